What follows belongs to an exercise in optimizing a design on an open flow for a short achievable clock period and few clock cycles; a production flow would make more cautious choices.
Only simulation tests tie the RTL to the original design; equivalence was not proved.
The runs stand in the order in which they began. Some may have run side by side, so a run need not build on the results above it, and the first need not be the original design.
The series may have gaps, and a smaller design here may also do less where the tests do not look.
Power is estimated from default activity; no workload was simulated.

## design/flow/config.mk

```make
export PLATFORM = sky130hd
export DESIGN_NAME = processor
export DESIGN_NICKNAME = processor
export VERILOG_FILES = /design/flow/design.v
export SDC_FILE = /design/flow/constraint.sdc
export NUM_CORES = 4
export LEC_CHECK = 0
export CAP_MARGIN = 20
export CORE_MARGIN = 2
export CORE_UTILIZATION = 40
export SLEW_MARGIN = 20
```

## design/flow/constraint.sdc

```tcl
create_clock -name core_clock -period 5.5 [get_ports {clock}]
set_input_delay 1.1000 -clock core_clock [delete_from_list [all_inputs] [get_ports {clock}]]
set_output_delay 1.1000 -clock core_clock [all_outputs]
set_load 0.01 [all_outputs]
```

## design/flow/design.v

```verilog
package cpu_pkg;
    localparam int word_width = 32;
    typedef logic [word_width-1:0] word_t;
    typedef logic [4:0]            reg_idx_t;
    typedef logic [4:0]            opcode_t;
    typedef logic [4:0]            alu_op_t;
    typedef logic [1:0]            fwd_sel_t;
    localparam opcode_t op_rtype = 5'b00000;
    localparam opcode_t op_j     = 5'b00001;
    localparam opcode_t op_bne   = 5'b00010;
    localparam opcode_t op_jal   = 5'b00011;
    localparam opcode_t op_addi  = 5'b00101;
    localparam opcode_t op_blt   = 5'b00110;
    localparam opcode_t op_sw    = 5'b00111;
    localparam opcode_t op_lw    = 5'b01000;
    localparam alu_op_t alu_add = 5'b00000;
    localparam alu_op_t alu_sub = 5'b00001;
    localparam alu_op_t alu_and = 5'b00010;
    localparam alu_op_t alu_or  = 5'b00011;
    localparam alu_op_t alu_sll = 5'b00100;
    localparam alu_op_t alu_sra = 5'b00101;
    localparam int opcode_lsb   = 27;
    localparam int rd_lsb       = 22;
    localparam int rs_lsb       = 17;
    localparam int rt_lsb       = 12;
    localparam int shamt_lsb    = 7;
    localparam int aluop_lsb    = 2;
    localparam int imm_width    = 17;
    localparam int target_width = 27;
    localparam reg_idx_t link_reg = 5'd31;
    localparam fwd_sel_t fwd_reg = 2'd0;
    localparam fwd_sel_t fwd_wb  = 2'd1;
    localparam fwd_sel_t fwd_mem = 2'd2;
    typedef struct packed {
        logic       reg_write;
        logic       use_imm;
        alu_op_t    alu_op;
        logic [4:0] shamt;
        reg_idx_t   dest;
        logic       mem_write;
        logic       mem_read;
        logic       is_jump;
        logic       is_jal;
        logic       is_bne;
        logic       is_blt;
        reg_idx_t   src_a;
        reg_idx_t   src_b;
    } ctrl_t;
    localparam ctrl_t nop_ctrl = '0;
    typedef struct packed {
        word_t pc;
        word_t rs_val;
        word_t rt_val;
        word_t imm;
        word_t target;
        ctrl_t ctrl;
    } dx_t;
    typedef struct packed {
        word_t result;
        word_t store_data;
        ctrl_t ctrl;
    } xm_t;
    typedef struct packed {
        word_t result;
        word_t load_data;
        ctrl_t ctrl;
    } mw_t;
endpackage
`timescale 1ns/1ns
module instr_decoder (
    input  cpu_pkg::word_t instr,
    output cpu_pkg::ctrl_t ctrl,
    output cpu_pkg::word_t imm,
    output cpu_pkg::word_t target
);
    cpu_pkg::opcode_t  opcode;
    cpu_pkg::reg_idx_t rd;
    cpu_pkg::reg_idx_t rs;
    cpu_pkg::reg_idx_t rt;
    logic     writes;
    assign opcode = instr[cpu_pkg::opcode_lsb +: 5];
    assign rd     = instr[cpu_pkg::rd_lsb +: 5];
    assign rs     = instr[cpu_pkg::rs_lsb +: 5];
    assign rt     = instr[cpu_pkg::rt_lsb +: 5];
    assign imm    = {{(cpu_pkg::word_width - cpu_pkg::imm_width){instr[cpu_pkg::imm_width-1]}}, instr[cpu_pkg::imm_width-1:0]};
    assign target = {{(cpu_pkg::word_width - cpu_pkg::target_width){1'b0}}, instr[cpu_pkg::target_width-1:0]};
    always_comb begin
        ctrl        = cpu_pkg::nop_ctrl;
        writes      = 1'b0;
        ctrl.shamt  = instr[cpu_pkg::shamt_lsb +: 5];
        ctrl.alu_op = cpu_pkg::alu_add;
        ctrl.dest   = rd;
        case (opcode)
            cpu_pkg::op_rtype: begin
                writes      = 1'b1;
                ctrl.alu_op = instr[cpu_pkg::aluop_lsb +: 5];
                ctrl.src_a  = rs;
                ctrl.src_b  = rt;
            end
            cpu_pkg::op_addi: begin
                writes       = 1'b1;
                ctrl.use_imm = 1'b1;
                ctrl.src_a   = rs;
            end
            cpu_pkg::op_lw: begin
                writes        = 1'b1;
                ctrl.use_imm  = 1'b1;
                ctrl.mem_read = 1'b1;
                ctrl.src_a    = rs;
            end
            cpu_pkg::op_sw: begin
                ctrl.use_imm   = 1'b1;
                ctrl.mem_write = 1'b1;
                ctrl.src_a     = rs;
                ctrl.src_b     = rd;
            end
            cpu_pkg::op_j: begin
                ctrl.is_jump = 1'b1;
            end
            cpu_pkg::op_jal: begin
                writes      = 1'b1;
                ctrl.is_jal = 1'b1;
                ctrl.dest   = cpu_pkg::link_reg;
            end
            cpu_pkg::op_bne: begin
                ctrl.is_bne = 1'b1;
                ctrl.src_a  = rs;
                ctrl.src_b  = rd;
            end
            cpu_pkg::op_blt: begin
                ctrl.is_blt = 1'b1;
                ctrl.src_a  = rs;
                ctrl.src_b  = rd;
            end
            default: begin
                writes = 1'b0;
            end
        endcase
        ctrl.reg_write = writes && (ctrl.dest != '0);
    end
endmodule
`timescale 1ns/1ns
module alu (
    input  cpu_pkg::word_t   a,
    input  cpu_pkg::word_t   b,
    input  cpu_pkg::alu_op_t op,
    input  logic [4:0]       shamt,
    output cpu_pkg::word_t   result,
    output logic             not_equal,
    output logic             less_than
);
    always_comb begin
        case (op)
            cpu_pkg::alu_add: result = a + b;
            cpu_pkg::alu_sub: result = a - b;
            cpu_pkg::alu_and: result = a & b;
            cpu_pkg::alu_or:  result = a | b;
            cpu_pkg::alu_sll: result = a << shamt;
            cpu_pkg::alu_sra: result = cpu_pkg::word_t'($signed(a) >>> shamt);
            default: result = '0;
        endcase
    end
    assign not_equal = (a != b);
    assign less_than = ($signed(a) < $signed(b));
endmodule
`timescale 1ns/1ns
module hazard_unit (
    input  cpu_pkg::dx_t      dx,
    input  cpu_pkg::xm_t      xm,
    input  cpu_pkg::mw_t      mw,
    input  cpu_pkg::ctrl_t    dec_ctrl,
    output cpu_pkg::fwd_sel_t fwd_a,
    output cpu_pkg::fwd_sel_t fwd_b,
    output logic              store_fwd,
    output logic              dec_fwd_a,
    output logic              dec_fwd_b,
    output logic              stall
);
    logic xm_can_fwd;
    logic xm_hits_a, xm_hits_b, mw_hits_a, mw_hits_b, mw_hits_store;
    logic mw_hits_dec_a, mw_hits_dec_b, dx_hits_dec_a, dx_hits_dec_b;
    assign xm_hits_a     = xm.ctrl.reg_write && (xm.ctrl.dest != '0) && (xm.ctrl.dest == dx.ctrl.src_a);
    assign xm_hits_b     = xm.ctrl.reg_write && (xm.ctrl.dest != '0) && (xm.ctrl.dest == dx.ctrl.src_b);
    assign mw_hits_a     = mw.ctrl.reg_write && (mw.ctrl.dest != '0) && (mw.ctrl.dest == dx.ctrl.src_a);
    assign mw_hits_b     = mw.ctrl.reg_write && (mw.ctrl.dest != '0) && (mw.ctrl.dest == dx.ctrl.src_b);
    assign mw_hits_store = mw.ctrl.reg_write && (mw.ctrl.dest != '0) && (mw.ctrl.dest == xm.ctrl.src_b);
    assign mw_hits_dec_a = mw.ctrl.reg_write && (mw.ctrl.dest != '0) && (mw.ctrl.dest == dec_ctrl.src_a);
    assign mw_hits_dec_b = mw.ctrl.reg_write && (mw.ctrl.dest != '0) && (mw.ctrl.dest == dec_ctrl.src_b);
    assign dx_hits_dec_a = dx.ctrl.reg_write && (dx.ctrl.dest != '0) && (dx.ctrl.dest == dec_ctrl.src_a);
    assign dx_hits_dec_b = dx.ctrl.reg_write && (dx.ctrl.dest != '0) && (dx.ctrl.dest == dec_ctrl.src_b);
    assign xm_can_fwd = !xm.ctrl.mem_read;
    always_comb begin
        if (xm_can_fwd && xm_hits_a) begin
            fwd_a = cpu_pkg::fwd_mem;
        end else if (mw_hits_a) begin
            fwd_a = cpu_pkg::fwd_wb;
        end else begin
            fwd_a = cpu_pkg::fwd_reg;
        end
    end
    always_comb begin
        if (xm_can_fwd && xm_hits_b) begin
            fwd_b = cpu_pkg::fwd_mem;
        end else if (mw_hits_b) begin
            fwd_b = cpu_pkg::fwd_wb;
        end else begin
            fwd_b = cpu_pkg::fwd_reg;
        end
    end
    assign store_fwd = xm.ctrl.mem_write && mw_hits_store;
    assign dec_fwd_a = mw_hits_dec_a;
    assign dec_fwd_b = mw_hits_dec_b;
    assign stall = dx.ctrl.mem_read &&
                   (dx_hits_dec_a ||
                    (dx_hits_dec_b && !dec_ctrl.mem_write));
endmodule
`timescale 1ns/1ns
module fetch_stage (
    input  logic           clock,
    input  logic           reset,
    input  logic           stall,
    input  logic           redirect,
    input  cpu_pkg::word_t redirect_pc,
    input  cpu_pkg::word_t instr_in,
    output cpu_pkg::word_t pc,
    output cpu_pkg::word_t fd_pc,
    output cpu_pkg::word_t fd_instr
);
    cpu_pkg::word_t pc_next;
    always_comb begin
        if (redirect) begin
            pc_next = redirect_pc;
        end else if (stall) begin
            pc_next = pc;
        end else begin
            pc_next = pc + cpu_pkg::word_t'(1);
        end
    end
    always_ff @(posedge clock) begin
        if (reset) begin
            pc       <= '0;
            fd_instr <= '0;
        end else begin
            pc <= pc_next;
            if (redirect) begin
                fd_instr <= '0;
            end else if (!stall) begin
                fd_instr <= instr_in;
            end
        end
    end
    always_ff @(posedge clock) begin
        if (reset) begin
            fd_pc <= '0;
        end else if (redirect || !stall) begin
            fd_pc <= pc;
        end
    end
endmodule
`timescale 1ns/1ns
module execute_stage (
    input  cpu_pkg::dx_t      dx,
    input  cpu_pkg::fwd_sel_t fwd_a,
    input  cpu_pkg::fwd_sel_t fwd_b,
    input  cpu_pkg::word_t    mem_val,
    input  cpu_pkg::word_t    wb_val,
    output cpu_pkg::word_t    result,
    output cpu_pkg::word_t    store_val,
    output logic              redirect,
    output cpu_pkg::word_t    redirect_pc
);
    cpu_pkg::word_t op_a;
    cpu_pkg::word_t op_b_reg;
    cpu_pkg::word_t op_b;
    cpu_pkg::word_t alu_out;
    cpu_pkg::word_t pc_plus_one;
    cpu_pkg::word_t branch_pc;
    logic  not_equal;
    logic  less_than;
    logic  branch_taken;
    always_comb begin
        case (fwd_a)
            cpu_pkg::fwd_mem: op_a = mem_val;
            cpu_pkg::fwd_wb:  op_a = wb_val;
            default: op_a = dx.rs_val;
        endcase
    end
    always_comb begin
        case (fwd_b)
            cpu_pkg::fwd_mem: op_b_reg = mem_val;
            cpu_pkg::fwd_wb:  op_b_reg = wb_val;
            default: op_b_reg = dx.rt_val;
        endcase
    end
    assign op_b      = dx.ctrl.use_imm ? dx.imm : op_b_reg;
    assign store_val = op_b_reg;
    alu alu_i (
        .a         (op_a),
        .b         (op_b),
        .op        (dx.ctrl.alu_op),
        .shamt     (dx.ctrl.shamt),
        .result    (alu_out),
        .not_equal (not_equal),
        .less_than (less_than)
    );
    assign pc_plus_one = dx.pc + cpu_pkg::word_t'(1);
    assign branch_pc   = pc_plus_one + dx.imm;
    assign branch_taken = (dx.ctrl.is_bne && not_equal) ||
                          (dx.ctrl.is_blt && not_equal && !less_than);
    assign redirect    = branch_taken || dx.ctrl.is_jump || dx.ctrl.is_jal;
    assign redirect_pc = branch_taken ? branch_pc : dx.target;
    assign result = dx.ctrl.is_jal ? pc_plus_one : alu_out;
endmodule
`timescale 1ns/1ns
module processor (
    input  logic           clock,
    input  logic           reset,
    output cpu_pkg::word_t address_imem,
    input  cpu_pkg::word_t q_imem,
    output cpu_pkg::word_t address_dmem,
    output cpu_pkg::word_t data,
    output logic           wren,
    input  cpu_pkg::word_t q_dmem,
    output logic             ctrl_writeEnable,
    output cpu_pkg::reg_idx_t ctrl_writeReg,
    output cpu_pkg::reg_idx_t ctrl_readRegA,
    output cpu_pkg::reg_idx_t ctrl_readRegB,
    output cpu_pkg::word_t    data_writeReg,
    input  cpu_pkg::word_t    data_readRegA,
    input  cpu_pkg::word_t    data_readRegB
);
    cpu_pkg::word_t    pc;
    cpu_pkg::word_t    fd_pc;
    cpu_pkg::word_t    fd_instr;
    cpu_pkg::ctrl_t    dec_ctrl;
    cpu_pkg::word_t    dec_imm;
    cpu_pkg::word_t    dec_target;
    cpu_pkg::word_t    ex_result;
    cpu_pkg::word_t    store_val;
    cpu_pkg::word_t    redirect_pc;
    cpu_pkg::word_t    wb_data;
    logic     redirect;
    logic     stall;
    logic     store_fwd;
    logic     dec_fwd_a;
    logic     dec_fwd_b;
    cpu_pkg::fwd_sel_t fwd_a;
    cpu_pkg::fwd_sel_t fwd_b;
    cpu_pkg::dx_t      dx_d;
    cpu_pkg::dx_t      dx_q;
    cpu_pkg::xm_t      xm_d;
    cpu_pkg::xm_t      xm_q;
    cpu_pkg::mw_t      mw_d;
    cpu_pkg::mw_t      mw_q;
    fetch_stage fetch_stage_i (
        .clock       (clock),
        .reset       (reset),
        .stall       (stall),
        .redirect    (redirect),
        .redirect_pc (redirect_pc),
        .instr_in    (q_imem),
        .pc          (pc),
        .fd_pc       (fd_pc),
        .fd_instr    (fd_instr)
    );
    assign address_imem = pc;
    instr_decoder instr_decoder_i (
        .instr  (fd_instr),
        .ctrl   (dec_ctrl),
        .imm    (dec_imm),
        .target (dec_target)
    );
    assign ctrl_readRegA = dec_ctrl.src_a;
    assign ctrl_readRegB = dec_ctrl.src_b;
    hazard_unit hazard_unit_i (
        .dx        (dx_q),
        .xm        (xm_q),
        .mw        (mw_q),
        .dec_ctrl  (dec_ctrl),
        .fwd_a     (fwd_a),
        .fwd_b     (fwd_b),
        .store_fwd (store_fwd),
        .dec_fwd_a (dec_fwd_a),
        .dec_fwd_b (dec_fwd_b),
        .stall     (stall)
    );
    always_comb begin
        dx_d.pc     = fd_pc;
        dx_d.rs_val = dec_fwd_a ? wb_data : data_readRegA;
        dx_d.rt_val = dec_fwd_b ? wb_data : data_readRegB;
        dx_d.imm    = dec_imm;
        dx_d.target = dec_target;
        dx_d.ctrl   = (stall || redirect) ? cpu_pkg::nop_ctrl : dec_ctrl;
    end
    always_ff @(posedge clock) begin
        if (reset) begin
            dx_q <= '0;
        end else begin
            dx_q <= dx_d;
        end
    end
    execute_stage execute_stage_i (
        .dx          (dx_q),
        .fwd_a       (fwd_a),
        .fwd_b       (fwd_b),
        .mem_val     (xm_q.result),
        .wb_val      (wb_data),
        .result      (ex_result),
        .store_val   (store_val),
        .redirect    (redirect),
        .redirect_pc (redirect_pc)
    );
    assign xm_d.result     = ex_result;
    assign xm_d.store_data = store_val;
    assign xm_d.ctrl       = dx_q.ctrl;
    always_ff @(posedge clock) begin
        if (reset) begin
            xm_q <= '0;
        end else begin
            xm_q <= xm_d;
        end
    end
    assign address_dmem = xm_q.result;
    assign data         = store_fwd ? wb_data : xm_q.store_data;
    assign wren         = xm_q.ctrl.mem_write;
    assign mw_d.result    = xm_q.result;
    assign mw_d.load_data = q_dmem;
    assign mw_d.ctrl      = xm_q.ctrl;
    always_ff @(posedge clock) begin
        if (reset) begin
            mw_q <= '0;
        end else begin
            mw_q <= mw_d;
        end
    end
    assign wb_data          = mw_q.ctrl.mem_read ? mw_q.load_data : mw_q.result;
    assign ctrl_writeEnable = mw_q.ctrl.reg_write;
    assign ctrl_writeReg    = mw_q.ctrl.dest;
    assign data_writeReg    = wb_data;
endmodule
```

## design/flow/run.sh

```bash
#!/bin/bash
# synth_recipe.tcl (not shown) runs the flow's synth.tcl, then flattens the netlist and writes it again
# the make line also repeats each setting of config.mk as NAME=value (left out here)
make -C /OpenROAD-flow-scripts/flow DESIGN_CONFIG=/design/flow/config.mk WORK_HOME=/design/flow/orfs CLKGATE_MAP_FILE= SYNTH_SCRIPT=/design/flow/synth_recipe.tcl finish
```

==> metrics.md, run 1 <==
| Metric | Value |
|---|---|
| Crit path DAT | between 5000 and 6000 ps |
| DR iter-0 viols | about 3k |
| Residual DRC count | 0 |
| Core Box Area | 0.06751 mm² |
| Fin. Hold Viols | 0 |
| Routed WL | roughly 120000 µm |
| Pin count of the biggest net entering global routing | 152 |
| CTS tree | done |
| Total GRT Usage | 0.3259 |
| Die Ht | 265.7 µm |
| Number of global-route vias before repair | 27.09k |
| Gate Count Post-Synth | 3573 |
| Pleak | 13.54 nW |
| Most area-consuming cells after synthesis | dfxtp_1 (29%), ha_1 (6.0%), a21oi_1 (5.7%) |
| Number of flops mapped to enable cells by yosys | 0 |
| Fin area | about 0.034 mm² |
| Crit end category | flop |
| Syn avg cell area | 7.669 µm² |
| Yosys reg bits | 400 |
| I/O pin cnt | 275 |
| Kind of critical path | reg2reg |
| Wire per inst | 24.75 µm |
| Gr ovfl total | 0 |
| IO Port Bufs | roughly 270 |
| RSZ-0062 raised after global routing | false |
| Async S/R FF share, synth | 0 |
| GP Congestion | 1.053 |
| Max cap viols | 0 |
| Worst vdd ir | 283.4 µV |
| Measured slew at the worst slew-check pin | 1250 ps |
| CTS Buf Count | 44 |
| Fmax | around 190 MHz |
| Vias per Instance | 5.848 |
| DPL Wire Length | around 93000 µm |
| Top FF cell, synth | dfxtp_1 |
| First-pass GRT wire length | 174400 µm |
| Rel. slew slack | 0.1635 |
| TritonCTS Sinks | 400 |
| Seq/Total Area, Yosys | 0.2922 |
| Post-layout min period | 5288 ps |
| Total power per unit cell area | approximately 260 mW/mm² |
| Clk latency of the worst-skew pair | between 600 and 700 ps |
| Crit start category | flop |
| CTS H-Tree Depth | 2 |
| Die area | 0.07062 mm² |
| Hold Path Class | reg2reg |
| Drt first pass iters | 8 |
| Root Buffer | clkbuf_16 |
| Fill cell count | roughly 6.6k |
| Final ANT Viol Nets | 0 |
| Post-synth top area share | 0.2922 |
| Yosys top cell by area | dfxtp_1 |
| Final period util | 0.9614 |
| Initial Util | 0.4059 |
| Syn nets | 3838 |
| Max-slew violations | 0 |
| Share of layout cells above drive strength 1 | 0.1332 |
| Status | finished clean |
| Cell Area, Placed | 0.03233 mm² |
| Area of the mapped netlist | around 0.027 mm² |
| Clk buf depth | 3 |
| # nets final | 4157 |
| Syn. warnings | 6 |
| Skew final | around 55 ps |
| Area Overhead vs Synth | 23.91% |
| Clock slew at reported path FFs | 60 ps |
| Synth cell types | 93 |
| Worst-path maximum fanout | 17 |
| # rows | 95 |
| Req. time, crit path | 5990 ps |
| Total power | 8.768 mW |
| TNS Setup | 0 ps |
| Die width | roughly 270 µm |
| Final setup fails | 0 |
| Vias | roughly 28k |
| N_diodes | 0 |
| Initial antenna violation count | 6 |
==> critical path, cell delays in order (launching register included) <==
cell and delay [ps]:
dfxtp_1 350, or4_4 500, buf_4 160, o211ai_4 340
buf_12 220, buf_4 160, nor3_1 80, o31ai_4 290
ha_1 330, nand2b_1 160, a21oi_1 210, o21ai_1 150
a311oi_1 270, o21ai_0 240, o211ai_1 170, buf_4 170
mux2_2 410, o211ai_4 290, buf_4 250, nor2_1 50
a2111oi_0 340
==> per-layer routing <==
layer	global-route usage	vias to the layer above	share of wire
met1	0.4076	13341	0.41
li1	-	13153	-
met2	0.5417	1246	0.46
met4	0.1704	4	0.059
met3	0.05000	322	0.069
met5	0	-	0.00024
==> sequential cells by signal, indices dropped and copies added (netlist names) <==
| register | flops |
|---|---|
| dx_q | 156 |
| fetch_stage_i.fd_instr | 32 |
| fetch_stage_i.fd_pc | 32 |
| fetch_stage_i.pc | 32 |
| mw_q | 71 |
| xm_q | 77 |
==> per-stage QoR <==
stage | setup slack, ps | util | instances | hold WS [ps]
floorplan | 81.04 | - | 3573 | 413.8
global placement | 168.8 | 0.4789 | 4718 | 433.5
detailed placement | 49.81 | 0.4789 | 4718 | 438.4
CTS | 119.8 | 0.5019 | 4798 | 443.8
global route | 26.56 | 0.5029 | 4799 | 457.2
finish | 212.0 | 0.5029 | 4799 | 444.3
==> final timing paths <==
check                          startpoint                      end  slack [ps]  cells past startpoint
setup / recovery                 mw_q[18]      fetch_stage_i.pc[7]         210                     20
hold / removal    fetch_stage_i.fd_pc[15]  fetch_stage_i.fd_pc[15]         440                      2
setup reg to reg                 mw_q[18]      fetch_stage_i.pc[7]         210                     20
hold reg to reg   fetch_stage_i.fd_pc[15]  fetch_stage_i.fd_pc[15]         440                      2
==> power by group <==
group | switching [mW] | internal [mW] | total, mW
combinational | 1.36 | 1.01 | 2.37
clock | 1.33 | 1.82 | 3.14
sequential | 0.188 | 3.07 | 3.25
==> logic make-up (layout without fill, tap and decap cells) <==
kind of cell	after synthesis	after routing	synth area share
AND/OR/NAND/NOR	1323	1323	0.2261
AO/OA/AOI/OAI	981	981	0.2444
buffers and inverters	450	803	0.07127
flip-flops	400	400	0.2922
XOR/XNOR	155	155	0.04954
adder cells (fa/ha/maj)	135	135	0.06246
multiplexers	129	129	0.05402
==> what timing repair did <==
item,in CTS,in global routing
endpoints found under the setup margin,2,117
setup buffers,0,1
hold buffers,0,0
pin swaps,0,2
gates resized for setup,1,13
gates cloned,0,0
==> final cells by class <==
| class | count | area, µm² | area share |
|---|---|---|---|
| sequential | 400 | 8015 | 0.2361 |
| clock inverter | 23 | 332.8 | 0.009802 |
| multi-input combinational | 2723 | 17590 | 0.5181 |
| inverter | 162 | 608.1 | 0.01791 |
| clock buffer | 57 | 1210 | 0.03563 |
| timing repair buffer | 561 | 5102 | 0.1503 |
| tap | 873 | 1092 | 0.03217 |
==> cell usage in the layout (no fill, tap or decap), types with 80 or more instances in the layout <==
cell type          n
a211oi_1          80
a21oi_1          313
buf_4            271
clkdlybuf4s50_1  273
dfxtp_1          394
ha_1             132
inv_1            142
mux2i_1           87
nand2_1          401
nor2_1           386
nor2b_1          162
nor3_1            83
o21ai_0          177
xnor2_1          109
==> Yosys cell counts, types with 19 or more instances <==
cell,count
ha_1,132
o21ai_0,179
nor2_1,390
nand2_1,401
dfxtp_1,400
nand3_1,51
a21o_1,27
clkbuf_1,182
and2_1,55
o22ai_1,25
a221oi_1,28
o31ai_4,23
mux2_2,27
and3_1,33
o21bai_1,19
o211ai_1,31
o21a_1,27
xnor2_1,109
inv_1,142
a211oi_1,80
a31oi_1,21
xor2_1,46
nor3_1,88
nor2b_1,162
o21ai_1,26
nand4_1,62
buf_1,23
buf_4,49
mux2i_1,88
a21oi_1,314
buf_2,28
Testbench counts, summed over its fixed seeds: cycles 37,934.
==> inputs of run 2 (changes only) <==
==> design/flow/design.v (replaced) <==
package cpu_pkg;
    typedef logic [31:0] word_t;
    typedef logic [4:0]  reg_idx_t;
endpackage
`timescale 1ns/1ns
module processor (
    input  logic           clock,
    input  logic           reset,
    output cpu_pkg::word_t address_imem,
    input  cpu_pkg::word_t q_imem,
    output cpu_pkg::word_t address_dmem,
    output cpu_pkg::word_t data,
    output logic           wren,
    input  cpu_pkg::word_t q_dmem,
    output logic             ctrl_writeEnable,
    output cpu_pkg::reg_idx_t ctrl_writeReg,
    output cpu_pkg::reg_idx_t ctrl_readRegA,
    output cpu_pkg::reg_idx_t ctrl_readRegB,
    output cpu_pkg::word_t    data_writeReg,
    input  cpu_pkg::word_t    data_readRegA,
    input  cpu_pkg::word_t    data_readRegB
);
    localparam logic [2:0] f_add = 3'd0, f_sub = 3'd1, f_and = 3'd2, f_or = 3'd3,
                           f_sll = 3'd4, f_sra = 3'd5, f_zero = 3'd6;
    logic [31:0] pc;
    logic        e_we;
    logic [4:0]  e_dest;
    logic        e_ld, e_st, e_br, e_bne, e_pred;
    logic [2:0]  e_fn;
    logic [4:0]  e_sh;
    logic [31:0] e_a, e_b, e_addr, e_alt;
    logic        e_fa, e_fb;
    logic        w_we;
    logic [4:0]  w_dest;
    logic [31:0] w_res;
    logic [31:0] ins;
    logic [4:0]  op, rd, rs, rt, rb;
    logic        is_r, is_addi, is_lw, is_sw, is_bne, is_blt, is_j, is_jal, is_br;
    logic [31:0] imm;
    assign ins     = q_imem;
    assign op      = ins[31:27];
    assign rd      = ins[26:22];
    assign rs      = ins[21:17];
    assign rt      = ins[16:12];
    assign imm     = {{15{ins[16]}}, ins[16:0]};
    assign is_r    = (op == 5'b00000);
    assign is_addi = (op == 5'b00101);
    assign is_lw   = (op == 5'b01000);
    assign is_sw   = (op == 5'b00111);
    assign is_bne  = (op == 5'b00010);
    assign is_blt  = (op == 5'b00110);
    assign is_j    = (op == 5'b00001);
    assign is_jal  = (op == 5'b00011);
    assign is_br   = is_bne | is_blt;
    assign rb      = is_r ? rt : rd;
    assign address_imem  = pc;
    assign ctrl_readRegA = rs;
    assign ctrl_readRegB = rb;
    logic        fd_we;
    logic [4:0]  fd_dest;
    assign fd_we   = ((is_r | is_addi | is_lw) && rd != 5'd0) || is_jal;
    assign fd_dest = is_jal ? 5'd31 : rd;
    logic        wfa, wfb, eha, ehb;
    logic [31:0] ra, rbv;
    assign wfa = w_we && (w_dest == rs);
    assign wfb = w_we && (w_dest == rb);
    assign ra  = wfa ? w_res : data_readRegA;
    assign rbv = wfb ? w_res : data_readRegB;
    assign eha = e_we && (e_dest == rs);
    assign ehb = e_we && (e_dest == rb);
    logic [31:0] pc1, br_target, fd_next, pc_next;
    logic        fd_resolved, fd_taken, take_br, stall, mispredict, kill;
    assign pc1       = pc + 32'd1;
    assign br_target = pc1 + imm;
    assign fd_resolved = !(eha || ehb);
    assign fd_taken    = is_bne ? (ra != rbv) : ($signed(rbv) < $signed(ra));
    assign take_br     = is_br && (fd_resolved ? fd_taken : imm[31]);
    always_comb begin
        if (is_j || is_jal) begin
            fd_next = {5'b0, ins[26:0]};
        end else if (take_br) begin
            fd_next = br_target;
        end else begin
            fd_next = pc1;
        end
    end
    assign stall = (is_lw || is_sw) && eha;
    assign kill  = stall || mispredict;
    always_comb begin
        if (mispredict) begin
            pc_next = e_alt;
        end else if (stall) begin
            pc_next = pc;
        end else begin
            pc_next = fd_next;
        end
    end
    logic [2:0] fd_fn;
    always_comb begin
        fd_fn = f_add;
        if (is_r) begin
            case (ins[6:2])
                5'd0: fd_fn = f_add;
                5'd1: fd_fn = f_sub;
                5'd2: fd_fn = f_and;
                5'd3: fd_fn = f_or;
                5'd4: fd_fn = f_sll;
                5'd5: fd_fn = f_sra;
                default: fd_fn = f_zero;
            endcase
        end
    end
    always_ff @(posedge clock) begin
        if (reset) begin
            pc     <= '0;
            e_we   <= 1'b0;
            e_dest <= '0;
            e_ld   <= 1'b0;
            e_st   <= 1'b0;
            e_br   <= 1'b0;
            e_bne  <= 1'b0;
            e_pred <= 1'b0;
            e_fn   <= '0;
            e_sh   <= '0;
            e_a    <= '0;
            e_b    <= '0;
            e_addr <= '0;
            e_alt  <= '0;
            e_fa   <= 1'b0;
            e_fb   <= 1'b0;
        end else begin
            pc     <= pc_next;
            e_we   <= fd_we && !kill;
            e_dest <= fd_dest;
            e_ld   <= is_lw;
            e_st   <= is_sw && !kill;
            e_br   <= is_br && !fd_resolved && !kill;
            e_bne  <= is_bne;
            e_pred <= imm[31];
            e_fn   <= fd_fn;
            e_sh   <= ins[11:7];
            e_a    <= is_jal ? pc1 : ra;
            e_b    <= is_addi ? imm : (is_jal ? 32'd0 : rbv);
            e_addr <= ra + imm;
            e_alt  <= imm[31] ? pc1 : br_target;
            e_fa   <= eha && !is_jal;
            e_fb   <= ehb && !is_addi && !is_jal;
        end
    end
    logic [31:0] op_a, op_b, alu, res;
    logic        taken_e;
    assign op_a = e_fa ? w_res : e_a;
    assign op_b = e_fb ? w_res : e_b;
    always_comb begin
        case (e_fn)
            f_add:   alu = op_a + op_b;
            f_sub:   alu = op_a - op_b;
            f_and:   alu = op_a & op_b;
            f_or:    alu = op_a | op_b;
            f_sll:   alu = op_a << e_sh;
            f_sra:   alu = 32'($signed(op_a) >>> e_sh);
            default: alu = 32'd0;
        endcase
    end
    assign res = e_ld ? q_dmem : alu;
    assign taken_e    = e_bne ? (op_a != op_b) : ($signed(op_b) < $signed(op_a));
    assign mispredict = e_br && (taken_e != e_pred);
    assign address_dmem = e_addr;
    assign data         = op_b;
    assign wren         = e_st;
    always_ff @(posedge clock) begin
        if (reset) begin
            w_we   <= 1'b0;
            w_dest <= '0;
            w_res  <= '0;
        end else begin
            w_we   <= e_we;
            w_dest <= e_dest;
            w_res  <= res;
        end
    end
    assign ctrl_writeEnable = w_we;
    assign ctrl_writeReg    = w_dest;
    assign data_writeReg    = w_res;
endmodule
==> run 2 against run 1 <==
Maximum frequency is 0.45% higher. Wire length is 14% lower. Critical path depth up 3. Register-to-register slack improved by 400 ps. Final cell count decreased by 15%. Area after synthesis down 17%. Clock power shrank 34%. Setup slack improved by 24 ps. Sequential power is 43% lower. Cell area shrank 15%. Highest routed layer unchanged.
==> metrics.md, run 2 <==
| Metric | Value |
|---|---|
| WP depth | 23 (+15%) |
| Max cap viols | 0 (unchanged) |
| CP peak stage delay | 430 ps (-70 ps) |
| Vias | 24.65k (-12%) |
| Gate Count Post-Synth | 2950 (-17%) |
| DR iter-0 viols | 2496 (-19%) |
| Hold Path Class | reg2reg |
| Status | finished clean |
| Commonest non-fill, non-tap cell in the layout | nor2_1 |
| Post-route worst setup slack | 235.8 ps (+23.71 ps) |
| DP Worst Slack | -832.1 ps (-881.9 ps) |
| Cell Area, Placed | 0.02748 mm² (-15%) |
| Core Box Area | 0.05617 mm² (-17%) |
| Initial antenna violation count | 1 (-5) |
| Worst Reg-to-Reg Cells | 14 (-30%) |
| Pleak | 12.48 nW (-7.9%) |
| Async S/R FF share, synth | 0 (unchanged) |
| Worst-path maximum fanout | 13 (-4) |
| # rows | 87 (-8.4%) |
| Slowest CP cell | and4b_2 |
| Final period util | 0.9571 (-0.004310) |
| CTS tree | done |
| Most area-consuming cells after synthesis | dfxtp_1 (19%), ha_1 (12%), mux2i_1 (9.1%) |
| Fill cell count | 5475 (-18%) |
| Drt first pass iters | 6 (-2) |
| GP Congestion | 1.021 (-3.0%) |
| Area share of and/or/nand/nor cells after synthesis | 0.1795 (-0.04659) |
| Hold Buf Count CTS | 0 (unchanged) |
| Kind of critical path | in2reg |
| Die Ht | 241.9 µm (-9.0%) |
| Yosys top cell by area | dfxtp_1 |
| Rel. slew slack | 0.2259 (+0.06240) |
| Area of the multi-input gates | 0.01701 mm² (-3.3%) |
| Max-slew violations | 0 (unchanged) |
| Post-synth top area share | 0.1937 (-0.09848) |
| Post-synthesis compound-gate area fraction | 0.2484 (+0.004006) |
| Crit-path leading delay family | simple AND/OR/NAND/NOR gates |
| Seq/Total Area, Yosys | 0.1937 (-0.09848) |
| TritonCTS Sinks | 219 (-45%) |
| Root Buffer | clkbuf_16 |
| Fin. Hold Viols | 0 (unchanged) |
| Measured slew at the worst slew-check pin | 1161 ps (-88.98 ps) |
| Area Overhead vs Synth | 26.94% |
| Final setup fails | 0 (unchanged) |
| Finished Core Util | 0.5114 (+0.008495) |
| Skew final | 42.94 ps (-11.58 ps) |
| Synth cell types | 86 (-7.5%) |
| Area of the mapped netlist | 0.02263 mm² (-17%) |
| Wire per inst | 24.90 µm (+0.59%) |
| Req. time, crit path | 5910 ps (-80 ps) |
| Residual DRC count | 0 (unchanged) |
| IO Port Bufs | 274 (unchanged) |
| Post-synthesis xor/xnor area fraction | 0.04103 (-0.008515) |
| Buf/Inv on CP | 5 (unchanged) |
| Share of layout cells above drive strength 1 | 0.1322 (-0.001020) |
| CTS H-Tree Depth | 1 (-1) |
| Register area | 0.004393 mm² (-45%) |
| Clk buf depth | 3 (unchanged) |
| Mux share of post-synthesis cell area | 0.1501 (+0.09610) |
| I/O pin cnt | 275 (unchanged) |
| Routed WL | 101900 µm (-14%) |
| Top FF cell, synth | dfxtp_1 |
| Gr ovfl total | 0 (unchanged) |
| DPL Wire Length | 81780 µm (-12%) |
| Total GRT Usage | 0.3318 (+0.005838) |
| Clock slew at reported path FFs | 60 ps (about the same) |
| Count leader, synth | nor2_1 |
| Crit path top cell by count | buf_12 |
| Pin count of the biggest net entering global routing | 74 (-51%) |
| Syn. warnings | 1 (-5) |
| Syn avg cell area | 7.671 µm² (about the same) |
| Number of global-route vias before repair | 23.87k (-12%) |
| Crit path DAT | 5680 ps (-90 ps) |
| Vias per Instance | 6.024 (+3.0%) |
| Largest family of logic cells by synthesized area | compound AO/OA/AOI/OAI gates |
| Initial Util | 0.4029 (-0.002997) |
| CTS Buf Count | 28 (-36%) |
| CP Cell Sequence | clkbuf_2 > nor2_4 > nand3b_4 > mux2i_4 > xnor2_1 > nor4_2 > and4b_2 > buf_12 > buf_12 > mux2_2 > ha_1 > nand3_1 > o21bai_1 > a31o_2 > a21oi_2 > mux2i_1 > and3_1 > a41oi_4 > buf_12 > buf_4 > nor2_1 > a211oi_1 > o32ai_1 |
| Worst vdd ir | 197.5 µV (-30%) |
| Clk latency of the worst-skew pair | 590 ps (-30 ps) |
| Post-layout min period | 5264 ps (-23.70 ps) |
| Yosys reg bits | 219 (-45%) |
| Syn nets | 3306 (-14%) |
| Fmax | 190.0 MHz (+0.45%) |
| Crit start category | input port |
| Die area | 0.05849 mm² (-17%) |
| N_diodes | 0 (unchanged) |
| Final ANT Viol Nets | 0 (unchanged) |
| Crit end category | flop |
| TNS Setup | 0 ps (unchanged) |
| Number of flops mapped to enable cells by yosys | 0 (unchanged) |
| Hold depth | 2 (unchanged) |
| Adder-Cell Fraction of Synth Area | 0.1263 (+0.06382) |
| First-pass GRT wire length | 150600 µm (-14%) |
| RSZ-0062 raised after global routing | false |
| Fin area | 0.02873 mm² (-15%) |
| # nets final | 3670 (-12%) |
| Die width | 241.9 µm (-9.0%) |
| Commonest cells after routing, fill and taps aside | nor2_1 (368), clkdlybuf4s50_1 (267), nand2_1 (252), buf_4 (237), a21oi_1 (228) |
| Post-synth top cells | nor2_1 (370), nand2_1 (253), a21oi_1 (231) |
| Total power per unit cell area | 213.1 mW/mm² (-17%) |
==> run 2: cell count changes after synthesis, sizes merged, moves of 44 or more <==
cell | before | now
and2 | 56 | 9
mux2i | 91 | 207
ha | 132 | 222
nor2b | 162 | 32
a21oi | 327 | 231
buf | 106 | 59
nand4 | 62 | 17
nor3 | 93 | 49
clkbuf | 182 | 129
nand2 | 401 | 253
dfxtp | 400 | 219
xnor2 | 109 | 60
==> run 2: layer usage <==
metal / global-route usage / routed length [µm] / vias up
li1: - / - / 11423
met1: 0.4432 / 42810 / 11791
met2: 0.5457 / 46860 / 1227
met3: 0.04118 / 7975 / 209
met4: 0.1258 / 4226 / 2
met5: 0 / 13 / -
==> run 2: per-stage QoR <==
step                      cells  total power, mW  hold WS (ps)
after CTS                  4078            6.088         452.2
final                      4092            6.120         449.1
after global routing       4092            6.363         476.0
after detailed placement   4026            4.029         444.2
after global placement     4026            4.019         436.8
after floorplan            2950            3.055         431.8
==> run 2: kinds of logic (layout without fill, tap and decap cells) <==
logic type               Yosys count  count (layout)
buffers and inverters            349             735
multiplexers                     290             290
AO/OA/AOI/OAI                    850             850
adder cells (fa/ha/maj)          226             226
flip-flops                       219             219
AND/OR/NAND/NOR                  910             910
XOR/XNOR                         106             106
==> run 2: worst paths after layout <==
| check | endpoint | startpoint | slack, ps |
|---|---|---|---|
| max | pc[16] | q_imem[30] | 240 |
| min | pc[13] | e_alt[13] | 450 |
| max reg2reg | w_res[31] | e_fa | 610 |
| min reg2reg | pc[13] | e_alt[13] | 450 |
==> run 2: worst reg2reg max path, stage by stage (launching register included) <==
cell	delay [ps]
dfxtp_2	460
buf_12	220
buf_4	260
mux2i_1	600
inv_1	230
ha_1	300
a21oi_1	420
nand2_1	110
a311o_1	410
a31o_2	320
a221o_1	400
a21o_1	210
a211oi_1	250
a211oi_1	80
nor4_1	470
==> run 2: repair_timing <==
| item | in CTS | in global routing |
|---|---|---|
| gates cloned | 0 | 2 |
| resized for setup | 8 | 15 |
| setup endpoints to repair | 30 | 32 |
| setup buffers | 0 | 12 |
| pin swaps | 1 | 8 |
==> run 2: final cells by class <==
cell class / instances / share of cell area
clock buffer: 37 / 0.02805
multi-input combinational: 2382 / 0.5922
sequential: 219 / 0.1529
tap: 756 / 0.03293
clock inverter: 15 / 0.007666
inverter: 161 / 0.02104
timing repair buffer: 522 / 0.1652
==> run 2: power by group <==
| group | switching (mW) | internal, mW | leakage (nW) | total, mW |
|---|---|---|---|---|
| logic | 1.27 | 0.938 | 10.2 | 2.20 |
| clock network | 0.792 | 1.26 | 0.500 | 2.06 |
| registers | 0.146 | 1.71 | 1.81 | 1.86 |
Testbench counts for the RTL of run 2, summed over its fixed seeds: cycles 28,407.
==> inputs of run 3 (changes only) <==
==> design/flow/design.v (replaced) <==
package cpu_pkg;
    typedef logic [31:0] word_t;
    typedef logic [4:0]  reg_idx_t;
endpackage
`timescale 1ns/1ns
module processor (
    input  logic           clock,
    input  logic           reset,
    output cpu_pkg::word_t address_imem,
    input  cpu_pkg::word_t q_imem,
    output cpu_pkg::word_t address_dmem,
    output cpu_pkg::word_t data,
    output logic           wren,
    input  cpu_pkg::word_t q_dmem,
    output logic             ctrl_writeEnable,
    output cpu_pkg::reg_idx_t ctrl_writeReg,
    output cpu_pkg::reg_idx_t ctrl_readRegA,
    output cpu_pkg::reg_idx_t ctrl_readRegB,
    output cpu_pkg::word_t    data_writeReg,
    input  cpu_pkg::word_t    data_readRegA,
    input  cpu_pkg::word_t    data_readRegB
);
    logic [31:0] pc;
    logic        e_we;
    logic [4:0]  e_dest;
    logic        e_st, e_br, e_bne, e_pred;
    logic        e_rld, e_rand, e_ror, e_rsll, e_rsra;
    logic [4:0]  e_sh;
    logic [31:0] e_a, e_b, e_addr, e_alt;
    logic        e_fa, e_fb;
    logic        e_s_aa, e_s_wa, e_s_aw, e_s_ww, e_s_as, e_s_ws, e_s_sw, e_c_aa, e_c_wa, e_c_aw;
    logic        w_we;
    logic [4:0]  w_dest;
    logic [31:0] w_res;
    logic [31:0] ins;
    logic [4:0]  op, rd, rs, rt, rb;
    logic        is_r, is_addi, is_lw, is_sw, is_bne, is_blt, is_j, is_jal, is_br, is_mem;
    logic [31:0] imm;
    assign ins     = q_imem;
    assign op      = ins[31:27];
    assign rd      = ins[26:22];
    assign rs      = ins[21:17];
    assign rt      = ins[16:12];
    assign imm     = {{15{ins[16]}}, ins[16:0]};
    assign is_r    = (op == 5'b00000);
    assign is_addi = (op == 5'b00101);
    assign is_lw   = (op == 5'b01000);
    assign is_sw   = (op == 5'b00111);
    assign is_bne  = (op == 5'b00010);
    assign is_blt  = (op == 5'b00110);
    assign is_j    = (op == 5'b00001);
    assign is_jal  = (op == 5'b00011);
    assign is_br   = is_bne | is_blt;
    assign is_mem  = is_lw | is_sw;
    assign rb      = is_r ? rt : rd;
    assign address_imem  = pc;
    assign ctrl_readRegA = rs;
    assign ctrl_readRegB = rb;
    logic        fd_we;
    logic [4:0]  fd_dest;
    assign fd_we   = ((is_r | is_addi | is_lw) && rd != 5'd0) || is_jal;
    assign fd_dest = is_jal ? 5'd31 : rd;
    logic        wfa, wfb, wf_rt, wf_rd, eha, ehb, eh_rt, eh_rd;
    logic [31:0] ra, rbv;
    assign wfa   = w_we && (w_dest == rs);
    assign wf_rt = w_we && (w_dest == rt);
    assign wf_rd = w_we && (w_dest == rd);
    assign wfb   = is_r ? wf_rt : wf_rd;
    assign ra    = wfa ? w_res : data_readRegA;
    assign rbv   = wfb ? w_res : data_readRegB;
    assign eha   = e_we && (e_dest == rs);
    assign eh_rt = e_we && (e_dest == rt);
    assign eh_rd = e_we && (e_dest == rd);
    assign ehb   = is_r ? eh_rt : eh_rd;
    logic [31:0] pc1, br_target, fd_next, pc_next;
    logic        fd_resolved, fd_taken, take_br, stall, mispredict, kill;
    assign pc1       = pc + 32'd1;
    assign br_target = pc1 + imm;
    assign fd_resolved = !(eha || eh_rd || wfa || wf_rd);
    assign fd_taken    = is_bne ? (data_readRegA != data_readRegB)
                                : ($signed(data_readRegB) < $signed(data_readRegA));
    assign take_br     = is_br && (fd_resolved ? fd_taken : imm[31]);
    always_comb begin
        if (is_j || is_jal) begin
            fd_next = {5'b0, ins[26:0]};
        end else if (take_br) begin
            fd_next = br_target;
        end else begin
            fd_next = pc1;
        end
    end
    assign stall = is_mem && eha;
    assign kill  = stall || mispredict;
    always_comb begin
        if (mispredict) begin
            pc_next = e_alt;
        end else if (stall) begin
            pc_next = pc;
        end else begin
            pc_next = fd_next;
        end
    end
    logic [31:0] addr_rf, addr_w;
    assign addr_rf = data_readRegA + imm;
    assign addr_w  = w_res + imm;
    logic [4:0] fn;
    logic       fn_add, fn_sub, fn_and, fn_or, fn_sll, fn_sra;
    assign fn     = ins[6:2];
    assign fn_add = is_r && fn == 5'd0;
    assign fn_sub = is_r && fn == 5'd1;
    assign fn_and = is_r && fn == 5'd2;
    assign fn_or  = is_r && fn == 5'd3;
    assign fn_sll = is_r && fn == 5'd4;
    assign fn_sra = is_r && fn == 5'd5;
    logic fa_d, fb_d;
    assign fa_d = eha && !is_jal;
    assign fb_d = ehb && !is_addi && !is_jal;
    always_ff @(posedge clock) begin
        if (reset) begin
            pc     <= '0;
            e_we   <= 1'b0;
            e_st   <= 1'b0;
            e_br   <= 1'b0;
            e_addr <= '0;
        end else begin
            pc     <= pc_next;
            e_we   <= fd_we && !kill;
            e_st   <= is_sw && !kill;
            e_br   <= is_br && !fd_resolved && !kill;
            e_addr <= ({32{wfa}} & addr_w) | ({32{!wfa}} & addr_rf);
        end
    end
    always_ff @(posedge clock) begin
        e_dest <= fd_dest;
        e_bne  <= is_bne;
        e_pred <= imm[31];
        e_s_aa <= (fn_add || is_addi || is_jal) && !fa_d && !fb_d;
        e_s_wa <= (fn_add || is_addi || is_jal) &&  fa_d && !fb_d;
        e_s_aw <= (fn_add || is_addi || is_jal) && !fa_d &&  fb_d;
        e_s_ww <= (fn_add || is_addi || is_jal) &&  fa_d &&  fb_d;
        e_s_as <= fn_sub && !fa_d && !fb_d;
        e_s_ws <= fn_sub &&  fa_d && !fb_d;
        e_s_sw <= fn_sub && !fa_d &&  fb_d;
        e_c_aa <= !fa_d && !fb_d;
        e_c_wa <=  fa_d && !fb_d;
        e_c_aw <= !fa_d &&  fb_d;
        e_rld  <= is_lw;
        e_rand <= fn_and;
        e_ror  <= fn_or;
        e_rsll <= fn_sll;
        e_rsra <= fn_sra;
        e_sh   <= ins[11:7];
        e_a    <= is_jal ? pc1 : ra;
        e_b    <= is_addi ? imm : (is_jal ? 32'd0 : rbv);
        e_alt  <= imm[31] ? pc1 : br_target;
        e_fa   <= fa_d;
        e_fb   <= fb_d;
    end
    logic [31:0] op_a, op_b, s_aa, s_wa, s_aw, s_as, s_ws, s_sw, sum, other, res;
    logic        taken_e, ne, lt;
    assign op_a = e_fa ? w_res : e_a;
    assign op_b = e_fb ? w_res : e_b;
    assign s_aa = e_a + e_b;
    assign s_wa = w_res + e_b;
    assign s_aw = e_a + w_res;
    assign s_as = e_a - e_b;
    assign s_ws = w_res - e_b;
    assign s_sw = e_a - w_res;
    assign sum = ({32{e_s_aa}} & s_aa) | ({32{e_s_wa}} & s_wa) | ({32{e_s_aw}} & s_aw) |
                 ({32{e_s_ww}} & {w_res[30:0], 1'b0}) |
                 ({32{e_s_as}} & s_as) | ({32{e_s_ws}} & s_ws) | ({32{e_s_sw}} & s_sw);
    always_comb begin
        other = 32'd0;
        if (e_rld)  other = other | q_dmem;
        if (e_rand) other = other | (op_a & op_b);
        if (e_ror)  other = other | (op_a | op_b);
        if (e_rsll) other = other | (op_a << e_sh);
        if (e_rsra) other = other | 32'($signed(op_a) >>> e_sh);
    end
    assign res = sum | other;
    logic ne_aa, ne_wa, ne_aw, lt_aa, lt_wa, lt_aw;
    assign ne_aa = (e_a != e_b);
    assign ne_wa = (w_res != e_b);
    assign ne_aw = (e_a != w_res);
    assign lt_aa = ($signed(e_b) < $signed(e_a));
    assign lt_wa = ($signed(e_b) < $signed(w_res));
    assign lt_aw = ($signed(w_res) < $signed(e_a));
    assign ne = (e_c_aa & ne_aa) | (e_c_wa & ne_wa) | (e_c_aw & ne_aw);
    assign lt = (e_c_aa & lt_aa) | (e_c_wa & lt_wa) | (e_c_aw & lt_aw);
    assign taken_e    = e_bne ? ne : lt;
    assign mispredict = e_br && (taken_e != e_pred);
    assign address_dmem = e_addr;
    assign data         = op_b;
    assign wren         = e_st;
    always_ff @(posedge clock) begin
        if (reset) begin
            w_we <= 1'b0;
        end else begin
            w_we <= e_we;
        end
    end
    always_ff @(posedge clock) begin
        w_dest <= e_dest;
        w_res  <= res;
    end
    assign ctrl_writeEnable = w_we;
    assign ctrl_writeReg    = w_dest;
    assign data_writeReg    = w_res;
endmodule
--- a/design/flow/config.mk
+++ b/design/flow/config.mk
@@ -5,7 +5,9 @@
 export SDC_FILE = /design/flow/constraint.sdc
 export NUM_CORES = 4
 export LEC_CHECK = 0
+export ABC_CLOCK_PERIOD_IN_PS = 2500
 export CAP_MARGIN = 20
 export CORE_MARGIN = 2
 export CORE_UTILIZATION = 40
+export SETUP_SLACK_MARGIN = 2.5
 export SLEW_MARGIN = 20
==> run 3 against run 2 <==
Sequential share of layout area is 4.7 points lower. Largest cell class unchanged. Clock power increased by 13%. First-iteration DRC count rose by 75%. Wire length increased by 64%. Core utilization grew 5.6 points. Setup slack improved by 1300 ps. Still clean on timing, DRC and antenna. Via count increased by 58%. Total power is 130% higher.
==> metrics.md, run 3 <==
| Metric | Value |
|---|---|
| Routed WL | 166700 µm (+64%) |
| Critical Path End | pc[28] |
| CP peak stage delay | 480 ps (+50 ps) |
| Clk buf depth | 3 (unchanged) |
| Syn avg cell area | 7.225 µm² (-5.8%) |
| Syn nets | 5052 (+53%) |
| # nets final | 5551 (+51%) |
| DPL Wire Length | 121100 µm (+48%) |
| Sw Ratio | 0.4840 (+0.1240) |
| Max-slew violations | 0 (unchanged) |
| First-pass GRT wire length | 238500 µm (+58%) |
| GP Congestion | 1.014 (-0.69%) |
| Register area | 0.004847 mm² (+10%) |
| Commonest non-fill, non-tap cell in the layout | nand2_1 |
| Gr busiest metal | met2 |
| Initial antenna violation count | 2 (+1) |
| Crit start category | flop |
| Max cap viols | 0 (unchanged) |
| Clock group share of total power | 0.165 (-0.171) |
| I/O pin cnt | 275 (unchanged) |
| Final setup fails | 0 (unchanged) |
| Number of global-route vias before repair | 36.67k (+54%) |
| Area of the mapped netlist | 0.03254 mm² (+44%) |
| Area Overhead vs Synth | 40.52% |
| Met1 Usage GRT | 0.5000 (+0.05683) |
| Top FF cell, synth | dfxtp_1 |
| Global routing met2 resource utilization | 0.5863 (+0.04055) |
| Crit end category | flop |
| Internal Power | 7.287 mW (+86%) |
| Drt first pass iters | 6 (unchanged) |
| Skew final | 30.67 ps (-12.27 ps) |
| Vias | 38.94k (+58%) |
| Vias per Instance | 6.398 (+6.2%) |
| Clk latency of the worst-skew pair | 630 ps (+40 ps) |
| Die Ht | 289.2 µm (+20%) |
| CP Cell Sequence | and3_4 > nand4_1 > nor3_4 > buf_4 > xor2_2 > ha_1 > o21ai_1 > nand2b_1 > a21oi_2 > a2111oi_4 > o41ai_4 > nor3b_2 > a2111oi_2 > mux2i_1 > nand3_1 > a31oi_1 |
| Final period util | 0.7257 (-0.2315) |
| Share of layout cells above drive strength 1 | 0.2894 (+0.1572) |
| Seq pwr share | 0.154 (-0.150) |
| Worst vdd ir | 296.7 µV (+50%) |
| Synth cell types | 92 (+7.0%) |
| Post-synth top cells | nand2_1 (475), a21oi_1 (413), ha_1 (409) |
| Fin. Hold Viols | 0 (unchanged) |
| Crit path DAT | 4450 ps (-1230 ps) |
| Core Box Area | 0.08055 mm² (+43%) |
| Measured slew at the worst slew-check pin | 1033 ps (-128.5 ps) |
| Count leader, synth | nand2_1 |
| Yosys top cell by area | ha_1 |
| Post-layout min period | 3991 ps (-1273 ps) |
| Commonest cells after routing, fill and taps aside | nand2_1 (460), nor2_1 (364), buf_4 (336), a21oi_1 (335) |
| Yosys reg bits | 230 (+5.0%) |
| Min-delay src | e_alt[1] |
| Worst reg2reg path endpoint | pc[28] |
| CTS H-Tree Depth | 1 (unchanged) |
| TNS Setup | 0 ps (unchanged) |
| Share of power burned in combinational logic | 0.682 (+0.322) |
| Slowest CP cell | dfxtp_1 |
| Fill cell count | 7334 (+34%) |
| Pin count of the biggest net entering global routing | 73 (-1.4%) |
| Fmax | 250.5 MHz (+32%) |
| IO Port Bufs | 274 (unchanged) |
| Hold Buf Count CTS | 0 (unchanged) |
| N_diodes | 0 (unchanged) |
| CTS tree | done |
| # rows | 104 (+20%) |
| TritonCTS Sinks | 230 (+5.0%) |
| Status | finished clean |
| CTS Buf Count | 31 (+11%) |
| Total GRT Usage | 0.3778 (+0.04606) |
| Worst Reg-to-Reg Cells | 16 (+2) |
| Root Buffer | clkbuf_16 |
| Async S/R FF share, synth | 0 (unchanged) |
| Seq/Total Area, Yosys | 0.1415 (-0.05224) |
| Post-synth top area share | 0.1573 (-0.03648) |
| Residual DRC count | 0 (unchanged) |
| Gr ovfl total | 0 (unchanged) |
| RSZ-0062 raised after global routing | true |
| Most area-consuming cells after synthesis | ha_1 (16%), dfxtp_1 (14%), a21oi_1 (6.4%) |
| Initial Util | 0.4040 (+0.001108) |
| Register-to-register setup slack | 1510 ps (+900 ps) |
| Pleak | 19.31 nW (+55%) |
| Die area | 0.08365 mm² (+43%) |
| Critical Path Source | pc[13] |
| Total power per unit cell area | 308.9 mW/mm² (+45%) |
| DR iter-0 viols | 4366 (+75%) |
| Gate Count Post-Synth | 4504 (+53%) |
| Number of flops mapped to enable cells by yosys | 0 (unchanged) |
| Met3 Use GR | 0.07323 (+0.03205) |
| Hold Path Class | reg2reg |
| Die width | 289.2 µm (+20%) |
| Rel. slew slack | 0.3090 (+0.08315) |
| Final ANT Viol Nets | 0 (unchanged) |
| Worst-path maximum fanout | 5 (-8) |
| Wire per inst | 27.38 µm (+10%) |
| Kind of critical path | reg2reg |
| Clock slew at reported path FFs | 60 ps (about the same) |
| Area of the multi-input gates | 0.03042 mm² (+79%) |
| Hold slack | 432.1 ps (-17.08 ps) |
| Req. time, crit path | 5960 ps (+50 ps) |
| Total net switching power | 6.836 mW (+210%) |
| Syn. warnings | 1 (unchanged) |
| Reg-to-reg startpoint | pc[13] |
## run 3: stage by stage
stage / power [mW] / cell area [µm²] / utilization / std cells / setup slack [ps]
6_report: 14.12 / 45730 / 0.5677 / 6087 / 1509
4_1_cts: 13.09 / 43670 / 0.5422 / 5996 / 1667
3_3_place_gp: 9.428 / 37490 / 0.4655 / 5691 / 596.9
5_1_grt: 14.72 / 45730 / 0.5677 / 6087 / 1338
2_1_floorplan: 7.062 / 33690 / - / 4504 / 1705
3_5_place_dp: 9.419 / 37490 / 0.4655 / 5691 / 533.2
## run 3: repair_timing
item                                    in CTS  in global routing
gates cloned                                 7                  2
pin swaps                                  234                201
setup buffers                              241                 89
gates resized for setup                   1000                358
endpoints found under the setup margin     218                154
## run 3: layer usage
layer / share of wire / routed length, µm
met5: 0.00014 / 23
met3: 0.11 / 17620
met1: 0.40 / 67140
met4: 0.061 / 10180
met2: 0.43 / 71710
## run 3: worst min-delay path by stage
| stage | to | slack (ps) | depth (start not counted) |
|---|---|---|---|
| 2_1_floorplan | w_dest[1] | 400 | 0 |
| 3_3_place_gp | pc[2] | 420 | 1 |
| 3_5_place_dp | pc[14] | 420 | 1 |
| 4_1_cts | w_dest[3] | 430 | 0 |
| 5_1_grt | w_dest[4] | 450 | 0 |
| 6_report | pc[1] | 430 | 2 |
## run 3: power by group through the flow
stage	combinational, mW	sequential, mW	clock, mW
final	9.63	2.17	2.32
after global routing	10.1	2.18	2.41
after CTS	8.61	2.15	2.34
after detailed placement	6.91	2.51	0
after global placement	6.92	2.50	0
after floorplan	4.77	2.29	0
## run 3: kinds of logic (layout without fill, tap and decap cells)
| logic type | Yosys count | after routing | share of synthesized area |
|---|---|---|---|
| buf+inv | 547 | 1070 | 0.06652 |
| flops | 230 | 230 | 0.1415 |
| compound gates | 1500 | 1500 | 0.2937 |
| mux | 239 | 239 | 0.09151 |
| simple gates | 1380 | 1380 | 0.1928 |
| fa+ha+maj | 418 | 418 | 0.1628 |
| xor+xnor | 190 | 190 | 0.05114 |
## run 3: worst max-delay path, delay by kind of cell (launching register included)
kind                       cells  cell delay (ps)
AOI/OAI and AO/OA              6             1340
and+or+nand+nor                6             1170
DFF                            1              480
adders and majority gates      1              310
xor gates and xnor gates       1              240
buffers and inverters          1              180
muxes                          1              130
## run 3: area by class of cell
class	count	share of cell area
clock inverter	18	0.005992
inverter	276	0.02400
multi-input combinational	3727	0.6652
tap	1060	0.02900
clock buffer	39	0.01894
timing repair buffer	737	0.1508
sequential	230	0.1060
Testbench counts for the RTL of run 3, summed over its fixed seeds: cycles 28,521.
==> inputs of run 4 (changes only) <==
--- a/design/flow/design.v
+++ b/design/flow/design.v
@@ -20,7 +20,9 @@
     input  cpu_pkg::word_t    data_readRegA,
     input  cpu_pkg::word_t    data_readRegB
 );
-    logic [31:0] pc;
+    logic [31:0] pc, pc_q, alt_q;
+    logic        rd_q;
+    assign pc = rd_q ? alt_q : pc_q;
     logic        e_we;
     logic [4:0]  e_dest;
     logic        e_st, e_br, e_bne, e_pred;
@@ -28,10 +30,10 @@
     logic [4:0]  e_sh;
     logic [31:0] e_a, e_b, e_addr, e_alt;
     logic        e_fa, e_fb;
-    logic        e_s_aa, e_s_wa, e_s_aw, e_s_ww, e_s_as, e_s_ws, e_s_sw, e_c_aa, e_c_wa, e_c_aw;
+    logic        e_s_aa, e_s_wa, e_s_aw, e_s_ww, e_s_sw, e_cin, e_c_aa, e_c_wa, e_c_aw;
     logic        w_we;
     logic [4:0]  w_dest;
-    logic [31:0] w_res;
+    logic [31:0] w_res, w_resn;
     logic [31:0] ins;
     logic [4:0]  op, rd, rs, rt, rb;
     logic        is_r, is_addi, is_lw, is_sw, is_bne, is_blt, is_j, is_jal, is_br, is_mem;
@@ -66,8 +68,8 @@
     assign wf_rt = w_we && (w_dest == rt);
     assign wf_rd = w_we && (w_dest == rd);
     assign wfb   = is_r ? wf_rt : wf_rd;
-    assign ra    = wfa ? w_res : data_readRegA;
-    assign rbv   = wfb ? w_res : data_readRegB;
+    assign ra    = wfa ? ~w_resn : data_readRegA;
+    assign rbv   = wfb ? ~w_resn : data_readRegB;
     assign eha   = e_we && (e_dest == rs);
     assign eh_rt = e_we && (e_dest == rt);
     assign eh_rd = e_we && (e_dest == rd);
@@ -75,7 +77,9 @@
     logic [31:0] pc1, br_target, fd_next, pc_next;
     logic        fd_resolved, fd_taken, take_br, stall, mispredict, kill;
     assign pc1       = pc + 32'd1;
-    assign br_target = pc1 + imm;
+    logic [32:0] bt;
+    assign bt        = {pc, 1'b1} + {imm, 1'b1};
+    assign br_target = bt[32:1];
     assign fd_resolved = !(eha || eh_rd || wfa || wf_rd);
     assign fd_taken    = is_bne ? (data_readRegA != data_readRegB)
                                 : ($signed(data_readRegB) < $signed(data_readRegA));
@@ -91,18 +95,10 @@
     end
     assign stall = is_mem && eha;
     assign kill  = stall || mispredict;
-    always_comb begin
-        if (mispredict) begin
-            pc_next = e_alt;
-        end else if (stall) begin
-            pc_next = pc;
-        end else begin
-            pc_next = fd_next;
-        end
-    end
+    assign pc_next = stall ? pc : fd_next;
     logic [31:0] addr_rf, addr_w;
     assign addr_rf = data_readRegA + imm;
-    assign addr_w  = w_res + imm;
+    assign addr_w  = ~w_resn + imm;
     logic [4:0] fn;
     logic       fn_add, fn_sub, fn_and, fn_or, fn_sll, fn_sra;
     assign fn     = ins[6:2];
@@ -117,13 +113,15 @@
     assign fb_d = ehb && !is_addi && !is_jal;
     always_ff @(posedge clock) begin
         if (reset) begin
-            pc     <= '0;
+            pc_q   <= '0;
+            rd_q   <= 1'b0;
             e_we   <= 1'b0;
             e_st   <= 1'b0;
             e_br   <= 1'b0;
             e_addr <= '0;
         end else begin
-            pc     <= pc_next;
+            pc_q   <= pc_next;
+            rd_q   <= mispredict;
             e_we   <= fd_we && !kill;
             e_st   <= is_sw && !kill;
             e_br   <= is_br && !fd_resolved && !kill;
@@ -131,16 +129,16 @@
         end
     end
     always_ff @(posedge clock) begin
+        alt_q  <= e_alt;
         e_dest <= fd_dest;
         e_bne  <= is_bne;
         e_pred <= imm[31];
-        e_s_aa <= (fn_add || is_addi || is_jal) && !fa_d && !fb_d;
-        e_s_wa <= (fn_add || is_addi || is_jal) &&  fa_d && !fb_d;
+        e_s_aa <= (fn_add || fn_sub || is_addi || is_jal) && !fa_d && !fb_d;
+        e_s_wa <= (fn_add || fn_sub || is_addi || is_jal) &&  fa_d && !fb_d;
         e_s_aw <= (fn_add || is_addi || is_jal) && !fa_d &&  fb_d;
         e_s_ww <= (fn_add || is_addi || is_jal) &&  fa_d &&  fb_d;
-        e_s_as <= fn_sub && !fa_d && !fb_d;
-        e_s_ws <= fn_sub &&  fa_d && !fb_d;
         e_s_sw <= fn_sub && !fa_d &&  fb_d;
+        e_cin  <= fn_sub;
         e_c_aa <= !fa_d && !fb_d;
         e_c_wa <=  fa_d && !fb_d;
         e_c_aw <= !fa_d &&  fb_d;
@@ -151,24 +149,26 @@
         e_rsra <= fn_sra;
         e_sh   <= ins[11:7];
         e_a    <= is_jal ? pc1 : ra;
-        e_b    <= is_addi ? imm : (is_jal ? 32'd0 : rbv);
+        e_b    <= is_addi ? imm : (is_jal ? 32'd0 : (fn_sub ? ~rbv : rbv));
         e_alt  <= imm[31] ? pc1 : br_target;
         e_fa   <= fa_d;
         e_fb   <= fb_d;
     end
-    logic [31:0] op_a, op_b, s_aa, s_wa, s_aw, s_as, s_ws, s_sw, sum, other, res;
+    logic [31:0] op_a, op_b, s_aa, s_wa, s_aw, s_sw, sum, other, res;
     logic        taken_e, ne, lt;
     assign op_a = e_fa ? w_res : e_a;
     assign op_b = e_fb ? w_res : e_b;
-    assign s_aa = e_a + e_b;
-    assign s_wa = w_res + e_b;
-    assign s_aw = e_a + w_res;
-    assign s_as = e_a - e_b;
-    assign s_ws = w_res - e_b;
-    assign s_sw = e_a - w_res;
+    logic [32:0] x_aa, x_wa, x_aw, x_sw;
+    assign x_aa = {e_a, 1'b1} + {e_b, e_cin};
+    assign x_wa = {w_res, 1'b1} + {e_b, e_cin};
+    assign x_aw = {e_a, 1'b1} + {w_res, 1'b0};
+    assign x_sw = {e_a, 1'b1} + {w_resn, 1'b1};
+    assign s_aa = x_aa[32:1];
+    assign s_wa = x_wa[32:1];
+    assign s_aw = x_aw[32:1];
+    assign s_sw = x_sw[32:1];
     assign sum = ({32{e_s_aa}} & s_aa) | ({32{e_s_wa}} & s_wa) | ({32{e_s_aw}} & s_aw) |
-                 ({32{e_s_ww}} & {w_res[30:0], 1'b0}) |
-                 ({32{e_s_as}} & s_as) | ({32{e_s_ws}} & s_ws) | ({32{e_s_sw}} & s_sw);
+                 ({32{e_s_sw}} & s_sw) | ({32{e_s_ww}} & {w_res[30:0], 1'b0});
     always_comb begin
         other = 32'd0;
         if (e_rld)  other = other | q_dmem;
@@ -202,6 +202,7 @@
     always_ff @(posedge clock) begin
         w_dest <= e_dest;
         w_res  <= res;
+        w_resn <= ~res;
     end
     assign ctrl_writeEnable = w_we;
     assign ctrl_writeReg    = w_dest;
==> run 4 against run 3 <==
Still clean on timing, DRC and antenna. Wire length is 12% lower. Die area is 4.0% lower. Largest cell class unchanged. Synthesized cell count is 8.4% lower.
==> metrics.md, run 4 <==
| Metric | Value |
|---|---|
| # rows | 102 (-1.9%) |
| Crit start category | flop |
| Worst-path maximum fanout | 5 (unchanged) |
| Total power | 8.550 mW (-39%) |
| Commonest non-fill, non-tap cell in the layout | nor2_1 |
| Total power per unit cell area | 188.7 mW/mm² (-39%) |
| Share of layout cells above drive strength 1 | 0.3289 (+0.03950) |
| # nets final | 5164 (-7.0%) |
| Area of the mapped netlist | 0.03124 mm² (-4.0%) |
| Count leader, synth | a21oi_1 |
| Clock slew at reported path FFs | 60 ps (about the same) |
| Total GRT Usage | 0.3360 (-0.04180) |
| RSZ-0062 raised after global routing | true |
| Status | finished clean |
| Die area | 0.08034 mm² (-4.0%) |
| Yosys top cell by area | dfxtp_1 |
| Post-synth top area share | 0.1884 (+0.03115) |
| Pin count of the biggest net entering global routing | 65 (-11%) |
| Area Overhead vs Synth | 45.01% |
| Initial Util | 0.4039 (about the same) |
| Fill cell count | 6860 (-6.5%) |
| IO Port Bufs | 274 (unchanged) |
| Wire per inst | 25.50 µm (-6.9%) |
| Crit path DAT | 4140 ps (-310 ps) |
| Req. time, crit path | 5950 ps (about the same) |
| Initial antenna violation count | 2 (unchanged) |
| Commonest cells after routing, fill and taps aside | nor2_1 (372), nand2_1 (337), buf_4 (324), a21oi_1 (308), inv_1 (241) |
| Number of flops mapped to enable cells by yosys | 0 (unchanged) |
| Number of global-route vias before repair | 33.64k (-8.3%) |
| Rel. slew slack | 0.3088 (about the same) |
| Async S/R FF share, synth | 0 (unchanged) |
| Non-Filler Instances | 5746 (-5.6%) |
| Fin. Hold Viols | 0 (unchanged) |
| DPL Wire Length | 103000 µm (-15%) |
| Final period util | 0.6706 (-0.05509) |
| Post-synth top cells | a21oi_1 (421), nor2_1 (412), ha_1 (346), nand2_1 (346), dfxtp_1 (294) |
| DR iter-0 viols | 3778 (-13%) |
| Clk buf depth | 3 (unchanged) |
| Vias | 35.24k (-9.5%) |
| Residual DRC count | 0 (unchanged) |
| Drt first pass iters | 6 (unchanged) |
| Hold Path Class | reg2reg |
| Syn avg cell area | 7.571 µm² (+4.8%) |
| Die Ht | 283.5 µm (-2.0%) |
| Pleak | 18.79 nW (-2.7%) |
| Kind of critical path | reg2reg |
| Worst vdd ir | 182.4 µV (-39%) |
| GP Congestion | 1.015 (+0.15%) |
| Hold slack | 321.0 ps (-111.1 ps) |
| I/O pin cnt | 275 (unchanged) |
| Post-layout min period | 3688 ps (-303.0 ps) |
| Placed Cells | 5305 (-6.8%) |
| Crit end category | flop |
| Synth cell types | 93 (+1.1%) |
| DP Worst Slack | 370.3 ps (-162.9 ps) |
| Seq/Total Area, Yosys | 0.1884 (+0.04692) |
| Routed WL | 146500 µm (-12%) |
| Yosys reg bits | 294 (+28%) |
| Syn nets | 4609 (-8.8%) |
| TritonCTS Sinks | 294 (+28%) |
| Skew final | 39.96 ps (+9.289 ps) |
| First-pass GRT wire length | 208700 µm (-13%) |
| Post-route worst setup slack | 1812 ps (+303.0 ps) |
| Gate Count Post-Synth | 4126 (-8.4%) |
| Measured slew at the worst slew-check pin | 1037 ps (+4.190 ps) |
| Most area-consuming cells after synthesis | dfxtp_1 (19%), ha_1 (14%), a21oi_1 (6.7%) |
| Final setup fails | 0 (unchanged) |
| Max-slew violations | 0 (unchanged) |
| Die width | 283.5 µm (-2.0%) |
| CTS Buf Count | 37 (+19%) |
| Syn. warnings | 1 (unchanged) |
| N_diodes | 0 (unchanged) |
| TNS Setup | 0 ps (unchanged) |
| Clk latency of the worst-skew pair | 570 ps (-60 ps) |
| Core Box Area | 0.07734 mm² (-4.0%) |
| CTS H-Tree Depth | 2 (+1) |
| Max cap viols | 0 (unchanged) |
| Final ANT Viol Nets | 0 (unchanged) |
| Top FF cell, synth | dfxtp_1 |
| Vias per Instance | 6.134 (-4.1%) |
| Root Buffer | clkbuf_16 |
| CTS tree | done |
| Gr ovfl total | 0 (unchanged) |
| Fmax | 271.1 MHz (+8.2%) |
run 4: path summary, 6_finish.rpt:
check | start | to | slack [ps] | cells after the start
setup / recovery | rd_q | pc_q[30] | 1810 | 16
hold / removal | e_alt[17] | alt_q[17] | 320 | 0
setup reg to reg | rd_q | pc_q[30] | 1810 | 16
hold reg to reg | e_alt[17] | alt_q[17] | 320 | 0
run 4: stage by stage:
stage | util | area (µm²)
floorplan | - | 32260
global placement | 0.4650 | 35960
finish | 0.5857 | 45300
global route | 0.5857 | 45300
detailed placement | 0.4650 | 35960
CTS | 0.5525 | 42730
run 4: logic make-up after synthesis:
logic type / count (synthesis) / synth area share
AOI/OAI and AO/OA: 1253 / 0.2533
xor gates and xnor gates: 279 / 0.07823
adders and majority gates: 353 / 0.1431
buffers and inverters: 493 / 0.06112
DFF: 294 / 0.1884
muxes: 241 / 0.09625
and+or+nand+nor: 1213 / 0.1796
run 4: layout make-up:
cell class	instances	area [µm²]	share of cell area
clock buffers	51	1091	0.02409
repair buffers	721	6849	0.1512
well taps	1040	1301	0.02873
flip-flops and latches	294	6120	0.1351
multi-input cells	3340	28670	0.6329
inverters	287	1131	0.02497
clock inverters	13	136.4	0.003011
run 4: routing by layer:
metal	track usage	up-vias	wire, µm
li1	-	16006	-
met1	0.4425	16883	59090
met2	0.5423	1886	65660
met3	0.04695	465	12830
met4	0.1577	4	8908
met5	0	-	39
run 4: where the power goes:
part / switching (mW) / internal, mW
clock: 1.05 / 1.48
sequential: 0.205 / 2.29
combinational: 1.95 / 1.57
run 4: critical path: stages, from the launching register on:
cell,delay [ps]
dfxtp_4,370
buf_12,150
buf_6,120
buf_6,110
mux2_4,320
ha_4,160
a21o_1,210
a21oi_1,240
a21o_1,230
a21oi_2,110
o221a_2,280
or4_4,470
nand4_1,130
nand4_1,110
o211ai_1,110
xnor2_1,130
a221o_1,290
run 4: repair_timing:
action | CTS | global route
gates cloned | 8 | 5
pin swaps | 257 | 241
hold buffers | 0 | 0
setup buffers | 268 | 96
endpoints found under the hold margin | 0 | 0
resized for setup | 1235 | 427
setup endpoints to repair | 304 | 243
Testbench counts for the RTL of run 4, summed over its fixed seeds: cycles 28,521.
==> inputs of run 5 (changes only) <==
--- a/design/flow/design.v
+++ b/design/flow/design.v
@@ -24,6 +24,7 @@
     logic        rd_q;
     assign pc = rd_q ? alt_q : pc_q;
     logic        e_we;
+    logic        e_wev, e_stv, e_brv;
     logic [4:0]  e_dest;
     logic        e_st, e_br, e_bne, e_pred;
     logic        e_rld, e_rand, e_ror, e_rsll, e_rsra;
@@ -54,7 +55,7 @@
     assign is_jal  = (op == 5'b00011);
     assign is_br   = is_bne | is_blt;
     assign is_mem  = is_lw | is_sw;
-    assign rb      = is_r ? rt : rd;
+    assign rb      = ins[28] ? rd : rt;
     assign address_imem  = pc;
     assign ctrl_readRegA = rs;
     assign ctrl_readRegB = rb;
@@ -67,19 +68,22 @@
     assign wfa   = w_we && (w_dest == rs);
     assign wf_rt = w_we && (w_dest == rt);
     assign wf_rd = w_we && (w_dest == rd);
-    assign wfb   = is_r ? wf_rt : wf_rd;
+    assign wfb   = ins[28] ? wf_rd : wf_rt;
     assign ra    = wfa ? ~w_resn : data_readRegA;
     assign rbv   = wfb ? ~w_resn : data_readRegB;
-    assign eha   = e_we && (e_dest == rs);
-    assign eh_rt = e_we && (e_dest == rt);
-    assign eh_rd = e_we && (e_dest == rd);
-    assign ehb   = is_r ? eh_rt : eh_rd;
+    assign eha   = e_wev && (e_dest == rs);
+    assign eh_rt = e_wev && (e_dest == rt);
+    assign eh_rd = e_wev && (e_dest == rd);
+    assign ehb   = ins[28] ? eh_rd : eh_rt;
     logic [31:0] pc1, br_target, fd_next, pc_next;
     logic        fd_resolved, fd_taken, take_br, stall, mispredict, kill;
-    assign pc1       = pc + 32'd1;
-    logic [32:0] bt;
-    assign bt        = {pc, 1'b1} + {imm, 1'b1};
-    assign br_target = bt[32:1];
+    logic [31:0] alt1_q, pcq1;
+    logic [32:0] bt_q, bt_alt;
+    assign pcq1      = pc_q + 32'd1;
+    assign pc1       = ({32{rd_q}} & alt1_q) | ({32{!rd_q}} & pcq1);
+    assign bt_q      = {pc_q, 1'b1} + {imm, 1'b1};
+    assign bt_alt    = {alt_q, 1'b1} + {imm, 1'b1};
+    assign br_target = ({32{rd_q}} & bt_alt[32:1]) | ({32{!rd_q}} & bt_q[32:1]);
     assign fd_resolved = !(eha || eh_rd || wfa || wf_rd);
     assign fd_taken    = is_bne ? (data_readRegA != data_readRegB)
                                 : ($signed(data_readRegB) < $signed(data_readRegA));
@@ -94,7 +98,7 @@
         end
     end
     assign stall = is_mem && eha;
-    assign kill  = stall || mispredict;
+    assign kill  = stall;
     assign pc_next = stall ? pc : fd_next;
     logic [31:0] addr_rf, addr_w;
     assign addr_rf = data_readRegA + imm;
@@ -130,6 +134,7 @@
     end
     always_ff @(posedge clock) begin
         alt_q  <= e_alt;
+        alt1_q <= e_alt + 32'd1;
         e_dest <= fd_dest;
         e_bne  <= is_bne;
         e_pred <= imm[31];
@@ -188,15 +193,18 @@
     assign ne = (e_c_aa & ne_aa) | (e_c_wa & ne_wa) | (e_c_aw & ne_aw);
     assign lt = (e_c_aa & lt_aa) | (e_c_wa & lt_wa) | (e_c_aw & lt_aw);
     assign taken_e    = e_bne ? ne : lt;
-    assign mispredict = e_br && (taken_e != e_pred);
+    assign e_wev      = e_we && !rd_q;
+    assign e_stv      = e_st && !rd_q;
+    assign e_brv      = e_br && !rd_q;
+    assign mispredict = e_brv && (taken_e != e_pred);
     assign address_dmem = e_addr;
     assign data         = op_b;
-    assign wren         = e_st;
+    assign wren         = e_stv;
     always_ff @(posedge clock) begin
         if (reset) begin
             w_we <= 1'b0;
         end else begin
-            w_we <= e_we;
+            w_we <= e_wev;
         end
     end
     always_ff @(posedge clock) begin
==> run 5 against run 4 <==
Area after synthesis rose by 12%. Cell area rose by 7.3%. Via count rose by 11%. Non-clock buffer count fell by 28. Die area rose by 12%. Total power rose by 11%. Core utilization fell by 2.6 points. Critical path depth fell by 1. First-iteration DRC count rose by 4.4%. Flip-flop and latch count rose by 32. Final cell count rose by 9.5%. Critical endpoint is now pc_q[15].
==> metrics.md, run 5 <==
| Metric | Value |
|---|---|
| Final period util | 0.6050 (-0.06561) |
| Fmax | 300.5 MHz (+11%) |
| Synth cell types | 100 (+7.5%) |
| Yosys top cell by area | dfxtp_1 |
| Clock group share of total power | 0.282 (-0.014) |
| Buf/Inv on CP | 4 (+1) |
| WP depth | 15 (-1) |
| Gr ovfl total | 0 (unchanged) |
| Area share of and/or/nand/nor cells after synthesis | 0.1895 (+0.009909) |
| Max cap viols | 0 (unchanged) |
| CTS Buf Count | 39 (+5.4%) |
| Share of layout cells above drive strength 1 | 0.2943 (-0.03463) |
| Worst-path maximum fanout | 4 (-1) |
| Async S/R FF share, synth | 0 (unchanged) |
| Drt first pass iters | 6 (unchanged) |
| Core Box Area | 0.08689 mm² (+12%) |
| Routed WL | 163100 µm (+11%) |
| Post-synthesis xor/xnor area fraction | 0.07618 (-0.002044) |
| CTS H-Tree Depth | 2 (unchanged) |
| Fin. Hold Viols | 0 (unchanged) |
| GP Congestion | 1.021 (+0.58%) |
| Max-slew violations | 0 (unchanged) |
| Sw Ratio | 0.3827 (+0.007887) |
| Post-synth top area share | 0.1861 (-0.002297) |
| Crit end category | flop |
| Syn nets | 5111 (+11%) |
| Yosys reg bits | 326 (+11%) |
| Fill cell count | 7885 (+15%) |
| Largest family of logic cells by synthesized area | compound AO/OA/AOI/OAI gates |
| Commonest non-fill, non-tap cell in the layout | nor2_1 |
| Skew final | 29.27 ps (-10.69 ps) |
| Number of global-route vias before repair | 36.81k (+9.4%) |
| CP Cell Sequence | buf_2 > inv_4 > ha_4 > a21o_1 > a21o_1 > a21oi_4 > o22ai_4 > o32ai_4 > mux2i_4 > buf_6 > buf_6 > o21ba_4 > and3_1 > a21oi_1 > a221oi_1 |
| Hold Path Class | reg2reg |
| First-pass GRT wire length | 233400 µm (+12%) |
| Non-Filler Instances | 6289 (+9.5%) |
| Adder-Cell Fraction of Synth Area | 0.1394 (-0.003628) |
| Pin count of the biggest net entering global routing | 65 (unchanged) |
| Die Ht | 300.1 µm (+5.9%) |
| Kind of critical path | in2reg |
| Clock slew at reported path FFs | 60 ps (about the same) |
| N_diodes | 0 (unchanged) |
| DR iter-0 viols | 3943 (+4.4%) |
| Crit path DAT | 3790 ps (-350 ps) |
| Top FF cell, synth | dfxtp_1 |
| Measured slew at the worst slew-check pin | 1167 ps (+130.5 ps) |
| Vias per Instance | 6.239 (+1.7%) |
| Vias | 39.24k (+11%) |
| Residual DRC count | 0 (unchanged) |
| Post-layout min period | 3327 ps (-360.9 ps) |
| RSZ-0062 raised after global routing | true |
| Status | finished clean |
| Share of power burned in combinational logic | 0.418 (+0.006) |
| Clk latency of the worst-skew pair | 580 ps (about the same) |
| Worst Reg-to-Reg Cells | 13 (-3) |
| Seq pwr share | 0.300 (+0.008) |
| # nets final | 5620 (+8.8%) |
| Crit start category | input port |
| Hold Buf Count CTS | 0 (unchanged) |
| Clk buf depth | 3 (unchanged) |
| Worst vdd ir | 221.6 µV (+22%) |
| Req. time, crit path | 5960 ps (about the same) |
| Final setup fails | 0 (unchanged) |
| Die area | 0.09005 mm² (+12%) |
| Most area-consuming cells after synthesis | dfxtp_1 (19%), ha_1 (13%), a21oi_1 (5.9%) |
| DPL Wire Length | 118500 µm (+15%) |
| Gate Count Post-Synth | 4595 (+11%) |
| Final ANT Viol Nets | 0 (unchanged) |
| Internal Power | 5.835 mW (+9.2%) |
| Count leader, synth | nor2_1 |
| Root Buffer | clkbuf_16 |
| TNS Setup | 0 ps (unchanged) |
| CTS tree | done |
| Initial antenna violation count | 2 (unchanged) |
| I/O pin cnt | 275 (unchanged) |
| Syn avg cell area | 7.631 µm² (+0.80%) |
| # rows | 108 (+5.9%) |
| Area of the mapped netlist | 0.03506 mm² (+12%) |
| Area Overhead vs Synth | 38.58% |
| Number of flops mapped to enable cells by yosys | 0 (unchanged) |
| Hold depth | 0 (unchanged) |
| Total power per unit cell area | 194.5 mW/mm² (+3.1%) |
| Total net switching power | 3.617 mW (+13%) |
| Post-synthesis compound-gate area fraction | 0.2543 (+0.0009641) |
| Slowest CP cell | mux2i_4 |
| Commonest cells after routing, fill and taps aside | nor2_1 (394), nand2_1 (357), a21oi_1 (318), buf_4 (310), ha_1 (246) |
| Placed Cells | 5878 (+11%) |
| Post-synth top cells | nor2_1 (423), a21oi_1 (413), ha_1 (378) |
| Total GRT Usage | 0.3404 (+0.004395) |
| Syn. warnings | 1 (unchanged) |
| Crit-path leading delay family | compound AO/OA/AOI/OAI gates |
| Pleak | 20.31 nW (+8.1%) |
| Die width | 300.1 µm (+5.9%) |
| Rel. slew slack | 0.2207 (-0.08806) |
| Wire per inst | 25.93 µm (+1.7%) |
| Seq/Total Area, Yosys | 0.1861 (-0.002297) |
| CP peak stage delay | 400 ps (-70 ps) |
| Mux share of post-synthesis cell area | 0.09731 (+0.001055) |
| TritonCTS Sinks | 326 (+11%) |
| Initial Util | 0.4036 (about the same) |
| IO Port Bufs | 274 (unchanged) |
## run 5: cell types whose count changed after synthesis, sizes merged, moves of 15 or more
| cell | delta |
|---|---|
| nand2 | +31 |
| o211ai | +18 |
| buf | +23 |
| nand2b | +18 |
| dfxtp | +32 |
| nand3 | +26 |
| ha | +32 |
| mux2 | +19 |
| o21ai | +61 |
| a21o | +15 |
| nor3 | +36 |
| and3 | +28 |
| xor2 | +23 |
## run 5: repair_timing
action                                  4_1_cts  5_1_grt
setup buffers                               180      143
endpoints found under the setup margin      299      205
gates resized for setup                    1137      515
gates cloned                                 14        3
pin swaps                                   186      263
## run 5: path summary, 6_finish.rpt
| path | from | end | slack [ps] |
|---|---|---|---|
| worst min-delay path | e_alt[4] | alt_q[4] | 380 |
| worst max-delay path | data_readRegA[5] | pc_q[15] | 2170 |
| worst min register to register | e_alt[4] | alt_q[4] | 380 |
| worst max register to register | e_fa | w_res[28] | 2220 |
## run 5: kinds of logic (layout without fill, tap and decap cells)
family | after synthesis | after routing
buffers and inverters | 505 | 1042
adder cells (fa/ha/maj) | 386 | 386
AND/OR/NAND/NOR | 1404 | 1405
flip-flops | 326 | 326
AO/OA/AOI/OAI | 1396 | 1397
multiplexers | 273 | 273
XOR/XNOR | 305 | 305
## run 5: power by group through the flow
stage / clock network [mW] / logic, mW / registers (mW)
6_report: 2.66 / 3.95 / 2.84
5_1_grt: 2.78 / 4.21 / 2.85
4_1_cts: 2.69 / 3.47 / 2.82
3_5_place_dp: 0 / 3.06 / 2.88
3_3_place_gp: 0 / 3.05 / 2.88
2_1_floorplan: 0 / 2.06 / 2.77
## run 5: routing by layer
metal / GRT usage / wire, µm
met3: 0.04625 / 14390
met2: 0.5569 / 73590
met5: 0 / 13
met4: 0.1664 / 10020
met1: 0.4404 / 65080
## run 5: area by class of cell
cell class,instances,area [µm²],share of cell area
Clock inverter,16,108.9,0.002240
Inverter,278,1112,0.02289
Timing Repair Buffer,693,6765,0.1392
Multi-Input combinational cell,3766,31180,0.6418
Sequential cell,326,6778,0.1395
Clock buffer,55,1199,0.02467
Tap cell,1155,1445,0.02974
## run 5: stage by stage
step / setup slack (ps) / utilization / area, µm² / hold slack [ps] / total power, mW
after detailed placement: 544.1 / 0.4536 / 39410 / 366.9 / 5.939
final: 2173 / 0.5593 / 48590 / 377.6 / 9.452
after global placement: 652.2 / 0.4536 / 39410 / 366.9 / 5.933
after CTS: 2224 / 0.5221 / 45360 / 375.6 / 8.990
after global routing: 2114 / 0.5593 / 48590 / 381.4 / 9.843
after floorplan: 1939 / - / 35550 / 350.1 / 4.836
Testbench counts for the RTL of run 5, summed over its fixed seeds: cycles 28,521.
==> inputs of run 6 (changes only) <==
--- a/design/flow/design.v
+++ b/design/flow/design.v
@@ -26,7 +26,7 @@
     logic        e_we;
     logic        e_wev, e_stv, e_brv;
     logic [4:0]  e_dest;
-    logic        e_st, e_br, e_bne, e_pred;
+    logic        e_st, e_br, e_bne, e_pred, e_addi, e_dec, e_nz, e_pos, e_neg;
     logic        e_rld, e_rand, e_ror, e_rsll, e_rsra;
     logic [4:0]  e_sh;
     logic [31:0] e_a, e_b, e_addr, e_alt;
@@ -87,7 +87,14 @@
     assign fd_resolved = !(eha || eh_rd || wfa || wf_rd);
     assign fd_taken    = is_bne ? (data_readRegA != data_readRegB)
                                 : ($signed(data_readRegB) < $signed(data_readRegA));
-    assign take_br     = is_br && (fd_resolved ? fd_taken : imm[31]);
+    logic pred;
+    assign pred        = imm[31] || is_bne;
+    logic        fuse_ok, fused_taken;
+    assign fuse_ok     = e_wev && e_addi && !e_fa &&
+                         ((rs == 5'd0 && rd == e_dest) || (rd == 5'd0 && rs == e_dest)) &&
+                         (is_bne || (is_blt && e_dec));
+    assign fused_taken = is_bne ? e_nz : ((rd == 5'd0) ? e_pos : e_neg);
+    assign take_br     = is_br && (fd_resolved ? fd_taken : (fuse_ok ? fused_taken : pred));
     always_comb begin
         if (is_j || is_jal) begin
             fd_next = {5'b0, ins[26:0]};
@@ -128,7 +135,7 @@
             rd_q   <= mispredict;
             e_we   <= fd_we && !kill;
             e_st   <= is_sw && !kill;
-            e_br   <= is_br && !fd_resolved && !kill;
+            e_br   <= is_br && !fd_resolved && !fuse_ok && !kill;
             e_addr <= ({32{wfa}} & addr_w) | ({32{!wfa}} & addr_rf);
         end
     end
@@ -137,7 +144,12 @@
         alt1_q <= e_alt + 32'd1;
         e_dest <= fd_dest;
         e_bne  <= is_bne;
-        e_pred <= imm[31];
+        e_pred <= pred;
+        e_addi <= is_addi;
+        e_dec  <= (ins[16:0] == 17'h1ffff);
+        e_nz   <= ((ra ^ imm) != {ra[30:0] | imm[30:0], 1'b0});
+        e_pos  <= (!ra[31] && |ra[30:1]) || (ra[31] && ~|ra[30:0]);
+        e_neg  <= (ra[31] && |ra[30:0]) || ~|ra;
         e_s_aa <= (fn_add || fn_sub || is_addi || is_jal) && !fa_d && !fb_d;
         e_s_wa <= (fn_add || fn_sub || is_addi || is_jal) &&  fa_d && !fb_d;
         e_s_aw <= (fn_add || is_addi || is_jal) && !fa_d &&  fb_d;
@@ -155,7 +167,7 @@
         e_sh   <= ins[11:7];
         e_a    <= is_jal ? pc1 : ra;
         e_b    <= is_addi ? imm : (is_jal ? 32'd0 : (fn_sub ? ~rbv : rbv));
-        e_alt  <= imm[31] ? pc1 : br_target;
+        e_alt  <= pred ? pc1 : br_target;
         e_fa   <= fa_d;
         e_fb   <= fb_d;
     end
==> run 6 against run 5 <==
Still clean on timing, DRC and antenna. Clock skew rose by 25 ps. Sequential power rose by 3%. Critical path depth fell by 6. Synthesized cell count rose by 4.6%. Die area rose by 3.7%. Worst hold slack got worse by 11 ps. Final cell count rose by 4.5%. Global-route usage rose by 4.4 points. Highest routed layer unchanged.
==> metrics.md, run 6 <==
| Metric | Value |
|---|---|
| Total power per unit cell area | 197.7 mW/mm² (+1.7%) |
| Total GRT Usage | 0.3847 (+0.04424) |
| Initial antenna violation count | 9 (+7) |
| DPL Wire Length | 140200 µm (+18%) |
| DR iter-0 viols | 4738 (+20%) |
| IO Port Bufs | 274 (unchanged) |
| Most area-consuming cells after synthesis | dfxtp_1 (18%), ha_1 (14%), a21oi_1 (5.6%) |
| Die width | 305.6 µm (+1.8%) |
| Core Box Area | 0.09001 mm² (+3.6%) |
| Fill cell count | 8259 (+4.7%) |
| Req. time, crit path | 5950 ps (about the same) |
| Skew final | 53.84 ps (+24.57 ps) |
| Commonest non-fill, non-tap cell in the layout | nand2_1 |
| Crit-path leading delay family | compound AO/OA/AOI/OAI gates |
| Clock slew at reported path FFs | 80 ps (+20 ps) |
| GP Congestion | 1.023 (+0.17%) |
| Die area | 0.09338 mm² (+3.7%) |
| Post-synth top area share | 0.1821 (-0.003982) |
| Number of flops mapped to enable cells by yosys | 0 (unchanged) |
| Final ANT Viol Nets | 0 (unchanged) |
| CTS Buf Count | 42 (+7.7%) |
| Buf/Inv on CP | 0 (-4) |
| Wire per inst | 29.10 µm (+12%) |
| Hold Path Class | reg2reg |
| Syn avg cell area | 7.567 µm² (-0.84%) |
| Synth cell types | 95 (-5.0%) |
| Final period util | 0.6535 (+0.04851) |
| Pleak | 20.94 nW (+3.1%) |
| Finished Core Util | 0.5701 (+0.01086) |
| Yosys top cell by area | dfxtp_1 |
| First-pass GRT wire length | 267700 µm (+15%) |
| Fmax | 278.2 MHz (-7.4%) |
| Register-to-register setup slack | 1910 ps (-310 ps) |
| Root Buffer | clkbuf_16 |
| Worst Reg-to-Reg Cells | 9 (-4) |
| Vias per Instance | 6.384 (+2.3%) |
| Syn. warnings | 1 (unchanged) |
| Vias | 41.95k (+6.9%) |
| Die Ht | 305.6 µm (+1.8%) |
| Initial Util | 0.4042 (+0.0006215) |
| # rows | 110 (+1.9%) |
| Hold depth | 0 (unchanged) |
| Reg-to-reg startpoint | e_sh[0] |
| Slowest CP cell | mux4_2 |
| Share of layout cells above drive strength 1 | 0.2981 (+0.003777) |
| Max cap viols | 0 (unchanged) |
| CP Cell Sequence | mux4_2 > and3_1 > a221o_1 > nand2_1 > o21ai_0 > a31oi_1 > nand3_1 > a21o_1 > or4_1 |
| Rel. slew slack | 0.2920 (+0.07135) |
| Min-delay src | e_alt[8] |
| # nets final | 5905 (+5.1%) |
| Drt first pass iters | 8 (+2) |
| CTS tree | done |
| Syn nets | 5355 (+4.8%) |
| Max-slew violations | 0 (unchanged) |
| Worst vdd ir | 245.1 µV (+11%) |
| Clk buf depth | 3 (unchanged) |
| Yosys reg bits | 331 (+1.5%) |
| Crit start category | flop |
| Measured slew at the worst slew-check pin | 1062 ps (-105.4 ps) |
| TritonCTS Sinks | 331 (+1.5%) |
| Worst-path maximum fanout | 14 (+10) |
| Gate Count Post-Synth | 4808 (+4.6%) |
| Seq/Total Area, Yosys | 0.1821 (-0.003982) |
| Count leader, synth | nand2_1 |
| Area of the mapped netlist | 0.03638 mm² (+3.8%) |
| Clk latency of the worst-skew pair | 620 ps (+40 ps) |
| Crit end category | flop |
| TNS Setup | 0 ps (unchanged) |
| Routed WL | 191200 µm (+17%) |
| Hold Path Sink | alt_q[8] |
| Area Overhead vs Synth | 41.05% |
| Worst reg2reg path endpoint | w_res[28] |
| Gr ovfl total | 0 (unchanged) |
| CTS H-Tree Depth | 2 (unchanged) |
| Final setup fails | 0 (unchanged) |
| Post-layout min period | 3594 ps (+266.8 ps) |
| Kind of critical path | reg2reg |
| I/O pin cnt | 275 (unchanged) |
| Async S/R FF share, synth | 0 (unchanged) |
| RSZ-0062 raised after global routing | true |
| Crit path DAT | 4050 ps (+260 ps) |
| Residual DRC count | 0 (unchanged) |
| Post-synth top cells | nand2_1 (482), a21oi_1 (409), ha_1 (409) |
| Status | finished clean |
| Commonest cells after routing, fill and taps aside | nand2_1 (459), nor2_1 (338), buf_4 (337), a21oi_1 (296), o21ai_0 (280) |
| Pin count of the biggest net entering global routing | 49 (-25%) |
| Fin. Hold Viols | 0 (unchanged) |
| CP peak stage delay | 580 ps (+180 ps) |
| Top FF cell, synth | dfxtp_1 |
| Number of global-route vias before repair | 38.74k (+5.2%) |
| Hold Buf Count CTS | 0 (unchanged) |
run 6: cell type report:
cell class                 instances  area (µm²)  share of cell area
inverter                         296        1177             0.02294
sequential                       331        6897              0.1344
clock buffer                      54        1200             0.02338
clock inverter                    23       269.0            0.005242
antenna                            4       10.01           0.0001951
multi-input combinational       3953       33100              0.6451
timing repair inverter             1       7.507           0.0001463
tap                             1176        1471             0.02867
timing repair buffer             733        7182              0.1400
run 6: worst max-delay path by stage:
stage | cells after the start | to | start | slack (ps)
after floorplan | 11 | e_addr[31] | data_readRegA[1] | 1910
after detailed placement | 13 | e_nz | q_imem[18] | 530
after global placement | 13 | e_nz | q_imem[18] | 550
final | 9 | w_res[28] | e_sh[0] | 1910
after CTS | 14 | w_res[27] | e_a[1] | 1970
after global routing | 12 | w_res[28] | w_res[15] | 1890
run 6: power by group:
group          total (mW)  switching [mW]  internal, mW
Sequential           2.92           0.322          2.60
Clock                3.00            1.29          1.72
Combinational        4.22            2.40          1.82
run 6: worst reg2reg max path, delay by kind of cell (launching register included):
family,cells,cell delay (ps)
muxes,1,590
AOI/OAI and AO/OA,4,1260
DFF,1,510
and+or+nand+nor,4,1090
run 6: per-stage QoR:
step	instances	cell area, µm²	worst slack (ps)	total power, mW	hold WS [ps]
5_1_grt	6568	51310	1887	10.48	377.1
3_3_place_gp	6139	41790	549.9	6.286	364.4
2_1_floorplan	4808	37770	1909	5.026	350.1
4_1_cts	6451	48800	1971	9.721	367.5
3_5_place_dp	6139	41790	531.6	6.284	362.3
6_report	6571	51320	1906	10.15	366.4
run 6: cell families (layout without fill, tap and decap cells):
group                      count (synthesis)  in the layout  share of synthesized area
AOI/OAI and AO/OA                       1370           1372                     0.2379
xor gates and xnor gates                 327            327                    0.07872
adders and majority gates                417            417                     0.1451
buffers and inverters                    528           1107                    0.05585
DFF                                      331            331                     0.1821
muxes                                    289            289                    0.09685
other                                      0              4                          0
and+or+nand+nor                         1546           1548                     0.2035
run 6: routing by layer:
| layer | GRT usage | share of wire | vias up |
|---|---|---|---|
| met2 | 0.5762 | 0.42 | 2646 |
| met5 | 0 | 0.00014 | - |
| li1 | - | - | 18652 |
| met1 | 0.5101 | 0.40 | 20006 |
| met4 | 0.2527 | 0.081 | 4 |
| met3 | 0.06149 | 0.10 | 642 |
run 6: timing repair:
action	4_1_cts	5_1_grt
pin swaps	239	217
setup buffers	219	111
resized for setup	1261	458
endpoints found under the setup margin	312	224
endpoints found under the hold margin	0	0
cloned	16	5
Testbench counts for the RTL of run 6, summed over its fixed seeds: cycles 27,767.
==> inputs of run 7 (changes only) <==
--- a/design/flow/design.v
+++ b/design/flow/design.v
@@ -30,8 +30,8 @@
     logic        e_rld, e_rand, e_ror, e_rsll, e_rsra;
     logic [4:0]  e_sh;
     logic [31:0] e_a, e_b, e_addr, e_alt;
-    logic        e_fa, e_fb;
-    logic        e_s_aa, e_s_wa, e_s_aw, e_s_ww, e_s_sw, e_cin, e_c_aa, e_c_wa, e_c_aw;
+    logic        e_fa;
+    logic        e_rsum, e_cin, e_fbp, e_fbn;
     logic        w_we;
     logic [4:0]  w_dest;
     logic [31:0] w_res, w_resn;
@@ -150,42 +150,28 @@
         e_nz   <= ((ra ^ imm) != {ra[30:0] | imm[30:0], 1'b0});
         e_pos  <= (!ra[31] && |ra[30:1]) || (ra[31] && ~|ra[30:0]);
         e_neg  <= (ra[31] && |ra[30:0]) || ~|ra;
-        e_s_aa <= (fn_add || fn_sub || is_addi || is_jal) && !fa_d && !fb_d;
-        e_s_wa <= (fn_add || fn_sub || is_addi || is_jal) &&  fa_d && !fb_d;
-        e_s_aw <= (fn_add || is_addi || is_jal) && !fa_d &&  fb_d;
-        e_s_ww <= (fn_add || is_addi || is_jal) &&  fa_d &&  fb_d;
-        e_s_sw <= fn_sub && !fa_d &&  fb_d;
+        e_rsum <= fn_add || fn_sub || is_addi || is_jal;
         e_cin  <= fn_sub;
-        e_c_aa <= !fa_d && !fb_d;
-        e_c_wa <=  fa_d && !fb_d;
-        e_c_aw <= !fa_d &&  fb_d;
+        e_fbp  <= fb_d && !fn_sub;
+        e_fbn  <= fb_d && fn_sub;
         e_rld  <= is_lw;
         e_rand <= fn_and;
         e_ror  <= fn_or;
         e_rsll <= fn_sll;
         e_rsra <= fn_sra;
         e_sh   <= ins[11:7];
-        e_a    <= is_jal ? pc1 : ra;
-        e_b    <= is_addi ? imm : (is_jal ? 32'd0 : (fn_sub ? ~rbv : rbv));
+        e_a    <= fa_d ? 32'd0 : (is_jal ? pc1 : ra);
+        e_b    <= fb_d ? 32'd0 : (is_addi ? imm : (is_jal ? 32'd0 : (fn_sub ? ~rbv : rbv)));
         e_alt  <= pred ? pc1 : br_target;
         e_fa   <= fa_d;
-        e_fb   <= fb_d;
-    end
-    logic [31:0] op_a, op_b, s_aa, s_wa, s_aw, s_sw, sum, other, res;
+    end
+    logic [31:0] op_a, op_b, sum, other, res;
+    logic [32:0] x;
     logic        taken_e, ne, lt;
-    assign op_a = e_fa ? w_res : e_a;
-    assign op_b = e_fb ? w_res : e_b;
-    logic [32:0] x_aa, x_wa, x_aw, x_sw;
-    assign x_aa = {e_a, 1'b1} + {e_b, e_cin};
-    assign x_wa = {w_res, 1'b1} + {e_b, e_cin};
-    assign x_aw = {e_a, 1'b1} + {w_res, 1'b0};
-    assign x_sw = {e_a, 1'b1} + {w_resn, 1'b1};
-    assign s_aa = x_aa[32:1];
-    assign s_wa = x_wa[32:1];
-    assign s_aw = x_aw[32:1];
-    assign s_sw = x_sw[32:1];
-    assign sum = ({32{e_s_aa}} & s_aa) | ({32{e_s_wa}} & s_wa) | ({32{e_s_aw}} & s_aw) |
-                 ({32{e_s_sw}} & s_sw) | ({32{e_s_ww}} & {w_res[30:0], 1'b0});
+    assign op_a = e_a | ({32{e_fa}} & w_res);
+    assign op_b = e_b | ({32{e_fbp}} & w_res) | ({32{e_fbn}} & w_resn);
+    assign x   = {op_a, 1'b1} + {op_b, e_cin};
+    assign sum = x[32:1];
     always_comb begin
         other = 32'd0;
         if (e_rld)  other = other | q_dmem;
@@ -194,16 +180,9 @@
         if (e_rsll) other = other | (op_a << e_sh);
         if (e_rsra) other = other | 32'($signed(op_a) >>> e_sh);
     end
-    assign res = sum | other;
-    logic ne_aa, ne_wa, ne_aw, lt_aa, lt_wa, lt_aw;
-    assign ne_aa = (e_a != e_b);
-    assign ne_wa = (w_res != e_b);
-    assign ne_aw = (e_a != w_res);
-    assign lt_aa = ($signed(e_b) < $signed(e_a));
-    assign lt_wa = ($signed(e_b) < $signed(w_res));
-    assign lt_aw = ($signed(w_res) < $signed(e_a));
-    assign ne = (e_c_aa & ne_aa) | (e_c_wa & ne_wa) | (e_c_aw & ne_aw);
-    assign lt = (e_c_aa & lt_aa) | (e_c_wa & lt_wa) | (e_c_aw & lt_aw);
+    assign res = ({32{e_rsum}} & sum) | other;
+    assign ne = (op_a != op_b);
+    assign lt = ($signed(op_b) < $signed(op_a));
     assign taken_e    = e_bne ? ne : lt;
     assign e_wev      = e_we && !rd_q;
     assign e_stv      = e_st && !rd_q;
==> run 7 against run 6 <==
Wire length shrank 26%. Register-to-register slack gained 90 ps. Synthesized cell count shrank 22%. Clock-buffer cell count shrank 5. Critical endpoint is now rd_q. Maximum frequency grew 2.6%. Still clean. Highest routed layer unchanged. Largest cell class unchanged. Clock skew shrank 15 ps. Flip-flop and latch count shrank 6. Largest power group unchanged.
==> metrics.md, run 7 <==
| Metric | Value |
|---|---|
| Residual DRC count | 0 (unchanged) |
| Top FF cell, synth | dfxtp_1 |
| Final period util | 0.6371 (-0.01635) |
| Commonest non-fill, non-tap cell in the layout | nand2_1 |
| Hold depth | 0 (unchanged) |
| TritonCTS Sinks | 325 (-1.8%) |
| Fin. Hold Viols | 0 (unchanged) |
| GP Congestion | 1.016 (-0.62%) |
| Post-synth top area share | 0.2259 (+0.04373) |
| Pleak | 18.23 nW (-13%) |
| Total power per unit cell area | 217.3 mW/mm² (+9.9%) |
| CTS H-Tree Depth | 2 (unchanged) |
| Post-layout min period | 3504 ps (-89.94 ps) |
| Initial antenna violation count | 11 (+2) |
| Pin count of the biggest net entering global routing | 63 (+29%) |
| Final ANT Viol Nets | 0 (unchanged) |
| Number of global-route vias before repair | 31.42k (-19%) |
| Register-to-register setup slack | 2000 ps (+90 ps) |
| Rel. slew slack | 0.3519 (+0.05981) |
| Total net switching power | 3.379 mW (-16%) |
| Clk latency of the worst-skew pair | 610 ps (about the same) |
| Gr ovfl total | 0 (unchanged) |
| Routed WL | 142000 µm (-26%) |
| Worst Reg-to-Reg Cells | 13 (+4) |
| Synth cell types | 85 (-11%) |
| Async S/R FF share, synth | 0 (unchanged) |
| Seq/Total Area, Yosys | 0.2259 (+0.04373) |
| Internal Power | 5.844 mW (-4.7%) |
| Die area | 0.07417 mm² (-21%) |
| Critical Path End | rd_q |
| Gate Count Post-Synth | 3737 (-22%) |
| Seq pwr share | 0.303 (+0.015) |
| # rows | 98 (-11%) |
| Mux share of post-synthesis cell area | 0.08105 (-0.01579) |
| Sw Ratio | 0.3663 (-0.02919) |
| Fmax | 285.4 MHz (+2.6%) |
| DR iter-0 viols | 3381 (-29%) |
| Vias | 33.08k (-21%) |
| Most area-consuming cells after synthesis | dfxtp_1 (23%), ha_1 (12%), a21oi_1 (5.8%) |
| Area share of and/or/nand/nor cells after synthesis | 0.1739 (-0.02954) |
| Critical Path Source | e_fbp |
| Root Buffer | clkbuf_16 |
| Clk buf depth | 3 (unchanged) |
| Req. time, crit path | 6040 ps (+90 ps) |
| Measured slew at the worst slew-check pin | 968.6 ps (-93.29 ps) |
| Count leader, synth | nand2_1 |
| RSZ-0062 raised after global routing | true |
| Total GRT Usage | 0.3617 (-0.02294) |
| Worst vdd ir | 222.0 µV (-9.4%) |
| CTS Buf Count | 41 (-2.4%) |
| Fill cell count | 6260 (-24%) |
| Share of layout cells above drive strength 1 | 0.3113 (+0.01319) |
| Status | finished clean |
| Reg-to-reg startpoint | e_fbp |
| Clock group share of total power | 0.321 (+0.025) |
| Final setup fails | 0 (unchanged) |
| Crit start category | flop |
| CTS tree | done |
| Max-slew violations | 0 (unchanged) |
| I/O pin cnt | 275 (unchanged) |
| Yosys reg bits | 325 (-1.8%) |
| Worst reg2reg path endpoint | rd_q |
| Clock slew at reported path FFs | 60 ps (-20 ps) |
| IO Port Bufs | 274 (unchanged) |
| Post-synthesis xor/xnor area fraction | 0.06932 (-0.009397) |
| Vias per Instance | 6.231 (-2.4%) |
| Core Box Area | 0.07136 mm² (-21%) |
| Total power | 9.223 mW (-9.1%) |
| Kind of critical path | reg2reg |
| Max cap viols | 0 (unchanged) |
| Area Overhead vs Synth | 47.32% |
| Commonest cells after routing, fill and taps aside | nand2_1 (347), buf_4 (313), dfxtp_1 (307), nor2_1 (248), a21oi_1 (230) |
| Worst-path maximum fanout | 7 (-7) |
| Largest family of logic cells by synthesized area | compound AO/OA/AOI/OAI gates |
| Skew final | 39.26 ps (-14.58 ps) |
| Post-synthesis compound-gate area fraction | 0.2651 (+0.02722) |
| Crit path DAT | 4040 ps (about the same) |
| Die Ht | 272.4 µm (-11%) |
| Number of flops mapped to enable cells by yosys | 0 (unchanged) |
| Hold Path Class | reg2reg |
| # nets final | 4742 (-20%) |
| First-pass GRT wire length | 202500 µm (-24%) |
| Post-synth top cells | nand2_1 (360), a21oi_1 (335), dfxtp_1 (325) |
| Syn nets | 4157 (-22%) |
| Wire per inst | 26.75 µm (-8.1%) |
| DPL Wire Length | 101400 µm (-28%) |
| Adder-Cell Fraction of Synth Area | 0.1273 (-0.01779) |
| Syn avg cell area | 7.708 µm² (+1.9%) |
| TNS Setup | 0 ps (unchanged) |
| Syn. warnings | 1 (unchanged) |
| Initial Util | 0.4036 (-0.0005442) |
| Yosys top cell by area | dfxtp_1 |
| Die width | 272.4 µm (-11%) |
| Crit end category | flop |
| Drt first pass iters | 6 (-2) |
| Area of the mapped netlist | 0.02881 mm² (-21%) |
| Share of power burned in combinational logic | 0.376 (-0.040) |
==> run 7: cell count changes after synthesis, moves of 93 or more <==
| cell | before | now |
|---|---|---|
| o21ai_0 | 388 | 267 |
| nand2_1 | 482 | 360 |
| nor2_1 | 390 | 287 |
| xnor2_1 | 223 | 130 |
| ha_1 | 409 | 285 |
==> run 7: repair_timing <==
| item | in CTS | in global routing |
|---|---|---|
| hold buffers | 0 | 0 |
| setup buffers | 235 | 117 |
| gates cloned | 12 | 1 |
| pin swaps | 238 | 217 |
| setup endpoints to repair | 309 | 230 |
| gates resized for setup | 1138 | 405 |
==> run 7: layer usage <==
metal | part of all wire | up-vias | track usage
li1 | - | 14856 | -
met3 | 0.088 | 604 | 0.07661
met5 | 0.00039 | - | 0
met2 | 0.45 | 1778 | 0.5819
met1 | 0.38 | 15836 | 0.4293
met4 | 0.083 | 8 | 0.2551
==> run 7: cells by family (layout without fill, tap and decap cells) <==
logic type,after synthesis,in the layout
adders and majority gates,290,290
AOI/OAI and AO/OA,1181,1182
buffers and inverters,430,1042
and+or+nand+nor,1068,1071
DFF,325,325
muxes,215,215
xor gates and xnor gates,228,228
other,0,6
==> run 7: through the flow <==
step                        util  cells  setup slack (ps)  hold slack, ps  area, µm²
final                     0.5946   5309              1996           352.7      42430
after detailed placement  0.4668   4864             329.2           342.8      33310
after floorplan                -   3737              1895           330.8      29470
after CTS                 0.5607   5185              2074           354.7      40010
after global routing      0.5945   5306              2004           360.9      42430
after global placement    0.4667   4863             311.8           335.2      33300
==> run 7: cell type report <==
class / instances / area (µm²) / share of cell area
clock inverters: 25 / 346.6 / 0.008167
repair buffers: 738 / 7181 / 0.1692
multi-input cells: 2986 / 25110 / 0.5917
diodes: 6 / 15.01 / 0.0003538
flip-flops and latches: 325 / 6541 / 0.1542
well taps: 950 / 1189 / 0.02801
inverters: 230 / 938.4 / 0.02211
clock buffers: 49 / 1116 / 0.02630
==> run 7: worst min-delay path by stage <==
stage / start / endpoint / slack, ps
detailed placement: e_alt[5] / alt_q[5] / 340
CTS: e_alt[5] / alt_q[5] / 350
finish: e_alt[5] / alt_q[5] / 350
global placement: e_alt[5] / alt_q[5] / 340
floorplan: e_alt[29] / alt_q[29] / 330
global route: e_alt[5] / alt_q[5] / 360
==> run 7: worst max-delay path: stages (launching register included) <==
cell      delay [ps]
dfxtp_4          400
buf_12           160
buf_12           130
buf_4            130
a221oi_4         320
ha_4             290
inv_1            180
a21oi_2          260
o21ai_0          240
nor3_4           420
o32ai_2          130
a211oi_2         280
xor2_1           240
and4_1           230
==> run 7: power groups by stage <==
stage          clock, mW  sequential [mW]  combinational, mW
3_5_place_dp           0             2.81               2.63
6_report            2.96             2.80               3.46
4_1_cts             2.98             2.79               3.08
2_1_floorplan          0             2.74               1.70
3_3_place_gp           0             2.81               2.64
5_1_grt             3.07             2.81               3.67
Testbench counts for the RTL of run 7, summed over its fixed seeds: cycles 27,767.
==> inputs of run 8 (changes only) <==
--- a/design/flow/design.v
+++ b/design/flow/design.v
@@ -31,10 +31,11 @@
     logic [4:0]  e_sh;
     logic [31:0] e_a, e_b, e_addr, e_alt;
     logic        e_fa;
-    logic        e_rsum, e_cin, e_fbp, e_fbn;
+    logic        e_rsum, e_cin;
     logic        w_we;
     logic [4:0]  w_dest;
-    logic [31:0] w_res, w_resn;
+    logic [31:0] w_res;
+    logic [31:0] sum, other, res;
     logic [31:0] ins;
     logic [4:0]  op, rd, rs, rt, rb;
     logic        is_r, is_addi, is_lw, is_sw, is_bne, is_blt, is_j, is_jal, is_br, is_mem;
@@ -69,8 +70,8 @@
     assign wf_rt = w_we && (w_dest == rt);
     assign wf_rd = w_we && (w_dest == rd);
     assign wfb   = ins[28] ? wf_rd : wf_rt;
-    assign ra    = wfa ? ~w_resn : data_readRegA;
-    assign rbv   = wfb ? ~w_resn : data_readRegB;
+    assign ra    = wfa ? w_res : data_readRegA;
+    assign rbv   = wfb ? w_res : data_readRegB;
     assign eha   = e_wev && (e_dest == rs);
     assign eh_rt = e_wev && (e_dest == rt);
     assign eh_rd = e_wev && (e_dest == rd);
@@ -95,21 +96,23 @@
                          (is_bne || (is_blt && e_dec));
     assign fused_taken = is_bne ? e_nz : ((rd == 5'd0) ? e_pos : e_neg);
     assign take_br     = is_br && (fd_resolved ? fd_taken : (fuse_ok ? fused_taken : pred));
+    assign stall = is_mem && eha;
+    assign kill  = stall;
+    logic [31:0] nbr_next;
     always_comb begin
         if (is_j || is_jal) begin
-            fd_next = {5'b0, ins[26:0]};
-        end else if (take_br) begin
-            fd_next = br_target;
+            nbr_next = {5'b0, ins[26:0]};
+        end else if (stall) begin
+            nbr_next = pc;
         end else begin
-            fd_next = pc1;
+            nbr_next = pc1;
         end
     end
-    assign stall = is_mem && eha;
-    assign kill  = stall;
-    assign pc_next = stall ? pc : fd_next;
+    assign fd_next = ({32{take_br}} & br_target) | ({32{!take_br}} & nbr_next);
+    assign pc_next = fd_next;
     logic [31:0] addr_rf, addr_w;
     assign addr_rf = data_readRegA + imm;
-    assign addr_w  = ~w_resn + imm;
+    assign addr_w  = w_res + imm;
     logic [4:0] fn;
     logic       fn_add, fn_sub, fn_and, fn_or, fn_sll, fn_sra;
     assign fn     = ins[6:2];
@@ -122,16 +125,21 @@
     logic fa_d, fb_d;
     assign fa_d = eha && !is_jal;
     assign fb_d = ehb && !is_addi && !is_jal;
+    logic nz_rf, nz_w, pos_rf, pos_w, neg_rf, neg_w;
+    assign nz_rf  = ((data_readRegA ^ imm) != {data_readRegA[30:0] | imm[30:0], 1'b0});
+    assign nz_w   = ((w_res ^ imm) != {w_res[30:0] | imm[30:0], 1'b0});
+    assign pos_rf = (!data_readRegA[31] && |data_readRegA[30:1]) || (data_readRegA[31] && ~|data_readRegA[30:0]);
+    assign pos_w  = (!w_res[31] && |w_res[30:1]) || (w_res[31] && ~|w_res[30:0]);
+    assign neg_rf = (data_readRegA[31] && |data_readRegA[30:0]) || ~|data_readRegA;
+    assign neg_w  = (w_res[31] && |w_res[30:0]) || ~|w_res;
     always_ff @(posedge clock) begin
         if (reset) begin
-            pc_q   <= '0;
-            rd_q   <= 1'b0;
+            rd_q   <= 1'b1;
             e_we   <= 1'b0;
             e_st   <= 1'b0;
             e_br   <= 1'b0;
             e_addr <= '0;
         end else begin
-            pc_q   <= pc_next;
             rd_q   <= mispredict;
             e_we   <= fd_we && !kill;
             e_st   <= is_sw && !kill;
@@ -140,56 +148,52 @@
         end
     end
     always_ff @(posedge clock) begin
-        alt_q  <= e_alt;
-        alt1_q <= e_alt + 32'd1;
+        pc_q   <= pc_next;
+        alt_q  <= reset ? 32'd0 : e_alt;
+        alt1_q <= reset ? 32'd1 : e_alt + 32'd1;
         e_dest <= fd_dest;
         e_bne  <= is_bne;
         e_pred <= pred;
         e_addi <= is_addi;
         e_dec  <= (ins[16:0] == 17'h1ffff);
-        e_nz   <= ((ra ^ imm) != {ra[30:0] | imm[30:0], 1'b0});
-        e_pos  <= (!ra[31] && |ra[30:1]) || (ra[31] && ~|ra[30:0]);
-        e_neg  <= (ra[31] && |ra[30:0]) || ~|ra;
+        e_nz   <= wfa ? nz_w : nz_rf;
+        e_pos  <= wfa ? pos_w : pos_rf;
+        e_neg  <= wfa ? neg_w : neg_rf;
         e_rsum <= fn_add || fn_sub || is_addi || is_jal;
         e_cin  <= fn_sub;
-        e_fbp  <= fb_d && !fn_sub;
-        e_fbn  <= fb_d && fn_sub;
         e_rld  <= is_lw;
         e_rand <= fn_and;
         e_ror  <= fn_or;
         e_rsll <= fn_sll;
         e_rsra <= fn_sra;
         e_sh   <= ins[11:7];
-        e_a    <= fa_d ? 32'd0 : (is_jal ? pc1 : ra);
-        e_b    <= fb_d ? 32'd0 : (is_addi ? imm : (is_jal ? 32'd0 : (fn_sub ? ~rbv : rbv)));
+        e_a    <= fa_d ? res : (is_jal ? pc1 : ra);
+        e_b    <= fb_d ? (fn_sub ? ~res : res) : (is_addi ? imm : (is_jal ? 32'd0 : (fn_sub ? ~rbv : rbv)));
         e_alt  <= pred ? pc1 : br_target;
         e_fa   <= fa_d;
     end
-    logic [31:0] op_a, op_b, sum, other, res;
     logic [32:0] x;
     logic        taken_e, ne, lt;
-    assign op_a = e_a | ({32{e_fa}} & w_res);
-    assign op_b = e_b | ({32{e_fbp}} & w_res) | ({32{e_fbn}} & w_resn);
-    assign x   = {op_a, 1'b1} + {op_b, e_cin};
+    assign x   = {e_a, 1'b1} + {e_b, e_cin};
     assign sum = x[32:1];
     always_comb begin
         other = 32'd0;
         if (e_rld)  other = other | q_dmem;
-        if (e_rand) other = other | (op_a & op_b);
-        if (e_ror)  other = other | (op_a | op_b);
-        if (e_rsll) other = other | (op_a << e_sh);
-        if (e_rsra) other = other | 32'($signed(op_a) >>> e_sh);
+        if (e_rand) other = other | (e_a & e_b);
+        if (e_ror)  other = other | (e_a | e_b);
+        if (e_rsll) other = other | (e_a << e_sh);
+        if (e_rsra) other = other | 32'($signed(e_a) >>> e_sh);
     end
     assign res = ({32{e_rsum}} & sum) | other;
-    assign ne = (op_a != op_b);
-    assign lt = ($signed(op_b) < $signed(op_a));
+    assign ne = (e_a != e_b);
+    assign lt = ($signed(e_b) < $signed(e_a));
     assign taken_e    = e_bne ? ne : lt;
     assign e_wev      = e_we && !rd_q;
     assign e_stv      = e_st && !rd_q;
     assign e_brv      = e_br && !rd_q;
     assign mispredict = e_brv && (taken_e != e_pred);
     assign address_dmem = e_addr;
-    assign data         = op_b;
+    assign data         = e_b;
     assign wren         = e_stv;
     always_ff @(posedge clock) begin
         if (reset) begin
@@ -201,7 +205,6 @@
     always_ff @(posedge clock) begin
         w_dest <= e_dest;
         w_res  <= res;
-        w_resn <= ~res;
     end
     assign ctrl_writeEnable = w_we;
     assign ctrl_writeReg    = w_dest;
==> run 8 against run 7 <==
Still clean. Non-clock buffer count down 102. Register-to-register slack improved by 230 ps. Wire length shrank 0.79%. Core utilization fell by 2.8 points. Final cell count down 1.6%. Sequential power is 4% higher. Die area up 1.9%. Critical path depth grew 3. Clock-buffer cell count decreased by 2. Maximum frequency increased by 2.5%. Clock power decreased by 17%. Setup slack better by 87 ps. Critical path type is now in2reg. Largest cell class unchanged.
==> metrics.md, run 8 <==
| Metric | Value |
|---|---|
| Met1 Usage GRT | 0.4388 (+0.009504) |
| Fin. Hold Viols | 0 (unchanged) |
| Drt first pass iters | 6 (unchanged) |
| Root Buffer | clkbuf_16 |
| Total power | 10.37 mW (+12%) |
| Status | finished clean |
| CP peak stage delay | 440 ps (+20 ps) |
| CTS H-Tree Depth | 2 (unchanged) |
| Syn. warnings | 1 (unchanged) |
| Pleak | 17.04 nW (-6.5%) |
| Req. time, crit path | 5950 ps (-90 ps) |
| Top FF cell, synth | dfxtp_1 |
| Gr ovfl total | 0 (unchanged) |
| Vias | 32.61k (-1.4%) |
| Synth cell types | 89 (+4.7%) |
| Measured slew at the worst slew-check pin | 1110 ps (+141.3 ps) |
| Pin count of the biggest net entering global routing | 69 (+9.5%) |
| Wire per inst | 26.96 µm (+0.79%) |
| Async S/R FF share, synth | 0 (unchanged) |
| Worst vdd ir | 239.7 µV (+8.0%) |
| Crit start category | input port |
| Seq/Total Area, Yosys | 0.1984 (-0.02751) |
| Yosys reg bits | 291 (-10%) |
| Number of flops mapped to enable cells by yosys | 0 (unchanged) |
| Kind of critical path | in2reg |
| Core Box Area | 0.07283 mm² (+2.1%) |
| First-pass GRT wire length | 198300 µm (-2.1%) |
| CTS tree | done |
| Slowest CP cell | a2111oi_4 |
| Die width | 275.0 µm (+0.96%) |
| Rel. slew slack | 0.2522 (-0.09966) |
| Buf/Inv on CP | 5 (+1) |
| IO Port Bufs | 274 (unchanged) |
| Routed WL | 140900 µm (-0.79%) |
| Syn nets | 4223 (+1.6%) |
| CTS Buf Count | 37 (-9.8%) |
| Crit path DAT | 3870 ps (-170 ps) |
| Number of global-route vias before repair | 30.38k (-3.3%) |
| Final period util | 0.6213 (-0.01581) |
| Commonest cells after routing, fill and taps aside | nand2_1 (335), nor2_1 (302), buf_4 (260), dfxtp_1 (232), a21oi_1 (231) |
| DR iter-0 viols | 3475 (+2.8%) |
| Max cap viols | 0 (unchanged) |
| Commonest non-fill, non-tap cell in the layout | nand2_1 |
| Initial antenna violation count | 8 (-3) |
| Gate Count Post-Synth | 3772 (+0.94%) |
| Area Overhead vs Synth | 40.64% |
| Clk latency of the worst-skew pair | 600 ps (about the same) |
| CP Cell Sequence | buf_6 > buf_8 > clkinvlp_4 > buf_6 > ha_4 > o21a_4 > a2111oi_4 > o31ai_4 > o221ai_4 > buf_12 > o221ai_4 > o41ai_4 > xor2_1 > nor2_1 > a21oi_1 > nor2_1 |
| Fin area | 0.04130 mm² (-2.7%) |
| Die area | 0.07560 mm² (+1.9%) |
| Crit-path leading delay family | compound AO/OA/AOI/OAI gates |
| Vias per Instance | 6.240 (+0.14%) |
| Global routing met2 resource utilization | 0.5604 (-0.02153) |
| Gr busiest metal | met2 |
| TritonCTS Sinks | 291 (-10%) |
| Fmax | 292.6 MHz (+2.5%) |
| Hold Buf Count CTS | 0 (unchanged) |
| Yosys top cell by area | dfxtp_1 |
| Total GRT Usage | 0.3508 (-0.01091) |
| Post-layout min period | 3417 ps (-86.95 ps) |
| Area of the mapped netlist | 0.02937 mm² (+2.0%) |
| Die Ht | 275.0 µm (+0.96%) |
| Worst-path maximum fanout | 5 (-2) |
| Most area-consuming cells after synthesis | dfxtp_1 (20%), ha_1 (13%), a21oi_1 (5.1%) |
| Max-slew violations | 0 (unchanged) |
| Total power per unit cell area | 250.9 mW/mm² (+15%) |
| Clk buf depth | 3 (unchanged) |
| Final setup fails | 0 (unchanged) |
| Count leader, synth | nand2_1 |
| TNS Setup | 0 ps (unchanged) |
| Met3 Use GR | 0.06677 (-0.009840) |
| # nets final | 4689 (-1.1%) |
| Syn avg cell area | 7.786 µm² (+1.0%) |
| DPL Wire Length | 100800 µm (-0.54%) |
| Post-synth top cells | nand2_1 (349), nor2_1 (329), ha_1 (316) |
| Hold Path Class | reg2reg |
| Skew final | 45.47 ps (+6.207 ps) |
| Initial Util | 0.4032 (-0.0004240) |
| Clock slew at reported path FFs | 60 ps (about the same) |
| RSZ-0062 raised after global routing | true |
| I/O pin cnt | 275 (unchanged) |
| Cell Area, Placed | 0.03383 mm² (+1.6%) |
| GP Congestion | 1.024 (+0.74%) |
| Residual DRC count | 0 (unchanged) |
| Share of layout cells above drive strength 1 | 0.2958 (-0.01545) |
| # rows | 99 (+1.0%) |
| Final ANT Viol Nets | 0 (unchanged) |
| Crit end category | flop |
| Post-synth top area share | 0.1984 (-0.02751) |
## run 8: changes by cell type in the layout (fill, tap and decap cells not counted), moves of 30 or more
cell	before	now
mux2i_1	136	104
buf_6	124	73
o22ai_1	48	13
mux4_2	8	61
o211ai_1	41	77
clkdlybuf4s50_1	106	140
dfxtp_1	307	232
dfxtp_4	5	35
buf_4	313	260
a221oi_4	32	2
nor2_1	248	302
## run 8: per-layer routing
layer  vias up  part of all wire
li1      14598                 -
met1     15691              0.39
met3       460             0.097
met4         4             0.071
met2      1858              0.45
met5         -           0.00021
## run 8: cell type report
type / instances / area (µm²)
diodes: 1 / 2.502
clock buffers: 47 / 1015
clock inverters: 20 / 185.2
fillers: 6648 / 31530
inverters: 218 / 930.9
multi-input cells: 3053 / 25710
flip-flops and latches: 291 / 5987
well taps: 959 / 1200
repair buffers: 636 / 6262
repair inverters: 1 / 11.26
## run 8: kinds of logic after synthesis
logic type | share of synthesized area
AOI/OAI and AO/OA | 0.2424
xor gates and xnor gates | 0.07486
adders and majority gates | 0.1380
buffers and inverters | 0.05794
DFF | 0.1984
muxes | 0.1053
and+or+nand+nor | 0.1831
## run 8: where the power goes
part           leakage, nW  switching (mW)  internal [mW]
logic                 14.0            2.76           2.24
clock network        0.574            1.09           1.38
registers             2.43           0.455           2.44
## run 8: per-stage QoR
step           setup WS [ps]  utilization  hold WS (ps)  instances
2_1_floorplan           1509            -         395.0       3772
3_3_place_gp           609.5       0.4644         427.4       4869
3_5_place_dp           608.5       0.4645         430.0       4869
4_1_cts                 2112       0.5380         438.2       5137
5_1_grt                 2007       0.5671         453.5       5225
6_report                2083       0.5671         435.0       5226
## run 8: worst paths after layout
| kind | cells past startpoint | startpoint | endpoint | slack (ps) |
|---|---|---|---|---|
| max | 16 | q_imem[2] | e_addr[29] | 2080 |
| min | 0 | e_dest[0] | w_dest[0] | 430 |
| max reg2reg | 14 | pc_q[0] | pc_q[24] | 2230 |
| min reg2reg | 0 | e_dest[0] | w_dest[0] | 430 |
## run 8: timing repair
| action | in CTS | in global routing |
|---|---|---|
| setup buffers | 188 | 83 |
| gates resized for setup | 938 | 443 |
| setup endpoints to repair | 227 | 167 |
| pin swaps | 202 | 220 |
| gates cloned | 13 | 5 |
Testbench counts for the RTL of run 8, summed over its fixed seeds: cycles 27,767.
==> inputs of run 9 (changes only) <==
--- a/design/flow/design.v
+++ b/design/flow/design.v
@@ -29,7 +29,7 @@
     logic        e_st, e_br, e_bne, e_pred, e_addi, e_dec, e_nz, e_pos, e_neg;
     logic        e_rld, e_rand, e_ror, e_rsll, e_rsra;
     logic [4:0]  e_sh;
-    logic [31:0] e_a, e_b, e_addr, e_alt;
+    logic [31:0] e_a, e_b, e_addr, e_pc1, e_imm;
     logic        e_fa;
     logic        e_rsum, e_cin;
     logic        w_we;
@@ -96,7 +96,7 @@
                          (is_bne || (is_blt && e_dec));
     assign fused_taken = is_bne ? e_nz : ((rd == 5'd0) ? e_pos : e_neg);
     assign take_br     = is_br && (fd_resolved ? fd_taken : (fuse_ok ? fused_taken : pred));
-    assign stall = is_mem && eha;
+    assign stall = is_mem && (eha || wfa);
     assign kill  = stall;
     logic [31:0] nbr_next;
     always_comb begin
@@ -110,9 +110,8 @@
     end
     assign fd_next = ({32{take_br}} & br_target) | ({32{!take_br}} & nbr_next);
     assign pc_next = fd_next;
-    logic [31:0] addr_rf, addr_w;
+    logic [31:0] addr_rf;
     assign addr_rf = data_readRegA + imm;
-    assign addr_w  = w_res + imm;
     logic [4:0] fn;
     logic       fn_add, fn_sub, fn_and, fn_or, fn_sll, fn_sra;
     assign fn     = ins[6:2];
@@ -138,19 +137,18 @@
             e_we   <= 1'b0;
             e_st   <= 1'b0;
             e_br   <= 1'b0;
-            e_addr <= '0;
         end else begin
             rd_q   <= mispredict;
             e_we   <= fd_we && !kill;
             e_st   <= is_sw && !kill;
             e_br   <= is_br && !fd_resolved && !fuse_ok && !kill;
-            e_addr <= ({32{wfa}} & addr_w) | ({32{!wfa}} & addr_rf);
         end
     end
     always_ff @(posedge clock) begin
         pc_q   <= pc_next;
+        e_addr <= addr_rf;
         alt_q  <= reset ? 32'd0 : e_alt;
-        alt1_q <= reset ? 32'd1 : e_alt + 32'd1;
+        alt1_q <= reset ? 32'd1 : e_alt1;
         e_dest <= fd_dest;
         e_bne  <= is_bne;
         e_pred <= pred;
@@ -167,9 +165,13 @@
         e_rsll <= fn_sll;
         e_rsra <= fn_sra;
         e_sh   <= ins[11:7];
-        e_a    <= fa_d ? res : (is_jal ? pc1 : ra);
-        e_b    <= fb_d ? (fn_sub ? ~res : res) : (is_addi ? imm : (is_jal ? 32'd0 : (fn_sub ? ~rbv : rbv)));
-        e_alt  <= pred ? pc1 : br_target;
+        e_a    <= ({32{fa_d && e_rsum}} & sum) | ({32{fa_d && !e_rsum}} & other) |
+                  ({32{!fa_d}} & (is_jal ? pc1 : ra));
+        e_b    <= ({32{fb_d && e_rsum}} & (sum ^ {32{fn_sub}})) |
+                  ({32{fb_d && !e_rsum}} & (other ^ {32{fn_sub}})) |
+                  ({32{!fb_d}} & (is_addi ? imm : (is_jal ? 32'd0 : (fn_sub ? ~rbv : rbv))));
+        e_pc1  <= pc1;
+        e_imm  <= imm;
         e_fa   <= fa_d;
     end
     logic [32:0] x;
@@ -192,6 +194,13 @@
     assign e_stv      = e_st && !rd_q;
     assign e_brv      = e_br && !rd_q;
     assign mispredict = e_brv && (taken_e != e_pred);
+    logic [31:0] e_alt, e_alt1, e_pc2;
+    logic [32:0] e_bt, e_bt1;
+    assign e_pc2  = e_pc1 + 32'd1;
+    assign e_bt   = {1'b0, e_pc1} + {1'b0, e_imm};
+    assign e_bt1  = {e_pc1, 1'b1} + {e_imm, 1'b1};
+    assign e_alt  = e_pred ? e_pc1 : e_bt[31:0];
+    assign e_alt1 = e_pred ? e_pc2 : e_bt1[32:1];
     assign address_dmem = e_addr;
     assign data         = e_b;
     assign wren         = e_stv;
==> run 9 against run 8 <==
Wire length grew 12%. Core utilization grew 0.29 points. Largest power group unchanged. Area after synthesis grew 6.1%. Synthesized cell count grew 6.3%. Maximum frequency shrank 4.5%.
==> metrics.md, run 9 <==
| Metric | Value |
|---|---|
| Residual DRC count | 0 (unchanged) |
| DPL Wire Length | 116100 µm (+15%) |
| TritonCTS Sinks | 303 (+4.1%) |
| Commonest non-fill, non-tap cell in the layout | nand2_1 |
| Hold Path Class | reg2reg |
| Die Ht | 283.1 µm (+2.9%) |
| Area of the multi-input gates | 0.02722 mm² (+5.9%) |
| Worst vdd ir | 310.1 µV (+29%) |
| Skew final | 49.72 ps (+4.243 ps) |
| Yosys reg bits | 303 (+4.1%) |
| Final period util | 0.6505 (+0.02915) |
| Die width | 283.1 µm (+2.9%) |
| Total power | 11.48 mW (+11%) |
| Wire per inst | 28.19 µm (+4.5%) |
| Clk latency of the worst-skew pair | 610 ps (about the same) |
| Final setup fails | 0 (unchanged) |
| Pin count of the biggest net entering global routing | 69 (unchanged) |
| CTS H-Tree Depth | 2 (unchanged) |
| # nets final | 4987 (+6.4%) |
| Die area | 0.08012 mm² (+6.0%) |
| IO Port Bufs | 274 (unchanged) |
| Initial antenna violation count | 7 (-1) |
| Measured slew at the worst slew-check pin | 1236 ps (+126.3 ps) |
| Drt first pass iters | 8 (+2) |
| Count leader, synth | nand2_1 |
| Crit path DAT | 4020 ps (+150 ps) |
| Fmax | 279.5 MHz (-4.5%) |
| Seq/Total Area, Yosys | 0.1947 (-0.003634) |
| Total GRT Usage | 0.3693 (+0.01852) |
| Status | finished clean |
| Yosys top cell by area | dfxtp_1 |
| First-pass GRT wire length | 222100 µm (+12%) |
| Area Overhead vs Synth | 41.52% |
| Crit end category | flop |
| Pleak | 18.35 nW (+7.6%) |
| Final ANT Viol Nets | 0 (unchanged) |
| Req. time, crit path | 5950 ps (about the same) |
| RSZ-0062 raised after global routing | true |
| Commonest cells after routing, fill and taps aside | nand2_1 (349), nor2_1 (323), buf_4 (320), a21oi_1 (259), dfxtp_1 (242) |
| DR iter-0 viols | 4051 (+17%) |
| Crit start category | flop |
| Max-slew violations | 0 (unchanged) |
| Share of layout cells above drive strength 1 | 0.3088 (+0.01301) |
| Syn nets | 4464 (+5.7%) |
| Top FF cell, synth | dfxtp_1 |
| Gr ovfl total | 0 (unchanged) |
| Post-synth top cells | nand2_1 (373), nor2_1 (352), a21oi_1 (336) |
| Worst-path maximum fanout | 2 (-3) |
| Register area | 0.006225 mm² (+4.0%) |
| Clock slew at reported path FFs | 70 ps (about the same) |
| Initial Util | 0.4028 (-0.0004461) |
| Syn avg cell area | 7.766 µm² (-0.25%) |
| Syn. warnings | 1 (unchanged) |
| Finished Core Util | 0.5700 (+0.002903) |
| Hold Buf Count CTS | 0 (unchanged) |
| Area of the mapped netlist | 0.03115 mm² (+6.1%) |
| Post-synth top area share | 0.1947 (-0.003634) |
| Most area-consuming cells after synthesis | dfxtp_1 (19%), ha_1 (13%), xnor2_1 (5.7%) |
| Gate Count Post-Synth | 4011 (+6.3%) |
| Total power per unit cell area | 260.4 mW/mm² (+3.8%) |
| Async S/R FF share, synth | 0 (unchanged) |
| GP Congestion | 1.027 (+0.28%) |
| Rel. slew slack | 0.1671 (-0.08507) |
| Core Box Area | 0.07734 mm² (+6.2%) |
| Kind of critical path | reg2reg |
| Number of flops mapped to enable cells by yosys | 0 (unchanged) |
| Vias | 35.36k (+8.4%) |
| I/O pin cnt | 275 (unchanged) |
| Vias per Instance | 6.312 (+1.2%) |
| Routed WL | 157900 µm (+12%) |
| Max cap viols | 0 (unchanged) |
| CTS Buf Count | 37 (unchanged) |
| Root Buffer | clkbuf_16 |
| Number of global-route vias before repair | 32.75k (+7.8%) |
| Fill cell count | 7037 (+5.9%) |
| Synth cell types | 89 (unchanged) |
| Post-layout min period | 3578 ps (+160.3 ps) |
| Fin. Hold Viols | 0 (unchanged) |
| CTS tree | done |
| # rows | 102 (+3.0%) |
| Clk buf depth | 3 (unchanged) |
| TNS Setup | 0 ps (unchanged) |
==> run 9: worst paths after layout <==
check                                  to  cells past startpoint  startpoint  slack [ps]
worst max-delay path              e_b[21]                     12      e_a[0]        1920
worst max register to register    e_b[21]                     12      e_a[0]        1920
worst min register to register  w_dest[3]                      0   e_dest[3]         470
worst min-delay path            w_dest[3]                      0   e_dest[3]         470
==> run 9: report_power, final <==
group          internal [mW]  switching, mW
Combinational           2.53           3.27
Sequential              2.50          0.449
Clock                   1.63           1.10
==> run 9: area by class of cell <==
type,count,share of cell area
flip-flops and latches,303,0.1412
diodes,3,0.0001703
clock buffers,49,0.02364
repair buffers,714,0.1572
well taps,1040,0.02952
clock inverters,15,0.006216
repair inverters,3,0.0009934
inverters,240,0.02364
multi-input cells,3235,0.6174
==> run 9: metrics by stage <==
stage	instances	setup slack, ps	area, µm²	hold WS [ps]
detailed placement	5174	638.5	35660	435.6
global placement	5174	686.9	35660	432.3
finish	5602	1922	44080	466.4
floorplan	4011	1709	32240	396.1
global route	5599	1934	44080	468.7
CTS	5456	2070	41680	457.0
==> run 9: what timing repair did <==
item | in CTS | in global routing
cloned | 17 | 2
setup endpoints to repair | 230 | 163
pin swaps | 200 | 186
setup buffers | 201 | 141
resized for setup | 1129 | 374
==> run 9: logic make-up (layout without fill, tap and decap cells) <==
family                     after synthesis  in the layout  share of synthesized area
AOI/OAI and AO/OA                     1156           1156                     0.2363
xor gates and xnor gates               320            320                    0.08997
adders and majority gates              323            323                     0.1312
buffers and inverters                  473           1021                    0.06146
DFF                                    303            303                     0.1947
muxes                                  271            271                     0.1136
other                                    0              3                          0
and+or+nand+nor                       1165           1165                     0.1727
==> run 9: layer usage <==
layer	vias up	wire [µm]	track usage
li1	15538	-	-
met1	17070	59850	0.4571
met2	2144	70060	0.5867
met3	596	15580	0.07882
met4	14	12240	0.2269
met5	-	178	0
==> run 9: worst max-delay path, cell delays in order, from the launching register on <==
cell and delay, ps:
dfxtp_4 350, fa_2 390, a211oi_4 280, o21ai_2 120, a32oi_2 270, nand4_1 260
and2_4 250, buf_6 130, a221oi_4 320, xnor2_4 230, a21o_1 200, o21ai_0 110
a22oi_2 510
Testbench counts for the RTL of run 9, summed over its fixed seeds: cycles 27,830.
==> inputs of run 10 (changes only) <==
==> design/flow/flow/run.sh (new file) <==
#!/bin/bash
# The standard layout, with the port buffers made of buf_4 cells instead of
# the default choice; every tool's output goes to standard.log in this folder.
set -euo pipefail
export BUFFER_PORTS_ARGS="-buffer_cell sky130_fd_sc_hd__buf_4"
bash standard.sh > standard.log 2>&1
==> design/flow/standard.sh (new file) <==
#!/bin/bash
# synth_recipe.tcl (not shown) runs the flow's synth.tcl, then flattens the netlist and writes it again
# the make line also repeats each setting of config.mk as NAME=value (left out here)
make -C /OpenROAD-flow-scripts/flow DESIGN_CONFIG=/design/flow/config.mk WORK_HOME=/design/flow/orfs CLKGATE_MAP_FILE= SYNTH_SCRIPT=/design/flow/synth_recipe.tcl "${@:-finish}"
removed: design/flow/run.sh
==> run 10 against run 9 <==
Maximum frequency barely moved. Core utilization fell by 2.6 points. Clock skew fell by 12 ps. Global-route usage fell by 1.0 points. Cell area fell by 4.5%. Clock-buffer cell count rose by 2. Sequential power barely moved. Still clean. Synthesized cell count did not move. Largest power group unchanged. Sequential share of layout area rose by 0.69 points. Final cell count fell by 2.3%. Flip-flop and latch count did not move. Critical path depth rose by 3.
==> metrics.md, run 10 <==
| Metric | Value |
|---|---|
| Cell Area, Placed | 0.03471 mm² (-2.7%) |
| Synth cell types | 89 (unchanged) |
| IO Port Bufs | 274 (unchanged) |
| Commonest non-fill, non-tap cell in the layout | buf_4 |
| Clock group share of total power | 0.231 (-0.007) |
| Die width | 283.1 µm (unchanged) |
| Top FF cell, synth | dfxtp_1 |
| Routed WL | 154600 µm (-2.1%) |
| Non-Filler Instances | 5474 (-2.3%) |
| Critical Path Source | q_imem[5] |
| # nets final | 4856 (-2.6%) |
| Share of power burned in combinational logic | 0.503 (-0.002) |
| Syn nets | 4464 (unchanged) |
| Worst-path maximum fanout | 5 (+3) |
| Final period util | 0.6501 (about the same) |
| Total power per unit cell area | 262.4 mW/mm² (+0.78%) |
| Area of the mapped netlist | 0.03115 mm² (unchanged) |
| DR iter-0 viols | 4259 (+5.1%) |
| CTS tree | done |
| Fin. Hold Viols | 0 (unchanged) |
| Share of layout cells above drive strength 1 | 0.3093 (+0.0004852) |
| Vias per Instance | 6.332 (+0.31%) |
| Rel. slew slack | 0.1112 (-0.05595) |
| CTS Buf Count | 36 (-2.7%) |
| Yosys top cell by area | dfxtp_1 |
| Drt first pass iters | 6 (-2) |
| Area Overhead vs Synth | 35.17% |
| Worst vdd ir | 250.5 µV (-19%) |
| Final setup fails | 0 (unchanged) |
| Core Box Area | 0.07734 mm² (unchanged) |
| Crit start category | input port |
| Count leader, synth | nand2_1 |
| Initial antenna violation count | 4 (-3) |
| Async S/R FF share, synth | 0 (unchanged) |
| Crit end category | flop |
| Measured slew at the worst slew-check pin | 1319 ps (+83.04 ps) |
| Pleak | 17.69 nW (-3.6%) |
| Max cap viols | 0 (unchanged) |
| Hold Path Class | reg2reg |
| Gr ovfl total | 0 (unchanged) |
| Seq pwr share | 0.266 (+0.009) |
| Pin count of the biggest net entering global routing | 80 (+16%) |
| RSZ-0062 raised after global routing | true |
| TritonCTS Sinks | 303 (unchanged) |
| First-pass GRT wire length | 216500 µm (-2.5%) |
| Wire per inst | 28.23 µm (+0.17%) |
| Status | finished clean |
| Post-layout min period | 3575 ps (-2.280 ps) |
| Internal Power | 6.355 mW (-4.5%) |
| DPL Wire Length | 113100 µm (-2.6%) |
| Syn avg cell area | 7.766 µm² (unchanged) |
| # rows | 102 (unchanged) |
| Post-route worst setup slack | 1925 ps (+2.280 ps) |
| Finished Core Util | 0.5444 (-0.02556) |
| Initial Util | 0.4028 (unchanged) |
| TNS Setup | 0 ps (unchanged) |
| Hold Buf Count CTS | 0 (unchanged) |
| Die area | 0.08012 mm² (unchanged) |
| Residual DRC count | 0 (unchanged) |
| CTS H-Tree Depth | 2 (unchanged) |
| Commonest cells after routing, fill and taps aside | buf_4 (453), nand2_1 (351), nor2_1 (321), a21oi_1 (270), dfxtp_1 (239) |
| Most area-consuming cells after synthesis | dfxtp_1 (19%), ha_1 (13%), xnor2_1 (5.7%) |
| Fill cell count | 7218 (+2.6%) |
| Gate Count Post-Synth | 4011 (unchanged) |
| Reg-to-reg startpoint | pc_q[5] |
| Syn. warnings | 1 (unchanged) |
| Die Ht | 283.1 µm (unchanged) |
| Seq/Total Area, Yosys | 0.1947 (unchanged) |
| Crit path DAT | 4040 ps (+20 ps) |
| Post-synth top area share | 0.1947 (unchanged) |
| Max-slew violations | 0 (unchanged) |
| Final ANT Viol Nets | 0 (unchanged) |
| Sw Ratio | 0.4248 (+0.004829) |
| Clk buf depth | 3 (unchanged) |
| Fin area | 0.04211 mm² (-4.5%) |
| Vias | 34.66k (-2.0%) |
| GP Congestion | 1.039 (+1.2%) |
| Clk latency of the worst-skew pair | 590 ps (-20 ps) |
| Number of global-route vias before repair | 32.18k (-1.8%) |
| Post-synth top cells | nand2_1 (373), nor2_1 (352), a21oi_1 (336) |
| Yosys reg bits | 303 (unchanged) |
| Kind of critical path | in2reg |
| Skew final | 37.33 ps (-12.39 ps) |
| Number of flops mapped to enable cells by yosys | 0 (unchanged) |
| DP Worst Slack | 1056 ps (+418.0 ps) |
| Total net switching power | 4.693 mW (-2.6%) |
| Total GRT Usage | 0.3592 (-0.01010) |
| Req. time, crit path | 5970 ps (+20 ps) |
| Fmax | 279.7 MHz (about the same) |
| Placed Cells | 5139 (-0.68%) |
| I/O pin cnt | 275 (unchanged) |
| Root Buffer | clkbuf_16 |
| Clock slew at reported path FFs | 50 ps (-20 ps) |
| Min-delay src | e_dest[2] |
run 10: cell count changes in the layout (fill, tap and decap cells not counted), sizes merged:
| cell | previous run | this run |
|---|---|---|
| clkdlybuf4s50 | 139 | 0 |
| bufinv | 6 | 3 |
| clkdlybuf4s15 | 20 | 0 |
| buf | 513 | 571 |
| clkinv | 4 | 9 |
| clkinvlp | 8 | 13 |
| clkbuf | 63 | 57 |
| dlygate4sd2 | 22 | 0 |
| inv | 240 | 232 |
| diode | 3 | 5 |
run 10: path summary, 6_finish.rpt:
path / end / slack (ps) / cells after the start
max: pc_q[28] / 1920 / 15
min reg2reg: w_dest[2] / 440 / 0
min: w_dest[2] / 440 / 0
max reg2reg: pc_q[28] / 2070 / 12
run 10: layout make-up:
class                   count  area (µm²)  share of cell area
diodes                      5       12.51           0.0002972
clock buffers              51        1060             0.02517
clock inverters            13       178.9            0.004249
inverters                 240        1037             0.02463
multi-input cells        3235       26670              0.6333
flip-flops and latches    303        6236              0.1481
well taps                1040        1301             0.03090
repair buffers            583        5567              0.1322
repair inverters            4       47.55            0.001129
run 10: power by group through the flow:
stage	Combinational [mW]	Clock (mW)	Sequential [mW]
floorplan	3.05	0	2.80
global placement	4.49	0	2.99
detailed placement	4.48	0	2.98
CTS	5.04	2.56	2.92
global route	5.88	2.64	2.95
finish	5.56	2.55	2.94
run 10: kinds of logic (layout without fill, tap and decap cells):
| family | Yosys count | after routing | synth area share |
|---|---|---|---|
| AO/OA/AOI/OAI | 1156 | 1156 | 0.2363 |
| other | 0 | 5 | 0 |
| XOR/XNOR | 320 | 320 | 0.08997 |
| flip-flops | 303 | 303 | 0.1947 |
| buffers and inverters | 473 | 891 | 0.06146 |
| adder cells (fa/ha/maj) | 323 | 323 | 0.1312 |
| multiplexers | 271 | 271 | 0.1136 |
| AND/OR/NAND/NOR | 1165 | 1165 | 0.1727 |
run 10: metrics by stage:
step / power [mW] / hold slack [ps]
3_5_place_dp: 7.463 / 425.1
6_report: 11.05 / 440.1
5_1_grt: 11.47 / 448.5
2_1_floorplan: 5.846 / 396.1
4_1_cts: 10.52 / 439.2
3_3_place_gp: 7.474 / 430.4
run 10: repair_timing:
action                                 in CTS  in global routing
gates resized for setup                   544                326
endpoints found under the hold margin       0                  0
pin swaps                                 116                152
setup buffers                             146                100
gates cloned                               14                  6
setup endpoints to repair                 213                150
run 10: routing by layer:
metal | track usage | wire [µm] | vias up
met3 | 0.07866 | 16640 | 596
met5 | 0.001786 | 13 | -
li1 | - | - | 15270
met1 | 0.4400 | 57390 | 16561
met4 | 0.2140 | 11110 | 2
met2 | 0.5776 | 69400 | 2232
run 10: worst max-delay path, cell delays in order:
cell and delay, ps:
buf_16 120, buf_4 130, buf_6 110, buf_12 140
ha_4 160, or3_4 380, o211a_1 230, o21a_1 220
a221o_1 390, buf_6 160, a21oi_4 190, o21ai_0 140
xnor2_1 250, nor2_1 80, o32ai_2 240
==> inputs of run 11 (changes only) <==
--- a/design/flow/design.v
+++ b/design/flow/design.v
@@ -27,8 +27,7 @@
     logic        e_wev, e_stv, e_brv;
     logic [4:0]  e_dest;
     logic        e_st, e_br, e_bne, e_pred, e_addi, e_dec, e_nz, e_pos, e_neg;
-    logic        e_rld, e_rand, e_ror, e_rsll, e_rsra;
-    logic [4:0]  e_sh;
+    logic        e_rld, e_rand, e_ror, e_rpass;
     logic [31:0] e_a, e_b, e_addr, e_pc1, e_imm;
     logic        e_fa;
     logic        e_rsum, e_cin;
@@ -78,13 +77,14 @@
     assign ehb   = ins[28] ? eh_rd : eh_rt;
     logic [31:0] pc1, br_target, fd_next, pc_next;
     logic        fd_resolved, fd_taken, take_br, stall, mispredict, kill;
+    logic        is_shift;
+    logic [31:0] sh_res;
     logic [31:0] alt1_q, pcq1;
-    logic [32:0] bt_q, bt_alt;
+    logic [32:0] bt_q;
     assign pcq1      = pc_q + 32'd1;
     assign pc1       = ({32{rd_q}} & alt1_q) | ({32{!rd_q}} & pcq1);
     assign bt_q      = {pc_q, 1'b1} + {imm, 1'b1};
-    assign bt_alt    = {alt_q, 1'b1} + {imm, 1'b1};
-    assign br_target = ({32{rd_q}} & bt_alt[32:1]) | ({32{!rd_q}} & bt_q[32:1]);
+    assign br_target = bt_q[32:1];
     assign fd_resolved = !(eha || eh_rd || wfa || wf_rd);
     assign fd_taken    = is_bne ? (data_readRegA != data_readRegB)
                                 : ($signed(data_readRegB) < $signed(data_readRegA));
@@ -95,8 +95,8 @@
                          ((rs == 5'd0 && rd == e_dest) || (rd == 5'd0 && rs == e_dest)) &&
                          (is_bne || (is_blt && e_dec));
     assign fused_taken = is_bne ? e_nz : ((rd == 5'd0) ? e_pos : e_neg);
-    assign take_br     = is_br && (fd_resolved ? fd_taken : (fuse_ok ? fused_taken : pred));
-    assign stall = is_mem && (eha || wfa);
+    assign take_br     = is_br && !rd_q && (fd_resolved ? fd_taken : (fuse_ok ? fused_taken : pred));
+    assign stall = (is_mem && (eha || wfa)) || (is_shift && eha) || (rd_q && is_br);
     assign kill  = stall;
     logic [31:0] nbr_next;
     always_comb begin
@@ -121,6 +121,17 @@
     assign fn_or  = is_r && fn == 5'd3;
     assign fn_sll = is_r && fn == 5'd4;
     assign fn_sra = is_r && fn == 5'd5;
+    assign is_shift = fn_sll || fn_sra;
+    logic [31:0] shl_rf, shr_rf, shl_w, shr_w;
+    logic        sel_l, sel_r;
+    assign shl_rf = data_readRegA << ins[11:7];
+    assign shr_rf = 32'($signed(data_readRegA) >>> ins[11:7]);
+    assign shl_w  = w_res << ins[11:7];
+    assign shr_w  = 32'($signed(w_res) >>> ins[11:7]);
+    assign sel_l  = (ins[6:2] == 5'd4);
+    assign sel_r  = !sel_l;
+    assign sh_res = ({32{!wfa && sel_l}} & shl_rf) | ({32{!wfa && sel_r}} & shr_rf) |
+                    ({32{wfa && sel_l}} & shl_w) | ({32{wfa && sel_r}} & shr_w);
     logic fa_d, fb_d;
     assign fa_d = eha && !is_jal;
     assign fb_d = ehb && !is_addi && !is_jal;
@@ -162,11 +173,9 @@
         e_rld  <= is_lw;
         e_rand <= fn_and;
         e_ror  <= fn_or;
-        e_rsll <= fn_sll;
-        e_rsra <= fn_sra;
-        e_sh   <= ins[11:7];
+        e_rpass <= is_shift;
         e_a    <= ({32{fa_d && e_rsum}} & sum) | ({32{fa_d && !e_rsum}} & other) |
-                  ({32{!fa_d}} & (is_jal ? pc1 : ra));
+                  ({32{!fa_d}} & (is_jal ? pc1 : (is_shift ? sh_res : ra)));
         e_b    <= ({32{fb_d && e_rsum}} & (sum ^ {32{fn_sub}})) |
                   ({32{fb_d && !e_rsum}} & (other ^ {32{fn_sub}})) |
                   ({32{!fb_d}} & (is_addi ? imm : (is_jal ? 32'd0 : (fn_sub ? ~rbv : rbv))));
@@ -183,8 +192,7 @@
         if (e_rld)  other = other | q_dmem;
         if (e_rand) other = other | (e_a & e_b);
         if (e_ror)  other = other | (e_a | e_b);
-        if (e_rsll) other = other | (e_a << e_sh);
-        if (e_rsra) other = other | 32'($signed(e_a) >>> e_sh);
+        if (e_rpass) other = other | e_a;
     end
     assign res = ({32{e_rsum}} & sum) | other;
     assign ne = (e_a != e_b);
==> design/flow/run.sh (new file) <==
#!/bin/bash
# synth_recipe.tcl (not shown) runs the flow's synth.tcl, then flattens the netlist and writes it again
# the make line also repeats each setting of config.mk as NAME=value (left out here)
make -C /OpenROAD-flow-scripts/flow DESIGN_CONFIG=/design/flow/config.mk WORK_HOME=/design/flow/orfs CLKGATE_MAP_FILE= SYNTH_SCRIPT=/design/flow/synth_recipe.tcl finish
removed: design/flow/flow/run.sh
removed: design/flow/standard.sh
==> run 11 against run 10 <==
Die area increased by 3.4%. Still clean. Clock-buffer cell count increased by 3. Synthesized cell count increased by 2.3%.
==> metrics.md, run 11 <==
| Metric | Value |
|---|---|
| Syn. warnings | 1 (unchanged) |
| Fin. Hold Viols | 0 (unchanged) |
| Synth cell types | 93 (+4.5%) |
| GP Congestion | 1.036 (-0.22%) |
| Syn avg cell area | 7.856 µm² (+1.2%) |
| Measured slew at the worst slew-check pin | 1187 ps (-132.0 ps) |
| Hold Path Class | reg2reg |
| DPL Wire Length | 124400 µm (+10%) |
| Crit path DAT | 4150 ps (+110 ps) |
| Post-synth top cells | nor2_1 (488), nand2_1 (343), a21oi_1 (316) |
| Final setup fails | 0 (unchanged) |
| Kind of critical path | in2reg |
| Die Ht | 287.8 µm (+1.7%) |
| DR iter-0 viols | 5016 (+18%) |
| CTS Buf Count | 41 (+14%) |
| Crit end category | flop |
| Root Buffer | clkbuf_16 |
| Most area-consuming cells after synthesis | dfxtp_1 (19%), ha_1 (11%), mux4_2 (8.5%) |
| Total GRT Usage | 0.4001 (+0.04090) |
| Clock group share of total power | 0.260 (+0.029) |
| Die area | 0.08285 mm² (+3.4%) |
| Count leader, synth | nor2_1 |
| Yosys top cell by area | dfxtp_1 |
| Wire per inst | 30.97 µm (+9.7%) |
| Yosys reg bits | 302 (-0.33%) |
| Post-layout min period | 3668 ps (+93.15 ps) |
| Number of global-route vias before repair | 33.96k (+5.5%) |
| Residual DRC count | 0 (unchanged) |
| RSZ-0062 raised after global routing | true |
| Rel. slew slack | 0.2001 (+0.08894) |
| Pin count of the biggest net entering global routing | 89 (+11%) |
| Pleak | 17.89 nW (+1.1%) |
| Worst-path maximum fanout | 7 (+2) |
| Crit start category | input port |
| Req. time, crit path | 5980 ps (about the same) |
| Post-synth top area share | 0.1876 (-0.007109) |
| Finished Core Util | 0.5462 (+0.001732) |
| IO Port Bufs | 274 (unchanged) |
| Seq pwr share | 0.265 (about the same) |
| Share of power burned in combinational logic | 0.475 (-0.028) |
| Gr ovfl total | 0 (unchanged) |
| Area Overhead vs Synth | 35.86% |
| Clock slew at reported path FFs | 60 ps (about the same) |
| Drt first pass iters | 8 (+2) |
| Area of the mapped netlist | 0.03222 mm² (+3.4%) |
| Met2 WL | 68950 µm (-0.66%) |
| Max-slew violations | 0 (unchanged) |
| Routed WL | 174400 µm (+13%) |
| Total power per unit cell area | 247.8 mW/mm² (-5.6%) |
| # rows | 104 (+2.0%) |
| Initial Util | 0.4020 (-0.0007654) |
| Skew final | 34.62 ps (-2.706 ps) |
| Metal-1 WL | 68950 µm (+20%) |
| Number of flops mapped to enable cells by yosys | 0 (unchanged) |
| Met3 WL | 23280 µm (+40%) |
| I/O pin cnt | 275 (unchanged) |
| Die width | 287.8 µm (+1.7%) |
| Clk latency of the worst-skew pair | 610 ps (+20 ps) |
| Core Box Area | 0.08016 mm² (+3.6%) |
| Max cap viols | 0 (unchanged) |
| Clk buf depth | 3 (unchanged) |
| Top Layer Used | met5 |
| Worst vdd ir | 262.9 µV (+4.9%) |
| CTS tree | done |
| CTS H-Tree Depth | 2 (unchanged) |
| TNS Setup | 0 ps (unchanged) |
| Async S/R FF share, synth | 0 (unchanged) |
| Top FF cell, synth | dfxtp_1 |
| First-pass GRT wire length | 242200 µm (+12%) |
| Sw Ratio | 0.4190 (-0.005793) |
| TritonCTS Sinks | 302 (-0.33%) |
| Commonest non-fill, non-tap cell in the layout | nor2_1 |
| Status | finished clean |
| Seq/Total Area, Yosys | 0.1876 (-0.007109) |
| Vias | 36.47k (+5.2%) |
| Final ANT Viol Nets | 0 (unchanged) |
| # nets final | 4957 (+2.1%) |
| Final period util | 0.6670 (+0.01694) |
| Gate Count Post-Synth | 4102 (+2.3%) |
| Fmax | 272.6 MHz (-2.5%) |
| Vias per Instance | 6.477 (+2.3%) |
| Internal Power | 6.303 mW (-0.82%) |
| Total net switching power | 4.546 mW (-3.1%) |
| Share of layout cells above drive strength 1 | 0.2923 (-0.01701) |
| Commonest cells after routing, fill and taps aside | nor2_1 (458), nand2_1 (326), buf_4 (291), a21oi_1 (254), dfxtp_1 (233) |
| Syn nets | 4523 (+1.3%) |
| Initial antenna violation count | 8 (+4) |
| Total power | 10.85 mW (-1.8%) |
[run 11: per-stage QoR]
stage	setup slack [ps]	hold slack (ps)	instance area, µm²	std cells
2_1_floorplan	1710	396.7	32820	4102
3_3_place_gp	382.0	412.5	36560	5294
3_5_place_dp	342.4	414.2	36560	5294
4_1_cts	2051	422.3	42070	5565
5_1_grt	1861	430.2	43770	5629
6_report	1832	431.9	43780	5631
[run 11: layer usage]
| layer | track usage | vias up |
|---|---|---|
| li1 | - | 15677 |
| met1 | 0.5355 | 17516 |
| met2 | 0.5564 | 2651 |
| met3 | 0.1277 | 615 |
| met4 | 0.2355 | 12 |
| met5 | 0.02209 | - |
[run 11: worst max-delay path, cell delays in order]
cell,delay (ps)
buf_2,210
ha_4,320
nand4_1,220
a2111oi_2,370
a211oi_1,110
o21ai_2,130
a21oi_2,120
xnor2_2,350
o211ai_1,190
a211oi_4,300
buf_6,200
buf_12,180
mux2_4,320
[run 11: layout make-up]
type	count	area, µm²
sequential	302	6197
clock buffer	54	1186
timing repair buffer	685	6870
inverter	219	953.4
clock inverter	20	203.9
antenna	4	10.01
fill	7408	36380
tap	1060	1326
multi-input combinational	3287	27030
[run 11: path summary, 6_finish.rpt]
check | endpoint | slack (ps) | start | cells past startpoint
min reg2reg | w_dest[1] | 430 | e_dest[1] | 0
max reg2reg | pc_q[17] | 2050 | pc_q[2] | 9
min | w_dest[1] | 430 | e_dest[1] | 0
max | pc_q[16] | 1830 | data_readRegB[11] | 13
[run 11: power groups by stage]
stage | Sequential [mW] | Combinational [mW] | Clock (mW)
2_1_floorplan | 2.77 | 2.75 | 0
4_1_cts | 2.86 | 4.73 | 2.82
3_3_place_gp | 2.89 | 4.30 | 0
6_report | 2.88 | 5.15 | 2.82
5_1_grt | 2.90 | 5.40 | 2.91
3_5_place_dp | 2.89 | 4.28 | 0
[run 11: cells by family (layout without fill, tap and decap cells)]
| family | after synthesis | in the layout | synth area share |
|---|---|---|---|
| AO/OA/AOI/OAI | 1109 | 1109 | 0.2183 |
| XOR/XNOR | 332 | 332 | 0.09024 |
| adder cells (fa/ha/maj) | 291 | 291 | 0.1142 |
| buffers and inverters | 514 | 978 | 0.06733 |
| flip-flops | 302 | 302 | 0.1876 |
| multiplexers | 334 | 334 | 0.1533 |
| other | 0 | 4 | 0 |
| AND/OR/NAND/NOR | 1220 | 1221 | 0.1691 |
[run 11: what timing repair did]
item                                   in CTS  in global routing
setup endpoints to repair                 224                162
gates resized for setup                   996                359
endpoints found under the hold margin       0                  0
pin swaps                                 162                159
hold buffers                                0                  0
gates cloned                               19                  2
setup buffers                             178                 60
Testbench counts for the RTL of run 11, summed over its fixed seeds: cycles 27,913.
==> inputs of run 12 (changes only) <==
--- a/design/flow/design.v
+++ b/design/flow/design.v
@@ -95,7 +95,13 @@
                          ((rs == 5'd0 && rd == e_dest) || (rd == 5'd0 && rs == e_dest)) &&
                          (is_bne || (is_blt && e_dec));
     assign fused_taken = is_bne ? e_nz : ((rd == 5'd0) ? e_pos : e_neg);
-    assign take_br     = is_br && !rd_q && (fd_resolved ? fd_taken : (fuse_ok ? fused_taken : pred));
+    logic fd_ne, fd_lt, k_ne, k_lt, k_other;
+    assign fd_ne   = (data_readRegA != data_readRegB);
+    assign fd_lt   = ($signed(data_readRegB) < $signed(data_readRegA));
+    assign k_ne    = is_bne && !rd_q && fd_resolved;
+    assign k_lt    = is_blt && !rd_q && fd_resolved;
+    assign k_other = is_br && !rd_q && !fd_resolved && (fuse_ok ? fused_taken : pred);
+    assign take_br = (k_ne && fd_ne) || (k_lt && fd_lt) || k_other;
     assign stall = (is_mem && (eha || wfa)) || (is_shift && eha) || (rd_q && is_br);
     assign kill  = stall;
     logic [31:0] nbr_next;
==> run 12 against run 11 <==
Still clean. Worst hold slack better by 25 ps. Final cell count is 3.1% higher. Wire length is 5.0% higher. Largest power group unchanged.
==> metrics.md, run 12 <==
| Metric | Value |
|---|---|
| Worst vdd ir | 244.7 µV (-6.9%) |
| Gr busiest metal | met2 |
| Total GRT Usage | 0.4053 (+0.005196) |
| I/O pin cnt | 275 (unchanged) |
| CTS tree | done |
| Residual DRC count | 0 (unchanged) |
| Post-synth top area share | 0.1831 (-0.004508) |
| Worst-path maximum fanout | 7 (unchanged) |
| Die area | 0.08486 mm² (+2.4%) |
| Synth cell types | 99 (+6.5%) |
| First-pass GRT wire length | 253100 µm (+4.5%) |
| Clock slew at reported path FFs | 60 ps (about the same) |
| Status | finished clean |
| Final period util | 0.6059 (-0.06114) |
| Max cap viols | 0 (unchanged) |
| IO Port Bufs | 274 (unchanged) |
| Post-route worst setup slack | 2168 ps (+336.3 ps) |
| Syn. warnings | 1 (unchanged) |
| Post-layout min period | 3332 ps (-336.3 ps) |
| Hold Buf Count CTS | 0 (unchanged) |
| Root Buffer | clkbuf_16 |
| Vias per Instance | 6.711 (+3.6%) |
| CTS H-Tree Depth | 2 (unchanged) |
| Fmax | 300.1 MHz (+10%) |
| TNS Setup | 0 ps (unchanged) |
| Total power | 11.65 mW (+7.4%) |
| Number of flops mapped to enable cells by yosys | 0 (unchanged) |
| Share of layout cells above drive strength 1 | 0.3464 (+0.05412) |
| Count leader, synth | nor2_1 |
| Syn nets | 4583 (+1.3%) |
| Seq/Total Area, Yosys | 0.1831 (-0.004508) |
| Async S/R FF share, synth | 0 (unchanged) |
| Wire per inst | 31.52 µm (+1.8%) |
| Pin count of the biggest net entering global routing | 68 (-24%) |
| Drt first pass iters | 9 (+1) |
| DPL Wire Length | 128500 µm (+3.3%) |
| Yosys top cell by area | dfxtp_1 |
| Final ANT Viol Nets | 0 (unchanged) |
| TritonCTS Sinks | 302 (unchanged) |
| DP Worst Slack | 560.8 ps (+218.5 ps) |
| Placed Cells | 5357 (+1.2%) |
| Met3 Use GR | 0.1511 (+0.02345) |
| Pleak | 19.12 nW (+6.9%) |
| # rows | 105 (+0.96%) |
| Clk latency of the worst-skew pair | 580 ps (-30 ps) |
| Crit path DAT | 3820 ps (-330 ps) |
| Global routing met2 resource utilization | 0.5546 (-0.001798) |
| Fin. Hold Viols | 0 (unchanged) |
| Initial Util | 0.4034 (+0.001389) |
| # nets final | 5125 (+3.4%) |
| Top FF cell, synth | dfxtp_1 |
| Gr ovfl total | 0 (unchanged) |
| Total power per unit cell area | 246.2 mW/mm² (-0.66%) |
| Crit start category | input port |
| CTS Buf Count | 39 (-4.9%) |
| Hold Path Class | reg2reg |
| Post-synth top cells | nor2_1 (410), nand2_1 (380), a21oi_1 (348) |
| GP Congestion | 1.060 (+2.3%) |
| Kind of critical path | in2reg |
| Commonest cells after routing, fill and taps aside | buf_4 (381), nor2_1 (365), nand2_1 (357), a21oi_1 (261), dfxtp_1 (240) |
| Commonest non-fill, non-tap cell in the layout | buf_4 |
| Area of the mapped netlist | 0.03302 mm² (+2.5%) |
| Die width | 291.3 µm (+1.2%) |
| Max-slew violations | 0 (unchanged) |
| Finished Core Util | 0.5781 (+0.03194) |
| Most area-consuming cells after synthesis | dfxtp_1 (18%), ha_1 (11%), mux4_2 (11%) |
| Clk buf depth | 3 (unchanged) |
| RSZ-0062 raised after global routing | true |
| Yosys reg bits | 302 (unchanged) |
| Vias | 38.97k (+6.8%) |
| Non-Filler Instances | 5807 (+3.1%) |
| Skew final | 15.62 ps (-19.00 ps) |
| Req. time, crit path | 5990 ps (about the same) |
| DR iter-0 viols | 5879 (+17%) |
| Number of global-route vias before repair | 35.50k (+4.5%) |
| Final setup fails | 0 (unchanged) |
| Initial antenna violation count | 11 (+3) |
| Core Box Area | 0.08185 mm² (+2.1%) |
| Measured slew at the worst slew-check pin | 1160 ps (-27.12 ps) |
| Routed WL | 183000 µm (+5.0%) |
| Area Overhead vs Synth | 43.31% |
| Crit end category | flop |
| Gate Count Post-Synth | 4162 (+1.5%) |
| Rel. slew slack | 0.2257 (+0.02561) |
| Met1 Usage GRT | 0.5442 (+0.008658) |
| Die Ht | 291.3 µm (+1.2%) |
| Syn avg cell area | 7.933 µm² (+0.98%) |
## run 12: cell types whose count changed after synthesis, sizes merged, moves of 13 or more
cell   delta
a21oi    +35
a31oi    +13
inv      +20
mux2i    -55
mux4     +34
nand2    +38
nand3    +22
nor2     -78
nor4     +13
o21ai    -36
o22ai    +16
xnor2    -43
## run 12: path summary, 6_finish.rpt
check / startpoint / endpoint / slack [ps] / cells past startpoint
max: q_imem[12] / e_b[17] / 2170 / 12
min: e_dest[1] / w_dest[1] / 460 / 0
max reg2reg: e_b[15] / e_a[24] / 2200 / 12
min reg2reg: e_dest[1] / w_dest[1] / 460 / 0
## run 12: metal layers
layer / part of all wire / vias up
met2: 0.39 / 3268
li1: - / 16376
met5: 0.00081 / -
met4: 0.072 / 14
met1: 0.39 / 18602
met3: 0.15 / 709
## run 12: worst max-delay path, cell delays in order
cell and delay, ps:
buf_2 160, buf_12 160, buf_4 140, xnor2_1 110, nand2_1 120, nor3_4 50
buf_12 140, a21oi_2 430, nor2_1 80, a21oi_1 820, o221ai_1 250, a21oi_2 250
## run 12: metrics by stage
stage                     instance area (µm²)  hold slack (ps)
after floorplan                         33970            395.2
after global placement                  37640            410.6
after detailed placement                37640            410.8
after CTS                               44590            419.2
after global routing                    47300            461.4
final                                   47320            456.6
## run 12: area by class of cell
cell class                      count  area, µm²
Clock inverter                     23      351.6
Clock buffer                       45       1039
Antenna cell                        6      15.01
Inverter                          240       1020
Multi-Input combinational cell   3319      29140
Tap cell                         1070       1339
Sequential cell                   302       6171
Timing Repair Buffer              802       8244
Fill cell                        7167      34530
## run 12: power by group
group | total (mW) | leakage, nW | internal (mW) | switching (mW)
Sequential | 2.93 | 2.53 | 2.50 | 0.425
Combinational | 5.83 | 15.9 | 2.46 | 3.37
Clock | 2.89 | 0.683 | 1.74 | 1.15
## run 12: cells by family after synthesis
kind of cell,count (synthesis),synth area share
xor+xnor,289,0.07708
mux,312,0.1556
compound gates,1197,0.2349
flops,302,0.1831
fa+ha+maj,291,0.1114
simple gates,1222,0.1691
buf+inv,549,0.06874
## run 12: repair_timing
item / CTS / global route
cloned: 37 / 4
setup buffers: 212 / 123
setup endpoints to repair: 223 / 166
gates resized for setup: 1088 / 464
pin swaps: 209 / 200
endpoints found under the hold margin: 0 / 0
Testbench counts for the RTL of run 12, summed over its fixed seeds: cycles 27,913.
==> inputs of run 13 (changes only) <==
--- a/design/flow/design.v
+++ b/design/flow/design.v
@@ -2,6 +2,41 @@
     typedef logic [31:0] word_t;
     typedef logic [4:0]  reg_idx_t;
 endpackage
+`timescale 1ns/1ns
+module slt32 (
+    input  logic [31:0] a,
+    input  logic [31:0] b,
+    output logic        lt      
+);
+    logic [31:0] x, y;
+    assign x = {~a[31], a[30:0]};
+    assign y = {~b[31], b[30:0]};
+    logic [31:0] l0, e0;
+    logic [15:0] l1, e1;
+    logic [7:0]  l2, e2;
+    logic [3:0]  l3, e3;
+    logic [1:0]  l4, e4;
+    assign l0 = ~x & y;
+    assign e0 = ~(x ^ y);
+    genvar i;
+    for (i = 0; i < 16; i++) begin : g1
+        assign l1[i] = l0[2*i+1] | (e0[2*i+1] & l0[2*i]);
+        assign e1[i] = e0[2*i+1] & e0[2*i];
+    end
+    for (i = 0; i < 8; i++) begin : g2
+        assign l2[i] = l1[2*i+1] | (e1[2*i+1] & l1[2*i]);
+        assign e2[i] = e1[2*i+1] & e1[2*i];
+    end
+    for (i = 0; i < 4; i++) begin : g3
+        assign l3[i] = l2[2*i+1] | (e2[2*i+1] & l2[2*i]);
+        assign e3[i] = e2[2*i+1] & e2[2*i];
+    end
+    for (i = 0; i < 2; i++) begin : g4
+        assign l4[i] = l3[2*i+1] | (e3[2*i+1] & l3[2*i]);
+        assign e4[i] = e3[2*i+1] & e3[2*i];
+    end
+    assign lt = l4[1] | (e4[1] & l4[0]);
+endmodule
 `timescale 1ns/1ns
 module processor (
     input  logic           clock,
@@ -97,7 +132,7 @@
     assign fused_taken = is_bne ? e_nz : ((rd == 5'd0) ? e_pos : e_neg);
     logic fd_ne, fd_lt, k_ne, k_lt, k_other;
     assign fd_ne   = (data_readRegA != data_readRegB);
-    assign fd_lt   = ($signed(data_readRegB) < $signed(data_readRegA));
+    slt32 fd_cmp (.a(data_readRegB), .b(data_readRegA), .lt(fd_lt));
     assign k_ne    = is_bne && !rd_q && fd_resolved;
     assign k_lt    = is_blt && !rd_q && fd_resolved;
     assign k_other = is_br && !rd_q && !fd_resolved && (fuse_ok ? fused_taken : pred);
@@ -202,7 +237,7 @@
     end
     assign res = ({32{e_rsum}} & sum) | other;
     assign ne = (e_a != e_b);
-    assign lt = ($signed(e_b) < $signed(e_a));
+    slt32 e_cmp (.a(e_b), .b(e_a), .lt(lt));
     assign taken_e    = e_bne ? ne : lt;
     assign e_wev      = e_we && !rd_q;
     assign e_stv      = e_st && !rd_q;
==> run 13 against run 12 <==
Still clean. Core utilization is 1.8 points lower. Global-route usage increased by 1.1 points. Worst hold slack got worse by 28 ps. Clock skew rose by 4.8 ps. Via count is 3.4% lower. Setup slack lost 16 ps. Register-to-register slack improved by 90 ps. Die area down 1.9%. Flip-flop and latch count unchanged.
==> metrics.md, run 13 <==
| Metric | Value |
|---|---|
| Fin. Hold Viols | 0 (unchanged) |
| Yosys reg bits | 302 (unchanged) |
| Worst-path maximum fanout | 6 (-1) |
| Area Overhead vs Synth | 39.03% |
| Status | finished clean |
| IO Port Bufs | 274 (unchanged) |
| Crit end category | flop |
| Commonest cells after routing, fill and taps aside | nor2_1 (434), buf_4 (364), nand2_1 (342), dfxtp_1 (252), a21oi_1 (240) |
| Die width | 288.5 µm (-0.98%) |
| Placed Cells | 5349 (-0.15%) |
| Wire per inst | 31.86 µm (+1.1%) |
| Initial antenna violation count | 7 (-4) |
| Seq/Total Area, Yosys | 0.1868 (+0.003688) |
| Post-synth top cells | nor2_1 (473), nand2_1 (359), a21oi_1 (323) |
| Skew final | 20.45 ps (+4.834 ps) |
| RSZ-0062 raised after global routing | true |
| Pleak | 18.94 nW (-0.93%) |
| Initial Util | 0.4031 (about the same) |
| DPL Wire Length | 132600 µm (+3.2%) |
| Kind of critical path | in2reg |
| Fill cell count | 7288 (+1.7%) |
| Max cap viols | 0 (unchanged) |
| Fmax | 298.7 MHz (-0.46%) |
| Hold Path Class | reg2reg |
| TritonCTS Sinks | 302 (unchanged) |
| Share of layout cells above drive strength 1 | 0.2970 (-0.04941) |
| Gate Count Post-Synth | 4169 (+0.17%) |
| CTS H-Tree Depth | 2 (unchanged) |
| Total power per unit cell area | 253.3 mW/mm² (+2.9%) |
| Clock slew at reported path FFs | 60 ps (about the same) |
| Register area | 0.006156 mm² (-0.24%) |
| Count leader, synth | nor2_1 |
| Worst vdd ir | 197.6 µV (-19%) |
| DR iter-0 viols | 5754 (-2.1%) |
| TNS Setup | 0 ps (unchanged) |
| Pin count of the biggest net entering global routing | 88 (+29%) |
| Non-Filler Instances | 5748 (-1.0%) |
| Measured slew at the worst slew-check pin | 1256 ps (+95.57 ps) |
| Crit path DAT | 3860 ps (+40 ps) |
| Hold slack | 428.7 ps (-27.86 ps) |
| Gr ovfl total | 0 (unchanged) |
| Commonest non-fill, non-tap cell in the layout | nor2_1 |
| Total GRT Usage | 0.4167 (+0.01137) |
| I/O pin cnt | 275 (unchanged) |
| Yosys top cell by area | dfxtp_1 |
| Top FF cell, synth | dfxtp_1 |
| Drt first pass iters | 7 (-2) |
| Clk buf depth | 3 (unchanged) |
| Total power | 11.40 mW (-2.1%) |
| Most area-consuming cells after synthesis | dfxtp_1 (19%), ha_1 (11%), mux4_2 (8.7%) |
| Area of the multi-input gates | 0.02736 mm² (-6.1%) |
| # rows | 104 (-0.95%) |
| Synth cell types | 94 (-5.1%) |
| Async S/R FF share, synth | 0 (unchanged) |
| Number of flops mapped to enable cells by yosys | 0 (unchanged) |
| Syn nets | 4590 (+0.15%) |
| # nets final | 5075 (-0.98%) |
| Vias per Instance | 6.549 (-2.4%) |
| Syn avg cell area | 7.763 µm² (-2.1%) |
| Rel. slew slack | 0.1540 (-0.07173) |
| Hold Buf Count CTS | 0 (unchanged) |
| Residual DRC count | 0 (unchanged) |
| Area of the mapped netlist | 0.03236 mm² (-2.0%) |
| Clk latency of the worst-skew pair | 580 ps (about the same) |
| Final period util | 0.6087 (+0.002822) |
| Die area | 0.08320 mm² (-1.9%) |
| Req. time, crit path | 6010 ps (+20 ps) |
| GP Congestion | 1.119 (+5.6%) |
| CTS Buf Count | 39 (unchanged) |
| Root Buffer | clkbuf_16 |
| Final ANT Viol Nets | 0 (unchanged) |
| First-pass GRT wire length | 250900 µm (-0.87%) |
| Vias | 37.64k (-3.4%) |
| Die Ht | 288.5 µm (-0.98%) |
| Routed WL | 183100 µm (about the same) |
| Core Box Area | 0.08029 mm² (-1.9%) |
| CTS tree | done |
| Final setup fails | 0 (unchanged) |
| Syn. warnings | 1 (unchanged) |
| Number of global-route vias before repair | 34.26k (-3.5%) |
| Post-layout min period | 3348 ps (+15.52 ps) |
| Post-synth top area share | 0.1868 (+0.003688) |
| Max-slew violations | 0 (unchanged) |
| Crit start category | input port |
run 13: area by class of cell:
cell class | instances | share of cell area
Antenna cell | 5 | 0.0002781
Clock buffer | 55 | 0.02505
Clock inverter | 15 | 0.005506
Inverter | 258 | 0.02430
Multi-Input combinational cell | 3297 | 0.6080
Sequential cell | 302 | 0.1368
Tap cell | 1060 | 0.02947
Timing Repair Buffer | 755 | 0.1704
Timing Repair inverter | 1 | 0.0001946
run 13: timing repair:
| action | CTS | global route |
|---|---|---|
| endpoints found under the setup margin | 218 | 157 |
| gates cloned | 22 | 5 |
| pin swaps | 164 | 157 |
| gates resized for setup | 913 | 372 |
| setup buffers | 171 | 126 |
run 13: through the flow:
stage | setup slack (ps) | util | instance area, µm²
finish | 2152 | 0.5605 | 45000
global route | 2097 | 0.5604 | 44990
CTS | 2190 | 0.5299 | 42550
detailed placement | 600.1 | 0.4623 | 37120
global placement | 656.5 | 0.4623 | 37120
floorplan | 1665 | - | 33610
run 13: worst paths after layout:
path / start / to / slack (ps) / depth (start not counted)
worst min register to register: e_dest[2] / w_dest[2] / 430 / 0
worst max register to register: pc_q[1] / pc_q[30] / 2290 / 12
worst max-delay path: data_readRegB[11] / pc_q[29] / 2150 / 13
worst min-delay path: e_dest[2] / w_dest[2] / 430 / 0
run 13: cell families (layout without fill, tap and decap cells):
group                    Yosys count  in the layout  synth area share
AND/OR/NAND/NOR                 1249           1251            0.1735
AO/OA/AOI/OAI                   1126           1126            0.2211
buffers and inverters            572           1084           0.07125
multiplexers                     342            342            0.1560
flip-flops                       302            302            0.1868
adder cells (fa/ha/maj)          291            291            0.1137
XOR/XNOR                         287            287           0.07767
other                              0              5                 0
run 13: metal layers:
layer	global-route usage	share of wire	vias up
met5	0	0.00020	-
li1	-	-	15977
met1	0.5742	0.40	17940
met3	0.1292	0.14	676
met4	0.2225	0.070	4
met2	0.5758	0.39	3044
run 13: report_power, final:
part | internal (mW) | switching [mW]
clock | 1.71 | 1.13
sequential | 2.51 | 0.398
combinational | 2.39 | 3.26
total | 6.61 | 4.79
run 13: worst max-delay path, stage by stage:
cell,delay [ps]
clkdlybuf4s15_2,260
inv_2,100
ha_1,300
a21o_1,210
a2111oi_2,300
o22ai_1,150
o211a_1,260
o2111a_1,270
a21o_4,240
buf_12,140
buf_16,150
or3_1,300
o21ai_1,70
Testbench counts for the RTL of run 13, summed over its fixed seeds: cycles 27,913.
==> inputs of run 14 (changes only) <==
--- a/design/flow/design.v
+++ b/design/flow/design.v
@@ -2,41 +2,6 @@
     typedef logic [31:0] word_t;
     typedef logic [4:0]  reg_idx_t;
 endpackage
-`timescale 1ns/1ns
-module slt32 (
-    input  logic [31:0] a,
-    input  logic [31:0] b,
-    output logic        lt      
-);
-    logic [31:0] x, y;
-    assign x = {~a[31], a[30:0]};
-    assign y = {~b[31], b[30:0]};
-    logic [31:0] l0, e0;
-    logic [15:0] l1, e1;
-    logic [7:0]  l2, e2;
-    logic [3:0]  l3, e3;
-    logic [1:0]  l4, e4;
-    assign l0 = ~x & y;
-    assign e0 = ~(x ^ y);
-    genvar i;
-    for (i = 0; i < 16; i++) begin : g1
-        assign l1[i] = l0[2*i+1] | (e0[2*i+1] & l0[2*i]);
-        assign e1[i] = e0[2*i+1] & e0[2*i];
-    end
-    for (i = 0; i < 8; i++) begin : g2
-        assign l2[i] = l1[2*i+1] | (e1[2*i+1] & l1[2*i]);
-        assign e2[i] = e1[2*i+1] & e1[2*i];
-    end
-    for (i = 0; i < 4; i++) begin : g3
-        assign l3[i] = l2[2*i+1] | (e2[2*i+1] & l2[2*i]);
-        assign e3[i] = e2[2*i+1] & e2[2*i];
-    end
-    for (i = 0; i < 2; i++) begin : g4
-        assign l4[i] = l3[2*i+1] | (e3[2*i+1] & l3[2*i]);
-        assign e4[i] = e3[2*i+1] & e3[2*i];
-    end
-    assign lt = l4[1] | (e4[1] & l4[0]);
-endmodule
 `timescale 1ns/1ns
 module processor (
     input  logic           clock,
@@ -132,7 +97,7 @@
     assign fused_taken = is_bne ? e_nz : ((rd == 5'd0) ? e_pos : e_neg);
     logic fd_ne, fd_lt, k_ne, k_lt, k_other;
     assign fd_ne   = (data_readRegA != data_readRegB);
-    slt32 fd_cmp (.a(data_readRegB), .b(data_readRegA), .lt(fd_lt));
+    assign fd_lt   = ($signed(data_readRegB) < $signed(data_readRegA));
     assign k_ne    = is_bne && !rd_q && fd_resolved;
     assign k_lt    = is_blt && !rd_q && fd_resolved;
     assign k_other = is_br && !rd_q && !fd_resolved && (fuse_ok ? fused_taken : pred);
@@ -237,7 +202,7 @@
     end
     assign res = ({32{e_rsum}} & sum) | other;
     assign ne = (e_a != e_b);
-    slt32 e_cmp (.a(e_b), .b(e_a), .lt(lt));
+    assign lt = ($signed(e_b) < $signed(e_a));
     assign taken_e    = e_bne ? ne : lt;
     assign e_wev      = e_we && !rd_q;
     assign e_stv      = e_st && !rd_q;
==> design/flow/config.mk (replaced) <==
export PLATFORM = sky130hd
export DESIGN_NAME = processor
export DESIGN_NICKNAME = processor
export VERILOG_FILES = /design/flow/design.v
export SDC_FILE = /design/flow/constraint.sdc
export NUM_CORES = 4
export LEC_CHECK = 0
export CAP_MARGIN = 20
export CORE_MARGIN = 2
export CORE_UTILIZATION = 40
export SETUP_SLACK_MARGIN = 2.2
export SLEW_MARGIN = 20
==> run 14 against run 13 <==
Worst hold slack got worse by 2.1 ps. Clock-buffer cell count fell by 12. First-iteration DRC count shrank 7.4%. Setup slack lost 97 ps. Critical path type unchanged. Largest power group unchanged. Highest routed layer unchanged.
==> metrics.md, run 14 <==
| Metric | Value |
|---|---|
| Pleak | 16.95 nW (-11%) |
| Initial antenna violation count | 10 (+3) |
| Post-synth top area share | 0.1831 (-0.003688) |
| Slowest CP cell | a21oi_1 |
| Vias per Instance | 6.622 (+1.1%) |
| Crit start category | input port |
| CTS tree | done |
| Die width | 291.3 µm (+0.99%) |
| Rel. slew slack | 0.2280 (+0.07400) |
| Initial Util | 0.4034 (about the same) |
| Measured slew at the worst slew-check pin | 1158 ps (-97.73 ps) |
| DPL Wire Length | 128100 µm (-3.3%) |
| Top FF cell, synth | dfxtp_1 |
| Hold Buf Count CTS | 0 (unchanged) |
| Fmax | 290.3 MHz (-2.8%) |
| Routed WL | 175000 µm (-4.4%) |
| Synth cell types | 99 (+5.3%) |
| Gate Count Post-Synth | 4162 (-0.17%) |
| Residual DRC count | 0 (unchanged) |
| Max cap viols | 0 (unchanged) |
| Core Box Area | 0.08185 mm² (+1.9%) |
| Crit end category | flop |
| Clk buf depth | 3 (unchanged) |
| TritonCTS Sinks | 302 (unchanged) |
| # rows | 105 (+0.96%) |
| Fill cell count | 7817 (+7.3%) |
| Number of flops mapped to enable cells by yosys | 0 (unchanged) |
| Final ANT Viol Nets | 0 (unchanged) |
| Vias | 36.78k (-2.3%) |
| Fin. Hold Viols | 0 (unchanged) |
| Syn nets | 4583 (-0.15%) |
| Most area-consuming cells after synthesis | dfxtp_1 (18%), ha_1 (11%), mux4_2 (11%) |
| Crit path DAT | 3940 ps (+80 ps) |
| Drt first pass iters | 8 (+1) |
| Worst vdd ir | 222.4 µV (+13%) |
| Crit-path leading delay family | compound AO/OA/AOI/OAI gates |
| Finished Core Util | 0.5154 (-0.04507) |
| Count leader, synth | nor2_1 |
| CP peak stage delay | 800 ps (+500 ps) |
| Hold depth | 0 (unchanged) |
| Gr ovfl total | 0 (unchanged) |
| GP Congestion | 1.040 (-7.0%) |
| Worst-path maximum fanout | 10 (+4) |
| Max-slew violations | 0 (unchanged) |
| Yosys reg bits | 302 (unchanged) |
| Worst Reg-to-Reg Cells | 11 (-1) |
| Area Overhead vs Synth | 27.76% |
| I/O pin cnt | 275 (unchanged) |
| TNS Setup | 0 ps (unchanged) |
| Clk latency of the worst-skew pair | 600 ps (+20 ps) |
| Area of the mapped netlist | 0.03302 mm² (+2.0%) |
| Die area | 0.08486 mm² (+2.0%) |
| Wire per inst | 31.50 µm (-1.1%) |
| Yosys top cell by area | dfxtp_1 |
| CTS Buf Count | 39 (unchanged) |
| Hold Path Sink | w_dest[0] |
| Register-to-register setup slack | 2200 ps (-90 ps) |
| Buf/Inv on CP | 4 (unchanged) |
| Post-synth top cells | nor2_1 (410), nand2_1 (380), a21oi_1 (348) |
| Hold Path Class | reg2reg |
| IO Port Bufs | 274 (unchanged) |
| Final setup fails | 0 (unchanged) |
| CP Cell Sequence | dlygate4sd2_1 > buf_6 > buf_6 > xnor2_1 > nand4_1 > nor3_4 > buf_4 > a21oi_2 > nor2_1 > a21oi_1 > o21ai_0 > o21ai_0 |
| First-pass GRT wire length | 243400 µm (-3.0%) |
| Async S/R FF share, synth | 0 (unchanged) |
| Die Ht | 291.3 µm (+0.99%) |
| Commonest non-fill, non-tap cell in the layout | nor2_1 |
| Reg-to-reg startpoint | e_a[14] |
| Kind of critical path | in2reg |
| Pin count of the biggest net entering global routing | 76 (-14%) |
| Post-layout min period | 3445 ps (+97.25 ps) |
| Total GRT Usage | 0.3903 (-0.02645) |
| Seq/Total Area, Yosys | 0.1831 (-0.003688) |
| Root Buffer | clkbuf_16 |
| Final period util | 0.6264 (+0.01768) |
| Commonest cells after routing, fill and taps aside | nor2_1 (400), nand2_1 (372), a21oi_1 (313), dfxtp_1 (257), ha_1 (217) |
| Share of layout cells above drive strength 1 | 0.2253 (-0.07176) |
| Worst reg2reg path endpoint | e_b[22] |
| Status | finished clean |
| Syn avg cell area | 7.933 µm² (+2.2%) |
| # nets final | 4870 (-4.0%) |
| RSZ-0062 raised after global routing | true |
| Total power per unit cell area | 260.3 mW/mm² (+2.7%) |
| Req. time, crit path | 6000 ps (about the same) |
| Min-delay src | e_dest[0] |
| Skew final | 25.76 ps (+5.306 ps) |
| Number of global-route vias before repair | 33.52k (-2.2%) |
| Syn. warnings | 1 (unchanged) |
| Clock slew at reported path FFs | 60 ps (about the same) |
| DR iter-0 viols | 5330 (-7.4%) |
| CTS H-Tree Depth | 2 (unchanged) |
==> run 14: cell types whose count changed after synthesis, moves of 12 or more <==
cell / previous run / this run
a21o_1: 90 / 70
o211ai_1: 23 / 37
nand3_1: 59 / 89
and3_1: 38 / 25
nand2_1: 359 / 380
o21ai_0: 280 / 255
nor2_1: 473 / 410
o221ai_1: 11 / 23
mux4_2: 125 / 156
inv_1: 253 / 231
a21oi_1: 323 / 348
mux2i_1: 167 / 105
==> run 14: how the worst max path moves through the flow <==
stage | slack, ps | from | depth (start not counted) | endpoint
2_1_floorplan | 1170 | q_imem[7] | 17 | e_addr[30]
3_3_place_gp | 750 | q_imem[23] | 11 | pc_q[20]
3_5_place_dp | 600 | data_readRegA[31] | 12 | pc_q[20]
5_1_grt | 2090 | q_imem[15] | 12 | e_b[19]
4_1_cts | 2060 | pc_q[0] | 3 | address_imem[0]
6_report | 2060 | q_imem[15] | 12 | e_b[19]
==> run 14: cell type report <==
class	instances	area, µm²	area share
clock buffers	43	1011	0.02397
clock inverters	28	390.4	0.009254
multi-input cells	3315	26800	0.6353
inverters	240	984.7	0.02334
repair buffers	551	5508	0.1306
flip-flops and latches	302	6137	0.1455
diodes	5	12.51	0.0002966
well taps	1070	1339	0.03174
==> run 14: timing repair <==
action,4_1_cts,5_1_grt
setup endpoints to repair,170,122
pin swaps,74,58
gates cloned,14,6
setup buffers,78,48
resized for setup,455,260
==> run 14: report_power, final <==
| part | leakage (nW) | total [mW] | internal [mW] | switching [mW] |
|---|---|---|---|---|
| combinational | 13.8 | 5.16 | 2.10 | 3.05 |
| clock | 0.667 | 2.88 | 1.69 | 1.19 |
| sequential | 2.53 | 2.94 | 2.50 | 0.441 |
==> run 14: cells by family after synthesis <==
family / after synthesis / share of synthesized area
AND/OR/NAND/NOR: 1222 / 0.1691
AO/OA/AOI/OAI: 1197 / 0.2349
buffers and inverters: 549 / 0.06874
multiplexers: 312 / 0.1556
flip-flops: 302 / 0.1831
adder cells (fa/ha/maj): 291 / 0.1114
XOR/XNOR: 289 / 0.07708
==> run 14: metal layers <==
layer,vias up,share of wire,global-route usage
met5,-,0.00018,0
met4,4,0.064,0.2033
met3,511,0.14,0.1285
met2,2752,0.39,0.5260
met1,17668,0.41,0.5453
li1,15843,-,-
==> run 14: per-stage QoR <==
stage                     hold slack, ps  std cells  area, µm²  total power [mW]  setup slack, ps
after floorplan                    395.2       4162      33760             5.676             1166
after global placement             414.1       5332      37330             7.498            754.3
after detailed placement           411.5       5332      37330             7.458            597.5
after CTS                          419.9       5495      40970             10.61             2063
after global routing               432.7       5552      42180             11.35             2088
final                              426.6       5554      42180             10.98             2055
Testbench counts for the RTL of run 14, summed over its fixed seeds: cycles 27,913.
==> inputs of run 15 (changes only) <==
--- a/design/flow/design.v
+++ b/design/flow/design.v
@@ -2,6 +2,41 @@
     typedef logic [31:0] word_t;
     typedef logic [4:0]  reg_idx_t;
 endpackage
+`timescale 1ns/1ns
+module slt32 (
+    input  logic [31:0] a,
+    input  logic [31:0] b,
+    output logic        lt      
+);
+    logic [31:0] x, y;
+    assign x = {~a[31], a[30:0]};
+    assign y = {~b[31], b[30:0]};
+    logic [31:0] l0, e0;
+    logic [15:0] l1, e1;
+    logic [7:0]  l2, e2;
+    logic [3:0]  l3, e3;
+    logic [1:0]  l4, e4;
+    assign l0 = ~x & y;
+    assign e0 = ~(x ^ y);
+    genvar i;
+    for (i = 0; i < 16; i++) begin : g1
+        assign l1[i] = l0[2*i+1] | (e0[2*i+1] & l0[2*i]);
+        assign e1[i] = e0[2*i+1] & e0[2*i];
+    end
+    for (i = 0; i < 8; i++) begin : g2
+        assign l2[i] = l1[2*i+1] | (e1[2*i+1] & l1[2*i]);
+        assign e2[i] = e1[2*i+1] & e1[2*i];
+    end
+    for (i = 0; i < 4; i++) begin : g3
+        assign l3[i] = l2[2*i+1] | (e2[2*i+1] & l2[2*i]);
+        assign e3[i] = e2[2*i+1] & e2[2*i];
+    end
+    for (i = 0; i < 2; i++) begin : g4
+        assign l4[i] = l3[2*i+1] | (e3[2*i+1] & l3[2*i]);
+        assign e4[i] = e3[2*i+1] & e3[2*i];
+    end
+    assign lt = l4[1] | (e4[1] & l4[0]);
+endmodule
 `timescale 1ns/1ns
 module processor (
     input  logic           clock,
@@ -97,7 +132,7 @@
     assign fused_taken = is_bne ? e_nz : ((rd == 5'd0) ? e_pos : e_neg);
     logic fd_ne, fd_lt, k_ne, k_lt, k_other;
     assign fd_ne   = (data_readRegA != data_readRegB);
-    assign fd_lt   = ($signed(data_readRegB) < $signed(data_readRegA));
+    slt32 fd_cmp (.a(data_readRegB), .b(data_readRegA), .lt(fd_lt));
     assign k_ne    = is_bne && !rd_q && fd_resolved;
     assign k_lt    = is_blt && !rd_q && fd_resolved;
     assign k_other = is_br && !rd_q && !fd_resolved && (fuse_ok ? fused_taken : pred);
@@ -202,7 +237,7 @@
     end
     assign res = ({32{e_rsum}} & sum) | other;
     assign ne = (e_a != e_b);
-    assign lt = ($signed(e_b) < $signed(e_a));
+    slt32 e_cmp (.a(e_b), .b(e_a), .lt(lt));
     assign taken_e    = e_bne ? ne : lt;
     assign e_wev      = e_we && !rd_q;
     assign e_stv      = e_st && !rd_q;
==> design/flow/flow/run.sh (new file) <==
#!/bin/bash
# The standard layout, with the port buffers made of buf_4 cells instead of
# the default choice; every tool's output goes to standard.log in this folder.
set -euo pipefail
export BUFFER_PORTS_ARGS="-buffer_cell sky130_fd_sc_hd__buf_4"
bash standard.sh > standard.log 2>&1
==> design/flow/standard.sh (new file) <==
#!/bin/bash
# synth_recipe.tcl (not shown) runs the flow's synth.tcl, then flattens the netlist and writes it again
# the make line also repeats each setting of config.mk as NAME=value (left out here)
make -C /OpenROAD-flow-scripts/flow DESIGN_CONFIG=/design/flow/config.mk WORK_HOME=/design/flow/orfs CLKGATE_MAP_FILE= SYNTH_SCRIPT=/design/flow/synth_recipe.tcl "${@:-finish}"
--- a/design/flow/config.mk
+++ b/design/flow/config.mk
@@ -5,8 +5,9 @@
 export SDC_FILE = /design/flow/constraint.sdc
 export NUM_CORES = 4
 export LEC_CHECK = 0
+export ABC_CLOCK_PERIOD_IN_PS = 2500
 export CAP_MARGIN = 20
 export CORE_MARGIN = 2
 export CORE_UTILIZATION = 40
-export SETUP_SLACK_MARGIN = 2.2
+export SETUP_SLACK_MARGIN = 2.5
 export SLEW_MARGIN = 20
removed: design/flow/run.sh
==> run 15 against run 14 <==
Synthesized cell count up 0.17%. Combinational power up 8.5%. Wire length up 8.6%. Flip-flop and latch count unchanged. Setup slack better by 130 ps. Clock-buffer cell count up 10. Maximum frequency up 3.9%. Non-clock buffer count up 112. Worst hold slack better by 6.7 ps. Via count up 3.4%. Critical path depth unchanged.
==> metrics.md, run 15 <==
| Metric | Value |
|---|---|
| Status | finished clean |
| I/O pin cnt | 275 (unchanged) |
| Crit start category | input port |
| CP peak stage delay | 590 ps (-210 ps) |
| Post-synth top area share | 0.1868 (+0.003688) |
| Yosys top cell by area | dfxtp_1 |
| CTS H-Tree Depth | 2 (unchanged) |
| Initial Util | 0.4031 (about the same) |
| DPL Wire Length | 131300 µm (+2.5%) |
| Total GRT Usage | 0.4349 (+0.04466) |
| Pleak | 18.42 nW (+8.7%) |
| Yosys reg bits | 302 (unchanged) |
| Syn nets | 4590 (+0.15%) |
| Number of global-route vias before repair | 34.61k (+3.3%) |
| Placed Cells | 5317 (-0.28%) |
| Vias per Instance | 6.719 (+1.5%) |
| RSZ-0062 raised after global routing | true |
| Synth cell types | 94 (-5.1%) |
| Clk buf depth | 3 (unchanged) |
| DR iter-0 viols | 5667 (+6.3%) |
| CTS Buf Count | 40 (+2.6%) |
| TritonCTS Sinks | 302 (unchanged) |
| Clock slew at reported path FFs | 70 ps (about the same) |
| Syn. warnings | 1 (unchanged) |
| Worst vdd ir | 366.1 µV (+65%) |
| Share of layout cells above drive strength 1 | 0.3166 (+0.09128) |
| Total power per unit cell area | 257.0 mW/mm² (-1.3%) |
| Critical Path Source | q_imem[9] |
| Max cap viols | 0 (unchanged) |
| Min-delay src | e_dest[4] |
| Post-layout min period | 3317 ps (-128.2 ps) |
| Crit path top cell by count | nor2_1 |
| Drt first pass iters | 9 (+1) |
| Fmax | 301.5 MHz (+3.9%) |
| Die Ht | 288.5 µm (-0.98%) |
| Kind of critical path | in2reg |
| Reg-to-reg startpoint | w_res[13] |
| Post-synth top cells | nor2_1 (473), nand2_1 (359), a21oi_1 (323) |
| Hold Path Class | reg2reg |
| Share of power burned in combinational logic | 0.497 (+0.027) |
| Gr ovfl total | 0 (unchanged) |
| Req. time, crit path | 5960 ps (-40 ps) |
| Rel. slew slack | 0.2184 (-0.009595) |
| Count leader, synth | nor2_1 |
| Pin count of the biggest net entering global routing | 71 (-6.6%) |
| Max-slew violations | 0 (unchanged) |
| Seq/Total Area, Yosys | 0.1868 (+0.003688) |
| Die width | 288.5 µm (-0.98%) |
| CP Cell Sequence | buf_16 > clkinv_16 > buf_8 > buf_4 > nor2_1 > nor2_1 > mux4_2 > and2_4 > o22ai_2 > a21oi_2 > a211oi_4 > nor3_2 |
| Final setup fails | 0 (unchanged) |
| Most area-consuming cells after synthesis | dfxtp_1 (19%), ha_1 (11%), mux4_2 (8.7%) |
| IO Port Bufs | 274 (unchanged) |
| DP Worst Slack | 444.9 ps (-152.6 ps) |
| Crit end category | flop |
| Commonest non-fill, non-tap cell in the layout | buf_4 |
| First-pass GRT wire length | 259100 µm (+6.5%) |
| Sw Ratio | 0.4259 (-0.0005000) |
| Commonest cells after routing, fill and taps aside | buf_4 (525), nor2_1 (448), nand2_1 (335), dfxtp_1 (270), a21oi_1 (246) |
| # rows | 104 (-0.95%) |
| Crit-path leading delay family | buffers and inverters |
| Fin. Hold Viols | 0 (unchanged) |
| Skew final | 53.11 ps (+27.35 ps) |
| Area Overhead vs Synth | 35.60% |
| Root Buffer | clkbuf_16 |
| Measured slew at the worst slew-check pin | 1160 ps (+2.133 ps) |
| Core Box Area | 0.08029 mm² (-1.9%) |
| Routed WL | 190000 µm (+8.6%) |
| Total net switching power | 4.803 mW (+2.6%) |
| Async S/R FF share, synth | 0 (unchanged) |
| Worst-path maximum fanout | 24 (+14) |
| Post-route worst setup slack | 2183 ps (+128.2 ps) |
| Fill cell count | 7415 (-5.1%) |
| # nets final | 4983 (+2.3%) |
| Final ANT Viol Nets | 0 (unchanged) |
| Clock group share of total power | 0.248 (-0.015) |
| Wire per inst | 33.59 µm (+6.6%) |
| Clk latency of the worst-skew pair | 610 ps (about the same) |
| Crit path DAT | 3780 ps (-160 ps) |
| Gate Count Post-Synth | 4169 (+0.17%) |
| Number of flops mapped to enable cells by yosys | 0 (unchanged) |
| Final period util | 0.6031 (-0.02331) |
| Non-Filler Instances | 5657 (+1.9%) |
| Internal Power | 6.474 mW (+2.8%) |
| Hold Buf Count CTS | 0 (unchanged) |
| CTS tree | done |
| GP Congestion | 1.059 (+1.8%) |
| Vias | 38.01k (+3.4%) |
| Buf/Inv on CP | 4 (unchanged) |
| Syn avg cell area | 7.763 µm² (-2.1%) |
| Slowest CP cell | a211oi_4 |
| Area of the mapped netlist | 0.03236 mm² (-2.0%) |
| Top FF cell, synth | dfxtp_1 |
| Residual DRC count | 0 (unchanged) |
| Seq pwr share | 0.255 (-0.013) |
| TNS Setup | 0 ps (unchanged) |
| Initial antenna violation count | 10 (unchanged) |
| Die area | 0.08320 mm² (-1.9%) |
## run 15: cell count changes after synthesis, moves of 25 or more
| cell | delta |
|---|---|
| mux2i_1 | +62 |
| nand3_1 | -30 |
| mux4_2 | -31 |
| nor2_1 | +63 |
| a21oi_1 | -25 |
| o21ai_0 | +25 |
## run 15: cell type report
cell class	count	area, µm²	area share
inverters	258	1121	0.02555
repair inverters	1	11.26	0.0002566
flip-flops and latches	302	6118	0.1394
multi-input cells	3296	27280	0.6217
repair buffers	663	6643	0.1514
clock buffers	53	1121	0.02555
clock inverters	17	245.2	0.005588
diodes	7	17.52	0.0003991
well taps	1060	1326	0.03022
## run 15: what timing repair did
item | in CTS | in global routing
pin swaps | 121 | 143
endpoints found under the setup margin | 191 | 130
setup buffers | 131 | 96
cloned | 29 | 4
hold endpoints to repair | 0 | 0
resized for setup | 498 | 330
## run 15: power by group through the flow
stage	clock, mW	sequential [mW]	combinational [mW]
floorplan	0	2.79	2.93
global placement	0	2.90	4.50
detailed placement	0	2.90	4.49
CTS	2.80	2.86	5.05
global route	2.89	2.90	5.85
finish	2.80	2.88	5.60
## run 15: path summary, 6_finish.rpt
| kind | end | slack, ps | depth (start not counted) |
|---|---|---|---|
| worst max register to register | e_a[30] | 2210 | 10 |
| worst min-delay path | w_dest[4] | 430 | 0 |
| worst max-delay path | e_a[30] | 2180 | 12 |
| worst min register to register | w_dest[4] | 430 | 0 |
## run 15: routing by layer
layer,up-vias,global-route usage,share of wire
li1,15820,-,-
met1,18361,0.5638,0.38
met2,3006,0.6108,0.40
met3,819,0.1631,0.14
met4,6,0.2587,0.079
met5,-,0,0.00026
## run 15: through the flow
stage          cell area (µm²)  hold WS, ps  utilization  power (mW)
2_1_floorplan            33610        396.5            -       5.721
3_3_place_gp             36200        416.9       0.4508       7.397
3_5_place_dp             36200        421.8       0.4508       7.385
4_1_cts                  41540        429.0       0.5174       10.71
5_1_grt                  43870        437.3       0.5464       11.64
6_report                 43890        433.4       0.5466       11.28
## run 15: logic make-up after synthesis
group	Yosys count	share of synthesized area
DFF	302	0.1868
muxes	342	0.1560
buffers and inverters	572	0.07125
and+or+nand+nor	1249	0.1735
adders and majority gates	291	0.1137
xor gates and xnor gates	287	0.07767
AOI/OAI and AO/OA	1126	0.2211
Testbench counts for the RTL of run 15, summed over its fixed seeds: cycles 27,913.
==> inputs of run 16 (changes only) <==
--- a/design/flow/design.v
+++ b/design/flow/design.v
@@ -62,7 +62,9 @@
     logic        e_wev, e_stv, e_brv;
     logic [4:0]  e_dest;
     logic        e_st, e_br, e_bne, e_pred, e_addi, e_dec, e_nz, e_pos, e_neg;
-    logic        e_rld, e_rand, e_ror, e_rpass;
+    logic        e_rld, e_rand, e_ror, e_rsll, e_rsra;
+    logic [3:0]  e_sh0, e_sh1;
+    logic [1:0]  e_sh2;
     logic [31:0] e_a, e_b, e_addr, e_pc1, e_imm;
     logic        e_fa;
     logic        e_rsum, e_cin;
@@ -113,7 +115,6 @@
     logic [31:0] pc1, br_target, fd_next, pc_next;
     logic        fd_resolved, fd_taken, take_br, stall, mispredict, kill;
     logic        is_shift;
-    logic [31:0] sh_res;
     logic [31:0] alt1_q, pcq1;
     logic [32:0] bt_q;
     assign pcq1      = pc_q + 32'd1;
@@ -137,7 +138,7 @@
     assign k_lt    = is_blt && !rd_q && fd_resolved;
     assign k_other = is_br && !rd_q && !fd_resolved && (fuse_ok ? fused_taken : pred);
     assign take_br = (k_ne && fd_ne) || (k_lt && fd_lt) || k_other;
-    assign stall = (is_mem && (eha || wfa)) || (is_shift && eha) || (rd_q && is_br);
+    assign stall = (is_mem && (eha || wfa)) || (rd_q && is_br);
     assign kill  = stall;
     logic [31:0] nbr_next;
     always_comb begin
@@ -163,16 +164,6 @@
     assign fn_sll = is_r && fn == 5'd4;
     assign fn_sra = is_r && fn == 5'd5;
     assign is_shift = fn_sll || fn_sra;
-    logic [31:0] shl_rf, shr_rf, shl_w, shr_w;
-    logic        sel_l, sel_r;
-    assign shl_rf = data_readRegA << ins[11:7];
-    assign shr_rf = 32'($signed(data_readRegA) >>> ins[11:7]);
-    assign shl_w  = w_res << ins[11:7];
-    assign shr_w  = 32'($signed(w_res) >>> ins[11:7]);
-    assign sel_l  = (ins[6:2] == 5'd4);
-    assign sel_r  = !sel_l;
-    assign sh_res = ({32{!wfa && sel_l}} & shl_rf) | ({32{!wfa && sel_r}} & shr_rf) |
-                    ({32{wfa && sel_l}} & shl_w) | ({32{wfa && sel_r}} & shr_w);
     logic fa_d, fb_d;
     assign fa_d = eha && !is_jal;
     assign fb_d = ehb && !is_addi && !is_jal;
@@ -214,9 +205,13 @@
         e_rld  <= is_lw;
         e_rand <= fn_and;
         e_ror  <= fn_or;
-        e_rpass <= is_shift;
+        e_rsll <= fn_sll;
+        e_rsra <= fn_sra;
+        e_sh0  <= 4'b0001 << ins[8:7];
+        e_sh1  <= 4'b0001 << ins[10:9];
+        e_sh2  <= {ins[11], !ins[11]};
         e_a    <= ({32{fa_d && e_rsum}} & sum) | ({32{fa_d && !e_rsum}} & other) |
-                  ({32{!fa_d}} & (is_jal ? pc1 : (is_shift ? sh_res : ra)));
+                  ({32{!fa_d}} & (is_jal ? pc1 : ra));
         e_b    <= ({32{fb_d && e_rsum}} & (sum ^ {32{fn_sub}})) |
                   ({32{fb_d && !e_rsum}} & (other ^ {32{fn_sub}})) |
                   ({32{!fb_d}} & (is_addi ? imm : (is_jal ? 32'd0 : (fn_sub ? ~rbv : rbv))));
@@ -224,6 +219,17 @@
         e_imm  <= imm;
         e_fa   <= fa_d;
     end
+    logic [31:0] l1, l2, shl, r1, r2, shr;
+    assign l1  = ({32{e_sh0[0]}} & e_a) | ({32{e_sh0[1]}} & (e_a << 1)) |
+                 ({32{e_sh0[2]}} & (e_a << 2)) | ({32{e_sh0[3]}} & (e_a << 3));
+    assign l2  = ({32{e_sh1[0]}} & l1) | ({32{e_sh1[1]}} & (l1 << 4)) |
+                 ({32{e_sh1[2]}} & (l1 << 8)) | ({32{e_sh1[3]}} & (l1 << 12));
+    assign shl = ({32{e_sh2[0]}} & l2) | ({32{e_sh2[1]}} & (l2 << 16));
+    assign r1  = ({32{e_sh0[0]}} & e_a) | ({32{e_sh0[1]}} & 32'($signed(e_a) >>> 1)) |
+                 ({32{e_sh0[2]}} & 32'($signed(e_a) >>> 2)) | ({32{e_sh0[3]}} & 32'($signed(e_a) >>> 3));
+    assign r2  = ({32{e_sh1[0]}} & r1) | ({32{e_sh1[1]}} & 32'($signed(r1) >>> 4)) |
+                 ({32{e_sh1[2]}} & 32'($signed(r1) >>> 8)) | ({32{e_sh1[3]}} & 32'($signed(r1) >>> 12));
+    assign shr = ({32{e_sh2[0]}} & r2) | ({32{e_sh2[1]}} & 32'($signed(r2) >>> 16));
     logic [32:0] x;
     logic        taken_e, ne, lt;
     assign x   = {e_a, 1'b1} + {e_b, e_cin};
@@ -233,7 +239,8 @@
         if (e_rld)  other = other | q_dmem;
         if (e_rand) other = other | (e_a & e_b);
         if (e_ror)  other = other | (e_a | e_b);
-        if (e_rpass) other = other | e_a;
+        if (e_rsll) other = other | shl;
+        if (e_rsra) other = other | shr;
     end
     assign res = ({32{e_rsum}} & sum) | other;
     assign ne = (e_a != e_b);
==> design/flow/run.sh (new file) <==
#!/bin/bash
# synth_recipe.tcl (not shown) runs the flow's synth.tcl, then flattens the netlist and writes it again
# the make line also repeats each setting of config.mk as NAME=value (left out here)
make -C /OpenROAD-flow-scripts/flow DESIGN_CONFIG=/design/flow/config.mk WORK_HOME=/design/flow/orfs CLKGATE_MAP_FILE= SYNTH_SCRIPT=/design/flow/synth_recipe.tcl finish
removed: design/flow/flow/run.sh
removed: design/flow/standard.sh
==> run 16 against run 15 <==
Synthesized cell count fell by 9.3%. Critical endpoint is now pc_q[16]. Cell area decreased by 13%. Die area fell by 12%. Highest routed layer unchanged. Still clean on timing, DRC and antenna.
==> metrics.md, run 16 <==
| Metric | Value |
|---|---|
| Status | finished clean |
| Area Overhead vs Synth | 34.58% |
| Die Ht | 270.8 µm (-6.1%) |
| Post-synth top area share | 0.2194 (+0.03263) |
| DR iter-0 viols | 4401 (-22%) |
| Fmax | 301.7 MHz (about the same) |
| Req. time, crit path | 6050 ps (+90 ps) |
| Yosys top cell by area | dfxtp_1 |
| DPL Wire Length | 105100 µm (-20%) |
| First-pass GRT wire length | 197400 µm (-24%) |
| Post-route worst setup slack | 2185 ps (+2.270 ps) |
| Crit end category | flop |
| TNS Setup | 0 ps (unchanged) |
| Async S/R FF share, synth | 0 (unchanged) |
| Met3 WL | 16420 µm (-40%) |
| Area of the mapped netlist | 0.02846 mm² (-12%) |
| Post-layout min period | 3315 ps (-2.270 ps) |
| Root Buffer | clkbuf_16 |
| CP peak stage delay | 890 ps (+300 ps) |
| Met2 WL | 55140 µm (-27%) |
| Crit path top cell by count | nand3_1 |
| Fin. Hold Viols | 0 (unchanged) |
| CP Cell Sequence | ha_1 > nand3_1 > nor3_1 > buf_4 > nand3_1 > xor2_1 > o21ai_0 > mux2i_1 > a21oi_1 > mux2_4 |
| Vias | 31.77k (-16%) |
| TritonCTS Sinks | 312 (+3.3%) |
| Kind of critical path | reg2reg |
| Total GRT Usage | 0.3583 (-0.07662) |
| Crit start category | flop |
| Total power per unit cell area | 280.0 mW/mm² (+9.0%) |
| # nets final | 4578 (-8.1%) |
| Area of the multi-input gates | 0.02301 mm² (-16%) |
| Max cap viols | 0 (unchanged) |
| CTS H-Tree Depth | 2 (unchanged) |
| Core Box Area | 0.07027 mm² (-12%) |
| Total power | 10.72 mW (-4.9%) |
| Rel. slew slack | 0.2257 (+0.007283) |
| Final setup fails | 0 (unchanged) |
| Die width | 270.8 µm (-6.1%) |
| Final period util | 0.6026 (about the same) |
| Most area-consuming cells after synthesis | dfxtp_1 (22%), ha_1 (13%), xnor2_1 (6.1%) |
| Seq/Total Area, Yosys | 0.2194 (+0.03263) |
| Syn. warnings | 1 (unchanged) |
| Hold Buf Count CTS | 0 (unchanged) |
| Measured slew at the worst slew-check pin | 1149 ps (-10.81 ps) |
| Die area | 0.07331 mm² (-12%) |
| GP Congestion | 1.023 (-3.4%) |
| Top Layer Used | met5 |
| Fin area | 0.03831 mm² (-13%) |
| Syn nets | 4204 (-8.4%) |
| RSZ-0062 raised after global routing | true |
| Clk buf depth | 3 (unchanged) |
| Hold Path Class | reg2reg |
| Cell Area, Placed | 0.03248 mm² (-10%) |
| CTS tree | done |
| Pin count of the biggest net entering global routing | 71 (unchanged) |
| Initial Util | 0.4051 (+0.001957) |
| Initial antenna violation count | 7 (-3) |
| Metal-1 WL | 60290 µm (-17%) |
| Gate Count Post-Synth | 3783 (-9.3%) |
| Commonest cells after routing, fill and taps aside | nand2_1 (405), nor2_1 (275), a21oi_1 (253), dfxtp_1 (251), inv_1 (234) |
| # rows | 97 (-6.7%) |
| Worst-path maximum fanout | 6 (-75%) |
| Register area | 0.006415 mm² (+4.8%) |
| Post-synth top cells | nand2_1 (412), a21oi_1 (320), dfxtp_1 (312) |
| Final ANT Viol Nets | 0 (unchanged) |
| Wire per inst | 27.13 µm (-19%) |
| Clock slew at reported path FFs | 60 ps (about the same) |
| Pleak | 16.45 nW (-11%) |
| Gr ovfl total | 0 (unchanged) |
| Drt first pass iters | 6 (-3) |
| Top FF cell, synth | dfxtp_1 |
| Synth cell types | 84 (-11%) |
| CTS Buf Count | 38 (-5.0%) |
| Max-slew violations | 0 (unchanged) |
| Skew final | 37.13 ps (-15.98 ps) |
| Syn avg cell area | 7.524 µm² (-3.1%) |
| IO Port Bufs | 274 (unchanged) |
| Slowest CP cell | o21ai_0 |
| Commonest non-fill, non-tap cell in the layout | nand2_1 |
| Yosys reg bits | 312 (+3.3%) |
| Residual DRC count | 0 (unchanged) |
| Count leader, synth | nand2_1 |
| Vias per Instance | 6.199 (-7.7%) |
| Worst vdd ir | 262.9 µV (-28%) |
| Routed WL | 139000 µm (-27%) |
| Fill cell count | 6603 (-11%) |
| I/O pin cnt | 275 (unchanged) |
| Number of flops mapped to enable cells by yosys | 0 (unchanged) |
| Number of global-route vias before repair | 29.24k (-16%) |
| DP Worst Slack | 697.6 ps (+252.7 ps) |
| Crit path DAT | 3860 ps (+80 ps) |
| Finished Core Util | 0.5451 (-0.001484) |
| Clk latency of the worst-skew pair | 600 ps (about the same) |
| Share of layout cells above drive strength 1 | 0.2264 (-0.09017) |
run 16: kinds of logic after synthesis:
family,after synthesis,share of synthesized area
and+or+nand+nor,1113,0.1793
xor gates and xnor gates,302,0.09292
adders and majority gates,291,0.1292
AOI/OAI and AO/OA,1125,0.2574
buffers and inverters,490,0.06681
DFF,312,0.2194
muxes,150,0.05486
run 16: cell type report:
type,count,area share
Tap cell,940,0.03070
Sequential cell,312,0.1675
Multi-Input combinational cell,2982,0.6006
Antenna cell,2,0.0001307
Timing Repair Buffer,546,0.1372
Inverter,276,0.02881
Timing Repair inverter,1,0.0001307
Clock inverter,16,0.006859
Clock buffer,50,0.02812
run 16: path summary, 6_finish.rpt:
path | start | to | slack, ps | cells past startpoint
worst min register to register | e_dest[3] | w_dest[3] | 430 | 0
worst max register to register | pc_q[1] | pc_q[16] | 2190 | 10
worst max-delay path | pc_q[1] | pc_q[16] | 2190 | 10
worst min-delay path | e_dest[3] | w_dest[3] | 430 | 0
run 16: power by group:
group	internal (mW)	switching, mW
clock network	1.63	1.15
registers	2.58	0.462
logic	2.09	2.81
total	6.31	4.42
run 16: critical path, delay by kind of cell, from the launching register on:
family / cells / cell delay (ps)
buf+inv: 1 / 190
fa+ha+maj: 1 / 280
simple gates: 3 / 560
xor+xnor: 1 / 160
mux: 2 / 410
flops: 1 / 580
compound gates: 2 / 1100
run 16: stage by stage:
stage               hold slack, ps  instances
floorplan                    396.5       3783
global placement             418.2       4861
detailed placement           417.2       4861
CTS                          423.9       5038
global route                 431.7       5123
finish                       425.7       5125
run 16: what timing repair did:
| item | in CTS | in global routing |
|---|---|---|
| setup endpoints to repair | 201 | 141 |
| pin swaps | 126 | 120 |
| resized for setup | 744 | 316 |
| setup buffers | 102 | 80 |
| cloned | 9 | 5 |
run 16: layer usage:
layer / global-route usage / vias to the layer above
li1: - / 14267
met1: 0.5225 / 15161
met2: 0.4998 / 2018
met3: 0.07677 / 318
met4: 0.1553 / 6
met5: 0 / -
Testbench counts for the RTL of run 16, summed over its fixed seeds: cycles 27,831.
==> inputs of run 17 (changes only) <==
--- a/design/flow/design.v
+++ b/design/flow/design.v
@@ -36,6 +36,31 @@
         assign e4[i] = e3[2*i+1] & e3[2*i];
     end
     assign lt = l4[1] | (e4[1] & l4[0]);
+endmodule
+`timescale 1ns/1ns
+module carries32 (
+    input  logic [31:0] a,
+    input  logic [31:0] b,
+    input  logic        cin,
+    output logic [31:0] c
+);
+    logic [32:0] g [0:6];
+    logic [32:0] p [0:6];
+    assign g[0] = {a & b, cin};
+    assign p[0] = {a ^ b, 1'b0};
+    genvar l, i;
+    for (l = 0; l < 6; l++) begin : lvl
+        for (i = 0; i < 33; i++) begin : bit_
+            if (i >= (1 << l)) begin : comb
+                assign g[l+1][i] = g[l][i] | (p[l][i] & g[l][i-(1<<l)]);
+                assign p[l+1][i] = p[l][i] & p[l][i-(1<<l)];
+            end else begin : pass
+                assign g[l+1][i] = g[l][i];
+                assign p[l+1][i] = p[l][i];
+            end
+        end
+    end
+    assign c = g[6][31:0];
 endmodule
 `timescale 1ns/1ns
 module processor (
@@ -71,7 +96,7 @@
     logic        w_we;
     logic [4:0]  w_dest;
     logic [31:0] w_res;
-    logic [31:0] sum, other, res;
+    logic [31:0] other, res, hs, cy;
     logic [31:0] ins;
     logic [4:0]  op, rd, rs, rt, rb;
     logic        is_r, is_addi, is_lw, is_sw, is_bne, is_blt, is_j, is_jal, is_br, is_mem;
@@ -116,11 +141,12 @@
     logic        fd_resolved, fd_taken, take_br, stall, mispredict, kill;
     logic        is_shift;
     logic [31:0] alt1_q, pcq1;
-    logic [32:0] bt_q;
+    logic [31:0] bt_hs, bt_cy;
     assign pcq1      = pc_q + 32'd1;
     assign pc1       = ({32{rd_q}} & alt1_q) | ({32{!rd_q}} & pcq1);
-    assign bt_q      = {pc_q, 1'b1} + {imm, 1'b1};
-    assign br_target = bt_q[32:1];
+    assign bt_hs     = pc_q ^ imm;
+    carries32 bt_carries (.a(pc_q), .b(imm), .cin(1'b1), .c(bt_cy));
+    assign br_target = bt_hs ^ bt_cy;
     assign fd_resolved = !(eha || eh_rd || wfa || wf_rd);
     assign fd_taken    = is_bne ? (data_readRegA != data_readRegB)
                                 : ($signed(data_readRegB) < $signed(data_readRegA));
@@ -150,7 +176,10 @@
             nbr_next = pc1;
         end
     end
-    assign fd_next = ({32{take_br}} & br_target) | ({32{!take_br}} & nbr_next);
+    logic [31:0] nx_c0, nx_c1;
+    assign nx_c0   = ({32{take_br}} & bt_hs) | ({32{!take_br}} & nbr_next);
+    assign nx_c1   = ({32{take_br}} & ~bt_hs) | ({32{!take_br}} & nbr_next);
+    assign fd_next = (bt_cy & nx_c1) | (~bt_cy & nx_c0);
     assign pc_next = fd_next;
     logic [31:0] addr_rf;
     assign addr_rf = data_readRegA + imm;
@@ -174,6 +203,17 @@
     assign pos_w  = (!w_res[31] && |w_res[30:1]) || (w_res[31] && ~|w_res[30:0]);
     assign neg_rf = (data_readRegA[31] && |data_readRegA[30:0]) || ~|data_readRegA;
     assign neg_w  = (w_res[31] && |w_res[30:0]) || ~|w_res;
+    logic [31:0] a_rest, b_rest, a_c0, a_c1, b_c0, b_c1;
+    logic        fa_s, fb_s;
+    assign fa_s   = fa_d && e_rsum;
+    assign fb_s   = fb_d && e_rsum;
+    assign a_rest = ({32{fa_d && !e_rsum}} & other) | ({32{!fa_d}} & (is_jal ? pc1 : ra));
+    assign b_rest = ({32{fb_d && !e_rsum}} & (other ^ {32{fn_sub}})) |
+                    ({32{!fb_d}} & (is_addi ? imm : (is_jal ? 32'd0 : (fn_sub ? ~rbv : rbv))));
+    assign a_c0   = ({32{fa_s}} & hs) | a_rest;
+    assign a_c1   = ({32{fa_s}} & ~hs) | a_rest;
+    assign b_c0   = ({32{fb_s}} & (hs ^ {32{fn_sub}})) | b_rest;
+    assign b_c1   = ({32{fb_s}} & ~(hs ^ {32{fn_sub}})) | b_rest;
     always_ff @(posedge clock) begin
         if (reset) begin
             rd_q   <= 1'b1;
@@ -210,11 +250,8 @@
         e_sh0  <= 4'b0001 << ins[8:7];
         e_sh1  <= 4'b0001 << ins[10:9];
         e_sh2  <= {ins[11], !ins[11]};
-        e_a    <= ({32{fa_d && e_rsum}} & sum) | ({32{fa_d && !e_rsum}} & other) |
-                  ({32{!fa_d}} & (is_jal ? pc1 : ra));
-        e_b    <= ({32{fb_d && e_rsum}} & (sum ^ {32{fn_sub}})) |
-                  ({32{fb_d && !e_rsum}} & (other ^ {32{fn_sub}})) |
-                  ({32{!fb_d}} & (is_addi ? imm : (is_jal ? 32'd0 : (fn_sub ? ~rbv : rbv))));
+        e_a    <= (cy & a_c1) | (~cy & a_c0);
+        e_b    <= (cy & b_c1) | (~cy & b_c0);
         e_pc1  <= pc1;
         e_imm  <= imm;
         e_fa   <= fa_d;
@@ -230,10 +267,9 @@
     assign r2  = ({32{e_sh1[0]}} & r1) | ({32{e_sh1[1]}} & 32'($signed(r1) >>> 4)) |
                  ({32{e_sh1[2]}} & 32'($signed(r1) >>> 8)) | ({32{e_sh1[3]}} & 32'($signed(r1) >>> 12));
     assign shr = ({32{e_sh2[0]}} & r2) | ({32{e_sh2[1]}} & 32'($signed(r2) >>> 16));
-    logic [32:0] x;
     logic        taken_e, ne, lt;
-    assign x   = {e_a, 1'b1} + {e_b, e_cin};
-    assign sum = x[32:1];
+    assign hs = e_a ^ e_b;
+    carries32 alu_carries (.a(e_a), .b(e_b), .cin(e_cin), .c(cy));
     always_comb begin
         other = 32'd0;
         if (e_rld)  other = other | q_dmem;
@@ -242,7 +278,10 @@
         if (e_rsll) other = other | shl;
         if (e_rsra) other = other | shr;
     end
-    assign res = ({32{e_rsum}} & sum) | other;
+    logic [31:0] res_c0, res_c1;
+    assign res_c0 = ({32{e_rsum}} & hs) | other;
+    assign res_c1 = ({32{e_rsum}} & ~hs) | other;
+    assign res    = (cy & res_c1) | (~cy & res_c0);
     assign ne = (e_a != e_b);
     slt32 e_cmp (.a(e_b), .b(e_a), .lt(lt));
     assign taken_e    = e_bne ? ne : lt;
==> run 17 against run 16 <==
Still clean. Critical endpoint is now e_b[24]. Non-clock buffer count is 25 higher. Combinational power rose by 2%. Worst hold slack better by 13 ps. Area after synthesis shrank 0.68%. Flip-flop and latch count unchanged. Global-route usage increased by 3.1 points. Cell area fell by 0.28%. Synthesized cell count down 0.50%. Sequential share of layout area barely moved. Maximum frequency is 1.6% higher. Total power grew 1.1%.
==> metrics.md, run 17 <==
| Metric | Value |
|---|---|
| Count leader, synth | nand2_1 |
| Metal-1 WL | 57970 µm (-3.8%) |
| Vias per Instance | 6.245 (+0.74%) |
| Status | finished clean |
| Hold slack | 439.0 ps (+13.32 ps) |
| DPL Wire Length | 111700 µm (+6.2%) |
| Initial antenna violation count | 6 (-1) |
| # rows | 97 (unchanged) |
| CTS tree | done |
| Fmax | 306.7 MHz (+1.6%) |
| Hold Buf Count CTS | 0 (unchanged) |
| Worst vdd ir | 217.7 µV (-17%) |
| Register area | 0.006394 mm² (-0.33%) |
| Pleak | 16.12 nW (-2.0%) |
| Syn nets | 4184 (-0.48%) |
| Area Overhead vs Synth | 35.12% |
| DR iter-0 viols | 3816 (-13%) |
| TNS Setup | 0 ps (unchanged) |
| Fin. Hold Viols | 0 (unchanged) |
| IO Port Bufs | 274 (unchanged) |
| Number of flops mapped to enable cells by yosys | 0 (unchanged) |
| Pin count of the biggest net entering global routing | 98 (+38%) |
| Skew final | 26.10 ps (-11.03 ps) |
| Die width | 269.9 µm (-0.34%) |
| Max-slew violations | 0 (unchanged) |
| Crit end category | flop |
| RSZ-0062 raised after global routing | true |
| Post-layout min period | 3261 ps (-53.78 ps) |
| # nets final | 4590 (+0.26%) |
| Core Box Area | 0.07003 mm² (-0.35%) |
| Worst-path maximum fanout | 6 (unchanged) |
| Vias | 32.14k (+1.2%) |
| Synth cell types | 94 (+12%) |
| Clk buf depth | 3 (unchanged) |
| GP Congestion | 1.060 (+3.6%) |
| Initial Util | 0.4037 (-0.001365) |
| Fill cell count | 6690 (+1.3%) |
| Yosys top cell by area | dfxtp_1 |
| Yosys reg bits | 312 (unchanged) |
| Met3 WL | 14460 µm (-12%) |
| Most area-consuming cells after synthesis | dfxtp_1 (22%), ha_1 (13%), xnor2_1 (6.0%) |
| Top Layer Used | met4 |
| Commonest cells after routing, fill and taps aside | nand2_1 (403), nor2_1 (289), a21oi_1 (287), dfxtp_1 (252), inv_1 (226) |
| Met2 WL | 65170 µm (+18%) |
| First-pass GRT wire length | 210400 µm (+6.6%) |
| Final ANT Viol Nets | 0 (unchanged) |
| Clk latency of the worst-skew pair | 610 ps (about the same) |
| Non-Filler Instances | 5146 (+0.41%) |
| CTS H-Tree Depth | 2 (unchanged) |
| Area of the multi-input gates | 0.02290 mm² (-0.48%) |
| Routed WL | 149600 µm (+7.6%) |
| Rel. slew slack | 0.3549 (+0.1292) |
| I/O pin cnt | 275 (unchanged) |
| Die area | 0.07282 mm² (-0.67%) |
| Req. time, crit path | 5960 ps (-90 ps) |
| Kind of critical path | in2reg |
| Post-synth top area share | 0.2209 (+0.001505) |
| Async S/R FF share, synth | 0 (unchanged) |
| Drt first pass iters | 7 (+1) |
| Crit path DAT | 3720 ps (-140 ps) |
| Top FF cell, synth | dfxtp_1 |
| Wire per inst | 29.07 µm (+7.2%) |
| Die Ht | 269.9 µm (-0.34%) |
| Gate Count Post-Synth | 3764 (-0.50%) |
| Final period util | 0.5929 (-0.009778) |
| Area of the mapped netlist | 0.02827 mm² (-0.68%) |
| Crit start category | input port |
| Measured slew at the worst slew-check pin | 957.5 ps (-191.8 ps) |
| Total power per unit cell area | 283.9 mW/mm² (+1.4%) |
| Commonest non-fill, non-tap cell in the layout | nand2_1 |
| Syn avg cell area | 7.511 µm² (-0.18%) |
| Clock slew at reported path FFs | 60 ps (about the same) |
| Post-synth top cells | nand2_1 (419), a21oi_1 (330), dfxtp_1 (312) |
| Finished Core Util | 0.5455 (about the same) |
| Final setup fails | 0 (unchanged) |
| Max cap viols | 0 (unchanged) |
| Gr ovfl total | 0 (unchanged) |
| Root Buffer | clkbuf_16 |
| Hold Path Class | reg2reg |
| Seq/Total Area, Yosys | 0.2209 (+0.001505) |
| CTS Buf Count | 40 (+5.3%) |
| Syn. warnings | 4 (+3) |
| Placed Cells | 4851 (-0.21%) |
| Number of global-route vias before repair | 30.17k (+3.2%) |
| Share of layout cells above drive strength 1 | 0.2295 (+0.003077) |
| Total GRT Usage | 0.3888 (+0.03055) |
| TritonCTS Sinks | 312 (unchanged) |
| Residual DRC count | 0 (unchanged) |
-- run 17: cell count changes in the layout (fill, tap and decap cells not counted), sizes merged, moves of 10 or more --
cell | before | now
a211oi | 58 | 38
a21oi | 323 | 333
buf | 307 | 327
clkbuf | 59 | 105
dlygate4sd2 | 49 | 32
dlymetal6s2s | 20 | 5
inv | 267 | 257
nand2 | 412 | 422
nand2b | 22 | 33
nand4 | 107 | 92
nor2 | 295 | 306
o21ai | 228 | 257
-- run 17: worst max-delay path: stages --
cell and delay, ps:
buf_8 100, buf_4 120, xor2_1 150, nor4_1 360, and3_1 310, a21oi_4 80
buf_12 160, buf_4 190, mux2i_4 350, o22ai_1 160, a31o_4 230, a211oi_4 380
-- run 17: power breakdown --
group          switching [mW]  internal (mW)  total (mW)  leakage, nW
Combinational            2.89           2.11        5.00         12.8
Clock                    1.19           1.67        2.87        0.685
Sequential              0.392           2.59        2.98         2.62
Total                    4.48           6.37        10.8         16.1
-- run 17: worst paths after layout --
path,cells after the start,startpoint,slack [ps],endpoint
min reg2reg,0,e_dest[2],440,w_dest[2]
max reg2reg,14,e_a[19],2260,e_b[30]
max,12,q_imem[25],2240,e_b[24]
min,0,e_dest[2],440,w_dest[2]
-- run 17: logic make-up (layout without fill, tap and decap cells) --
kind of cell    Yosys count  count (layout)  synth area share
compound gates         1125            1126            0.2569
xor+xnor                302             302           0.09356
fa+ha+maj               290             290            0.1291
buf+inv                 475             909           0.06532
flops                   312             312            0.2209
mux                     152             152           0.05621
other cells               0               5                 0
simple gates           1108            1110            0.1779
-- run 17: what timing repair did --
item                                    in CTS  in global routing
endpoints found under the setup margin     210                159
cloned                                       7                  3
setup buffers                              127                 80
gates resized for setup                    741                346
pin swaps                                  109                140
-- run 17: final cells by class --
type / count / share of cell area
antenna: 5 / 0.0003275
clock inverter: 18 / 0.006813
tap: 940 / 0.03079
multi-input combinational: 2980 / 0.5994
timing repair buffer: 571 / 0.1379
clock buffer: 55 / 0.03004
inverter: 264 / 0.02725
timing repair inverter: 1 / 0.0001310
sequential: 312 / 0.1674
-- run 17: metal layers --
| metal | vias up | GRT usage |
|---|---|---|
| met5 | - | 0 |
| met4 | 0 | 0.2551 |
| met3 | 531 | 0.07148 |
| met2 | 2008 | 0.6090 |
| met1 | 15352 | 0.4891 |
| li1 | 14246 | - |
-- run 17: through the flow --
step / area, µm² / total power, mW / setup slack [ps]
6_report: 38200 / 10.85 / 2239
5_1_grt: 38200 / 11.24 / 2189
4_1_cts: 36710 / 10.44 / 2313
3_5_place_dp: 32270 / 7.193 / 578.7
3_3_place_gp: 32270 / 7.220 / 588.0
2_1_floorplan: 28560 / 5.559 / 1989
Testbench counts for the RTL of run 17, summed over its fixed seeds: cycles 27,831.
==> inputs of run 18 (changes only) <==
--- a/design/flow/design.v
+++ b/design/flow/design.v
@@ -182,7 +182,9 @@
     assign fd_next = (bt_cy & nx_c1) | (~bt_cy & nx_c0);
     assign pc_next = fd_next;
     logic [31:0] addr_rf;
-    assign addr_rf = data_readRegA + imm;
+    logic [31:0] addr_cy;
+    carries32 addr_carries (.a(data_readRegA), .b(imm), .cin(1'b0), .c(addr_cy));
+    assign addr_rf = data_readRegA ^ imm ^ addr_cy;
     logic [4:0] fn;
     logic       fn_add, fn_sub, fn_and, fn_or, fn_sll, fn_sra;
     assign fn     = ins[6:2];
==> run 18 against run 17 <==
First-iteration DRC count up 19%. Sequential power hardly changed. Clock power shrank 1%. Register-to-register slack got worse by 80 ps. Sequential share of layout area grew 0.14 points. Area after synthesis down 0.41%. Combinational power fell by 4.4%. Clock skew grew 9.5 ps. Die area fell by 0.40%. Core utilization is 0.39 points lower. Flip-flop and latch count did not move.
==> metrics.md, run 18 <==
| Metric | Value |
|---|---|
| Fin area | 0.03786 mm² (-0.88%) |
| Max-slew violations | 0 (unchanged) |
| Largest family of logic cells by synthesized area | compound AO/OA/AOI/OAI gates |
| TNS Setup | 0 ps (unchanged) |
| Root Buffer | clkbuf_16 |
| Commonest non-fill, non-tap cell in the layout | nand2_1 |
| Non-Filler Instances | 5127 (-0.37%) |
| Seq/Total Area, Yosys | 0.2218 (+0.0009033) |
| Internal Power | 6.266 mW (-1.6%) |
| Clock slew at reported path FFs | 60 ps (about the same) |
| DR iter-0 viols | 4540 (+19%) |
| Most area-consuming cells after synthesis | dfxtp_1 (22%), ha_1 (13%), a21oi_1 (6.1%) |
| Met1 Usage GRT | 0.4723 (-0.01681) |
| First-pass GRT wire length | 207200 µm (-1.5%) |
| Crit path DAT | 3830 ps (+110 ps) |
| Pin count of the biggest net entering global routing | 64 (-35%) |
| Cell Area, Placed | 0.03214 mm² (-0.40%) |
| CTS H-Tree Depth | 2 (unchanged) |
| Drt first pass iters | 11 (+4) |
| Hold Buf Count CTS | 0 (unchanged) |
| CTS Buf Count | 39 (-2.5%) |
| DP Worst Slack | 505.8 ps (-72.87 ps) |
| Commonest cells after routing, fill and taps aside | nand2_1 (417), nor2_1 (322), a21oi_1 (289), dfxtp_1 (255), inv_1 (224) |
| Gate Count Post-Synth | 3782 (+0.48%) |
| Worst-path maximum fanout | 5 (-1) |
| Min-delay src | e_dest[0] |
| Rel. slew slack | 0.2433 (-0.1116) |
| Core Box Area | 0.06991 mm² (-0.17%) |
| Register-to-register setup slack | 2180 ps (-80 ps) |
| Kind of critical path | reg2reg |
| Post-layout min period | 3317 ps (+56.00 ps) |
| TritonCTS Sinks | 312 (unchanged) |
| Area of the mapped netlist | 0.02816 mm² (-0.41%) |
| CP Cell Sequence | inv_2 > ha_4 > and3_4 > a2111oi_4 > buf_4 > o21ai_4 > nand4b_1 > o211ai_4 > a211oi_4 > buf_6 > xnor2_4 > a21o_1 > a21oi_1 > a311oi_1 > buf_4 |
| Pleak | 15.67 nW (-2.8%) |
| Async S/R FF share, synth | 0 (unchanged) |
| Seq pwr share | 0.282 (+0.007) |
| Number of global-route vias before repair | 30.21k (+0.12%) |
| Clk buf depth | 3 (unchanged) |
| Die width | 269.3 µm (-0.20%) |
| Post-synthesis xor/xnor area fraction | 0.09332 (-0.0002396) |
| Post-route worst setup slack | 2183 ps (-56.00 ps) |
| Slowest CP cell | dfxtp_4 |
| Syn nets | 4202 (+0.43%) |
| Skew final | 35.65 ps (+9.549 ps) |
| Post-synthesis compound-gate area fraction | 0.2541 (-0.002816) |
| Top FF cell, synth | dfxtp_1 |
| Final period util | 0.6030 (+0.01018) |
| Placed Cells | 4848 (-0.062%) |
| RSZ-0062 raised after global routing | true |
| Synth cell types | 94 (unchanged) |
| Post-synth top area share | 0.2218 (+0.0009033) |
| Fmax | 301.5 MHz (-1.7%) |
| Routed WL | 148700 µm (-0.63%) |
| Measured slew at the worst slew-check pin | 1123 ps (+165.6 ps) |
| Gr busiest metal | met2 |
| Total GRT Usage | 0.3840 (-0.004829) |
| Mux share of post-synthesis cell area | 0.04417 (-0.01204) |
| Max cap viols | 0 (unchanged) |
| I/O pin cnt | 275 (unchanged) |
| Critical Path Source | e_a[1] |
| Req. time, crit path | 6010 ps (+50 ps) |
| Global routing met2 resource utilization | 0.6045 (-0.004476) |
| Hold slack | 434.9 ps (-4.124 ps) |
| Fill cell count | 6616 (-1.1%) |
| Count leader, synth | nand2_1 |
| Crit start category | flop |
| CTS tree | done |
| Sw Ratio | 0.4088 (-0.003880) |
| Share of layout cells above drive strength 1 | 0.2271 (-0.002359) |
| Hold Path Class | reg2reg |
| Area Overhead vs Synth | 34.48% |
| Fin. Hold Viols | 0 (unchanged) |
| Vias per Instance | 6.301 (+0.89%) |
| Clk latency of the worst-skew pair | 590 ps (-20 ps) |
| Vias | 32.30k (+0.52%) |
| Final setup fails | 0 (unchanged) |
| # nets final | 4573 (-0.37%) |
| Total net switching power | 4.333 mW (-3.2%) |
| Worst vdd ir | 214.4 µV (-1.5%) |
| Clock group share of total power | 0.267 (+0.003) |
| Total power | 10.60 mW (-2.3%) |
| Post-synth top cells | nand2_1 (426), a21oi_1 (342), nor2_1 (340) |
| Adder-Cell Fraction of Synth Area | 0.1297 (+0.0005280) |
| Initial Util | 0.4028 (-0.0009457) |
| # rows | 97 (unchanged) |
| Wire per inst | 29.00 µm (-0.26%) |
| Syn. warnings | 4 (unchanged) |
| Die area | 0.07253 mm² (-0.40%) |
| GP Congestion | 1.055 (-0.52%) |
| Yosys top cell by area | dfxtp_1 |
| Die Ht | 269.3 µm (-0.20%) |
| Share of power burned in combinational logic | 0.451 (-0.010) |
| Area share of and/or/nand/nor cells after synthesis | 0.1910 (+0.01308) |
| Status | finished clean |
| Number of flops mapped to enable cells by yosys | 0 (unchanged) |
| Finished Core Util | 0.5416 (-0.003867) |
| Residual DRC count | 0 (unchanged) |
| Total power per unit cell area | 279.9 mW/mm² (-1.4%) |
| Reg-to-reg startpoint | e_a[1] |
| CP peak stage delay | 390 ps (about the same) |
| DPL Wire Length | 110400 µm (-1.2%) |
| Met3 Use GR | 0.08362 (+0.01214) |
| Crit end category | flop |
| Syn avg cell area | 7.445 µm² (-0.88%) |
| Register area | 0.006390 mm² (about the same) |
| Initial antenna violation count | 7 (+1) |
| Gr ovfl total | 0 (unchanged) |
| Crit path top cell by count | buf_4 |
| IO Port Bufs | 274 (unchanged) |
| Yosys reg bits | 312 (unchanged) |
| Area of the multi-input gates | 0.02286 mm² (-0.15%) |
| Final ANT Viol Nets | 0 (unchanged) |
-- run 18: changes by cell type after synthesis, moves of 12 or more --
cell / delta
a21oi_1: +12
mux2i_1: -33
nor2_1: +34
nor3_1: +19
o21ai_0: +18
o21ai_1: -38
o21bai_1: -17
o22ai_1: -14
-- run 18: worst paths after layout --
path / end / cells after the start
hold reg to reg: w_dest[0] / 0
hold / removal: w_dest[0] / 0
setup / recovery: e_b[27] / 15
setup reg to reg: e_b[27] / 15
-- run 18: kinds of logic after synthesis --
family / after synthesis
adder cells (fa/ha/maj): 290
AND/OR/NAND/NOR: 1181
multiplexers: 118
AO/OA/AOI/OAI: 1105
buffers and inverters: 476
flip-flops: 312
XOR/XNOR: 300
-- run 18: cell type report --
cell class                      instances  area share
Timing Repair Buffer                  541      0.1323
Tap cell                              940     0.03106
Sequential cell                       312      0.1688
Timing Repair inverter                  1   0.0001322
Inverter                              261     0.02749
Antenna cell                            4   0.0002644
Clock buffer                           53     0.02852
Clock inverter                         18    0.007633
Multi-Input combinational cell       2997      0.6038
-- run 18: worst max-delay path: cells and delay by family (launching register included) --
family	cells	cell delay [ps]
flip-flops	1	390
adder cells (fa/ha/maj)	1	230
AND/OR/NAND/NOR	2	330
buffers and inverters	4	620
XOR/XNOR	1	140
AO/OA/AOI/OAI	7	1530
-- run 18: power groups by stage --
stage | Clock (mW) | Sequential (mW) | Combinational, mW
after floorplan | 0 | 2.86 | 2.57
after global placement | 0 | 3.02 | 4.00
after detailed placement | 0 | 3.02 | 3.98
after CTS | 2.83 | 2.97 | 4.37
after global routing | 2.91 | 3.02 | 5.04
final | 2.83 | 2.99 | 4.78
-- run 18: timing repair --
action                                  CTS  global route
gates cloned                             13             2
pin swaps                               121            99
endpoints found under the setup margin  208           143
endpoints found under the hold margin     0             0
setup buffers                           112            77
resized for setup                       812           380
-- run 18: routing by layer --
metal	routed length (µm)	vias up	share of wire
met5	21	-	0.00014
met4	13010	4	0.088
met3	15630	629	0.11
met2	64360	2131	0.43
met1	55650	15273	0.37
li1	-	14267	-
Testbench counts for the RTL of run 18, summed over its fixed seeds: cycles 27,831.
==> inputs of run 19 (changes only) <==
--- a/design/flow/design.v
+++ b/design/flow/design.v
@@ -138,18 +138,15 @@
     assign eh_rd = e_wev && (e_dest == rd);
     assign ehb   = ins[28] ? eh_rd : eh_rt;
     logic [31:0] pc1, br_target, fd_next, pc_next;
-    logic        fd_resolved, fd_taken, take_br, stall, mispredict, kill;
+    logic        fd_resolved, take_br, stall, mispredict, kill;
     logic        is_shift;
     logic [31:0] alt1_q, pcq1;
-    logic [31:0] bt_hs, bt_cy;
+    logic [31:0] bt_cy;
     assign pcq1      = pc_q + 32'd1;
     assign pc1       = ({32{rd_q}} & alt1_q) | ({32{!rd_q}} & pcq1);
-    assign bt_hs     = pc_q ^ imm;
     carries32 bt_carries (.a(pc_q), .b(imm), .cin(1'b1), .c(bt_cy));
-    assign br_target = bt_hs ^ bt_cy;
+    assign br_target = pc_q ^ imm ^ bt_cy;
     assign fd_resolved = !(eha || eh_rd || wfa || wf_rd);
-    assign fd_taken    = is_bne ? (data_readRegA != data_readRegB)
-                                : ($signed(data_readRegB) < $signed(data_readRegA));
     logic pred;
     assign pred        = imm[31] || is_bne;
     logic        fuse_ok, fused_taken;
@@ -176,10 +173,7 @@
             nbr_next = pc1;
         end
     end
-    logic [31:0] nx_c0, nx_c1;
-    assign nx_c0   = ({32{take_br}} & bt_hs) | ({32{!take_br}} & nbr_next);
-    assign nx_c1   = ({32{take_br}} & ~bt_hs) | ({32{!take_br}} & nbr_next);
-    assign fd_next = (bt_cy & nx_c1) | (~bt_cy & nx_c0);
+    assign fd_next = ({32{take_br}} & br_target) | ({32{!take_br}} & nbr_next);
     assign pc_next = fd_next;
     logic [31:0] addr_rf;
     logic [31:0] addr_cy;
@@ -205,17 +199,17 @@
     assign pos_w  = (!w_res[31] && |w_res[30:1]) || (w_res[31] && ~|w_res[30:0]);
     assign neg_rf = (data_readRegA[31] && |data_readRegA[30:0]) || ~|data_readRegA;
     assign neg_w  = (w_res[31] && |w_res[30:0]) || ~|w_res;
-    logic [31:0] a_rest, b_rest, a_c0, a_c1, b_c0, b_c1;
-    logic        fa_s, fb_s;
-    assign fa_s   = fa_d && e_rsum;
-    assign fb_s   = fb_d && e_rsum;
-    assign a_rest = ({32{fa_d && !e_rsum}} & other) | ({32{!fa_d}} & (is_jal ? pc1 : ra));
-    assign b_rest = ({32{fb_d && !e_rsum}} & (other ^ {32{fn_sub}})) |
-                    ({32{!fb_d}} & (is_addi ? imm : (is_jal ? 32'd0 : (fn_sub ? ~rbv : rbv))));
-    assign a_c0   = ({32{fa_s}} & hs) | a_rest;
-    assign a_c1   = ({32{fa_s}} & ~hs) | a_rest;
-    assign b_c0   = ({32{fb_s}} & (hs ^ {32{fn_sub}})) | b_rest;
-    assign b_c1   = ({32{fb_s}} & ~(hs ^ {32{fn_sub}})) | b_rest;
+    logic [31:0] an, bn, af0, af1, bf0, bf1, a_c0, a_c1, b_c0, b_c1;
+    assign an   = is_jal ? pc1 : ra;
+    assign bn   = is_addi ? imm : (is_jal ? 32'd0 : (fn_sub ? ~rbv : rbv));
+    assign af0  = ({32{e_rsum}} & hs) | other;
+    assign af1  = ({32{e_rsum}} & ~hs) | other;
+    assign bf0  = af0 ^ {32{fn_sub}};
+    assign bf1  = af1 ^ {32{fn_sub}};
+    assign a_c0 = ({32{fa_d}} & af0) | ({32{!fa_d}} & an);
+    assign a_c1 = ({32{fa_d}} & af1) | ({32{!fa_d}} & an);
+    assign b_c0 = ({32{fb_d}} & bf0) | ({32{!fb_d}} & bn);
+    assign b_c1 = ({32{fb_d}} & bf1) | ({32{!fb_d}} & bn);
     always_ff @(posedge clock) begin
         if (reset) begin
             rd_q   <= 1'b1;
@@ -280,10 +274,7 @@
         if (e_rsll) other = other | shl;
         if (e_rsra) other = other | shr;
     end
-    logic [31:0] res_c0, res_c1;
-    assign res_c0 = ({32{e_rsum}} & hs) | other;
-    assign res_c1 = ({32{e_rsum}} & ~hs) | other;
-    assign res    = (cy & res_c1) | (~cy & res_c0);
+    assign res = (cy & af1) | (~cy & af0);
     assign ne = (e_a != e_b);
     slt32 e_cmp (.a(e_b), .b(e_a), .lt(lt));
     assign taken_e    = e_bne ? ne : lt;
==> run 19 against run 18 <==
Critical endpoint is now e_addr[30]. Maximum frequency rose by 0.72%. Combinational power rose by 1%. Cell area increased by 1.0%. Register-to-register slack gained 200 ps. Largest power group unchanged. Critical path depth fell by 1. Largest cell class unchanged.
==> metrics.md, run 19 <==
| Metric | Value |
|---|---|
| Final period util | 0.5988 (-0.004289) |
| Max-slew violations | 0 (unchanged) |
| Seq pwr share | 0.279 (-0.003) |
| TNS Setup | 0 ps (unchanged) |
| Measured slew at the worst slew-check pin | 1193 ps (+69.74 ps) |
| Count leader, synth | nand2_1 |
| Async S/R FF share, synth | 0 (unchanged) |
| Commonest non-fill, non-tap cell in the layout | nand2_1 |
| Area Overhead vs Synth | 37.58% |
| # rows | 96 (-1.0%) |
| Syn nets | 4125 (-1.8%) |
| Total net switching power | 4.325 mW (-0.19%) |
| Crit start category | input port |
| IO Port Bufs | 274 (unchanged) |
| Post-route worst setup slack | 2207 ps (+23.59 ps) |
| CTS H-Tree Depth | 2 (unchanged) |
| DR iter-0 viols | 4128 (-9.1%) |
| GP Congestion | 1.055 (about the same) |
| First-pass GRT wire length | 194500 µm (-6.2%) |
| Syn. warnings | 4 (unchanged) |
| Final ANT Viol Nets | 0 (unchanged) |
| CTS tree | done |
| Clock slew at reported path FFs | 60 ps (about the same) |
| TritonCTS Sinks | 312 (unchanged) |
| Final setup fails | 0 (unchanged) |
| Fin area | 0.03825 mm² (+1.0%) |
| Top FF cell, synth | dfxtp_1 |
| Wire per inst | 26.83 µm (-7.5%) |
| Req. time, crit path | 6000 ps (about the same) |
| Area of the mapped netlist | 0.02780 mm² (-1.3%) |
| Yosys top cell by area | dfxtp_1 |
| Seq/Total Area, Yosys | 0.2247 (+0.002846) |
| Initial antenna violation count | 4 (-3) |
| Most area-consuming cells after synthesis | dfxtp_1 (22%), ha_1 (13%), nand2_1 (5.7%) |
| Status | finished clean |
| Internal Power | 6.276 mW (+0.15%) |
| Pin count of the biggest net entering global routing | 73 (+14%) |
| DP Worst Slack | 680.1 ps (+174.3 ps) |
| Yosys reg bits | 312 (unchanged) |
| Post-synth top cells | nand2_1 (421), a21oi_1 (313), dfxtp_1 (312) |
| Die Ht | 267.6 µm (-0.63%) |
| Synth cell types | 91 (-3.2%) |
| Rel. slew slack | 0.1964 (-0.04699) |
| Number of global-route vias before repair | 29.51k (-2.3%) |
| Residual DRC count | 0 (unchanged) |
| Vias per Instance | 6.172 (-2.0%) |
| RSZ-0062 raised after global routing | true |
| Hold depth | 0 (unchanged) |
| Crit end category | flop |
| Share of power burned in combinational logic | 0.457 (+0.006) |
| Die width | 267.6 µm (-0.63%) |
| Pleak | 16.09 nW (+2.7%) |
| Total power per unit cell area | 277.2 mW/mm² (-0.99%) |
| Largest family of logic cells by synthesized area | compound AO/OA/AOI/OAI gates |
| Fmax | 303.7 MHz (+0.72%) |
| Kind of critical path | in2reg |
| Post-synthesis xor/xnor area fraction | 0.09105 (-0.002269) |
| Gr ovfl total | 0 (unchanged) |
| Sw Ratio | 0.4080 (-0.0008205) |
| Commonest cells after routing, fill and taps aside | nand2_1 (409), nor2_1 (292), a21oi_1 (264), dfxtp_1 (252), buf_4 (239) |
| CTS Buf Count | 39 (unchanged) |
| Routed WL | 137100 µm (-7.8%) |
| Worst vdd ir | 251.6 µV (+17%) |
| Post-synth top area share | 0.2247 (+0.002846) |
| Max cap viols | 0 (unchanged) |
| Core Box Area | 0.06871 mm² (-1.7%) |
| Hold Path Class | reg2reg |
| Gate Count Post-Synth | 3705 (-2.0%) |
| Post-synthesis compound-gate area fraction | 0.2552 (+0.001144) |
| Cell Area, Placed | 0.03188 mm² (-0.80%) |
| Number of flops mapped to enable cells by yosys | 0 (unchanged) |
| Mux share of post-synthesis cell area | 0.04627 (+0.002097) |
| Adder-Cell Fraction of Synth Area | 0.1313 (+0.001663) |
| Worst Reg-to-Reg Cells | 12 (-3) |
| I/O pin cnt | 275 (unchanged) |
| Skew final | 29.36 ps (-6.287 ps) |
| Vias | 31.53k (-2.4%) |
| Post-layout min period | 3293 ps (-23.59 ps) |
| Clk latency of the worst-skew pair | 600 ps (about the same) |
| Clock group share of total power | 0.264 (-0.003) |
| Share of layout cells above drive strength 1 | 0.2407 (+0.01355) |
| Initial Util | 0.4046 (+0.001851) |
| Die area | 0.07162 mm² (-1.2%) |
| Drt first pass iters | 9 (-2) |
| # nets final | 4566 (-0.15%) |
| Crit path DAT | 3790 ps (-40 ps) |
| Area share of and/or/nand/nor cells after synthesis | 0.1861 (-0.004931) |
| Worst-path maximum fanout | 3 (-2) |
| DPL Wire Length | 102600 µm (-7.0%) |
| Hold Buf Count CTS | 0 (unchanged) |
| Total GRT Usage | 0.3657 (-0.01836) |
| Syn avg cell area | 7.503 µm² (+0.79%) |
| Clk buf depth | 3 (unchanged) |
| Root Buffer | clkbuf_16 |
| Fin. Hold Viols | 0 (unchanged) |
==> run 19: cell count changes after synthesis, moves of 20 or more <==
cell | before | now
a21o_1 | 96 | 70
a21oi_1 | 342 | 313
buf_2 | 7 | 27
clkbuf_1 | 179 | 146
mux2i_1 | 68 | 88
nor2_1 | 340 | 309
o21ai_0 | 227 | 269
xnor2_1 | 195 | 173
==> run 19: worst paths after layout <==
path	startpoint	end	slack, ps
worst max-delay path	q_imem[3]	e_addr[30]	2210
worst max register to register	e_a[15]	e_a[28]	2380
worst min-delay path	e_dest[1]	w_dest[1]	430
worst min register to register	e_dest[1]	w_dest[1]	430
==> run 19: timing repair <==
action | in CTS | in global routing
setup buffers | 148 | 82
pin swaps | 115 | 141
cloned | 7 | 2
setup endpoints to repair | 202 | 126
gates resized for setup | 898 | 321
==> run 19: layout make-up <==
class                   count  area (µm²)
fillers                  6392       30460
multi-input cells        2923       22430
flip-flops and latches    312        6416
repair buffers            605        5787
well taps                 931        1165
clock buffers              51        1122
inverters                 265        1062
clock inverters            20       262.8
diodes                      1       2.502
==> run 19: critical path: stages <==
cell,delay (ps)
buf_6,70
buf_6,100
clkinvlp_4,90
ha_4,230
o211a_1,240
o31a_1,120
o41a_1,370
o211ai_2,240
a21oi_2,100
a2bb2oi_2,150
a41o_1,210
o41ai_2,230
mux2_1,380
a211oi_2,140
==> run 19: metrics by stage <==
step                total power [mW]  utilization  hold slack, ps  instances
floorplan                      5.434            -           395.2       3705
global placement               7.013       0.4641           411.3       4796
finish                         10.60       0.5567           427.3       5108
CTS                            10.18       0.5329           420.2       5022
global route                   11.04       0.5566           442.5       5107
detailed placement             6.994       0.4641           416.8       4796
==> run 19: cells by family after synthesis <==
group	Yosys count
muxes	124
buffers and inverters	470
xor gates and xnor gates	289
adders and majority gates	290
DFF	312
AOI/OAI and AO/OA	1093
and+or+nand+nor	1127
==> run 19: layer usage <==
metal,up-vias,GRT usage,wire (µm)
li1,14145,-,-
met1,14916,0.4564,53110
met2,1949,0.5763,60170
met3,510,0.07567,13520
met4,6,0.2250,10230
met5,-,0,39
==> run 19: power by group through the flow <==
stage,combinational [mW],sequential [mW],clock [mW]
floorplan,2.56,2.87,0
global placement,4.03,2.98,0
detailed placement,4.01,2.98,0
CTS,4.43,2.94,2.82
global route,5.15,2.99,2.90
finish,4.85,2.96,2.80
Testbench counts for the RTL of run 19, summed over its fixed seeds: cycles 27,831.
==> inputs of run 20 (changes only) <==
--- a/design/flow/design.v
+++ b/design/flow/design.v
@@ -62,6 +62,19 @@
     end
     assign c = g[6][31:0];
 endmodule
+module add_simm17 (
+    input  logic [31:0] a,
+    input  logic [16:0] imm,
+    output logic [31:0] s
+);
+    logic [31:0] c;
+    logic [14:0] h0, h1;
+    carries32 lo_carries (.a({15'd0, a[16:0]}), .b({15'd0, imm}), .cin(1'b0), .c(c));
+    assign s[16:0] = a[16:0] ^ imm ^ c[16:0];
+    assign h0 = imm[16] ? a[31:17] - 15'd1 : a[31:17];
+    assign h1 = imm[16] ? a[31:17] : a[31:17] + 15'd1;
+    assign s[31:17] = ({15{c[17]}} & h1) | ({15{!c[17]}} & h0);
+endmodule
 `timescale 1ns/1ns
 module processor (
     input  logic           clock,
@@ -176,9 +189,7 @@
     assign fd_next = ({32{take_br}} & br_target) | ({32{!take_br}} & nbr_next);
     assign pc_next = fd_next;
     logic [31:0] addr_rf;
-    logic [31:0] addr_cy;
-    carries32 addr_carries (.a(data_readRegA), .b(imm), .cin(1'b0), .c(addr_cy));
-    assign addr_rf = data_readRegA ^ imm ^ addr_cy;
+    add_simm17 addr_add (.a(data_readRegA), .imm(ins[16:0]), .s(addr_rf));
     logic [4:0] fn;
     logic       fn_add, fn_sub, fn_and, fn_or, fn_sll, fn_sra;
     assign fn     = ins[6:2];
==> run 20 against run 19 <==
Sequential share of layout area shrank 0.20 points. Critical path type is now reg2reg. Critical path depth shrank 1. Total power is essentially flat. Critical endpoint is now e_b[21]. Still clean on timing, DRC and antenna. Register-to-register slack lost 99 ps.
==> metrics.md, run 20 <==
| Metric | Value |
|---|---|
| RSZ-0062 raised after global routing | true |
| Area Overhead vs Synth | 37.39% |
| Final period util | 0.5852 (-0.01355) |
| Drt first pass iters | 9 (unchanged) |
| Hold Path Class | reg2reg |
| Gate Count Post-Synth | 3739 (+0.92%) |
| First-pass GRT wire length | 208400 µm (+7.2%) |
| Commonest cells after routing, fill and taps aside | nand2_1 (382), buf_4 (269), nor2_1 (264), dfxtp_1 (251), a21oi_1 (248) |
| Kind of critical path | reg2reg |
| Number of flops mapped to enable cells by yosys | 0 (unchanged) |
| CTS tree | done |
| Non-Filler Instances | 5162 (+1.1%) |
| Syn. warnings | 4 (unchanged) |
| Clock slew at reported path FFs | 60 ps (about the same) |
| Crit end category | flop |
| Synth cell types | 90 (-1.1%) |
| Sw Ratio | 0.4121 (+0.004092) |
| Fill cell count | 6567 (+2.7%) |
| # rows | 97 (+1.0%) |
| Seq/Total Area, Yosys | 0.2222 (-0.002510) |
| Gr ovfl total | 0 (unchanged) |
| Wire per inst | 28.59 µm (+6.6%) |
| I/O pin cnt | 275 (unchanged) |
| Hold slack | 440.2 ps (+12.86 ps) |
| Clk buf depth | 3 (unchanged) |
| Async S/R FF share, synth | 0 (unchanged) |
| Crit start category | flop |
| Area of the mapped netlist | 0.02811 mm² (+1.1%) |
| Hold Buf Count CTS | 0 (unchanged) |
| Post-synth top area share | 0.2222 (-0.002510) |
| Final ANT Viol Nets | 0 (unchanged) |
| Share of layout cells above drive strength 1 | 0.2524 (+0.01177) |
| Cell Area, Placed | 0.03208 mm² (+0.60%) |
| IO Port Bufs | 274 (unchanged) |
| Total net switching power | 4.365 mW (+0.93%) |
| Skew final | 38.46 ps (+9.099 ps) |
| TritonCTS Sinks | 312 (unchanged) |
| Pin count of the biggest net entering global routing | 60 (-18%) |
| Vias per Instance | 6.249 (+1.2%) |
| Syn nets | 4148 (+0.56%) |
| Post-synth top cells | nand2_1 (399), dfxtp_1 (312), o21ai_0 (303) |
| Metal-1 WL | 56060 µm (+5.6%) |
| Die area | 0.07242 mm² (+1.1%) |
| Seq pwr share | 0.278 (about the same) |
| Final setup fails | 0 (unchanged) |
| Max-slew violations | 0 (unchanged) |
| Pleak | 16.19 nW (+0.61%) |
| Worst-path maximum fanout | 5 (+2) |
| Status | finished clean |
| Rel. slew slack | 0.2263 (+0.02999) |
| Fin. Hold Viols | 0 (unchanged) |
| Measured slew at the worst slew-check pin | 1159 ps (-33.97 ps) |
| Routed WL | 147600 µm (+7.7%) |
| DPL Wire Length | 109400 µm (+6.6%) |
| Count leader, synth | nand2_1 |
| Clock group share of total power | 0.264 (about the same) |
| Core Box Area | 0.06979 mm² (+1.6%) |
| Die Ht | 269.1 µm (+0.55%) |
| TNS Setup | 0 ps (unchanged) |
| Critical Path Source | e_a[15] |
| Fmax | 310.7 MHz (+2.3%) |
| Req. time, crit path | 5970 ps (-30 ps) |
| Top Layer Used | met5 |
| Fin area | 0.03863 mm² (+0.99%) |
| Total GRT Usage | 0.3846 (+0.01893) |
| Internal Power | 6.228 mW (-0.76%) |
| CTS H-Tree Depth | 2 (unchanged) |
| Most area-consuming cells after synthesis | dfxtp_1 (22%), ha_1 (12%), o21ai_0 (5.4%) |
| Residual DRC count | 0 (unchanged) |
| Yosys top cell by area | dfxtp_1 |
| Clk latency of the worst-skew pair | 600 ps (about the same) |
| Total power per unit cell area | 274.2 mW/mm² (-1.1%) |
| Met2 WL | 65050 µm (+8.1%) |
| Syn avg cell area | 7.519 µm² (+0.21%) |
| Root Buffer | clkbuf_16 |
| Die width | 269.1 µm (+0.55%) |
| Vias | 32.26k (+2.3%) |
| Share of power burned in combinational logic | 0.458 (about the same) |
| Initial Util | 0.4029 (-0.001760) |
| Initial antenna violation count | 15 (+11) |
| Reg-to-reg startpoint | e_a[15] |
| Max cap viols | 0 (unchanged) |
| Commonest non-fill, non-tap cell in the layout | nand2_1 |
| Crit path DAT | 3690 ps (-100 ps) |
| CTS Buf Count | 40 (+2.6%) |
| GP Congestion | 1.060 (+0.45%) |
| Top FF cell, synth | dfxtp_1 |
| # nets final | 4598 (+0.70%) |
| Min-delay src | e_dest[2] |
| Yosys reg bits | 312 (unchanged) |
| DR iter-0 viols | 4388 (+6.3%) |
| Met3 WL | 14080 µm (+4.1%) |
| Number of global-route vias before repair | 30.33k (+2.8%) |
| Placed Cells | 4837 (+0.85%) |
| Worst vdd ir | 195.0 µV (-22%) |
| Post-layout min period | 3219 ps (-74.54 ps) |
-- run 20: routing by layer --
layer | up-vias | track usage
li1 | 14347 | -
met1 | 15336 | 0.4724
met2 | 1933 | 0.6135
met3 | 620 | 0.07979
met4 | 20 | 0.2426
met5 | - | 0
-- run 20: worst paths after layout --
kind	end	slack, ps	depth (start not counted)
max	e_b[21]	2280	13
min	w_dest[2]	440	0
max reg2reg	e_b[21]	2280	13
min reg2reg	w_dest[2]	440	0
-- run 20: metrics by stage --
step / setup slack (ps) / total power, mW / utilization
2_1_floorplan: 2153 / 5.345 / -
3_3_place_gp: 810.7 / 6.977 / 0.4596
3_5_place_dp: 722.3 / 6.938 / 0.4596
4_1_cts: 2212 / 10.20 / 0.5308
5_1_grt: 2269 / 11.00 / 0.5534
6_report: 2281 / 10.59 / 0.5535
-- run 20: cell families after synthesis --
kind of cell / count (synthesis) / synth area share
AOI/OAI and AO/OA: 1140 / 0.2640
xor gates and xnor gates: 281 / 0.08754
adders and majority gates: 279 / 0.1250
buffers and inverters: 486 / 0.06720
DFF: 312 / 0.2222
muxes: 136 / 0.05091
and+or+nand+nor: 1105 / 0.1832
-- run 20: critical path, stage by stage, from the launching register on --
cell and delay [ps]:
dfxtp_2 320, buf_6 120, inv_4 40, ha_4 230, o211a_1 230, a221o_1 300
a311o_1 360, a31oi_4 300, nor4_4 70, mux2_4 320, o21ai_4 270, buf_6 160
o21ai_1 70, o21ai_2 300
-- run 20: timing repair --
action / in CTS / in global routing
pin swaps: 118 / 106
cloned: 10 / 4
resized for setup: 878 / 328
setup buffers: 177 / 59
setup endpoints to repair: 217 / 161
-- run 20: final cells by class --
cell class / instances / area [µm²] / share of cell area
multi-input combinational: 2943 / 22700 / 0.5876
sequential: 312 / 6402 / 0.1658
timing repair buffer: 629 / 5919 / 0.1533
tap: 940 / 1176 / 0.03045
inverter: 262 / 1057 / 0.02737
clock buffer: 46 / 1044 / 0.02702
clock inverter: 26 / 312.8 / 0.008098
timing repair inverter: 1 / 11.26 / 0.0002915
antenna: 3 / 7.507 / 0.0001944
-- run 20: power groups by stage --
stage | clock network [mW] | logic (mW) | registers [mW]
6_report | 2.80 | 4.85 | 2.95
3_3_place_gp | 0 | 4.00 | 2.97
5_1_grt | 2.90 | 5.13 | 2.98
4_1_cts | 2.81 | 4.46 | 2.93
2_1_floorplan | 0 | 2.50 | 2.84
3_5_place_dp | 0 | 3.97 | 2.97
Testbench counts for the RTL of run 20, summed over its fixed seeds: cycles 27,831.
==> inputs of run 21 (changes only) <==
--- a/design/flow/config.mk
+++ b/design/flow/config.mk
@@ -9,5 +9,5 @@
 export CAP_MARGIN = 20
 export CORE_MARGIN = 2
 export CORE_UTILIZATION = 40
-export SETUP_SLACK_MARGIN = 2.5
+export SETUP_SLACK_MARGIN = 3.0
 export SLEW_MARGIN = 20
==> run 21 against run 20 <==
Clock power shrank 3%. Core utilization grew 6.1 points. Register-to-register slack is essentially flat. Total power grew 5.7%. Die area is the same. Non-clock buffer count grew 155. Maximum frequency shrank 0.13%. Combinational power grew 12%. Setup slack lost 4.2 ps. Largest power group unchanged. Highest routed layer unchanged.
==> metrics.md, run 21 <==
| Metric | Value |
|---|---|
| Wire per inst | 28.57 µm (about the same) |
| Synth cell types | 90 (unchanged) |
| Area of the mapped netlist | 0.02811 mm² (unchanged) |
| Gate Count Post-Synth | 3739 (unchanged) |
| Clock slew at reported path FFs | 60 ps (about the same) |
| Final setup fails | 0 (unchanged) |
| # rows | 97 (unchanged) |
| Status | finished clean |
| Core Box Area | 0.06979 mm² (unchanged) |
| Clk buf depth | 3 (unchanged) |
| Clock group share of total power | 0.244 (-0.020) |
| Syn avg cell area | 7.519 µm² (unchanged) |
| Crit start category | flop |
| Measured slew at the worst slew-check pin | 1168 ps (+9.547 ps) |
| Total power per unit cell area | 261.1 mW/mm² (-4.8%) |
| Skew final | 43.13 ps (+4.667 ps) |
| # nets final | 4753 (+3.4%) |
| Crit end category | flop |
| Hold Path Class | reg2reg |
| Number of global-route vias before repair | 31.99k (+5.5%) |
| DP Worst Slack | 838.4 ps (+116.2 ps) |
| Vias per Instance | 6.284 (+0.56%) |
| Met2 WL | 67970 µm (+4.5%) |
| Async S/R FF share, synth | 0 (unchanged) |
| Register area | 0.006544 mm² (+2.2%) |
| Seq/Total Area, Yosys | 0.2222 (unchanged) |
| Total GRT Usage | 0.3953 (+0.01075) |
| Count leader, synth | nand2_1 |
| Met3 WL | 14740 µm (+4.7%) |
| Root Buffer | clkbuf_16 |
| CTS Buf Count | 39 (-2.5%) |
| GP Congestion | 1.012 (-4.5%) |
| Vias | 33.43k (+3.6%) |
| Gr ovfl total | 0 (unchanged) |
| Fmax | 310.3 MHz (-0.13%) |
| Syn nets | 4148 (unchanged) |
| Fin. Hold Viols | 0 (unchanged) |
| RSZ-0062 raised after global routing | true |
| Area Overhead vs Synth | 52.45% |
| Most area-consuming cells after synthesis | dfxtp_1 (22%), ha_1 (12%), o21ai_0 (5.4%) |
| Share of power burned in combinational logic | 0.487 (+0.029) |
| DPL Wire Length | 107700 µm (-1.6%) |
| IO Port Bufs | 274 (unchanged) |
| Post-synth top area share | 0.2222 (unchanged) |
| Residual DRC count | 0 (unchanged) |
| Pleak | 17.68 nW (+9.2%) |
| Post-route worst setup slack | 2277 ps (-4.160 ps) |
| Req. time, crit path | 5950 ps (-20 ps) |
| Crit path DAT | 3680 ps (about the same) |
| Commonest non-fill, non-tap cell in the layout | nand2_1 |
| Share of layout cells above drive strength 1 | 0.3632 (+0.1108) |
| Rel. slew slack | 0.2158 (-0.01053) |
| CTS tree | done |
| Syn. warnings | 4 (unchanged) |
| Kind of critical path | reg2reg |
| Initial antenna violation count | 10 (-5) |
| Die area | 0.07242 mm² (unchanged) |
| Routed WL | 152000 µm (+3.0%) |
| Worst-path maximum fanout | 4 (-1) |
| Top Layer Used | met5 |
| Die width | 269.1 µm (unchanged) |
| Worst vdd ir | 328.1 µV (+68%) |
| I/O pin cnt | 275 (unchanged) |
| Commonest cells after routing, fill and taps aside | nand2_1 (358), buf_4 (336), nor2_1 (238), a21oi_1 (197), dfxtp_1 (194) |
| Final period util | 0.5860 (+0.0007564) |
| Total net switching power | 4.616 mW (+5.7%) |
| TritonCTS Sinks | 312 (unchanged) |
| Post-layout min period | 3223 ps (+4.160 ps) |
| Pin count of the biggest net entering global routing | 60 (unchanged) |
| Sw Ratio | 0.4124 (about the same) |
| Clk latency of the worst-skew pair | 610 ps (about the same) |
| Seq pwr share | 0.269 (-0.009) |
| Final ANT Viol Nets | 0 (unchanged) |
| Metal-1 WL | 57100 µm (+1.9%) |
| Internal Power | 6.576 mW (+5.6%) |
| DR iter-0 viols | 3874 (-12%) |
| Initial Util | 0.4029 (unchanged) |
| First-pass GRT wire length | 215900 µm (+3.6%) |
| Post-synth top cells | nand2_1 (399), dfxtp_1 (312), o21ai_0 (303) |
| Yosys top cell by area | dfxtp_1 |
| Yosys reg bits | 312 (unchanged) |
| Fill cell count | 6072 (-7.5%) |
| Number of flops mapped to enable cells by yosys | 0 (unchanged) |
| Top FF cell, synth | dfxtp_1 |
| Die Ht | 269.1 µm (unchanged) |
| CTS H-Tree Depth | 2 (unchanged) |
| TNS Setup | 0 ps (unchanged) |
| Max cap viols | 0 (unchanged) |
| Drt first pass iters | 8 (-1) |
| Hold slack | 416.0 ps (-24.19 ps) |
| Area of the multi-input gates | 0.02475 mm² (+9.0%) |
| Max-slew violations | 0 (unchanged) |
-- run 21: cell counts after synthesis --
No cell type changed its count.
-- run 21: worst max-delay path: stages (launching register included) --
cell and delay [ps]:
dfxtp_4 450, inv_4 60, ha_4 250, o211a_1 240, a221o_1 300, a311o_1 310, a31oi_4 240, buf_6 150
nor4_4 40, mux2_4 320, o21ai_4 270, buf_6 160, a211o_1 180, o21ai_4 120
-- run 21: kinds of logic after synthesis --
logic type                 count (synthesis)  synth area share
adders and majority gates                279            0.1250
and+or+nand+nor                         1105            0.1832
AOI/OAI and AO/OA                       1140            0.2640
muxes                                    136           0.05091
DFF                                      312            0.2222
buffers and inverters                    486           0.06720
xor gates and xnor gates                 281           0.08754
-- run 21: power by group through the flow --
stage | logic [mW] | clock network [mW] | registers [mW]
6_report | 5.45 | 2.73 | 3.02
5_1_grt | 5.73 | 2.83 | 3.04
4_1_cts | 4.79 | 2.73 | 2.98
3_5_place_dp | 3.98 | 0 | 3.01
3_3_place_gp | 4.00 | 0 | 3.02
2_1_floorplan | 2.59 | 0 | 2.85
-- run 21: worst paths after layout --
check / start / end / slack (ps) / cells after the start
setup reg to reg: e_b[15] / e_b[21] / 2280 / 13
hold reg to reg: e_dest[2] / w_dest[2] / 420 / 0
setup / recovery: e_b[15] / e_b[21] / 2280 / 13
hold / removal: e_dest[2] / w_dest[2] / 420 / 0
-- run 21: area by class of cell --
type	count	area share
well taps	940	0.02744
inverters	262	0.02610
clock buffers	52	0.02534
multi-input cells	2944	0.5774
clock inverters	20	0.005810
repair buffers	784	0.1846
repair inverters	1	0.0002628
diodes	5	0.0002919
flip-flops and latches	312	0.1527
-- run 21: timing repair --
| item | CTS | global route |
|---|---|---|
| pin swaps | 311 | 236 |
| endpoints found under the setup margin | 371 | 240 |
| hold buffers | 0 | 0 |
| resized for setup | 1546 | 425 |
| cloned | 26 | 4 |
| setup buffers | 296 | 108 |
-- run 21: metal layers --
metal	GRT usage	vias up
li1	-	14685
met1	0.4801	16040
met2	0.6409	2065
met3	0.08184	635
met4	0.2418	4
met5	0	-
-- run 21: stage by stage --
stage	cells	power, mW	util	instance area [µm²]
6_report	5320	11.19	0.6141	42860
5_1_grt	5318	11.60	0.6141	42850
4_1_cts	5203	10.51	0.5796	40450
3_5_place_dp	4809	6.995	0.4678	32650
3_3_place_gp	4809	7.020	0.4678	32650
2_1_floorplan	3739	5.437	-	29420
==> inputs of run 22 (changes only) <==
--- a/design/flow/config.mk
+++ b/design/flow/config.mk
@@ -9,5 +9,6 @@
 export CAP_MARGIN = 20
 export CORE_MARGIN = 2
 export CORE_UTILIZATION = 40
-export SETUP_SLACK_MARGIN = 3.0
+export PLACE_DENSITY = 0.75
+export SETUP_SLACK_MARGIN = 2.5
 export SLEW_MARGIN = 20
==> run 22 against run 21 <==
Register-to-register slack improved by 100 ps. Synthesized cell count stayed put. First-iteration DRC count up 19%. Clock power fell by about 10%. Worst hold slack better by 22 ps. Non-clock buffer count shrank 217. Core utilization is 7.5 points lower. Die area unchanged. Critical path depth is 2 higher. Area after synthesis is the same. Clock-buffer cell count down 11. Largest cell class unchanged. Largest power group unchanged.
==> metrics.md, run 22 <==
| Metric | Value |
|---|---|
| Pleak | 15.60 nW (-12%) |
| Crit-path leading delay family | compound AO/OA/AOI/OAI gates |
| DPL Wire Length | 109900 µm (+2.0%) |
| Seq/Total Area, Yosys | 0.2222 (unchanged) |
| Number of global-route vias before repair | 30.52k (-4.6%) |
| Yosys reg bits | 312 (unchanged) |
| Async S/R FF share, synth | 0 (unchanged) |
| Vias | 32.87k (-1.7%) |
| Fill cell count | 6393 (+5.3%) |
| Crit end category | flop |
| Req. time, crit path | 5930 ps (-20 ps) |
| Internal Power | 5.933 mW (-9.8%) |
| Commonest cells after routing, fill and taps aside | nand2_1 (387), nor2_1 (267), a21oi_1 (249), dfxtp_1 (249), buf_4 (233) |
| Final period util | 0.5673 (-0.01868) |
| Total GRT Usage | 0.3865 (-0.008792) |
| Kind of critical path | reg2reg |
| Total net switching power | 4.305 mW (-6.7%) |
| Post-synth top cells | nand2_1 (399), dfxtp_1 (312), o21ai_0 (303) |
| Wire per inst | 29.49 µm (+3.2%) |
| Non-Filler Instances | 5098 (-4.2%) |
| Die width | 269.1 µm (unchanged) |
| Die area | 0.07242 mm² (unchanged) |
| Syn. warnings | 4 (unchanged) |
| Drt first pass iters | 7 (-1) |
| Final ANT Viol Nets | 0 (unchanged) |
| First-pass GRT wire length | 209100 µm (-3.1%) |
| Seq pwr share | 0.291 (+0.022) |
| CTS tree | done |
| Gr ovfl total | 0 (unchanged) |
| Skew final | 31.51 ps (-11.62 ps) |
| Clk buf depth | 3 (unchanged) |
| Crit start category | flop |
| Count leader, synth | nand2_1 |
| CTS Buf Count | 35 (-10%) |
| Hold Path Class | reg2reg |
| TritonCTS Sinks | 312 (unchanged) |
| Fmax | 320.5 MHz (+3.3%) |
| Area of the mapped netlist | 0.02811 mm² (unchanged) |
| Gate Count Post-Synth | 3739 (unchanged) |
| Synth cell types | 90 (unchanged) |
| Fin. Hold Viols | 0 (unchanged) |
| # rows | 97 (unchanged) |
| RSZ-0062 raised after global routing | true |
| Crit path DAT | 3550 ps (-130 ps) |
| Top FF cell, synth | dfxtp_1 |
| Core Box Area | 0.06979 mm² (unchanged) |
| Register-to-register setup slack | 2380 ps (+100 ps) |
| Syn avg cell area | 7.519 µm² (unchanged) |
| Share of power burned in combinational logic | 0.470 (-0.017) |
| Sw Ratio | 0.4205 (+0.008078) |
| Vias per Instance | 6.447 (+2.6%) |
| Max cap viols | 0 (unchanged) |
| Clock group share of total power | 0.239 (-0.005) |
| Status | finished clean |
| Commonest non-fill, non-tap cell in the layout | nand2_1 |
| Measured slew at the worst slew-check pin | 1162 ps (-6.541 ps) |
| CTS H-Tree Depth | 2 (unchanged) |
| Post-layout min period | 3120 ps (-102.8 ps) |
| Area Overhead vs Synth | 33.90% |
| Syn nets | 4148 (unchanged) |
| Yosys top cell by area | dfxtp_1 |
| Finished Core Util | 0.5394 (-0.07469) |
| Total power per unit cell area | 272.0 mW/mm² (+4.1%) |
| Clock slew at reported path FFs | 70 ps (about the same) |
| Root Buffer | clkbuf_16 |
| Residual DRC count | 0 (unchanged) |
| CP Cell Sequence | buf_4 > buf_4 > ha_2 > a211oi_2 > o21ai_1 > a22oi_2 > buf_12 > buf_6 > buf_4 > o31ai_4 > o21ai_2 > nand3_1 > a2111o_1 > o211ai_1 > o21ai_1 |
| IO Port Bufs | 274 (unchanged) |
| Rel. slew slack | 0.2172 (+0.001401) |
| Max-slew violations | 0 (unchanged) |
| Hold Buf Count CTS | 0 (unchanged) |
| Final setup fails | 0 (unchanged) |
| Clk latency of the worst-skew pair | 580 ps (-30 ps) |
| Initial antenna violation count | 7 (-3) |
| Cell Area, Placed | 0.03201 mm² (-2.0%) |
| Routed WL | 150300 µm (-1.1%) |
| Initial Util | 0.4029 (unchanged) |
| CP peak stage delay | 540 ps (+90 ps) |
| Crit path top cell by count | buf_4 |
| # nets final | 4537 (-4.5%) |
| Hold slack | 438.0 ps (+22.07 ps) |
| DR iter-0 viols | 4629 (+19%) |
| Most area-consuming cells after synthesis | dfxtp_1 (22%), ha_1 (12%), o21ai_0 (5.4%) |
| Slowest CP cell | a2111o_1 |
| GP Congestion | 1.104 (+9.1%) |
| Worst vdd ir | 215.3 µV (-34%) |
| TNS Setup | 0 ps (unchanged) |
| Die Ht | 269.1 µm (unchanged) |
| Placed Cells | 4822 (+0.27%) |
| Number of flops mapped to enable cells by yosys | 0 (unchanged) |
| Pin count of the biggest net entering global routing | 77 (+28%) |
| I/O pin cnt | 275 (unchanged) |
| Worst-path maximum fanout | 7 (+3) |
| Buf/Inv on CP | 5 (+2) |
| Fin area | 0.03764 mm² (-12%) |
| Share of layout cells above drive strength 1 | 0.2351 (-0.1281) |
| Post-synth top area share | 0.2222 (unchanged) |
## run 22: power by group through the flow
stage / sequential (mW) / clock (mW) / combinational [mW]
final: 2.98 / 2.45 / 4.81
after global routing: 3.00 / 2.54 / 5.06
after CTS: 2.95 / 2.45 / 4.39
after detailed placement: 2.99 / 0 / 3.94
after global placement: 2.99 / 0 / 3.95
after floorplan: 2.84 / 0 / 2.50
## run 22: final timing paths
kind / startpoint / cells past startpoint / end
hold reg to reg: e_dest[0] / 0 / w_dest[0]
setup / recovery: e_a[7] / 15 / e_b[26]
setup reg to reg: e_a[7] / 15 / e_b[26]
hold / removal: e_dest[0] / 0 / w_dest[0]
## run 22: final cells by class
class	count	area, µm²	area share
antenna	6	15.01	0.0003988
clock buffer	41	929.6	0.02470
sequential	312	6425	0.1707
timing repair buffer	567	5233	0.1390
tap	940	1176	0.03124
inverter	262	1066	0.02832
timing repair inverter	1	16.27	0.0004321
multi-input combinational	2949	22560	0.5994
clock inverter	20	221.5	0.005883
## run 22: what timing repair did
| action | in CTS | in global routing |
|---|---|---|
| setup endpoints to repair | 201 | 153 |
| gates cloned | 13 | 2 |
| resized for setup | 764 | 367 |
| setup buffers | 131 | 63 |
| pin swaps | 125 | 122 |
## run 22: per-layer routing
| metal | GRT usage | vias up | share of wire |
|---|---|---|---|
| met5 | 0.01184 | - | 0.00088 |
| met4 | 0.2454 | 4 | 0.085 |
| met3 | 0.07970 | 588 | 0.11 |
| met2 | 0.5990 | 2308 | 0.43 |
| met1 | 0.4878 | 15699 | 0.38 |
| li1 | - | 14270 | - |
## run 22: through the flow
stage	total power, mW	setup WS (ps)
2_1_floorplan	5.345	2153
3_3_place_gp	6.942	816.6
3_5_place_dp	6.932	801.0
4_1_cts	9.785	2307
5_1_grt	10.60	2295
6_report	10.24	2380
## run 22: cell families after synthesis
logic type | share of synthesized area
compound gates | 0.2640
simple gates | 0.1832
buf+inv | 0.06720
flops | 0.2222
xor+xnor | 0.08754
fa+ha+maj | 0.1250
mux | 0.05091
## run 22: worst register-to-register path, stage by stage, from the launching register on
cell      delay (ps)
dfxtp_4          360
buf_4            130
buf_4            160
ha_2             210
a211oi_2         210
o21ai_1          120
a22oi_2          180
buf_12           160
buf_6            100
buf_4            110
o31ai_4           70
o21ai_2          230
nand3_1          100
a2111o_1         540
o211ai_1         200
o21ai_1          110
==> inputs of run 23 (changes only) <==
--- a/design/flow/config.mk
+++ b/design/flow/config.mk
@@ -9,6 +9,6 @@
 export CAP_MARGIN = 20
 export CORE_MARGIN = 2
 export CORE_UTILIZATION = 40
-export PLACE_DENSITY = 0.75
+export PLACE_DENSITY = 0.9
 export SETUP_SLACK_MARGIN = 2.5
 export SLEW_MARGIN = 20
==> run 23 against run 22 <==
Highest routed layer unchanged. Critical path type unchanged. Largest cell class unchanged. First-iteration DRC count up 1.6%. Maximum frequency shrank 7.7%. Wire length fell by 1.2%. Clock power hardly changed. Via count up 0.81%. Die area stayed put. Worst hold slack worse by 9.9 ps. Synthesized cell count unchanged.
==> metrics.md, run 23 <==
| Metric | Value |
|---|---|
| DR iter-0 viols | 4702 (+1.6%) |
| # nets final | 4523 (-0.31%) |
| Gr busiest metal | met2 |
| Syn nets | 4148 (unchanged) |
| Rel. slew slack | 0.3125 (+0.09527) |
| CTS H-Tree Depth | 2 (unchanged) |
| Count leader, synth | nand2_1 |
| Pleak | 15.46 nW (-0.89%) |
| Total GRT Usage | 0.3804 (-0.006151) |
| Final ANT Viol Nets | 0 (unchanged) |
| Post-layout min period | 3379 ps (+258.8 ps) |
| Commonest non-fill, non-tap cell in the layout | nand2_1 |
| Number of flops mapped to enable cells by yosys | 0 (unchanged) |
| CP Cell Sequence | ha_1 > and3_1 > nand3_1 > nor2_1 > nand2_1 > xor2_1 > o21ai_1 > mux2i_1 > o21ai_0 > mux2_2 |
| Final setup fails | 0 (unchanged) |
| Gate Count Post-Synth | 3739 (unchanged) |
| Routed WL | 148500 µm (-1.2%) |
| First-pass GRT wire length | 208200 µm (-0.47%) |
| Total power | 10.27 mW (+0.27%) |
| Area Overhead vs Synth | 32.59% |
| Hold Path Class | reg2reg |
| CTS Buf Count | 35 (unchanged) |
| Clock slew at reported path FFs | 80 ps (about the same) |
| Crit-path leading delay family | simple AND/OR/NAND/NOR gates |
| Buf/Inv on CP | 0 (-5) |
| Post-synth top area share | 0.2222 (unchanged) |
| Post-synth top cells | nand2_1 (399), dfxtp_1 (312), o21ai_0 (303) |
| Die width | 269.1 µm (unchanged) |
| Fin. Hold Viols | 0 (unchanged) |
| Share of layout cells above drive strength 1 | 0.2216 (-0.01352) |
| Crit path DAT | 3890 ps (+340 ps) |
| Residual DRC count | 0 (unchanged) |
| Worst vdd ir | 286.9 µV (+33%) |
| Root Buffer | clkbuf_16 |
| Die Ht | 269.1 µm (unchanged) |
| Req. time, crit path | 6020 ps (+90 ps) |
| Measured slew at the worst slew-check pin | 1020 ps (-141.4 ps) |
| Total power per unit cell area | 275.4 mW/mm² (+1.3%) |
| Async S/R FF share, synth | 0 (unchanged) |
| Met3 Use GR | 0.09849 (+0.01879) |
| Initial Util | 0.4029 (unchanged) |
| Synth cell types | 90 (unchanged) |
| Die area | 0.07242 mm² (unchanged) |
| Fill cell count | 6228 (-2.6%) |
| Syn avg cell area | 7.519 µm² (unchanged) |
| Crit end category | flop |
| Clk buf depth | 3 (unchanged) |
| Vias | 33.13k (+0.81%) |
| GP Congestion | 1.068 (-3.3%) |
| Max-slew violations | 0 (unchanged) |
| Commonest cells after routing, fill and taps aside | nand2_1 (387), nor2_1 (263), a21oi_1 (252), dfxtp_1 (250), inv_1 (229) |
| Top FF cell, synth | dfxtp_1 |
| CTS tree | done |
| Most area-consuming cells after synthesis | dfxtp_1 (22%), ha_1 (12%), o21ai_0 (5.4%) |
| Area of the multi-input gates | 0.02232 mm² (-1.1%) |
| Skew final | 26.40 ps (-5.115 ps) |
| TNS Setup | 0 ps (unchanged) |
| Max cap viols | 0 (unchanged) |
| Final period util | 0.6143 (+0.04706) |
| WP depth | 10 (-5) |
| Seq/Total Area, Yosys | 0.2222 (unchanged) |
| Fmax | 296.0 MHz (-7.7%) |
| Wire per inst | 29.22 µm (-0.91%) |
| # rows | 97 (unchanged) |
| Drt first pass iters | 6 (-1) |
| DP Worst Slack | 796.0 ps (-4.985 ps) |
| DPL Wire Length | 105800 µm (-3.8%) |
| Gr ovfl total | 0 (unchanged) |
| Initial antenna violation count | 8 (+1) |
| Pin count of the biggest net entering global routing | 67 (-13%) |
| Slowest CP cell | o21ai_1 |
| Vias per Instance | 6.519 (+1.1%) |
| Number of global-route vias before repair | 31.30k (+2.5%) |
| Core Box Area | 0.06979 mm² (unchanged) |
| CP peak stage delay | 550 ps (about the same) |
| Post-route worst setup slack | 2121 ps (-258.8 ps) |
| Worst Reg-to-Reg Cells | 10 (-5) |
| Global routing met2 resource utilization | 0.5815 (-0.01757) |
| Clk latency of the worst-skew pair | 590 ps (about the same) |
| Yosys top cell by area | dfxtp_1 |
| Crit start category | flop |
| Met1 Usage GRT | 0.4604 (-0.02745) |
| Status | finished clean |
| Syn. warnings | 4 (unchanged) |
| TritonCTS Sinks | 312 (unchanged) |
| Area of the mapped netlist | 0.02811 mm² (unchanged) |
| RSZ-0062 raised after global routing | true |
| Hold depth | 0 (unchanged) |
| Yosys reg bits | 312 (unchanged) |
| Kind of critical path | reg2reg |
| Register area | 0.006411 mm² (-0.21%) |
| Worst-path maximum fanout | 5 (-2) |
| I/O pin cnt | 275 (unchanged) |
| IO Port Bufs | 274 (unchanged) |
[run 23: cell counts after synthesis]
No cell type changed its count.
[run 23: power by group]
part / internal (mW) / switching, mW / total, mW
Combinational: 1.96 / 2.85 / 4.81
Sequential: 2.57 / 0.427 / 2.99
Clock: 1.39 / 1.07 / 2.46
[run 23: logic make-up (layout without fill, tap and decap cells)]
group | after synthesis | in the layout | synth area share
flip-flops | 312 | 312 | 0.2222
multiplexers | 136 | 136 | 0.05091
AO/OA/AOI/OAI | 1140 | 1140 | 0.2640
XOR/XNOR | 281 | 281 | 0.08754
buffers and inverters | 486 | 885 | 0.06720
adder cells (fa/ha/maj) | 279 | 279 | 0.1250
AND/OR/NAND/NOR | 1105 | 1106 | 0.1832
other | 0 | 4 | 0
[run 23: what timing repair did]
item	CTS	global route
hold buffers	0	0
hold endpoints to repair	0	0
endpoints found under the setup margin	219	151
gates resized for setup	751	319
pin swaps	125	111
gates cloned	8	3
setup buffers	146	52
[run 23: worst paths after layout]
kind	start	to	slack (ps)
hold reg to reg	e_dest[1]	w_dest[1]	430
setup reg to reg	pc_q[1]	pc_q[10]	2120
hold / removal	e_dest[1]	w_dest[1]	430
setup / recovery	pc_q[1]	pc_q[10]	2120
[run 23: layer usage]
layer	share of wire	vias up
li1	-	14207
met1	0.36	15590
met2	0.43	2643
met3	0.12	686
met4	0.091	8
met5	0.00030	-
[run 23: layout make-up]
class / count / area share
repair inverters: 1 / 0.0002350
repair buffers: 560 / 0.1383
inverters: 262 / 0.02803
clock inverters: 15 / 0.004733
diodes: 4 / 0.0002685
flip-flops and latches: 312 / 0.1720
clock buffers: 47 / 0.02605
multi-input cells: 2942 / 0.5988
well taps: 940 / 0.03155
[run 23: per-stage QoR]
step / instances / hold WS (ps) / utilization / instance area (µm²)
after floorplan: 3739 / 395.2 / - / 28270
after global placement: 4808 / 413.0 / 0.4567 / 31870
after detailed placement: 4808 / 414.6 / 0.4567 / 31870
after CTS: 5024 / 421.2 / 0.5168 / 36060
after global routing: 5080 / 437.0 / 0.5340 / 37270
final: 5083 / 428.1 / 0.5341 / 37270
==> inputs of run 24 (changes only) <==
--- a/design/flow/config.mk
+++ b/design/flow/config.mk
@@ -8,7 +8,7 @@
 export ABC_CLOCK_PERIOD_IN_PS = 2500
 export CAP_MARGIN = 20
 export CORE_MARGIN = 2
-export CORE_UTILIZATION = 40
-export PLACE_DENSITY = 0.9
+export CORE_UTILIZATION = 55
+export PLACE_DENSITY = 0.75
 export SETUP_SLACK_MARGIN = 2.5
 export SLEW_MARGIN = 20
==> run 24 against run 23 <==
Critical path depth increased by 3. Register-to-register slack improved by 100 ps. Flip-flop and latch count unchanged. Clock power increased by 5%. Wire length decreased by 6.2%. Largest cell class unchanged. Die area decreased by 27%. Non-clock buffer count increased by 11. Total power increased by 0.20%.
==> metrics.md, run 24 <==
| Metric | Value |
|---|---|
| Pleak | 15.42 nW (-0.25%) |
| Post-synth top cells | nand2_1 (399), dfxtp_1 (312), o21ai_0 (303) |
| First-pass GRT wire length | 195900 µm (-5.9%) |
| Die width | 230.1 µm (-15%) |
| Syn nets | 4148 (unchanged) |
| DP Worst Slack | 895.7 ps (+99.68 ps) |
| Clk buf depth | 3 (unchanged) |
| # nets final | 4535 (+0.27%) |
| Cell Area, Placed | 0.03158 mm² (-0.92%) |
| Worst-path maximum fanout | 5 (unchanged) |
| Total power per unit cell area | 277.4 mW/mm² (+0.71%) |
| Hold Path Class | reg2reg |
| Commonest non-fill, non-tap cell in the layout | nand2_1 |
| DR iter-0 viols | 4811 (+2.3%) |
| Pin count of the biggest net entering global routing | 60 (-10%) |
| Vias | 33.09k (-0.14%) |
| TritonCTS Sinks | 312 (unchanged) |
| Post-route worst setup slack | 2222 ps (+101.2 ps) |
| Final ANT Viol Nets | 0 (unchanged) |
| Wire per inst | 28.84 µm (-1.3%) |
| Final period util | 0.5959 (-0.01840) |
| Skew final | 32.78 ps (+6.379 ps) |
| Max-slew violations | 0 (unchanged) |
| IO Port Bufs | 274 (unchanged) |
| Worst vdd ir | 376.3 µV (+31%) |
| Reg-to-reg startpoint | pc_q[0] |
| Final setup fails | 0 (unchanged) |
| Crit path DAT | 3750 ps (-140 ps) |
| Core Box Area | 0.05027 mm² (-28%) |
| Total GRT Usage | 0.4889 (+0.1085) |
| Clock slew at reported path FFs | 60 ps (-20 ps) |
| Routed WL | 139300 µm (-6.2%) |
| Hold Buf Count CTS | 0 (unchanged) |
| Gr ovfl total | 0 (unchanged) |
| Die area | 0.05294 mm² (-27%) |
| Residual DRC count | 0 (unchanged) |
| Count leader, synth | nand2_1 |
| Kind of critical path | in2reg |
| Share of layout cells above drive strength 1 | 0.2237 (+0.002196) |
| Die Ht | 230.1 µm (-15%) |
| Top FF cell, synth | dfxtp_1 |
| Min-delay src | e_dest[3] |
| Area Overhead vs Synth | 31.91% |
| Status | finished clean |
| Critical Path Source | q_imem[1] |
| DPL Wire Length | 99820 µm (-5.6%) |
| Max cap viols | 0 (unchanged) |
| Yosys reg bits | 312 (unchanged) |
| Root Buffer | clkbuf_16 |
| CTS Buf Count | 37 (+5.7%) |
| Initial antenna violation count | 12 (+4) |
| Syn. warnings | 4 (unchanged) |
| Post-layout min period | 3278 ps (-101.2 ps) |
| Measured slew at the worst slew-check pin | 1328 ps (+307.8 ps) |
| CP peak stage delay | 380 ps (-170 ps) |
| Area of the mapped netlist | 0.02811 mm² (unchanged) |
| # rows | 82 (-15%) |
| GP Congestion | 1.089 (+1.9%) |
| Fin area | 0.03708 mm² (-0.51%) |
| Crit start category | input port |
| TNS Setup | 0 ps (unchanged) |
| RSZ-0062 raised after global routing | true |
| I/O pin cnt | 275 (unchanged) |
| Drt first pass iters | 12 (+6) |
| Initial Util | 0.5592 (+0.1564) |
| Async S/R FF share, synth | 0 (unchanged) |
| Number of global-route vias before repair | 30.82k (-1.5%) |
| Number of flops mapped to enable cells by yosys | 0 (unchanged) |
| Fmax | 305.1 MHz (+3.1%) |
| Rel. slew slack | 0.1063 (-0.2062) |
| Crit end category | flop |
| Fill cell count | 3858 (-38%) |
| CTS tree | done |
| Syn avg cell area | 7.519 µm² (unchanged) |
| Gate Count Post-Synth | 3739 (unchanged) |
| Post-synth top area share | 0.2222 (unchanged) |
| Seq/Total Area, Yosys | 0.2222 (unchanged) |
| CTS H-Tree Depth | 2 (unchanged) |
| Synth cell types | 90 (unchanged) |
| Fin. Hold Viols | 0 (unchanged) |
| Slowest CP cell | o41ai_2 |
| Clk latency of the worst-skew pair | 600 ps (about the same) |
| Most area-consuming cells after synthesis | dfxtp_1 (22%), ha_1 (12%), o21ai_0 (5.4%) |
| Req. time, crit path | 5970 ps (-50 ps) |
| CP Cell Sequence | buf_8 > clkinvlp_4 > buf_6 > ha_4 > a211oi_4 > o21a_1 > nor3_4 > o211ai_1 > a31oi_4 > nor2_2 > nand2_1 > o41ai_2 > xnor2_1 |
| Commonest cells after routing, fill and taps aside | nand2_1 (386), nor2_1 (265), dfxtp_1 (257), a21oi_1 (250), inv_1 (227) |
| Yosys top cell by area | dfxtp_1 |
| Vias per Instance | 6.849 (+5.1%) |
run 24: worst paths after layout:
path | depth (start not counted) | end | slack, ps
hold / removal | 0 | w_dest[3] | 410
hold reg to reg | 0 | w_dest[3] | 410
setup / recovery | 13 | e_addr[29] | 2220
setup reg to reg | 10 | pc_q[14] | 2220
run 24: routing by layer:
layer  GRT usage  wire (µm)
met1      0.5656      47770
met2      0.7514      58500
met3      0.1618      19010
met4      0.3633      13850
met5           0        210
run 24: repair_timing:
item / 4_1_cts / 5_1_grt
cloned: 9 / 4
hold endpoints to repair: 0 / 0
pin swaps: 102 / 124
setup endpoints to repair: 209 / 158
resized for setup: 653 / 383
setup buffers: 110 / 92
run 24: metrics by stage:
| stage | instances | total power, mW | hold WS, ps | util |
|---|---|---|---|---|
| finish | 4831 | 10.29 | 413.6 | 0.7377 |
| global placement | 4544 | 6.873 | 420.0 | 0.6281 |
| global route | 4824 | 10.60 | 430.0 | 0.7373 |
| floorplan | 3739 | 5.345 | 395.2 | - |
| CTS | 4728 | 9.747 | 413.0 | 0.7030 |
| detailed placement | 4544 | 6.876 | 419.4 | 0.6281 |
run 24: critical path, delay by kind of cell:
| kind | cells | cell delay, ps |
|---|---|---|
| XOR/XNOR | 1 | 130 |
| adder cells (fa/ha/maj) | 1 | 230 |
| buffers and inverters | 3 | 460 |
| AND/OR/NAND/NOR | 3 | 350 |
| AO/OA/AOI/OAI | 5 | 1460 |
run 24: power by group:
part / total (mW) / switching [mW] / internal [mW] / leakage (nW)
registers: 2.97 / 0.409 / 2.57 / 2.61
logic: 4.73 / 2.76 / 1.97 / 12.2
clock network: 2.58 / 1.11 / 1.47 / 0.598
run 24: logic make-up after synthesis:
family                   share of synthesized area
buffers and inverters                      0.06720
adder cells (fa/ha/maj)                     0.1250
AO/OA/AOI/OAI                               0.2640
AND/OR/NAND/NOR                             0.1832
flip-flops                                  0.2222
multiplexers                               0.05091
XOR/XNOR                                   0.08754
run 24: layout make-up:
| cell class | count | area, µm² | share of cell area |
|---|---|---|---|
| Multi-Input combinational cell | 2942 | 22280 | 0.6008 |
| Sequential cell | 312 | 6395 | 0.1724 |
| Antenna cell | 7 | 17.52 | 0.0004724 |
| Timing Repair Buffer | 571 | 5283 | 0.1424 |
| Tap cell | 672 | 840.8 | 0.02267 |
| Inverter | 262 | 1025 | 0.02763 |
| Clock inverter | 15 | 176.4 | 0.004757 |
| Clock buffer | 50 | 1067 | 0.02878 |
==> inputs of run 25 (changes only) <==
==> design/flow/flow/run.sh (new file) <==
#!/bin/bash
# The standard layout, with the port buffers made of buf_4 cells instead of
# the default choice; every tool's output goes to standard.log in this folder.
set -euo pipefail
export BUFFER_PORTS_ARGS="-buffer_cell sky130_fd_sc_hd__buf_4"
bash standard.sh > standard.log 2>&1
==> design/flow/standard.sh (new file) <==
#!/bin/bash
# synth_recipe.tcl (not shown) runs the flow's synth.tcl, then flattens the netlist and writes it again
# the make line also repeats each setting of config.mk as NAME=value (left out here)
make -C /OpenROAD-flow-scripts/flow DESIGN_CONFIG=/design/flow/config.mk WORK_HOME=/design/flow/orfs CLKGATE_MAP_FILE= SYNTH_SCRIPT=/design/flow/synth_recipe.tcl "${@:-finish}"
--- a/design/flow/config.mk
+++ b/design/flow/config.mk
@@ -8,7 +8,7 @@
 export ABC_CLOCK_PERIOD_IN_PS = 2500
 export CAP_MARGIN = 20
 export CORE_MARGIN = 2
-export CORE_UTILIZATION = 55
+export CORE_UTILIZATION = 40
 export PLACE_DENSITY = 0.75
 export SETUP_SLACK_MARGIN = 2.5
 export SLEW_MARGIN = 20
removed: design/flow/run.sh
==> run 25 against run 24 <==
Largest power group unchanged. Flip-flop and latch count is the same. Clock skew shrank 4.0 ps. First-iteration DRC count shrank 3.8%. Maximum frequency grew 0.71%. Clock-buffer cell count shrank 3. Highest routed layer unchanged. Sequential share of layout area grew 0.89 points. Die area grew 37%. Still clean. Setup slack gained 23 ps. Core utilization shrank 23 points. Critical path type is now in2out. Clock power shrank 4%. Total power shrank 3.5%.
==> metrics.md, run 25 <==
| Metric | Value |
|---|---|
| # nets final | 4428 (-2.4%) |
| Rel. slew slack | 0.2515 (+0.1452) |
| Top FF cell, synth | dfxtp_1 |
| IO Port Bufs | 274 (unchanged) |
| Post-layout min period | 3254 ps (-23.27 ps) |
| Clk buf depth | 3 (unchanged) |
| Total power | 9.922 mW (-3.5%) |
| TritonCTS Sinks | 312 (unchanged) |
| Syn avg cell area | 7.519 µm² (unchanged) |
| Yosys top cell by area | dfxtp_1 |
| # rows | 97 (+18%) |
| Fmax | 307.3 MHz (+0.71%) |
| TNS Setup | 0 ps (unchanged) |
| Area of the mapped netlist | 0.02811 mm² (unchanged) |
| Syn nets | 4148 (unchanged) |
| I/O pin cnt | 275 (unchanged) |
| Final setup fails | 0 (unchanged) |
| Vias | 31.83k (-3.8%) |
| Wire per inst | 28.67 µm (-0.61%) |
| Clock slew at reported path FFs | 60 ps (about the same) |
| Clock group share of total power | 0.250 (about the same) |
| Area Overhead vs Synth | 26.10% |
| Worst vdd ir | 244.0 µV (-35%) |
| Max cap viols | 0 (unchanged) |
| Number of global-route vias before repair | 29.75k (-3.5%) |
| Total GRT Usage | 0.3723 (-0.1166) |
| Commonest non-fill, non-tap cell in the layout | buf_4 |
| Die area | 0.07242 mm² (+37%) |
| Skew final | 28.82 ps (-3.954 ps) |
| Seq pwr share | 0.298 (+0.009) |
| Initial antenna violation count | 4 (-8) |
| Max-slew violations | 0 (unchanged) |
| Seq/Total Area, Yosys | 0.2222 (unchanged) |
| Root Buffer | clkbuf_16 |
| Worst-path maximum fanout | 36 (+31) |
| Measured slew at the worst slew-check pin | 1111 ps (-217.3 ps) |
| Final ANT Viol Nets | 0 (unchanged) |
| Yosys reg bits | 312 (unchanged) |
| Finished Core Util | 0.5080 (-0.2297) |
| Crit start category | input port |
| Pin count of the biggest net entering global routing | 84 (+40%) |
| Post-synth top area share | 0.2222 (unchanged) |
| CTS H-Tree Depth | 2 (unchanged) |
| Core Box Area | 0.06979 mm² (+39%) |
| GP Congestion | 1.082 (-0.64%) |
| Total power per unit cell area | 279.9 mW/mm² (+0.91%) |
| DPL Wire Length | 106800 µm (+7.0%) |
| Share of layout cells above drive strength 1 | 0.2316 (+0.007896) |
| Drt first pass iters | 6 (-6) |
| Gr ovfl total | 0 (unchanged) |
| Hold Path Class | reg2reg |
| Total net switching power | 4.165 mW (-2.7%) |
| Sw Ratio | 0.4198 (+0.003676) |
| Commonest cells after routing, fill and taps aside | buf_4 (410), nand2_1 (390), nor2_1 (270), a21oi_1 (264), dfxtp_1 (251) |
| Syn. warnings | 4 (unchanged) |
| Fin. Hold Viols | 0 (unchanged) |
| Number of flops mapped to enable cells by yosys | 0 (unchanged) |
| Post-synth top cells | nand2_1 (399), dfxtp_1 (312), o21ai_0 (303) |
| Synth cell types | 90 (unchanged) |
| Pleak | 14.98 nW (-2.9%) |
| Crit path DAT | 2150 ps (-1600 ps) |
| Count leader, synth | nand2_1 |
| Req. time, crit path | 4400 ps (-1570 ps) |
| Internal Power | 5.757 mW (-4.1%) |
| Fill cell count | 6676 (+73%) |
| Routed WL | 143000 µm (+2.6%) |
| Vias per Instance | 6.382 (-6.8%) |
| CTS tree | done |
| DR iter-0 viols | 4626 (-3.8%) |
| CTS Buf Count | 36 (-2.7%) |
| Die width | 269.1 µm (+17%) |
| Residual DRC count | 0 (unchanged) |
| Gate Count Post-Synth | 3739 (unchanged) |
| Most area-consuming cells after synthesis | dfxtp_1 (22%), ha_1 (12%), o21ai_0 (5.4%) |
| Status | finished clean |
| Crit end category | output pin |
| Share of power burned in combinational logic | 0.452 (-0.008) |
| Async S/R FF share, synth | 0 (unchanged) |
| Initial Util | 0.4029 (-0.1564) |
| Final period util | 0.5917 (-0.004231) |
| Hold Buf Count CTS | 0 (unchanged) |
| Clk latency of the worst-skew pair | 570 ps (-30 ps) |
| Kind of critical path | in2out |
| First-pass GRT wire length | 202500 µm (+3.4%) |
| Die Ht | 269.1 µm (+17%) |
| RSZ-0062 raised after global routing | true |
## run 25: cell counts after synthesis
No cell type changed its count.
## run 25: critical path, cell delays in order
cell	delay, ps
buf_6	250
clkinv_8	240
o21ai_2	360
buf_4	190
## run 25: worst paths after layout
check	startpoint	end	slack [ps]	cells after the start
setup / recovery	q_imem[16]	ctrl_readRegB[4]	2250	4
hold / removal	e_dest[3]	w_dest[3]	450	0
setup reg to reg	e_b[8]	e_b[26]	2400	12
hold reg to reg	e_dest[3]	w_dest[3]	450	0
## run 25: logic make-up (layout without fill, tap and decap cells)
kind of cell | Yosys count | after routing | synth area share
buffers and inverters | 486 | 790 | 0.06720
adder cells (fa/ha/maj) | 279 | 279 | 0.1250
flip-flops | 312 | 312 | 0.2222
XOR/XNOR | 281 | 281 | 0.08754
AO/OA/AOI/OAI | 1140 | 1142 | 0.2640
other | 0 | 2 | 0
multiplexers | 136 | 136 | 0.05091
AND/OR/NAND/NOR | 1105 | 1105 | 0.1832
## run 25: timing repair
action | in CTS | in global routing
resized for setup | 332 | 198
setup endpoints to repair | 189 | 128
pin swaps | 71 | 64
endpoints found under the hold margin | 0 | 0
setup buffers | 91 | 44
cloned | 5 | 2
## run 25: layout make-up
cell class	instances	area (µm²)	share of cell area
multi-input cells	2943	21670	0.6112
flip-flops and latches	312	6427	0.1813
repair buffers	464	3966	0.1119
well taps	940	1176	0.03318
inverters	262	1022	0.02884
clock buffers	47	1012	0.02855
clock inverters	17	173.9	0.004906
diodes	2	5.005	0.0001412
## run 25: per-layer routing
metal | up-vias | share of wire | GRT usage
met5 | - | 0.000063 | 0
met4 | 2 | 0.071 | 0.2138
met3 | 480 | 0.12 | 0.06626
met2 | 2323 | 0.44 | 0.5832
met1 | 15036 | 0.38 | 0.4807
li1 | 13986 | - | -
## run 25: power groups by stage
stage	logic (mW)	registers, mW	clock network [mW]
final	4.49	2.95	2.48
after global routing	4.74	2.97	2.59
after CTS	4.15	2.93	2.49
after detailed placement	3.82	2.99	0
after global placement	3.83	2.99	0
after floorplan	2.50	2.84	0
## run 25: stage by stage
step | cells | setup WS (ps) | cell area (µm²) | hold slack [ps]
after global placement | 4779 | 1393 | 30990 | 455.6
after CTS | 4939 | 2309 | 34280 | 450.7
final | 4987 | 2246 | 35450 | 451.9
after detailed placement | 4779 | 1291 | 30990 | 441.5
after global routing | 4986 | 2261 | 35450 | 451.9
after floorplan | 3739 | 2153 | 28270 | 395.2

==> static timing again, ports no longer ideal <==
The results above use ideal ports. As a check the final layouts listed here were re-extracted and re-timed, cells and wires unchanged.
Step 1 assumes that a clkbuf_16 drives the clock port and a buf_2 every other input.
Step 2 moves the port delays by t, midway between the first and last clock arrival at a register: inputs arrive t later, outputs are due t later. That takes back most of the time a late clock gives input paths.
Three values: no drivers, after step 1, after step 2; two values: the first two.
run	t, ns	setup WS [ns]	worst hold slack (ns)	worst register clock-pin slew, ns
run 1	0.659	0.212 / 0.212 / 0.212	0.444 / 0.444 / 0.444	0.07 / 0.07
run 2	0.629	0.236 / 0.270 / -0.359	0.449 / 0.449 / 0.449	0.07 / 0.07
run 3	0.681	1.509 / 1.509 / 1.245	0.432 / 0.432 / 0.432	0.07 / 0.07
run 4	0.616	1.812 / 1.812 / 1.356	0.321 / 0.321 / 0.321	0.07 / 0.07
run 5	0.629	2.173 / 2.122 / 1.493	0.378 / 0.378 / 0.378	0.07 / 0.07
run 6	0.661	1.906 / 1.906 / 1.350	0.366 / 0.366 / 0.366	0.08 / 0.08
run 7	0.664	1.996 / 1.996 / 1.381	0.353 / 0.353 / 0.353	0.07 / 0.07
run 8	0.637	2.083 / 2.089 / 1.452	0.435 / 0.435 / 0.435	0.07 / 0.07
run 9	0.646	1.922 / 1.922 / 1.349	0.466 / 0.466 / 0.466	0.07 / 0.07
run 10	0.634	1.925 / 1.927 / 1.293	0.440 / 0.440 / 0.440	0.07 / 0.07
run 11	0.663	1.832 / 1.821 / 1.159	0.432 / 0.432 / 0.432	0.07 / 0.07
run 12	0.648	2.168 / 1.981 / 1.333	0.457 / 0.457 / 0.457	0.07 / 0.07
run 13	0.641	2.152 / 2.012 / 1.371	0.429 / 0.429 / 0.429	0.07 / 0.07
run 14	0.661	2.055 / 1.981 / 1.320	0.427 / 0.427 / 0.427	0.07 / 0.07
run 15	0.647	2.183 / 1.996 / 1.349	0.433 / 0.433 / 0.433	0.07 / 0.07
run 16	0.650	2.185 / 2.160 / 1.510	0.426 / 0.426 / 0.426	0.07 / 0.07
run 17	0.653	2.239 / 2.257 / 1.605	0.439 / 0.439 / 0.439	0.07 / 0.07
run 18	0.637	2.183 / 2.183 / 1.553	0.435 / 0.435 / 0.435	0.07 / 0.07
run 19	0.643	2.207 / 2.227 / 1.583	0.427 / 0.427 / 0.427	0.07 / 0.07
run 20	0.639	2.281 / 2.281 / 1.708	0.440 / 0.440 / 0.440	0.07 / 0.07
run 21	0.659	2.277 / 2.277 / 1.678	0.416 / 0.416 / 0.416	0.07 / 0.07
run 22	0.625	2.380 / 2.365 / 1.780	0.438 / 0.438 / 0.438	0.07 / 0.07
run 23	0.629	2.121 / 2.121 / 1.604	0.428 / 0.428 / 0.428	0.08 / 0.08
run 24	0.651	2.222 / 2.222 / 1.583	0.414 / 0.414 / 0.414	0.07 / 0.07
run 25	0.619	2.246 / 2.207 / 1.702	0.452 / 0.452 / 0.452	0.07 / 0.07
With both steps, setup timing fails in run 2, where it was met with ideal ports. The setup slack of run 12, which loses most, moves by -0.187 ns with the drivers and by -0.835 ns with both steps.
